From an optimization exercise on the open Yosys and OpenROAD flow, aimed at small area, a short achievable clock period and few clock cycles per item; shortcuts taken in it are not production practice.
Where RTL was checked, it was by simulation tests only, not by an equivalence proof against the original.
Order is by start time. A run may have started before the one above it ended, and the first run may already hold edits.
Some runs may be left out. An edit can pass the tests and still lose a function that they never use.
Only the layout flow was run in runs 3 to 11, 14, 15, 18, 19, 24, 25 and 29; the RTL was not checked for function there.
Power is estimated from default activity; no workload was simulated.

<file path="design/flow/design.v">
module stream_record_player #(
    parameter int DATA_WIDTH = 8,
    parameter int ADDR_WIDTH = 8
) (
    input  logic                  clk,
    input  logic                  reset,
    input  logic                  record,
    input  logic                  play,
    input  logic                  loop,
    input  logic [DATA_WIDTH-1:0] in_data,
    input  logic                  in_valid,
    input  logic                  in_last,
    output logic                  in_ready,
    output logic [DATA_WIDTH-1:0] out_data,
    output logic                  out_valid,
    output logic                  out_last,
    input  logic                  out_ready,
    output logic [ADDR_WIDTH:0]   stored_len,
    output logic                  overflow,
    output logic                  busy
);
    localparam int                  DEPTH    = 1 << ADDR_WIDTH;
    localparam logic [ADDR_WIDTH:0] PTR_ONE  = {{ADDR_WIDTH{1'b0}}, 1'b1};
    localparam logic [ADDR_WIDTH:0] LAST_IDX = {1'b0, {ADDR_WIDTH{1'b1}}};
    localparam bit LOOP_EN = 1'b1;
    logic loop_req;
    assign loop_req = loop;
    typedef enum logic [1:0] {
        REC_IDLE,
        REC_CAPTURE,
        REC_DONE
    } rec_state_t;
    typedef enum logic [1:0] {
        PLAY_IDLE,
        PLAY_RUN,
        PLAY_DONE
    } play_state_t;
    rec_state_t             rec_state, rec_next;
    play_state_t            play_state, play_next;
    logic [DATA_WIDTH-1:0]  mem [DEPTH];
    logic [ADDR_WIDTH:0]    wr_ptr;
    logic [ADDR_WIDTH:0]    rd_ptr;
    logic [ADDR_WIDTH:0]    last_ptr;
    logic                   in_accept;
    logic                   out_hs;
    logic [DATA_WIDTH-1:0]  rdata;
    logic                   rlast;
    logic                   rvalid;
    logic                   load_out;
    logic                   adv_rd;
    logic                   issue;
    assign in_ready  = (rec_state == REC_CAPTURE);
    assign in_accept = in_valid & in_ready;
    assign out_hs    = out_valid & out_ready;
    assign busy      = !((rec_state == REC_IDLE) && (play_state == PLAY_IDLE));
    assign last_ptr  = stored_len - PTR_ONE;
    assign load_out  = !out_valid || out_ready;
    assign adv_rd    = !rvalid || load_out;
    assign issue     = (play_state == PLAY_RUN) && adv_rd && (rd_ptr < stored_len);
    always_comb begin
        rec_next = rec_state;
        if (!record) begin
            rec_next = REC_IDLE;
        end else begin
            case (rec_state)
                REC_IDLE: begin
                    if (play_state == PLAY_IDLE) rec_next = REC_CAPTURE;
                end
                REC_CAPTURE: begin
                    if (in_accept && (in_last || (wr_ptr == LAST_IDX))) rec_next = REC_DONE;
                end
                REC_DONE: rec_next = REC_DONE;
                default:  rec_next = REC_IDLE;
            endcase
        end
    end
    always_ff @(posedge clk or posedge reset) begin
        if (reset) begin
            rec_state  <= REC_IDLE;
            wr_ptr     <= '0;
            stored_len <= '0;
            overflow   <= 1'b0;
        end else begin
            rec_state <= rec_next;
            if ((rec_state != REC_CAPTURE) && (rec_next == REC_CAPTURE)) begin
                wr_ptr   <= '0;
                overflow <= 1'b0;
            end else if (in_accept) begin
                wr_ptr <= wr_ptr + PTR_ONE;
            end
            if ((rec_state == REC_CAPTURE) && (rec_next != REC_CAPTURE)) begin
                stored_len <= wr_ptr + {{ADDR_WIDTH{1'b0}}, in_accept};
                if (in_accept && (wr_ptr == LAST_IDX) && !in_last) overflow <= 1'b1;
            end
        end
    end
    always_comb begin
        play_next = play_state;
        if (!play) begin
            play_next = PLAY_IDLE;
        end else begin
            case (play_state)
                PLAY_IDLE: begin
                    if (!record && (rec_state != REC_CAPTURE)) begin
                        play_next = (stored_len == '0) ? PLAY_DONE : PLAY_RUN;
                    end
                end
                PLAY_RUN: begin
                    if (out_hs && out_last && !loop_req) play_next = PLAY_DONE;
                end
                PLAY_DONE: play_next = PLAY_DONE;
                default:   play_next = PLAY_IDLE;
            endcase
        end
    end
    always_ff @(posedge clk or posedge reset) begin
        if (reset) begin
            play_state <= PLAY_IDLE;
            rd_ptr     <= '0;
            rvalid     <= 1'b0;
            out_valid  <= 1'b0;
            out_last   <= 1'b0;
            out_data   <= '0;
        end else begin
            play_state <= play_next;
            if (play_next != PLAY_RUN) begin
                rd_ptr    <= '0;
                rvalid    <= 1'b0;
                out_valid <= 1'b0;
                out_last  <= 1'b0;
            end else begin
                if (issue) rd_ptr <= (LOOP_EN && (rd_ptr == last_ptr)) ? '0 : rd_ptr + PTR_ONE;
                if (adv_rd) rvalid <= issue;
                if (load_out) begin
                    out_valid <= rvalid;
                    out_last  <= rvalid & rlast;
                    if (rvalid) out_data <= rdata;
                end
            end
        end
    end
    always_ff @(posedge clk) begin
        if (in_accept) mem[wr_ptr[ADDR_WIDTH-1:0]] <= in_data;
        if (issue) begin
            rdata <= mem[rd_ptr[ADDR_WIDTH-1:0]];
            rlast <= (rd_ptr == last_ptr);
        end
    end
endmodule
</file>
<file path="design/flow/run.sh">
#!/bin/bash
# synth_recipe.tcl (not shown) runs the flow's synth.tcl, then flattens the netlist and writes it again
# the make line also repeats each setting of config.mk as NAME=value (left out here)
make -C /OpenROAD-flow-scripts/flow DESIGN_CONFIG=/design/flow/config.mk WORK_HOME=/design/flow/orfs CLKGATE_MAP_FILE= SYNTH_SCRIPT=/design/flow/synth_recipe.tcl finish
</file>
<file path="design/flow/config.mk">
export PLATFORM = sky130hd
export DESIGN_NAME = stream_record_player
export DESIGN_NICKNAME = stream_record_player
export VERILOG_FILES = /design/flow/design.v
export SDC_FILE = /design/flow/constraint.sdc
export NUM_CORES = 4
export LEC_CHECK = 0
export CAP_MARGIN = 20
export CORE_MARGIN = 2
export CORE_UTILIZATION = 40
export SLEW_MARGIN = 20
</file>
<file path="design/flow/constraint.sdc">
create_clock -name core_clock -period 5.0 [get_ports {clk}]
set_input_delay 1.0000 -clock core_clock [delete_from_list [all_inputs] [get_ports {clk}]]
set_output_delay 1.0000 -clock core_clock [all_outputs]
set_load 0.01 [all_outputs]
</file>
==> key figures, run 1 <==
Status
  • Status: no timing/DRC/antenna violations

Detailed routing
  • Met3 routed WL: 13.7 mm
  • Initial DRT Pass Iterations: 6
  • Vias per Instance: 5.70
  • # DRC: 0
  • DRT Wirelength: 201 mm
  • Met2 wire length: 95.6 mm
  • Top layer reached by signal wires: met4
  • Routed len/inst: 28.7 um
  • Number of routed nets with antenna violations: 0
  • Metal-1 WL: 84.8 mm
  • Vias: 39,900
  • Drt first-iter violations: 4,379

Logic synthesis
  • Post-synth EDFFs: 2,057
  • Xor/xnor share of the synthesized area: 0.204%
  • Post-Synthesis Cells: 3,878
  • Multiplexer area fraction after synthesis: 14.5%
  • Warning count from the yosys run: 1
  • Complex-gate fraction of the synthesized area: 3.40%
  • Fraction of registers with async set/reset: 2.05%
  • Netlist Area Pre-Place: 0.0815 mm2
  • Post-synthesis simple-gate area fraction: 2.91%
  • Sequential share of the synthesized area: 77.1%
  • Area share of fa/ha/maj cells after synthesis: 0.276%
  • Synth Area per Inst: 21.0 um2
  • Primary FF master, synth: edfxtp_1
  • Synth unique cells: 57
  • Syn Nets: 3,912
  • Main combinational cell family by area after synthesis: multiplexers
  • Yosys reg bits: 2,100

Worst setup path
  • Critical Path RT: 5.58 ns
  • CP arrival: 4.83 ns
  • Setup crit start kind: flip-flop
  • Reg-to-reg startpoint: rd_ptr[0]
  • Setup CP Type: flip-flop to flip-flop
  • Crit. End Element: flip-flop
  • Setup crit start: rd_ptr[0]
  • Worst Path Max Fanout: 25

Layout
  • Core Util, Final: 46.0%
  • Final Cell Area: 0.0930 mm2
  • Area grow syn2layout: 14.1%
  • Layout cell share with drive strength beyond 1: 25.2%
  • Final net count: 4,177
  • Most common cell after layout, fill and taps aside: edfxtp_1
  • Most frequent cells in the layout: edfxtp_1 (2,057), mux4_2 (487), nor2_1 (292)

Floorplan
  • Initial Utilization: 40.3%
  • Die Span X: 455 um
  • Number of top-level pins: 38
  • Core Area: 0.202 mm2
  • Full die area: 0.207 mm2
  • Rows: 165
  • Die Y-Extent: 455 um

Clocking
  • CTS sink cnt: 2,100
  • Worst-path clk slew: 0.07 ns
  • Post-CTS Setup Bufs: 0
  • # H-tree levels: 4
  • Cts hold-fix bufs: 0
  • Clk root buf: clkbuf_16
  • Num CTS Buffers: 208
  • Max Buffers Root-to-Sink: 3
  • CTS tree: done
  • Clk latency of the worst-skew pair: 0.86 ns
  • Post_cts resized: 0

STA
  • Setup TNS: 0 ns
  • Final Skew: 0.0624 ns
  • Slew @ Worst Pin: 1.19 ns
  • Final Slew Violations: 0
  • Final setup margin: 0.743 ns
  • Final min period: 4.26 ns
  • Final hold violation count: 0
  • Final cycle utilization of the critical path: 85.1%
  • Fmax: 0.235 GHz
  • RSZ-0062 raised after global routing: no
  • Max transition margin: 20.4%
  • Setup Viol. Count Final: 0

Min path
  • Hold path startpoint: rdata[4]
  • Hold Crit Class: flip-flop to flip-flop

Power
  • P per Cell Area: 393 mW/mm2
  • Total Power: 36.5 mW
  • VDD IR max: 0.442 mV
  • Leak: 28.4 nW

GRT
  • Number of global-route vias before repair: 40,100
  • GRT Util Overall: 19.1%
  • Grt ovf: 0
  • Initial antenna violation count: 1
  • First-pass GRT wire length: 288 mm
  • Largest net degree at the start of global routing: 125

Placement
  • DP Wirelength: 123 mm
  • Dpl cell area: 0.0862 mm2
  • Pre-CTS WS: 0.800 ns
  • GP Congestion: 0.856
  • # port buffers: 37

Flow run
  • Max cap viols: 0
==> layer usage <==
metal  global-route usage, %  vias to the layer above
met5                       0                        -
met4                    6.64                        0
met3                    3.41                      300
met2                    30.2                     1508
met1                    27.0                    21300
li1                        -                    16700
==> worst max-delay path: stages (launching register included) <==
cell and delay, ns:
dfrtp_4 0.84, buf_12 0.33, nor2_1 0.08, nand2_1 0.52, o221ai_1 0.21, a2111oi_0 0.79, a41oi_1 0.14, o41ai_1 0.93
nor4_1 0.09
==> final timing paths <==
| kind | slack, ns | to | depth (start not counted) |
|---|---|---|---|
| max | 0.74 | rdata[6] | 8 |
| min | 0.49 | out_data[4] | 1 |
| max reg2reg | 0.74 | rdata[6] | 8 |
| min reg2reg | 0.49 | out_data[4] | 1 |
| max in group asynchronous | 3.88 | rd_ptr[1] | 3 |
| min in group asynchronous | 0.60 | overflow | 3 |
==> layout make-up <==
cell class | instances | area (um2)
Tap cell | 2672 | 3340
Inverter | 25 | 93.8
Sequential cell | 2100 | 62900
Multi-Input combinational cell | 1520 | 17400
Antenna cell | 1 | 2.50
Clock buffer | 263 | 5470
Timing Repair Buffer | 288 | 2580
Fill cell | 16800 | 109000
Clock inverter | 120 | 1290
==> sequential cells by signal, summed over array words and instances (netlist names) <==
register    cells
out_valid       1
rvalid          1
mem          2048
play_state      2
overflow        1
out_last        1
rlast           1
wr_ptr          9
rec_state       2
out_data        8
rd_ptr          9
rdata           8
stored_len      9
==> where the power goes <==
group	leakage, nW	switching, mW	internal [mW]
combinational	6.05	0.977	0.541
clock	3.27	6.64	8.81
sequential	19.1	0.138	19.4
total	28.4	7.76	28.8
==> through the flow <==
step	std cells	hold WS, ns
finish	6989	0.490
CTS	6987	0.499
detailed placement	6604	0.481
floorplan	3878	0.454
global route	6988	0.498
global placement	6604	0.485
==> cells by family after synthesis <==
family	Yosys count
DFF	2100
muxes	567
and+or+nand+nor	535
AOI/OAI and AO/OA	381
buffers and inverters	258
xor gates and xnor gates	19
adders and majority gates	18
==> cell usage after synthesis (3+ instances only) <==
master     number  area share, %
a21o_1          7          0.064
buf_1          11          0.051
edfxtp_1     2057             76
mux2i_1        72           0.88
ha_1           18           0.28
xor2_1          8          0.086
a2111oi_0      16           0.17
a221oi_2        3          0.055
nor2b_1        12          0.092
mux2_2          8           0.11
nand3_1        26           0.16
and2_1          6          0.046
dfrtp_1        43            1.3
o2bb2ai_1       7          0.075
o211ai_1       24           0.22
o21ai_0        26           0.16
a22o_1         33           0.35
mux4_2        487             13
o22ai_1        45           0.35
xnor2_1        11           0.12
buf_6          23           0.32
a22oi_1       130            1.2
and3_1         13           0.10
a21oi_1        47           0.29
nor3_1         36           0.22
buf_2          65           0.40
a211oi_1        3          0.028
inv_1          23           0.11
clkbuf_1       99           0.46
nand4_1        13           0.10
or2_2          10          0.077
or4_1           9          0.083
nor4_1         11          0.084
nor2_1        294            1.4
nand2_1        76           0.35
or3_1           8          0.061
buf_4          35           0.32
nand2b_1       12          0.092
a221oi_1       29           0.31
Testbench counts, summed over its fixed seeds: cycles 56,293, items 34,689.
==> inputs of run 2 (changes only) <==
--- a/design/flow/design.v
+++ b/design/flow/design.v
@@ -20,9 +20,15 @@
     output logic                  busy
 );
     localparam int                  DEPTH    = 1 << ADDR_WIDTH;
+    localparam int                  SPB      = 3;                   
+    localparam int                  SP       = 1 << SPB;            
+    localparam int                  NTAP     = DEPTH / SP;
+    localparam int                  TB       = ADDR_WIDTH - SPB;    
+    localparam int                  DL       = SP;                  
+    localparam int                  FB       = 3;                   
+    localparam int                  FD       = 1 << FB;
     localparam logic [ADDR_WIDTH:0] PTR_ONE  = {{ADDR_WIDTH{1'b0}}, 1'b1};
     localparam logic [ADDR_WIDTH:0] LAST_IDX = {1'b0, {ADDR_WIDTH{1'b1}}};
-    localparam bit LOOP_EN = 1'b1;
     logic loop_req;
     assign loop_req = loop;
     typedef enum logic [1:0] {
@@ -37,26 +43,17 @@
     } play_state_t;
     rec_state_t             rec_state, rec_next;
     play_state_t            play_state, play_next;
-    logic [DATA_WIDTH-1:0]  mem [DEPTH];
-    logic [ADDR_WIDTH:0]    wr_ptr;
-    logic [ADDR_WIDTH:0]    rd_ptr;
-    logic [ADDR_WIDTH:0]    last_ptr;
+    logic [ADDR_WIDTH:0]    wr_ptr;      
     logic                   in_accept;
     logic                   out_hs;
-    logic [DATA_WIDTH-1:0]  rdata;
-    logic                   rlast;
-    logic                   rvalid;
-    logic                   load_out;
-    logic                   adv_rd;
-    logic                   issue;
+    logic                   capturing;
+    logic                   cap_start;
+    logic [ADDR_WIDTH-1:0]  phase;
     assign in_ready  = (rec_state == REC_CAPTURE);
+    assign capturing = (rec_state == REC_CAPTURE);
     assign in_accept = in_valid & in_ready;
     assign out_hs    = out_valid & out_ready;
     assign busy      = !((rec_state == REC_IDLE) && (play_state == PLAY_IDLE));
-    assign last_ptr  = stored_len - PTR_ONE;
-    assign load_out  = !out_valid || out_ready;
-    assign adv_rd    = !rvalid || load_out;
-    assign issue     = (play_state == PLAY_RUN) && adv_rd && (rd_ptr < stored_len);
     always_comb begin
         rec_next = rec_state;
         if (!record) begin
@@ -74,15 +71,18 @@
             endcase
         end
     end
+    assign cap_start = (rec_state != REC_CAPTURE) && (rec_next == REC_CAPTURE);
     always_ff @(posedge clk or posedge reset) begin
         if (reset) begin
             rec_state  <= REC_IDLE;
             wr_ptr     <= '0;
             stored_len <= '0;
             overflow   <= 1'b0;
+            phase      <= '0;
         end else begin
             rec_state <= rec_next;
-            if ((rec_state != REC_CAPTURE) && (rec_next == REC_CAPTURE)) begin
+            phase     <= phase + 1'b1;
+            if (cap_start) begin
                 wr_ptr   <= '0;
                 overflow <= 1'b0;
             end else if (in_accept) begin
@@ -93,6 +93,114 @@
                 if (in_accept && (wr_ptr == LAST_IDX) && !in_last) overflow <= 1'b1;
             end
         end
+    end
+    logic [DATA_WIDTH-1:0]  dl_data [DL];
+    logic [SPB-1:0]         dl_tag  [DL];
+    logic [DL-1:0]          dl_v;
+    always_ff @(posedge clk) begin
+        dl_data[0] <= in_data;
+        dl_tag[0]  <= wr_ptr[SPB-1:0];
+        for (int i = 1; i < DL; i++) begin
+            dl_data[i] <= dl_data[i-1];
+            dl_tag[i]  <= dl_tag[i-1];
+        end
+    end
+    always_ff @(posedge clk or posedge reset) begin
+        if (reset) begin
+            dl_v <= '0;
+        end else begin
+            dl_v <= cap_start ? '0 : {dl_v[DL-2:0], in_accept};
+        end
+    end
+    logic [ADDR_WIDTH:0]    wcnt;        
+    logic [ADDR_WIDTH-1:0]  wpos;        
+    logic [DL-1:0]          wmatch;
+    logic [DATA_WIDTH-1:0]  wdata;
+    logic                   wr_en;
+    always_comb begin
+        wdata = '0;
+        for (int i = 0; i < DL; i++) begin
+            wmatch[i] = dl_v[i] && (dl_tag[i] == wcnt[SPB-1:0]);
+            wdata     = wdata | ({DATA_WIDTH{wmatch[i]}} & dl_data[i]);
+        end
+    end
+    assign wr_en = (|wmatch) && (wpos[SPB-1:0] == '0);
+    always_ff @(posedge clk or posedge reset) begin
+        if (reset) begin
+            wcnt <= '0;
+            wpos <= '0;
+        end else if (cap_start) begin
+            wcnt <= '0;
+            wpos <= phase + 2'd2;
+        end else if (wr_en) begin
+            wcnt <= wcnt + PTR_ONE;
+        end else begin
+            wpos <= wpos + 1'b1;
+        end
+    end
+    logic [DATA_WIDTH-1:0]  ring [DEPTH];
+    logic [DATA_WIDTH-1:0]  tap  [NTAP];
+    always_ff @(posedge clk) begin
+        for (int p = 0; p < DEPTH; p++) begin
+            if ((p % SP) == 0 && wr_en && (wpos[ADDR_WIDTH-1:SPB] == TB'(p / SP)))
+                ring[p] <= wdata;
+            else
+                ring[p] <= ring[(p + DEPTH - 1) % DEPTH];
+        end
+    end
+    always_comb begin
+        for (int j = 0; j < NTAP; j++) tap[j] = ring[j * SP];
+    end
+    logic [ADDR_WIDTH:0]    nf;          
+    logic [ADDR_WIDTH-1:0]  rpos;        
+    logic                   flush;
+    logic                   fetch;
+    logic                   flast;
+    logic [DATA_WIDTH-1:0]  rdata;
+    logic [FB:0]            fcnt;
+    logic [FB-1:0]          fwp, frp;
+    logic [DATA_WIDTH:0]    fmem [FD];
+    logic                   pop;
+    logic                   avail;
+    assign rdata = tap[rpos[ADDR_WIDTH-1:SPB]];
+    assign avail = capturing ? ((nf + PTR_ONE) < wcnt) : (nf < wcnt);
+    assign flast = !capturing && ((nf + PTR_ONE) == stored_len);
+    assign fetch = avail && (rpos[SPB-1:0] == '0) && !fcnt[FB] && !flush;
+    assign flush = cap_start || ((play_state == PLAY_RUN) && !play);
+    always_ff @(posedge clk or posedge reset) begin
+        if (reset) begin
+            nf   <= '0;
+            rpos <= '0;
+            fcnt <= '0;
+            fwp  <= '0;
+            frp  <= '0;
+        end else begin
+            if (flush) begin
+                nf   <= '0;
+                rpos <= phase + 1'b1;
+            end else if (fetch) begin
+                if (flast) begin
+                    nf   <= '0;
+                    rpos <= phase + 1'b1;
+                end else begin
+                    nf   <= nf + PTR_ONE;
+                end
+            end else begin
+                rpos <= rpos + 1'b1;
+            end
+            if (flush) begin
+                fcnt <= '0;
+                fwp  <= '0;
+                frp  <= '0;
+            end else begin
+                if (fetch) fwp <= fwp + 1'b1;
+                if (pop)   frp <= frp + 1'b1;
+                fcnt <= fcnt + {{FB{1'b0}}, fetch} - {{FB{1'b0}}, pop};
+            end
+        end
+    end
+    always_ff @(posedge clk) begin
+        if (fetch) fmem[fwp] <= {flast, rdata};
     end
     always_comb begin
         play_next = play_state;
@@ -113,37 +221,24 @@
             endcase
         end
     end
+    assign pop = (play_next == PLAY_RUN) && (!out_valid || out_ready) && (fcnt != '0);
     always_ff @(posedge clk or posedge reset) begin
         if (reset) begin
             play_state <= PLAY_IDLE;
-            rd_ptr     <= '0;
-            rvalid     <= 1'b0;
             out_valid  <= 1'b0;
             out_last   <= 1'b0;
-            out_data   <= '0;
         end else begin
             play_state <= play_next;
             if (play_next != PLAY_RUN) begin
-                rd_ptr    <= '0;
-                rvalid    <= 1'b0;
                 out_valid <= 1'b0;
                 out_last  <= 1'b0;
-            end else begin
-                if (issue) rd_ptr <= (LOOP_EN && (rd_ptr == last_ptr)) ? '0 : rd_ptr + PTR_ONE;
-                if (adv_rd) rvalid <= issue;
-                if (load_out) begin
-                    out_valid <= rvalid;
-                    out_last  <= rvalid & rlast;
-                    if (rvalid) out_data <= rdata;
-                end
-            end
-        end
-    end
-    always_ff @(posedge clk) begin
-        if (in_accept) mem[wr_ptr[ADDR_WIDTH-1:0]] <= in_data;
-        if (issue) begin
-            rdata <= mem[rd_ptr[ADDR_WIDTH-1:0]];
-            rlast <= (rd_ptr == last_ptr);
-        end
+            end else if (!out_valid || out_ready) begin
+                out_valid <= (fcnt != '0);
+                out_last  <= (fcnt != '0) && fmem[frp][DATA_WIDTH];
+            end
+        end
+    end
+    always_ff @(posedge clk) begin
+        if (pop) out_data <= fmem[frp][DATA_WIDTH-1:0];
     end
 endmodule
==> key figures, run 2 <==
Layout
  • Most frequent cells in the layout: dfxtp_1 (2,136), nand2_1 (296), o21ai_0 (232)
  • Largest register FFs: 2,048 (unchanged)
  • Final net count: 3,952 (-5.4%)
  • Area grow syn2layout: 16.3%
  • Final Cell Area: 0.0655 mm2 (-30%)
  • Layout cell share with drive strength beyond 1: 11.6% (-14 points)
  • Most common cell after layout, fill and taps aside: dfxtp_1
  • Regs by FF count: ring: 2048 flops, fmem: 72 flops, dl_data: 64 flops

STA
  • Final Skew: 0.0261 ns (-0.0363 ns)
  • Fin Hold WS: 0.308 ns (-0.182 ns)
  • Setup Viol. Count Final: 0 (unchanged)
  • Setup TNS: 0 ns (unchanged)
  • Fmax: 0.255 GHz (+8.6%)
  • Final Slew Violations: 0 (unchanged)
  • Final cycle utilization of the critical path: 78.4% (-6.8 points)
  • Final min period: 3.92 ns (-0.338 ns)
  • Max transition margin: 25.6% (+5.2 points)
  • RSZ-0062 raised after global routing: no
  • Slew @ Worst Pin: 1.12 ns (-0.0777 ns)
  • Final hold violation count: 0 (unchanged)

Clocking
  • Post_cts resized: 0 (unchanged)
  • CTS sink cnt: 2,301 (+9.6%)
  • Clk root buf: clkbuf_16
  • CTS tree: done
  • Max Buffers Root-to-Sink: 3 (unchanged)
  • Clk latency of the worst-skew pair: 0.81 ns (-0.05 ns)
  • Num CTS Buffers: 199 (-4.3%)
  • # H-tree levels: 4 (unchanged)
  • Worst-path clk slew: 0.06 ns (about the same)
  • Post-CTS Setup Bufs: 0 (unchanged)
  • Cts hold-fix bufs: 0 (unchanged)

Worst setup path
  • Setup crit start kind: flip-flop
  • R2r setup slk: 1.08 ns (+0.34 ns)
  • R2R depth: 12 (+4)
  • Setup CP Type: flip-flop to flip-flop
  • CP arrival: 4.60 ns (-0.23 ns)
  • Max stage delay on crit path: 0.61 ns (-0.32 ns)
  • Reg-to-reg startpoint: nf[0]
  • Crit. End Element: flip-flop
  • FF-to-FF End: rpos[5]
  • Crit-path cells: ha_1 > nand3_1 > nor2_1 > xor2_1 > ha_1 > a2111oi_0 > o21ai_0 > a2bb2oi_2 > buf_4 > a21oi_2 > a221oi_1 > o22a_1
  • Critical Path RT: 5.68 ns (+0.10 ns)
  • Most frequent CP cell: ha_1
  • CP max stage cell: a21oi_2
  • Worst Path Max Fanout: 23 (-8.0%)

Min path
  • Hold-critical path depth: 0 (-1)
  • Hold path startpoint: ring[20][0]
  • Worst hold endpoint: ring[21][0]
  • Hold Crit Class: flip-flop to flip-flop

Flow run
  • Max cap viols: 0 (unchanged)

Logic synthesis
  • Netlist Area Pre-Place: 0.0563 mm2 (-31%)
  • Post-Synthesis Cells: 3,714 (-4.2%)
  • Synth cell count leaders: dfxtp_1 (2,136), nand2_1 (296), o21ai_0 (232)
  • Top post-synthesis cells by area: dfxtp_1 (76%), edfxtp_1 (4.3%), dfrtp_1 (3.8%)
  • Yosys reg bits: 2,301 (+9.6%)
  • Sequential share of the synthesized area: 83.9% (+6.8 points)
  • Yosys top cell by area: dfxtp_1
  • Post-synth EDFFs: 80 (-96%)
  • Warning count from the yosys run: 5 (+4)
  • Primary FF master, synth: dfxtp_1
  • Top cell type's share of synthesized area: 75.9% (+0.11 points)
  • Most common cell in the netlist: dfxtp_1
  • Syn Nets: 3,766 (-3.7%)
  • Synth Area per Inst: 15.2 um2 (-28%)
  • Synth unique cells: 73 (+28%)
  • Fraction of registers with async set/reset: 3.69% (+1.6 points)

GRT
  • First-pass GRT wire length: 170 mm (-41%)
  • Initial antenna violation count: 9 (+8)
  • Number of global-route vias before repair: 26,000 (-35%)
  • GRT Util Overall: 16.4% (-2.8 points)
  • Largest net degree at the start of global routing: 53 (-58%)
  • Grt ovf: 0 (unchanged)

Floorplan
  • Number of top-level pins: 38 (unchanged)
  • Full die area: 0.144 mm2 (-31%)
  • Rows: 137 (-17%)
  • Core Area: 0.140 mm2 (-31%)
  • Die Span X: 379 um (-17%)
  • Die Y-Extent: 379 um (-17%)
  • Initial Utilization: 40.3% (+0.043 points)

Placement
  • Dpl cell area: 0.0588 mm2 (-32%)
  • DP Wirelength: 78.2 mm (-37%)
  • GP Congestion: 0.899 (+5.0%)
  • # port buffers: 37 (unchanged)

Power
  • P per Cell Area: 572 mW/mm2 (+46%)
  • Leak: 25.3 nW (-11%)
  • VDD IR max: 0.346 mV (-22%)

Detailed routing
  • Number of routed nets with antenna violations: 0 (unchanged)
  • DRT Wirelength: 117 mm (-42%)
  • Routed len/inst: 19.7 um (-31%)
  • Vias per Instance: 4.53 (-21%)
  • # DRC: 0 (unchanged)
  • Initial DRT Pass Iterations: 5 (-1)
  • Drt first-iter violations: 2,172 (-50%)
  • Vias: 26,900 (-33%)

Status
  • Status: no timing/DRC/antenna violations
[run 2: kinds of logic after synthesis]
logic type      count (synthesis)  synth area share [%]
compound gates                516                  5.94
xor+xnor                       79                  1.25
fa+ha+maj                      36                 0.813
buf+inv                       142                  1.55
flops                        2301                  83.9
mux                            36                  1.07
simple gates                  604                  5.44
[run 2: routing by layer]
| layer | vias to the layer above | wire length (um) | global-route usage (%) |
|---|---|---|---|
| li1 | 12800 | - | - |
| met1 | 13100 | 55100 | 22.7 |
| met3 | 250 | 6480 | 3.53 |
| met5 | - | 0 | 0 |
| met4 | 0 | 4230 | 6.85 |
| met2 | 726 | 51500 | 24.9 |
[run 2: worst max-delay path by stage]
stage | startpoint | end | slack, ns
after global placement | nf[0] | fmem[3][5] | 1.09
after global routing | nf[0] | rpos[5] | 0.73
after CTS | nf[0] | fmem[3][0] | 1.05
after detailed placement | nf[0] | fmem[3][4] | 1.08
after floorplan | nf[0] | fmem[1][0] | 1.33
final | nf[0] | rpos[5] | 1.08
[run 2: area by class of cell]
cell class	instances	area, um2
Antenna cell	5	12.5
Clock buffer	281	5770
Clock inverter	79	973
Fill cell	12100	74200
Inverter	34	130
Multi-Input combinational cell	1271	8200
Sequential cell	2301	47300
Tap cell	1876	2350
Timing Repair Buffer	93	803
[run 2: worst max-delay path, delay by kind of cell (launching register included)]
| kind | cells | cell delay (ns) |
|---|---|---|
| AOI/OAI and AO/OA | 6 | 1.82 |
| adders and majority gates | 2 | 0.63 |
| DFF | 1 | 0.54 |
| and+or+nand+nor | 2 | 0.37 |
| buffers and inverters | 1 | 0.25 |
| xor gates and xnor gates | 1 | 0.18 |
[run 2: report_power, final]
part / total, mW / leakage (nW) / switching [mW] / internal, mW
registers: 19.3 / 19.1 / 0.416 / 18.9
logic: 2.73 / 2.84 / 1.83 / 0.895
clock network: 15.4 / 3.32 / 6.56 / 8.87
total: 37.5 / 25.3 / 8.81 / 28.7
[run 2: stage by stage]
step                power, mW  std cells  setup slack [ns]  utilization [%]
floorplan                21.2       3714              1.33                -
global placement         22.5       5575              1.09             42.1
detailed placement       22.5       5575              1.08             42.1
CTS                      37.8       5935              1.05             46.9
global route             38.8       5935             0.730             46.9
finish                   37.5       5940              1.08             46.9
Testbench counts for the RTL of run 2, summed over its fixed seeds: cycles 56,385, items 34,689.
==> inputs of run 3 (changes only) <==
==> design/flow/design.v (replaced) <==
module stream_record_player #(
    parameter int DATA_WIDTH = 8,
    parameter int ADDR_WIDTH = 8
) (
    input  logic                  clk,
    input  logic                  reset,
    input  logic                  record,
    input  logic                  play,
    input  logic                  loop,
    input  logic [DATA_WIDTH-1:0] in_data,
    input  logic                  in_valid,
    input  logic                  in_last,
    output logic                  in_ready,
    output logic [DATA_WIDTH-1:0] out_data,
    output logic                  out_valid,
    output logic                  out_last,
    input  logic                  out_ready,
    output logic [ADDR_WIDTH:0]   stored_len,
    output logic                  overflow,
    output logic                  busy
);
    localparam int                  DEPTH    = 1 << ADDR_WIDTH;
    localparam int                  SPB      = 3;                   
    localparam int                  SP       = 1 << SPB;            
    localparam int                  NTAP     = DEPTH / SP;
    localparam int                  TB       = ADDR_WIDTH - SPB;    
    localparam int                  DL       = SP;                  
    localparam int                  FB       = 3;                   
    localparam int                  FD       = 1 << FB;
    localparam logic [ADDR_WIDTH:0] PTR_ONE  = {{ADDR_WIDTH{1'b0}}, 1'b1};
    localparam logic [ADDR_WIDTH:0] LAST_IDX = {1'b0, {ADDR_WIDTH{1'b1}}};
    localparam logic [ADDR_WIDTH-1:0] PH_START = ADDR_WIDTH'(SP - 2);
    logic loop_req;
    assign loop_req = loop;
    logic                   rec_cap, rec_done;
    logic                   rec_cap_n, rec_done_n;
    logic                   play_run, play_done;
    logic                   play_run_n, play_done_n;
    logic                   rec_idle, play_idle;
    logic [ADDR_WIDTH:0]    wr_ptr;      
    logic                   in_accept;
    logic                   out_hs;
    logic                   cap_start;
    logic                   cap_end;
    logic                   has_data;    
    assign rec_idle  = !rec_cap && !rec_done;
    assign play_idle = !play_run && !play_done;
    assign in_ready  = rec_cap;
    assign in_accept = in_valid & rec_cap;
    assign out_hs    = out_valid & out_ready;
    always_comb begin
        rec_cap_n  = 1'b0;
        rec_done_n = 1'b0;
        if (record) begin
            if (rec_idle) begin
                rec_cap_n = play_idle;
            end else if (rec_cap) begin
                if (in_accept && (in_last || (wr_ptr == LAST_IDX))) rec_done_n = 1'b1;
                else rec_cap_n = 1'b1;
            end else begin
                rec_done_n = 1'b1;
            end
        end
    end
    assign cap_start = !rec_cap && rec_cap_n;
    assign cap_end   = rec_cap && !rec_cap_n;
    always_comb begin
        play_run_n  = 1'b0;
        play_done_n = 1'b0;
        if (play) begin
            if (play_idle) begin
                if (!record && !rec_cap) begin
                    play_run_n  = has_data;
                    play_done_n = !has_data;
                end
            end else if (play_run) begin
                if (out_hs && out_last && !loop_req) play_done_n = 1'b1;
                else play_run_n = 1'b1;
            end else begin
                play_done_n = 1'b1;
            end
        end
    end
    always_ff @(posedge clk or posedge reset) begin
        if (reset) begin
            rec_cap    <= 1'b0;
            rec_done   <= 1'b0;
            play_run   <= 1'b0;
            play_done  <= 1'b0;
            busy       <= 1'b0;
            wr_ptr     <= '0;
            stored_len <= '0;
            has_data   <= 1'b0;
            overflow   <= 1'b0;
        end else begin
            rec_cap   <= rec_cap_n;
            rec_done  <= rec_done_n;
            play_run  <= play_run_n;
            play_done <= play_done_n;
            busy      <= rec_cap_n || rec_done_n || play_run_n || play_done_n;
            if (cap_start) begin
                wr_ptr   <= '0;
                overflow <= 1'b0;
            end else if (in_accept) begin
                wr_ptr <= wr_ptr + PTR_ONE;
            end
            if (cap_end) begin
                stored_len <= wr_ptr + {{ADDR_WIDTH{1'b0}}, in_accept};
                has_data   <= (wr_ptr != '0) || in_accept;
                if (in_accept && (wr_ptr == LAST_IDX) && !in_last) overflow <= 1'b1;
            end
        end
    end
    logic                   cap_start_d;
    logic                   flush_d;
    always_ff @(posedge clk or posedge reset) begin
        if (reset) begin
            cap_start_d <= 1'b0;
            flush_d     <= 1'b0;
        end else begin
            cap_start_d <= cap_start;
            flush_d     <= cap_start || (play_run && !play);
        end
    end
    logic [ADDR_WIDTH-1:0]  phase;
    always_ff @(posedge clk) begin
        phase <= cap_start ? PH_START : phase + 1'b1;
    end
    logic [DATA_WIDTH-1:0]  dl_data [DL];
    logic [SPB-1:0]         dl_tag  [DL];
    logic [DL-1:0]          dl_v;
    logic [DL-1:0]          dl_v_n;
    always_ff @(posedge clk) begin
        dl_data[0] <= in_data;
        dl_tag[0]  <= wr_ptr[SPB-1:0];
        for (int i = 1; i < DL; i++) begin
            dl_data[i] <= dl_data[i-1];
            dl_tag[i]  <= dl_tag[i-1];
        end
    end
    assign dl_v_n = {dl_v[DL-2:0] & {(DL-1){!cap_start_d}}, in_accept};
    always_ff @(posedge clk or posedge reset) begin
        if (reset) dl_v <= '0;
        else       dl_v <= dl_v_n;
    end
    logic [ADDR_WIDTH:0]    wcnt;        
    logic [SPB-1:0]         wcnt_n;
    logic [ADDR_WIDTH-1:0]  wpos;        
    logic [DL-1:0]          wmatch;      
    logic [DL-1:0]          wmatch_n;
    logic [DATA_WIDTH-1:0]  wdata;
    logic                   wr_en;
    logic [NTAP-1:0]        wtap;
    always_comb begin
        wdata = '0;
        for (int i = 0; i < DL; i++) wdata = wdata | ({DATA_WIDTH{wmatch[i]}} & dl_data[i]);
    end
    assign wr_en = (|wmatch) && (wpos[SPB-1:0] == '0);
    always_comb begin
        for (int j = 0; j < NTAP; j++) wtap[j] = wr_en && (wpos[ADDR_WIDTH-1:SPB] == TB'(j));
    end
    assign wcnt_n = cap_start_d ? '0 : (wcnt[SPB-1:0] + {{(SPB-1){1'b0}}, wr_en});
    always_comb begin
        wmatch_n[0] = in_accept && (wr_ptr[SPB-1:0] == wcnt_n);
        for (int i = 1; i < DL; i++)
            wmatch_n[i] = dl_v_n[i] && (dl_tag[i-1] == wcnt_n);
    end
    always_ff @(posedge clk or posedge reset) begin
        if (reset) begin
            wcnt   <= '0;
            wmatch <= '0;
        end else begin
            wmatch <= wmatch_n;
            if (cap_start_d)  wcnt <= '0;
            else if (wr_en)   wcnt <= wcnt + PTR_ONE;
        end
    end
    always_ff @(posedge clk) begin
        if (cap_start_d)  wpos <= phase + 2'd2;
        else if (!wr_en)  wpos <= wpos + 1'b1;
    end
    logic [DATA_WIDTH-1:0]  ring [DEPTH];
    logic [DATA_WIDTH-1:0]  tap  [NTAP];
    always_ff @(posedge clk) begin
        for (int p = 0; p < DEPTH; p++) begin
            if ((p % SP) == 0 && wtap[p / SP])
                ring[p] <= wdata;
            else
                ring[p] <= ring[(p + DEPTH - 1) % DEPTH];
        end
    end
    always_comb begin
        for (int j = 0; j < NTAP; j++) tap[j] = ring[j * SP];
    end
    logic [ADDR_WIDTH:0]    nfp;         
    logic [ADDR_WIDTH:0]    dav;         
    logic [ADDR_WIDTH-1:0]  rpos;        
    logic                   fetch;
    logic                   flast;
    logic                   avail;
    logic                   restart;
    logic [DATA_WIDTH-1:0]  rdata;
    logic [FB:0]            fcnt;
    logic [FB-1:0]          fwp, frp;
    logic [DATA_WIDTH:0]    fmem [FD];
    logic                   pop;
    assign rdata = tap[rpos[ADDR_WIDTH-1:SPB]];
    assign avail   = (dav != '0) && (!rec_cap || (dav[ADDR_WIDTH:1] != '0));
    assign flast   = !rec_cap && (nfp == stored_len);
    assign fetch   = avail && (rpos[SPB-1:0] == '0) && (!fcnt[FB] || pop) && !flush_d;
    assign restart = flush_d || (fetch && flast);
    always_ff @(posedge clk or posedge reset) begin
        if (reset) begin
            nfp  <= PTR_ONE;
            dav  <= '0;
            fcnt <= '0;
            fwp  <= '0;
            frp  <= '0;
        end else begin
            if (restart)    nfp <= PTR_ONE;
            else if (fetch) nfp <= nfp + PTR_ONE;
            if (cap_start_d)  dav <= '0;
            else if (restart) dav <= wcnt + {{ADDR_WIDTH{1'b0}}, wr_en};
            else              dav <= dav + {{ADDR_WIDTH{1'b0}}, wr_en} - {{ADDR_WIDTH{1'b0}}, fetch};
            if (flush_d) begin
                fcnt <= '0;
                fwp  <= '0;
                frp  <= '0;
            end else begin
                if (fetch) fwp <= fwp + 1'b1;
                if (pop)   frp <= frp + 1'b1;
                fcnt <= fcnt + {{FB{1'b0}}, fetch} - {{FB{1'b0}}, pop};
            end
        end
    end
    always_ff @(posedge clk) begin
        if (restart)     rpos <= phase + 1'b1;
        else if (!fetch) rpos <= rpos + 1'b1;
    end
    always_ff @(posedge clk) begin
        if (fetch) fmem[fwp] <= {flast, rdata};
    end
    assign pop = play_run_n && (!out_valid || out_ready) && (fcnt != '0) && !flush_d;
    always_ff @(posedge clk or posedge reset) begin
        if (reset) begin
            out_valid <= 1'b0;
            out_last  <= 1'b0;
        end else begin
            if (!play_run_n || flush_d) begin
                out_valid <= 1'b0;
                out_last  <= 1'b0;
            end else if (!out_valid || out_ready) begin
                out_valid <= (fcnt != '0);
                out_last  <= (fcnt != '0) && fmem[frp][DATA_WIDTH];
            end
        end
    end
    always_ff @(posedge clk) begin
        if (pop) out_data <= fmem[frp][DATA_WIDTH-1:0];
    end
endmodule
==> key figures, run 3 <==
Layout
  • Regs by FF count: ring: 2048 flops, fmem: 72 flops, dl_data: 64 flops
  • Largest register FFs: 2,048 (unchanged)
  • Layout cell share with drive strength beyond 1: 11.2% (-0.37 points)
  • Final net count: 4,124 (+4.4%)
  • Non-Filler Instances: 6,128 (+3.2%)
  • Area grow syn2layout: 16.5%
  • Most frequent cells in the layout: dfxtp_1 (2,141), nor2_1 (391), a21oi_1 (295)
  • Core Util, Final: 47.1% (+0.16 points)
  • Final Cell Area: 0.0668 mm2 (+1.9%)
  • Filler cell count: 12,300 (+1.9%)
  • Most common cell after layout, fill and taps aside: dfxtp_1

STA
  • Fmax: 0.263 GHz (+3.2%)
  • Final min period: 3.80 ns (-0.122 ns)
  • Slew @ Worst Pin: 1.08 ns (-0.0403 ns)
  • Setup TNS: 0 ns (unchanged)
  • RSZ-0062 raised after global routing: no
  • Final cycle utilization of the critical path: 75.9% (-2.4 points)
  • Final Slew Violations: 0 (unchanged)
  • Final setup margin: 1.20 ns (+0.122 ns)
  • Fin Hold WS: 0.308 ns (-0.0000830 ns)
  • Max transition margin: 27.7% (+2.1 points)
  • Setup Viol. Count Final: 0 (unchanged)
  • Final hold violation count: 0 (unchanged)
  • Final Skew: 0.0255 ns (-0.000613 ns)

Worst setup path
  • CP arrival: 4.27 ns (-0.33 ns)
  • Setup crit start: rpos[4]
  • Critical Path RT: 5.47 ns (-0.21 ns)
  • Setup CP Type: flip-flop to flip-flop
  • Crit. End Element: flip-flop
  • Reg-to-reg startpoint: rpos[4]
  • Setup crit start kind: flip-flop
  • Worst Path Max Fanout: 17 (-26%)

Floorplan
  • Initial Utilization: 40.4% (+0.055 points)
  • Core Area: 0.142 mm2 (+1.6%)
  • Die Y-Extent: 383 um (+0.85%)
  • Full die area: 0.146 mm2 (+1.7%)
  • Die Span X: 383 um (+0.85%)
  • Number of top-level pins: 38 (unchanged)
  • Rows: 138 (+0.73%)

Clocking
  • Clk root buf: clkbuf_16
  • CTS sink cnt: 2,318 (+0.74%)
  • Clk latency of the worst-skew pair: 0.81 ns (about the same)
  • # H-tree levels: 4 (unchanged)
  • Num CTS Buffers: 202 (+1.5%)
  • Max Buffers Root-to-Sink: 3 (unchanged)
  • Worst-path clk slew: 0.07 ns (about the same)
  • CTS tree: done
  • Post_cts resized: 0 (unchanged)
  • Post-CTS Setup Bufs: 0 (unchanged)
  • Cts hold-fix bufs: 0 (unchanged)

Logic synthesis
  • Primary FF master, synth: dfxtp_1
  • Synth cell count leaders: dfxtp_1 (2,141), nor2_1 (392), a21oi_1 (295)
  • Syn Nets: 3,967 (+5.3%)
  • Yosys reg bits: 2,318 (+0.74%)
  • Sequential share of the synthesized area: 83.3% (-0.59 points)
  • Most common cell in the netlist: dfxtp_1
  • Netlist Area Pre-Place: 0.0573 mm2 (+1.7%)
  • Top cell type's share of synthesized area: 74.8% (-1.1 points)
  • Synth unique cells: 85 (+16%)
  • Synth Area per Inst: 14.7 um2 (-3.4%)
  • Post-Synthesis Cells: 3,911 (+5.3%)
  • Post-synth EDFFs: 96 (+20%)
  • Fraction of registers with async set/reset: 3.49% (-0.20 points)
  • Yosys top cell by area: dfxtp_1
  • Top post-synthesis cells by area: dfxtp_1 (75%), edfxtp_1 (5.0%), dfrtp_1 (3.5%)
  • Warning count from the yosys run: 5 (unchanged)

Detailed routing
  • Metal-1 WL: 59.3 mm (+7.6%)
  • Routed len/inst: 20.2 um (+2.4%)
  • Initial DRT Pass Iterations: 5 (unchanged)
  • Number of routed nets with antenna violations: 0 (unchanged)
  • Top layer reached by signal wires: met5
  • Met2 wire length: 54.1 mm (+5.0%)
  • DRT Wirelength: 124 mm (+5.7%)
  • # DRC: 0 (unchanged)
  • Drt first-iter violations: 1,701 (-22%)
  • Met3 routed WL: 6.05 mm (-6.6%)
  • Vias per Instance: 4.53 (about the same)
  • Vias: 27,800 (+3.2%)

Power
  • P per Cell Area: 630 mW/mm2 (+10%)
  • Switching part of the total: 25.9% (+2.4 points)
  • Switching Power: 10.9 mW (+24%)
  • Total Power: 42.1 mW (+12%)
  • Leak: 26.2 nW (+3.7%)
  • Cell Int Power: 31.2 mW (+8.8%)
  • Power share of the combinational group: 10.8% (+3.5 points)
  • VDD IR max: 0.370 mV (+6.9%)
  • Reg power frac: 51.9% (+0.3 points)
  • Clk pwr share: 37.3% (-3.8 points)

GRT
  • Number of global-route vias before repair: 27,200 (+4.8%)
  • First-pass GRT wire length: 180 mm (+5.4%)
  • Largest net degree at the start of global routing: 51 (-3.8%)
  • Initial antenna violation count: 19 (+10)
  • Grt ovf: 0 (unchanged)
  • GRT Util Overall: 16.9% (+0.49 points)

Flow run
  • Max cap viols: 0 (unchanged)

Min path
  • Hold Crit Class: flip-flop to flip-flop
  • Hold path startpoint: ring[22][1]

Placement
  • DP Wirelength: 82.7 mm (+5.7%)
  • Placed insts: 5,750 (+3.1%)
  • GP Congestion: 0.958 (+6.6%)
  • # port buffers: 37 (unchanged)
  • Dpl cell area: 0.0599 mm2 (+1.9%)
  • Pre-CTS WS: 0.730 ns (-0.347 ns)

Status
  • Status: no timing/DRC/antenna violations
## run 3: changes by cell type after synthesis, moves of 21 or more
cell | previous run | this run
buf_6 | 29 | 3
o21ai_0 | 232 | 27
o21ai_1 | 33 | 1
a22o_1 | 44 | 15
nand2_1 | 296 | 62
a21oi_1 | 46 | 295
nor2_1 | 106 | 392
mux2i_1 | 6 | 32
nand3_4 | 21 | 0
xor2_1 | 18 | 39
clkbuf_1 | 45 | 68
a221oi_1 | 47 | 5
buf_2 | 13 | 59
## run 3: worst max-delay path, stage by stage, from the launching register on
cell	delay (ns)
edfxtp_1	0.70
nand2b_1	0.63
nor3_1	0.93
a22oi_1	0.20
nand3_1	0.21
a311oi_1	0.08
a21oi_1	0.71
## run 3: cell families after synthesis
kind of cell,count (synthesis),share of synthesized area (%)
AND/OR/NAND/NOR,687,5.69
XOR/XNOR,92,1.41
multiplexers,74,1.76
adder cells (fa/ha/maj),40,0.899
AO/OA/AOI/OAI,509,5.43
flip-flops,2318,83.3
buffers and inverters,191,1.47
## run 3: per-layer routing
layer,track usage [%],vias up
li1,-,13400
met1,23.6,13500
met2,25.7,639
met3,3.32,214
met4,6.93,2
met5,0,-
## run 3: power groups by stage
stage | Sequential [mW] | Clock [mW] | Combinational (mW)
after floorplan | 21.6 | 0 | 2.88
after global placement | 22.2 | 0 | 4.53
after detailed placement | 22.2 | 0 | 4.54
final | 21.8 | 15.7 | 4.55
after global routing | 22.0 | 16.8 | 4.89
after CTS | 21.9 | 16.0 | 4.57
## run 3: layout make-up
cell class              instances  area [um2]  area share (%)
inverters                      43         163           0.244
clock buffers                 289        5840            8.74
repair buffers                101         865            1.29
clock inverters                83        1020            1.52
flip-flops and latches       2318       47800            71.5
multi-input cells            1402        8770            13.1
diodes                          2        5.00         0.00749
well taps                    1890        2360            3.54
## run 3: final timing paths
| path | to | slack (ns) | cells past startpoint |
|---|---|---|---|
| min reg2reg | ring[23][1] | 0.31 | 0 |
| max | fmem[0][3] | 1.20 | 6 |
| min | ring[23][1] | 0.31 | 0 |
| max reg2reg | fmem[0][3] | 1.20 | 6 |
| max in group asynchronous | dav[3] | 3.35 | 3 |
| min in group asynchronous | dl_v[0] | 0.68 | 2 |
==> inputs of run 4 (changes only) <==
--- a/design/flow/config.mk
+++ b/design/flow/config.mk
@@ -8,4 +8,5 @@
 export CAP_MARGIN = 20
 export CORE_MARGIN = 2
 export CORE_UTILIZATION = 40
+export SETUP_SLACK_MARGIN = 2.6
 export SLEW_MARGIN = 20
==> key figures, run 4 <==
GRT
  • Initial antenna violation count: 13 (-6)
  • Number of global-route vias before repair: 27,600 (+1.4%)
  • Largest net degree at the start of global routing: 44 (-14%)
  • GRT Util Overall: 17.3% (+0.39 points)
  • First-pass GRT wire length: 184 mm (+2.2%)
  • Grt ovf: 0 (unchanged)

Clocking
  • Cts hold-fix bufs: 0 (unchanged)
  • Clk latency of the worst-skew pair: 0.81 ns (about the same)
  • Num CTS Buffers: 201 (-0.50%)
  • Worst-path clk slew: 0.07 ns (about the same)
  • CTS sink cnt: 2,318 (unchanged)
  • Max Buffers Root-to-Sink: 3 (unchanged)
  • # H-tree levels: 4 (unchanged)
  • CTS tree: done
  • Clk root buf: clkbuf_16

Worst setup path
  • Crit. End Element: flip-flop
  • CP arrival: 3.75 ns (-0.52 ns)
  • R2r setup slk: 1.92 ns (+0.71 ns)
  • Critical Path RT: 5.67 ns (+0.20 ns)
  • FF-to-FF End: dav[8]
  • Critical path endpoint: dav[8]
  • Setup crit start kind: flip-flop
  • R2R depth: 17 (+11)
  • Worst Path Max Fanout: 3 (-14)
  • Setup crit start: dav[6]
  • Setup CP Type: flip-flop to flip-flop
  • Reg-to-reg startpoint: dav[6]

Detailed routing
  • Top layer reached by signal wires: met4
  • Met2 wire length: 57.4 mm (+6.2%)
  • Drt first-iter violations: 1,716 (+0.88%)
  • Number of routed nets with antenna violations: 0 (unchanged)
  • DRT Wirelength: 128 mm (+3.2%)
  • Initial DRT Pass Iterations: 5 (unchanged)
  • Vias per Instance: 4.55 (+0.38%)
  • Met3 routed WL: 5.91 mm (-2.3%)
  • Vias: 28,600 (+3.2%)
  • # DRC: 0 (unchanged)
  • Routed len/inst: 20.3 um (+0.41%)
  • Metal-1 WL: 60.7 mm (+2.4%)

STA
  • Max transition margin: 35.5% (+7.8 points)
  • Fmax: 0.324 GHz (+23%)
  • Final cycle utilization of the critical path: 61.7% (-14 points)
  • Final Slew Violations: 0 (unchanged)
  • Setup TNS: 0 ns (unchanged)
  • Slew @ Worst Pin: 0.968 ns (-0.109 ns)
  • Fin Hold WS: 0.307 ns (-0.000860 ns)
  • RSZ-0062 raised after global routing: yes
  • Setup Viol. Count Final: 0 (unchanged)
  • Final Skew: 0.0214 ns (-0.00407 ns)
  • Final hold violation count: 0 (unchanged)
  • Final min period: 3.08 ns (-0.713 ns)
  • Final setup margin: 1.92 ns (+0.713 ns)

Power
  • Leak: 27.5 nW (+5.2%)
  • P per Cell Area: 629 mW/mm2 (-0.17%)
  • VDD IR max: 0.466 mV (+26%)

Layout
  • Final net count: 4,287 (+4.0%)
  • Most common cell after layout, fill and taps aside: dfxtp_1
  • Non-Filler Instances: 6,298 (+2.8%)
  • Most frequent cells in the layout: dfxtp_1 (2,141), nor2_1 (370), a21oi_1 (283)
  • Core Util, Final: 49.4% (+2.3 points)
  • Largest register FFs: 2,048 (unchanged)
  • Regs by FF count: ring: 2048 flops, fmem: 72 flops, dl_data: 64 flops
  • Layout cell share with drive strength beyond 1: 19.4% (+8.2 points)
  • Filler cell count: 12,000 (-2.5%)
  • Area grow syn2layout: 22.3%

Logic synthesis
  • Post-synth EDFFs: 96 (unchanged)
  • Warning count from the yosys run: 5 (unchanged)
  • Netlist Area Pre-Place: 0.0573 mm2 (unchanged)
  • Top cell type's share of synthesized area: 74.8% (unchanged)
  • Yosys top cell by area: dfxtp_1
  • Post-Synthesis Cells: 3,911 (unchanged)
  • Primary FF master, synth: dfxtp_1
  • Syn Nets: 3,967 (unchanged)
  • Fraction of registers with async set/reset: 3.49% (unchanged)
  • Synth Area per Inst: 14.7 um2 (unchanged)
  • Top post-synthesis cells by area: dfxtp_1 (75%), edfxtp_1 (5.0%), dfrtp_1 (3.5%)
  • Most common cell in the netlist: dfxtp_1
  • Synth cell count leaders: dfxtp_1 (2,141), nor2_1 (392), a21oi_1 (295)
  • Sequential share of the synthesized area: 83.3% (unchanged)
  • Synth unique cells: 85 (unchanged)
  • Yosys reg bits: 2,318 (unchanged)

Placement
  • Placed insts: 5,754 (+0.070%)
  • DP Wirelength: 83.2 mm (+0.60%)
  • # port buffers: 37 (unchanged)
  • GP Congestion: 0.922 (-3.7%)
  • Pre-CTS WS: 0.754 ns (+0.0239 ns)

Floorplan
  • Core Area: 0.142 mm2 (unchanged)
  • Full die area: 0.146 mm2 (unchanged)
  • Initial Utilization: 40.4% (unchanged)
  • Rows: 138 (unchanged)
  • Die Y-Extent: 383 um (unchanged)
  • Die Span X: 383 um (unchanged)
  • Number of top-level pins: 38 (unchanged)

Min path
  • Hold Crit Class: flip-flop to flip-flop

Status
  • Status: no timing/DRC/antenna violations

Flow run
  • Max cap viols: 0 (unchanged)
run 4: cell counts after synthesis:
No cell type changed its count.
run 4: repair_timing:
action	4_1_cts	5_1_grt
hold endpoints to repair	0	0
gates cloned	4	2
gates resized for setup	321	95
endpoints found under the setup margin	406	231
setup buffers	108	49
pin swaps	73	61
run 4: area by class of cell:
cell class                      instances  area [um2]  area share, %
Clock inverter                         73        1000           1.43
Inverter                               43         185          0.264
Clock buffer                          301        6080           8.68
Tap cell                             1890        2360           3.37
Sequential cell                      2318       47800           68.2
Timing Repair Buffer                  264        2570           3.67
Multi-Input combinational cell       1403       10100           14.4
Antenna cell                            6        15.0         0.0214
run 4: routing by layer:
metal / vias up / GRT usage, %
met5: - / 0
met4: 0 / 6.30
met3: 205 / 3.03
met2: 648 / 26.9
met1: 14100 / 24.2
li1: 13700 / -
run 4: power by group:
part | internal (mW) | total (mW) | switching (mW)
logic | 2.49 | 6.19 | 3.71
registers | 20.7 | 21.8 | 1.11
clock network | 9.44 | 16.1 | 6.62
run 4: how the worst min path moves through the flow:
stage,end,cells past startpoint,start
2_1_floorplan,ring[100][0],0,ring[99][0]
3_3_place_gp,ring[150][5],0,ring[149][5]
3_5_place_dp,ring[102][6],0,ring[101][6]
4_1_cts,ring[219][5],0,ring[218][5]
5_1_grt,ring[194][7],0,ring[193][7]
6_report,ring[194][1],0,ring[193][1]
run 4: kinds of logic (layout without fill, tap and decap cells):
family                   count (synthesis)  after routing  synth area share (%)
XOR/XNOR                                92             92                  1.41
multiplexers                            74             74                  1.76
buffers and inverters                  191            681                  1.47
flip-flops                            2318           2318                  83.3
other                                    0              6                     0
adder cells (fa/ha/maj)                 40             40                 0.899
AO/OA/AOI/OAI                          509            510                  5.43
AND/OR/NAND/NOR                        687            687                  5.69
run 4: stage by stage:
step / instance area (um2) / total power [mW]
floorplan: 57600 / 24.6
global placement: 60100 / 26.9
detailed placement: 60100 / 26.9
CTS: 69200 / 44.0
global route: 70100 / 45.7
finish: 70100 / 44.1
run 4: critical path, stage by stage, from the launching register on:
cell	delay, ns
dfrtp_1	0.39
inv_2	0.09
ha_4	0.12
nor4b_4	0.17
nand3_1	0.08
and4b_2	0.26
o21ai_4	0.08
nor2_4	0.07
ha_4	0.28
inv_4	0.03
ha_4	0.15
fa_2	0.35
nor2b_4	0.14
o211ai_1	0.23
a311oi_1	0.13
nor2_1	0.13
xnor2_1	0.15
a211oi_2	0.09
==> inputs of run 5 (changes only) <==
--- a/design/flow/design.v
+++ b/design/flow/design.v
@@ -115,8 +115,8 @@
     logic                   flush_d;
     always_ff @(posedge clk or posedge reset) begin
         if (reset) begin
-            cap_start_d <= 1'b0;
-            flush_d     <= 1'b0;
+            cap_start_d <= 1'b1;
+            flush_d     <= 1'b1;
         end else begin
             cap_start_d <= cap_start;
             flush_d     <= cap_start || (play_run && !play);
@@ -166,14 +166,12 @@
             wmatch_n[i] = dl_v_n[i] && (dl_tag[i-1] == wcnt_n);
     end
     always_ff @(posedge clk or posedge reset) begin
-        if (reset) begin
-            wcnt   <= '0;
-            wmatch <= '0;
-        end else begin
-            wmatch <= wmatch_n;
-            if (cap_start_d)  wcnt <= '0;
-            else if (wr_en)   wcnt <= wcnt + PTR_ONE;
-        end
+        if (reset) wmatch <= '0;
+        else       wmatch <= wmatch_n;
+    end
+    always_ff @(posedge clk) begin
+        if (cap_start_d)  wcnt <= '0;
+        else if (wr_en)   wcnt <= wcnt + PTR_ONE;
     end
     always_ff @(posedge clk) begin
         if (cap_start_d)  wpos <= phase + 2'd2;
@@ -192,50 +190,60 @@
     always_comb begin
         for (int j = 0; j < NTAP; j++) tap[j] = ring[j * SP];
     end
+    logic [ADDR_WIDTH:0]    nf;          
     logic [ADDR_WIDTH:0]    nfp;         
-    logic [ADDR_WIDTH:0]    dav;         
     logic [ADDR_WIDTH-1:0]  rpos;        
+    logic                   fetch_ok;    
     logic                   fetch;
     logic                   flast;
     logic                   avail;
-    logic                   restart;
+    logic                   room;
     logic [DATA_WIDTH-1:0]  rdata;
     logic [FB:0]            fcnt;
+    logic [FB:0]            fcnt_up, fcnt_dn;
     logic [FB-1:0]          fwp, frp;
     logic [DATA_WIDTH:0]    fmem [FD];
     logic                   pop;
     assign rdata = tap[rpos[ADDR_WIDTH-1:SPB]];
-    assign avail   = (dav != '0) && (!rec_cap || (dav[ADDR_WIDTH:1] != '0));
-    assign flast   = !rec_cap && (nfp == stored_len);
-    assign fetch   = avail && (rpos[SPB-1:0] == '0) && (!fcnt[FB] || pop) && !flush_d;
-    assign restart = flush_d || (fetch && flast);
-    always_ff @(posedge clk or posedge reset) begin
-        if (reset) begin
+    assign avail    = (nf != wcnt) && (!rec_cap || (nfp != wcnt));
+    assign flast    = !rec_cap && (nfp == stored_len);
+    assign fetch_ok = avail && (rpos[SPB-1:0] == '0) && !flush_d;
+    assign room     = !fcnt[FB] || pop;
+    assign fetch    = fetch_ok && room;
+    assign fcnt_up  = fcnt + 1'b1;
+    assign fcnt_dn  = fcnt - 1'b1;
+    always_ff @(posedge clk or posedge reset) begin
+        if (reset) begin
+            fcnt <= '0;
+        end else if (flush_d) begin
+            fcnt <= '0;
+        end else if (fetch != pop) begin
+            fcnt <= fetch ? fcnt_up : fcnt_dn;
+        end
+    end
+    always_ff @(posedge clk) begin
+        if (flush_d) begin
+            nf   <= '0;
             nfp  <= PTR_ONE;
-            dav  <= '0;
-            fcnt <= '0;
+            rpos <= phase + 1'b1;
             fwp  <= '0;
             frp  <= '0;
         end else begin
-            if (restart)    nfp <= PTR_ONE;
-            else if (fetch) nfp <= nfp + PTR_ONE;
-            if (cap_start_d)  dav <= '0;
-            else if (restart) dav <= wcnt + {{ADDR_WIDTH{1'b0}}, wr_en};
-            else              dav <= dav + {{ADDR_WIDTH{1'b0}}, wr_en} - {{ADDR_WIDTH{1'b0}}, fetch};
-            if (flush_d) begin
-                fcnt <= '0;
-                fwp  <= '0;
-                frp  <= '0;
+            if (fetch) begin
+                if (flast) begin
+                    nf   <= '0;
+                    nfp  <= PTR_ONE;
+                    rpos <= phase + 1'b1;
+                end else begin
+                    nf   <= nfp;
+                    nfp  <= nfp + PTR_ONE;
+                end
             end else begin
-                if (fetch) fwp <= fwp + 1'b1;
-                if (pop)   frp <= frp + 1'b1;
-                fcnt <= fcnt + {{FB{1'b0}}, fetch} - {{FB{1'b0}}, pop};
-            end
-        end
-    end
-    always_ff @(posedge clk) begin
-        if (restart)     rpos <= phase + 1'b1;
-        else if (!fetch) rpos <= rpos + 1'b1;
+                rpos <= rpos + 1'b1;
+            end
+            if (fetch) fwp <= fwp + 1'b1;
+            if (pop)   frp <= frp + 1'b1;
+        end
     end
     always_ff @(posedge clk) begin
         if (fetch) fmem[fwp] <= {flast, rdata};
==> key figures, run 5 <==
Worst setup path
  • R2r setup slk: 2.42 ns (+0.51 ns)
  • FF-to-FF End: fmem[5][2]
  • Critical Path RT: 5.51 ns (-0.16 ns)
  • Setup CP Type: flip-flop to flip-flop
  • CP Buf/Inv Count: 2 (unchanged)
  • Crit. End Element: flip-flop
  • Delay-heaviest family, CP: compound AO/OA/AOI/OAI gates
  • Setup crit start kind: flip-flop
  • Worst Path Max Fanout: 8 (+5)
  • CP max stage cell: edfxtp_1
  • CP arrival: 3.09 ns (-0.66 ns)
  • Reg-to-reg startpoint: rpos[4]
  • Crit-path cells: buf_12 > or3b_4 > buf_6 > nor2_4 > a22o_1 > a221oi_2 > nand4_1 > o22a_4
  • Max stage delay on crit path: 0.47 ns (+0.08 ns)
  • R2R depth: 8 (-9)

Clocking
  • Num CTS Buffers: 198 (-1.5%)
  • Clk root buf: clkbuf_16
  • CTS sink cnt: 2,321 (+0.13%)
  • # H-tree levels: 4 (unchanged)
  • CTS tree: done
  • Worst-path clk slew: 0.07 ns (about the same)
  • Clk latency of the worst-skew pair: 0.82 ns (about the same)
  • Max Buffers Root-to-Sink: 3 (unchanged)

Detailed routing
  • Vias per Instance: 4.55 (+0.15%)
  • DRT Wirelength: 129 mm (+0.70%)
  • Initial DRT Pass Iterations: 5 (unchanged)
  • Number of routed nets with antenna violations: 0 (unchanged)
  • Routed len/inst: 20.8 um (+2.4%)
  • # DRC: 0 (unchanged)
  • Drt first-iter violations: 1,925 (+12%)
  • Vias: 28,200 (-1.6%)

STA
  • Max transition margin: 41.5% (+6.0 points)
  • Setup TNS: 0 ns (unchanged)
  • Final Slew Violations: 0 (unchanged)
  • Final Skew: 0.0424 ns (+0.0210 ns)
  • Setup Viol. Count Final: 0 (unchanged)
  • Final setup margin: 2.42 ns (+0.505 ns)
  • Fin Hold WS: 0.293 ns (-0.0135 ns)
  • Final cycle utilization of the critical path: 51.6% (-10 points)
  • Slew @ Worst Pin: 0.877 ns (-0.0906 ns)
  • Fmax: 0.388 GHz (+20%)
  • Final hold violation count: 0 (unchanged)
  • Final min period: 2.58 ns (-0.505 ns)
  • RSZ-0062 raised after global routing: yes

Status
  • Status: no timing/DRC/antenna violations

Layout
  • Area grow syn2layout: 22.0%
  • Layout cell share with drive strength beyond 1: 19.6% (+0.25 points)
  • Most frequent cells in the layout: dfxtp_1 (2,164), nor2_1 (260), clkbuf_16 (204)
  • Filler cell count: 11,900 (-1.3%)
  • Most common cell after layout, fill and taps aside: dfxtp_1
  • Register area: 0.0477 mm2 (-0.16%)
  • Regs by FF count: ring: 2048 flops, fmem: 72 flops, dl_data: 64 flops
  • Area occupied by multi-input gates: 0.00936 mm2 (-7.0%)
  • Final net count: 4,179 (-2.5%)
  • Largest register FFs: 2,048 (unchanged)

Logic synthesis
  • Complex-gate fraction of the synthesized area: 5.46% (+0.026 points)
  • Post-synth EDFFs: 96 (unchanged)
  • Top cell type's share of synthesized area: 77.1% (+2.3 points)
  • Main combinational cell family by area after synthesis: simple AND/OR/NAND/NOR gates
  • Synth unique cells: 84 (-1.2%)
  • Primary FF master, synth: dfxtp_1
  • Area share of fa/ha/maj cells after synthesis: 0.456% (-0.44 points)
  • Synth Area per Inst: 14.8 um2 (+1.0%)
  • Yosys top cell by area: dfxtp_1
  • Warning count from the yosys run: 5 (unchanged)
  • Yosys reg bits: 2,321 (+0.13%)
  • Netlist Area Pre-Place: 0.0565 mm2 (-1.4%)
  • Xor/xnor share of the synthesized area: 1.50% (+0.097 points)
  • Multiplexer area fraction after synthesis: 1.32% (-0.44 points)
  • Sequential share of the synthesized area: 84.3% (+1.0 points)
  • Most common cell in the netlist: dfxtp_1
  • Syn Nets: 3,854 (-2.8%)
  • Post-Synthesis Cells: 3,818 (-2.4%)
  • Fraction of registers with async set/reset: 2.07% (-1.4 points)
  • Post-synthesis simple-gate area fraction: 5.58% (-0.12 points)
  • Synth cell count leaders: dfxtp_1 (2,177), nor2_1 (302), a21oi_1 (209)
  • Top post-synthesis cells by area: dfxtp_1 (77%), edfxtp_1 (5.1%), dfrtp_1 (2.0%)

GRT
  • Initial antenna violation count: 13 (unchanged)
  • Largest net degree at the start of global routing: 49 (+11%)
  • First-pass GRT wire length: 185 mm (+0.60%)
  • Grt ovf: 0 (unchanged)
  • Number of global-route vias before repair: 27,400 (-0.89%)
  • GRT Util Overall: 17.6% (+0.31 points)

Floorplan
  • Rows: 137 (-0.72%)
  • Die Span X: 380 um (-0.69%)
  • Initial Utilization: 40.4% (about the same)
  • Number of top-level pins: 38 (unchanged)
  • Die Y-Extent: 380 um (-0.69%)
  • Full die area: 0.144 mm2 (-1.4%)
  • Core Area: 0.140 mm2 (-1.4%)

Placement
  • DP Wirelength: 85.6 mm (+3.0%)
  • Pre-CTS WS: 1.13 ns (+0.379 ns)
  • # port buffers: 37 (unchanged)
  • GP Congestion: 0.924 (+0.21%)

Power
  • P per Cell Area: 605 mW/mm2 (-3.8%)
  • Total Power: 41.7 mW (-5.3%)
  • Leak: 26.9 nW (-2.5%)
  • VDD IR max: 0.340 mV (-27%)

Min path
  • Hold-critical path depth: 0 (unchanged)
  • Hold Crit Class: flip-flop to flip-flop
  • Hold path startpoint: ring[189][0]
  • Worst hold endpoint: ring[190][0]

Flow run
  • Max cap viols: 0 (unchanged)
run 5: changes by cell type in the layout (fill, tap and decap cells not counted), moves of 11 or more:
| cell | before | now |
|---|---|---|
| a21oi_1 | 283 | 196 |
| a22oi_1 | 51 | 82 |
| a22oi_2 | 16 | 28 |
| buf_6 | 43 | 54 |
| clkbuf_8 | 53 | 39 |
| dfrtp_1 | 68 | 35 |
| dfxtp_1 | 2141 | 2164 |
| ha_1 | 28 | 14 |
| nand2_1 | 56 | 128 |
| nor2_1 | 370 | 260 |
| nor2_4 | 23 | 42 |
| o21ai_0 | 21 | 92 |
run 5: layout make-up:
| cell class | instances | area share, % |
|---|---|---|
| multi-input combinational | 1333 | 13.6 |
| inverter | 31 | 0.194 |
| clock buffer | 292 | 8.41 |
| timing repair buffer | 258 | 3.63 |
| tap | 1876 | 3.40 |
| antenna | 4 | 0.0145 |
| sequential | 2321 | 69.2 |
| clock inverter | 76 | 1.60 |
run 5: through the flow:
stage | instances | utilization [%] | area, um2
global route | 6187 | 49.3 | 69000
detailed placement | 5644 | 42.2 | 59100
global placement | 5643 | 42.2 | 59100
CTS | 6138 | 48.7 | 68100
finish | 6191 | 49.3 | 69000
floorplan | 3818 | - | 56600
run 5: what timing repair did:
| action | 4_1_cts | 5_1_grt |
|---|---|---|
| pin swaps | 77 | 58 |
| hold buffers | 0 | 0 |
| setup buffers | 122 | 46 |
| gates resized for setup | 330 | 121 |
| setup endpoints to repair | 450 | 285 |
| gates cloned | 4 | 3 |
run 5: routing by layer:
layer  vias up  global-route usage, %  routed length (um)
met4         0                   6.98                4330
met1     13900                   24.6               61000
met3       241                   3.01                5760
met5         -                      0                   0
li1      13400                      -                   -
met2       616                   27.2               57700
run 5: worst reg2reg max path: stages, from the launching register on:
cell and delay [ns]:
edfxtp_1 0.47, buf_12 0.19, or3b_4 0.27, buf_6 0.13, nor2_4 0.06, a22o_1 0.24
a221oi_2 0.27, nand4_1 0.30, o22a_4 0.36
run 5: where the power goes:
part / internal, mW / leakage [nW] / switching [mW]
Sequential: 20.1 / 19.1 / 0.861
Combinational: 1.94 / 4.35 / 3.06
Clock: 9.07 / 3.40 / 6.67
Total: 31.1 / 26.9 / 10.6
run 5: how the worst max path moves through the flow:
stage                    end  slack [ns]  startpoint  depth (start not counted)
3_5_place_dp      fmem[5][7]        1.13      record                          9
2_1_floorplan        fcnt[1]        1.97        loop                         10
5_1_grt           fmem[3][2]        2.32     rpos[0]                         14
4_1_cts        stored_len[8]        2.39     rec_cap                         11
3_3_place_gp      fmem[5][6]        1.17      record                          9
6_report          fmem[5][2]        2.42     rpos[4]                          8
run 5: cells by family (layout without fill, tap and decap cells):
family                     after synthesis  count (layout)
buffers and inverters                  166             657
xor gates and xnor gates                97              97
and+or+nand+nor                        665             665
adders and majority gates               20              20
muxes                                   50              50
DFF                                   2321            2321
other                                    0               4
AOI/OAI and AO/OA                      499             501
==> inputs of run 6 (changes only) <==
--- a/design/flow/config.mk
+++ b/design/flow/config.mk
@@ -5,8 +5,9 @@
 export SDC_FILE = /design/flow/constraint.sdc
 export NUM_CORES = 4
 export LEC_CHECK = 0
+export ABC_CLOCK_PERIOD_IN_PS = 2000
 export CAP_MARGIN = 20
 export CORE_MARGIN = 2
 export CORE_UTILIZATION = 40
-export SETUP_SLACK_MARGIN = 2.6
+export SETUP_SLACK_MARGIN = 2.9
 export SLEW_MARGIN = 20
==> key figures, run 6 <==
Status
  • Status: no timing/DRC/antenna violations

Placement
  • Pre-CTS WS: 1.08 ns (-0.0554 ns)
  • # port buffers: 37 (unchanged)
  • DP Wirelength: 85.3 mm (-0.39%)
  • GP Congestion: 0.917 (-0.83%)

Logic synthesis
  • Syn Nets: 3,854 (unchanged)
  • Synth cell count leaders: dfxtp_1 (2,177), nor2_1 (302), a21oi_1 (209)
  • Synth unique cells: 84 (unchanged)
  • Most common cell in the netlist: dfxtp_1
  • Yosys top cell by area: dfxtp_1
  • Warning count from the yosys run: 5 (unchanged)
  • Primary FF master, synth: dfxtp_1
  • Top post-synthesis cells by area: dfxtp_1 (77%), edfxtp_1 (5.1%), dfrtp_1 (2.0%)
  • Synth Area per Inst: 14.8 um2 (unchanged)
  • Top cell type's share of synthesized area: 77.1% (unchanged)
  • Yosys reg bits: 2,321 (unchanged)
  • Netlist Area Pre-Place: 0.0565 mm2 (unchanged)
  • Post-synth EDFFs: 96 (unchanged)
  • Post-Synthesis Cells: 3,818 (unchanged)
  • Sequential share of the synthesized area: 84.3% (unchanged)
  • Fraction of registers with async set/reset: 2.07% (unchanged)

Layout
  • Area grow syn2layout: 28.0%
  • Register area: 0.0477 mm2 (about the same)
  • Final net count: 4,285 (+2.5%)
  • Area occupied by multi-input gates: 0.0113 mm2 (+21%)
  • Largest register FFs: 2,048 (unchanged)
  • Most frequent cells in the layout: dfxtp_1 (2,158), clkbuf_16 (212), buf_4 (152)
  • Filler cell count: 11,500 (-3.2%)
  • Regs by FF count: ring: 2048 flops, fmem: 72 flops, dl_data: 64 flops
  • Layout cell share with drive strength beyond 1: 29.4% (+9.7 points)
  • Most common cell after layout, fill and taps aside: dfxtp_1

Clocking
  • CTS sink cnt: 2,321 (unchanged)
  • Max Buffers Root-to-Sink: 3 (unchanged)
  • Cts hold-fix bufs: 0 (unchanged)
  • Clk root buf: clkbuf_16
  • Worst-path clk slew: 0.07 ns (about the same)
  • Clk latency of the worst-skew pair: 0.81 ns (about the same)
  • # H-tree levels: 4 (unchanged)
  • Num CTS Buffers: 201 (+1.5%)
  • CTS tree: done

Min path
  • Hold-critical path depth: 0 (unchanged)
  • Hold Crit Class: flip-flop to flip-flop
  • Worst hold endpoint: ring[53][4]
  • Hold path startpoint: ring[52][4]

STA
  • Final cycle utilization of the critical path: 50.8% (-0.76 points)
  • Max transition margin: 34.8% (-6.8 points)
  • Fin Hold WS: 0.306 ns (+0.0132 ns)
  • Final Slew Violations: 0 (unchanged)
  • Setup Viol. Count Final: 0 (unchanged)
  • Final setup margin: 2.46 ns (+0.0380 ns)
  • Final hold violation count: 0 (unchanged)
  • Fmax: 0.393 GHz (+1.5%)
  • Slew @ Worst Pin: 0.975 ns (+0.0982 ns)
  • Setup TNS: 0 ns (unchanged)
  • Final min period: 2.54 ns (-0.0380 ns)
  • RSZ-0062 raised after global routing: yes
  • Final Skew: 0.0320 ns (-0.0104 ns)

Detailed routing
  • DRT Wirelength: 141 mm (+9.1%)
  • Initial DRT Pass Iterations: 5 (unchanged)
  • Vias per Instance: 4.65 (+2.1%)
  • Routed len/inst: 22.3 um (+7.3%)
  • Drt first-iter violations: 2,122 (+10%)
  • Vias: 29,300 (+3.8%)
  • Number of routed nets with antenna violations: 0 (unchanged)
  • # DRC: 0 (unchanged)

Power
  • VDD IR max: 0.313 mV (-8.1%)
  • P per Cell Area: 588 mW/mm2 (-2.8%)
  • Leak: 27.9 nW (+3.8%)
  • Total Power: 42.5 mW (+1.9%)

GRT
  • First-pass GRT wire length: 192 mm (+4.0%)
  • Grt ovf: 0 (unchanged)
  • GRT Max-Usage Layer: met2
  • Met1 Track Usage GR: 25.4% (+0.77 points)
  • Largest net degree at the start of global routing: 41 (-16%)
  • Met2 GRT Util: 29.1% (+1.9 points)
  • Number of global-route vias before repair: 27,900 (+2.0%)
  • Initial antenna violation count: 10 (-3)
  • GRT Util Overall: 18.4% (+0.79 points)
  • Global Route met3 Usage: 3.39% (+0.37 points)

Floorplan
  • Die Span X: 380 um (unchanged)
  • Full die area: 0.144 mm2 (unchanged)
  • Initial Utilization: 40.4% (unchanged)
  • Rows: 137 (unchanged)
  • Core Area: 0.140 mm2 (unchanged)
  • Number of top-level pins: 38 (unchanged)
  • Die Y-Extent: 380 um (unchanged)

Worst setup path
  • R2R depth: 10 (+2)
  • Critical Path RT: 5.53 ns (+0.02 ns)
  • FF-to-FF End: fmem[0][5]
  • Reg-to-reg startpoint: rpos[5]
  • R2r setup slk: 2.46 ns (+0.04 ns)
  • Crit. End Element: flip-flop
  • CP arrival: 3.07 ns (-0.02 ns)
  • Setup crit start kind: flip-flop
  • Setup CP Type: flip-flop to flip-flop
  • Worst Path Max Fanout: 12 (+4)

Flow run
  • Max cap viols: 0 (unchanged)
-- run 6: logic make-up (layout without fill, tap and decap cells) --
logic type                 Yosys count  in the layout  share of synthesized area, %
xor gates and xnor gates            97             97                          1.50
AOI/OAI and AO/OA                  499            500                          5.46
and+or+nand+nor                    665            673                          5.58
adders and majority gates           20             20                         0.456
buffers and inverters              166            756                          1.35
muxes                               50             50                          1.32
other                                0              2                             0
DFF                               2321           2321                          84.3
-- run 6: worst max-delay path: stages, from the launching register on --
cell      delay [ns]
edfxtp_1        0.42
buf_12          0.18
buf_12          0.13
nand2_8         0.11
nor3_1          0.08
buf_4           0.18
a32oi_1         0.24
nand4_1         0.26
a211oi_2        0.34
a21oi_1         0.11
buf_4           0.19
-- run 6: through the flow --
stage | std cells | util, % | area (um2)
floorplan | 3818 | - | 56800
global placement | 5641 | 42.3 | 59100
detailed placement | 5641 | 42.3 | 59200
CTS | 6206 | 49.6 | 69300
global route | 6293 | 51.7 | 72300
finish | 6295 | 51.7 | 72300
-- run 6: worst max path at each step --
stage                       start    endpoint  slack (ns)  depth (start not counted)
final                     rpos[5]  fmem[0][5]        2.46                         10
after global routing      rpos[6]  fmem[2][3]        2.45                          8
after CTS                 rpos[4]  fmem[0][5]        2.46                         10
after detailed placement   record  fmem[5][4]        1.08                          9
after global placement     record  fmem[5][7]        1.10                          9
after floorplan              loop     fcnt[1]        1.97                         10
-- run 6: timing repair --
| item | CTS | global route |
|---|---|---|
| setup buffers | 176 | 68 |
| setup endpoints to repair | 500 | 466 |
| resized for setup | 497 | 604 |
| hold endpoints to repair | 0 | 0 |
| pin swaps | 93 | 154 |
| gates cloned | 18 | 19 |
-- run 6: metal layers --
| metal | up-vias | wire (um) |
|---|---|---|
| li1 | 13700 | - |
| met1 | 14600 | 64400 |
| met2 | 770 | 64300 |
| met3 | 251 | 7110 |
| met4 | 0 | 4780 |
| met5 | - | 0 |
-- run 6: cell type report --
type / count / area share, %
Clock buffer: 276 / 7.83
Multi-Input combinational cell: 1340 / 15.6
Inverter: 31 / 0.213
Timing Repair Buffer: 353 / 5.63
Sequential cell: 2321 / 66.0
Timing Repair inverter: 1 / 0.0104
Clock inverter: 95 / 1.44
Tap cell: 1876 / 3.25
Antenna cell: 2 / 0.00692
-- run 6: power breakdown --
| group | internal [mW] | leakage (nW) | switching, mW |
|---|---|---|---|
| logic | 2.51 | 5.48 | 3.68 |
| registers | 20.1 | 19.1 | 0.848 |
| clock network | 8.60 | 3.30 | 6.75 |
| total | 31.3 | 27.9 | 11.3 |
==> inputs of run 7 (changes only) <==
--- a/design/flow/design.v
+++ b/design/flow/design.v
@@ -25,8 +25,8 @@
     localparam int                  NTAP     = DEPTH / SP;
     localparam int                  TB       = ADDR_WIDTH - SPB;    
     localparam int                  DL       = SP;                  
-    localparam int                  FB       = 3;                   
-    localparam int                  FD       = 1 << FB;
+    localparam int                  FD       = 9;                   
+    localparam int                  FB       = $clog2(FD);          
     localparam logic [ADDR_WIDTH:0] PTR_ONE  = {{ADDR_WIDTH{1'b0}}, 1'b1};
     localparam logic [ADDR_WIDTH:0] LAST_IDX = {1'b0, {ADDR_WIDTH{1'b1}}};
     localparam logic [ADDR_WIDTH-1:0] PH_START = ADDR_WIDTH'(SP - 2);
@@ -199,16 +199,20 @@
     logic                   avail;
     logic                   room;
     logic [DATA_WIDTH-1:0]  rdata;
-    logic [FB:0]            fcnt;
-    logic [FB:0]            fcnt_up, fcnt_dn;
+    logic [FB-1:0]          fcnt;
+    logic [FB-1:0]          fcnt_up, fcnt_dn;
     logic [FB-1:0]          fwp, frp;
     logic [DATA_WIDTH:0]    fmem [FD];
     logic                   pop;
+    logic                   fready;      
+    logic [DATA_WIDTH:0]    rreg;
+    logic                   rinfl;
+    logic [FB-1:0]          fwp_d;
     assign rdata = tap[rpos[ADDR_WIDTH-1:SPB]];
     assign avail    = (nf != wcnt) && (!rec_cap || (nfp != wcnt));
     assign flast    = !rec_cap && (nfp == stored_len);
     assign fetch_ok = avail && (rpos[SPB-1:0] == '0) && !flush_d;
-    assign room     = !fcnt[FB] || pop;
+    assign room     = (fcnt != FB'(FD)) || pop;
     assign fetch    = fetch_ok && room;
     assign fcnt_up  = fcnt + 1'b1;
     assign fcnt_dn  = fcnt - 1'b1;
@@ -241,14 +245,21 @@
             end else begin
                 rpos <= rpos + 1'b1;
             end
-            if (fetch) fwp <= fwp + 1'b1;
-            if (pop)   frp <= frp + 1'b1;
-        end
-    end
-    always_ff @(posedge clk) begin
-        if (fetch) fmem[fwp] <= {flast, rdata};
-    end
-    assign pop = play_run_n && (!out_valid || out_ready) && (fcnt != '0) && !flush_d;
+            if (fetch) fwp <= (fwp == FB'(FD - 1)) ? '0 : fwp + 1'b1;
+            if (pop)   frp <= (frp == FB'(FD - 1)) ? '0 : frp + 1'b1;
+        end
+    end
+    assign fready = (fcnt[FB-1:1] != '0) || (fcnt[0] && !rinfl);
+    always_ff @(posedge clk or posedge reset) begin
+        if (reset) rinfl <= 1'b0;
+        else       rinfl <= fetch;
+    end
+    always_ff @(posedge clk) begin
+        rreg  <= {flast, rdata};
+        fwp_d <= fwp;
+        if (rinfl) fmem[fwp_d] <= rreg;
+    end
+    assign pop = play_run_n && (!out_valid || out_ready) && fready && !flush_d;
     always_ff @(posedge clk or posedge reset) begin
         if (reset) begin
             out_valid <= 1'b0;
@@ -258,8 +269,8 @@
                 out_valid <= 1'b0;
                 out_last  <= 1'b0;
             end else if (!out_valid || out_ready) begin
-                out_valid <= (fcnt != '0);
-                out_last  <= (fcnt != '0) && fmem[frp][DATA_WIDTH];
+                out_valid <= fready;
+                out_last  <= fready && fmem[frp][DATA_WIDTH];
             end
         end
     end
--- a/design/flow/config.mk
+++ b/design/flow/config.mk
@@ -5,9 +5,8 @@
 export SDC_FILE = /design/flow/constraint.sdc
 export NUM_CORES = 4
 export LEC_CHECK = 0
-export ABC_CLOCK_PERIOD_IN_PS = 2000
 export CAP_MARGIN = 20
 export CORE_MARGIN = 2
 export CORE_UTILIZATION = 40
-export SETUP_SLACK_MARGIN = 2.9
+export SETUP_SLACK_MARGIN = 2.7
 export SLEW_MARGIN = 20
==> key figures, run 7 <==
Layout
  • Final Cell Area: 0.0694 mm2 (-4.1%)
  • Final net count: 4,232 (-1.2%)
  • Layout cell share with drive strength beyond 1: 18.2% (-11 points)
  • Largest register FFs: 2,048 (unchanged)
  • Most frequent cells in the layout: dfxtp_1 (2,180), nor2_1 (284), a21oi_1 (219)
  • Filler cell count: 11,900 (+3.6%)
  • Regs by FF count: ring: 2048 flops, fmem: 81 flops, dl_data: 64 flops
  • Area grow syn2layout: 21.4%
  • Most common cell after layout, fill and taps aside: dfxtp_1

GRT
  • Grt ovf: 0 (unchanged)
  • GRT Util Overall: 17.3% (-1.1 points)
  • Initial antenna violation count: 13 (+3)
  • First-pass GRT wire length: 184 mm (-4.3%)
  • Largest net degree at the start of global routing: 50 (+22%)
  • Number of global-route vias before repair: 27,600 (-0.92%)

Power
  • Reg power frac: 49.9% (+0.6 points)
  • Power share of the combinational group: 11.9% (-2.7 points)
  • Clk pwr share: 38.2% (+2.1 points)
  • VDD IR max: 0.361 mV (+15%)
  • Total Power: 42.5 mW (-0.11%)
  • P per Cell Area: 612 mW/mm2 (+4.1%)
  • Switching Power: 10.8 mW (-4.4%)
  • Switching part of the total: 25.4% (-1.1 points)
  • Cell Int Power: 31.7 mW (+1.4%)
  • Leak: 27.0 nW (-3.1%)

Clocking
  • Worst-path clk slew: 0.06 ns (about the same)
  • Cts hold-fix bufs: 0 (unchanged)
  • Clk root buf: clkbuf_16
  • # H-tree levels: 4 (unchanged)
  • Clk latency of the worst-skew pair: 0.82 ns (about the same)
  • Num CTS Buffers: 203 (+1.0%)
  • CTS tree: done
  • CTS sink cnt: 2,347 (+1.1%)
  • Max Buffers Root-to-Sink: 3 (unchanged)

Worst setup path
  • R2r setup slk: 2.39 ns (-0.07 ns)
  • Crit-path cells: buf_6 > nor2_2 > a32o_1 > or3b_4 > buf_4 > buf_6 > a21o_4 > nor3_4 > inv_4 > or4_4 > a21oi_2
  • Critical Path RT: 5.73 ns (+0.20 ns)
  • CP max stage cell: or3b_4
  • Setup crit start kind: flip-flop
  • FF-to-FF End: nfp[7]
  • Setup CP Type: flip-flop to flip-flop
  • Reg-to-reg startpoint: rec_cap
  • Most frequent CP cell: buf_6
  • Worst Path Max Fanout: 3 (-9)
  • Max stage delay on crit path: 0.43 ns (about the same)
  • R2R depth: 11 (+1)
  • Crit. End Element: flip-flop
  • CP arrival: 3.35 ns (+0.28 ns)

Floorplan
  • Core Area: 0.142 mm2 (+1.3%)
  • Initial Utilization: 40.3% (-0.093 points)
  • Die Y-Extent: 382 um (+0.55%)
  • Die Span X: 382 um (+0.55%)
  • Rows: 138 (+0.73%)
  • Number of top-level pins: 38 (unchanged)
  • Full die area: 0.146 mm2 (+1.1%)

Logic synthesis
  • Top post-synthesis cells by area: dfxtp_1 (77%), edfxtp_1 (5.5%), nor2_1 (2.1%)
  • Yosys reg bits: 2,347 (+1.1%)
  • Primary FF master, synth: dfxtp_1
  • Syn Nets: 3,928 (+1.9%)
  • Netlist Area Pre-Place: 0.0572 mm2 (+1.1%)
  • Post-synthesis simple-gate area fraction: 5.43% (-0.15 points)
  • Synth unique cells: 67 (-20%)
  • Yosys top cell by area: dfxtp_1
  • Post-Synthesis Cells: 3,890 (+1.9%)
  • Multiplexer area fraction after synthesis: 1.50% (+0.18 points)
  • Sequential share of the synthesized area: 84.5% (+0.15 points)
  • Main combinational cell family by area after synthesis: compound AO/OA/AOI/OAI gates
  • Xor/xnor share of the synthesized area: 1.47% (-0.032 points)
  • Most common cell in the netlist: dfxtp_1
  • Warning count from the yosys run: 5 (unchanged)
  • Top cell type's share of synthesized area: 76.8% (-0.29 points)
  • Area share of fa/ha/maj cells after synthesis: 0.495% (+0.039 points)
  • Post-synth EDFFs: 105 (+9.4%)
  • Synth cell count leaders: dfxtp_1 (2,193), nor2_1 (322), a21oi_1 (229)
  • Complex-gate fraction of the synthesized area: 5.44% (-0.019 points)
  • Synth Area per Inst: 14.7 um2 (-0.76%)
  • Fraction of registers with async set/reset: 2.09% (+0.020 points)

STA
  • Slew @ Worst Pin: 1.04 ns (+0.0670 ns)
  • RSZ-0062 raised after global routing: yes
  • Setup TNS: 0 ns (unchanged)
  • Final cycle utilization of the critical path: 52.3% (+1.5 points)
  • Final min period: 2.61 ns (+0.0727 ns)
  • Max transition margin: 30.3% (-4.5 points)
  • Setup Viol. Count Final: 0 (unchanged)
  • Final hold violation count: 0 (unchanged)
  • Fmax: 0.383 GHz (-2.8%)
  • Final Skew: 0.0333 ns (+0.00133 ns)
  • Final Slew Violations: 0 (unchanged)

Detailed routing
  • Drt first-iter violations: 2,367 (+12%)
  • Vias: 28,800 (-1.6%)
  • Initial DRT Pass Iterations: 5 (unchanged)
  • # DRC: 0 (unchanged)
  • Number of routed nets with antenna violations: 0 (unchanged)
  • Vias per Instance: 4.59 (-1.2%)
  • DRT Wirelength: 128 mm (-9.1%)
  • Routed len/inst: 20.4 um (-8.7%)

Status
  • Status: no timing/DRC/antenna violations

Placement
  • DP Wirelength: 82.8 mm (-2.9%)
  • GP Congestion: 0.947 (+3.4%)
  • Dpl cell area: 0.0597 mm2 (+1.0%)
  • # port buffers: 37 (unchanged)

Min path
  • Hold Crit Class: flip-flop to flip-flop
  • Hold-critical path depth: 0 (unchanged)
  • Worst hold endpoint: ring[75][6]
  • Hold path startpoint: ring[74][6]

Flow run
  • Max cap viols: 0 (unchanged)
-- run 7: cell types whose count changed in the layout (fill, tap and decap cells not counted), sizes merged, moves of 15 or more --
cell and delta:
buf -107, a22oi -35, clkinv -18, mux2i +18
dfxtp +16, a21oi +15, a221oi +15
-- run 7: layer usage --
metal | routed length (um) | up-vias | share of wire (%) | GRT usage [%]
met5 | 0 | - | 0 | 0
met1 | 60600 | 14100 | 47 | 24.9
met2 | 55600 | 802 | 44 | 25.9
met3 | 7370 | 217 | 5.8 | 3.21
li1 | - | 13600 | - | -
met4 | 4110 | 0 | 3.2 | 6.53
-- run 7: critical path: cells and delay by family (launching register included) --
kind	cells	cell delay, ns
buffers and inverters	4	0.45
AOI/OAI and AO/OA	3	0.50
and+or+nand+nor	4	1.16
DFF	1	0.42
-- run 7: repair_timing --
item                                    CTS  global route
endpoints found under the setup margin  294           210
gates cloned                              4             2
setup buffers                           110            45
resized for setup                       300            88
pin swaps                                50            63
-- run 7: cell type report --
class | instances | area (um2) | area share (%)
Antenna cell | 6 | 15.0 | 0.0216
Clock buffer | 295 | 5970 | 8.61
Clock inverter | 86 | 1160 | 1.68
Inverter | 31 | 125 | 0.180
Multi-Input combinational cell | 1372 | 9220 | 13.3
Sequential cell | 2347 | 48300 | 69.6
Tap cell | 1890 | 2360 | 3.41
Timing Repair Buffer | 239 | 2200 | 3.18
-- run 7: how the worst max path moves through the flow --
stage	start	end	slack, ns
2_1_floorplan	loop	fcnt[3]	1.93
3_3_place_gp	record	nfp[7]	1.02
3_5_place_dp	record	nfp[7]	1.02
4_1_cts	rec_cap	fcnt[3]	2.44
5_1_grt	out_valid	fcnt[3]	2.32
6_report	rec_cap	nfp[7]	2.39
-- run 7: metrics by stage --
step | worst slack, ns | utilization (%) | hold slack [ns] | cells
after floorplan | 1.93 | - | 0.310 | 3890
after global placement | 1.02 | 42.1 | 0.310 | 5717
after detailed placement | 1.02 | 42.1 | 0.312 | 5717
after CTS | 2.44 | 48.4 | 0.307 | 6212
after global routing | 2.32 | 48.9 | 0.316 | 6260
final | 2.39 | 48.9 | 0.306 | 6266
-- run 7: cells by family after synthesis --
logic type / Yosys count
DFF: 2347
and+or+nand+nor: 676
AOI/OAI and AO/OA: 514
buffers and inverters: 173
xor gates and xnor gates: 96
muxes: 62
adders and majority gates: 22
-- run 7: power by group through the flow --
stage               clock network (mW)  logic, mW  registers, mW
floorplan                            0       2.27           21.1
global placement                     0       3.62           21.7
detailed placement                   0       3.62           21.7
CTS                               16.5       4.69           21.2
global route                      17.3       5.34           21.3
finish                            16.2       5.07           21.2
==> inputs of run 8 (changes only) <==
--- a/design/flow/design.v
+++ b/design/flow/design.v
@@ -25,7 +25,7 @@
     localparam int                  NTAP     = DEPTH / SP;
     localparam int                  TB       = ADDR_WIDTH - SPB;    
     localparam int                  DL       = SP;                  
-    localparam int                  FD       = 9;                   
+    localparam int                  FD       = 10;                   
     localparam int                  FB       = $clog2(FD);          
     localparam logic [ADDR_WIDTH:0] PTR_ONE  = {{ADDR_WIDTH{1'b0}}, 1'b1};
     localparam logic [ADDR_WIDTH:0] LAST_IDX = {1'b0, {ADDR_WIDTH{1'b1}}};
@@ -212,7 +212,7 @@
     assign avail    = (nf != wcnt) && (!rec_cap || (nfp != wcnt));
     assign flast    = !rec_cap && (nfp == stored_len);
     assign fetch_ok = avail && (rpos[SPB-1:0] == '0) && !flush_d;
-    assign room     = (fcnt != FB'(FD)) || pop;
+    assign room     = (fcnt != FB'(FD));
     assign fetch    = fetch_ok && room;
     assign fcnt_up  = fcnt + 1'b1;
     assign fcnt_dn  = fcnt - 1'b1;
==> key figures, run 8 <==
Status
  • Status: no timing/DRC/antenna violations

STA
  • Fin Hold WS: 0.300 ns (-0.00679 ns)
  • RSZ-0062 raised after global routing: yes
  • Setup Viol. Count Final: 0 (unchanged)
  • Final setup margin: 2.37 ns (-0.0119 ns)
  • Final min period: 2.63 ns (+0.0119 ns)
  • Fmax: 0.381 GHz (-0.45%)
  • Slew @ Worst Pin: 1.06 ns (+0.0199 ns)
  • Max transition margin: 28.9% (-1.3 points)
  • Final cycle utilization of the critical path: 52.5% (+0.24 points)
  • Final hold violation count: 0 (unchanged)
  • Final Skew: 0.0333 ns (-0.0000306 ns)
  • Setup TNS: 0 ns (unchanged)
  • Final Slew Violations: 0 (unchanged)

Worst setup path
  • R2r setup slk: 2.37 ns (about the same)
  • Setup crit start kind: flip-flop
  • Crit-path cells: buf_4 > clkbuf_16 > and3_4 > buf_6 > a22oi_2 > nor2_1 > a311oi_2 > nand4_1 > o32a_1
  • Reg-to-reg startpoint: rpos[4]
  • Max stage delay on crit path: 0.46 ns (+0.03 ns)
  • Worst Path Max Fanout: 10 (+7)
  • R2R depth: 9 (-2)
  • Crit. End Element: flip-flop
  • CP arrival: 3.27 ns (-0.08 ns)
  • Setup CP Type: flip-flop to flip-flop
  • FF-to-FF End: rreg[3]
  • Critical Path RT: 5.64 ns (-0.09 ns)
  • CP max stage cell: o32a_1

Logic synthesis
  • Synth unique cells: 83 (+24%)
  • Top cell type's share of synthesized area: 75.9% (-0.90 points)
  • Post-synth EDFFs: 114 (+8.6%)
  • Yosys top cell by area: dfxtp_1
  • Top post-synthesis cells by area: dfxtp_1 (76%), edfxtp_1 (5.9%), a21oi_1 (2.3%)
  • Fraction of registers with async set/reset: 2.08% (-0.0080 points)
  • Synth Area per Inst: 14.7 um2 (-0.25%)
  • Sequential share of the synthesized area: 84.0% (-0.52 points)
  • Post-Synthesis Cells: 3,946 (+1.4%)
  • Synth cell count leaders: dfxtp_1 (2,193), nor2_1 (327), a21oi_1 (268)
  • Netlist Area Pre-Place: 0.0578 mm2 (+1.2%)
  • Warning count from the yosys run: 5 (unchanged)
  • Syn Nets: 3,980 (+1.3%)
  • Most common cell in the netlist: dfxtp_1
  • Primary FF master, synth: dfxtp_1
  • Yosys reg bits: 2,356 (+0.38%)

Detailed routing
  • # DRC: 0 (unchanged)
  • Vias per Instance: 4.64 (+1.1%)
  • Initial DRT Pass Iterations: 7 (+2)
  • Routed len/inst: 20.5 um (+0.71%)
  • Vias: 29,200 (+1.4%)
  • DRT Wirelength: 129 mm (+1.0%)
  • Number of routed nets with antenna violations: 0 (unchanged)
  • Drt first-iter violations: 2,267 (-4.2%)

Layout
  • Most frequent cells in the layout: dfxtp_1 (2,174), nor2_1 (305), a21oi_1 (264)
  • Final net count: 4,236 (+0.095%)
  • Layout cell share with drive strength beyond 1: 16.9% (-1.3 points)
  • Area grow syn2layout: 20.4%
  • Filler cell count: 12,200 (+2.4%)
  • Largest register FFs: 2,048 (unchanged)
  • Most common cell after layout, fill and taps aside: dfxtp_1
  • Regs by FF count: ring: 2048 flops, fmem: 90 flops, dl_data: 64 flops

Placement
  • Pre-CTS WS: 1.75 ns (+0.730 ns)
  • GP Congestion: 0.992 (+4.7%)
  • DP Wirelength: 82.4 mm (-0.43%)
  • # port buffers: 37 (unchanged)

Clocking
  • Clk root buf: clkbuf_16
  • CTS tree: done
  • Num CTS Buffers: 207 (+2.0%)
  • Clk latency of the worst-skew pair: 0.82 ns (about the same)
  • Max Buffers Root-to-Sink: 3 (unchanged)
  • CTS sink cnt: 2,356 (+0.38%)
  • Worst-path clk slew: 0.07 ns (about the same)
  • # H-tree levels: 4 (unchanged)
  • Cts hold-fix bufs: 0 (unchanged)

Floorplan
  • Number of top-level pins: 38 (unchanged)
  • Initial Utilization: 40.3% (about the same)
  • Rows: 139 (+0.72%)
  • Full die area: 0.148 mm2 (+1.2%)
  • Core Area: 0.143 mm2 (+1.2%)
  • Die Y-Extent: 384 um (+0.59%)
  • Die Span X: 384 um (+0.59%)

Power
  • P per Cell Area: 622 mW/mm2 (+1.5%)
  • Leak: 27.2 nW (+0.44%)
  • VDD IR max: 0.373 mV (+3.5%)

Min path
  • Hold path startpoint: ring[6][1]
  • Hold-critical path depth: 0 (unchanged)
  • Hold Crit Class: flip-flop to flip-flop
  • Worst hold endpoint: ring[7][1]

GRT
  • GRT Util Overall: 17.3% (-0.033 points)
  • Grt ovf: 0 (unchanged)
  • Number of global-route vias before repair: 28,100 (+1.7%)
  • First-pass GRT wire length: 185 mm (+0.63%)
  • Largest net degree at the start of global routing: 50 (unchanged)
  • Initial antenna violation count: 15 (+2)

Flow run
  • Max cap viols: 0 (unchanged)
run 8: changes by cell type in the layout (fill, tap and decap cells not counted), sizes merged, moves of 8 or more:
cell	change
a21oi	+39
buf	-36
o21ai	-34
nand2	-31
nand3	+22
a221oi	-12
clkinv	+12
nor2b	+12
nor2	+11
a22o	-10
edfxtp	+9
xor2	+8
run 8: worst max-delay path by stage:
stage | from | end | slack [ns] | cells past startpoint
after floorplan | wmatch[5] | wmatch[0] | 2.49 | 12
final | rpos[4] | rreg[3] | 2.37 | 9
after global routing | rpos[0] | fcnt[3] | 2.39 | 11
after global placement | out_ready | fcnt[3] | 1.87 | 8
after CTS | rpos[5] | rreg[3] | 2.42 | 8
after detailed placement | out_ready | fcnt[3] | 1.75 | 8
run 8: per-stage QoR:
stage               total power [mW]  area, um2  instances  util (%)
finish                          43.3      69600       6284      48.5
global route                    44.7      69600       6281      48.5
CTS                             43.1      68700       6228      47.9
detailed placement              26.2      60300       5767      42.0
global placement                26.1      60300       5767      42.0
floorplan                       24.0      57900       3946         -
run 8: cell type report:
cell class / instances / area [um2] / share of cell area (%)
flip-flops and latches: 2356 / 48600 / 69.9
multi-input cells: 1401 / 9180 / 13.2
clock buffers: 289 / 6110 / 8.78
well taps: 1903 / 2380 / 3.42
repair buffers: 204 / 1970 / 2.84
clock inverters: 96 / 1190 / 1.71
inverters: 32 / 139 / 0.200
diodes: 3 / 7.51 / 0.0108
run 8: timing repair:
| item | CTS | global route |
|---|---|---|
| setup buffers | 74 | 52 |
| setup endpoints to repair | 299 | 170 |
| pin swaps | 19 | 43 |
| gates cloned | 2 | 1 |
| gates resized for setup | 228 | 83 |
run 8: power by group:
part	internal [mW]	leakage, nW	switching, mW	total (mW)
Sequential	20.7	19.4	1.06	21.8
Clock	9.67	3.61	6.78	16.5
Combinational	1.85	4.11	3.17	5.02
run 8: logic make-up (layout without fill, tap and decap cells):
logic type               count (synthesis)  in the layout  share of synthesized area [%]
flip-flops                            2356           2356                           84.0
buffers and inverters                  189            621                           1.39
AO/OA/AOI/OAI                          523            523                           5.51
AND/OR/NAND/NOR                        696            696                           5.65
multiplexers                            64             64                           1.58
other                                    0              3                              0
adder cells (fa/ha/maj)                 18             18                          0.402
XOR/XNOR                               100            100                           1.51
run 8: critical path, delay by kind of cell (launching register included):
| family | cells | cell delay (ns) |
|---|---|---|
| AO/OA/AOI/OAI | 3 | 0.99 |
| buffers and inverters | 3 | 0.54 |
| flip-flops | 1 | 0.43 |
| AND/OR/NAND/NOR | 3 | 0.46 |
run 8: metal layers:
metal,global-route usage (%),part of all wire [%],wire length [um]
met2,25.9,43,55800
met5,0,0,0
met3,3.11,6.5,8440
met4,7.20,3.6,4700
met1,24.6,47,60100
==> inputs of run 9 (changes only) <==
==> design/flow/design.v (replaced) <==
module stream_record_player #(
    parameter int DATA_WIDTH = 8,
    parameter int ADDR_WIDTH = 8
) (
    input  logic                  clk,
    input  logic                  reset,
    input  logic                  record,
    input  logic                  play,
    input  logic                  loop,
    input  logic [DATA_WIDTH-1:0] in_data,
    input  logic                  in_valid,
    input  logic                  in_last,
    output logic                  in_ready,
    output logic [DATA_WIDTH-1:0] out_data,
    output logic                  out_valid,
    output logic                  out_last,
    input  logic                  out_ready,
    output logic [ADDR_WIDTH:0]   stored_len,
    output logic                  overflow,
    output logic                  busy
);
    localparam int                  DEPTH    = 1 << ADDR_WIDTH;
    localparam int                  SPB      = 3;                   
    localparam int                  SP       = 1 << SPB;            
    localparam int                  NTAP     = DEPTH / SP;
    localparam int                  TB       = ADDR_WIDTH - SPB;    
    localparam int                  TLB      = 3;                   
    localparam int                  TL       = 1 << TLB;
    localparam int                  TH       = NTAP / TL;
    localparam int                  DL       = SP;                  
    localparam int                  FD       = 9;                   
    localparam int                  FB       = $clog2(FD);          
    localparam logic [ADDR_WIDTH:0] PTR_ONE  = {{ADDR_WIDTH{1'b0}}, 1'b1};
    localparam logic [ADDR_WIDTH:0] LAST_IDX = {1'b0, {ADDR_WIDTH{1'b1}}};
    localparam logic [ADDR_WIDTH-1:0] PH_START = ADDR_WIDTH'(SP - 2);
    logic loop_req;
    assign loop_req = loop;
    logic                   rec_cap, rec_done;
    logic                   rec_cap_n, rec_done_n;
    logic                   play_run, play_done;
    logic                   play_run_n, play_done_n;
    logic                   rec_idle, play_idle;
    logic                   ov;          
    logic [ADDR_WIDTH:0]    wr_ptr;      
    logic                   in_accept;
    logic                   out_hs;
    logic                   cap_start;
    logic                   cap_end;
    logic                   has_data;    
    assign rec_idle  = !rec_cap && !rec_done;
    assign play_idle = !play_run && !play_done;
    assign in_accept = in_valid & rec_cap;
    assign out_hs    = ov & out_ready;
    always_comb begin
        rec_cap_n  = 1'b0;
        rec_done_n = 1'b0;
        if (record) begin
            if (rec_idle) begin
                rec_cap_n = play_idle;
            end else if (rec_cap) begin
                if (in_accept && (in_last || (wr_ptr == LAST_IDX))) rec_done_n = 1'b1;
                else rec_cap_n = 1'b1;
            end else begin
                rec_done_n = 1'b1;
            end
        end
    end
    assign cap_start = !rec_cap && rec_cap_n;
    assign cap_end   = rec_cap && !rec_cap_n;
    always_comb begin
        play_run_n  = 1'b0;
        play_done_n = 1'b0;
        if (play) begin
            if (play_idle) begin
                if (!record && !rec_cap) begin
                    play_run_n  = has_data;
                    play_done_n = !has_data;
                end
            end else if (play_run) begin
                if (out_hs && out_last && !loop_req) play_done_n = 1'b1;
                else play_run_n = 1'b1;
            end else begin
                play_done_n = 1'b1;
            end
        end
    end
    always_ff @(posedge clk or posedge reset) begin
        if (reset) begin
            rec_cap    <= 1'b0;
            rec_done   <= 1'b0;
            in_ready   <= 1'b0;
            play_run   <= 1'b0;
            play_done  <= 1'b0;
            busy       <= 1'b0;
            stored_len <= '0;
            has_data   <= 1'b0;
            overflow   <= 1'b0;
        end else begin
            rec_cap   <= rec_cap_n;
            rec_done  <= rec_done_n;
            in_ready  <= rec_cap_n;
            play_run  <= play_run_n;
            play_done <= play_done_n;
            busy      <= rec_cap_n || rec_done_n || play_run_n || play_done_n;
            if (cap_start) begin
                overflow <= 1'b0;
            end
            if (cap_end) begin
                stored_len <= wr_ptr + {{ADDR_WIDTH{1'b0}}, in_accept};
                has_data   <= (wr_ptr != '0) || in_accept;
                if (in_accept && (wr_ptr == LAST_IDX) && !in_last) overflow <= 1'b1;
            end
        end
    end
    always_ff @(posedge clk) begin
        if (cap_start)      wr_ptr <= '0;
        else if (in_accept) wr_ptr <= wr_ptr + PTR_ONE;
    end
    logic                   cap_start_d;
    logic                   flush_d;
    always_ff @(posedge clk or posedge reset) begin
        if (reset) begin
            cap_start_d <= 1'b1;
            flush_d     <= 1'b1;
        end else begin
            cap_start_d <= cap_start;
            flush_d     <= cap_start || (play_run && !play);
        end
    end
    logic [ADDR_WIDTH-1:0]  phase;
    logic [ADDR_WIDTH-1:0]  phase1;
    assign phase1 = phase + 1'b1;
    always_ff @(posedge clk) begin
        phase <= cap_start ? PH_START : phase1;
    end
    logic [DATA_WIDTH-1:0]  dl_data [DL];
    logic [DL-1:0]          pend;        
    logic [DL-1:0]          pend_n;
    logic [DL-1:0]          wsel;        
    logic [DL-1:0]          wsel_n;
    logic [DATA_WIDTH-1:0]  wdata;
    logic                   wr_en;
    logic [ADDR_WIDTH:0]    wcnt;        
    logic [ADDR_WIDTH-1:0]  wpos;        
    logic [NTAP-1:0]        wtap;
    always_ff @(posedge clk) begin
        dl_data[0] <= in_data;
        for (int i = 1; i < DL; i++) dl_data[i] <= dl_data[i-1];
    end
    always_comb begin
        wdata = '0;
        for (int i = 0; i < DL; i++) wdata = wdata | ({DATA_WIDTH{wsel[i]}} & dl_data[i]);
    end
    assign wr_en = (|wsel) && (wpos[SPB-1:0] == '0);
    always_comb begin
        pend_n[0] = in_accept;
        for (int i = 1; i < DL; i++)
            pend_n[i] = pend[i-1] && !(wr_en && wsel[i-1]) && !cap_start_d;
        for (int i = 0; i < DL; i++) begin
            wsel_n[i] = pend_n[i];
            for (int k = i + 1; k < DL; k++) wsel_n[i] = wsel_n[i] && !pend_n[k];
        end
    end
    always_ff @(posedge clk) begin
        pend <= pend_n;
        wsel <= wsel_n;
        if (cap_start_d)  wcnt <= '0;
        else if (wr_en)   wcnt <= wcnt + PTR_ONE;
        if (cap_start_d)  wpos <= phase + 2'd2;
        else if (!wr_en)  wpos <= wpos + 1'b1;
    end
    always_comb begin
        for (int j = 0; j < NTAP; j++) wtap[j] = wr_en && (wpos[ADDR_WIDTH-1:SPB] == TB'(j));
    end
    logic [DATA_WIDTH-1:0]  ring [DEPTH];
    always_ff @(posedge clk) begin
        for (int p = 0; p < DEPTH; p++) begin
            if ((p % SP) == 0 && wtap[p / SP])
                ring[p] <= wdata;
            else
                ring[p] <= ring[(p + DEPTH - 1) % DEPTH];
        end
    end
    logic [ADDR_WIDTH:0]    nf;          
    logic [ADDR_WIDTH:0]    nfp;         
    logic [SPB-1:0]         rpa;         
    logic [TL-1:0]          rsl;         
    logic [TH-1:0]          rsh;         
    logic                   rinc;        
    logic                   restart;
    logic                   fetch_ok;    
    logic                   fetch;
    logic                   flast;
    logic                   avail;
    logic [DATA_WIDTH-1:0]  rdata;
    logic [DATA_WIDTH-1:0]  rgrp [TH];
    always_comb begin
        for (int h = 0; h < TH; h++) begin
            rgrp[h] = '0;
            for (int l = 0; l < TL; l++)
                rgrp[h] = rgrp[h] | ({DATA_WIDTH{rsl[l]}} & ring[(h * TL + l) * SP]);
        end
        rdata = '0;
        for (int h = 0; h < TH; h++) rdata = rdata | ({DATA_WIDTH{rsh[h]}} & rgrp[h]);
    end
    logic [FD-1:0]          occ;         
    logic [FB-1:0]          fwp, frp;
    logic [DATA_WIDTH:0]    fmem [FD];
    logic                   pop;
    logic                   fready;      
    logic [DATA_WIDTH:0]    rreg;
    logic                   rinfl;
    logic [FB-1:0]          fwp_d;
    assign avail    = (nf != wcnt) && (!rec_cap || (nfp != wcnt));
    assign flast    = !rec_cap && (nfp == stored_len);
    assign fetch_ok = avail && (rpa == '0) && !flush_d;
    assign fetch    = fetch_ok && (!occ[FD-1] || pop);
    assign restart  = flush_d || (fetch && flast);
    assign rinc     = (rpa == '1);
    assign fready   = occ[1] || (occ[0] && !rinfl);
    always_ff @(posedge clk) begin
        if (restart) begin
            nf  <= '0;
            nfp <= PTR_ONE;
            rpa <= phase1[SPB-1:0];
            for (int l = 0; l < TL; l++) rsl[l] <= (phase1[SPB+TLB-1:SPB] == TLB'(l));
            for (int h = 0; h < TH; h++) rsh[h] <= (phase1[ADDR_WIDTH-1:SPB+TLB] == (TB-TLB)'(h));
        end else begin
            if (fetch) begin
                nf  <= nfp;
                nfp <= nfp + PTR_ONE;
            end else begin
                rpa <= rpa + 1'b1;
            end
            if (rinc) begin
                rsl <= {rsl[TL-2:0], rsl[TL-1]};
                if (rsl[TL-1]) rsh <= {rsh[TH-2:0], rsh[TH-1]};
            end
        end
    end
    always_ff @(posedge clk) begin
        if (flush_d) begin
            occ <= '0;
            fwp <= '0;
            frp <= '0;
        end else begin
            if (fetch && !pop) occ <= {occ[FD-2:0], 1'b1};
            if (pop && !fetch) occ <= {1'b0, occ[FD-1:1]};
            if (fetch) fwp <= (fwp == FB'(FD - 1)) ? '0 : fwp + 1'b1;
            if (pop)   frp <= (frp == FB'(FD - 1)) ? '0 : frp + 1'b1;
        end
        rinfl <= fetch;
        rreg  <= {flast, rdata};
        fwp_d <= fwp;
        if (rinfl) fmem[fwp_d] <= rreg;
    end
    assign pop = play_run_n && (!ov || out_ready) && fready && !flush_d;
    always_ff @(posedge clk or posedge reset) begin
        if (reset) begin
            out_valid <= 1'b0;
            ov        <= 1'b0;
        end else begin
            if (!play_run_n || flush_d) begin
                out_valid <= 1'b0;
                ov        <= 1'b0;
            end else if (!ov || out_ready) begin
                out_valid <= fready;
                ov        <= fready;
            end
        end
    end
    always_ff @(posedge clk) begin
        if (pop) {out_last, out_data} <= fmem[frp];
    end
endmodule
==> key figures, run 9 <==
Status
  • Status: no timing/DRC/antenna violations

Detailed routing
  • Initial DRT Pass Iterations: 7 (unchanged)
  • Number of routed nets with antenna violations: 0 (unchanged)
  • Vias per Instance: 4.39 (-5.5%)
  • Drt first-iter violations: 1,528 (-33%)
  • # DRC: 0 (unchanged)
  • Routed len/inst: 17.2 um (-16%)
  • Vias: 26,800 (-8.1%)
  • DRT Wirelength: 105 mm (-19%)

Worst setup path
  • Crit-path cells: buf_2
  • Crit. End Element: output port
  • Setup CP Type: flip-flop to output port
  • CP Buf/Inv Count: 1 (-2)
  • Max stage delay on crit path: 0.40 ns (-0.06 ns)
  • Delay-heaviest family, CP: flip-flops
  • CP Depth: 1 (-8)
  • CP max stage cell: dfrtp_1
  • R2R depth: 8 (-1)
  • Setup crit start kind: flip-flop
  • CP arrival: 1.34 ns (-1.93 ns)
  • Critical Path RT: 4.00 ns (-1.64 ns)
  • Worst Path Max Fanout: 2 (-8)

Clocking
  • CTS tree: done
  • CTS sink cnt: 2,334 (-0.93%)
  • Max Buffers Root-to-Sink: 3 (unchanged)
  • Worst-path clk slew: 0.06 ns (about the same)
  • Num CTS Buffers: 206 (-0.48%)
  • Clk latency of the worst-skew pair: 0.81 ns (about the same)
  • Clk root buf: clkbuf_16
  • # H-tree levels: 4 (unchanged)

STA
  • RSZ-0062 raised after global routing: yes
  • Final cycle utilization of the critical path: 46.8% (-5.7 points)
  • Final Slew Violations: 0 (unchanged)
  • Max transition margin: 20.1% (-8.8 points)
  • Final Skew: 0.0332 ns (-0.0000657 ns)
  • Fmax: 0.427 GHz (+12%)
  • Fin Hold WS: 0.294 ns (-0.00536 ns)
  • Setup TNS: 0 ns (unchanged)
  • Final hold violation count: 0 (unchanged)
  • Final setup margin: 2.66 ns (+0.286 ns)
  • Setup Viol. Count Final: 0 (unchanged)
  • Final min period: 2.34 ns (-0.286 ns)
  • Slew @ Worst Pin: 1.20 ns (+0.136 ns)

Placement
  • Pre-CTS WS: 1.18 ns (-0.567 ns)
  • Placed insts: 5,620 (-2.5%)
  • Dpl cell area: 0.0591 mm2 (-2.0%)
  • GP Congestion: 0.763 (-23%)
  • DP Wirelength: 60.5 mm (-27%)
  • # port buffers: 37 (unchanged)

GRT
  • Met2 GRT Util: 21.7% (-4.2 points)
  • First-pass GRT wire length: 158 mm (-15%)
  • GRT Util Overall: 14.3% (-3.0 points)
  • Initial antenna violation count: 1 (-14)
  • Number of global-route vias before repair: 26,500 (-5.6%)
  • Largest net degree at the start of global routing: 36 (-28%)
  • Global Route met3 Usage: 3.06% (-0.060 points)
  • Met1 Track Usage GR: 20.2% (-4.4 points)
  • GRT Max-Usage Layer: met2
  • Grt ovf: 0 (unchanged)

Logic synthesis
  • Top cell type's share of synthesized area: 77.8% (+1.9 points)
  • Fraction of registers with async set/reset: 0.814% (-1.3 points)
  • Most common cell in the netlist: dfxtp_1
  • Synth Area per Inst: 14.9 um2 (+1.7%)
  • Warning count from the yosys run: 4 (-1)
  • Syn Nets: 3,838 (-3.6%)
  • Synth unique cells: 69 (-17%)
  • Post-Synthesis Cells: 3,802 (-3.6%)
  • Sequential share of the synthesized area: 84.6% (+0.66 points)
  • Primary FF master, synth: dfxtp_1
  • Top post-synthesis cells by area: dfxtp_1 (78%), edfxtp_1 (6.0%), a21oi_1 (2.5%)
  • Netlist Area Pre-Place: 0.0567 mm2 (-2.0%)
  • Synth cell count leaders: dfxtp_1 (2,202), nor2_1 (318), a21oi_1 (280)
  • Yosys top cell by area: dfxtp_1
  • Yosys reg bits: 2,334 (-0.93%)
  • Post-synth EDFFs: 113 (-0.88%)

Layout
  • Regs by FF count: ring: 2048 flops, fmem: 81 flops, dl_data: 64 flops
  • Final net count: 4,079 (-3.7%)
  • Core Util, Final: 48.0% (-0.47 points)
  • Most frequent cells in the layout: dfxtp_1 (2,189), nor2_1 (299), a21oi_1 (264)
  • Final Cell Area: 0.0678 mm2 (-2.6%)
  • Non-Filler Instances: 6,107 (-2.8%)
  • Most common cell after layout, fill and taps aside: dfxtp_1
  • Largest register FFs: 2,048 (unchanged)
  • Area grow syn2layout: 19.6%
  • Layout cell share with drive strength beyond 1: 16.2% (-0.68 points)

Power
  • VDD IR max: 0.400 mV (+7.1%)
  • P per Cell Area: 610 mW/mm2 (-1.9%)
  • Power share of the combinational group: 9.2% (-2.4 points)
  • Cell Int Power: 31.3 mW (-3.0%)
  • Switching Power: 10.1 mW (-8.7%)
  • Leak: 26.4 nW (-2.7%)
  • Switching part of the total: 24.3% (-1.1 points)
  • Total Power: 41.3 mW (-4.4%)
  • Clk pwr share: 39.3% (+1.3 points)
  • Reg power frac: 51.5% (+1.1 points)

Floorplan
  • Rows: 138 (-0.72%)
  • Initial Utilization: 40.2% (-0.14 points)
  • Full die area: 0.145 mm2 (-2.0%)
  • Number of top-level pins: 38 (unchanged)
  • Die Span X: 380 um (-1.0%)
  • Core Area: 0.141 mm2 (-1.7%)
  • Die Y-Extent: 380 um (-1.0%)

Min path
  • Hold-critical path depth: 0 (unchanged)
  • Hold Crit Class: flip-flop to flip-flop

Flow run
  • Max cap viols: 0 (unchanged)
## run 9: cell type report
type / instances / area [um2]
multi-input combinational: 1291 / 8320
tap: 1890 / 2360
inverter: 28 / 138
sequential: 2334 / 48000
antenna: 1 / 2.50
fill: 11900 / 73300
timing repair buffer: 182 / 1780
clock inverter: 81 / 1110
clock buffer: 300 / 6080
## run 9: repair_timing
action	4_1_cts	5_1_grt
resized for setup	162	61
hold buffers	0	0
setup buffers	78	16
hold endpoints to repair	0	0
cloned	5	5
pin swaps	25	30
endpoints found under the setup margin	364	219
## run 9: worst paths after layout
path | end | start | slack, ns
setup reg to reg | rsl[5] | flush_d | 2.67
max in group asynchronous | rec_cap | reset | 3.73
hold / removal | ring[203][3] | ring[202][3] | 0.29
setup / recovery | stored_len[4] | stored_len[4] | 2.66
min in group asynchronous | play_run | reset | 0.69
hold reg to reg | ring[203][3] | ring[202][3] | 0.29
## run 9: power groups by stage
stage                     sequential (mW)  combinational [mW]  clock, mW
after floorplan                      21.3                1.86          0
after global placement               21.9                2.99          0
after detailed placement             21.9                3.07          0
after CTS                            21.3                3.67       16.6
after global routing                 21.4                4.03       17.3
final                                21.3                3.82       16.2
## run 9: cells by family (layout without fill, tap and decap cells)
group / Yosys count / count (layout) / synth area share, %
adder cells (fa/ha/maj): 20 / 20 / 0.442
flip-flops: 2334 / 2334 / 84.6
multiplexers: 58 / 58 / 1.46
buffers and inverters: 185 / 591 / 1.59
other: 0 / 1 / 0
AND/OR/NAND/NOR: 601 / 609 / 5.11
AO/OA/AOI/OAI: 538 / 538 / 5.75
XOR/XNOR: 66 / 66 / 1.02
## run 9: per-layer routing
metal  up-vias  routed length [um]
met4         0                2590
li1      13200                   -
met2       470               46000
met5         -                   0
met3       169                4620
met1     13000               51800
==> inputs of run 10 (changes only) <==
--- a/design/flow/config.mk
+++ b/design/flow/config.mk
@@ -8,5 +8,8 @@
 export CAP_MARGIN = 20
 export CORE_MARGIN = 2
 export CORE_UTILIZATION = 40
+export CTS_BUF_LIST = sky130_fd_sc_hd__clkbuf_8
+export CTS_CLUSTER_DIAMETER = 60
+export CTS_CLUSTER_SIZE = 20
 export SETUP_SLACK_MARGIN = 2.7
 export SLEW_MARGIN = 20
==> key figures, run 10 <==
Power
  • VDD IR max: 0.314 mV (-21%)
  • Reg power frac: 63.3% (+12 points)
  • Switching part of the total: 26.4% (+2.1 points)
  • Clk pwr share: 25.7% (-14 points)
  • P per Cell Area: 533 mW/mm2 (-13%)
  • Switching Power: 8.88 mW (-12%)
  • Total Power: 33.6 mW (-19%)
  • Leak: 24.1 nW (-8.6%)
  • Cell Int Power: 24.7 mW (-21%)
  • Power share of the combinational group: 11.0% (+1.8 points)

Flow run
  • Max cap viols: 0 (unchanged)

Logic synthesis
  • Synth unique cells: 69 (unchanged)
  • Yosys top cell by area: dfxtp_1
  • Synth cell count leaders: dfxtp_1 (2,202), nor2_1 (318), a21oi_1 (280)
  • Synth Area per Inst: 14.9 um2 (unchanged)
  • Top post-synthesis cells by area: dfxtp_1 (78%), edfxtp_1 (6.0%), a21oi_1 (2.5%)
  • Netlist Area Pre-Place: 0.0567 mm2 (unchanged)
  • Post-Synthesis Cells: 3,802 (unchanged)
  • Syn Nets: 3,838 (unchanged)
  • Post-synth EDFFs: 113 (unchanged)
  • Sequential share of the synthesized area: 84.6% (unchanged)
  • Top cell type's share of synthesized area: 77.8% (unchanged)
  • Most common cell in the netlist: dfxtp_1
  • Fraction of registers with async set/reset: 0.814% (unchanged)
  • Primary FF master, synth: dfxtp_1
  • Yosys reg bits: 2,334 (unchanged)
  • Warning count from the yosys run: 4 (unchanged)

Placement
  • DP Wirelength: 60.5 mm (unchanged)
  • # port buffers: 37 (unchanged)
  • GP Congestion: 0.763 (unchanged)
  • Dpl cell area: 0.0591 mm2 (unchanged)

Worst setup path
  • Crit-path cells: buf_2
  • Crit. End Element: output port
  • CP Depth: 1 (unchanged)
  • CP arrival: 1.43 ns (+0.09 ns)
  • CP Buf/Inv Count: 1 (unchanged)
  • R2R depth: 10 (+2)
  • Critical Path RT: 4.00 ns (about the same)
  • Delay-heaviest family, CP: flip-flops
  • Worst Path Max Fanout: 2 (unchanged)
  • CP max stage cell: edfxtp_1
  • Setup CP Type: flip-flop to output port
  • Max stage delay on crit path: 0.40 ns (about the same)
  • Setup crit start kind: flip-flop

Clocking
  • Clk root buf: clkbuf_8
  • CTS sink cnt: 2,334 (unchanged)
  • Worst-path clk slew: 0.12 ns (+0.06 ns)
  • # H-tree levels: 4 (unchanged)
  • Num CTS Buffers: 147 (-29%)
  • Clk latency of the worst-skew pair: 0.89 ns (+0.08 ns)
  • CTS tree: done
  • Cts hold-fix bufs: 0 (unchanged)
  • Max Buffers Root-to-Sink: 3 (unchanged)

GRT
  • GRT Util Overall: 13.8% (-0.46 points)
  • First-pass GRT wire length: 153 mm (-3.3%)
  • Grt ovf: 0 (unchanged)
  • Number of global-route vias before repair: 25,300 (-4.6%)
  • Initial antenna violation count: 2 (+1)
  • Largest net degree at the start of global routing: 36 (unchanged)

STA
  • Fmax: 0.412 GHz (-3.7%)
  • Fin Hold WS: 0.297 ns (+0.00293 ns)
  • Final hold violation count: 0 (unchanged)
  • Setup TNS: 0 ns (unchanged)
  • Final cycle utilization of the critical path: 48.6% (+1.8 points)
  • Final Slew Violations: 0 (unchanged)
  • Final min period: 2.43 ns (+0.0890 ns)
  • Setup Viol. Count Final: 0 (unchanged)
  • Slew @ Worst Pin: 1.18 ns (-0.0163 ns)
  • Max transition margin: 21.2% (+1.1 points)
  • RSZ-0062 raised after global routing: yes
  • Final Skew: 0.0402 ns (+0.00697 ns)

Detailed routing
  • Number of routed nets with antenna violations: 0 (unchanged)
  • # DRC: 0 (unchanged)
  • Routed len/inst: 17.2 um (+0.12%)
  • DRT Wirelength: 102 mm (-2.9%)
  • Vias: 26,200 (-2.2%)
  • Initial DRT Pass Iterations: 5 (-2)
  • Drt first-iter violations: 1,558 (+2.0%)
  • Vias per Instance: 4.42 (+0.80%)

Layout
  • Final net count: 4,011 (-1.7%)
  • Core Util, Final: 44.7% (-3.3 points)
  • Most frequent cells in the layout: dfxtp_1 (2,189), nor2_1 (299), a21oi_1 (264)
  • Regs by FF count: ring: 2048 flops, fmem: 81 flops, dl_data: 64 flops
  • Area grow syn2layout: 11.3%
  • Most common cell after layout, fill and taps aside: dfxtp_1
  • Largest register FFs: 2,048 (unchanged)
  • Final Cell Area: 0.0631 mm2 (-6.9%)
  • Filler cell count: 12,500 (+4.9%)
  • Layout cell share with drive strength beyond 1: 13.4% (-2.8 points)

Floorplan
  • Core Area: 0.141 mm2 (unchanged)
  • Number of top-level pins: 38 (unchanged)
  • Die Span X: 380 um (unchanged)
  • Initial Utilization: 40.2% (unchanged)
  • Full die area: 0.145 mm2 (unchanged)
  • Die Y-Extent: 380 um (unchanged)
  • Rows: 138 (unchanged)

Status
  • Status: no timing/DRC/antenna violations

Min path
  • Hold Crit Class: flip-flop to flip-flop
  • Hold-critical path depth: 0 (unchanged)
## run 10: cell count changes in the layout (fill, tap and decap cells not counted), sizes merged, moves of 9 or more
cell	previous run	this run
bufinv	19	3
buf	166	157
clkinv	46	20
inv	38	52
clkbuf	301	150
## run 10: power by group through the flow
| stage | clock network, mW | registers [mW] | logic (mW) |
|---|---|---|---|
| after CTS | 8.96 | 21.3 | 3.57 |
| after detailed placement | 0 | 21.9 | 3.07 |
| after floorplan | 0 | 21.3 | 1.86 |
| after global placement | 0 | 21.9 | 2.99 |
| final | 8.65 | 21.3 | 3.69 |
| after global routing | 9.63 | 21.5 | 3.91 |
## run 10: metal layers
layer,GRT usage [%],vias up,wire [um],share of wire (%)
li1,-,12900,-,-
met1,20.1,12800,51100,50
met2,21.0,410,44600,44
met3,2.47,153,4060,4.0
met4,4.38,0,2190,2.1
met5,0,-,0,0
## run 10: cells by family (layout without fill, tap and decap cells)
kind of cell               Yosys count  count (layout)  share of synthesized area, %
DFF                               2334            2334                          84.6
AOI/OAI and AO/OA                  538             538                          5.75
muxes                               58              58                          1.46
and+or+nand+nor                    601             609                          5.11
adders and majority gates           20              20                         0.442
xor gates and xnor gates            66              66                          1.02
buffers and inverters              185             406                          1.59
other                                0               3                             0
## run 10: what timing repair did
item                                    CTS  global route
endpoints found under the setup margin  363           207
gates resized for setup                 153            71
pin swaps                                21            36
gates cloned                              3             6
setup buffers                            63            24
## run 10: layout make-up
| class | count | area [um2] | share of cell area, % |
|---|---|---|---|
| antenna | 3 | 7.51 | 0.0119 |
| clock buffer | 149 | 2050 | 3.25 |
| clock inverter | 56 | 577 | 0.914 |
| inverter | 28 | 126 | 0.200 |
| multi-input combinational | 1291 | 8330 | 13.2 |
| sequential | 2334 | 48000 | 76.0 |
| tap | 1890 | 2360 | 3.75 |
| timing repair buffer | 173 | 1660 | 2.63 |
## run 10: path summary, 6_finish.rpt
check                            startpoint          end  slack (ns)
worst max register to register      flush_d       occ[7]        2.67
worst min-delay path            ring[76][1]  ring[77][1]        0.30
max in group asynchronous             reset      rec_cap        3.83
worst max-delay path               out_last     out_last        2.57
min in group asynchronous             reset     play_run        0.59
worst min register to register  ring[76][1]  ring[77][1]        0.30
## run 10: stage by stage
step | instances | setup slack (ns)
2_1_floorplan | 3802 | 2.14
3_3_place_gp | 5619 | 1.21
3_5_place_dp | 5620 | 1.18
4_1_cts | 5891 | 2.45
5_1_grt | 5922 | 2.46
6_report | 5924 | 2.57
==> inputs of run 11 (changes only) <==
--- a/design/flow/config.mk
+++ b/design/flow/config.mk
@@ -8,8 +8,8 @@
 export CAP_MARGIN = 20
 export CORE_MARGIN = 2
 export CORE_UTILIZATION = 40
-export CTS_BUF_LIST = sky130_fd_sc_hd__clkbuf_8
-export CTS_CLUSTER_DIAMETER = 60
-export CTS_CLUSTER_SIZE = 20
+export CTS_BUF_LIST = sky130_fd_sc_hd__clkbuf_16
+export CTS_CLUSTER_DIAMETER = 80
+export CTS_CLUSTER_SIZE = 30
 export SETUP_SLACK_MARGIN = 2.7
 export SLEW_MARGIN = 20
==> key figures, run 11 <==
Clocking
  • Clk latency of the worst-skew pair: 0.70 ns (-0.19 ns)
  • Worst-path clk slew: 0.10 ns (-0.02 ns)
  • Clk root buf: clkbuf_16
  • Max Buffers Root-to-Sink: 3 (unchanged)
  • CTS tree: done
  • # H-tree levels: 3 (-1)
  • CTS sink cnt: 2,334 (unchanged)
  • Cts hold-fix bufs: 0 (unchanged)
  • Num CTS Buffers: 91 (-38%)

Layout
  • Non-Filler Instances: 5,846 (-1.3%)
  • Regs by FF count: ring: 2048 flops, fmem: 81 flops, dl_data: 64 flops
  • Final net count: 3,965 (-1.1%)
  • Ant. Diodes: 0 (-3)
  • Layout cell share with drive strength beyond 1: 11.7% (-1.7 points)
  • Area grow syn2layout: 11.5%
  • Most frequent cells in the layout: dfxtp_1 (2,190), nor2_1 (295), a21oi_1 (265)
  • Largest register FFs: 2,048 (unchanged)
  • Most common cell after layout, fill and taps aside: dfxtp_1
  • Filler cell count: 12,400 (-0.57%)

Floorplan
  • Die Span X: 380 um (unchanged)
  • Number of top-level pins: 38 (unchanged)
  • Core Area: 0.141 mm2 (unchanged)
  • Full die area: 0.145 mm2 (unchanged)
  • Initial Utilization: 40.2% (unchanged)
  • Die Y-Extent: 380 um (unchanged)
  • Rows: 138 (unchanged)

GRT
  • Largest net degree at the start of global routing: 36 (unchanged)
  • GRT Util Overall: 13.7% (-0.19 points)
  • Number of global-route vias before repair: 24,800 (-2.2%)
  • First-pass GRT wire length: 151 mm (-0.94%)
  • Grt ovf: 0 (unchanged)
  • Initial antenna violation count: 1 (-1)

Logic synthesis
  • Synth unique cells: 69 (unchanged)
  • Most common cell in the netlist: dfxtp_1
  • Sequential share of the synthesized area: 84.6% (unchanged)
  • Top post-synthesis cells by area: dfxtp_1 (78%), edfxtp_1 (6.0%), a21oi_1 (2.5%)
  • Warning count from the yosys run: 4 (unchanged)
  • Synth Area per Inst: 14.9 um2 (unchanged)
  • Top cell type's share of synthesized area: 77.8% (unchanged)
  • Yosys top cell by area: dfxtp_1
  • Fraction of registers with async set/reset: 0.814% (unchanged)
  • Post-Synthesis Cells: 3,802 (unchanged)
  • Syn Nets: 3,838 (unchanged)
  • Synth cell count leaders: dfxtp_1 (2,202), nor2_1 (318), a21oi_1 (280)
  • Netlist Area Pre-Place: 0.0567 mm2 (unchanged)
  • Post-synth EDFFs: 113 (unchanged)
  • Primary FF master, synth: dfxtp_1
  • Yosys reg bits: 2,334 (unchanged)

Placement
  • Placed insts: 5,620 (unchanged)
  • GP Congestion: 0.763 (unchanged)
  • Pre-CTS WS: 1.18 ns (unchanged)
  • DP Wirelength: 60.5 mm (unchanged)
  • # port buffers: 37 (unchanged)

Flow run
  • Max cap viols: 0 (unchanged)

Worst setup path
  • Setup crit start kind: flip-flop
  • Max stage delay on crit path: 0.64 ns (+0.24 ns)
  • Setup CP Type: flip-flop to flip-flop
  • Worst Path Max Fanout: 6 (+4)
  • Delay-heaviest family, CP: compound AO/OA/AOI/OAI gates
  • CP Buf/Inv Count: 2 (+1)
  • Crit. End Element: flip-flop
  • CP max stage cell: dfstp_4
  • Crit-path cells: and3b_1 > a22o_4 > a21boi_4 > nor2_4 > a21o_4 > buf_12 > buf_16 > mux2_2
  • CP arrival: 2.83 ns (+1.40 ns)
  • R2r setup slk: 2.61 ns (-0.06 ns)
  • Critical Path RT: 5.44 ns (+1.44 ns)

Power
  • P per Cell Area: 536 mW/mm2 (+0.58%)
  • Total Power: 33.9 mW (+0.74%)
  • VDD IR max: 0.304 mV (-3.2%)
  • Leak: 24.2 nW (+0.21%)

STA
  • Final cycle utilization of the critical path: 47.9% (-0.71 points)
  • Setup Viol. Count Final: 0 (unchanged)
  • Final min period: 2.39 ns (-0.0353 ns)
  • Setup TNS: 0 ns (unchanged)
  • Final Slew Violations: 0 (unchanged)
  • Fmax: 0.418 GHz (+1.5%)
  • Final setup margin: 2.61 ns (+0.0353 ns)
  • Max transition margin: 20.7% (-0.50 points)
  • Final hold violation count: 0 (unchanged)
  • RSZ-0062 raised after global routing: yes
  • Final Skew: 0.0300 ns (-0.0103 ns)
  • Slew @ Worst Pin: 1.19 ns (+0.00756 ns)

Detailed routing
  • # DRC: 0 (unchanged)
  • Routed len/inst: 17.6 um (+2.0%)
  • Initial DRT Pass Iterations: 5 (unchanged)
  • Number of routed nets with antenna violations: 0 (unchanged)
  • Vias: 25,900 (-1.3%)
  • Drt first-iter violations: 1,676 (+7.6%)
  • DRT Wirelength: 103 mm (+0.65%)
  • Vias per Instance: 4.42 (about the same)

Min path
  • Hold Crit Class: flip-flop to flip-flop

Status
  • Status: no timing/DRC/antenna violations
[run 11: final timing paths]
| check | start | end | cells after the start |
|---|---|---|---|
| max | flush_d | rsl[1] | 8 |
| min | ring[83][0] | ring[84][0] | 0 |
| max reg2reg | flush_d | rsl[1] | 8 |
| min reg2reg | ring[83][0] | ring[84][0] | 0 |
| max in group asynchronous | reset | rec_cap | 2 |
| min in group asynchronous | reset | busy | 2 |
[run 11: what timing repair did]
action / 4_1_cts / 5_1_grt
endpoints found under the setup margin: 390 / 223
gates resized for setup: 154 / 82
setup buffers: 68 / 24
gates cloned: 5 / 9
pin swaps: 22 / 34
[run 11: final cells by class]
cell class	instances	area [um2]	area share (%)
sequential	2334	48000	75.9
multi-input combinational	1294	8370	13.2
tap	1890	2360	3.74
clock buffer	93	2330	3.68
timing repair buffer	180	1780	2.81
clock inverter	27	246	0.390
inverter	28	138	0.218
[run 11: power breakdown]
group          leakage (nW)  internal [mW]  switching, mW  total, mW
sequential             19.1           20.5          0.828       21.3
clock                  1.29           3.46           5.35       8.81
combinational          3.80           1.28           2.48       3.76
total                  24.2           25.2           8.65       33.9
[run 11: routing by layer]
metal  GRT usage (%)  vias to the layer above  share of wire (%)
met4            3.53                        0                1.6
met5               0                        -                  0
met2            21.1                      338                 44
li1                -                    12800                  -
met3            1.89                      107                3.6
met1            20.1                    12600                 51
[run 11: logic make-up after synthesis]
| group | synth area share [%] |
|---|---|
| flops | 84.6 |
| compound gates | 5.75 |
| simple gates | 5.11 |
| mux | 1.46 |
| fa+ha+maj | 0.442 |
| buf+inv | 1.59 |
| xor+xnor | 1.02 |
[run 11: stage by stage]
stage               util [%]  instance area (um2)  hold slack (ns)
finish                  44.8                63200            0.318
global route            44.8                63200            0.324
CTS                     44.3                62500            0.319
detailed placement      41.9                59100            0.312
global placement        41.9                59100            0.310
floorplan                  -                56800            0.310
==> inputs of run 12 (changes only) <==
--- a/design/flow/design.v
+++ b/design/flow/design.v
@@ -29,7 +29,7 @@
     localparam int                  TH       = NTAP / TL;
     localparam int                  DL       = SP;                  
     localparam int                  FD       = 9;                   
-    localparam int                  FB       = $clog2(FD);          
+    localparam int                  FB       = 4;                   
     localparam logic [ADDR_WIDTH:0] PTR_ONE  = {{ADDR_WIDTH{1'b0}}, 1'b1};
     localparam logic [ADDR_WIDTH:0] LAST_IDX = {1'b0, {ADDR_WIDTH{1'b1}}};
     localparam logic [ADDR_WIDTH-1:0] PH_START = ADDR_WIDTH'(SP - 2);
--- a/design/flow/config.mk
+++ b/design/flow/config.mk
@@ -8,8 +8,5 @@
 export CAP_MARGIN = 20
 export CORE_MARGIN = 2
 export CORE_UTILIZATION = 40
-export CTS_BUF_LIST = sky130_fd_sc_hd__clkbuf_16
-export CTS_CLUSTER_DIAMETER = 80
-export CTS_CLUSTER_SIZE = 30
 export SETUP_SLACK_MARGIN = 2.7
 export SLEW_MARGIN = 20
==> key figures, run 12 <==
Logic synthesis
  • Xor/xnor share of the synthesized area: 1.02% (unchanged)
  • Top cell type's share of synthesized area: 77.8% (unchanged)
  • Syn Nets: 3,838 (unchanged)
  • Multiplexer area fraction after synthesis: 1.46% (unchanged)
  • Sequential share of the synthesized area: 84.6% (unchanged)
  • Yosys reg bits: 2,334 (unchanged)
  • Synth unique cells: 69 (unchanged)
  • Post-synthesis simple-gate area fraction: 5.11% (unchanged)
  • Synth Area per Inst: 14.9 um2 (unchanged)
  • Area share of fa/ha/maj cells after synthesis: 0.442% (unchanged)
  • Primary FF master, synth: dfxtp_1
  • Top post-synthesis cells by area: dfxtp_1 (78%), edfxtp_1 (6.0%), a21oi_1 (2.5%)
  • Warning count from the yosys run: 4 (unchanged)
  • Main combinational cell family by area after synthesis: compound AO/OA/AOI/OAI gates
  • Synth cell count leaders: dfxtp_1 (2,202), nor2_1 (318), a21oi_1 (280)
  • Post-Synthesis Cells: 3,802 (unchanged)
  • Yosys top cell by area: dfxtp_1
  • Fraction of registers with async set/reset: 0.814% (unchanged)
  • Netlist Area Pre-Place: 0.0567 mm2 (unchanged)
  • Complex-gate fraction of the synthesized area: 5.75% (unchanged)
  • Most common cell in the netlist: dfxtp_1
  • Post-synth EDFFs: 113 (unchanged)

Clocking
  • Clk root buf: clkbuf_16
  • Clk latency of the worst-skew pair: 0.81 ns (+0.11 ns)
  • Cts hold-fix bufs: 0 (unchanged)
  • Worst-path clk slew: 0.06 ns (-0.04 ns)
  • CTS sink cnt: 2,334 (unchanged)
  • CTS tree: done
  • Max Buffers Root-to-Sink: 3 (unchanged)
  • Num CTS Buffers: 206 (+130%)
  • # H-tree levels: 4 (+1)

Flow run
  • Max cap viols: 0 (unchanged)

GRT
  • Initial antenna violation count: 1 (unchanged)
  • GRT Util Overall: 14.3% (+0.65 points)
  • Global Route met3 Usage: 3.06% (+1.2 points)
  • Grt ovf: 0 (unchanged)
  • First-pass GRT wire length: 158 mm (+4.4%)
  • GRT Max-Usage Layer: met2
  • Number of global-route vias before repair: 26,500 (+7.1%)
  • Met1 Track Usage GR: 20.2% (+0.13 points)
  • Largest net degree at the start of global routing: 36 (unchanged)
  • Met2 GRT Util: 21.7% (+0.59 points)

Worst setup path
  • Critical Path RT: 4.00 ns (-1.44 ns)
  • R2R depth: 8 (unchanged)
  • CP Buf/Inv Count: 1 (-1)
  • CP arrival: 1.34 ns (-1.49 ns)
  • Max stage delay on crit path: 0.40 ns (-0.24 ns)
  • Setup CP Type: flip-flop to output port
  • Delay-heaviest family, CP: flip-flops
  • Worst Path Max Fanout: 2 (-4)
  • Crit. End Element: output port
  • CP max stage cell: dfrtp_1
  • Crit-path cells: buf_2
  • Setup crit start kind: flip-flop
  • CP Depth: 1 (-7)

Floorplan
  • Core Area: 0.141 mm2 (unchanged)
  • Initial Utilization: 40.2% (unchanged)
  • Full die area: 0.145 mm2 (unchanged)
  • Rows: 138 (unchanged)
  • Number of top-level pins: 38 (unchanged)
  • Die Y-Extent: 380 um (unchanged)
  • Die Span X: 380 um (unchanged)

STA
  • Slew @ Worst Pin: 1.20 ns (+0.00871 ns)
  • Final cycle utilization of the critical path: 46.8% (-1.1 points)
  • Final hold violation count: 0 (unchanged)
  • Final setup margin: 2.66 ns (+0.0537 ns)
  • Fmax: 0.427 GHz (+2.3%)
  • Max transition margin: 20.1% (-0.58 points)
  • Fin Hold WS: 0.294 ns (-0.0235 ns)
  • Final Skew: 0.0332 ns (+0.00329 ns)
  • RSZ-0062 raised after global routing: yes
  • Setup TNS: 0 ns (unchanged)
  • Final min period: 2.34 ns (-0.0537 ns)
  • Setup Viol. Count Final: 0 (unchanged)
  • Final Slew Violations: 0 (unchanged)

Layout
  • Final net count: 4,079 (+2.9%)
  • Layout cell share with drive strength beyond 1: 16.2% (+4.5 points)
  • Final Cell Area: 0.0678 mm2 (+7.2%)
  • Filler cell count: 11,900 (-4.1%)
  • Non-Filler Instances: 6,107 (+4.5%)
  • Core Util, Final: 48.0% (+3.2 points)
  • Regs by FF count: ring: 2048 flops, fmem: 81 flops, dl_data: 64 flops
  • Largest register FFs: 2,048 (unchanged)
  • Most common cell after layout, fill and taps aside: dfxtp_1
  • Area grow syn2layout: 19.6%
  • Most frequent cells in the layout: dfxtp_1 (2,189), nor2_1 (299), a21oi_1 (264)

Detailed routing
  • Initial DRT Pass Iterations: 7 (+2)
  • DRT Wirelength: 105 mm (+2.3%)
  • # DRC: 0 (unchanged)
  • Number of routed nets with antenna violations: 0 (unchanged)
  • Vias: 26,800 (+3.6%)
  • Routed len/inst: 17.2 um (-2.1%)
  • Vias per Instance: 4.39 (-0.78%)
  • Drt first-iter violations: 1,528 (-8.8%)

Placement
  • Dpl cell area: 0.0591 mm2 (unchanged)
  • GP Congestion: 0.763 (unchanged)
  • Pre-CTS WS: 1.18 ns (unchanged)
  • Placed insts: 5,620 (unchanged)
  • # port buffers: 37 (unchanged)
  • DP Wirelength: 60.5 mm (unchanged)

Power
  • Leak: 26.4 nW (+9.2%)
  • VDD IR max: 0.400 mV (+31%)
  • P per Cell Area: 610 mW/mm2 (+14%)
  • Total Power: 41.3 mW (+22%)

Min path
  • Hold-critical path depth: 0 (unchanged)
  • Hold Crit Class: flip-flop to flip-flop

Status
  • Status: no timing/DRC/antenna violations
[run 12: cell counts after synthesis]
Identical to the previous run, type by type.
[run 12: routing by layer]
| metal | vias up | part of all wire, % |
|---|---|---|
| met3 | 169 | 4.4 |
| met5 | - | 0 |
| li1 | 13200 | - |
| met2 | 470 | 44 |
| met4 | 0 | 2.5 |
| met1 | 13000 | 49 |
[run 12: logic make-up after synthesis]
kind of cell             Yosys count
buffers and inverters            185
adder cells (fa/ha/maj)           20
flip-flops                      2334
multiplexers                      58
AO/OA/AOI/OAI                    538
AND/OR/NAND/NOR                  601
XOR/XNOR                          66
[run 12: final cells by class]
cell class	instances	area, um2	area share [%]
multi-input cells	1291	8320	12.3
diodes	1	2.50	0.00369
inverters	28	138	0.203
flip-flops and latches	2334	48000	70.8
repair buffers	182	1780	2.63
clock buffers	300	6080	8.97
clock inverters	81	1110	1.63
well taps	1890	2360	3.49
[run 12: power breakdown]
group          switching (mW)  internal, mW  total (mW)
registers               0.795          20.5        21.3
clock network            6.74          9.49        16.2
logic                    2.53          1.29        3.82
[run 12: worst paths after layout]
check / from / slack [ns] / to
max: stored_len[4] / 2.66 / stored_len[4]
min: ring[202][3] / 0.29 / ring[203][3]
min reg2reg: ring[202][3] / 0.29 / ring[203][3]
max reg2reg: flush_d / 2.67 / rsl[5]
min in group asynchronous: reset / 0.69 / play_run
max in group asynchronous: reset / 3.73 / rec_cap
[run 12: what timing repair did]
action / CTS / global route
gates cloned: 5 / 5
resized for setup: 162 / 61
pin swaps: 25 / 30
setup endpoints to repair: 364 / 219
setup buffers: 78 / 16
[run 12: worst reg2reg max path: cells and delay by family (launching register included)]
kind / cells / cell delay [ns]
AOI/OAI and AO/OA: 3 / 0.66
DFF: 1 / 0.64
buffers and inverters: 2 / 0.28
muxes: 1 / 0.26
and+or+nand+nor: 2 / 0.23
Testbench counts for the RTL of run 12, summed over its fixed seeds: cycles 56,189, items 34,689.
==> inputs of run 13 (changes only) <==
--- a/design/flow/config.mk
+++ b/design/flow/config.mk
@@ -7,6 +7,9 @@
 export LEC_CHECK = 0
 export CAP_MARGIN = 20
 export CORE_MARGIN = 2
-export CORE_UTILIZATION = 40
+export CORE_UTILIZATION = 60
+export CTS_BUF_LIST = sky130_fd_sc_hd__clkbuf_16
+export CTS_CLUSTER_DIAMETER = 80
+export CTS_CLUSTER_SIZE = 30
 export SETUP_SLACK_MARGIN = 2.7
 export SLEW_MARGIN = 20
==> key figures, run 13 <==
STA
  • Final hold violation count: 0 (unchanged)
  • Max transition margin: 30.4% (+10 points)
  • Slew @ Worst Pin: 1.04 ns (-0.155 ns)
  • Final setup margin: 2.54 ns (-0.115 ns)
  • RSZ-0062 raised after global routing: yes
  • Final cycle utilization of the critical path: 49.1% (+2.3 points)
  • Final Skew: 0.0286 ns (-0.00468 ns)
  • Final Slew Violations: 0 (unchanged)
  • Setup Viol. Count Final: 0 (unchanged)
  • Fin Hold WS: 0.319 ns (+0.0244 ns)
  • Setup TNS: 0 ns (unchanged)
  • Fmax: 0.407 GHz (-4.7%)
  • Final min period: 2.46 ns (+0.115 ns)

Logic synthesis
  • Warning count from the yosys run: 4 (unchanged)
  • Top cell type's share of synthesized area: 77.8% (unchanged)
  • Top post-synthesis cells by area: dfxtp_1 (78%), edfxtp_1 (6.0%), a21oi_1 (2.5%)
  • Synth Area per Inst: 14.9 um2 (unchanged)
  • Yosys reg bits: 2,334 (unchanged)
  • Syn Nets: 3,838 (unchanged)
  • Most common cell in the netlist: dfxtp_1
  • Primary FF master, synth: dfxtp_1
  • Netlist Area Pre-Place: 0.0567 mm2 (unchanged)
  • Fraction of registers with async set/reset: 0.814% (unchanged)
  • Synth cell count leaders: dfxtp_1 (2,202), nor2_1 (318), a21oi_1 (280)
  • Synth unique cells: 69 (unchanged)
  • Yosys top cell by area: dfxtp_1
  • Sequential share of the synthesized area: 84.6% (unchanged)
  • Post-Synthesis Cells: 3,802 (unchanged)
  • Post-synth EDFFs: 113 (unchanged)

Status
  • Status: no timing/DRC/antenna violations

Power
  • P per Cell Area: 531 mW/mm2 (-13%)
  • Leak: 24.2 nW (-8.4%)
  • Total Power: 33.3 mW (-19%)
  • VDD IR max: 0.410 mV (+2.5%)

Placement
  • Placed insts: 4,970 (-12%)
  • # port buffers: 37 (unchanged)
  • Pre-CTS WS: 1.05 ns (-0.127 ns)
  • DP Wirelength: 60.4 mm (-0.17%)
  • GP Congestion: 0.783 (+2.6%)

Clocking
  • CTS tree: done
  • CTS sink cnt: 2,334 (unchanged)
  • Num CTS Buffers: 88 (-57%)
  • # H-tree levels: 3 (-1)
  • Max Buffers Root-to-Sink: 3 (unchanged)
  • Worst-path clk slew: 0.11 ns (+0.05 ns)
  • Clk root buf: clkbuf_16
  • Clk latency of the worst-skew pair: 0.70 ns (-0.11 ns)

Floorplan
  • Full die area: 0.0969 mm2 (-33%)
  • Die Y-Extent: 311 um (-18%)
  • Rows: 112 (-19%)
  • Initial Utilization: 60.6% (+20 points)
  • Number of top-level pins: 38 (unchanged)
  • Core Area: 0.0935 mm2 (-34%)
  • Die Span X: 311 um (-18%)

Detailed routing
  • Initial DRT Pass Iterations: 5 (-2)
  • Routed len/inst: 20.2 um (+18%)
  • Drt first-iter violations: 1,938 (+27%)
  • Vias: 26,200 (-2.1%)
  • Number of routed nets with antenna violations: 0 (unchanged)
  • DRT Wirelength: 105 mm (about the same)
  • Vias per Instance: 5.05 (+15%)
  • # DRC: 0 (unchanged)

Layout
  • Final net count: 3,958 (-3.0%)
  • Ant. Diodes: 0 (-1)
  • Non-Filler Instances: 5,194 (-15%)
  • Most frequent cells in the layout: dfxtp_1 (2,187), nor2_1 (242), a21oi_1 (219)
  • Largest register FFs: 2,048 (unchanged)
  • Regs by FF count: ring: 2048 flops, fmem: 81 flops, dl_data: 64 flops
  • Area grow syn2layout: 10.7%
  • Most common cell after layout, fill and taps aside: dfxtp_1
  • Layout cell share with drive strength beyond 1: 13.8% (-2.4 points)

GRT
  • GRT Util Overall: 21.4% (+7.0 points)
  • Initial antenna violation count: 1 (unchanged)
  • Number of global-route vias before repair: 26,200 (-1.2%)
  • First-pass GRT wire length: 158 mm (about the same)
  • Largest net degree at the start of global routing: 36 (unchanged)
  • Grt ovf: 0 (unchanged)

Min path
  • Hold Crit Class: flip-flop to flip-flop

Worst setup path
  • Critical Path RT: 5.55 ns (+1.55 ns)
  • CP arrival: 3.01 ns (+1.67 ns)
  • Setup CP Type: flip-flop to flip-flop
  • Crit. End Element: flip-flop
  • Worst Path Max Fanout: 8 (+6)
  • Setup crit start kind: flip-flop

Flow run
  • Max cap viols: 0 (unchanged)
[run 13: cell families after synthesis]
group | Yosys count | share of synthesized area, %
and+or+nand+nor | 601 | 5.11
DFF | 2334 | 84.6
buffers and inverters | 185 | 1.59
xor gates and xnor gates | 66 | 1.02
adders and majority gates | 20 | 0.442
AOI/OAI and AO/OA | 538 | 5.75
muxes | 58 | 1.46
[run 13: power breakdown]
group	leakage [nW]	internal (mW)	switching (mW)	total (mW)
Clock	1.21	3.29	5.16	8.45
Sequential	19.1	20.5	0.855	21.3
Combinational	3.90	1.11	2.44	3.56
Total	24.2	24.9	8.46	33.3
[run 13: metal layers]
layer | part of all wire [%] | routed length [um] | vias up | GRT usage (%)
met2 | 46 | 48400 | 390 | 33.8
met5 | 0 | 0 | - | 0
met3 | 3.2 | 3350 | 132 | 2.78
li1 | - | - | 12700 | -
met1 | 49 | 51300 | 13000 | 31.6
met4 | 1.9 | 2020 | 0 | 4.86
[run 13: final timing paths]
path,start,end,slack [ns],cells past startpoint
worst max-delay path,wpos[0],ring[128][0],2.54,11
worst min-delay path,ring[218][3],ring[219][3],0.32,0
worst max register to register,wpos[0],ring[128][0],2.54,11
worst min register to register,ring[218][3],ring[219][3],0.32,0
max in group asynchronous,reset,play_run,3.74,2
min in group asynchronous,reset,busy,0.74,2
[run 13: through the flow]
step	util [%]	instance area [um2]
2_1_floorplan	-	56800
3_3_place_gp	62.2	58100
3_5_place_dp	62.2	58100
4_1_cts	66.1	61800
5_1_grt	67.1	62700
6_report	67.1	62700
[run 13: worst max-delay path: stages, from the launching register on]
cell      delay, ns
edfxtp_1       0.43
inv_1          0.08
ha_2           0.16
nor2b_4        0.16
a21boi_4       0.21
buf_6          0.15
or3b_4         0.42
buf_12         0.17
buf_8          0.13
nor2_8         0.19
buf_4          0.15
a21oi_2        0.05
[run 13: timing repair]
| item | 4_1_cts | 5_1_grt |
|---|---|---|
| resized for setup | 270 | 129 |
| gates cloned | 8 | 3 |
| hold buffers | 0 | 0 |
| pin swaps | 48 | 49 |
| setup endpoints to repair | 373 | 201 |
| setup buffers | 59 | 46 |
[run 13: area by class of cell]
class,instances,area [um2]
flip-flops and latches,2334,48000
fillers,6551,30700
multi-input cells,1289,8810
clock buffers,90,2250
repair buffers,181,1900
well taps,1254,1570
inverters,28,124
clock inverters,18,121
==> inputs of run 14 (changes only) <==
--- a/design/flow/design.v
+++ b/design/flow/design.v
@@ -33,6 +33,7 @@
     localparam logic [ADDR_WIDTH:0] PTR_ONE  = {{ADDR_WIDTH{1'b0}}, 1'b1};
     localparam logic [ADDR_WIDTH:0] LAST_IDX = {1'b0, {ADDR_WIDTH{1'b1}}};
     localparam logic [ADDR_WIDTH-1:0] PH_START = ADDR_WIDTH'(SP - 2);
+    localparam logic [ADDR_WIDTH-1:0] WPOS0    = PH_START + ADDR_WIDTH'(2);
     logic loop_req;
     assign loop_req = loop;
     logic                   rec_cap, rec_done;
@@ -141,7 +142,9 @@
     logic [DATA_WIDTH-1:0]  wdata;
     logic                   wr_en;
     logic [ADDR_WIDTH:0]    wcnt;        
-    logic [ADDR_WIDTH-1:0]  wpos;        
+    logic [SPB-1:0]         wpa;
+    logic [TL-1:0]          wsl;
+    logic [TH-1:0]          wsh;
     logic [NTAP-1:0]        wtap;
     always_ff @(posedge clk) begin
         dl_data[0] <= in_data;
@@ -151,7 +154,7 @@
         wdata = '0;
         for (int i = 0; i < DL; i++) wdata = wdata | ({DATA_WIDTH{wsel[i]}} & dl_data[i]);
     end
-    assign wr_en = (|wsel) && (wpos[SPB-1:0] == '0);
+    assign wr_en = (|wsel) && (wpa == '0);
     always_comb begin
         pend_n[0] = in_accept;
         for (int i = 1; i < DL; i++)
@@ -166,11 +169,20 @@
         wsel <= wsel_n;
         if (cap_start_d)  wcnt <= '0;
         else if (wr_en)   wcnt <= wcnt + PTR_ONE;
-        if (cap_start_d)  wpos <= phase + 2'd2;
-        else if (!wr_en)  wpos <= wpos + 1'b1;
-    end
-    always_comb begin
-        for (int j = 0; j < NTAP; j++) wtap[j] = wr_en && (wpos[ADDR_WIDTH-1:SPB] == TB'(j));
+        if (cap_start_d) begin
+            wpa <= WPOS0[SPB-1:0];
+            for (int l = 0; l < TL; l++) wsl[l] <= (WPOS0[SPB+TLB-1:SPB] == TLB'(l));
+            for (int h = 0; h < TH; h++) wsh[h] <= (WPOS0[ADDR_WIDTH-1:SPB+TLB] == (TB-TLB)'(h));
+        end else if (!wr_en) begin
+            wpa <= wpa + 1'b1;
+            if (wpa == '1) begin
+                wsl <= {wsl[TL-2:0], wsl[TL-1]};
+                if (wsl[TL-1]) wsh <= {wsh[TH-2:0], wsh[TH-1]};
+            end
+        end
+    end
+    always_comb begin
+        for (int j = 0; j < NTAP; j++) wtap[j] = wr_en && wsh[j / TL] && wsl[j % TL];
     end
     logic [DATA_WIDTH-1:0]  ring [DEPTH];
     always_ff @(posedge clk) begin
@@ -188,6 +200,7 @@
     logic [TH-1:0]          rsh;         
     logic                   rinc;        
     logic                   restart;
+    logic                   wrap_p;      
     logic                   fetch_ok;    
     logic                   fetch;
     logic                   flast;
@@ -213,12 +226,13 @@
     logic [FB-1:0]          fwp_d;
     assign avail    = (nf != wcnt) && (!rec_cap || (nfp != wcnt));
     assign flast    = !rec_cap && (nfp == stored_len);
-    assign fetch_ok = avail && (rpa == '0) && !flush_d;
+    assign fetch_ok = avail && (rpa == '0) && !restart;
     assign fetch    = fetch_ok && (!occ[FD-1] || pop);
-    assign restart  = flush_d || (fetch && flast);
+    assign restart  = flush_d || wrap_p;
     assign rinc     = (rpa == '1);
     assign fready   = occ[1] || (occ[0] && !rinfl);
     always_ff @(posedge clk) begin
+        wrap_p <= fetch && flast;
         if (restart) begin
             nf  <= '0;
             nfp <= PTR_ONE;
--- a/design/flow/config.mk
+++ b/design/flow/config.mk
@@ -7,7 +7,7 @@
 export LEC_CHECK = 0
 export CAP_MARGIN = 20
 export CORE_MARGIN = 2
-export CORE_UTILIZATION = 60
+export CORE_UTILIZATION = 40
 export CTS_BUF_LIST = sky130_fd_sc_hd__clkbuf_16
 export CTS_CLUSTER_DIAMETER = 80
 export CTS_CLUSTER_SIZE = 30
==> key figures, run 14 <==
Status
  • Status: no timing/DRC/antenna violations

Layout
  • Final net count: 3,884 (-1.9%)
  • Final Cell Area: 0.0620 mm2 (-1.1%)
  • Regs by FF count: ring: 2048 flops, fmem: 81 flops, dl_data: 64 flops
  • Most common cell after layout, fill and taps aside: dfxtp_1
  • Area grow syn2layout: 10.4%
  • Most frequent cells in the layout: dfxtp_1 (2,202), nand2_1 (324), o21ai_0 (274)
  • Layout cell share with drive strength beyond 1: 8.57% (-5.2 points)
  • Largest register FFs: 2,048 (unchanged)
  • Filler cell count: 12,500 (+90%)

Logic synthesis
  • Most common cell in the netlist: dfxtp_1
  • Syn Nets: 3,810 (-0.73%)
  • Synth unique cells: 61 (-12%)
  • Synth Area per Inst: 14.9 um2 (about the same)
  • Netlist Area Pre-Place: 0.0562 mm2 (-0.83%)
  • Complex-gate fraction of the synthesized area: 5.69% (-0.061 points)
  • Post-synth EDFFs: 105 (-7.1%)
  • Post-synthesis simple-gate area fraction: 4.71% (-0.40 points)
  • Area share of fa/ha/maj cells after synthesis: 0.445% (+0.0037 points)
  • Main combinational cell family by area after synthesis: compound AO/OA/AOI/OAI gates
  • Xor/xnor share of the synthesized area: 0.857% (-0.16 points)
  • Top cell type's share of synthesized area: 79.0% (+1.2 points)
  • Primary FF master, synth: dfxtp_1
  • Post-Synthesis Cells: 3,774 (-0.74%)
  • Multiplexer area fraction after synthesis: 1.57% (+0.11 points)
  • Top post-synthesis cells by area: dfxtp_1 (79%), edfxtp_1 (5.6%), o21ai_0 (2.5%)
  • Sequential share of the synthesized area: 85.5% (+0.85 points)
  • Warning count from the yosys run: 4 (unchanged)
  • Yosys top cell by area: dfxtp_1
  • Fraction of registers with async set/reset: 0.811% (-0.0028 points)
  • Yosys reg bits: 2,342 (+0.34%)
  • Synth cell count leaders: dfxtp_1 (2,218), nand2_1 (327), o21ai_0 (280)

Detailed routing
  • Top layer reached by signal wires: met4
  • Metal-1 WL: 50.5 mm (-1.6%)
  • DRT Wirelength: 101 mm (-4.0%)
  • Met3 routed WL: 3.00 mm (-10%)
  • # DRC: 0 (unchanged)
  • Vias: 25,300 (-3.6%)
  • Met2 wire length: 44.5 mm (-8.0%)
  • Drt first-iter violations: 1,753 (-9.5%)
  • Routed len/inst: 17.6 um (-13%)
  • Vias per Instance: 4.41 (-13%)
  • Number of routed nets with antenna violations: 0 (unchanged)
  • Initial DRT Pass Iterations: 5 (unchanged)

Worst setup path
  • Setup CP Type: input port to flip-flop
  • Max stage delay on crit path: 0.44 ns (about the same)
  • CP max stage cell: clkdlybuf4s50_1
  • R2r setup slk: 2.68 ns (+0.14 ns)
  • Crit. End Element: flip-flop
  • Worst Path Max Fanout: 6 (-2)
  • Critical Path RT: 5.60 ns (+0.05 ns)
  • Delay-heaviest family, CP: compound AO/OA/AOI/OAI gates
  • R2R depth: 10 (-1)
  • CP Buf/Inv Count: 2 (-3)
  • FF-to-FF End: occ[2]
  • Most frequent CP cell: nor2_1
  • Reg-to-reg startpoint: play_done
  • CP arrival: 2.96 ns (-0.05 ns)
  • Setup crit start kind: input port
  • Setup crit start: loop
  • Crit-path cells: clkdlybuf4s50_1 > nand4b_1 > and3_4 > o211ai_4 > a211o_4 > ha_4 > buf_6 > mux2i_1 > nor2_1 > a21oi_1 > nor2_1

Power
  • P per Cell Area: 521 mW/mm2 (-1.9%)
  • VDD IR max: 0.266 mV (-35%)
  • Total Power: 32.3 mW (-3.0%)
  • Leak: 23.2 nW (-4.0%)

Min path
  • Hold-critical path depth: 0 (unchanged)
  • Hold path startpoint: ring[170][3]
  • Hold Crit Class: flip-flop to flip-flop
  • Worst hold endpoint: ring[171][3]

Clocking
  • CTS sink cnt: 2,342 (+0.34%)
  • Max Buffers Root-to-Sink: 3 (unchanged)
  • Worst-path clk slew: 0.10 ns (about the same)
  • Num CTS Buffers: 89 (+1.1%)
  • Clk latency of the worst-skew pair: 0.72 ns (+0.02 ns)
  • # H-tree levels: 3 (unchanged)
  • Clk root buf: clkbuf_16
  • CTS tree: done

STA
  • Final setup margin: 2.63 ns (+0.0905 ns)
  • Slew @ Worst Pin: 1.05 ns (+0.00413 ns)
  • Final hold violation count: 0 (unchanged)
  • Fmax: 0.423 GHz (+3.8%)
  • Final Skew: 0.0301 ns (+0.00152 ns)
  • Final cycle utilization of the critical path: 47.3% (-1.8 points)
  • Final min period: 2.37 ns (-0.0905 ns)
  • Setup TNS: 0 ns (unchanged)
  • Max transition margin: 29.9% (-0.44 points)
  • Fin Hold WS: 0.309 ns (-0.00908 ns)
  • Final Slew Violations: 0 (unchanged)
  • Setup Viol. Count Final: 0 (unchanged)
  • RSZ-0062 raised after global routing: yes

Floorplan
  • Die Span X: 379 um (+22%)
  • Number of top-level pins: 38 (unchanged)
  • Initial Utilization: 40.3% (-20 points)
  • Full die area: 0.143 mm2 (+48%)
  • Rows: 137 (+22%)
  • Core Area: 0.140 mm2 (+49%)
  • Die Y-Extent: 379 um (+22%)

GRT
  • Largest net degree at the start of global routing: 36 (unchanged)
  • GRT Util Overall: 14.0% (-7.3 points)
  • Initial antenna violation count: 2 (+1)
  • Number of global-route vias before repair: 24,500 (-6.7%)
  • First-pass GRT wire length: 151 mm (-4.5%)
  • Grt ovf: 0 (unchanged)

Placement
  • Pre-CTS WS: 1.50 ns (+0.443 ns)
  • Dpl cell area: 0.0587 mm2 (+0.94%)
  • # port buffers: 37 (unchanged)
  • DP Wirelength: 59.8 mm (-1.0%)
  • GP Congestion: 0.746 (-4.8%)

Flow run
  • Max cap viols: 0 (unchanged)
-- run 14: worst max-delay path by stage --
stage	cells after the start	end	slack, ns
after CTS	1	out_last	2.63
after global routing	10	occ[7]	2.58
final	11	occ[2]	2.63
after detailed placement	9	stored_len[8]	1.50
after floorplan	10	occ[5]	2.12
after global placement	9	stored_len[8]	1.47
-- run 14: per-layer routing --
metal / up-vias / global-route usage [%]
met1: 12300 / 20.1
met5: - / 0
met3: 126 / 1.92
li1: 12600 / -
met4: 0 / 4.94
met2: 280 / 21.7
-- run 14: final cells by class --
type / count / area, um2 / area share [%]
sequential: 2342 / 48100 / 77.5
multi-input combinational: 1258 / 7980 / 12.9
tap: 1876 / 2350 / 3.78
clock buffer: 90 / 2250 / 3.63
timing repair buffer: 124 / 1030 / 1.67
clock inverter: 16 / 183 / 0.294
inverter: 31 / 148 / 0.238
timing repair inverter: 2 / 27.5 / 0.0444
antenna: 1 / 2.50 / 0.00403
-- run 14: metrics by stage --
stage | cells | util, %
after CTS | 5724 | 44.3
after floorplan | 3774 | -
after detailed placement | 5575 | 42.1
after global placement | 5575 | 42.1
after global routing | 5739 | 44.5
final | 5740 | 44.5
-- run 14: power by group --
part	internal [mW]	switching, mW	leakage [nW]
logic	1.04	2.53	2.93
clock network	3.32	5.26	1.21
registers	19.6	0.534	19.1
total	24.0	8.32	23.2
-- run 14: logic make-up (layout without fill, tap and decap cells) --
logic type / count (synthesis) / after routing
AOI/OAI and AO/OA: 525 / 526
xor gates and xnor gates: 55 / 55
adders and majority gates: 20 / 20
buffers and inverters: 176 / 263
DFF: 2342 / 2342
muxes: 65 / 65
other: 0 / 1
and+or+nand+nor: 591 / 592
-- run 14: repair_timing --
action / in CTS / in global routing
resized for setup: 169 / 46
setup buffers: 40 / 13
hold buffers: 0 / 0
gates cloned: 3 / 2
endpoints found under the setup margin: 352 / 113
pin swaps: 7 / 16
==> inputs of run 15 (changes only) <==
--- a/design/flow/config.mk
+++ b/design/flow/config.mk
@@ -11,5 +11,5 @@
 export CTS_BUF_LIST = sky130_fd_sc_hd__clkbuf_16
 export CTS_CLUSTER_DIAMETER = 80
 export CTS_CLUSTER_SIZE = 30
-export SETUP_SLACK_MARGIN = 2.7
+export SETUP_SLACK_MARGIN = 3.0
 export SLEW_MARGIN = 20
==> key figures, run 15 <==
Logic synthesis
  • Netlist Area Pre-Place: 0.0562 mm2 (unchanged)
  • Warning count from the yosys run: 4 (unchanged)
  • Top cell type's share of synthesized area: 79.0% (unchanged)
  • Post-synth EDFFs: 105 (unchanged)
  • Synth unique cells: 61 (unchanged)
  • Post-Synthesis Cells: 3,774 (unchanged)
  • Yosys reg bits: 2,342 (unchanged)
  • Sequential share of the synthesized area: 85.5% (unchanged)
  • Syn Nets: 3,810 (unchanged)
  • Yosys top cell by area: dfxtp_1
  • Top post-synthesis cells by area: dfxtp_1 (79%), edfxtp_1 (5.6%), o21ai_0 (2.5%)
  • Synth cell count leaders: dfxtp_1 (2,218), nand2_1 (327), o21ai_0 (280)
  • Primary FF master, synth: dfxtp_1
  • Synth Area per Inst: 14.9 um2 (unchanged)
  • Fraction of registers with async set/reset: 0.811% (unchanged)
  • Most common cell in the netlist: dfxtp_1

Min path
  • Hold-critical path depth: 0 (unchanged)
  • Hold Crit Class: flip-flop to flip-flop

GRT
  • Number of global-route vias before repair: 24,200 (-1.0%)
  • Grt ovf: 0 (unchanged)
  • First-pass GRT wire length: 151 mm (+0.26%)
  • Initial antenna violation count: 3 (+1)
  • GRT Util Overall: 14.1% (+0.067 points)
  • Largest net degree at the start of global routing: 36 (unchanged)

Worst setup path
  • Crit. End Element: flip-flop
  • Worst Path Max Fanout: 6 (unchanged)
  • CP arrival: 2.94 ns (-0.02 ns)
  • Critical Path RT: 5.62 ns (+0.02 ns)
  • Setup CP Type: flip-flop to flip-flop
  • Setup crit start kind: flip-flop
  • R2R depth: 10 (unchanged)

Power
  • P per Cell Area: 522 mW/mm2 (+0.11%)
  • Switching part of the total: 26.3% (+0.58 points)
  • Power share of the combinational group: 12.2% (+1.2 points)
  • VDD IR max: 0.394 mV (+48%)
  • Reg power frac: 61.7% (-0.7 points)
  • Leak: 23.4 nW (+0.98%)
  • Switching Power: 8.66 mW (+4.1%)
  • Clk pwr share: 26.0% (-0.6 points)
  • Cell Int Power: 24.2 mW (+0.99%)

Layout
  • Regs by FF count: ring: 2048 flops, fmem: 81 flops, dl_data: 64 flops
  • Most frequent cells in the layout: dfxtp_1 (2,193), nand2_1 (306), o21ai_0 (257)
  • Largest register FFs: 2,048 (unchanged)
  • Filler cell count: 12,300 (-1.4%)
  • Final net count: 3,920 (+0.93%)
  • Most common cell after layout, fill and taps aside: dfxtp_1
  • Layout cell share with drive strength beyond 1: 11.0% (+2.5 points)
  • Non-Filler Instances: 5,778 (+0.66%)
  • Area grow syn2layout: 12.2%

Detailed routing
  • Initial DRT Pass Iterations: 5 (unchanged)
  • # DRC: 0 (unchanged)
  • Vias: 25,800 (+1.8%)
  • DRT Wirelength: 107 mm (+6.4%)
  • Routed len/inst: 18.6 um (+5.7%)
  • Number of routed nets with antenna violations: 0 (unchanged)
  • Drt first-iter violations: 2,053 (+17%)
  • Vias per Instance: 4.46 (+1.2%)

Status
  • Status: no timing/DRC/antenna violations

STA
  • Final Slew Violations: 0 (unchanged)
  • Final min period: 2.32 ns (-0.0457 ns)
  • Fmax: 0.431 GHz (+2.0%)
  • Final cycle utilization of the critical path: 46.4% (-0.91 points)
  • RSZ-0062 raised after global routing: yes
  • Slew @ Worst Pin: 1.10 ns (+0.0501 ns)
  • Final Skew: 0.0403 ns (+0.0103 ns)
  • Max transition margin: 26.8% (-3.2 points)
  • Setup TNS: 0 ns (unchanged)
  • Final hold violation count: 0 (unchanged)
  • Setup Viol. Count Final: 0 (unchanged)

Clocking
  • CTS sink cnt: 2,342 (unchanged)
  • Num CTS Buffers: 89 (unchanged)
  • Clk root buf: clkbuf_16
  • Clk latency of the worst-skew pair: 0.73 ns (about the same)
  • Worst-path clk slew: 0.11 ns (about the same)
  • # H-tree levels: 3 (unchanged)
  • CTS tree: done
  • Max Buffers Root-to-Sink: 3 (unchanged)
  • Cts hold-fix bufs: 0 (unchanged)

Placement
  • DP Wirelength: 59.1 mm (-1.1%)
  • # port buffers: 37 (unchanged)
  • GP Congestion: 0.748 (+0.27%)
  • Placed insts: 5,571 (-0.072%)

Floorplan
  • Die Span X: 379 um (unchanged)
  • Full die area: 0.143 mm2 (unchanged)
  • Initial Utilization: 40.3% (unchanged)
  • Number of top-level pins: 38 (unchanged)
  • Core Area: 0.140 mm2 (unchanged)
  • Rows: 137 (unchanged)
  • Die Y-Extent: 379 um (unchanged)

Flow run
  • Max cap viols: 0 (unchanged)
## run 15: what timing repair did
action	4_1_cts	5_1_grt
endpoints found under the setup margin	435	273
setup buffers	51	27
pin swaps	32	47
gates resized for setup	249	121
gates cloned	6	14
## run 15: cell type report
class	instances	area, um2	area share (%)
diodes	1	2.50	0.00397
repair buffers	146	1410	2.24
flip-flops and latches	2342	48100	76.3
well taps	1876	2350	3.72
multi-input cells	1271	8590	13.6
inverters	31	151	0.240
clock buffers	89	2230	3.53
repair inverters	3	41.3	0.0655
clock inverters	19	188	0.298
## run 15: logic make-up (layout without fill, tap and decap cells)
group | count (synthesis) | in the layout | synth area share, %
AND/OR/NAND/NOR | 591 | 605 | 4.71
multiplexers | 65 | 65 | 1.57
AO/OA/AOI/OAI | 525 | 526 | 5.69
flip-flops | 2342 | 2342 | 85.5
adder cells (fa/ha/maj) | 20 | 20 | 0.445
XOR/XNOR | 55 | 55 | 0.857
other | 0 | 1 | 0
buffers and inverters | 176 | 288 | 1.25
## run 15: metrics by stage
step	power (mW)	utilization, %	worst slack (ns)	hold slack, ns	area (um2)
after global routing	34.1	45.2	2.60	0.311	63100
after floorplan	22.1	-	2.13	0.310	56300
after CTS	32.7	44.6	2.63	0.300	62200
after global placement	23.7	42.1	1.55	0.309	58700
final	32.9	45.2	2.68	0.313	63100
after detailed placement	23.8	42.1	1.50	0.312	58700
## run 15: routing by layer
layer  wire (um)  global-route usage (%)  vias up
met1       53600                    20.7    12500
li1            -                       -    12700
met4        2120                    3.74        0
met5           0                       0        -
met2       47000                    21.6      420
met3        4600                    2.14      128
## run 15: worst paths after layout
check                                  start            to  slack, ns
worst max-delay path                play_run        fwp[0]       2.68
worst min-delay path            ring[204][6]  ring[205][6]       0.31
worst max register to register      play_run        fwp[0]       2.68
worst min register to register  ring[204][6]  ring[205][6]       0.31
max in group asynchronous              reset       rec_cap       3.81
min in group asynchronous              reset       rec_cap       0.68
## run 15: critical path: stages, from the launching register on
cell      delay (ns)
dfrtp_1         0.39
or2_4           0.26
nor4_4          0.35
o211ai_4        0.14
a211o_4         0.39
buf_4           0.15
buf_6           0.10
buf_6           0.12
clkinv_8        0.07
mux2i_1         0.17
nor2_1          0.06
## run 15: power groups by stage
stage / combinational (mW) / clock (mW) / sequential, mW
after floorplan: 1.72 / 0 / 20.3
after global placement: 3.02 / 0 / 20.7
after detailed placement: 3.05 / 0 / 20.7
after CTS: 3.63 / 8.80 / 20.3
after global routing: 4.26 / 9.43 / 20.4
final: 4.03 / 8.57 / 20.3
==> inputs of run 16 (changes only) <==
--- a/design/flow/design.v
+++ b/design/flow/design.v
@@ -28,7 +28,7 @@
     localparam int                  TL       = 1 << TLB;
     localparam int                  TH       = NTAP / TL;
     localparam int                  DL       = SP;                  
-    localparam int                  FD       = 9;                   
+    localparam int                  FD       = 10;                  
     localparam int                  FB       = 4;                   
     localparam logic [ADDR_WIDTH:0] PTR_ONE  = {{ADDR_WIDTH{1'b0}}, 1'b1};
     localparam logic [ADDR_WIDTH:0] LAST_IDX = {1'b0, {ADDR_WIDTH{1'b1}}};
@@ -227,7 +227,7 @@
     assign avail    = (nf != wcnt) && (!rec_cap || (nfp != wcnt));
     assign flast    = !rec_cap && (nfp == stored_len);
     assign fetch_ok = avail && (rpa == '0) && !restart;
-    assign fetch    = fetch_ok && (!occ[FD-1] || pop);
+    assign fetch    = fetch_ok && !occ[FD-1];
     assign restart  = flush_d || wrap_p;
     assign rinc     = (rpa == '1);
     assign fready   = occ[1] || (occ[0] && !rinfl);
==> key figures, run 16 <==
Status
  • Status: no timing/DRC/antenna violations

Worst setup path
  • Setup crit start kind: flip-flop
  • Crit. End Element: output port
  • CP arrival: 1.28 ns (-1.66 ns)
  • Crit-path cells: buf_6
  • Delay-heaviest family, CP: flip-flops
  • Worst Path Max Fanout: 2 (-4)
  • CP Buf/Inv Count: 1 (-3)
  • Critical Path RT: 4.00 ns (-1.62 ns)
  • Setup CP Type: flip-flop to output port
  • Max stage delay on crit path: 0.43 ns (+0.04 ns)
  • CP max stage cell: dfrtp_1

Clocking
  • Clk latency of the worst-skew pair: 0.71 ns (-0.02 ns)
  • Num CTS Buffers: 91 (+2.2%)
  • Max Buffers Root-to-Sink: 3 (unchanged)
  • CTS sink cnt: 2,352 (+0.43%)
  • Worst-path clk slew: 0.11 ns (about the same)
  • # H-tree levels: 3 (unchanged)
  • Clk root buf: clkbuf_16
  • CTS tree: done
  • Cts hold-fix bufs: 0 (unchanged)

Logic synthesis
  • Post-Synthesis Cells: 3,804 (+0.79%)
  • Yosys top cell by area: dfxtp_1
  • Fraction of registers with async set/reset: 0.808% (-0.0034 points)
  • Synth Area per Inst: 15.1 um2 (+1.1%)
  • Synth unique cells: 67 (+9.8%)
  • Most common cell in the netlist: dfxtp_1
  • Sequential share of the synthesized area: 84.4% (-1.1 points)
  • Synth cell count leaders: dfxtp_1 (2,219), nand2_1 (322), o21ai_0 (258)
  • Warning count from the yosys run: 4 (unchanged)
  • Syn Nets: 3,836 (+0.68%)
  • Top post-synthesis cells by area: dfxtp_1 (78%), edfxtp_1 (6.0%), a22oi_1 (2.3%)
  • Top cell type's share of synthesized area: 77.6% (-1.4 points)
  • Yosys reg bits: 2,352 (+0.43%)
  • Post-synth EDFFs: 114 (+8.6%)
  • Primary FF master, synth: dfxtp_1
  • Netlist Area Pre-Place: 0.0573 mm2 (+1.9%)

Layout
  • Largest register FFs: 2,048 (unchanged)
  • Register area: 0.0484 mm2 (+0.68%)
  • Most common cell after layout, fill and taps aside: dfxtp_1
  • Regs by FF count: ring: 2048 flops, fmem: 90 flops, dl_data: 64 flops
  • Final Cell Area: 0.0651 mm2 (+3.2%)
  • Filler cell count: 12,200 (-0.54%)
  • Layout cell share with drive strength beyond 1: 16.0% (+4.9 points)
  • Non-Filler Instances: 5,889 (+1.9%)
  • Area grow syn2layout: 13.7%
  • Area occupied by multi-input gates: 0.00932 mm2 (+8.5%)
  • Most frequent cells in the layout: dfxtp_1 (2,176), nand2_1 (244), o21ai_0 (152)
  • Final net count: 4,002 (+2.1%)

Floorplan
  • Full die area: 0.146 mm2 (+1.9%)
  • Initial Utilization: 40.4% (+0.12 points)
  • Rows: 138 (+0.73%)
  • Number of top-level pins: 38 (unchanged)
  • Die Span X: 382 um (+0.93%)
  • Die Y-Extent: 382 um (+0.93%)
  • Core Area: 0.142 mm2 (+1.6%)

GRT
  • Initial antenna violation count: 4 (+1)
  • GRT Util Overall: 14.9% (+0.83 points)
  • Number of global-route vias before repair: 26,100 (+7.7%)
  • Largest net degree at the start of global routing: 38 (+5.6%)
  • First-pass GRT wire length: 164 mm (+8.5%)
  • Grt ovf: 0 (unchanged)

Detailed routing
  • Vias per Instance: 4.57 (+2.5%)
  • DRT Wirelength: 113 mm (+5.1%)
  • Vias: 26,900 (+4.4%)
  • # DRC: 0 (unchanged)
  • Drt first-iter violations: 2,015 (-1.9%)
  • Routed len/inst: 19.1 um (+3.1%)
  • Number of routed nets with antenna violations: 0 (unchanged)
  • Initial DRT Pass Iterations: 5 (unchanged)

STA
  • RSZ-0062 raised after global routing: yes
  • Final cycle utilization of the critical path: 45.6% (-0.79 points)
  • Final Skew: 0.0255 ns (-0.0148 ns)
  • Final Slew Violations: 0 (unchanged)
  • Final min period: 2.28 ns (-0.0394 ns)
  • Final hold violation count: 0 (unchanged)
  • Slew @ Worst Pin: 1.08 ns (-0.0154 ns)
  • Final setup margin: 2.72 ns (+0.0394 ns)
  • Max transition margin: 27.8% (+1.0 points)
  • Fmax: 0.439 GHz (+1.7%)
  • Setup Viol. Count Final: 0 (unchanged)
  • Setup TNS: 0 ns (unchanged)

Placement
  • Dpl cell area: 0.0595 mm2 (+1.4%)
  • Pre-CTS WS: 1.55 ns (+0.0516 ns)
  • GP Congestion: 0.766 (+2.5%)
  • DP Wirelength: 60.3 mm (+2.1%)
  • Placed insts: 5,611 (+0.72%)
  • # port buffers: 37 (unchanged)

Flow run
  • Max cap viols: 0 (unchanged)

Power
  • VDD IR max: 0.277 mV (-30%)
  • Clk pwr share: 26.8% (+0.8 points)
  • Cell Int Power: 24.9 mW (+2.6%)
  • Switching Power: 8.72 mW (+0.74%)
  • Power share of the combinational group: 13.1% (+0.9 points)
  • Total Power: 33.6 mW (+2.1%)
  • P per Cell Area: 516 mW/mm2 (-1.0%)
  • Leak: 24.0 nW (+2.4%)
  • Reg power frac: 60.1% (-1.6 points)
  • Switching part of the total: 26.0% (-0.36 points)

Min path
  • Hold Crit Class: flip-flop to flip-flop
==> run 16: cell types whose count changed in the layout (fill, tap and decap cells not counted), sizes merged, moves of 9 or more <==
| cell | previous run | this run |
|---|---|---|
| nor3 | 7 | 16 |
| edfxtp | 105 | 114 |
| a211oi | 1 | 11 |
| inv | 42 | 32 |
| nor2 | 96 | 78 |
| buf | 131 | 184 |
| a21oi | 36 | 48 |
| clkbuf | 89 | 98 |
| nand3 | 59 | 82 |
==> run 16: repair_timing <==
| item | in CTS | in global routing |
|---|---|---|
| pin swaps | 72 | 94 |
| resized for setup | 319 | 257 |
| endpoints found under the setup margin | 397 | 233 |
| cloned | 27 | 6 |
| setup buffers | 86 | 37 |
==> run 16: per-layer routing <==
metal | GRT usage [%] | wire, um
met1 | 21.9 | 54900
met2 | 22.8 | 49200
met3 | 2.32 | 5580
met4 | 4.16 | 3020
met5 | 0 | 0
==> run 16: power groups by stage <==
| stage | Combinational, mW | Sequential, mW | Clock, mW |
|---|---|---|---|
| 2_1_floorplan | 1.58 | 20.3 | 0 |
| 3_3_place_gp | 2.75 | 20.6 | 0 |
| 3_5_place_dp | 2.77 | 20.7 | 0 |
| 4_1_cts | 3.87 | 20.2 | 9.23 |
| 5_1_grt | 4.56 | 20.3 | 9.88 |
| 6_report | 4.39 | 20.2 | 9.01 |
==> run 16: final timing paths <==
check | end | start | slack [ns] | depth (start not counted)
max | stored_len[4] | stored_len[4] | 2.72 | 1
min | ring[199][1] | ring[198][1] | 0.33 | 0
max reg2reg | occ[6] | nfp[7] | 2.87 | 10
min reg2reg | ring[199][1] | ring[198][1] | 0.33 | 0
max in group asynchronous | rec_cap | reset | 3.74 | 2
min in group asynchronous | has_data | reset | 0.72 | 2
==> run 16: layout make-up <==
type / instances / area share, %
Timing Repair Buffer: 203 / 3.40
Multi-Input combinational cell: 1298 / 14.3
Tap cell: 1890 / 3.63
Clock buffer: 95 / 3.65
Sequential cell: 2352 / 74.4
Clock inverter: 25 / 0.409
Antenna cell: 2 / 0.00769
Inverter: 24 / 0.161
==> run 16: logic make-up (layout without fill, tap and decap cells) <==
kind of cell / after synthesis / in the layout / share of synthesized area (%)
AOI/OAI and AO/OA: 550 / 552 / 5.85
and+or+nand+nor: 593 / 615 / 5.44
other: 0 / 2 / 0
DFF: 2352 / 2352 / 84.4
buffers and inverters: 178 / 347 / 1.68
adders and majority gates: 16 / 16 / 0.350
muxes: 58 / 58 / 1.41
xor gates and xnor gates: 57 / 57 / 0.872
==> run 16: through the flow <==
| step | utilization [%] | hold WS (ns) |
|---|---|---|
| 4_1_cts | 45.1 | 0.328 |
| 3_3_place_gp | 42.0 | 0.310 |
| 2_1_floorplan | - | 0.310 |
| 6_report | 45.9 | 0.326 |
| 3_5_place_dp | 42.0 | 0.312 |
| 5_1_grt | 45.9 | 0.317 |
Testbench counts for the RTL of run 16, summed over its fixed seeds: cycles 56,241, items 34,689.
==> inputs of run 17 (changes only) <==
--- a/design/flow/config.mk
+++ b/design/flow/config.mk
@@ -5,6 +5,7 @@
 export SDC_FILE = /design/flow/constraint.sdc
 export NUM_CORES = 4
 export LEC_CHECK = 0
+export ABC_AREA = 1
 export CAP_MARGIN = 20
 export CORE_MARGIN = 2
 export CORE_UTILIZATION = 40
==> key figures, run 17 <==
Logic synthesis
  • Top post-synthesis cells by area: dfxtp_1 (76%), nand2_1 (6.4%), edfxtp_1 (5.9%)
  • Primary FF master, synth: dfxtp_1
  • Yosys reg bits: 2,352 (unchanged)
  • Netlist Area Pre-Place: 0.0582 mm2 (+1.6%)
  • Post-Synthesis Cells: 4,520 (+19%)
  • Sequential share of the synthesized area: 83.0% (-1.3 points)
  • Fraction of registers with async set/reset: 0.808% (unchanged)
  • Synth unique cells: 47 (-30%)
  • Most common cell in the netlist: dfxtp_1
  • Warning count from the yosys run: 4 (unchanged)
  • Synth Area per Inst: 12.9 um2 (-14%)
  • Syn Nets: 4,552 (+19%)
  • Post-synth EDFFs: 114 (unchanged)
  • Top cell type's share of synthesized area: 76.3% (-1.2 points)
  • Yosys top cell by area: dfxtp_1
  • Synth cell count leaders: dfxtp_1 (2,219), nand2_1 (990), o21ai_0 (383)

Worst setup path
  • FF-to-FF End: rreg[5]
  • R2r setup slk: 2.91 ns (+0.04 ns)
  • Delay-heaviest family, CP: flip-flops
  • Setup CP Type: flip-flop to output port
  • CP Buf/Inv Count: 1 (unchanged)
  • Setup crit start kind: flip-flop
  • Reg-to-reg startpoint: rsl[3]
  • CP arrival: 1.29 ns (about the same)
  • Crit. End Element: output port
  • CP max stage cell: dfrtp_2
  • Max stage delay on crit path: 0.45 ns (+0.02 ns)
  • Critical Path RT: 4.00 ns (about the same)
  • R2R depth: 6 (-4)
  • Worst Path Max Fanout: 2 (unchanged)
  • Crit-path cells: buf_6

Clocking
  • CTS tree: done
  • Clk root buf: clkbuf_16
  • Clk latency of the worst-skew pair: 0.70 ns (about the same)
  • Cts hold-fix bufs: 0 (unchanged)
  • CTS sink cnt: 2,352 (unchanged)
  • Worst-path clk slew: 0.10 ns (about the same)
  • # H-tree levels: 3 (unchanged)
  • Num CTS Buffers: 91 (unchanged)
  • Max Buffers Root-to-Sink: 3 (unchanged)

STA
  • RSZ-0062 raised after global routing: yes
  • Final cycle utilization of the critical path: 45.8% (+0.25 points)
  • Final Skew: 0.0262 ns (+0.000648 ns)
  • Fmax: 0.436 GHz (-0.54%)
  • Fin Hold WS: 0.303 ns (-0.0224 ns)
  • Final hold violation count: 0 (unchanged)
  • Final min period: 2.29 ns (+0.0125 ns)
  • Final Slew Violations: 0 (unchanged)
  • Setup Viol. Count Final: 0 (unchanged)
  • Slew @ Worst Pin: 0.906 ns (-0.176 ns)
  • Setup TNS: 0 ns (unchanged)
  • Max transition margin: 39.4% (+12 points)

Placement
  • GP Congestion: 0.792 (+3.4%)
  • Dpl cell area: 0.0607 mm2 (+1.9%)
  • DP Wirelength: 68.2 mm (+13%)
  • # port buffers: 37 (unchanged)
  • Placed insts: 6,338 (+13%)

Layout
  • Area grow syn2layout: 12.4%
  • Non-Filler Instances: 6,583 (+12%)
  • Most common cell after layout, fill and taps aside: dfxtp_1
  • Regs by FF count: ring: 2048 flops, fmem: 90 flops, dl_data: 64 flops
  • Most frequent cells in the layout: dfxtp_1 (2,197), nand2_1 (959), o21ai_0 (337)
  • Filler cell count: 12,900 (+5.7%)
  • Largest register FFs: 2,048 (unchanged)
  • Layout cell share with drive strength beyond 1: 10.2% (-5.7 points)
  • Core Util, Final: 45.4% (-0.51 points)
  • Final Cell Area: 0.0654 mm2 (+0.46%)
  • Final net count: 4,688 (+17%)

Min path
  • Hold path startpoint: ring[172][6]
  • Hold Crit Class: flip-flop to flip-flop
  • Worst hold endpoint: ring[173][6]
  • Hold-critical path depth: 0 (unchanged)

Detailed routing
  • Drt first-iter violations: 2,194 (+8.9%)
  • Routed len/inst: 17.7 um (-7.3%)
  • Vias: 29,900 (+11%)
  • # DRC: 0 (unchanged)
  • Number of routed nets with antenna violations: 0 (unchanged)
  • Initial DRT Pass Iterations: 5 (unchanged)
  • Vias per Instance: 4.55 (-0.51%)
  • DRT Wirelength: 117 mm (+3.6%)

GRT
  • Number of global-route vias before repair: 28,900 (+11%)
  • Initial antenna violation count: 2 (-2)
  • First-pass GRT wire length: 172 mm (+4.9%)
  • Grt ovf: 0 (unchanged)
  • GRT Util Overall: 15.2% (+0.25 points)
  • Largest net degree at the start of global routing: 73 (+92%)

Power
  • P per Cell Area: 532 mW/mm2 (+3.0%)
  • VDD IR max: 0.292 mV (+5.4%)
  • Leak: 26.7 nW (+11%)

Floorplan
  • Die Span X: 385 um (+0.80%)
  • Die Y-Extent: 385 um (+0.80%)
  • Number of top-level pins: 38 (unchanged)
  • Core Area: 0.144 mm2 (+1.6%)
  • Full die area: 0.149 mm2 (+1.6%)
  • Rows: 139 (+0.72%)
  • Initial Utilization: 40.4% (about the same)

Status
  • Status: no timing/DRC/antenna violations

Flow run
  • Max cap viols: 0 (unchanged)
==> run 17: changes by cell type after synthesis, moves of 34 or more <==
cell	change
mux2i_1	-37
nor2_1	+41
a22oi_1	-164
nand2_1	+668
o21ai_0	+125
inv_1	+104
nand4_1	+46
buf_6	-34
==> run 17: worst max-delay path by stage <==
stage | startpoint | endpoint | slack [ns] | cells after the start
2_1_floorplan | record | occ[0] | 2.54 | 11
3_3_place_gp | flush_d | occ[2] | 1.71 | 7
3_5_place_dp | flush_d | occ[0] | 1.63 | 6
4_1_cts | stored_len[3] | stored_len[3] | 2.64 | 1
5_1_grt | out_data[7] | out_data[7] | 2.64 | 1
6_report | stored_len[5] | stored_len[5] | 2.71 | 1
==> run 17: timing repair <==
item	4_1_cts	5_1_grt
hold endpoints to repair	0	0
endpoints found under the setup margin	389	334
pin swaps	25	57
gates cloned	6	11
setup buffers	54	57
gates resized for setup	233	152
==> run 17: power by group <==
group / switching (mW) / leakage (nW) / internal (mW)
clock: 5.40 / 1.28 / 3.45
sequential: 0.699 / 19.2 / 20.3
combinational: 3.46 / 6.16 / 1.45
==> run 17: cells by family (layout without fill, tap and decap cells) <==
logic type / Yosys count / count (layout) / synth area share [%]
xor gates and xnor gates: 34 / 34 / 0.512
and+or+nand+nor: 1306 / 1311 / 9.24
adders and majority gates: 16 / 16 / 0.344
buffers and inverters: 302 / 455 / 2.05
AOI/OAI and AO/OA: 510 / 510 / 4.80
other: 0 / 2 / 0
DFF: 2352 / 2352 / 83.0
==> run 17: metal layers <==
layer	part of all wire, %	routed length, um	vias to the layer above	global-route usage, %
met5	0	0	-	0
met4	2.4	2800	0	4.60
met3	4.1	4780	139	2.03
met2	45	52600	552	24.2
met1	48	56600	14600	21.5
li1	-	-	14700	-
==> run 17: per-stage QoR <==
step	power, mW	worst slack (ns)
2_1_floorplan	23.3	2.54
3_3_place_gp	25.2	1.71
3_5_place_dp	25.3	1.63
4_1_cts	34.4	2.64
5_1_grt	36.1	2.64
6_report	34.8	2.71
==> run 17: cell type report <==
type / count / area, um2 / area share (%)
timing repair buffer: 198 / 2090 / 3.20
clock buffer: 93 / 2330 / 3.56
multi-input combinational: 1871 / 9390 / 14.4
sequential: 2352 / 48400 / 74.0
tap: 1903 / 2380 / 3.64
clock inverter: 22 / 226 / 0.346
antenna: 2 / 5.00 / 0.00766
timing repair inverter: 1 / 7.51 / 0.0115
inverter: 141 / 574 / 0.878
==> inputs of run 18 (changes only) <==
--- a/design/flow/design.v
+++ b/design/flow/design.v
@@ -224,6 +224,7 @@
     logic [DATA_WIDTH:0]    rreg;
     logic                   rinfl;
     logic [FB-1:0]          fwp_d;
+    assign nfp      = nf + PTR_ONE;
     assign avail    = (nf != wcnt) && (!rec_cap || (nfp != wcnt));
     assign flast    = !rec_cap && (nfp == stored_len);
     assign fetch_ok = avail && (rpa == '0) && !restart;
@@ -235,14 +236,12 @@
         wrap_p <= fetch && flast;
         if (restart) begin
             nf  <= '0;
-            nfp <= PTR_ONE;
             rpa <= phase1[SPB-1:0];
             for (int l = 0; l < TL; l++) rsl[l] <= (phase1[SPB+TLB-1:SPB] == TLB'(l));
             for (int h = 0; h < TH; h++) rsh[h] <= (phase1[ADDR_WIDTH-1:SPB+TLB] == (TB-TLB)'(h));
         end else begin
             if (fetch) begin
                 nf  <= nfp;
-                nfp <= nfp + PTR_ONE;
             end else begin
                 rpa <= rpa + 1'b1;
             end
--- a/design/flow/config.mk
+++ b/design/flow/config.mk
@@ -5,12 +5,11 @@
 export SDC_FILE = /design/flow/constraint.sdc
 export NUM_CORES = 4
 export LEC_CHECK = 0
-export ABC_AREA = 1
 export CAP_MARGIN = 20
 export CORE_MARGIN = 2
 export CORE_UTILIZATION = 40
 export CTS_BUF_LIST = sky130_fd_sc_hd__clkbuf_16
 export CTS_CLUSTER_DIAMETER = 80
 export CTS_CLUSTER_SIZE = 30
-export SETUP_SLACK_MARGIN = 3.0
+export SETUP_SLACK_MARGIN = 2.8
 export SLEW_MARGIN = 20
==> key figures, run 18 <==
Status
  • Status: no timing/DRC/antenna violations

STA
  • Fmax: 0.424 GHz (-2.9%)
  • Slew @ Worst Pin: 1.07 ns (+0.169 ns)
  • Setup TNS: 0 ns (unchanged)
  • Final hold violation count: 0 (unchanged)
  • Setup Viol. Count Final: 0 (unchanged)
  • Final Skew: 0.0374 ns (+0.0113 ns)
  • Final min period: 2.36 ns (+0.0683 ns)
  • RSZ-0062 raised after global routing: yes
  • Final setup margin: 2.64 ns (-0.0683 ns)
  • Final cycle utilization of the critical path: 47.2% (+1.4 points)
  • Fin Hold WS: 0.300 ns (-0.00317 ns)
  • Final Slew Violations: 0 (unchanged)
  • Max transition margin: 28.3% (-11 points)

GRT
  • Number of global-route vias before repair: 24,800 (-14%)
  • Grt ovf: 0 (unchanged)
  • Largest net degree at the start of global routing: 35 (-52%)
  • First-pass GRT wire length: 153 mm (-11%)
  • Initial antenna violation count: 1 (-1)
  • GRT Util Overall: 14.2% (-0.97 points)

Clocking
  • Clk latency of the worst-skew pair: 0.70 ns (about the same)
  • # H-tree levels: 3 (unchanged)
  • Num CTS Buffers: 90 (-1.1%)
  • CTS sink cnt: 2,343 (-0.38%)
  • Max Buffers Root-to-Sink: 3 (unchanged)
  • Worst-path clk slew: 0.11 ns (about the same)
  • CTS tree: done
  • Clk root buf: clkbuf_16

Logic synthesis
  • Netlist Area Pre-Place: 0.0563 mm2 (-3.2%)
  • Top cell type's share of synthesized area: 78.5% (+2.2 points)
  • Synth cell count leaders: dfxtp_1 (2,210), nand2_1 (318), o21ai_0 (269)
  • Primary FF master, synth: dfxtp_1
  • Most common cell in the netlist: dfxtp_1
  • Yosys top cell by area: dfxtp_1
  • Post-synth EDFFs: 114 (unchanged)
  • Sequential share of the synthesized area: 85.5% (+2.4 points)
  • Fraction of registers with async set/reset: 0.811% (+0.0031 points)
  • Top post-synthesis cells by area: dfxtp_1 (79%), edfxtp_1 (6.1%), o21ai_0 (2.4%)
  • Synth unique cells: 61 (+30%)
  • Syn Nets: 3,814 (-16%)
  • Warning count from the yosys run: 4 (unchanged)
  • Synth Area per Inst: 14.9 um2 (+16%)
  • Post-Synthesis Cells: 3,782 (-16%)
  • Yosys reg bits: 2,343 (-0.38%)

Layout
  • Most frequent cells in the layout: dfxtp_1 (2,194), nand2_1 (315), o21ai_0 (263)
  • Core Util, Final: 45.2% (-0.24 points)
  • Most common cell after layout, fill and taps aside: dfxtp_1
  • Regs by FF count: ring: 2048 flops, fmem: 90 flops, dl_data: 64 flops
  • Final net count: 3,932 (-16%)
  • Non-Filler Instances: 5,803 (-12%)
  • Area grow syn2layout: 12.0%
  • Layout cell share with drive strength beyond 1: 10.1% (-0.15 points)
  • Largest register FFs: 2,048 (unchanged)

Worst setup path
  • CP Buf/Inv Count: 1 (unchanged)
  • CP Depth: 9 (+8)
  • FF-to-FF End: occ[0]
  • CP max stage cell: dfxtp_2
  • Crit-path cells: nand4_4 > o21a_4 > o221a_4 > o2111ai_4 > nand2_4 > ha_4 > buf_12 > nor2_1 > a221oi_2
  • Setup CP Type: flip-flop to flip-flop
  • Worst Path Max Fanout: 6 (+4)
  • Max stage delay on crit path: 0.45 ns (about the same)
  • Reg-to-reg startpoint: nf[6]
  • Crit. End Element: flip-flop
  • Setup crit start kind: flip-flop
  • R2R depth: 9 (+3)
  • Delay-heaviest family, CP: compound AO/OA/AOI/OAI gates
  • CP arrival: 2.98 ns (+1.69 ns)
  • R2r setup slk: 2.64 ns (-0.27 ns)
  • Critical Path RT: 5.62 ns (+1.62 ns)

Floorplan
  • Rows: 137 (-1.4%)
  • Number of top-level pins: 38 (unchanged)
  • Die Span X: 379 um (-1.6%)
  • Initial Utilization: 40.3% (-0.080 points)
  • Core Area: 0.140 mm2 (-3.0%)
  • Die Y-Extent: 379 um (-1.6%)
  • Full die area: 0.144 mm2 (-3.1%)

Detailed routing
  • Drt first-iter violations: 1,894 (-14%)
  • Vias per Instance: 4.48 (-1.6%)
  • Routed len/inst: 17.8 um (+0.19%)
  • # DRC: 0 (unchanged)
  • Vias: 26,000 (-13%)
  • Initial DRT Pass Iterations: 5 (unchanged)
  • Number of routed nets with antenna violations: 0 (unchanged)
  • DRT Wirelength: 103 mm (-12%)

Power
  • VDD IR max: 0.421 mV (+44%)
  • P per Cell Area: 509 mW/mm2 (-4.4%)
  • Leak: 23.6 nW (-12%)

Min path
  • Hold path startpoint: ring[93][5]
  • Hold-critical path depth: 0 (unchanged)
  • Hold Crit Class: flip-flop to flip-flop
  • Worst hold endpoint: ring[94][5]

Placement
  • GP Congestion: 0.785 (-0.88%)
  • # port buffers: 37 (unchanged)
  • Pre-CTS WS: 1.44 ns (-0.196 ns)
  • Placed insts: 5,594 (-12%)
  • DP Wirelength: 62.1 mm (-9.0%)

Flow run
  • Max cap viols: 0 (unchanged)
## run 18: cells by family (layout without fill, tap and decap cells)
group / after synthesis / count (layout) / synth area share, %
compound gates: 546 / 546 / 5.93
flops: 2343 / 2343 / 85.5
mux: 51 / 51 / 1.31
buf+inv: 173 / 311 / 1.21
other cells: 0 / 4 / 0
fa+ha+maj: 16 / 16 / 0.355
xor+xnor: 58 / 58 / 0.902
simple gates: 595 / 598 / 4.83
## run 18: layer usage
layer  track usage, %  share of wire [%]
met5                0                  0
met4             4.25                2.5
met3             2.37                3.9
met2             21.6                 44
met1             20.7                 50
## run 18: report_power, final
part | switching [mW] | internal, mW | total (mW)
combinational | 2.22 | 1.11 | 3.33
clock | 5.30 | 3.36 | 8.66
sequential | 0.507 | 19.6 | 20.1
## run 18: layout make-up
| class | instances | area [um2] |
|---|---|---|
| Clock buffer | 90 | 2250 |
| Inverter | 27 | 105 |
| Antenna cell | 4 | 10.0 |
| Multi-Input combinational cell | 1269 | 8310 |
| Tap cell | 1876 | 2350 |
| Clock inverter | 25 | 255 |
| Timing Repair Buffer | 169 | 1620 |
| Sequential cell | 2343 | 48200 |
| Fill cell | 12300 | 76600 |
## run 18: repair_timing
item                       in CTS  in global routing
setup buffers                  54                 29
setup endpoints to repair     336                328
hold endpoints to repair        0                  0
resized for setup             223                 60
pin swaps                      18                 23
gates cloned                    4                  3
hold buffers                    0                  0
## run 18: metrics by stage
stage               power [mW]  cell area, um2
floorplan                 21.7           56400
global placement          23.1           58900
detailed placement        23.2           58900
CTS                       32.1           62500
global route              33.3           63100
finish                    32.1           63100
## run 18: worst max-delay path by stage
| stage | slack, ns | to | start |
|---|---|---|---|
| after CTS | 2.65 | occ[0] | nf[0] |
| after global placement | 1.47 | occ[2] | record |
| after global routing | 2.52 | occ[2] | nf[0] |
| final | 2.64 | occ[0] | nf[6] |
| after detailed placement | 1.44 | occ[3] | record |
| after floorplan | 2.11 | occ[1] | loop |
==> inputs of run 19 (changes only) <==
--- a/design/flow/config.mk
+++ b/design/flow/config.mk
@@ -11,5 +11,6 @@
 export CTS_BUF_LIST = sky130_fd_sc_hd__clkbuf_16
 export CTS_CLUSTER_DIAMETER = 80
 export CTS_CLUSTER_SIZE = 30
-export SETUP_SLACK_MARGIN = 2.8
+export SETUP_SLACK_MARGIN = 3.0
 export SLEW_MARGIN = 20
+export TNS_END_PERCENT = 10
==> key figures, run 19 <==
Status
  • Status: no timing/DRC/antenna violations

GRT
  • Grt ovf: 0 (unchanged)
  • GRT Util Overall: 14.4% (+0.18 points)
  • Largest net degree at the start of global routing: 35 (unchanged)
  • First-pass GRT wire length: 154 mm (+0.58%)
  • Number of global-route vias before repair: 24,700 (-0.37%)
  • Initial antenna violation count: 4 (+3)

Clocking
  • Num CTS Buffers: 91 (+1.1%)
  • # H-tree levels: 3 (unchanged)
  • Worst-path clk slew: 0.11 ns (about the same)
  • CTS sink cnt: 2,343 (unchanged)
  • Clk root buf: clkbuf_16
  • CTS tree: done
  • Clk latency of the worst-skew pair: 0.70 ns (about the same)
  • Max Buffers Root-to-Sink: 3 (unchanged)
  • Cts hold-fix bufs: 0 (unchanged)

STA
  • Final min period: 2.38 ns (+0.0171 ns)
  • Max transition margin: 28.1% (-0.12 points)
  • Slew @ Worst Pin: 1.07 ns (-0.000766 ns)
  • RSZ-0062 raised after global routing: yes
  • Final cycle utilization of the critical path: 47.6% (+0.34 points)
  • Final hold violation count: 0 (unchanged)
  • Fmax: 0.421 GHz (-0.72%)
  • Final Slew Violations: 0 (unchanged)
  • Setup Viol. Count Final: 0 (unchanged)
  • Final Skew: 0.0432 ns (+0.00580 ns)
  • Setup TNS: 0 ns (unchanged)

Logic synthesis
  • Primary FF master, synth: dfxtp_1
  • Yosys top cell by area: dfxtp_1
  • Netlist Area Pre-Place: 0.0563 mm2 (unchanged)
  • Synth unique cells: 61 (unchanged)
  • Yosys reg bits: 2,343 (unchanged)
  • Syn Nets: 3,814 (unchanged)
  • Post-synth EDFFs: 114 (unchanged)
  • Top post-synthesis cells by area: dfxtp_1 (79%), edfxtp_1 (6.1%), o21ai_0 (2.4%)
  • Synth cell count leaders: dfxtp_1 (2,210), nand2_1 (318), o21ai_0 (269)
  • Post-Synthesis Cells: 3,782 (unchanged)
  • Warning count from the yosys run: 4 (unchanged)
  • Top cell type's share of synthesized area: 78.5% (unchanged)
  • Fraction of registers with async set/reset: 0.811% (unchanged)
  • Synth Area per Inst: 14.9 um2 (unchanged)
  • Most common cell in the netlist: dfxtp_1
  • Sequential share of the synthesized area: 85.5% (unchanged)

Detailed routing
  • Vias: 26,100 (+0.42%)
  • # DRC: 0 (unchanged)
  • Drt first-iter violations: 1,792 (-5.4%)
  • Initial DRT Pass Iterations: 5 (unchanged)
  • Routed len/inst: 18.0 um (+1.3%)
  • Met3 routed WL: 4.48 mm (+11%)
  • Vias per Instance: 4.49 (+0.23%)
  • DRT Wirelength: 105 mm (+1.5%)
  • Met2 wire length: 45.8 mm (+1.5%)
  • Metal-1 WL: 52.2 mm (+1.5%)
  • Number of routed nets with antenna violations: 0 (unchanged)
  • Top layer reached by signal wires: met5

Worst setup path
  • Crit. End Element: flip-flop
  • R2r setup slk: 2.62 ns (-0.02 ns)
  • Max stage delay on crit path: 0.40 ns (-0.05 ns)
  • Crit-path cells: ha_4 > nand3_4 > or3_4 > and4b_2 > o2111ai_4 > nand2_4 > ha_4 > buf_6 > buf_4 > buf_6 > a221oi_2
  • Setup CP Type: flip-flop to flip-flop
  • Setup crit start kind: flip-flop
  • Critical Path RT: 5.63 ns (about the same)
  • CP max stage cell: dfxtp_4
  • CP arrival: 3.01 ns (+0.03 ns)
  • Worst Path Max Fanout: 5 (-1)

Layout
  • Final net count: 3,948 (+0.41%)
  • Most common cell after layout, fill and taps aside: dfxtp_1
  • Largest register FFs: 2,048 (unchanged)
  • Core Util, Final: 45.1% (about the same)
  • Most frequent cells in the layout: dfxtp_1 (2,186), nand2_1 (315), o21ai_0 (265)
  • Filler cell count: 12,200 (-0.35%)
  • Layout cell share with drive strength beyond 1: 10.5% (+0.40 points)
  • Area grow syn2layout: 11.9% (about the same)
  • Regs by FF count: ring: 2048 flops, fmem: 90 flops, dl_data: 64 flops

Power
  • Clk pwr share: 27.0% (about the same)
  • Switching Power: 8.05 mW (+0.22%)
  • Switching part of the total: 25.0% (-0.032 points)
  • Leak: 23.6 nW (+0.14%)
  • Reg power frac: 62.4% (-0.2 points)
  • Cell Int Power: 24.1 mW (+0.40%)
  • Power share of the combinational group: 10.6% (+0.2 points)
  • VDD IR max: 0.310 mV (-26%)
  • P per Cell Area: 511 mW/mm2 (+0.42%)

Placement
  • DP Wirelength: 62.4 mm (+0.40%)
  • # port buffers: 37 (unchanged)
  • GP Congestion: 0.781 (-0.50%)

Floorplan
  • Core Area: 0.140 mm2 (unchanged)
  • Full die area: 0.144 mm2 (unchanged)
  • Rows: 137 (unchanged)
  • Die Span X: 379 um (unchanged)
  • Die Y-Extent: 379 um (unchanged)
  • Initial Utilization: 40.3% (unchanged)
  • Number of top-level pins: 38 (unchanged)

Flow run
  • Max cap viols: 0 (unchanged)

Min path
  • Hold Crit Class: flip-flop to flip-flop
run 19: layer usage:
metal / up-vias / global-route usage (%)
met4: 2 / 3.93
met1: 12700 / 21.0
met3: 134 / 2.34
li1: 12800 / -
met5: - / 0
met2: 394 / 22.0
run 19: worst max-delay path: cells and delay by family, from the launching register on:
kind                       cells  cell delay, ns
AOI/OAI and AO/OA              2            0.33
adders and majority gates      2            0.36
and+or+nand+nor                4            0.85
buffers and inverters          3            0.36
DFF                            1            0.40
run 19: kinds of logic after synthesis:
family	synth area share, %
and+or+nand+nor	4.83
adders and majority gates	0.355
AOI/OAI and AO/OA	5.93
xor gates and xnor gates	0.902
buffers and inverters	1.21
muxes	1.31
DFF	85.5
run 19: final cells by class:
cell class	instances	area, um2	area share (%)
well taps	1876	2350	3.72
diodes	3	7.51	0.0119
inverters	27	110	0.175
flip-flops and latches	2343	48200	76.5
repair buffers	181	1650	2.61
clock inverters	20	198	0.314
clock buffers	92	2300	3.65
multi-input cells	1272	8230	13.1
run 19: what timing repair did:
action | in CTS | in global routing
pin swaps | 14 | 28
cloned | 6 | 2
setup buffers | 61 | 39
gates resized for setup | 191 | 84
setup endpoints to repair | 390 | 370
run 19: worst paths after layout:
kind,start,to,cells past startpoint
min,ring[46][1],ring[47][1],0
min reg2reg,ring[46][1],ring[47][1],0
min in group asynchronous,reset,out_valid,2
max in group asynchronous,reset,rec_cap,2
max,nf[0],occ[0],11
max reg2reg,nf[0],occ[0],11
run 19: power groups by stage:
| stage | clock network, mW | logic, mW | registers (mW) |
|---|---|---|---|
| global route | 9.60 | 3.59 | 20.2 |
| global placement | 0 | 2.45 | 20.7 |
| floorplan | 0 | 1.42 | 20.2 |
| detailed placement | 0 | 2.46 | 20.7 |
| CTS | 8.95 | 3.02 | 20.1 |
| finish | 8.70 | 3.40 | 20.1 |
run 19: metrics by stage:
stage	setup slack, ns	cells	power (mW)	hold slack, ns	instance area [um2]
final	2.62	5814	32.2	0.311	63000
after floorplan	2.11	3782	21.7	0.310	56400
after detailed placement	1.40	5591	23.1	0.312	58900
after global routing	2.52	5812	33.4	0.307	63000
after global placement	1.47	5591	23.1	0.310	58900
after CTS	2.67	5770	32.1	0.307	62400
==> inputs of run 20 (changes only) <==
--- a/design/flow/design.v
+++ b/design/flow/design.v
@@ -224,7 +224,6 @@
     logic [DATA_WIDTH:0]    rreg;
     logic                   rinfl;
     logic [FB-1:0]          fwp_d;
-    assign nfp      = nf + PTR_ONE;
     assign avail    = (nf != wcnt) && (!rec_cap || (nfp != wcnt));
     assign flast    = !rec_cap && (nfp == stored_len);
     assign fetch_ok = avail && (rpa == '0) && !restart;
@@ -236,12 +235,14 @@
         wrap_p <= fetch && flast;
         if (restart) begin
             nf  <= '0;
+            nfp <= PTR_ONE;
             rpa <= phase1[SPB-1:0];
             for (int l = 0; l < TL; l++) rsl[l] <= (phase1[SPB+TLB-1:SPB] == TLB'(l));
             for (int h = 0; h < TH; h++) rsh[h] <= (phase1[ADDR_WIDTH-1:SPB+TLB] == (TB-TLB)'(h));
         end else begin
             if (fetch) begin
                 nf  <= nfp;
+                nfp <= nfp + PTR_ONE;
             end else begin
                 rpa <= rpa + 1'b1;
             end
--- a/design/flow/config.mk
+++ b/design/flow/config.mk
@@ -11,6 +11,5 @@
 export CTS_BUF_LIST = sky130_fd_sc_hd__clkbuf_16
 export CTS_CLUSTER_DIAMETER = 80
 export CTS_CLUSTER_SIZE = 30
-export SETUP_SLACK_MARGIN = 3.0
+export SETUP_SLACK_MARGIN = 2.6
 export SLEW_MARGIN = 20
-export TNS_END_PERCENT = 10
==> key figures, run 20 <==
Detailed routing
  • Drt first-iter violations: 1,874 (+4.6%)
  • Vias per Instance: 4.45 (-0.70%)
  • Routed len/inst: 17.7 um (-1.7%)
  • Number of routed nets with antenna violations: 0 (unchanged)
  • # DRC: 0 (unchanged)
  • DRT Wirelength: 102 mm (-2.5%)
  • Initial DRT Pass Iterations: 5 (unchanged)
  • Vias: 25,700 (-1.5%)

Power
  • Total Power: 32.1 mW (-0.35%)
  • VDD IR max: 0.284 mV (-8.4%)
  • Leak: 23.1 nW (-2.1%)
  • P per Cell Area: 514 mW/mm2 (+0.60%)

GRT
  • First-pass GRT wire length: 154 mm (-0.44%)
  • Largest net degree at the start of global routing: 38 (+8.6%)
  • Grt ovf: 0 (unchanged)
  • GRT Util Overall: 13.8% (-0.54 points)
  • Number of global-route vias before repair: 25,000 (+0.99%)
  • Initial antenna violation count: 0 (-4)

Logic synthesis
  • Top cell type's share of synthesized area: 77.6% (-0.95 points)
  • Synth unique cells: 67 (+9.8%)
  • Synth Area per Inst: 15.1 um2 (+1.0%)
  • Top post-synthesis cells by area: dfxtp_1 (78%), edfxtp_1 (6.0%), a22oi_1 (2.3%)
  • Post-Synthesis Cells: 3,804 (+0.58%)
  • Fraction of registers with async set/reset: 0.808% (-0.0031 points)
  • Warning count from the yosys run: 4 (unchanged)
  • Yosys top cell by area: dfxtp_1
  • Primary FF master, synth: dfxtp_1
  • Synth cell count leaders: dfxtp_1 (2,219), nand2_1 (322), o21ai_0 (258)
  • Yosys reg bits: 2,352 (+0.38%)
  • Most common cell in the netlist: dfxtp_1
  • Sequential share of the synthesized area: 84.4% (-1.1 points)
  • Syn Nets: 3,836 (+0.58%)
  • Post-synth EDFFs: 114 (unchanged)
  • Netlist Area Pre-Place: 0.0573 mm2 (+1.6%)

Clocking
  • Num CTS Buffers: 91 (unchanged)
  • Clk root buf: clkbuf_16
  • Max Buffers Root-to-Sink: 3 (unchanged)
  • # H-tree levels: 3 (unchanged)
  • CTS sink cnt: 2,352 (+0.38%)
  • Worst-path clk slew: 0.10 ns (about the same)
  • Clk latency of the worst-skew pair: 0.73 ns (+0.03 ns)
  • CTS tree: done

STA
  • Setup TNS: 0 ns (unchanged)
  • Fin Hold WS: 0.310 ns (-0.000928 ns)
  • Setup Viol. Count Final: 0 (unchanged)
  • Final cycle utilization of the critical path: 46.8% (-0.79 points)
  • Final Slew Violations: 0 (unchanged)
  • Final min period: 2.34 ns (-0.0397 ns)
  • Max transition margin: 34.9% (+6.7 points)
  • Final Skew: 0.0416 ns (-0.00162 ns)
  • RSZ-0062 raised after global routing: no
  • Final hold violation count: 0 (unchanged)
  • Slew @ Worst Pin: 0.974 ns (-0.100 ns)
  • Fmax: 0.428 GHz (+1.7%)

Floorplan
  • Rows: 138 (+0.73%)
  • Die Span X: 382 um (+0.81%)
  • Core Area: 0.142 mm2 (+1.5%)
  • Number of top-level pins: 38 (unchanged)
  • Initial Utilization: 40.4% (+0.065 points)
  • Die Y-Extent: 382 um (+0.81%)
  • Full die area: 0.146 mm2 (+1.6%)

Placement
  • # port buffers: 37 (unchanged)
  • GP Congestion: 0.750 (-4.0%)
  • DP Wirelength: 59.9 mm (-4.0%)
  • Dpl cell area: 0.0595 mm2 (+1.1%)

Worst setup path
  • Worst Path Max Fanout: 2 (-3)
  • FF-to-FF End: rreg[0]
  • Delay-heaviest family, CP: flip-flops
  • Crit-path cells: clkdlybuf4s15_2
  • R2r setup slk: 2.68 ns (+0.06 ns)
  • Crit. End Element: output port
  • R2R depth: 6 (-5)
  • CP Buf/Inv Count: 1 (-2)
  • Reg-to-reg startpoint: rsl[7]
  • CP max stage cell: dfrtp_1
  • Setup crit start kind: flip-flop
  • CP arrival: 1.34 ns (-1.67 ns)
  • Max stage delay on crit path: 0.40 ns (about the same)
  • Setup CP Type: flip-flop to output port
  • Critical Path RT: 4.00 ns (-1.63 ns)

Layout
  • Ant. Diodes: 0 (-3)
  • Regs by FF count: ring: 2048 flops, fmem: 90 flops, dl_data: 64 flops
  • Core Util, Final: 44.1% (-1.1 points)
  • Area occupied by multi-input gates: 0.00815 mm2 (-1.0%)
  • Most common cell after layout, fill and taps aside: dfxtp_1
  • Largest register FFs: 2,048 (unchanged)
  • Final Cell Area: 0.0624 mm2 (-0.94%)
  • Final net count: 3,883 (-1.6%)
  • Area grow syn2layout: 9.06%
  • Filler cell count: 12,500 (+2.6%)
  • Most frequent cells in the layout: dfxtp_1 (2,194), nand2_1 (321), o21ai_0 (258)
  • Layout cell share with drive strength beyond 1: 8.02% (-2.4 points)
  • Register area: 0.0484 mm2 (+0.36%)

Status
  • Status: no timing/DRC/antenna violations

Min path
  • Hold path startpoint: ring[209][2]
  • Worst hold endpoint: ring[210][2]
  • Hold Crit Class: flip-flop to flip-flop
  • Hold-critical path depth: 0 (unchanged)

Flow run
  • Max cap viols: 0 (unchanged)
run 20: cell types whose count changed after synthesis, moves of 13 or more:
cell,previous run,this run
clkbuf_1,131,97
nand3_4,1,30
xor2_1,31,18
nand3_1,52,28
buf_6,2,37
o21ai_1,0,16
run 20: repair_timing:
item / CTS / global route
gates cloned: 1 / 1
hold buffers: 0 / 0
pin swaps: 4 / 4
setup endpoints to repair: 339 / 41
resized for setup: 89 / 34
setup buffers: 22 / 12
run 20: layer usage:
metal / track usage (%) / up-vias / part of all wire [%]
li1: - / 12700 / -
met1: 20.6 / 12500 / 51
met2: 21.0 / 342 / 43
met3: 1.99 / 120 / 3.5
met4: 3.79 / 0 / 2.0
met5: 0 / - / 0
run 20: worst max-delay path by stage:
| stage | start | end | slack (ns) | cells after the start |
|---|---|---|---|---|
| 6_report | stored_len[2] | stored_len[2] | 2.66 | 1 |
| 5_1_grt | nfp[3] | occ[3] | 2.59 | 10 |
| 4_1_cts | stored_len[2] | stored_len[2] | 2.60 | 1 |
| 3_5_place_dp | record | occ[4] | 1.47 | 10 |
| 3_3_place_gp | record | occ[8] | 1.50 | 10 |
| 2_1_floorplan | record | occ[1] | 2.20 | 9 |
run 20: cell type report:
type                       instances  share of cell area (%)
tap                             1890                    3.79
multi-input combinational       1276                    13.0
sequential                      2352                    77.5
clock inverter                    25                   0.379
timing repair buffer             106                    1.44
inverter                          24                   0.156
clock buffer                      93                    3.73
run 20: kinds of logic after synthesis:
group	after synthesis	share of synthesized area, %
simple gates	593	5.44
flops	2352	84.4
fa+ha+maj	16	0.350
compound gates	550	5.85
buf+inv	178	1.68
xor+xnor	57	0.872
mux	58	1.41
run 20: per-stage QoR:
| step | setup slack, ns | instances |
|---|---|---|
| after floorplan | 2.20 | 3804 |
| after global placement | 1.50 | 5612 |
| after detailed placement | 1.47 | 5612 |
| after CTS | 2.60 | 5753 |
| after global routing | 2.59 | 5766 |
| final | 2.66 | 5766 |
run 20: report_power, final:
group | leakage, nW | internal, mW | switching, mW
clock | 1.29 | 3.50 | 5.36
sequential | 19.2 | 19.7 | 0.539
combinational | 2.66 | 0.830 | 2.19
total | 23.1 | 24.0 | 8.09
Testbench counts for the RTL of run 20, summed over its fixed seeds: cycles 56,241, items 34,689.
==> inputs of run 21 (changes only) <==
--- a/design/flow/config.mk
+++ b/design/flow/config.mk
@@ -11,5 +11,5 @@
 export CTS_BUF_LIST = sky130_fd_sc_hd__clkbuf_16
 export CTS_CLUSTER_DIAMETER = 80
 export CTS_CLUSTER_SIZE = 30
-export SETUP_SLACK_MARGIN = 2.6
+export SETUP_SLACK_MARGIN = 2.75
 export SLEW_MARGIN = 20
==> key figures, run 21 <==
Status
  • Status: no timing/DRC/antenna violations

Logic synthesis
  • Post-Synthesis Cells: 3,804 (unchanged)
  • Top cell type's share of synthesized area: 77.6% (unchanged)
  • Synth cell count leaders: dfxtp_1 (2,219), nand2_1 (322), o21ai_0 (258)
  • Most common cell in the netlist: dfxtp_1
  • Yosys reg bits: 2,352 (unchanged)
  • Top post-synthesis cells by area: dfxtp_1 (78%), edfxtp_1 (6.0%), a22oi_1 (2.3%)
  • Netlist Area Pre-Place: 0.0573 mm2 (unchanged)
  • Yosys top cell by area: dfxtp_1
  • Synth Area per Inst: 15.1 um2 (unchanged)
  • Post-synth EDFFs: 114 (unchanged)
  • Primary FF master, synth: dfxtp_1
  • Syn Nets: 3,836 (unchanged)
  • Synth unique cells: 67 (unchanged)
  • Fraction of registers with async set/reset: 0.808% (unchanged)
  • Sequential share of the synthesized area: 84.4% (unchanged)
  • Warning count from the yosys run: 4 (unchanged)

Layout
  • Non-Filler Instances: 5,827 (+1.1%)
  • Most common cell after layout, fill and taps aside: dfxtp_1
  • Layout cell share with drive strength beyond 1: 9.83% (+1.8 points)
  • Largest register FFs: 2,048 (unchanged)
  • Most frequent cells in the layout: dfxtp_1 (2,191), nand2_1 (321), o21ai_0 (255)
  • Regs by FF count: ring: 2048 flops, fmem: 90 flops, dl_data: 64 flops
  • Final net count: 3,941 (+1.5%)
  • Final Cell Area: 0.0631 mm2 (+1.0%)
  • Area grow syn2layout: 10.2%
  • Core Util, Final: 44.5% (+0.45 points)

Clocking
  • Worst-path clk slew: 0.10 ns (about the same)
  • CTS tree: done
  • Clk latency of the worst-skew pair: 0.71 ns (-0.02 ns)
  • CTS sink cnt: 2,352 (unchanged)
  • Clk root buf: clkbuf_16
  • # H-tree levels: 3 (unchanged)
  • Max Buffers Root-to-Sink: 3 (unchanged)
  • Num CTS Buffers: 91 (unchanged)

Worst setup path
  • Setup crit start: stored_len[4]
  • Setup CP Type: flip-flop to output port
  • Reg-to-reg startpoint: rec_cap
  • CP Depth: 1 (unchanged)
  • Critical path endpoint: stored_len[4]
  • CP Buf/Inv Count: 1 (unchanged)
  • Setup crit start kind: flip-flop
  • Crit-path cells: buf_6
  • Worst Path Max Fanout: 2 (unchanged)
  • CP arrival: 1.28 ns (-0.06 ns)
  • FF-to-FF End: occ[6]
  • R2R depth: 12 (+6)
  • Critical Path RT: 4.00 ns (about the same)
  • Max stage delay on crit path: 0.43 ns (+0.03 ns)
  • R2r setup slk: 2.76 ns (+0.08 ns)
  • Delay-heaviest family, CP: flip-flops
  • Crit. End Element: output port
  • CP max stage cell: dfrtp_1

Floorplan
  • Core Area: 0.142 mm2 (unchanged)
  • Die Span X: 382 um (unchanged)
  • Rows: 138 (unchanged)
  • Number of top-level pins: 38 (unchanged)
  • Full die area: 0.146 mm2 (unchanged)
  • Die Y-Extent: 382 um (unchanged)
  • Initial Utilization: 40.4% (unchanged)

GRT
  • GRT Util Overall: 14.2% (+0.40 points)
  • Largest net degree at the start of global routing: 38 (unchanged)
  • Global Route met3 Usage: 2.10% (+0.11 points)
  • Grt ovf: 0 (unchanged)
  • Initial antenna violation count: 4 (+4)
  • Met1 Track Usage GR: 21.3% (+0.72 points)
  • GRT Max-Usage Layer: met2
  • Number of global-route vias before repair: 25,400 (+1.6%)
  • Met2 GRT Util: 21.7% (+0.64 points)
  • First-pass GRT wire length: 158 mm (+2.6%)

Placement
  • GP Congestion: 0.753 (+0.48%)
  • DP Wirelength: 62.6 mm (+4.6%)
  • # port buffers: 37 (unchanged)
  • Pre-CTS WS: 1.40 ns (-0.0678 ns)
  • Dpl cell area: 0.0596 mm2 (about the same)
  • Placed insts: 5,621 (+0.16%)

Power
  • P per Cell Area: 513 mW/mm2 (-0.17%)
  • Leak: 23.5 nW (+1.5%)
  • Total Power: 32.4 mW (+0.86%)
  • VDD IR max: 0.278 mV (-2.0%)

STA
  • Setup Viol. Count Final: 0 (unchanged)
  • Final cycle utilization of the critical path: 45.6% (-1.2 points)
  • Fmax: 0.439 GHz (+2.7%)
  • RSZ-0062 raised after global routing: yes
  • Final Slew Violations: 0 (unchanged)
  • Setup TNS: 0 ns (unchanged)
  • Slew @ Worst Pin: 1.16 ns (+0.186 ns)
  • Final Skew: 0.0517 ns (+0.0101 ns)
  • Final setup margin: 2.72 ns (+0.0605 ns)
  • Final min period: 2.28 ns (-0.0605 ns)
  • Final hold violation count: 0 (unchanged)
  • Max transition margin: 22.6% (-12 points)
  • Fin Hold WS: 0.289 ns (-0.0213 ns)

Detailed routing
  • DRT Wirelength: 106 mm (+3.8%)
  • Vias per Instance: 4.51 (+1.3%)
  • Initial DRT Pass Iterations: 5 (unchanged)
  • # DRC: 0 (unchanged)
  • Number of routed nets with antenna violations: 0 (unchanged)
  • Vias: 26,300 (+2.4%)
  • Drt first-iter violations: 1,652 (-12%)
  • Routed len/inst: 18.2 um (+2.7%)

Min path
  • Hold-critical path depth: 0 (unchanged)
  • Hold Crit Class: flip-flop to flip-flop

Flow run
  • Max cap viols: 0 (unchanged)
run 21: cell count changes in the layout (fill, tap and decap cells not counted), moves of 4 or more:
cell,previous run,this run
buf_2,10,17
clkinv_2,0,4
nand3_2,1,8
buf_6,3,14
buf_12,4,14
buf_4,60,95
clkdlybuf4s15_1,6,0
run 21: layer usage:
layer / routed length [um] / up-vias
met5: 0 / -
met4: 1680 / 0
met3: 4180 / 95
met2: 46100 / 365
met1: 54100 / 13000
li1: - / 12800
run 21: worst min-delay path by stage:
| stage | startpoint | slack [ns] | to |
|---|---|---|---|
| 6_report | ring[113][4] | 0.29 | ring[114][4] |
| 5_1_grt | ring[113][4] | 0.28 | ring[114][4] |
| 4_1_cts | ring[73][4] | 0.28 | ring[74][4] |
| 3_5_place_dp | ring[122][2] | 0.31 | ring[123][2] |
| 3_3_place_gp | ring[81][7] | 0.31 | ring[82][7] |
| 2_1_floorplan | ring[99][0] | 0.31 | ring[100][0] |
run 21: kinds of logic after synthesis:
logic type               after synthesis  synth area share (%)
adder cells (fa/ha/maj)               16                 0.350
buffers and inverters                178                  1.68
AO/OA/AOI/OAI                        550                  5.85
multiplexers                          58                  1.41
XOR/XNOR                              57                 0.872
AND/OR/NAND/NOR                      593                  5.44
flip-flops                          2352                  84.4
run 21: where the power goes:
| group | total, mW | switching, mW | internal [mW] |
|---|---|---|---|
| registers | 20.2 | 0.507 | 19.7 |
| logic | 3.41 | 2.36 | 1.05 |
| clock network | 8.77 | 5.37 | 3.40 |
| total | 32.4 | 8.24 | 24.1 |
run 21: area by class of cell:
| cell class | count | area [um2] |
|---|---|---|
| fill | 12500 | 78700 |
| sequential | 2352 | 48400 |
| multi-input combinational | 1282 | 8270 |
| tap | 1890 | 2360 |
| clock buffer | 91 | 2280 |
| timing repair buffer | 158 | 1440 |
| clock inverter | 28 | 269 |
| inverter | 24 | 93.8 |
| antenna | 2 | 5.00 |
run 21: repair_timing:
action                                 4_1_cts  5_1_grt
hold buffers                                 0        0
gates cloned                                 4        5
pin swaps                                   10       15
gates resized for setup                    150       31
setup buffers                               55       20
setup endpoints to repair                  360      106
endpoints found under the hold margin        0        0
==> inputs of run 22 (changes only) <==
--- a/design/flow/config.mk
+++ b/design/flow/config.mk
@@ -9,7 +9,7 @@
 export CORE_MARGIN = 2
 export CORE_UTILIZATION = 40
 export CTS_BUF_LIST = sky130_fd_sc_hd__clkbuf_16
-export CTS_CLUSTER_DIAMETER = 80
-export CTS_CLUSTER_SIZE = 30
+export CTS_CLUSTER_DIAMETER = 120
+export CTS_CLUSTER_SIZE = 32
 export SETUP_SLACK_MARGIN = 2.75
 export SLEW_MARGIN = 20
==> key figures, run 22 <==
Clocking
  • CTS sink cnt: 2,352 (unchanged)
  • Num CTS Buffers: 84 (-7.7%)
  • Clk latency of the worst-skew pair: 0.71 ns (about the same)
  • Worst-path clk slew: 0.12 ns (+0.02 ns)
  • # H-tree levels: 3 (unchanged)
  • CTS tree: done
  • Clk root buf: clkbuf_16
  • Cts hold-fix bufs: 0 (unchanged)
  • Max Buffers Root-to-Sink: 3 (unchanged)

Layout
  • Area grow syn2layout: 9.85%
  • Most frequent cells in the layout: dfxtp_1 (2,193), nand2_1 (320), o21ai_0 (254)
  • Layout cell share with drive strength beyond 1: 9.63% (-0.20 points)
  • Largest register FFs: 2,048 (unchanged)
  • Regs by FF count: ring: 2048 flops, fmem: 90 flops, dl_data: 64 flops
  • Most common cell after layout, fill and taps aside: dfxtp_1
  • Final net count: 3,941 (unchanged)
  • Core Util, Final: 44.4% (-0.14 points)

GRT
  • Initial antenna violation count: 6 (+2)
  • First-pass GRT wire length: 157 mm (-0.55%)
  • Number of global-route vias before repair: 25,200 (-0.60%)
  • GRT Util Overall: 14.2% (-0.067 points)
  • Largest net degree at the start of global routing: 38 (unchanged)
  • Grt ovf: 0 (unchanged)

STA
  • Final min period: 2.29 ns (+0.0136 ns)
  • Setup TNS: 0 ns (unchanged)
  • Fmax: 0.436 GHz (-0.59%)
  • RSZ-0062 raised after global routing: yes
  • Final cycle utilization of the critical path: 45.8% (+0.27 points)
  • Final Slew Violations: 0 (unchanged)
  • Setup Viol. Count Final: 0 (unchanged)
  • Final hold violation count: 0 (unchanged)
  • Slew @ Worst Pin: 1.12 ns (-0.0356 ns)
  • Fin Hold WS: 0.318 ns (+0.0289 ns)
  • Final Skew: 0.0337 ns (-0.0180 ns)
  • Max transition margin: 25.0% (+2.4 points)

Power
  • P per Cell Area: 508 mW/mm2 (-0.87%)
  • Power share of the combinational group: 10.7% (about the same)
  • Cell Int Power: 23.9 mW (-1.1%)
  • Clk pwr share: 26.2% (-0.9 points)
  • Switching part of the total: 25.4% (-0.089 points)
  • VDD IR max: 0.478 mV (+72%)
  • Leak: 23.4 nW (-0.41%)
  • Total Power: 32.0 mW (-1.2%)
  • Switching Power: 8.12 mW (-1.5%)
  • Reg power frac: 63.1% (+0.8 points)

Detailed routing
  • Vias: 26,000 (-0.98%)
  • Initial DRT Pass Iterations: 5 (unchanged)
  • Vias per Instance: 4.48 (-0.81%)
  • Routed len/inst: 18.0 um (-1.3%)
  • Number of routed nets with antenna violations: 0 (unchanged)
  • Drt first-iter violations: 1,727 (+4.5%)
  • DRT Wirelength: 104 mm (-1.4%)
  • # DRC: 0 (unchanged)

Min path
  • Hold Crit Class: flip-flop to flip-flop
  • Hold path startpoint: ring[210][6]

Worst setup path
  • CP arrival: 1.29 ns (about the same)
  • Crit-path cells: buf_6
  • Setup CP Type: flip-flop to output port
  • CP max stage cell: dfrtp_1
  • CP Buf/Inv Count: 1 (unchanged)
  • Delay-heaviest family, CP: flip-flops
  • Reg-to-reg startpoint: rsl[2]
  • Critical Path RT: 4.00 ns (about the same)
  • Max stage delay on crit path: 0.44 ns (about the same)
  • Crit. End Element: output port
  • Setup crit start: stored_len[2]
  • Setup crit start kind: flip-flop
  • Worst Path Max Fanout: 2 (unchanged)

Flow run
  • Max cap viols: 0 (unchanged)

Logic synthesis
  • Most common cell in the netlist: dfxtp_1
  • Syn Nets: 3,836 (unchanged)
  • Primary FF master, synth: dfxtp_1
  • Top post-synthesis cells by area: dfxtp_1 (78%), edfxtp_1 (6.0%), a22oi_1 (2.3%)
  • Yosys top cell by area: dfxtp_1
  • Post-Synthesis Cells: 3,804 (unchanged)
  • Synth cell count leaders: dfxtp_1 (2,219), nand2_1 (322), o21ai_0 (258)
  • Synth Area per Inst: 15.1 um2 (unchanged)
  • Fraction of registers with async set/reset: 0.808% (unchanged)
  • Yosys reg bits: 2,352 (unchanged)
  • Post-synth EDFFs: 114 (unchanged)
  • Warning count from the yosys run: 4 (unchanged)
  • Netlist Area Pre-Place: 0.0573 mm2 (unchanged)
  • Top cell type's share of synthesized area: 77.6% (unchanged)
  • Sequential share of the synthesized area: 84.4% (unchanged)
  • Synth unique cells: 67 (unchanged)

Floorplan
  • Initial Utilization: 40.4% (unchanged)
  • Core Area: 0.142 mm2 (unchanged)
  • Number of top-level pins: 38 (unchanged)
  • Die Y-Extent: 382 um (unchanged)
  • Rows: 138 (unchanged)
  • Full die area: 0.146 mm2 (unchanged)
  • Die Span X: 382 um (unchanged)

Placement
  • GP Congestion: 0.753 (unchanged)
  • DP Wirelength: 62.6 mm (unchanged)
  • # port buffers: 37 (unchanged)

Status
  • Status: no timing/DRC/antenna violations
## run 22: cell counts after synthesis
Identical to the previous run, type by type.
## run 22: kinds of logic after synthesis
logic type | synth area share, %
AOI/OAI and AO/OA | 5.85
xor gates and xnor gates | 0.872
adders and majority gates | 0.350
buffers and inverters | 1.68
DFF | 84.4
muxes | 1.41
and+or+nand+nor | 5.44
## run 22: final timing paths
| check | to | depth (start not counted) | slack (ns) |
|---|---|---|---|
| min | ring[211][6] | 0 | 0.32 |
| max in group asynchronous | rec_cap | 2 | 3.76 |
| min reg2reg | ring[211][6] | 0 | 0.32 |
| max | stored_len[2] | 1 | 2.71 |
| min in group asynchronous | overflow | 2 | 0.71 |
| max reg2reg | rreg[5] | 6 | 2.78 |
## run 22: timing repair
item	CTS	global route
gates resized for setup	149	32
setup endpoints to repair	364	117
cloned	4	1
setup buffers	65	22
pin swaps	9	9
## run 22: metrics by stage
step	instances	setup slack [ns]	area, um2
floorplan	3804	2.20	57300
global placement	5621	1.46	59500
detailed placement	5621	1.40	59600
CTS	5791	2.65	62600
global route	5814	2.63	62900
finish	5817	2.71	62900
## run 22: area by class of cell
cell class / count / area [um2]
Sequential cell: 2352 / 48400
Clock inverter: 17 / 198
Multi-Input combinational cell: 1279 / 8250
Fill cell: 12600 / 78900
Antenna cell: 3 / 7.51
Tap cell: 1890 / 2360
Clock buffer: 84 / 2100
Inverter: 24 / 95.1
Timing Repair Buffer: 168 / 1510
## run 22: power groups by stage
stage	Sequential [mW]	Clock (mW)	Combinational [mW]
global placement	20.8	0	2.67
detailed placement	20.8	0	2.68
global route	20.3	9.28	3.64
finish	20.2	8.38	3.43
floorplan	20.3	0	1.58
CTS	20.2	8.63	3.31
## run 22: layer usage
metal	vias to the layer above	GRT usage, %	share of wire [%]
met5	-	0	0
met4	0	3.91	2.2
met3	102	2.52	4.6
met2	380	21.2	43
met1	12700	21.0	50
li1	12800	-	-
==> inputs of run 23 (changes only) <==
--- a/design/flow/config.mk
+++ b/design/flow/config.mk
@@ -9,7 +9,8 @@
 export CORE_MARGIN = 2
 export CORE_UTILIZATION = 40
 export CTS_BUF_LIST = sky130_fd_sc_hd__clkbuf_16
-export CTS_CLUSTER_DIAMETER = 120
-export CTS_CLUSTER_SIZE = 32
+export CTS_CLUSTER_DIAMETER = 80
+export CTS_CLUSTER_SIZE = 30
+export PLACE_DENSITY = 0.75
 export SETUP_SLACK_MARGIN = 2.75
 export SLEW_MARGIN = 20
==> key figures, run 23 <==
Worst setup path
  • FF-to-FF End: occ[7]
  • R2R depth: 10 (+4)
  • R2r setup slk: 2.79 ns (about the same)
  • Crit. End Element: output port
  • Reg-to-reg startpoint: flush_d
  • Setup CP Type: flip-flop to output port
  • Worst Path Max Fanout: 3 (+1)
  • Critical Path RT: 4.00 ns (about the same)
  • CP arrival: 1.31 ns (+0.02 ns)
  • Setup crit start kind: flip-flop

STA
  • RSZ-0062 raised after global routing: yes
  • Final setup margin: 2.69 ns (-0.0217 ns)
  • Setup Viol. Count Final: 0 (unchanged)
  • Fmax: 0.432 GHz (-0.94%)
  • Final cycle utilization of the critical path: 46.3% (+0.43 points)
  • Max transition margin: 36.2% (+11 points)
  • Final Slew Violations: 0 (unchanged)
  • Setup TNS: 0 ns (unchanged)
  • Slew @ Worst Pin: 0.956 ns (-0.168 ns)
  • Final min period: 2.31 ns (+0.0217 ns)
  • Final Skew: 0.0218 ns (-0.0120 ns)
  • Final hold violation count: 0 (unchanged)

Detailed routing
  • Initial DRT Pass Iterations: 5 (unchanged)
  • Drt first-iter violations: 1,970 (+14%)
  • DRT Wirelength: 101 mm (-3.6%)
  • # DRC: 0 (unchanged)
  • Vias: 26,500 (+1.7%)
  • Number of routed nets with antenna violations: 0 (unchanged)
  • Routed len/inst: 17.4 um (-2.9%)
  • Vias per Instance: 4.59 (+2.5%)

Clocking
  • CTS tree: done
  • Clk root buf: clkbuf_16
  • # H-tree levels: 3 (unchanged)
  • CTS sink cnt: 2,352 (unchanged)
  • Cts hold-fix bufs: 0 (unchanged)
  • Clk latency of the worst-skew pair: 0.69 ns (-0.02 ns)
  • Max Buffers Root-to-Sink: 3 (unchanged)
  • Num CTS Buffers: 91 (+8.3%)
  • Worst-path clk slew: 0.10 ns (-0.02 ns)

Logic synthesis
  • Warning count from the yosys run: 4 (unchanged)
  • Post-synth EDFFs: 114 (unchanged)
  • Syn Nets: 3,836 (unchanged)
  • Yosys reg bits: 2,352 (unchanged)
  • Fraction of registers with async set/reset: 0.808% (unchanged)
  • Primary FF master, synth: dfxtp_1
  • Top cell type's share of synthesized area: 77.6% (unchanged)
  • Top post-synthesis cells by area: dfxtp_1 (78%), edfxtp_1 (6.0%), a22oi_1 (2.3%)
  • Yosys top cell by area: dfxtp_1
  • Synth Area per Inst: 15.1 um2 (unchanged)
  • Netlist Area Pre-Place: 0.0573 mm2 (unchanged)
  • Synth cell count leaders: dfxtp_1 (2,219), nand2_1 (322), o21ai_0 (258)
  • Post-Synthesis Cells: 3,804 (unchanged)
  • Synth unique cells: 67 (unchanged)
  • Sequential share of the synthesized area: 84.4% (unchanged)
  • Most common cell in the netlist: dfxtp_1

Power
  • Leak: 23.2 nW (-0.75%)
  • VDD IR max: 0.339 mV (-29%)
  • P per Cell Area: 510 mW/mm2 (+0.38%)

Floorplan
  • Number of top-level pins: 38 (unchanged)
  • Initial Utilization: 40.4% (unchanged)
  • Die Span X: 382 um (unchanged)
  • Core Area: 0.142 mm2 (unchanged)
  • Rows: 138 (unchanged)
  • Die Y-Extent: 382 um (unchanged)
  • Full die area: 0.146 mm2 (unchanged)

Layout
  • Layout cell share with drive strength beyond 1: 8.52% (-1.1 points)
  • Final net count: 3,895 (-1.2%)
  • Largest register FFs: 2,048 (unchanged)
  • Area occupied by multi-input gates: 0.00817 mm2 (-0.96%)
  • Regs by FF count: ring: 2048 flops, fmem: 90 flops, dl_data: 64 flops
  • Most frequent cells in the layout: dfxtp_1 (2,193), nand2_1 (321), o21ai_0 (256)
  • Most common cell after layout, fill and taps aside: dfxtp_1
  • Area grow syn2layout: 9.13%
  • Filler cell count: 12,100 (-3.7%)
  • Register area: 0.0484 mm2 (about the same)

GRT
  • Grt ovf: 0 (unchanged)
  • Initial antenna violation count: 2 (-4)
  • GRT Util Overall: 13.5% (-0.62 points)
  • Number of global-route vias before repair: 26,200 (+4.0%)
  • Largest net degree at the start of global routing: 38 (unchanged)
  • First-pass GRT wire length: 153 mm (-2.5%)

Min path
  • Hold path startpoint: ring[227][2]
  • Hold Crit Class: flip-flop to flip-flop
  • Hold-critical path depth: 0 (unchanged)
  • Worst hold endpoint: ring[228][2]

Placement
  • GP Congestion: 0.773 (+2.6%)
  • DP Wirelength: 60.3 mm (-3.7%)
  • # port buffers: 37 (unchanged)
  • Pre-CTS WS: 1.56 ns (+0.161 ns)

Status
  • Status: no timing/DRC/antenna violations

Flow run
  • Max cap viols: 0 (unchanged)
==> run 23: cell counts after synthesis <==
Identical to the previous run, type by type.
==> run 23: power breakdown <==
part | switching, mW | internal, mW | total (mW) | leakage [nW]
combinational | 2.13 | 0.838 | 2.97 | 2.74
clock | 5.29 | 3.45 | 8.74 | 1.28
sequential | 0.522 | 19.7 | 20.2 | 19.2
total | 7.94 | 23.9 | 31.9 | 23.2
==> run 23: cell type report <==
cell class / instances / area share [%]
tap: 1890 / 3.78
sequential: 2352 / 77.4
antenna: 1 / 0.00400
timing repair buffer: 119 / 1.51
clock inverter: 21 / 0.344
clock buffer: 93 / 3.72
inverter: 24 / 0.152
multi-input combinational: 1275 / 13.1
==> run 23: worst max-delay path, stage by stage (launching register included) <==
cell	delay (ns)
dfrtp_1	0.39
buf_6	0.13
buf_6	0.11
==> run 23: cells by family after synthesis <==
| logic type | after synthesis | synth area share [%] |
|---|---|---|
| AO/OA/AOI/OAI | 550 | 5.85 |
| XOR/XNOR | 57 | 0.872 |
| adder cells (fa/ha/maj) | 16 | 0.350 |
| buffers and inverters | 178 | 1.68 |
| flip-flops | 2352 | 84.4 |
| multiplexers | 58 | 1.41 |
| AND/OR/NAND/NOR | 593 | 5.44 |
==> run 23: through the flow <==
step                      hold WS, ns  power (mW)  std cells  area (um2)  utilization, %
after global placement          0.310        23.2       5612       59400            41.9
after floorplan                 0.310        21.9       3804       57300               -
after detailed placement        0.312        23.3       5612       59400            41.9
after CTS                       0.321        32.0       5765       62300            44.0
after global routing            0.314        33.0       5774       62500            44.1
final                           0.311        31.9       5775       62500            44.1
==> run 23: routing by layer <==
layer  share of wire (%)  track usage, %  up-vias
met1                  47            18.9    13000
met2                  45            21.4      583
li1                    -               -    12700
met4                 3.0            4.59        2
met3                 4.8            2.22      172
met5               0.013               0        -
==> run 23: timing repair <==
action | 4_1_cts | 5_1_grt
endpoints found under the setup margin | 364 | 131
setup buffers | 38 | 9
resized for setup | 127 | 36
pin swaps | 7 | 9
cloned | 1 | 0
hold endpoints to repair | 0 | 0
==> run 23: worst max path at each step <==
stage,startpoint,to,cells past startpoint
final,rec_cap,in_ready,2
after global routing,rec_cap,in_ready,2
after CTS,rec_cap,in_ready,2
after detailed placement,record,occ[4],9
after global placement,record,occ[8],9
after floorplan,record,occ[1],9
==> inputs of run 24 (changes only) <==
--- a/design/flow/design.v
+++ b/design/flow/design.v
@@ -28,7 +28,7 @@
     localparam int                  TL       = 1 << TLB;
     localparam int                  TH       = NTAP / TL;
     localparam int                  DL       = SP;                  
-    localparam int                  FD       = 10;                  
+    localparam int                  FD       = 9;                   
     localparam int                  FB       = 4;                   
     localparam logic [ADDR_WIDTH:0] PTR_ONE  = {{ADDR_WIDTH{1'b0}}, 1'b1};
     localparam logic [ADDR_WIDTH:0] LAST_IDX = {1'b0, {ADDR_WIDTH{1'b1}}};
@@ -221,16 +221,13 @@
     logic [DATA_WIDTH:0]    fmem [FD];
     logic                   pop;
     logic                   fready;      
-    logic [DATA_WIDTH:0]    rreg;
-    logic                   rinfl;
-    logic [FB-1:0]          fwp_d;
     assign avail    = (nf != wcnt) && (!rec_cap || (nfp != wcnt));
     assign flast    = !rec_cap && (nfp == stored_len);
     assign fetch_ok = avail && (rpa == '0) && !restart;
     assign fetch    = fetch_ok && !occ[FD-1];
     assign restart  = flush_d || wrap_p;
     assign rinc     = (rpa == '1);
-    assign fready   = occ[1] || (occ[0] && !rinfl);
+    assign fready   = occ[0];
     always_ff @(posedge clk) begin
         wrap_p <= fetch && flast;
         if (restart) begin
@@ -263,10 +260,7 @@
             if (fetch) fwp <= (fwp == FB'(FD - 1)) ? '0 : fwp + 1'b1;
             if (pop)   frp <= (frp == FB'(FD - 1)) ? '0 : frp + 1'b1;
         end
-        rinfl <= fetch;
-        rreg  <= {flast, rdata};
-        fwp_d <= fwp;
-        if (rinfl) fmem[fwp_d] <= rreg;
+        if (fetch) fmem[fwp] <= {flast, rdata};
     end
     assign pop = play_run_n && (!ov || out_ready) && fready && !flush_d;
     always_ff @(posedge clk or posedge reset) begin
--- a/design/flow/config.mk
+++ b/design/flow/config.mk
@@ -11,6 +11,5 @@
 export CTS_BUF_LIST = sky130_fd_sc_hd__clkbuf_16
 export CTS_CLUSTER_DIAMETER = 80
 export CTS_CLUSTER_SIZE = 30
-export PLACE_DENSITY = 0.75
 export SETUP_SLACK_MARGIN = 2.75
 export SLEW_MARGIN = 20
==> key figures, run 24 <==
Status
  • Status: no timing/DRC/antenna violations

STA
  • Final setup margin: 2.69 ns (+0.00430 ns)
  • Final min period: 2.31 ns (-0.00430 ns)
  • Final hold violation count: 0 (unchanged)
  • Setup TNS: 0 ns (unchanged)
  • Slew @ Worst Pin: 1.07 ns (+0.113 ns)
  • Final Slew Violations: 0 (unchanged)
  • Setup Viol. Count Final: 0 (unchanged)
  • Max transition margin: 28.6% (-7.6 points)
  • Final Skew: 0.0368 ns (+0.0150 ns)
  • Fmax: 0.433 GHz (+0.19%)
  • RSZ-0062 raised after global routing: yes
  • Final cycle utilization of the critical path: 46.2% (-0.086 points)

Worst setup path
  • Setup CP Type: flip-flop to output port
  • FF-to-FF End: fmem[3][7]
  • Worst Path Max Fanout: 2 (-1)
  • Setup crit start kind: flip-flop
  • CP Buf/Inv Count: 1 (-1)
  • Crit-path cells: buf_2
  • Max stage delay on crit path: 0.46 ns (+0.07 ns)
  • Delay-heaviest family, CP: flip-flops
  • R2r setup slk: 2.71 ns (-0.08 ns)
  • Critical Path RT: 4.00 ns (about the same)
  • CP arrival: 1.31 ns (about the same)
  • CP max stage cell: edfxtp_1
  • Reg-to-reg startpoint: rsl[0]
  • Crit. End Element: output port
  • R2R depth: 6 (-4)

Floorplan
  • Die Y-Extent: 378 um (-1.2%)
  • Rows: 137 (-0.72%)
  • Die Span X: 378 um (-1.2%)
  • Number of top-level pins: 38 (unchanged)
  • Core Area: 0.139 mm2 (-1.9%)
  • Initial Utilization: 40.2% (-0.24 points)
  • Full die area: 0.143 mm2 (-2.5%)

Clocking
  • CTS tree: done
  • Clk root buf: clkbuf_16
  • # H-tree levels: 3 (unchanged)
  • CTS sink cnt: 2,328 (-1.0%)
  • Max Buffers Root-to-Sink: 3 (unchanged)
  • Cts hold-fix bufs: 0 (unchanged)
  • Num CTS Buffers: 89 (-2.2%)
  • Worst-path clk slew: 0.11 ns (about the same)
  • Clk latency of the worst-skew pair: 0.69 ns (about the same)

Min path
  • Hold path startpoint: ring[219][6]
  • Hold Crit Class: flip-flop to flip-flop
  • Hold-critical path depth: 0 (unchanged)
  • Worst hold endpoint: ring[220][6]

Layout
  • Regs by FF count: ring: 2048 flops, fmem: 81 flops, dl_data: 64 flops
  • Layout cell share with drive strength beyond 1: 11.1% (+2.6 points)
  • Core Util, Final: 45.0% (+0.91 points)
  • Largest register FFs: 2,048 (unchanged)
  • Most frequent cells in the layout: dfxtp_1 (2,183), nand2_1 (345), o21ai_0 (273)
  • Final Cell Area: 0.0625 mm2 (about the same)
  • Most common cell after layout, fill and taps aside: dfxtp_1
  • Area grow syn2layout: 12.0%
  • Final net count: 3,933 (+0.98%)
  • Ant. Diodes: 0 (-1)

Logic synthesis
  • Yosys reg bits: 2,328 (-1.0%)
  • Yosys top cell by area: dfxtp_1
  • Top cell type's share of synthesized area: 79.0% (+1.5 points)
  • Sequential share of the synthesized area: 85.5% (+1.1 points)
  • Top post-synthesis cells by area: dfxtp_1 (79%), edfxtp_1 (5.6%), o21ai_0 (2.5%)
  • Most common cell in the netlist: dfxtp_1
  • Synth Area per Inst: 14.8 um2 (-1.5%)
  • Fraction of registers with async set/reset: 0.816% (+0.0083 points)
  • Warning count from the yosys run: 4 (unchanged)
  • Synth unique cells: 52 (-22%)
  • Netlist Area Pre-Place: 0.0558 mm2 (-2.5%)
  • Post-Synthesis Cells: 3,765 (-1.0%)
  • Post-synth EDFFs: 105 (-7.9%)
  • Primary FF master, synth: dfxtp_1
  • Synth cell count leaders: dfxtp_1 (2,204), nand2_1 (354), o21ai_0 (276)
  • Syn Nets: 3,803 (-0.86%)

Power
  • P per Cell Area: 518 mW/mm2 (+1.5%)
  • VDD IR max: 0.402 mV (+19%)
  • Leak: 23.6 nW (+1.7%)

GRT
  • GRT Util Overall: 14.2% (+0.65 points)
  • Initial antenna violation count: 2 (unchanged)
  • Number of global-route vias before repair: 24,700 (-6.0%)
  • First-pass GRT wire length: 153 mm (-0.14%)
  • Largest net degree at the start of global routing: 36 (-5.3%)
  • Grt ovf: 0 (unchanged)

Placement
  • Dpl cell area: 0.0582 mm2 (-2.1%)
  • DP Wirelength: 59.6 mm (-1.2%)
  • GP Congestion: 0.753 (-2.6%)
  • Pre-CTS WS: 1.50 ns (-0.0673 ns)
  • # port buffers: 37 (unchanged)

Detailed routing
  • Vias per Instance: 4.43 (-3.3%)
  • Vias: 25,700 (-3.1%)
  • DRT Wirelength: 103 mm (+2.3%)
  • Drt first-iter violations: 1,938 (-1.6%)
  • Initial DRT Pass Iterations: 5 (unchanged)
  • Number of routed nets with antenna violations: 0 (unchanged)
  • Routed len/inst: 17.8 um (+2.0%)
  • # DRC: 0 (unchanged)

Flow run
  • Max cap viols: 0 (unchanged)
==> run 24: cell count changes in the layout (fill, tap and decap cells not counted), moves of 10 or more <==
| cell | delta |
|---|---|
| a22oi_2 | +36 |
| a22oi_1 | -35 |
| nand3_2 | +25 |
| nand3_4 | -25 |
| nand2_1 | +24 |
| buf_4 | +23 |
| buf_12 | +18 |
| o21ai_0 | +17 |
| o21ai_1 | -15 |
| buf_6 | +12 |
| a211oi_1 | -10 |
| dfxtp_1 | -10 |
==> run 24: per-stage QoR <==
stage | cells | hold slack (ns) | power, mW
2_1_floorplan | 3765 | 0.310 | 21.6
3_3_place_gp | 5559 | 0.309 | 23.1
3_5_place_dp | 5559 | 0.312 | 23.2
4_1_cts | 5744 | 0.316 | 32.2
5_1_grt | 5788 | 0.333 | 33.6
6_report | 5788 | 0.319 | 32.4
==> run 24: cell families after synthesis <==
kind of cell / share of synthesized area (%)
AO/OA/AOI/OAI: 5.61
XOR/XNOR: 0.863
adder cells (fa/ha/maj): 0.493
buffers and inverters: 1.21
flip-flops: 85.5
multiplexers: 1.51
AND/OR/NAND/NOR: 4.77
==> run 24: worst max-delay path by stage <==
stage / startpoint / to / slack, ns / depth (start not counted)
floorplan: loop / occ[0] / 2.43 / 9
global placement: wpa[0] / ring[16][4] / 1.43 / 6
detailed placement: wpa[0] / ring[16][3] / 1.50 / 6
CTS: out_data[2] / out_data[2] / 2.62 / 1
global route: wpa[0] / ring[32][3] / 2.61 / 9
finish: out_last / out_last / 2.69 / 1
==> run 24: layer usage <==
metal | track usage [%] | up-vias | wire, um | share of wire (%)
met4 | 4.10 | 0 | 2380 | 2.3
met2 | 22.1 | 395 | 45100 | 44
met3 | 1.68 | 119 | 3470 | 3.4
met5 | 0 | - | 0 | 0
li1 | - | 12700 | - | -
met1 | 20.8 | 12500 | 52000 | 50
==> run 24: cell type report <==
class	instances	area [um2]
multi-input cells	1273	8130
clock inverters	18	151
clock buffers	90	2250
flip-flops and latches	2328	47800
inverters	26	110
fillers	12200	76500
well taps	1876	2350
repair buffers	177	1770
==> run 24: timing repair <==
| action | CTS | global route |
|---|---|---|
| gates resized for setup | 232 | 80 |
| setup buffers | 68 | 39 |
| cloned | 9 | 5 |
| setup endpoints to repair | 487 | 209 |
| pin swaps | 41 | 46 |
==> run 24: power by group <==
group          switching (mW)  total, mW  internal [mW]
clock                    5.20       8.51           3.31
combinational            2.48       3.87           1.39
sequential              0.572       20.0           19.4
total                    8.25       32.4           24.2
==> inputs of run 25 (changes only) <==
--- a/design/flow/design.v
+++ b/design/flow/design.v
@@ -28,7 +28,7 @@
     localparam int                  TL       = 1 << TLB;
     localparam int                  TH       = NTAP / TL;
     localparam int                  DL       = SP;                  
-    localparam int                  FD       = 9;                   
+    localparam int                  FD       = 10;                  
     localparam int                  FB       = 4;                   
     localparam logic [ADDR_WIDTH:0] PTR_ONE  = {{ADDR_WIDTH{1'b0}}, 1'b1};
     localparam logic [ADDR_WIDTH:0] LAST_IDX = {1'b0, {ADDR_WIDTH{1'b1}}};
@@ -154,7 +154,8 @@
         wdata = '0;
         for (int i = 0; i < DL; i++) wdata = wdata | ({DATA_WIDTH{wsel[i]}} & dl_data[i]);
     end
-    assign wr_en = (|wsel) && (wpa == '0);
+    logic                   wr_en_n;
+    assign wr_en_n = (|wsel_n) && (cap_start_d || wr_en || (wpa == '1));
     always_comb begin
         pend_n[0] = in_accept;
         for (int i = 1; i < DL; i++)
@@ -165,8 +166,9 @@
         end
     end
     always_ff @(posedge clk) begin
-        pend <= pend_n;
-        wsel <= wsel_n;
+        pend  <= pend_n;
+        wsel  <= wsel_n;
+        wr_en <= wr_en_n;
         if (cap_start_d)  wcnt <= '0;
         else if (wr_en)   wcnt <= wcnt + PTR_ONE;
         if (cap_start_d) begin
@@ -221,13 +223,16 @@
     logic [DATA_WIDTH:0]    fmem [FD];
     logic                   pop;
     logic                   fready;      
+    logic [DATA_WIDTH:0]    rreg;
+    logic                   rinfl;
+    logic [FB-1:0]          fwp_d;
     assign avail    = (nf != wcnt) && (!rec_cap || (nfp != wcnt));
     assign flast    = !rec_cap && (nfp == stored_len);
     assign fetch_ok = avail && (rpa == '0) && !restart;
     assign fetch    = fetch_ok && !occ[FD-1];
     assign restart  = flush_d || wrap_p;
     assign rinc     = (rpa == '1);
-    assign fready   = occ[0];
+    assign fready   = occ[1] || (occ[0] && !rinfl);
     always_ff @(posedge clk) begin
         wrap_p <= fetch && flast;
         if (restart) begin
@@ -260,7 +265,10 @@
             if (fetch) fwp <= (fwp == FB'(FD - 1)) ? '0 : fwp + 1'b1;
             if (pop)   frp <= (frp == FB'(FD - 1)) ? '0 : frp + 1'b1;
         end
-        if (fetch) fmem[fwp] <= {flast, rdata};
+        rinfl <= fetch;
+        rreg  <= {flast, rdata};
+        fwp_d <= fwp;
+        if (rinfl) fmem[fwp_d] <= rreg;
     end
     assign pop = play_run_n && (!ov || out_ready) && fready && !flush_d;
     always_ff @(posedge clk or posedge reset) begin
==> key figures, run 25 <==
GRT
  • Initial antenna violation count: 3 (+1)
  • GRT Util Overall: 13.8% (-0.39 points)
  • Number of global-route vias before repair: 24,500 (-0.82%)
  • Grt ovf: 0 (unchanged)
  • First-pass GRT wire length: 152 mm (-0.72%)
  • Largest net degree at the start of global routing: 35 (-2.8%)

Detailed routing
  • Vias: 25,700 (-0.039%)
  • Vias per Instance: 4.46 (+0.46%)
  • Routed len/inst: 17.6 um (-1.2%)
  • # DRC: 0 (unchanged)
  • Number of routed nets with antenna violations: 0 (unchanged)
  • DRT Wirelength: 101 mm (-1.7%)
  • Initial DRT Pass Iterations: 5 (unchanged)
  • Drt first-iter violations: 1,943 (+0.26%)

Layout
  • Final Cell Area: 0.0619 mm2 (-1.0%)
  • Most frequent cells in the layout: dfxtp_1 (2,205), nand2_1 (363), o21ai_0 (272)
  • Largest register FFs: 2,048 (unchanged)
  • Most common cell after layout, fill and taps aside: dfxtp_1
  • Layout cell share with drive strength beyond 1: 6.96% (-4.2 points)
  • Area grow syn2layout: 9.50%
  • Final net count: 3,891 (-1.1%)
  • Regs by FF count: ring: 2048 flops, fmem: 90 flops, dl_data: 64 flops
  • Non-Filler Instances: 5,759 (-0.50%)

Logic synthesis
  • Synth cell count leaders: dfxtp_1 (2,220), nand2_1 (367), o21ai_0 (272)
  • Sequential share of the synthesized area: 85.5% (about the same)
  • Synth unique cells: 62 (+19%)
  • Warning count from the yosys run: 4 (unchanged)
  • Synth Area per Inst: 14.8 um2 (-0.12%)
  • Netlist Area Pre-Place: 0.0565 mm2 (+1.3%)
  • Top cell type's share of synthesized area: 78.6% (-0.44 points)
  • Primary FF master, synth: dfxtp_1
  • Yosys top cell by area: dfxtp_1
  • Yosys reg bits: 2,353 (+1.1%)
  • Top post-synthesis cells by area: dfxtp_1 (79%), edfxtp_1 (6.1%), nand2_1 (2.4%)
  • Fraction of registers with async set/reset: 0.807% (-0.0087 points)
  • Post-synth EDFFs: 114 (+8.6%)
  • Post-Synthesis Cells: 3,818 (+1.4%)
  • Syn Nets: 3,849 (+1.2%)
  • Most common cell in the netlist: dfxtp_1

Clocking
  • Clk root buf: clkbuf_16
  • # H-tree levels: 3 (unchanged)
  • CTS tree: done
  • Num CTS Buffers: 91 (+2.2%)
  • Clk latency of the worst-skew pair: 0.71 ns (+0.02 ns)
  • CTS sink cnt: 2,353 (+1.1%)
  • Worst-path clk slew: 0.11 ns (about the same)
  • Max Buffers Root-to-Sink: 3 (unchanged)

STA
  • Final cycle utilization of the critical path: 46.1% (-0.11 points)
  • Final min period: 2.30 ns (-0.00574 ns)
  • Setup Viol. Count Final: 0 (unchanged)
  • Slew @ Worst Pin: 1.07 ns (+0.000935 ns)
  • Final Slew Violations: 0 (unchanged)
  • Final Skew: 0.0408 ns (+0.00402 ns)
  • Fmax: 0.434 GHz (+0.25%)
  • Setup TNS: 0 ns (unchanged)
  • RSZ-0062 raised after global routing: yes
  • Max transition margin: 28.4% (-0.23 points)
  • Final setup margin: 2.70 ns (+0.00574 ns)
  • Final hold violation count: 0 (unchanged)

Placement
  • Placed insts: 5,611 (+0.94%)
  • # port buffers: 37 (unchanged)
  • Dpl cell area: 0.0590 mm2 (+1.3%)
  • Pre-CTS WS: 1.54 ns (+0.0410 ns)
  • DP Wirelength: 61.0 mm (+2.3%)
  • GP Congestion: 0.763 (+1.3%)

Floorplan
  • Die Span X: 380 um (+0.64%)
  • Rows: 137 (unchanged)
  • Die Y-Extent: 380 um (+0.64%)
  • Initial Utilization: 40.4% (+0.27 points)
  • Full die area: 0.144 mm2 (+1.3%)
  • Core Area: 0.140 mm2 (+0.62%)
  • Number of top-level pins: 38 (unchanged)

Min path
  • Hold Crit Class: flip-flop to flip-flop

Worst setup path
  • Crit-path cells: buf_2
  • CP max stage cell: edfxtp_1
  • Critical Path RT: 4.00 ns (about the same)
  • Setup CP Type: flip-flop to output port
  • Delay-heaviest family, CP: flip-flops
  • Max stage delay on crit path: 0.44 ns (-0.02 ns)
  • Worst Path Max Fanout: 2 (unchanged)
  • Setup crit start kind: flip-flop
  • CP arrival: 1.30 ns (about the same)
  • Crit. End Element: output port
  • CP Buf/Inv Count: 1 (unchanged)

Power
  • Total Power: 32.3 mW (-0.42%)
  • Leak: 23.2 nW (-2.0%)
  • VDD IR max: 0.308 mV (-23%)
  • P per Cell Area: 521 mW/mm2 (+0.60%)

Flow run
  • Max cap viols: 0 (unchanged)

Status
  • Status: no timing/DRC/antenna violations
## run 25: area by class of cell
type,instances,area [um2]
antenna,1,2.50
clock buffer,92,2300
clock inverter,23,272
fill,12500,78000
inverter,22,91.3
multi-input combinational,1289,7640
sequential,2353,48400
tap,1876,2350
timing repair buffer,103,876
## run 25: metrics by stage
stage | hold slack (ns) | util [%]
floorplan | 0.310 | -
finish | 0.295 | 44.3
CTS | 0.305 | 44.1
global placement | 0.310 | 42.2
detailed placement | 0.312 | 42.2
global route | 0.306 | 44.3
## run 25: cell families (layout without fill, tap and decap cells)
| logic type | Yosys count | after routing | share of synthesized area, % |
|---|---|---|---|
| muxes | 48 | 48 | 1.25 |
| adders and majority gates | 15 | 15 | 0.332 |
| and+or+nand+nor | 611 | 611 | 4.81 |
| DFF | 2353 | 2353 | 85.5 |
| other | 0 | 1 | 0 |
| AOI/OAI and AO/OA | 557 | 557 | 6.00 |
| xor gates and xnor gates | 58 | 58 | 0.898 |
| buffers and inverters | 176 | 240 | 1.21 |
## run 25: power by group
part | internal (mW) | leakage (nW) | switching, mW
Clock | 3.52 | 1.28 | 5.35
Combinational | 0.869 | 2.64 | 2.17
Sequential | 19.8 | 19.2 | 0.600
## run 25: metal layers
| metal | up-vias | routed length (um) | track usage, % |
|---|---|---|---|
| li1 | 12700 | - | - |
| met1 | 12500 | 51100 | 20.6 |
| met2 | 379 | 43500 | 20.7 |
| met3 | 133 | 4230 | 2.02 |
| met4 | 0 | 2340 | 4.02 |
| met5 | - | 0 | 0 |
## run 25: path summary, 6_finish.rpt
kind	from	endpoint	slack, ns	cells after the start
worst max-delay path	out_last	out_last	2.70	1
worst min-delay path	ring[36][7]	ring[37][7]	0.29	0
worst max register to register	rsl[0]	rreg[3]	2.80	5
worst min register to register	ring[36][7]	ring[37][7]	0.29	0
max in group asynchronous	reset	stored_len[5]	3.70	2
min in group asynchronous	reset	has_data	0.75	2
## run 25: repair_timing
| action | 4_1_cts | 5_1_grt |
|---|---|---|
| endpoints found under the setup margin | 56 | 57 |
| gates resized for setup | 117 | 29 |
| endpoints found under the hold margin | 0 | 0 |
| hold buffers | 0 | 0 |
| gates cloned | 0 | 1 |
| setup buffers | 22 | 9 |
| pin swaps | 0 | 3 |
==> inputs of run 26 (changes only) <==
--- a/design/flow/design.v
+++ b/design/flow/design.v
@@ -28,7 +28,7 @@
     localparam int                  TL       = 1 << TLB;
     localparam int                  TH       = NTAP / TL;
     localparam int                  DL       = SP;                  
-    localparam int                  FD       = 10;                  
+    localparam int                  FD       = 9;                   
     localparam int                  FB       = 4;                   
     localparam logic [ADDR_WIDTH:0] PTR_ONE  = {{ADDR_WIDTH{1'b0}}, 1'b1};
     localparam logic [ADDR_WIDTH:0] LAST_IDX = {1'b0, {ADDR_WIDTH{1'b1}}};
@@ -223,16 +223,13 @@
     logic [DATA_WIDTH:0]    fmem [FD];
     logic                   pop;
     logic                   fready;      
-    logic [DATA_WIDTH:0]    rreg;
-    logic                   rinfl;
-    logic [FB-1:0]          fwp_d;
     assign avail    = (nf != wcnt) && (!rec_cap || (nfp != wcnt));
     assign flast    = !rec_cap && (nfp == stored_len);
     assign fetch_ok = avail && (rpa == '0) && !restart;
     assign fetch    = fetch_ok && !occ[FD-1];
     assign restart  = flush_d || wrap_p;
     assign rinc     = (rpa == '1);
-    assign fready   = occ[1] || (occ[0] && !rinfl);
+    assign fready   = occ[0];
     always_ff @(posedge clk) begin
         wrap_p <= fetch && flast;
         if (restart) begin
@@ -265,10 +262,7 @@
             if (fetch) fwp <= (fwp == FB'(FD - 1)) ? '0 : fwp + 1'b1;
             if (pop)   frp <= (frp == FB'(FD - 1)) ? '0 : frp + 1'b1;
         end
-        rinfl <= fetch;
-        rreg  <= {flast, rdata};
-        fwp_d <= fwp;
-        if (rinfl) fmem[fwp_d] <= rreg;
+        if (fetch) fmem[fwp] <= {flast, rdata};
     end
     assign pop = play_run_n && (!ov || out_ready) && fready && !flush_d;
     always_ff @(posedge clk or posedge reset) begin
==> key figures, run 26 <==
Status
  • Status: no timing/DRC/antenna violations

Clocking
  • # H-tree levels: 3 (unchanged)
  • Cts hold-fix bufs: 0 (unchanged)
  • CTS sink cnt: 2,329 (-1.0%)
  • Max Buffers Root-to-Sink: 3 (unchanged)
  • Clk latency of the worst-skew pair: 0.70 ns (about the same)
  • Worst-path clk slew: 0.11 ns (about the same)
  • Num CTS Buffers: 89 (-2.2%)
  • CTS tree: done
  • Clk root buf: clkbuf_16

Power
  • P per Cell Area: 514 mW/mm2 (-1.4%)
  • Leak: 23.2 nW (+0.21%)
  • VDD IR max: 0.380 mV (+23%)
  • Total Power: 31.7 mW (-1.7%)

STA
  • Slew @ Worst Pin: 1.08 ns (+0.00765 ns)
  • Setup Viol. Count Final: 0 (unchanged)
  • Final min period: 2.30 ns (+0.00146 ns)
  • Setup TNS: 0 ns (unchanged)
  • Final cycle utilization of the critical path: 46.1% (about the same)
  • Max transition margin: 28.1% (-0.34 points)
  • Fin Hold WS: 0.319 ns (+0.0245 ns)
  • RSZ-0062 raised after global routing: yes
  • Final Slew Violations: 0 (unchanged)
  • Fmax: 0.434 GHz (about the same)
  • Final hold violation count: 0 (unchanged)
  • Final Skew: 0.0354 ns (-0.00534 ns)

Detailed routing
  • Initial DRT Pass Iterations: 6 (+1)
  • Routed len/inst: 17.7 um (+0.60%)
  • # DRC: 0 (unchanged)
  • Number of routed nets with antenna violations: 0 (unchanged)
  • Vias: 25,600 (-0.13%)
  • Vias per Instance: 4.45 (about the same)
  • Drt first-iter violations: 2,143 (+10%)
  • DRT Wirelength: 102 mm (+0.50%)

Min path
  • Hold-critical path depth: 0 (unchanged)
  • Hold path startpoint: ring[38][4]
  • Worst hold endpoint: ring[39][4]
  • Hold Crit Class: flip-flop to flip-flop

Worst setup path
  • Reg-to-reg startpoint: rsl[3]
  • Setup crit start kind: flip-flop
  • CP Buf/Inv Count: 1 (unchanged)
  • FF-to-FF End: fmem[1][5]
  • Critical Path RT: 4.00 ns (about the same)
  • Delay-heaviest family, CP: flip-flops
  • CP max stage cell: edfxtp_1
  • Setup CP Type: flip-flop to output port
  • Crit. End Element: output port
  • Worst Path Max Fanout: 1 (-1)
  • R2r setup slk: 2.74 ns (-0.06 ns)
  • Max stage delay on crit path: 0.45 ns (about the same)
  • R2R depth: 6 (+1)
  • CP arrival: 1.30 ns (about the same)
  • Crit-path cells: buf_2

Layout
  • Final Cell Area: 0.0617 mm2 (-0.35%)
  • Final net count: 3,888 (-0.077%)
  • Most common cell after layout, fill and taps aside: dfxtp_1
  • Largest register FFs: 2,048 (unchanged)
  • Core Util, Final: 44.3% (about the same)
  • Filler cell count: 12,400 (-0.97%)
  • Most frequent cells in the layout: dfxtp_1 (2,186), nand2_1 (362), o21ai_0 (272)
  • Layout cell share with drive strength beyond 1: 8.70% (+1.7 points)
  • Area occupied by multi-input gates: 0.00783 mm2 (+2.6%)
  • Area grow syn2layout: 10.0%
  • Regs by FF count: ring: 2048 flops, fmem: 81 flops, dl_data: 64 flops
  • Register area: 0.0478 mm2 (-1.2%)

GRT
  • Number of global-route vias before repair: 24,500 (+0.31%)
  • GRT Util Overall: 14.1% (+0.26 points)
  • Largest net degree at the start of global routing: 47 (+34%)
  • Initial antenna violation count: 2 (-1)
  • Grt ovf: 0 (unchanged)
  • First-pass GRT wire length: 152 mm (+0.12%)

Logic synthesis
  • Netlist Area Pre-Place: 0.0561 mm2 (-0.85%)
  • Post-synth EDFFs: 105 (-7.9%)
  • Yosys top cell by area: dfxtp_1
  • Top cell type's share of synthesized area: 78.7% (+0.14 points)
  • Synth unique cells: 68 (+9.7%)
  • Top post-synthesis cells by area: dfxtp_1 (79%), edfxtp_1 (5.6%), nand2_1 (2.6%)
  • Post-Synthesis Cells: 3,781 (-0.97%)
  • Most common cell in the netlist: dfxtp_1
  • Syn Nets: 3,818 (-0.81%)
  • Primary FF master, synth: dfxtp_1
  • Warning count from the yosys run: 4 (unchanged)
  • Fraction of registers with async set/reset: 0.816% (+0.0083 points)
  • Yosys reg bits: 2,329 (-1.0%)
  • Synth Area per Inst: 14.8 um2 (+0.12%)
  • Sequential share of the synthesized area: 85.2% (-0.28 points)
  • Synth cell count leaders: dfxtp_1 (2,205), nand2_1 (385), o21ai_0 (272)

Placement
  • GP Congestion: 0.760 (-0.38%)
  • DP Wirelength: 61.3 mm (+0.53%)
  • # port buffers: 37 (unchanged)
  • Dpl cell area: 0.0584 mm2 (-0.89%)

Floorplan
  • Number of top-level pins: 38 (unchanged)
  • Initial Utilization: 40.2% (-0.20 points)
  • Die Span X: 378 um (-0.42%)
  • Rows: 137 (unchanged)
  • Die Y-Extent: 378 um (-0.42%)
  • Core Area: 0.139 mm2 (-0.37%)
  • Full die area: 0.143 mm2 (-0.85%)

Flow run
  • Max cap viols: 0 (unchanged)
-- run 26: how the worst max path moves through the flow --
stage | endpoint | cells after the start | slack [ns] | startpoint
final | out_data[6] | 1 | 2.70 | out_data[6]
after global routing | out_last | 1 | 2.61 | out_last
after CTS | out_data[6] | 1 | 2.60 | out_data[6]
after detailed placement | occ[4] | 10 | 1.53 | record
after global placement | occ[5] | 10 | 1.55 | record
after floorplan | occ[0] | 8 | 2.44 | loop
-- run 26: cells by family after synthesis --
logic type,count (synthesis),synth area share (%)
AND/OR/NAND/NOR,610,4.85
AO/OA/AOI/OAI,525,5.72
flip-flops,2329,85.2
XOR/XNOR,58,0.946
adder cells (fa/ha/maj),21,0.469
multiplexers,59,1.46
buffers and inverters,179,1.33
-- run 26: repair_timing --
item                                    4_1_cts  5_1_grt
setup buffers                                30       28
pin swaps                                    13        9
endpoints found under the setup margin      196      174
gates cloned                                  1        1
gates resized for setup                     142       50
-- run 26: through the flow --
stage | worst slack, ns | cells
after global placement | 1.55 | 5576
after global routing | 2.61 | 5750
final | 2.70 | 5753
after detailed placement | 1.53 | 5576
after CTS | 2.60 | 5721
after floorplan | 2.44 | 3781
-- run 26: layout make-up --
| cell class | instances | area share, % |
|---|---|---|
| Clock inverter | 23 | 0.322 |
| Sequential cell | 2329 | 77.5 |
| Tap cell | 1876 | 3.80 |
| Clock buffer | 91 | 3.69 |
| Antenna cell | 3 | 0.0122 |
| Timing Repair Buffer | 128 | 1.76 |
| Multi-Input combinational cell | 1274 | 12.7 |
| Inverter | 29 | 0.201 |
-- run 26: power breakdown --
group,switching (mW),internal (mW),total (mW)
Combinational,2.15,0.920,3.07
Sequential,0.528,19.5,20.0
Clock,5.26,3.36,8.62
-- run 26: routing by layer --
layer  vias to the layer above  GRT usage [%]  part of all wire (%)
met2                       444           21.1                    43
met5                         -              0                     0
met1                     12400           20.7                    50
met4                         0           4.30                   2.9
met3                       153           2.30                   4.0
li1                      12600              -                     -
Testbench counts for the RTL of run 26, summed over its fixed seeds: cycles 56,233, items 34,689.
==> inputs of run 27 (changes only) <==
--- a/design/flow/config.mk
+++ b/design/flow/config.mk
@@ -9,7 +9,8 @@
 export CORE_MARGIN = 2
 export CORE_UTILIZATION = 40
 export CTS_BUF_LIST = sky130_fd_sc_hd__clkbuf_16
-export CTS_CLUSTER_DIAMETER = 80
-export CTS_CLUSTER_SIZE = 30
+export CTS_CLUSTER_DIAMETER = 120
+export CTS_CLUSTER_SIZE = 32
+export PLACE_DENSITY = 0.75
 export SETUP_SLACK_MARGIN = 2.75
 export SLEW_MARGIN = 20
==> key figures, run 27 <==
Power
  • Leak: 23.1 nW (-0.62%)
  • P per Cell Area: 508 mW/mm2 (-1.2%)
  • Total Power: 31.2 mW (-1.6%)
  • VDD IR max: 0.353 mV (-7.2%)
  • Power share of the combinational group: 9.4% (-0.3 points)
  • Clk pwr share: 26.3% (-0.9 points)
  • Switching Power: 7.76 mW (-2.2%)
  • Switching part of the total: 24.9% (-0.16 points)
  • Reg power frac: 64.3% (+1.2 points)
  • Cell Int Power: 23.4 mW (-1.4%)

Detailed routing
  • # DRC: 0 (unchanged)
  • Number of routed nets with antenna violations: 0 (unchanged)
  • Vias: 26,200 (+2.2%)
  • Vias per Instance: 4.57 (+2.7%)
  • Initial DRT Pass Iterations: 6 (unchanged)
  • Drt first-iter violations: 2,271 (+6.0%)
  • Routed len/inst: 17.6 um (-0.41%)
  • DRT Wirelength: 101 mm (-0.88%)

Layout
  • Final Cell Area: 0.0614 mm2 (-0.40%)
  • Most common cell after layout, fill and taps aside: dfxtp_1
  • Filler cell count: 11,800 (-4.6%)
  • Largest register FFs: 2,048 (unchanged)
  • Core Util, Final: 44.1% (-0.18 points)
  • Final net count: 3,870 (-0.46%)
  • Area grow syn2layout: 9.61%
  • Non-Filler Instances: 5,726 (-0.47%)
  • Layout cell share with drive strength beyond 1: 7.93% (-0.77 points)
  • Regs by FF count: ring: 2048 flops, fmem: 81 flops, dl_data: 64 flops
  • Most frequent cells in the layout: dfxtp_1 (2,183), nand2_1 (375), o21ai_0 (272)

STA
  • Final min period: 2.32 ns (+0.0163 ns)
  • Final Skew: 0.0347 ns (-0.000786 ns)
  • Final Slew Violations: 0 (unchanged)
  • Fmax: 0.431 GHz (-0.70%)
  • Fin Hold WS: 0.315 ns (-0.00420 ns)
  • Max transition margin: 33.6% (+5.6 points)
  • RSZ-0062 raised after global routing: yes
  • Final cycle utilization of the critical path: 46.4% (+0.33 points)
  • Final hold violation count: 0 (unchanged)
  • Setup Viol. Count Final: 0 (unchanged)
  • Slew @ Worst Pin: 0.996 ns (-0.0821 ns)
  • Setup TNS: 0 ns (unchanged)
  • Final setup margin: 2.68 ns (-0.0163 ns)

Worst setup path
  • Setup crit start kind: flip-flop
  • Crit. End Element: output port
  • CP max stage cell: edfxtp_1
  • CP arrival: 1.32 ns (+0.02 ns)
  • Max stage delay on crit path: 0.46 ns (about the same)
  • Delay-heaviest family, CP: flip-flops
  • Setup CP Type: flip-flop to output port
  • Worst Path Max Fanout: 2 (+1)
  • CP Buf/Inv Count: 1 (unchanged)
  • Crit-path cells: buf_2
  • Critical Path RT: 4.00 ns (about the same)

Logic synthesis
  • Most common cell in the netlist: dfxtp_1
  • Top cell type's share of synthesized area: 78.7% (unchanged)
  • Syn Nets: 3,818 (unchanged)
  • Top post-synthesis cells by area: dfxtp_1 (79%), edfxtp_1 (5.6%), nand2_1 (2.6%)
  • Post-Synthesis Cells: 3,781 (unchanged)
  • Synth unique cells: 68 (unchanged)
  • Yosys reg bits: 2,329 (unchanged)
  • Fraction of registers with async set/reset: 0.816% (unchanged)
  • Warning count from the yosys run: 4 (unchanged)
  • Synth cell count leaders: dfxtp_1 (2,205), nand2_1 (385), o21ai_0 (272)
  • Post-synth EDFFs: 105 (unchanged)
  • Synth Area per Inst: 14.8 um2 (unchanged)
  • Primary FF master, synth: dfxtp_1
  • Sequential share of the synthesized area: 85.2% (unchanged)
  • Netlist Area Pre-Place: 0.0561 mm2 (unchanged)
  • Yosys top cell by area: dfxtp_1

Placement
  • Placed insts: 5,571 (-0.090%)
  • # port buffers: 37 (unchanged)
  • Dpl cell area: 0.0584 mm2 (about the same)
  • GP Congestion: 0.814 (+7.1%)
  • Pre-CTS WS: 1.55 ns (+0.0152 ns)
  • DP Wirelength: 60.7 mm (-0.95%)

Floorplan
  • Full die area: 0.143 mm2 (unchanged)
  • Die Span X: 378 um (unchanged)
  • Initial Utilization: 40.2% (unchanged)
  • Die Y-Extent: 378 um (unchanged)
  • Number of top-level pins: 38 (unchanged)
  • Core Area: 0.139 mm2 (unchanged)
  • Rows: 137 (unchanged)

GRT
  • First-pass GRT wire length: 151 mm (-0.42%)
  • Number of global-route vias before repair: 25,500 (+4.1%)
  • Initial antenna violation count: 2 (unchanged)
  • GRT Util Overall: 13.7% (-0.39 points)
  • Grt ovf: 0 (unchanged)
  • Largest net degree at the start of global routing: 47 (unchanged)

Clocking
  • Clk root buf: clkbuf_16
  • Clk latency of the worst-skew pair: 0.70 ns (about the same)
  • Worst-path clk slew: 0.12 ns (about the same)
  • CTS tree: done
  • CTS sink cnt: 2,329 (unchanged)
  • Max Buffers Root-to-Sink: 3 (unchanged)
  • Num CTS Buffers: 82 (-7.9%)
  • # H-tree levels: 3 (unchanged)

Flow run
  • Max cap viols: 0 (unchanged)

Min path
  • Hold Crit Class: flip-flop to flip-flop

Status
  • Status: no timing/DRC/antenna violations
-- run 27: power by group through the flow --
stage | clock network [mW] | registers (mW) | logic [mW]
global route | 8.96 | 20.1 | 3.07
floorplan | 0 | 20.1 | 1.56
CTS | 8.32 | 20.0 | 2.75
finish | 8.22 | 20.1 | 2.93
detailed placement | 0 | 20.5 | 2.55
global placement | 0 | 20.4 | 2.49
-- run 27: metal layers --
metal	part of all wire, %	global-route usage, %	wire length (um)	up-vias
met3	4.8	2.07	4860	129
met5	0	0	0	-
li1	-	-	-	12500
met1	49	19.8	49100	12900
met4	1.8	3.25	1840	0
met2	45	21.5	45100	628
-- run 27: layout make-up --
type                            instances  area [um2]  area share (%)
Antenna cell                            2        5.00         0.00814
Tap cell                             1876        2350            3.82
Timing Repair Buffer                  112        1030            1.68
Multi-Input combinational cell       1279        7880            12.8
Sequential cell                      2329       47800            77.8
Inverter                               29         113           0.183
Clock buffer                           83        2080            3.38
Clock inverter                         16         164           0.267
-- run 27: logic make-up after synthesis --
group / after synthesis / synth area share (%)
flops: 2329 / 85.2
simple gates: 610 / 4.85
compound gates: 525 / 5.72
buf+inv: 179 / 1.33
mux: 59 / 1.46
xor+xnor: 58 / 0.946
fa+ha+maj: 21 / 0.469
-- run 27: path summary, 6_finish.rpt --
kind                             start             to  slack (ns)  depth (start not counted)
min in group asynchronous        reset           busy        0.72                          2
max in group asynchronous        reset  stored_len[2]        3.76                          2
setup reg to reg                rsl[5]     fmem[6][6]        2.75                          6
setup / recovery              out_last       out_last        2.68                          1
hold / removal             ring[38][5]    ring[39][5]        0.32                          0
hold reg to reg            ring[38][5]    ring[39][5]        0.32                          0
-- run 27: what timing repair did --
item	CTS	global route
hold endpoints to repair	0	0
endpoints found under the setup margin	283	170
pin swaps	13	28
cloned	2	4
setup buffers	21	27
hold buffers	0	0
gates resized for setup	143	55
==> inputs of run 28 (changes only) <==
--- a/design/flow/config.mk
+++ b/design/flow/config.mk
@@ -8,9 +8,8 @@
 export CAP_MARGIN = 20
 export CORE_MARGIN = 2
 export CORE_UTILIZATION = 40
-export CTS_BUF_LIST = sky130_fd_sc_hd__clkbuf_16
-export CTS_CLUSTER_DIAMETER = 120
-export CTS_CLUSTER_SIZE = 32
-export PLACE_DENSITY = 0.75
+export CTS_BUF_LIST = sky130_fd_sc_hd__clkbuf_8 sky130_fd_sc_hd__clkbuf_16
+export CTS_CLUSTER_DIAMETER = 80
+export CTS_CLUSTER_SIZE = 30
 export SETUP_SLACK_MARGIN = 2.75
 export SLEW_MARGIN = 20
==> key figures, run 28 <==
Worst setup path
  • Crit-path cells: buf_2
  • Max stage delay on crit path: 0.45 ns (about the same)
  • Delay-heaviest family, CP: flip-flops
  • Setup crit start kind: flip-flop
  • Worst Path Max Fanout: 1 (-1)
  • Critical Path RT: 4.00 ns (about the same)
  • Crit. End Element: output port
  • CP Depth: 1 (unchanged)
  • CP Buf/Inv Count: 1 (unchanged)
  • Setup CP Type: flip-flop to output port
  • R2R depth: 6 (unchanged)
  • CP arrival: 1.30 ns (-0.02 ns)
  • CP max stage cell: edfxtp_1

Clocking
  • Clk latency of the worst-skew pair: 0.70 ns (about the same)
  • Cts hold-fix bufs: 0 (unchanged)
  • # H-tree levels: 3 (unchanged)
  • CTS sink cnt: 2,329 (unchanged)
  • Num CTS Buffers: 89 (+8.5%)
  • CTS tree: done
  • Max Buffers Root-to-Sink: 3 (unchanged)
  • Clk root buf: clkbuf_16
  • Worst-path clk slew: 0.11 ns (about the same)

Placement
  • Pre-CTS WS: 1.53 ns (-0.0152 ns)
  • # port buffers: 37 (unchanged)
  • Placed insts: 5,576 (+0.090%)
  • DP Wirelength: 61.3 mm (+0.95%)
  • Dpl cell area: 0.0584 mm2 (about the same)
  • GP Congestion: 0.760 (-6.6%)

Floorplan
  • Die Y-Extent: 378 um (unchanged)
  • Number of top-level pins: 38 (unchanged)
  • Rows: 137 (unchanged)
  • Full die area: 0.143 mm2 (unchanged)
  • Core Area: 0.139 mm2 (unchanged)
  • Initial Utilization: 40.2% (unchanged)
  • Die Span X: 378 um (unchanged)

Logic synthesis
  • Top post-synthesis cells by area: dfxtp_1 (79%), edfxtp_1 (5.6%), nand2_1 (2.6%)
  • Warning count from the yosys run: 4 (unchanged)
  • Post-synth EDFFs: 105 (unchanged)
  • Synth unique cells: 68 (unchanged)
  • Synth Area per Inst: 14.8 um2 (unchanged)
  • Top cell type's share of synthesized area: 78.7% (unchanged)
  • Syn Nets: 3,818 (unchanged)
  • Yosys top cell by area: dfxtp_1
  • Most common cell in the netlist: dfxtp_1
  • Sequential share of the synthesized area: 85.2% (unchanged)
  • Post-Synthesis Cells: 3,781 (unchanged)
  • Primary FF master, synth: dfxtp_1
  • Synth cell count leaders: dfxtp_1 (2,205), nand2_1 (385), o21ai_0 (272)
  • Netlist Area Pre-Place: 0.0561 mm2 (unchanged)
  • Yosys reg bits: 2,329 (unchanged)
  • Fraction of registers with async set/reset: 0.816% (unchanged)

STA
  • Setup Viol. Count Final: 0 (unchanged)
  • Fmax: 0.434 GHz (+0.71%)
  • RSZ-0062 raised after global routing: yes
  • Slew @ Worst Pin: 1.08 ns (+0.0821 ns)
  • Max transition margin: 28.1% (-5.6 points)
  • Final hold violation count: 0 (unchanged)
  • Final Skew: 0.0354 ns (+0.000786 ns)
  • Final setup margin: 2.70 ns (+0.0163 ns)
  • Setup TNS: 0 ns (unchanged)
  • Final Slew Violations: 0 (unchanged)
  • Final min period: 2.30 ns (-0.0163 ns)
  • Final cycle utilization of the critical path: 46.1% (-0.33 points)
  • Fin Hold WS: 0.319 ns (+0.00420 ns)

Power
  • Switching Power: 7.93 mW (+2.3%)
  • Clk pwr share: 27.2% (+0.9 points)
  • Reg power frac: 63.1% (-1.2 points)
  • P per Cell Area: 514 mW/mm2 (+1.2%)
  • Leak: 23.2 nW (+0.62%)
  • Cell Int Power: 23.8 mW (+1.4%)
  • VDD IR max: 0.380 mV (+7.8%)
  • Total Power: 31.7 mW (+1.6%)
  • Switching part of the total: 25.0% (+0.16 points)
  • Power share of the combinational group: 9.7% (+0.3 points)

Layout
  • Largest register FFs: 2,048 (unchanged)
  • Regs by FF count: ring: 2048 flops, fmem: 81 flops, dl_data: 64 flops
  • Final Cell Area: 0.0617 mm2 (+0.40%)
  • Area grow syn2layout: 10.0%
  • Most common cell after layout, fill and taps aside: dfxtp_1
  • Core Util, Final: 44.3% (+0.18 points)
  • Final net count: 3,888 (+0.47%)
  • Most frequent cells in the layout: dfxtp_1 (2,186), nand2_1 (362), o21ai_0 (272)
  • Non-Filler Instances: 5,753 (+0.47%)
  • Layout cell share with drive strength beyond 1: 8.70% (+0.77 points)

Status
  • Status: no timing/DRC/antenna violations

Min path
  • Hold Crit Class: flip-flop to flip-flop
  • Hold-critical path depth: 0 (unchanged)

Detailed routing
  • Routed len/inst: 17.7 um (+0.41%)
  • Vias per Instance: 4.45 (-2.6%)
  • Vias: 25,600 (-2.2%)
  • Drt first-iter violations: 2,143 (-5.6%)
  • DRT Wirelength: 102 mm (+0.89%)
  • Number of routed nets with antenna violations: 0 (unchanged)
  • # DRC: 0 (unchanged)
  • Initial DRT Pass Iterations: 6 (unchanged)

Flow run
  • Max cap viols: 0 (unchanged)

GRT
  • Initial antenna violation count: 2 (unchanged)
  • Largest net degree at the start of global routing: 47 (unchanged)
  • Grt ovf: 0 (unchanged)
  • GRT Util Overall: 14.1% (+0.39 points)
  • Number of global-route vias before repair: 24,500 (-3.9%)
  • First-pass GRT wire length: 152 mm (+0.42%)
[run 28: path summary, 6_finish.rpt]
| kind | from | endpoint | slack [ns] |
|---|---|---|---|
| min in group asynchronous | reset | stored_len[8] | 0.74 |
| max in group asynchronous | reset | stored_len[0] | 3.71 |
| hold reg to reg | ring[38][4] | ring[39][4] | 0.32 |
| setup reg to reg | rsl[3] | fmem[1][5] | 2.74 |
| setup / recovery | out_data[6] | out_data[6] | 2.70 |
| hold / removal | ring[38][4] | ring[39][4] | 0.32 |
[run 28: metal layers]
metal | part of all wire [%] | global-route usage [%] | vias to the layer above | wire length [um]
met1 | 50 | 20.7 | 12400 | 50700
li1 | - | - | 12600 | -
met4 | 2.9 | 4.30 | 0 | 2990
met5 | 0 | 0 | - | 0
met2 | 43 | 21.1 | 444 | 44000
met3 | 4.0 | 2.30 | 153 | 4050
[run 28: layout make-up]
class / instances / area [um2]
repair buffers: 128 / 1090
multi-input cells: 1274 / 7830
fillers: 12400 / 77700
flip-flops and latches: 2329 / 47800
clock buffers: 91 / 2280
well taps: 1876 / 2350
inverters: 29 / 124
diodes: 3 / 7.51
clock inverters: 23 / 199
[run 28: power groups by stage]
stage / clock network [mW] / logic (mW) / registers (mW)
after global routing: 9.52 / 3.27 / 20.1
after CTS: 8.87 / 2.92 / 20.0
final: 8.62 / 3.07 / 20.0
after detailed placement: 0 / 2.64 / 20.5
after global placement: 0 / 2.60 / 20.5
after floorplan: 0 / 1.56 / 20.1
[run 28: what timing repair did]
action                     CTS  global route
gates resized for setup    142            50
pin swaps                   13             9
setup endpoints to repair  196           174
setup buffers               30            28
cloned                       1             1
[run 28: cells by family after synthesis]
| logic type | count (synthesis) | synth area share, % |
|---|---|---|
| AOI/OAI and AO/OA | 525 | 5.72 |
| xor gates and xnor gates | 58 | 0.946 |
| adders and majority gates | 21 | 0.469 |
| buffers and inverters | 179 | 1.33 |
| DFF | 2329 | 85.2 |
| muxes | 59 | 1.46 |
| and+or+nand+nor | 610 | 4.85 |
==> inputs of run 29 (changes only) <==
--- a/design/flow/design.v
+++ b/design/flow/design.v
@@ -28,7 +28,7 @@
     localparam int                  TL       = 1 << TLB;
     localparam int                  TH       = NTAP / TL;
     localparam int                  DL       = SP;                  
-    localparam int                  FD       = 9;                   
+    localparam int                  FD       = 8;                   
     localparam int                  FB       = 4;                   
     localparam logic [ADDR_WIDTH:0] PTR_ONE  = {{ADDR_WIDTH{1'b0}}, 1'b1};
     localparam logic [ADDR_WIDTH:0] LAST_IDX = {1'b0, {ADDR_WIDTH{1'b1}}};
@@ -226,7 +226,7 @@
     assign avail    = (nf != wcnt) && (!rec_cap || (nfp != wcnt));
     assign flast    = !rec_cap && (nfp == stored_len);
     assign fetch_ok = avail && (rpa == '0) && !restart;
-    assign fetch    = fetch_ok && !occ[FD-1];
+    assign fetch    = fetch_ok && (!occ[FD-1] || pop);
     assign restart  = flush_d || wrap_p;
     assign rinc     = (rpa == '1);
     assign fready   = occ[0];
--- a/design/flow/config.mk
+++ b/design/flow/config.mk
@@ -8,7 +8,7 @@
 export CAP_MARGIN = 20
 export CORE_MARGIN = 2
 export CORE_UTILIZATION = 40
-export CTS_BUF_LIST = sky130_fd_sc_hd__clkbuf_8 sky130_fd_sc_hd__clkbuf_16
+export CTS_BUF_LIST = sky130_fd_sc_hd__clkbuf_16
 export CTS_CLUSTER_DIAMETER = 80
 export CTS_CLUSTER_SIZE = 30
 export SETUP_SLACK_MARGIN = 2.75
==> key figures, run 29 <==
Layout
  • Regs by FF count: ring: 2048 flops, fmem: 72 flops, dl_data: 64 flops
  • Layout cell share with drive strength beyond 1: 8.61% (-0.087 points)
  • Final net count: 3,841 (-1.2%)
  • Area occupied by multi-input gates: 0.00754 mm2 (-3.7%)
  • Area grow syn2layout: 10.7%
  • Final Cell Area: 0.0613 mm2 (-0.61%)
  • Ant. Diodes: 0 (-3)
  • Core Util, Final: 44.6% (+0.33 points)
  • Most frequent cells in the layout: dfxtp_1 (2,195), nand2_1 (355), o21ai_0 (261)
  • Register area: 0.0475 mm2 (-0.66%)
  • Most common cell after layout, fill and taps aside: dfxtp_1
  • Largest register FFs: 2,048 (unchanged)
  • Filler cell count: 12,200 (-2.0%)

Floorplan
  • Rows: 136 (-0.73%)
  • Initial Utilization: 40.3% (+0.059 points)
  • Full die area: 0.141 mm2 (-1.2%)
  • Die Span X: 376 um (-0.59%)
  • Core Area: 0.137 mm2 (-1.3%)
  • Number of top-level pins: 38 (unchanged)
  • Die Y-Extent: 376 um (-0.59%)

GRT
  • First-pass GRT wire length: 149 mm (-1.7%)
  • Number of global-route vias before repair: 24,200 (-1.4%)
  • Initial antenna violation count: 2 (unchanged)
  • Largest net degree at the start of global routing: 36 (-23%)
  • Grt ovf: 0 (unchanged)
  • GRT Util Overall: 13.9% (-0.14 points)

Logic synthesis
  • Yosys reg bits: 2,319 (-0.43%)
  • Top post-synthesis cells by area: dfxtp_1 (80%), edfxtp_1 (5.2%), nand2_1 (2.5%)
  • Syn Nets: 3,760 (-1.5%)
  • Area share of fa/ha/maj cells after synthesis: 0.407% (-0.062 points)
  • Complex-gate fraction of the synthesized area: 5.62% (-0.10 points)
  • Multiplexer area fraction after synthesis: 1.45% (-0.018 points)
  • Netlist Area Pre-Place: 0.0554 mm2 (-1.2%)
  • Post-Synthesis Cells: 3,726 (-1.5%)
  • Synth cell count leaders: dfxtp_1 (2,204), nand2_1 (366), o21ai_0 (261)
  • Warning count from the yosys run: 4 (unchanged)
  • Main combinational cell family by area after synthesis: compound AO/OA/AOI/OAI gates
  • Primary FF master, synth: dfxtp_1
  • Yosys top cell by area: dfxtp_1
  • Synth unique cells: 62 (-8.8%)
  • Post-synthesis simple-gate area fraction: 4.61% (-0.25 points)
  • Fraction of registers with async set/reset: 0.819% (+0.0035 points)
  • Xor/xnor share of the synthesized area: 0.933% (-0.013 points)
  • Top cell type's share of synthesized area: 79.7% (+0.92 points)
  • Most common cell in the netlist: dfxtp_1
  • Synth Area per Inst: 14.9 um2 (+0.26%)
  • Post-synth EDFFs: 96 (-8.6%)
  • Sequential share of the synthesized area: 85.7% (+0.51 points)

STA
  • RSZ-0062 raised after global routing: yes
  • Max transition margin: 31.1% (+3.0 points)
  • Final min period: 2.34 ns (+0.0386 ns)
  • Fmax: 0.427 GHz (-1.6%)
  • Slew @ Worst Pin: 1.03 ns (-0.0456 ns)
  • Final Slew Violations: 0 (unchanged)
  • Final Skew: 0.0440 ns (+0.00852 ns)
  • Final cycle utilization of the critical path: 46.9% (+0.77 points)
  • Fin Hold WS: 0.298 ns (-0.0210 ns)
  • Final hold violation count: 0 (unchanged)
  • Setup TNS: 0 ns (unchanged)
  • Setup Viol. Count Final: 0 (unchanged)

Worst setup path
  • CP max stage cell: edfxtp_1
  • R2r setup slk: 2.66 ns (-0.08 ns)
  • FF-to-FF End: fmem[2][5]
  • Delay-heaviest family, CP: flip-flops
  • Setup crit start kind: flip-flop
  • Worst Path Max Fanout: 2 (+1)
  • Reg-to-reg startpoint: flush_d
  • Critical Path RT: 4.00 ns (about the same)
  • Crit-path cells: buf_2
  • CP arrival: 1.34 ns (+0.04 ns)
  • Crit. End Element: output port
  • Max stage delay on crit path: 0.47 ns (+0.02 ns)
  • CP Buf/Inv Count: 1 (unchanged)
  • R2R depth: 10 (+4)
  • Setup CP Type: flip-flop to output port

Clocking
  • Clk root buf: clkbuf_16
  • Num CTS Buffers: 89 (unchanged)
  • Max Buffers Root-to-Sink: 3 (unchanged)
  • CTS tree: done
  • CTS sink cnt: 2,319 (-0.43%)
  • Worst-path clk slew: 0.11 ns (about the same)
  • # H-tree levels: 3 (unchanged)
  • Clk latency of the worst-skew pair: 0.70 ns (about the same)

Min path
  • Hold-critical path depth: 0 (unchanged)
  • Hold path startpoint: ring[220][2]
  • Worst hold endpoint: ring[221][2]
  • Hold Crit Class: flip-flop to flip-flop

Placement
  • GP Congestion: 0.774 (+1.8%)
  • Dpl cell area: 0.0578 mm2 (-1.0%)
  • # port buffers: 37 (unchanged)
  • DP Wirelength: 62.5 mm (+2.0%)

Detailed routing
  • Number of routed nets with antenna violations: 0 (unchanged)
  • Vias per Instance: 4.47 (+0.33%)
  • Vias: 25,100 (-1.9%)
  • DRT Wirelength: 100 mm (-1.5%)
  • Drt first-iter violations: 2,021 (-5.7%)
  • Initial DRT Pass Iterations: 6 (unchanged)
  • Routed len/inst: 17.8 um (+0.67%)
  • # DRC: 0 (unchanged)

Power
  • Leak: 23.1 nW (-0.36%)
  • P per Cell Area: 518 mW/mm2 (+0.86%)
  • VDD IR max: 0.268 mV (-30%)

Flow run
  • Max cap viols: 0 (unchanged)

Status
  • Status: no timing/DRC/antenna violations
==> run 29: cell types whose count changed after synthesis, sizes merged, moves of 10 or more <==
cell | before | now
clkbuf | 121 | 131
nor2 | 72 | 84
xor2 | 17 | 28
xnor2 | 41 | 31
buf | 29 | 19
o21ai | 274 | 262
mux2i | 37 | 26
nand2 | 386 | 366
==> run 29: power breakdown <==
group / internal, mW / leakage [nW] / total [mW] / switching (mW)
registers: 19.5 / 18.9 / 20.0 / 0.545
logic: 1.02 / 2.91 / 3.09 / 2.07
clock network: 3.40 / 1.28 / 8.65 / 5.25
==> run 29: what timing repair did <==
| item | in CTS | in global routing |
|---|---|---|
| hold buffers | 0 | 0 |
| endpoints found under the setup margin | 217 | 168 |
| resized for setup | 160 | 34 |
| setup buffers | 44 | 14 |
| pin swaps | 31 | 24 |
| cloned | 2 | 3 |
==> run 29: worst max-delay path by stage <==
stage / to / slack, ns / depth (start not counted) / startpoint
global placement: fmem[3][1] / 1.44 / 7 / record
global route: occ[1] / 2.58 / 12 / flush_d
finish: out_last / 2.66 / 1 / out_last
floorplan: fmem[4][0] / 2.23 / 7 / record
CTS: out_last / 2.58 / 1 / out_last
detailed placement: fmem[6][0] / 1.42 / 7 / record
==> run 29: cell families after synthesis <==
group / count (synthesis)
AO/OA/AOI/OAI: 509
XOR/XNOR: 59
adder cells (fa/ha/maj): 18
buffers and inverters: 179
flip-flops: 2319
multiplexers: 56
AND/OR/NAND/NOR: 586
==> run 29: layout make-up <==
type / count / share of cell area [%]
flip-flops and latches: 2319 / 77.5
multi-input cells: 1228 / 12.3
clock buffers: 92 / 3.75
well taps: 1794 / 3.66
repair buffers: 140 / 2.27
clock inverters: 24 / 0.339
inverters: 29 / 0.204
==> run 29: layer usage <==
metal	part of all wire, %	vias up	track usage [%]	wire, um
li1	-	12400	-	-
met1	50	12100	20.4	50100
met2	43	472	21.3	43200
met3	4.2	146	2.07	4180
met4	2.7	0	4.16	2700
met5	0	-	0	0
==> run 29: metrics by stage <==
| stage | setup slack, ns | total power [mW] | instances |
|---|---|---|---|
| final | 2.66 | 31.8 | 5626 |
| after global routing | 2.58 | 32.9 | 5626 |
| after CTS | 2.58 | 31.9 | 5609 |
| after detailed placement | 1.42 | 23.1 | 5447 |
| after global placement | 1.44 | 23.1 | 5447 |
| after floorplan | 2.23 | 21.6 | 3726 |

==> re-timing with driven ports <==
No port has a modelled driver above. Below, the same layouts with a new extraction and two added sets of constraints.
Step 1, drivers: a clkbuf_16 drives clk and a buf_2 each remaining input, both assumed.
Step 2 moves the port delays by t, midway between the first and last clock arrival at a register: inputs arrive t later, outputs are due t later. That takes back most of the time a late clock gives input paths.
Slacks: ideal / step 1 / step 2; pairs: ideal / step 1.
run | shift t [ns] | setup slack, ns | worst setup path at the end | pins driven straight from the clock port
run 1 | 0.924 | 0.743 / 0.743 / 0.743 | register to register | 1
run 2 | 0.866 | 1.081 / 1.081 / 1.081 | register to register | 1
run 3 | 0.872 | 1.203 / 1.203 / 0.731 | input to register | 1
run 4 | 0.876 | 1.915 / 1.915 / 1.120 | input to register | 1
run 5 | 0.870 | 2.420 / 2.420 / 1.776 | input to register | 1
run 6 | 0.875 | 2.458 / 2.458 / 1.729 | input to register | 1
run 7 | 0.878 | 2.386 / 2.386 / 1.622 | input to register | 1
run 8 | 0.879 | 2.374 / 2.374 / 1.795 | input to register | 1
run 9 | 0.865 | 2.660 / 2.584 / 1.895 | input to register | 1
run 10 | 0.931 | 2.571 / 2.499 / 1.742 | input to register | 1
run 11 | 0.765 | 2.606 / 2.606 / 1.909 | input to register | 1
run 12 | 0.865 | 2.660 / 2.584 / 1.895 | input to register | 1
run 13 | 0.754 | 2.545 / 2.545 / 2.039 | input to register | 1
run 14 | 0.782 | 2.635 / 2.610 / 1.905 | input to register | 1
run 15 | 0.793 | 2.681 / 2.618 / 2.010 | input to register | 1
run 16 | 0.774 | 2.720 / 2.643 / 2.196 | input to register | 1
run 17 | 0.776 | 2.708 / 2.632 / 2.399 | input to register | 1
run 18 | 0.766 | 2.639 / 2.639 / 1.958 | input to register | 1
run 19 | 0.756 | 2.622 / 2.622 / 1.970 | input to register | 1
run 20 | 0.780 | 2.662 / 2.586 / 2.002 | input to register | 1
run 21 | 0.764 | 2.722 / 2.643 / 2.088 | input to register | 1
run 22 | 0.768 | 2.709 / 2.634 / 2.065 | input to register | 1
run 23 | 0.760 | 2.687 / 2.610 / 2.120 | input to register | 1
run 24 | 0.745 | 2.691 / 2.618 / 2.146 | input to register | 1
run 25 | 0.762 | 2.697 / 2.619 / 2.082 | input to register | 1
run 26 | 0.750 | 2.696 / 2.627 / 2.172 | input to register | 1
run 27 | 0.752 | 2.679 / 2.611 / 2.198 | input to register | 1
run 28 | 0.750 | 2.696 / 2.627 / 2.172 | input to register | 1
run 29 | 0.748 | 2.657 / 2.589 / 2.039 | input to register | 1
After both steps every run listed still meets setup and hold. For run 10, which loses most, drivers alone change the setup slack by -0.072 ns; drivers and shift together by -0.829 ns.
